What follows belongs to an exercise in optimizing a design on an open flow for small area, a short achievable clock period and few clock cycles per item; a production flow would make more cautious choices.
Where RTL was checked, it was by simulation tests only, not by an equivalence proof against the original.
Order is by start time. A run may have started before the one above it ended, and the first run may already hold edits.
The series may have gaps, and a smaller design here may also do less where the tests do not look.
Function not checked in runs 3 to 13, 16, 19 and 21: the RTL went through the layout flow alone.

File: config.mk
export PLATFORM = sky130hd
export DESIGN_NAME = hash_ring_node_table
export DESIGN_NICKNAME = hash_ring_node_table
export VERILOG_FILES = /design/flow/design.v
export SDC_FILE = /design/flow/constraint.sdc
export NUM_CORES = 4
export LEC_CHECK = 0
export CAP_MARGIN = 20
export CORE_MARGIN = 2
export CORE_UTILIZATION = 40
export PLACE_DENSITY = 0.6
export SLEW_MARGIN = 20
File: constraint.sdc
create_clock -name core_clock -period 5.0 [get_ports {clk}]
set_input_delay 1.0000 -clock core_clock [delete_from_list [all_inputs] [get_ports {clk}]]
set_output_delay 1.0000 -clock core_clock [all_outputs]
set_load 0.01 [all_outputs]
File: design.v
package hrnt_pkg;
  localparam int TABLE_ENTRIES_DEF = 16;
  localparam int CMDQ_DEPTH        = 2;
  localparam int CMDQ_PTR_W        = $clog2(CMDQ_DEPTH);
  localparam logic [31:0] CRC_POLY = 32'hEDB88320;
  localparam logic [31:0] CRC_INIT = 32'hFFFFFFFF;
  typedef enum logic [1:0] {
    OP_FIND = 2'd0,
    OP_ADD  = 2'd1,
    OP_DEL  = 2'd2
  } op_t;
  typedef enum logic [1:0] {
    ST_OK        = 2'd0,
    ST_NOT_FOUND = 2'd1,
    ST_FULL      = 2'd2
  } status_t;
  typedef struct packed {
    logic [1:0]  opcode;
    logic [31:0] hash;
    logic [31:0] addr;
    logic [15:0] port;
  } cmd_t;
  typedef struct packed {
    logic [31:0] hash;
    logic [31:0] addr;
    logic [15:0] port;
  } entry_t;
  typedef enum logic [2:0] {
    BK_IDLE,
    BK_SCAN,
    BK_CHECK,
    BK_EXEC,
    BK_INS_RD,
    BK_INS_WR,
    BK_DEL_RD,
    BK_DEL_WR
  } bk_state_t;
  function automatic logic [31:0] crc_byte(input logic [31:0] crc, input logic [7:0] b);
    logic [31:0] c;
    c = crc ^ {24'd0, b};
    for (int k = 0; k < 8; k++) begin
      c = c[0] ? ((c >> 1) ^ CRC_POLY) : (c >> 1);
    end
    crc_byte = c;
  endfunction
endpackage
module hrnt_front (
  input  logic            clk,
  input  logic            rst_n,
  input  logic            in_valid,
  output logic            in_ready,
  input  logic [1:0]      in_opcode,
  input  logic [7:0]      in_key_byte,
  input  logic            in_last_byte,
  input  logic [31:0]     in_node_address,
  input  logic [15:0]     in_node_port,
  output logic            q_push,
  output hrnt_pkg::cmd_t  q_cmd,
  input  logic            q_full
);
  logic [31:0] crc_r, crc_nxt;
  logic [31:0] crc_step;
  logic        beat;
  assign in_ready = !q_full;
  assign beat        = in_valid && in_ready;
  assign crc_step    = hrnt_pkg::crc_byte(crc_r, in_key_byte);
  assign q_push       = beat && in_last_byte;
  assign q_cmd.opcode = in_opcode;
  assign q_cmd.hash   = ~crc_step;
  assign q_cmd.addr   = in_node_address;
  assign q_cmd.port   = in_node_port;
  always_comb begin
    crc_nxt = crc_r;
    if (beat) begin
      crc_nxt = in_last_byte ? hrnt_pkg::CRC_INIT : crc_step;
    end
  end
  always_ff @(posedge clk) begin
    if (!rst_n) begin
      crc_r <= hrnt_pkg::CRC_INIT;
    end else begin
      crc_r <= crc_nxt;
    end
  end
endmodule
module hrnt_cmd_q (
  input  logic            clk,
  input  logic            rst_n,
  input  logic            push,
  input  hrnt_pkg::cmd_t  push_data,
  output logic            full,
  input  logic            pop,
  output hrnt_pkg::cmd_t  pop_data,
  output logic            not_empty
);
  localparam int CNT_W = $clog2(hrnt_pkg::CMDQ_DEPTH + 1);
  logic [81:0]                       slot_r [hrnt_pkg::CMDQ_DEPTH];   
  logic [hrnt_pkg::CMDQ_PTR_W-1:0]   wr_ptr_r, wr_ptr_nxt;
  logic [hrnt_pkg::CMDQ_PTR_W-1:0]   rd_ptr_r, rd_ptr_nxt;
  logic [CNT_W-1:0]                  cnt_r, cnt_nxt;
  assign full      = (cnt_r == CNT_W'(hrnt_pkg::CMDQ_DEPTH));
  assign not_empty = (cnt_r != '0);
  assign pop_data  = slot_r[rd_ptr_r];
  always_comb begin
    wr_ptr_nxt = wr_ptr_r;
    rd_ptr_nxt = rd_ptr_r;
    cnt_nxt    = cnt_r;
    if (push) begin
      wr_ptr_nxt = wr_ptr_r + 1'b1;
    end
    if (pop) begin
      rd_ptr_nxt = rd_ptr_r + 1'b1;
    end
    if (push && !pop) begin
      cnt_nxt = cnt_r + 1'b1;
    end else if (pop && !push) begin
      cnt_nxt = cnt_r - 1'b1;
    end
  end
  always_ff @(posedge clk) begin
    if (!rst_n) begin
      wr_ptr_r <= '0;
      rd_ptr_r <= '0;
      cnt_r    <= '0;
    end else begin
      wr_ptr_r <= wr_ptr_nxt;
      rd_ptr_r <= rd_ptr_nxt;
      cnt_r    <= cnt_nxt;
    end
  end
  always_ff @(posedge clk) begin
    if (push) begin
      slot_r[wr_ptr_r] <= push_data;
    end
  end
endmodule
module hrnt_back #(
  parameter int TABLE_ENTRIES = hrnt_pkg::TABLE_ENTRIES_DEF
) (
  input  logic            clk,
  input  logic            rst_n,
  input  logic            q_valid,
  input  hrnt_pkg::cmd_t  q_cmd,
  output logic            q_pop,
  output logic            out_valid,
  input  logic            out_ready,
  output logic [1:0]      out_status,
  output logic [31:0]     out_found_address,
  output logic [15:0]     out_found_port,
  output logic [31:0]     out_key_hash
);
  localparam int CNT_W = $clog2(TABLE_ENTRIES + 1);
  localparam int IDX_W = $clog2(TABLE_ENTRIES);
  localparam logic [CNT_W-1:0] FULL_CNT = CNT_W'(TABLE_ENTRIES);
  logic [79:0]         tbl_mem [TABLE_ENTRIES];   
  hrnt_pkg::entry_t    rd_data_r;
  hrnt_pkg::bk_state_t state_r, state_nxt;
  hrnt_pkg::cmd_t      cmd_r, cmd_nxt;
  logic [CNT_W-1:0]    idx_r, idx_nxt;
  logic [CNT_W-1:0]    pos_r, pos_nxt;
  logic                hit_r, hit_nxt;
  logic [CNT_W-1:0]    count_r, count_nxt;
  logic                out_valid_r, out_valid_nxt;
  logic [1:0]          status_r, status_nxt;
  logic [31:0]         fa_r, fa_nxt;
  logic [15:0]         fp_r, fp_nxt;
  logic [31:0]         kh_r, kh_nxt;
  logic                rd_en;
  logic [IDX_W-1:0]    rd_idx;
  logic                wr_en;
  logic [IDX_W-1:0]    wr_idx;
  hrnt_pkg::entry_t    wr_data;
  logic                fin;
  logic [1:0]          fin_status;
  logic [CNT_W-1:0]    idx_dec;
  logic [CNT_W-1:0]    idx_inc;
  hrnt_pkg::entry_t    new_entry;
  assign idx_dec        = idx_r - 1'b1;
  assign idx_inc        = idx_r + 1'b1;
  assign new_entry.hash = cmd_r.hash;
  assign new_entry.addr = cmd_r.addr;
  assign new_entry.port = cmd_r.port;
  assign q_pop = (state_r == hrnt_pkg::BK_IDLE) && q_valid && !out_valid_r;
  always_comb begin
    state_nxt = state_r;
    unique case (state_r)
      hrnt_pkg::BK_IDLE: begin
        if (q_pop) state_nxt = hrnt_pkg::BK_SCAN;
      end
      hrnt_pkg::BK_SCAN: begin
        state_nxt = (idx_r == count_r) ? hrnt_pkg::BK_EXEC : hrnt_pkg::BK_CHECK;
      end
      hrnt_pkg::BK_CHECK: begin
        state_nxt = (rd_data_r.hash >= cmd_r.hash) ? hrnt_pkg::BK_EXEC : hrnt_pkg::BK_SCAN;
      end
      hrnt_pkg::BK_EXEC: begin
        state_nxt = hrnt_pkg::BK_IDLE;
        if (cmd_r.opcode == hrnt_pkg::OP_ADD && !hit_r && count_r != FULL_CNT &&
            pos_r != count_r) begin
          state_nxt = hrnt_pkg::BK_INS_RD;
        end else if (cmd_r.opcode == hrnt_pkg::OP_DEL && hit_r) begin
          state_nxt = hrnt_pkg::BK_DEL_RD;
        end
      end
      hrnt_pkg::BK_INS_RD: begin
        state_nxt = (idx_r == pos_r) ? hrnt_pkg::BK_IDLE : hrnt_pkg::BK_INS_WR;
      end
      hrnt_pkg::BK_INS_WR: begin
        state_nxt = hrnt_pkg::BK_INS_RD;
      end
      hrnt_pkg::BK_DEL_RD: begin
        state_nxt = (idx_inc == count_r) ? hrnt_pkg::BK_IDLE : hrnt_pkg::BK_DEL_WR;
      end
      hrnt_pkg::BK_DEL_WR: begin
        state_nxt = hrnt_pkg::BK_DEL_RD;
      end
      default: state_nxt = hrnt_pkg::BK_IDLE;
    endcase
  end
  always_comb begin
    cmd_nxt    = cmd_r;
    idx_nxt    = idx_r;
    pos_nxt    = pos_r;
    hit_nxt    = hit_r;
    count_nxt  = count_r;
    rd_en      = 1'b0;
    rd_idx     = idx_r[IDX_W-1:0];
    wr_en      = 1'b0;
    wr_idx     = idx_r[IDX_W-1:0];
    wr_data    = new_entry;
    fin        = 1'b0;
    fin_status = hrnt_pkg::ST_NOT_FOUND;
    fa_nxt     = fa_r;
    fp_nxt     = fp_r;
    unique case (state_r)
      hrnt_pkg::BK_IDLE: begin
        if (q_pop) begin
          cmd_nxt = q_cmd;
          idx_nxt = '0;
        end
      end
      hrnt_pkg::BK_SCAN: begin
        if (idx_r == count_r) begin
          pos_nxt = idx_r;
          hit_nxt = 1'b0;
        end else begin
          rd_en = 1'b1;
        end
      end
      hrnt_pkg::BK_CHECK: begin
        if (rd_data_r.hash >= cmd_r.hash) begin
          pos_nxt = idx_r;
          hit_nxt = (rd_data_r.hash == cmd_r.hash);
        end else begin
          idx_nxt = idx_inc;
        end
      end
      hrnt_pkg::BK_EXEC: begin
        fa_nxt = '0;
        fp_nxt = '0;
        case (cmd_r.opcode)
          hrnt_pkg::OP_FIND: begin
            fin = 1'b1;
            if (pos_r != count_r) begin
              fin_status = hrnt_pkg::ST_OK;
              fa_nxt     = rd_data_r.addr;
              fp_nxt     = rd_data_r.port;
            end
          end
          hrnt_pkg::OP_ADD: begin
            if (hit_r) begin
              fin        = 1'b1;
              fin_status = hrnt_pkg::ST_OK;
              wr_en      = 1'b1;
              wr_idx     = pos_r[IDX_W-1:0];
            end else if (count_r == FULL_CNT) begin
              fin        = 1'b1;
              fin_status = hrnt_pkg::ST_FULL;
            end else if (pos_r == count_r) begin
              fin        = 1'b1;
              fin_status = hrnt_pkg::ST_OK;
              wr_en      = 1'b1;
              wr_idx     = pos_r[IDX_W-1:0];
              count_nxt  = count_r + 1'b1;
            end else begin
              idx_nxt = count_r;
            end
          end
          hrnt_pkg::OP_DEL: begin
            if (hit_r) begin
              idx_nxt = pos_r;
            end else begin
              fin = 1'b1;
            end
          end
          default: begin
            fin = 1'b1;
          end
        endcase
      end
      hrnt_pkg::BK_INS_RD: begin
        if (idx_r == pos_r) begin
          fin        = 1'b1;
          fin_status = hrnt_pkg::ST_OK;
          wr_en      = 1'b1;
          count_nxt  = count_r + 1'b1;
        end else begin
          rd_en  = 1'b1;
          rd_idx = idx_dec[IDX_W-1:0];
        end
      end
      hrnt_pkg::BK_INS_WR: begin
        wr_en   = 1'b1;
        wr_data = rd_data_r;
        idx_nxt = idx_dec;
      end
      hrnt_pkg::BK_DEL_RD: begin
        if (idx_inc == count_r) begin
          fin        = 1'b1;
          fin_status = hrnt_pkg::ST_OK;
          count_nxt  = count_r - 1'b1;
        end else begin
          rd_en  = 1'b1;
          rd_idx = idx_inc[IDX_W-1:0];
        end
      end
      hrnt_pkg::BK_DEL_WR: begin
        wr_en   = 1'b1;
        wr_data = rd_data_r;
        idx_nxt = idx_inc;
      end
      default: ;
    endcase
  end
  always_comb begin
    out_valid_nxt = out_valid_r;
    status_nxt    = status_r;
    kh_nxt        = kh_r;
    if (out_valid_r && out_ready) begin
      out_valid_nxt = 1'b0;
    end
    if (fin) begin
      out_valid_nxt = 1'b1;
      status_nxt    = fin_status;
      kh_nxt        = cmd_r.hash;
    end
  end
  assign out_valid         = out_valid_r;
  assign out_status        = status_r;
  assign out_found_address = fa_r;
  assign out_found_port    = fp_r;
  assign out_key_hash      = kh_r;
  always_ff @(posedge clk) begin
    if (!rst_n) begin
      state_r     <= hrnt_pkg::BK_IDLE;
      count_r     <= '0;
      out_valid_r <= 1'b0;
    end else begin
      state_r     <= state_nxt;
      count_r     <= count_nxt;
      out_valid_r <= out_valid_nxt;
    end
  end
  always_ff @(posedge clk) begin
    cmd_r    <= cmd_nxt;
    idx_r    <= idx_nxt;
    pos_r    <= pos_nxt;
    hit_r    <= hit_nxt;
    status_r <= status_nxt;
    fa_r     <= fa_nxt;
    fp_r     <= fp_nxt;
    kh_r     <= kh_nxt;
  end
  always_ff @(posedge clk) begin
    if (wr_en) begin
      tbl_mem[wr_idx] <= wr_data;
    end
  end
  always_ff @(posedge clk) begin
    if (rd_en) begin
      rd_data_r <= tbl_mem[rd_idx];
    end
  end
endmodule
module hash_ring_node_table #(
  parameter int TABLE_ENTRIES = hrnt_pkg::TABLE_ENTRIES_DEF
) (
  input  logic         clk,
  input  logic         rst_n,
  input  logic         in_valid,
  output logic         in_ready,
  input  logic [1:0]   in_opcode,
  input  logic [7:0]   in_key_byte,
  input  logic         in_last_byte,
  input  logic [31:0]  in_node_address,
  input  logic [15:0]  in_node_port,
  output logic         out_valid,
  input  logic         out_ready,
  output logic [1:0]   out_status,
  output logic [31:0]  out_found_address,
  output logic [15:0]  out_found_port,
  output logic [31:0]  out_key_hash
);
  logic            q_push;
  hrnt_pkg::cmd_t  q_push_cmd;
  logic            q_full;
  logic            q_pop;
  hrnt_pkg::cmd_t  q_pop_cmd;
  logic            q_valid;
  hrnt_front u_front (
    .clk    (clk),
    .rst_n  (rst_n),
    .in_valid        (in_valid),
    .in_ready        (in_ready),
    .in_opcode       (in_opcode),
    .in_key_byte     (in_key_byte),
    .in_last_byte    (in_last_byte),
    .in_node_address (in_node_address),
    .in_node_port    (in_node_port),
    .q_push (q_push),
    .q_cmd  (q_push_cmd),
    .q_full (q_full)
  );
  hrnt_cmd_q u_cmd_q (
    .clk       (clk),
    .rst_n     (rst_n),
    .push      (q_push),
    .push_data (q_push_cmd),
    .full      (q_full),
    .pop       (q_pop),
    .pop_data  (q_pop_cmd),
    .not_empty (q_valid)
  );
  hrnt_back #(
    .TABLE_ENTRIES (TABLE_ENTRIES)
  ) u_back (
    .clk     (clk),
    .rst_n   (rst_n),
    .q_valid (q_valid),
    .q_cmd   (q_pop_cmd),
    .q_pop   (q_pop),
    .out_valid         (out_valid),
    .out_ready         (out_ready),
    .out_status        (out_status),
    .out_found_address (out_found_address),
    .out_found_port    (out_found_port),
    .out_key_hash      (out_key_hash)
  );
endmodule
File: run.sh
#!/bin/bash
# synth_recipe.tcl (not shown) runs the flow's synth.tcl, then flattens the netlist and writes it again
# the make line also repeats each setting of config.mk as NAME=value (left out here)
make -C /OpenROAD-flow-scripts/flow DESIGN_CONFIG=/design/flow/config.mk WORK_HOME=/design/flow/orfs CLKGATE_MAP_FILE= SYNTH_SCRIPT=/design/flow/synth_recipe.tcl finish
==> results of run 1 <==
## metal layers
layer,vias to the layer above,share of wire (%)
li1,16400,-
met1,18900,43
met2,1063,50
met3,238,4.9
met4,0,2.2
met5,-,0
## worst register-to-register path: stages, from the launching register on
cell       delay, ns
edfxtp_1        0.58
inv_1           0.20
ha_1            0.46
xnor2_1         0.15
o211ai_1        0.14
a211o_1         0.44
a2111oi_4       0.78
nand2_4         0.35
buf_12          0.31
buf_12          0.23
o22ai_1         0.29
nor4_2          0.08
## cell families (layout without fill, tap and decap cells)
logic type      Yosys count  after routing  share of synthesized area, %
flops                  1744           1744                          74.4
simple gates            787            787                          5.72
mux                     732            732                          11.1
compound gates          458            458                          4.46
buf+inv                 271            660                          2.38
xor+xnor                 98             98                          1.24
fa+ha+maj                42             42                         0.763
other cells               0              1                             0
## worst max-delay path by stage
stage / to / cells after the start / start / slack [ns]
2_1_floorplan: u_cmd_q.slot_r[0][0]$_DFFE_PP_ / 2 / in_last_byte / -0.10
3_3_place_gp: u_back.rd_data_r[59]$_DFFE_PP_ / 12 / u_back.idx_r[1]$_DFFE_PP_ / 0.92
3_5_place_dp: u_back.rd_data_r[75]$_DFFE_PP_ / 12 / u_back.idx_r[1]$_DFFE_PP_ / 0.84
4_1_cts: u_back.rd_data_r[75]$_DFFE_PP_ / 12 / u_back.idx_r[1]$_DFFE_PP_ / 0.80
5_1_grt: u_back.rd_data_r[32]$_DFFE_PP_ / 12 / u_back.idx_r[1]$_DFFE_PP_ / 0.47
6_report: u_back.rd_data_r[59]$_DFFE_PP_ / 11 / u_back.idx_r[1]$_DFFE_PP_ / 0.74
## cell usage in the layout (no fill, tap or decap), drive strengths merged, types with 13 or more instances in the layout
cell / count
o21ai: 15
inv: 59
a21o: 13
nand2: 537
xor2: 38
mux2: 326
o22ai: 85
clkinv: 66
nor2: 42
xnor2: 60
dfxtp: 45
o211ai: 38
and2: 54
clkdlybuf4s50: 146
ha: 41
buf: 132
a21oi: 180
clkbuf: 239
mux2i: 406
bufinv: 13
nor4: 83
nor3: 18
a32o: 80
edfxtp: 1699
## final cells by class
cell class | instances | area (um^2)
inverters | 52 | 199
clock inverters | 91 | 845
diodes | 1 | 2.50
flip-flops and latches | 1744 | 51900
clock buffers | 239 | 4840
repair buffers | 278 | 3270
well taps | 2325 | 2910
fillers | 14800 | 93100
multi-input cells | 2117 | 16600
## cell usage after synthesis (9+ instances only)
cell type,instances,area share [%]
edfxtp_1,1699,73
nand2_1,536,2.9
mux2i_1,406,5.8
mux2_2,326,5.3
a21oi_1,179,1.3
clkbuf_1,97,0.52
o22ai_1,85,0.76
a32o_1,80,1.1
nor4_2,79,1.4
buf_2,63,0.45
xnor2_1,59,0.74
and2_1,54,0.48
inv_1,52,0.28
dfxtp_1,45,1.3
ha_1,41,0.73
nor2_1,41,0.22
xor2_1,38,0.48
o211ai_1,37,0.40
buf_12,20,0.57
buf_4,15,0.16
nor3_1,15,0.11
o21ai_0,14,0.10
a21o_1,13,0.14
buf_8,12,0.26
nand3_1,9,0.065
## through the flow
stage          hold WS, ns  util [%]
2_1_floorplan        0.421         -
3_3_place_gp         0.472      43.1
3_5_place_dp         0.481      43.1
4_1_cts              0.492      46.4
5_1_grt              0.504      46.4
6_report             0.487      46.4
## sequential cells by signal, indices dropped and copies added (netlist names), 3 cells and up
name,cells
u_back.tbl_mem,1280
u_cmd_q.slot_r,164
u_back.cmd_r,82
u_back.rd_data_r,80
u_back.fa_r,32
u_back.kh_r,32
u_front.crc_r,32
u_back.fp_r,16
u_back.count_r,5
u_back.idx_r,5
u_back.pos_r,5
u_back.state_r,3
==> results.toml, run 1 <==
[floorplan]
io_pins = 147
coreArea_um2 = 174000
die_area_um2 = 178000
die_y_um = 422
dieWidth_um = 422
start_util_pct = 40.2
rows = 153

[cts]
clk_pin_slew_ns = 0.06
cts_hold_buf = 0
cts_buffers = 180
tritoncts = "done"
cts_resized = 0
clk_path_buf_depth = 3
postCtsSetupBuffers = 0
insertion_delay_ns = 0.80
ctsRootBufferMaster = "clkbuf_16"
htree_levels = 4
clock_sinks = 1744

[global_route]
met2_usage_pct = 31.7
grt_pass1_wl_um = 247000
use_met3_pct = 2.54
grt_util_met1_pct = 25.2
grt_max_degree = 81
antenna_found_initial = 2
grt_busiest_layer = "met2"
grt_pass1_vias = 36900
grtUsageTotal_pct = 18.7
gr-total-overflow = 0

[routing]
via_count = 36600
drt_iter0_drc = 3518
wirelength_um = 169000
wl_per_cell_um = 24.6
vias_per_cell = 5.35
drtAntennaViolNets = 0
dr.pass1.iters = 5
drc = 0

[timing]
worstMarginPinSlew_ns = 1.07
setup_slack_ns = 0.736
hold_violations = 0
relSlewSlack_pct = 28.3
max_freq_mhz = 235
min_period_ns = 4.26
slew_violations = 0
tns_ns = 0
setup_viol = 0
rsz0062_at_grt = "false"
finClkSkew_ns = 0.0285
post-route-period-util_pct = 85.3

[hold_path]
hold_path_end = "u_front.crc_r[27]$_SDFFE_PN1P_"
whs_path_depth = 2
worstHoldStart = "u_front.crc_r[27]$_SDFFE_PN1P_"
hold_class = "flop to flop"

[synthesis]
ys_seq_elements = 1744
syn_area_per_cell_um2 = 16.9
seq_area_frac_synth_pct = 74.4
yosys_warnings = 3
synth_enable_flop_cells = 1699
syn-num-nets = 4237
syn_inst = 4132
syn_area_um2 = 69800
synth_ff_type = "edfxtp_1"
synthArstFlopShare_pct = 0
yosysUniqueCellTypes = 75

[critical_path]
reg2reg_slack_ns = 0.74
crit_path_frequent_cell = "buf_12"
worstReg2RegEnd = "u_back.rd_data_r[59]$_DFFE_PP_"
critPathBufInv = 3
crit_path_cell_trace = "inv_1 -> ha_1 -> xnor2_1 -> o211ai_1 -> a211o_1 -> a2111oi_4 -> nand2_4 -> buf_12 -> buf_12 -> o22ai_1 -> nor4_2"
startpoint_type = "flop"
path_max_fanout = 28
critPathMaxStageDelay_ns = 0.78
path_class = "flop to flop"
cpMaxStageDelayCell = "a2111oi_4"
cp.arrival_ns = 4.80
cp-end-kind = "flop"
r2r_cells = 11
cp_data_required_time_ns = 5.53
r2r_start = "u_back.idx_r[1]$_DFFE_PP_"
crit_family = "compound AO/OA/AOI/OAI gates"

[placed_design]
portBuffers = 146
dp_slack_ns = 0.837
dp_hpwl_um = 90200
placed_cells = 6516
place.gp.congestion = 0.825
placed_cell_area_um2 = 74900

[cells_and_area]
fin_cells = 6847
final_nets = 4478
drive_gt1_share_pct = 18.4
stdcell_area_um2 = 80500
area_delta_synth_final_pct = 15.3

[run_status]
status = "timing/DRC/antenna clean"

[job]
cap_violations = 0
Testbench counts, summed over its fixed seeds: cycles 46,428, items 2,400.
Power of run 1 is not shown: the default activity estimate is doubtful for this run.
==> run 2, diff against run 1 <==
==> design.v (replaced) <==
package hrnt_pkg;
  localparam int TABLE_ENTRIES_DEF = 16;
  localparam logic [31:0] CRC_POLY = 32'hEDB88320;
  localparam logic [31:0] CRC_INIT = 32'hFFFFFFFF;
  localparam logic [1:0] OP_FIND = 2'd0;
  localparam logic [1:0] OP_ADD  = 2'd1;
  localparam logic [1:0] OP_DEL  = 2'd2;
  localparam logic [1:0] ST_OK        = 2'd0;
  localparam logic [1:0] ST_NOT_FOUND = 2'd1;
  localparam logic [1:0] ST_FULL      = 2'd2;
  function automatic logic [31:0] crc_byte(input logic [31:0] crc, input logic [7:0] b);
    logic [31:0] c;
    c = crc ^ {24'd0, b};
    for (int k = 0; k < 8; k++) begin
      c = c[0] ? ((c >> 1) ^ CRC_POLY) : (c >> 1);
    end
    crc_byte = c;
  endfunction
endpackage
module hrnt_front (
  input  logic        clk,
  input  logic        rst_n,
  input  logic        in_valid,
  output logic        in_ready,
  input  logic [1:0]  in_opcode,
  input  logic [7:0]  in_key_byte,
  input  logic        in_last_byte,
  input  logic [31:0] in_node_address,
  input  logic [15:0] in_node_port,
  output logic        c_load,       
  output logic [1:0]  c_op,
  output logic [31:0] c_hash,
  output logic [31:0] c_addr,
  output logic [15:0] c_port,
  input  logic        c_free_now,   
  input  logic        c_free_next   
);
  logic        rdy_r;
  logic        iv_r, il_r;
  logic [7:0]  ib_r;
  logic [1:0]  iop_r;
  logic [31:0] ia_r;
  logic [15:0] ip_r;
  logic [31:0] crc_r;
  logic [31:0] crc_step;
  logic        consume;
  logic        iv_nxt, il_nxt;
  assign in_ready = rdy_r;
  assign crc_step = hrnt_pkg::crc_byte(crc_r, ib_r);
  assign consume  = iv_r && (!il_r || c_free_now);
  assign c_load = consume && il_r;
  assign c_op   = iop_r;
  assign c_hash = ~crc_step;
  assign c_addr = ia_r;
  assign c_port = ip_r;
  assign iv_nxt = rdy_r ? in_valid     : (iv_r && !consume);
  assign il_nxt = rdy_r ? in_last_byte : il_r;
  always_ff @(posedge clk) begin
    if (!rst_n) begin
      rdy_r <= 1'b1;
      iv_r  <= 1'b0;
      crc_r <= hrnt_pkg::CRC_INIT;
    end else begin
      rdy_r <= !iv_nxt || !il_nxt || c_free_next;
      iv_r  <= iv_nxt;
      if (consume) crc_r <= il_r ? hrnt_pkg::CRC_INIT : crc_step;
    end
  end
  always_ff @(posedge clk) begin
    if (rdy_r) begin
      il_r  <= in_last_byte;
      ib_r  <= in_key_byte;
      iop_r <= in_opcode;
      ia_r  <= in_node_address;
      ip_r  <= in_node_port;
    end
  end
endmodule
module hrnt_back #(
  parameter int NTAP = 4
) (
  input  logic        clk,
  input  logic        rst_n,
  input  logic        c_load,
  input  logic [1:0]  c_op,
  input  logic [31:0] c_hash,
  input  logic [31:0] c_addr,
  input  logic [15:0] c_port,
  output logic        c_free_now,
  output logic        c_free_next,
  output logic        out_valid,
  input  logic        out_ready,
  output logic [1:0]  out_status,
  output logic [31:0] out_found_address,
  output logic [15:0] out_found_port,
  output logic [31:0] out_key_hash
);
  localparam int N  = 16;
  localparam int R  = N / NTAP;
  localparam int CW = $clog2(R + 1);
  typedef enum logic [1:0] {S_IDLE, S_CMP, S_UPD, S_INJ} st_t;
  logic [31:0] r_hash [N];
  logic [31:0] r_addr [N];
  logic [15:0] r_port [N];
  logic        r_vld  [N];
  logic [3:0]  r_rank [N];
  logic        f_ge   [N];
  logic        f_eq   [N];
  logic [1:0]  k_op;
  logic [31:0] k_hash;
  logic [31:0] k_addr;
  logic [15:0] k_port;
  st_t         st_r, st_nxt;
  logic [CW-1:0] cyc_r;
  logic [4:0]  count_r;
  logic        hit_r, fnd_r;
  logic [3:0]  brank_r;
  logic [3:0]  ins_rank_r;
  logic        ov_r;
  logic [1:0]  os_r;
  logic [31:0] oa_r, kh_r;
  logic [15:0] op_r;
  assign out_valid         = ov_r;
  assign out_status        = os_r;
  assign out_found_address = oa_r;
  assign out_found_port    = op_r;
  assign out_key_hash      = kh_r;
  logic full, do_clr, do_inc, do_dec, need_inj;
  logic [4:0] nlt;
  logic [1:0] status;
  assign full     = count_r[4];
  assign nlt      = fnd_r ? {1'b0, brank_r} : count_r;
  assign do_clr   = hit_r && (k_op == hrnt_pkg::OP_ADD || k_op == hrnt_pkg::OP_DEL);
  assign do_inc   = (k_op == hrnt_pkg::OP_ADD) && !hit_r && !full;
  assign do_dec   = (k_op == hrnt_pkg::OP_DEL) && hit_r;
  assign need_inj = (k_op == hrnt_pkg::OP_ADD) && (hit_r || !full);
  always_comb begin
    case (k_op)
      hrnt_pkg::OP_FIND: status = fnd_r ? hrnt_pkg::ST_OK : hrnt_pkg::ST_NOT_FOUND;
      hrnt_pkg::OP_ADD:  status = (hit_r || !full) ? hrnt_pkg::ST_OK : hrnt_pkg::ST_FULL;
      hrnt_pkg::OP_DEL:  status = hit_r ? hrnt_pkg::ST_OK : hrnt_pkg::ST_NOT_FOUND;
      default:           status = hrnt_pkg::ST_NOT_FOUND;
    endcase
  end
  logic upd, inj, cap, restart;
  assign upd     = (st_r == S_UPD);
  assign inj     = (st_r == S_INJ) && !r_vld[N-1];
  assign cap     = (st_r == S_CMP) && (cyc_r != '0);
  assign restart = cap && ov_r;
  assign c_free_now  = (st_r == S_IDLE) || (upd && !need_inj) || inj;
  always_comb begin
    st_nxt = st_r;
    case (st_r)
      S_IDLE: if (c_load) st_nxt = S_CMP;
      S_CMP:  if (!restart && cyc_r == CW'(R)) st_nxt = S_UPD;
      S_UPD:  st_nxt = need_inj ? S_INJ : (c_load ? S_CMP : S_IDLE);
      S_INJ:  if (inj) st_nxt = c_load ? S_CMP : S_IDLE;
      default: st_nxt = S_IDLE;
    endcase
  end
  assign c_free_next = (st_nxt == S_IDLE) ||
                       (st_nxt == S_UPD && k_op != hrnt_pkg::OP_ADD) ||
                       (st_nxt == S_INJ && st_r == S_INJ && !r_vld[N-2]);
  always_ff @(posedge clk) begin
    if (!rst_n) begin
      st_r <= S_IDLE;
    end else begin
      st_r <= st_nxt;
    end
  end
  always_ff @(posedge clk) begin
    if (st_nxt == S_CMP && st_r != S_CMP) begin
      cyc_r <= '0;
    end else if (restart) begin
      cyc_r <= CW'(1);
    end else if (st_r == S_CMP) begin
      cyc_r <= cyc_r + 1'b1;
    end
  end
  always_ff @(posedge clk) begin
    if (c_load && c_free_now) begin
      k_op   <= c_op;
      k_hash <= c_hash;
      k_addr <= c_addr;
      k_port <= c_port;
    end
  end
  logic [31:0] tap_hash [NTAP];
  logic        t_ge [NTAP];
  logic        t_eq [NTAP];
  always_comb begin
    for (int j = 0; j < NTAP; j++) begin
      tap_hash[j] = r_hash[j*R];
      t_ge[j] = r_vld[j*R] && (tap_hash[j] >= k_hash);
      t_eq[j] = r_vld[j*R] && (tap_hash[j] == k_hash);
    end
  end
  always_ff @(posedge clk) begin
    for (int i = 0; i < N; i++) begin
      if (((i + N - 1) % N) % R == 0) begin
        f_ge[i] <= t_ge[((i + N - 1) % N) / R];
        f_eq[i] <= t_eq[((i + N - 1) % N) / R];
      end else begin
        f_ge[i] <= f_ge[(i + N - 1) % N];
        f_eq[i] <= f_eq[(i + N - 1) % N];
      end
    end
  end
  logic        cd_ge [NTAP];
  logic        cd_eq [NTAP];
  logic [3:0]  cd_rk [NTAP];
  logic        win   [NTAP];
  logic        any_win, any_eq;
  logic        bfound;
  logic [31:0] win_addr;
  logic [15:0] win_port;
  logic [3:0]  win_rank;
  always_comb begin
    bfound = fnd_r && (cyc_r != CW'(1));
    for (int j = 0; j < NTAP; j++) begin
      cd_ge[j] = f_ge[(j*R + 1) % N];
      cd_eq[j] = f_eq[(j*R + 1) % N];
      cd_rk[j] = r_rank[(j*R + 1) % N];
    end
    any_eq = 1'b0;
    for (int j = 0; j < NTAP; j++) begin
      win[j] = cd_ge[j] && (!bfound || cd_rk[j] < brank_r);
      for (int i = 0; i < NTAP; i++) begin
        if (i != j) win[j] = win[j] && (!cd_ge[i] || cd_rk[j] < cd_rk[i]);
      end
      any_eq = any_eq || cd_eq[j];
    end
    any_win  = 1'b0;
    win_addr = '0;
    win_port = '0;
    win_rank = '0;
    for (int j = 0; j < NTAP; j++) begin
      any_win  = any_win || win[j];
      win_addr = win_addr | ({32{win[j]}} & r_addr[(j*R + 1) % N]);
      win_port = win_port | ({16{win[j]}} & r_port[(j*R + 1) % N]);
      win_rank = win_rank | ({4{win[j]}} & cd_rk[j]);
    end
  end
  always_ff @(posedge clk) begin
    if (cap && !restart) begin
      if (any_win) begin
        brank_r <= win_rank;
      end
      fnd_r <= bfound || any_win;
      hit_r <= (hit_r && cyc_r != CW'(1)) || any_eq;
    end
    if (upd) begin
      ins_rank_r <= nlt[3:0];
    end
  end
  always_ff @(posedge clk) begin
    for (int i = 0; i < N; i++) begin
      if (i == 0 && inj) begin
        r_hash[0] <= k_hash;
        r_addr[0] <= k_addr;
        r_port[0] <= k_port;
      end else begin
        r_hash[i] <= r_hash[(i + N - 1) % N];
        r_addr[i] <= r_addr[(i + N - 1) % N];
        r_port[i] <= r_port[(i + N - 1) % N];
      end
    end
  end
  for (genvar i = 0; i < N; i++) begin : g_slot
    localparam int S = (i + N - 1) % N;
    logic gt;
    assign gt = f_ge[S] && !f_eq[S];
    always_ff @(posedge clk) begin
      if (!rst_n) begin
        r_vld[i] <= 1'b0;
      end else if (i == 0 && inj) begin
        r_vld[i] <= 1'b1;
      end else begin
        r_vld[i] <= r_vld[S] && !(upd && do_clr && f_eq[S]);
      end
      if (i == 0 && inj) begin
        r_rank[i] <= ins_rank_r;
      end else if (upd && do_inc && gt) begin
        r_rank[i] <= r_rank[S] + 1'b1;
      end else if (upd && do_dec && gt) begin
        r_rank[i] <= r_rank[S] - 1'b1;
      end else begin
        r_rank[i] <= r_rank[S];
      end
    end
  end
  always_ff @(posedge clk) begin
    if (!rst_n) begin
      count_r <= '0;
    end else if (upd && do_inc) begin
      count_r <= count_r + 1'b1;
    end else if (upd && do_dec) begin
      count_r <= count_r - 1'b1;
    end
  end
  always_ff @(posedge clk) begin
    if (!rst_n) begin
      ov_r <= 1'b0;
    end else if (upd) begin
      ov_r <= 1'b1;
    end else if (out_ready) begin
      ov_r <= 1'b0;
    end
  end
  always_ff @(posedge clk) begin
    if (upd) begin
      os_r <= status;
      kh_r <= k_hash;
    end
    if (upd && !(k_op == hrnt_pkg::OP_FIND && fnd_r)) begin
      oa_r <= '0;
      op_r <= '0;
    end else if (cap && !restart && any_win) begin
      oa_r <= win_addr;
      op_r <= win_port;
    end
  end
endmodule
module hash_ring_node_table (
  input  logic         clk,
  input  logic         rst_n,
  input  logic         in_valid,
  output logic         in_ready,
  input  logic [1:0]   in_opcode,
  input  logic [7:0]   in_key_byte,
  input  logic         in_last_byte,
  input  logic [31:0]  in_node_address,
  input  logic [15:0]  in_node_port,
  output logic         out_valid,
  input  logic         out_ready,
  output logic [1:0]   out_status,
  output logic [31:0]  out_found_address,
  output logic [15:0]  out_found_port,
  output logic [31:0]  out_key_hash
);
  logic        c_load, c_free_now, c_free_next;
  logic [1:0]  c_op;
  logic [31:0] c_hash, c_addr;
  logic [15:0] c_port;
  hrnt_front u_front (
    .clk             (clk),
    .rst_n           (rst_n),
    .in_valid        (in_valid),
    .in_ready        (in_ready),
    .in_opcode       (in_opcode),
    .in_key_byte     (in_key_byte),
    .in_last_byte    (in_last_byte),
    .in_node_address (in_node_address),
    .in_node_port    (in_node_port),
    .c_load          (c_load),
    .c_op            (c_op),
    .c_hash          (c_hash),
    .c_addr          (c_addr),
    .c_port          (c_port),
    .c_free_now      (c_free_now),
    .c_free_next     (c_free_next)
  );
  hrnt_back u_back (
    .clk               (clk),
    .rst_n             (rst_n),
    .c_load            (c_load),
    .c_op              (c_op),
    .c_hash            (c_hash),
    .c_addr            (c_addr),
    .c_port            (c_port),
    .c_free_now        (c_free_now),
    .c_free_next       (c_free_next),
    .out_valid         (out_valid),
    .out_ready         (out_ready),
    .out_status        (out_status),
    .out_found_address (out_found_address),
    .out_found_port    (out_found_port),
    .out_key_hash      (out_key_hash)
  );
endmodule
==> run 2 against run 1 <==
- routed wire length decreased by 46%
- cell area decreased by 32%
- count of clock-buffer cells in the layout down 22
- critical path depth down 1
- non-clock buffer count decreased by 106
- critical endpoint is now u_back.op_r[1]$_SDFFE_PP0P_
- highest routed layer is now met5
==> results.toml, run 2 <==
[routing]
wirelength_um = 91700
vias_per_cell = 4.59
drtAntennaViolNets = 0
drt_iter0_drc = 1383
dr.pass1.iters = 5
wl_per_cell_um = 17.5
via_count = 24100
drc = 0

[placed_design]
dp_hpwl_um = 58000
place.gp.congestion = 0.807
portBuffers = 146

[global_route]
grtUsageTotal_pct = 15.5
grt_max_degree = 76
grt_pass1_wl_um = 140000
gr-total-overflow = 0
grt_pass1_vias = 24200
antenna_found_initial = 4

[critical_path]
startpoint_type = "flop"
r2r_cells = 10
path_class = "flop to flop"
cp.arrival_ns = 4.12
cp-end-kind = "flop"
cp_data_required_time_ns = 5.69
path_max_fanout = 30

[cells_and_area]
layout_commonest_cell = "dfxtp_1"
final_nets = 3862
top_regs = "u_back.r_addr x512, u_back.r_hash x512, u_back.r_port x256"
n_antenna_cell = 0
layout_common_cells = "dfxtp_1 (1485), nand2_1 (310), ha_1 (206)"
drive_gt1_share_pct = 8.13
area_delta_synth_final_pct = 18.6

[synthesis]
syn-num-nets = 3625
syn_inst = 3355
synthArstFlopShare_pct = 0
yosys.area.top_type_share_pct = 64.3
yosys_warnings = 16
seq_area_frac_synth_pct = 76.2
ys_top_cells_by_area = "dfxtp_1 (64%), edfxtp_1 (12%), ha_1 (5.6%)"
yosysMostFrequentCell = "dfxtp_1"
synth_area_leader_cell = "dfxtp_1"
syn_area_per_cell_um2 = 13.8
yosysUniqueCellTypes = 58
ys_seq_elements = 1670
synth.top_cells.by_count = "dfxtp_1 (1486), nand2_1 (311), ha_1 (206)"
syn_area_um2 = 46300
synth_enable_flop_cells = 184
synth_ff_type = "dfxtp_1"

[cts]
clk_pin_slew_ns = 0.06
clk_path_buf_depth = 3
tritoncts = "done"
insertion_delay_ns = 0.77
cts_hold_buf = 0
htree_levels = 4
postCtsSetupBuffers = 0
ctsRootBufferMaster = "clkbuf_16"
clock_sinks = 1670
cts_resized = 0
cts_buffers = 157

[hold_path]
whs_path_depth = 0
hold_class = "flop to flop"

[timing]
worstMarginPinSlew_ns = 0.996
min_period_ns = 3.42
rsz0062_at_grt = "false"
hold_violations = 0
tns_ns = 0
setup_viol = 0
slew_violations = 0
post-route-period-util_pct = 68.4
relSlewSlack_pct = 33.1
max_freq_mhz = 292
finClkSkew_ns = 0.0445

[floorplan]
start_util_pct = 40.4
dieWidth_um = 344
die_area_um2 = 118000
io_pins = 147
die_y_um = 344
coreArea_um2 = 115000
rows = 124

[run_status]
status = "timing/DRC/antenna clean"

[job]
cap_violations = 0
run 2: path summary, 6_finish.rpt:
check	from	slack, ns	endpoint
max	u_back.r_rank[5][1]$_DFF_P_	1.58	u_back.op_r[1]$_SDFFE_PP0P_
min	u_back.r_hash[13][9]$_DFF_P_	0.29	u_back.r_hash[14][9]$_DFF_P_
max reg2reg	u_back.r_rank[5][1]$_DFF_P_	1.58	u_back.op_r[1]$_SDFFE_PP0P_
min reg2reg	u_back.r_hash[13][9]$_DFF_P_	0.29	u_back.r_hash[14][9]$_DFF_P_
run 2: routing by layer:
layer | vias up | part of all wire [%] | track usage (%)
met4 | 2 | 2.2 | 4.82
li1 | 11900 | - | -
met2 | 370 | 44 | 23.8
met3 | 156 | 3.8 | 3.25
met5 | - | 0.012 | 0
met1 | 11600 | 50 | 22.0
run 2: critical path, cell delays in order (launching register included):
cell and delay [ns]:
dfxtp_1 0.48, inv_1 0.19, ha_1 0.32, nor2b_1 0.13, o211ai_1 0.20, a21boi_0 0.13
nor4b_1 0.36, and2_2 0.85, buf_4 0.40, a211oi_1 0.14, a21oi_1 0.15
run 2: cell type report:
cell class,instances,area [um^2]
tap,1512,1890
inverter,141,532
clock buffer,217,4490
clock inverter,79,891
multi-input combinational,1450,10100
sequential,1670,35300
fill,10100,59600
timing repair buffer,172,1670
run 2: through the flow:
stage	area (um^2)	hold slack, ns	utilization, %	instances	setup WS, ns
after floorplan	46300	0.310	-	3355	1.45
after detailed placement	49500	0.312	43.2	4945	1.61
after global routing	54900	0.295	47.9	5241	1.33
after CTS	54900	0.291	47.9	5241	1.59
after global placement	49500	0.310	43.2	4945	1.67
final	54900	0.287	47.9	5241	1.58
run 2: cells by family after synthesis:
group / count (synthesis) / synth area share [%]
DFF: 1670 / 76.2
AOI/OAI and AO/OA: 566 / 8.48
and+or+nand+nor: 547 / 5.19
buffers and inverters: 235 / 1.98
adders and majority gates: 207 / 5.61
xor gates and xnor gates: 123 / 2.38
muxes: 7 / 0.162
Testbench counts for the RTL of run 2, summed over its fixed seeds: cycles 30,455, items 2,400.
Power of run 2 is not shown: the default activity estimate is doubtful for this run.
==> run 3, diff against run 2 <==
--- a/design.v
+++ b/design.v
@@ -16,6 +16,18 @@
     end
     crc_byte = c;
   endfunction
+  function automatic logic [1:0] cmp_ge_eq(input logic [31:0] a, input logic [31:0] b);
+    logic [31:0] g, e;
+    g = a & ~b;
+    e = ~(a ^ b);
+    for (int w = 1; w < 32; w = w * 2) begin
+      for (int i = 0; i < 32; i += 2 * w) begin
+        g[i] = g[i + w] | (e[i + w] & g[i]);
+        e[i] = e[i + w] & e[i];
+      end
+    end
+    cmp_ge_eq = {g[0] | e[0], e[0]};
+  endfunction
 endpackage
 module hrnt_front (
   input  logic        clk,
@@ -191,8 +203,7 @@
   always_comb begin
     for (int j = 0; j < NTAP; j++) begin
       tap_hash[j] = r_hash[j*R];
-      t_ge[j] = r_vld[j*R] && (tap_hash[j] >= k_hash);
-      t_eq[j] = r_vld[j*R] && (tap_hash[j] == k_hash);
+      {t_ge[j], t_eq[j]} = {2{r_vld[j*R]}} & hrnt_pkg::cmp_ge_eq(tap_hash[j], k_hash);
     end
   end
   always_ff @(posedge clk) begin
--- a/config.mk
+++ b/config.mk
@@ -5,8 +5,10 @@
 export SDC_FILE = /design/flow/constraint.sdc
 export NUM_CORES = 4
 export LEC_CHECK = 0
+export ABC_CLOCK_PERIOD_IN_PS = 2300
 export CAP_MARGIN = 20
 export CORE_MARGIN = 2
 export CORE_UTILIZATION = 40
 export PLACE_DENSITY = 0.6
+export SETUP_SLACK_MARGIN = 2.7
 export SLEW_MARGIN = 20
==> run 3 against run 2 <==
- area after synthesis increased by 0.23%
- maximum frequency increased by 25%
- still clean
- critical path depth increased by 2
- die area increased by 0.22%
- first-iteration DRC count increased by 13%
- sequential share of layout area decreased by 2.0 points
==> results.toml, run 3 <==
[global_route]
antenna_found_initial = 8
grt_max_degree = 69
grt_pass1_wl_um = 148000
grt_pass1_vias = 24400
gr-total-overflow = 0
grtUsageTotal_pct = 16.5

[routing]
drt_iter0_drc = 1567
wl_per_cell_um = 18.8
dr.pass1.iters = 5
wirelength_um = 99800
via_count = 24800
drtAntennaViolNets = 0
drc = 0
vias_per_cell = 4.67

[critical_path]
reg2reg_slack_ns = 2.27
cp_data_required_time_ns = 5.47
startpoint_type = "flop"
r2r_cells = 12
cp.arrival_ns = 3.20
path_max_fanout = 5
cp-end-kind = "flop"
path_class = "flop to flop"

[floorplan]
start_util_pct = 40.5
rows = 124
die_y_um = 345
io_pins = 147
dieWidth_um = 345
die_area_um2 = 119000
coreArea_um2 = 115000

[synthesis]
syn_inst = 3339
synthArstFlopShare_pct = 0
ys_top_cells_by_area = "dfxtp_1 (64%), edfxtp_1 (12%), ha_1 (5.6%)"
synth_area_leader_cell = "dfxtp_1"
ys_seq_elements = 1670
yosysUniqueCellTypes = 69
yosys.area.top_type_share_pct = 64.1
synth_ff_type = "dfxtp_1"
syn-num-nets = 3609
seq_area_frac_synth_pct = 76.0
syn_area_um2 = 46400
yosysMostFrequentCell = "dfxtp_1"
synth_enable_flop_cells = 184
yosys_warnings = 16
synth.top_cells.by_count = "dfxtp_1 (1486), nand2_1 (324), ha_1 (206)"
syn_area_per_cell_um2 = 13.9

[cts]
cts_hold_buf = 0
htree_levels = 4
tritoncts = "done"
clk_pin_slew_ns = 0.07
clock_sinks = 1670
cts_buffers = 158
insertion_delay_ns = 0.76
ctsRootBufferMaster = "clkbuf_16"
clk_path_buf_depth = 3

[timing]
slew_violations = 0
tns_ns = 0
min_period_ns = 2.73
setup_viol = 0
rsz0062_at_grt = "true"
post-route-period-util_pct = 54.6
hold_violations = 0
worstMarginPinSlew_ns = 0.834
hold_ws_ns = 0.304
max_freq_mhz = 366
finClkSkew_ns = 0.0331
relSlewSlack_pct = 44.4

[hold_path]
whs_path_depth = 0
hold_class = "flop to flop"

[placed_design]
dp_hpwl_um = 56900
place.gp.congestion = 0.824
portBuffers = 146
placed_cells = 4922

[cells_and_area]
fin_cells = 5315
layout_commonest_cell = "dfxtp_1"
drive_gt1_share_pct = 16.5
top_regs = "u_back.r_addr x512, u_back.r_hash x512, u_back.r_port x256"
layout_common_cells = "dfxtp_1 (1424), nand2_1 (321), ha_1 (192)"
final_nets = 3943
area_delta_synth_final_pct = 22.6

[run_status]
status = "timing/DRC/antenna clean"

[job]
cap_violations = 0
run 3: changes by cell type in the layout (fill, tap and decap cells not counted), moves of 48 or more:
cell,delta
inv_1,-73
buf_6,+48
o21a_1,-49
clkdlybuf4s50_1,-84
dfxtp_1,-61
buf_4,+48
and3_1,+85
run 3: worst paths after layout:
kind | from | end
setup / recovery | u_back.brank_r[1]$_DFFE_PP_ | u_back.brank_r[3]$_DFFE_PP_
hold / removal | u_back.r_port[8][1]$_DFF_P_ | u_back.r_port[9][1]$_DFF_P_
setup reg to reg | u_back.brank_r[1]$_DFFE_PP_ | u_back.brank_r[3]$_DFFE_PP_
hold reg to reg | u_back.r_port[8][1]$_DFF_P_ | u_back.r_port[9][1]$_DFF_P_
run 3: cells by family after synthesis:
kind of cell	Yosys count	synth area share (%)
flops	1670	76.0
xor+xnor	124	2.46
fa+ha+maj	207	5.60
mux	53	1.16
simple gates	663	6.74
buf+inv	185	1.54
compound gates	437	6.48
run 3: layer usage:
layer	vias to the layer above	GRT usage (%)	share of wire, %
li1	12200	-	-
met1	12100	24.1	50
met2	425	24.8	44
met3	137	3.36	4.6
met4	2	4.95	2.1
met5	-	0	0.017
run 3: timing repair:
action / 4_1_cts / 5_1_grt
pin swaps: 21 / 45
cloned: 18 / 4
setup buffers: 49 / 32
gates resized for setup: 556 / 67
setup endpoints to repair: 361 / 217
run 3: area by class of cell:
class / instances / area (um^2)
diodes: 1 / 2.50
clock buffers: 238 / 4680
clock inverters: 51 / 622
fillers: 9704 / 57700
inverters: 87 / 363
multi-input cells: 1488 / 11100
flip-flops and latches: 1670 / 35400
well taps: 1512 / 1890
repair buffers: 267 / 2840
repair inverters: 1 / 11.3
run 3: metrics by stage:
step,utilization (%),instance area [um^2],setup slack (ns)
floorplan,-,46600,2.42
global placement,43.4,49700,1.61
detailed placement,43.4,49700,1.55
CTS,49.1,56300,2.28
global route,49.6,56900,2.16
finish,49.6,56900,2.27
run 3: worst max-delay path: stages (launching register included):
cell	delay [ns]
edfxtp_1	0.40
inv_2	0.13
buf_6	0.11
ha_1	0.24
a2111oi_4	0.36
nor3_4	0.10
a221oi_4	0.24
and3_4	0.25
o41ai_4	0.09
buf_4	0.18
buf_12	0.14
buf_4	0.14
inv_4	0.07
Power of run 3 is not shown: the default activity estimate is doubtful for this run.
==> run 4, diff against run 3 <==
==> design.v (replaced) <==
package hrnt_pkg;
  localparam int TABLE_ENTRIES_DEF = 16;
  localparam logic [31:0] CRC_POLY = 32'hEDB88320;
  localparam logic [31:0] CRC_INIT = 32'hFFFFFFFF;
  localparam logic [1:0] OP_FIND = 2'd0;
  localparam logic [1:0] OP_ADD  = 2'd1;
  localparam logic [1:0] OP_DEL  = 2'd2;
  localparam logic [1:0] ST_OK        = 2'd0;
  localparam logic [1:0] ST_NOT_FOUND = 2'd1;
  localparam logic [1:0] ST_FULL      = 2'd2;
  function automatic logic [31:0] crc_byte(input logic [31:0] crc, input logic [7:0] b);
    logic [31:0] c;
    c = crc ^ {24'd0, b};
    for (int k = 0; k < 8; k++) begin
      c = c[0] ? ((c >> 1) ^ CRC_POLY) : (c >> 1);
    end
    crc_byte = c;
  endfunction
  function automatic logic [1:0] cmp_ge_eq(input logic [31:0] a, input logic [31:0] b);
    logic [31:0] g, e;
    g = a & ~b;
    e = ~(a ^ b);
    for (int w = 1; w < 32; w = w * 2) begin
      for (int i = 0; i < 32; i += 2 * w) begin
        g[i] = g[i + w] | (e[i + w] & g[i]);
        e[i] = e[i + w] & e[i];
      end
    end
    cmp_ge_eq = {g[0] | e[0], e[0]};
  endfunction
  function automatic logic lt4(input logic [3:0] a, input logic [3:0] b);
    logic [3:0] l, e;
    l = ~a & b;
    e = ~(a ^ b);
    lt4 = l[3] | (e[3] & (l[2] | (e[2] & (l[1] | (e[1] & l[0])))));
  endfunction
endpackage
module hrnt_front (
  input  logic        clk,
  input  logic        rst_n,
  input  logic        in_valid,
  output logic        in_ready,
  input  logic [1:0]  in_opcode,
  input  logic [7:0]  in_key_byte,
  input  logic        in_last_byte,
  input  logic [31:0] in_node_address,
  input  logic [15:0] in_node_port,
  output logic        c_load,       
  output logic [1:0]  c_op,
  output logic [31:0] c_hash,
  output logic [31:0] c_addr,
  output logic [15:0] c_port,
  input  logic        c_free_now,   
  input  logic        c_free_next   
);
  logic        rdy_r;
  logic        bf_r;                
  logic [7:0]  bb_r;
  logic [1:0]  bop_r;
  logic [31:0] ba_r;
  logic [15:0] bp_r;
  logic [31:0] crc_r;
  logic [31:0] crc_base;
  logic        take, take_last, drain, direct, to_buf, bf_nxt;
  assign in_ready  = rdy_r;
  assign take      = in_valid && rdy_r;
  assign take_last = take && in_last_byte;
  assign drain     = bf_r && c_free_now;
  assign direct    = take_last && !bf_r && c_free_now;
  assign to_buf    = take_last && !direct;
  assign c_load = drain || direct;
  assign c_op   = bf_r ? bop_r : in_opcode;
  assign c_addr = bf_r ? ba_r  : in_node_address;
  assign c_port = bf_r ? bp_r  : in_node_port;
  assign c_hash = ~hrnt_pkg::crc_byte(crc_r, bf_r ? bb_r : in_key_byte);
  assign crc_base = drain ? hrnt_pkg::CRC_INIT : crc_r;
  assign bf_nxt   = to_buf || (bf_r && !drain);
  always_ff @(posedge clk) begin
    if (!rst_n) begin
      rdy_r <= 1'b1;
      bf_r  <= 1'b0;
      crc_r <= hrnt_pkg::CRC_INIT;
    end else begin
      rdy_r <= !bf_nxt || c_free_next;
      bf_r  <= bf_nxt;
      if (take && !in_last_byte) begin
        crc_r <= hrnt_pkg::crc_byte(crc_base, in_key_byte);
      end else if (direct) begin
        crc_r <= hrnt_pkg::CRC_INIT;
      end else begin
        crc_r <= crc_base;
      end
    end
  end
  always_ff @(posedge clk) begin
    if (to_buf) begin
      bb_r  <= in_key_byte;
      bop_r <= in_opcode;
      ba_r  <= in_node_address;
      bp_r  <= in_node_port;
    end
  end
endmodule
module hrnt_back #(
  parameter int NTAP = 4
) (
  input  logic        clk,
  input  logic        rst_n,
  input  logic        c_load,
  input  logic [1:0]  c_op,
  input  logic [31:0] c_hash,
  input  logic [31:0] c_addr,
  input  logic [15:0] c_port,
  output logic        c_free_now,
  output logic        c_free_next,
  output logic        out_valid,
  input  logic        out_ready,
  output logic [1:0]  out_status,
  output logic [31:0] out_found_address,
  output logic [15:0] out_found_port,
  output logic [31:0] out_key_hash
);
  localparam int N  = 16;
  localparam int R  = N / NTAP;    
  localparam int CW = $clog2(R + 1);
  logic [31:0] r_hash [N];
  logic [31:0] r_addr [N];
  logic [15:0] r_port [N];
  logic        r_vld  [N];
  logic [3:0]  r_rank [N];
  logic        f_ge   [N];    
  logic        f_eq   [N];
  logic [1:0]  k_op;
  logic [31:0] k_hash;
  logic [31:0] k_addr;
  logic [15:0] k_port;
  logic          act_r;        
  logic [CW-1:0] cyc_r;        
  logic          fov_r;        
  logic [1:0]    y_op_r;       
  logic          ipend_r;      
  logic [3:0]    ins_rank_r;
  logic [4:0]    count_r;
  logic          hit_r, fnd_r;
  logic [3:0]    brank_r;
  logic        ov_r;
  logic [1:0]  os_r;
  logic [31:0] oa_r, kh_r;
  logic [15:0] op_r;
  assign out_valid         = ov_r;
  assign out_status        = os_r;
  assign out_found_address = oa_r;
  assign out_found_port    = op_r;
  assign out_key_hash      = kh_r;
  logic t_ge [NTAP];
  logic t_eq [NTAP];
  always_comb begin
    for (int j = 0; j < NTAP; j++) begin
      {t_ge[j], t_eq[j]} = hrnt_pkg::cmp_ge_eq(r_hash[j*R], k_hash);
    end
  end
  always_ff @(posedge clk) begin
    for (int i = 0; i < N; i++) begin
      if (((i + N - 1) % N) % R == 0) begin
        f_ge[i] <= t_ge[((i + N - 1) % N) / R];
        f_eq[i] <= t_eq[((i + N - 1) % N) / R];
      end else begin
        f_ge[i] <= f_ge[(i + N - 1) % N];
        f_eq[i] <= f_eq[(i + N - 1) % N];
      end
    end
  end
  logic cap, restart, capt, first;
  assign cap     = act_r && (cyc_r != '0);
  assign restart = cap && ov_r && !out_ready;
  assign capt    = (cap && !restart) || fov_r;
  assign first   = act_r && (cyc_r == CW'(1));
  logic        cd_ge [NTAP];
  logic        cd_eq [NTAP];
  logic [3:0]  cd_rk [NTAP];
  logic        win   [NTAP];
  logic        any_win, any_eq, bfound, hit_f, fnd_f;
  logic [31:0] win_addr;
  logic [15:0] win_port;
  logic [3:0]  win_rank, brank_f;
  always_comb begin
    bfound = fnd_r && !first;
    for (int j = 0; j < NTAP; j++) begin
      cd_ge[j] = f_ge[(j*R + 1) % N] && r_vld[(j*R + 1) % N];
      cd_eq[j] = f_eq[(j*R + 1) % N] && r_vld[(j*R + 1) % N];
      cd_rk[j] = r_rank[(j*R + 1) % N];
    end
    any_eq = 1'b0;
    for (int j = 0; j < NTAP; j++) begin
      win[j] = cd_ge[j] && (!bfound || hrnt_pkg::lt4(cd_rk[j], brank_r));
      any_eq = any_eq || cd_eq[j];
    end
    for (int j = 0; j < NTAP; j++) begin
      for (int i = j + 1; i < NTAP; i++) begin
        if (hrnt_pkg::lt4(cd_rk[j], cd_rk[i])) begin
          win[i] = win[i] && !cd_ge[j];
        end else begin
          win[j] = win[j] && !cd_ge[i];
        end
      end
    end
    any_win  = 1'b0;
    win_addr = '0;
    win_port = '0;
    win_rank = '0;
    for (int j = 0; j < NTAP; j++) begin
      any_win  = any_win || win[j];
      win_addr = win_addr | ({32{win[j]}} & r_addr[(j*R + 1) % N]);
      win_port = win_port | ({16{win[j]}} & r_port[(j*R + 1) % N]);
      win_rank = win_rank | ({4{win[j]}} & cd_rk[j]);
    end
    hit_f   = (hit_r && !first) || any_eq;
    fnd_f   = bfound || any_win;
    brank_f = any_win ? win_rank : brank_r;
  end
  always_ff @(posedge clk) begin
    if (capt) begin
      hit_r   <= hit_f;
      fnd_r   <= fnd_f;
      brank_r <= brank_f;
    end
  end
  logic       fin_reg, fin;
  logic [1:0] op_f;
  logic       full, do_clr, do_inc, do_dec, need_inj, inj_fin, inj_wait, inj;
  logic [3:0] ins_f;
  logic [1:0] status;
  assign fin_reg  = act_r && (cyc_r == CW'(R)) && !restart;
  assign fin      = fin_reg || fov_r;
  assign op_f     = fov_r ? y_op_r : k_op;
  assign full     = count_r[4];
  assign do_clr   = fin && hit_f && (op_f == hrnt_pkg::OP_ADD || op_f == hrnt_pkg::OP_DEL);
  assign do_inc   = fin && (op_f == hrnt_pkg::OP_ADD) && !hit_f && !full;
  assign do_dec   = fin && (op_f == hrnt_pkg::OP_DEL) && hit_f;
  assign need_inj = (op_f == hrnt_pkg::OP_ADD) && (hit_f || !full);
  assign ins_f    = fnd_f ? brank_f : count_r[3:0];
  assign inj_fin  = fin_reg && need_inj && !r_vld[N-1];
  assign inj_wait = ipend_r && !r_vld[N-1];
  assign inj      = inj_fin || inj_wait;
  always_comb begin
    case (op_f)
      hrnt_pkg::OP_FIND: status = fnd_f ? hrnt_pkg::ST_OK : hrnt_pkg::ST_NOT_FOUND;
      hrnt_pkg::OP_ADD:  status = (hit_f || !full) ? hrnt_pkg::ST_OK : hrnt_pkg::ST_FULL;
      hrnt_pkg::OP_DEL:  status = hit_f ? hrnt_pkg::ST_OK : hrnt_pkg::ST_NOT_FOUND;
      default:           status = hrnt_pkg::ST_NOT_FOUND;
    endcase
  end
  logic ovl_ok, fin_free, idle, load;
  assign idle     = !act_r && !ipend_r;
  assign ovl_ok   = act_r && (cyc_r == CW'(R - 1)) && !restart && (k_op != hrnt_pkg::OP_ADD);
  assign fin_free = fin_reg && (!need_inj || inj_fin);
  assign c_free_now = idle || ovl_ok || fin_free || inj_wait;
  assign load       = c_load && c_free_now;
  logic          act_nxt, ipend_nxt, ov_nxt;
  logic [CW-1:0] cyc_nxt;
  always_comb begin
    act_nxt   = act_r;
    ipend_nxt = ipend_r;
    cyc_nxt   = cyc_r;
    if (fin_reg) begin
      act_nxt   = 1'b0;
      ipend_nxt = need_inj && !inj_fin;
    end
    if (inj_wait) ipend_nxt = 1'b0;
    if (restart) begin
      cyc_nxt = CW'(1);
    end else if (act_r && cyc_r != CW'(R)) begin
      cyc_nxt = cyc_r + 1'b1;
    end
    if (load) begin
      act_nxt = 1'b1;
      cyc_nxt = '0;
    end
    ov_nxt = fin || (ov_r && !out_ready);
  end
  assign c_free_next = (!act_nxt && !ipend_nxt) ||
                       (act_nxt && cyc_nxt == CW'(R - 1) && !ov_nxt && k_op != hrnt_pkg::OP_ADD) ||
                       (act_nxt && cyc_nxt == CW'(R) && k_op != hrnt_pkg::OP_ADD) ||
                       (ipend_nxt && !r_vld[N-2]);
  always_ff @(posedge clk) begin
    if (!rst_n) begin
      act_r   <= 1'b0;
      ipend_r <= 1'b0;
      fov_r   <= 1'b0;
      ov_r    <= 1'b0;
      count_r <= '0;
    end else begin
      act_r   <= act_nxt;
      ipend_r <= ipend_nxt;
      fov_r   <= load && ovl_ok;
      ov_r    <= ov_nxt;
      if (do_inc) begin
        count_r <= count_r + 1'b1;
      end else if (do_dec) begin
        count_r <= count_r - 1'b1;
      end
    end
  end
  always_ff @(posedge clk) begin
    cyc_r <= cyc_nxt;
    if (load && ovl_ok) y_op_r <= k_op;
    if (fin_reg) ins_rank_r <= ins_f;
    if (load) begin
      k_op   <= c_op;
      k_hash <= c_hash;
      k_addr <= c_addr;
      k_port <= c_port;
    end
  end
  always_ff @(posedge clk) begin
    for (int i = 0; i < N; i++) begin
      if (i == 0 && inj) begin
        r_hash[0] <= k_hash;
        r_addr[0] <= k_addr;
        r_port[0] <= k_port;
      end else begin
        r_hash[i] <= r_hash[(i + N - 1) % N];
        r_addr[i] <= r_addr[(i + N - 1) % N];
        r_port[i] <= r_port[(i + N - 1) % N];
      end
    end
  end
  for (genvar i = 0; i < N; i++) begin : g_slot
    localparam int S = (i + N - 1) % N;
    logic eq, gt;
    assign eq = f_eq[S] && r_vld[S];
    assign gt = f_ge[S] && !f_eq[S] && r_vld[S];
    always_ff @(posedge clk) begin
      if (!rst_n) begin
        r_vld[i] <= 1'b0;
      end else if (i == 0 && inj) begin
        r_vld[i] <= 1'b1;
      end else begin
        r_vld[i] <= r_vld[S] && !(do_clr && eq);
      end
      if (i == 0 && inj) begin
        r_rank[i] <= inj_fin ? ins_f : ins_rank_r;
      end else if (do_inc && gt) begin
        r_rank[i] <= r_rank[S] + 1'b1;
      end else if (do_dec && gt) begin
        r_rank[i] <= r_rank[S] - 1'b1;
      end else begin
        r_rank[i] <= r_rank[S];
      end
    end
  end
  always_ff @(posedge clk) begin
    if (fin) begin
      os_r <= status;
    end
    if (first && !restart) begin
      kh_r <= k_hash;
    end
    if (fin && !(op_f == hrnt_pkg::OP_FIND && fnd_f)) begin
      oa_r <= '0;
      op_r <= '0;
    end else if (capt && any_win) begin
      oa_r <= win_addr;
      op_r <= win_port;
    end
  end
endmodule
module hash_ring_node_table (
  input  logic         clk,
  input  logic         rst_n,
  input  logic         in_valid,
  output logic         in_ready,
  input  logic [1:0]   in_opcode,
  input  logic [7:0]   in_key_byte,
  input  logic         in_last_byte,
  input  logic [31:0]  in_node_address,
  input  logic [15:0]  in_node_port,
  output logic         out_valid,
  input  logic         out_ready,
  output logic [1:0]   out_status,
  output logic [31:0]  out_found_address,
  output logic [15:0]  out_found_port,
  output logic [31:0]  out_key_hash
);
  logic        c_load, c_free_now, c_free_next;
  logic [1:0]  c_op;
  logic [31:0] c_hash, c_addr;
  logic [15:0] c_port;
  hrnt_front u_front (
    .clk             (clk),
    .rst_n           (rst_n),
    .in_valid        (in_valid),
    .in_ready        (in_ready),
    .in_opcode       (in_opcode),
    .in_key_byte     (in_key_byte),
    .in_last_byte    (in_last_byte),
    .in_node_address (in_node_address),
    .in_node_port    (in_node_port),
    .c_load          (c_load),
    .c_op            (c_op),
    .c_hash          (c_hash),
    .c_addr          (c_addr),
    .c_port          (c_port),
    .c_free_now      (c_free_now),
    .c_free_next     (c_free_next)
  );
  hrnt_back u_back (
    .clk               (clk),
    .rst_n             (rst_n),
    .c_load            (c_load),
    .c_op              (c_op),
    .c_hash            (c_hash),
    .c_addr            (c_addr),
    .c_port            (c_port),
    .c_free_now        (c_free_now),
    .c_free_next       (c_free_next),
    .out_valid         (out_valid),
    .out_ready         (out_ready),
    .out_status        (out_status),
    .out_found_address (out_found_address),
    .out_found_port    (out_found_port),
    .out_key_hash      (out_key_hash)
  );
endmodule
==> run 4 against run 3 <==
- non-clock buffer count is 224 higher
- synthesized cell count is 4.5% higher
- global-route usage increased by 2.9 points
- clock skew up 0.014 ns
- largest cell class unchanged
- still clean
- die area is 3.5% higher
- critical endpoint is now u_back.oa_r[9]$_SDFFE_PP0P_
- worst setup slack got worse by 0.38 ns
- via count up 13%
- area after synthesis rose by 3.6%
==> results.toml, run 4 <==
[critical_path]
r2r_start = "u_back.brank_r[1]$_DFFE_PP_"
critPathLaunch = "u_back.brank_r[1]$_DFFE_PP_"
r2r_cells = 12
reg2reg_slack_ns = 1.89
crit_path_end = "u_back.oa_r[9]$_SDFFE_PP0P_"
startpoint_type = "flop"
cp-end-kind = "flop"
path_class = "flop to flop"
cp.arrival_ns = 3.73
path_max_fanout = 6
worstReg2RegEnd = "u_back.oa_r[9]$_SDFFE_PP0P_"
cp_data_required_time_ns = 5.62

[cts]
clk_path_buf_depth = 3
cts_buffers = 162
ctsRootBufferMaster = "clkbuf_16"
clk_pin_slew_ns = 0.07
cts_hold_buf = 0
tritoncts = "done"
htree_levels = 4
clock_sinks = 1672
insertion_delay_ns = 0.76

[synthesis]
yosys_warnings = 15
ys_seq_elements = 1672
synth.top_cells.by_count = "dfxtp_1 (1486), nand2_1 (255), ha_1 (201)"
yosysMostFrequentCell = "dfxtp_1"
syn_area_per_cell_um2 = 13.8
seq_area_frac_synth_pct = 73.5
synth_area_leader_cell = "dfxtp_1"
yosysUniqueCellTypes = 72
yosys.area.top_type_share_pct = 61.9
synth_ff_type = "dfxtp_1"
ys_top_cells_by_area = "dfxtp_1 (62%), edfxtp_1 (12%), ha_1 (5.2%)"
synth_enable_flop_cells = 186
synthArstFlopShare_pct = 0
syn_area_um2 = 48100
syn_inst = 3489
syn-num-nets = 3754

[global_route]
grt_util_met1_pct = 27.8
use_met3_pct = 3.44
grt_pass1_wl_um = 177000
grt_max_degree = 54
met2_usage_pct = 30.3
grtUsageTotal_pct = 19.4
antenna_found_initial = 5
grt_pass1_vias = 27700
gr-total-overflow = 0
grt_busiest_layer = "met2"

[timing]
min_period_ns = 3.11
max_freq_mhz = 321
setup_slack_ns = 1.89
hold_violations = 0
slew_violations = 0
finClkSkew_ns = 0.0472
post-route-period-util_pct = 62.2
worstMarginPinSlew_ns = 1.07
tns_ns = 0
setup_viol = 0
rsz0062_at_grt = "true"
relSlewSlack_pct = 28.3

[routing]
wirelength_um = 125000
drtAntennaViolNets = 0
drc = 0
via_count = 28100
drt_iter0_drc = 2089
vias_per_cell = 4.86
wl_per_cell_um = 21.7
dr.pass1.iters = 5

[floorplan]
start_util_pct = 40.2
coreArea_um2 = 119000
die_y_um = 351
dieWidth_um = 351
die_area_um2 = 123000
rows = 127
io_pins = 147

[cells_and_area]
area_delta_synth_final_pct = 34.5
layout_common_cells = "dfxtp_1 (1436), edfxtp_1 (186), ha_1 (184)"
drive_gt1_share_pct = 31.8
final_nets = 4292
layout_commonest_cell = "dfxtp_1"
top_regs = "u_back.r_addr x512, u_back.r_hash x512, u_back.r_port x256"

[run_status]
status = "timing/DRC/antenna clean"

[placed_design]
portBuffers = 146
dp_hpwl_um = 63300
dp_slack_ns = 1.22
place.gp.congestion = 0.828

[hold_path]
hold_class = "flop to flop"
worstHoldStart = "u_back.r_addr[12][24]$_DFF_P_"

[job]
cap_violations = 0
## run 4: per-layer routing
metal  up-vias  part of all wire, %
met5         -                0.029
met4         6                  1.9
met3       165                  5.4
met2       697                   45
met1     14000                   47
li1      13200                    -
## run 4: worst max-delay path: stages, from the launching register on
cell,delay (ns)
edfxtp_1,0.42
buf_6,0.16
ha_1,0.26
a31o_2,0.24
a21o_1,0.18
a211oi_2,0.28
nor4_4,0.09
buf_4,0.15
o41a_4,0.55
buf_12,0.19
buf_16,0.16
nor2_1,0.22
a221oi_4,0.05
## run 4: worst min-delay path by stage
stage | end | slack [ns] | cells past startpoint
after floorplan | u_back.r_addr[11][0]$_DFF_P_ | 0.31 | 0
after global placement | u_back.r_addr[7][16]$_DFF_P_ | 0.31 | 0
after detailed placement | u_back.r_addr[13][14]$_DFF_P_ | 0.31 | 0
after CTS | u_back.r_addr[13][24]$_DFF_P_ | 0.28 | 0
after global routing | u_back.r_hash[14][16]$_DFF_P_ | 0.30 | 0
final | u_back.r_addr[13][24]$_DFF_P_ | 0.29 | 0
## run 4: cells by family (layout without fill, tap and decap cells)
| family | count (synthesis) | count (layout) | share of synthesized area (%) |
|---|---|---|---|
| adders and majority gates | 202 | 202 | 5.27 |
| DFF | 1672 | 1672 | 73.5 |
| other | 0 | 2 | 0 |
| AOI/OAI and AO/OA | 519 | 521 | 8.05 |
| buffers and inverters | 210 | 882 | 1.75 |
| muxes | 61 | 61 | 1.40 |
| xor gates and xnor gates | 232 | 232 | 4.45 |
| and+or+nand+nor | 593 | 594 | 5.55 |
## run 4: through the flow
| stage | util, % | cells | hold slack [ns] | instance area (um^2) |
|---|---|---|---|---|
| global route | 54.1 | 5776 | 0.301 | 64600 |
| floorplan | - | 3489 | 0.310 | 49300 |
| global placement | 43.7 | 5152 | 0.310 | 52200 |
| CTS | 52.1 | 5675 | 0.285 | 62200 |
| detailed placement | 43.7 | 5152 | 0.312 | 52200 |
| finish | 54.1 | 5778 | 0.292 | 64600 |
## run 4: what timing repair did
| action | in CTS | in global routing |
|---|---|---|
| gates cloned | 58 | 13 |
| setup buffers | 164 | 88 |
| resized for setup | 853 | 385 |
| endpoints found under the setup margin | 499 | 456 |
| pin swaps | 170 | 266 |
## run 4: layout make-up
| class | instances | area, um^2 |
|---|---|---|
| fillers | 9576 | 54900 |
| flip-flops and latches | 1672 | 35500 |
| repair buffers | 491 | 6300 |
| clock buffers | 229 | 4700 |
| multi-input cells | 1610 | 14900 |
| well taps | 1612 | 2020 |
| inverters | 90 | 369 |
| diodes | 2 | 5.00 |
| clock inverters | 72 | 875 |
Power of run 4 is not shown: the default activity estimate is doubtful for this run.
==> run 5, diff against run 4 <==
--- a/design.v
+++ b/design.v
@@ -171,6 +171,8 @@
     end
   end
   logic cap, restart, capt, first;
+  logic [1:0] op_c;
+  assign op_c = fov_r ? y_op_r : k_op;
   assign cap     = act_r && (cyc_r != '0);
   assign restart = cap && ov_r && !out_ready;
   assign capt    = (cap && !restart) || fov_r;
@@ -178,7 +180,10 @@
   logic        cd_ge [NTAP];
   logic        cd_eq [NTAP];
   logic [3:0]  cd_rk [NTAP];
+  logic [3:0]  tp_rk [NTAP];
   logic        win   [NTAP];
+  logic [NTAP*NTAP-1:0] pw_r, pw_nxt;   
+  logic [NTAP-1:0]      lb_r, lb_nxt;   
   logic        any_win, any_eq, bfound, hit_f, fnd_f;
   logic [31:0] win_addr;
   logic [15:0] win_port;
@@ -189,15 +194,16 @@
       cd_ge[j] = f_ge[(j*R + 1) % N] && r_vld[(j*R + 1) % N];
       cd_eq[j] = f_eq[(j*R + 1) % N] && r_vld[(j*R + 1) % N];
       cd_rk[j] = r_rank[(j*R + 1) % N];
+      tp_rk[j] = r_rank[j*R];
     end
     any_eq = 1'b0;
     for (int j = 0; j < NTAP; j++) begin
-      win[j] = cd_ge[j] && (!bfound || hrnt_pkg::lt4(cd_rk[j], brank_r));
+      win[j] = cd_ge[j] && (!bfound || lb_r[j]);
       any_eq = any_eq || cd_eq[j];
     end
     for (int j = 0; j < NTAP; j++) begin
       for (int i = j + 1; i < NTAP; i++) begin
-        if (hrnt_pkg::lt4(cd_rk[j], cd_rk[i])) begin
+        if (pw_r[j*NTAP+i]) begin
           win[i] = win[i] && !cd_ge[j];
         end else begin
           win[j] = win[j] && !cd_ge[i];
@@ -217,6 +223,23 @@
     hit_f   = (hit_r && !first) || any_eq;
     fnd_f   = bfound || any_win;
     brank_f = any_win ? win_rank : brank_r;
+    for (int j = 0; j < NTAP; j++) begin
+      for (int i = 0; i < NTAP; i++) begin
+        pw_nxt[j*NTAP+i] = hrnt_pkg::lt4(tp_rk[j], tp_rk[i]);
+      end
+      lb_nxt[j] = 1'b0;
+      if (capt && any_win) begin
+        for (int k = 0; k < NTAP; k++) begin
+          lb_nxt[j] = lb_nxt[j] || (win[k] && hrnt_pkg::lt4(tp_rk[j], cd_rk[k]));
+        end
+      end else begin
+        lb_nxt[j] = hrnt_pkg::lt4(tp_rk[j], brank_r);
+      end
+    end
+  end
+  always_ff @(posedge clk) begin
+    pw_r <= pw_nxt;
+    lb_r <= lb_nxt;
   end
   always_ff @(posedge clk) begin
     if (capt) begin
@@ -356,12 +379,9 @@
     if (first && !restart) begin
       kh_r <= k_hash;
     end
-    if (fin && !(op_f == hrnt_pkg::OP_FIND && fnd_f)) begin
-      oa_r <= '0;
-      op_r <= '0;
-    end else if (capt && any_win) begin
-      oa_r <= win_addr;
-      op_r <= win_port;
+    if (capt && (first || any_win)) begin
+      oa_r <= (op_c == hrnt_pkg::OP_FIND) ? win_addr : '0;
+      op_r <= (op_c == hrnt_pkg::OP_FIND) ? win_port : '0;
     end
   end
 endmodule
==> run 5 against run 4 <==
- worst hold slack improved by 0.015 ns
- cell area barely moved
- area after synthesis rose by 2.6%
- flip-flop and latch count rose by 10
- sequential share of layout area rose by 0.92 points
- synthesized cell count fell by 1.7%
- die area rose by 2.6%
- first-iteration DRC count fell by 12%
==> results.toml, run 5 <==
[run_status]
status = "timing/DRC/antenna clean"

[cells_and_area]
final_nets = 4284
area_delta_synth_final_pct = 31.0
layout_commonest_cell = "dfxtp_1"
top_regs = "u_back.r_addr x512, u_back.r_hash x512, u_back.r_port x256"
drive_gt1_share_pct = 28.8
fin_cells = 5731
layout_common_cells = "dfxtp_1 (1440), edfxtp_1 (234), ha_1 (225)"

[timing]
max_freq_mhz = 363
worstMarginPinSlew_ns = 0.771
relSlewSlack_pct = 48.6
post-route-period-util_pct = 55.1
min_period_ns = 2.76
slew_violations = 0
hold_violations = 0
tns_ns = 0
finClkSkew_ns = 0.0325
rsz0062_at_grt = "true"
setup_viol = 0

[global_route]
antenna_found_initial = 11
grt_pass1_wl_um = 176000
gr-total-overflow = 0
grt_max_degree = 47
grtUsageTotal_pct = 18.8
grt_pass1_vias = 27500

[critical_path]
startpoint_type = "flop"
cpMaxStageDelayCell = "dfxtp_2"
cp-end-kind = "flop"
path_class = "flop to flop"
critPathBufInv = 2
critPathMaxStageDelay_ns = 0.38
crit_path_cell_trace = "inv_4 -> ha_4 -> and3b_2 -> o211a_4 -> a32oi_4 -> buf_12 -> nand3b_1 -> xor2_4 -> xnor3_1 -> o22ai_1 -> nand2_1"
path_max_fanout = 6
cp_data_required_time_ns = 5.62
cp.arrival_ns = 3.38
crit_family = "compound AO/OA/AOI/OAI gates"

[routing]
dr.pass1.iters = 5
wl_per_cell_um = 21.5
via_count = 27800
drc = 0
drtAntennaViolNets = 0
drt_iter0_drc = 1841
vias_per_cell = 4.85
wirelength_um = 123000

[cts]
clock_sinks = 1682
ctsRootBufferMaster = "clkbuf_16"
clk_path_buf_depth = 3
cts_hold_buf = 0
insertion_delay_ns = 0.77
cts_buffers = 157
tritoncts = "done"
clk_pin_slew_ns = 0.06
htree_levels = 4

[synthesis]
syn-num-nets = 3743
yosys.area.top_type_share_pct = 58.8
ys_top_cells_by_area = "dfxtp_1 (59%), edfxtp_1 (14%), ha_1 (6.3%)"
synth_enable_flop_cells = 234
synthArstFlopShare_pct = 0
synth.top_cells.by_count = "dfxtp_1 (1448), ha_1 (249), edfxtp_1 (234)"
syn_inst = 3430
syn_area_um2 = 49300
yosys_warnings = 16
synth_area_leader_cell = "dfxtp_1"
seq_area_frac_synth_pct = 73.0
ys_seq_elements = 1682
syn_area_per_cell_um2 = 14.4
yosysMostFrequentCell = "dfxtp_1"
synth_ff_type = "dfxtp_1"
yosysUniqueCellTypes = 71

[floorplan]
die_area_um2 = 126000
start_util_pct = 40.4
rows = 128
die_y_um = 355
coreArea_um2 = 122000
io_pins = 147
dieWidth_um = 355

[placed_design]
dp_hpwl_um = 64600
place.gp.congestion = 0.816
placed_cells = 5140
portBuffers = 146

[hold_path]
hold_class = "flop to flop"

[job]
cap_violations = 0
## run 5: repair_timing
action                     in CTS  in global routing
cloned                         41                 11
setup buffers                 174                 71
pin swaps                     178                152
resized for setup             845                251
setup endpoints to repair     581                529
## run 5: layer usage
metal | part of all wire (%) | vias to the layer above | global-route usage (%)
li1 | - | 13100 | -
met1 | 47 | 13800 | 26.7
met2 | 45 | 707 | 29.1
met3 | 5.5 | 195 | 3.41
met4 | 2.3 | 8 | 5.73
met5 | 0.039 | - | 0
## run 5: cell families (layout without fill, tap and decap cells)
| logic type | Yosys count | count (layout) | share of synthesized area (%) |
|---|---|---|---|
| compound gates | 531 | 540 | 7.44 |
| xor+xnor | 221 | 221 | 4.26 |
| fa+ha+maj | 250 | 250 | 6.36 |
| buf+inv | 193 | 855 | 1.56 |
| flops | 1682 | 1682 | 73.0 |
| mux | 148 | 148 | 3.33 |
| other cells | 0 | 3 | 0 |
| simple gates | 405 | 407 | 4.03 |
## run 5: through the flow
stage,utilization (%),hold slack [ns],instance area (um^2),setup slack [ns]
after floorplan,-,0.310,49500,1.33
after global placement,43.4,0.310,53000,0.798
after detailed placement,43.4,0.312,53000,0.711
after CTS,51.3,0.304,62600,2.34
after global routing,52.9,0.306,64600,2.19
final,52.9,0.307,64600,2.24
## run 5: worst reg2reg max path, cell delays in order, from the launching register on
cell and delay (ns):
dfxtp_2 0.38, inv_4 0.06, ha_4 0.16, and3b_2 0.24, o211a_4 0.28, a32oi_4 0.26, buf_12 0.17, nand3b_1 0.16
xor2_4 0.29, xnor3_1 0.38, o22ai_1 0.17, nand2_1 0.07
## run 5: path summary, 6_finish.rpt
path	from	slack, ns	cells after the start	to
worst max-delay path	u_back.cyc_r[1]$_DFF_P_	2.24	11	u_front.crc_r[7]$_SDFF_PN1_
worst max register to register	u_back.cyc_r[1]$_DFF_P_	2.24	11	u_front.crc_r[7]$_SDFF_PN1_
worst min register to register	u_back.r_hash[13][30]$_DFF_P_	0.31	0	u_back.r_hash[14][30]$_DFF_P_
worst min-delay path	u_back.r_hash[13][30]$_DFF_P_	0.31	0	u_back.r_hash[14][30]$_DFF_P_
## run 5: cell type report
| type | count | area [um^2] |
|---|---|---|
| Tap cell | 1625 | 2030 |
| Clock buffer | 234 | 4780 |
| Fill cell | 9844 | 57400 |
| Multi-Input combinational cell | 1566 | 15300 |
| Sequential cell | 1682 | 36000 |
| Clock inverter | 57 | 669 |
| Timing Repair Buffer | 469 | 5450 |
| Inverter | 95 | 385 |
| Antenna cell | 3 | 7.51 |
Power of run 5 is not shown: the default activity estimate is doubtful for this run.
==> run 6, diff against run 5 <==
--- a/config.mk
+++ b/config.mk
@@ -12,3 +12,4 @@
 export PLACE_DENSITY = 0.6
 export SETUP_SLACK_MARGIN = 2.7
 export SLEW_MARGIN = 20
+export TNS_END_PERCENT = 10
==> run 6 against run 5 <==
- count of clock-buffer cells in the layout down 9
- core utilization decreased by 2.4 points
- non-clock buffer count is 86 lower
- first-iteration DRC count is 4.1% lower
- die area unchanged
- via count shrank 3.2%
- worst setup slack got worse by 0.0018 ns
- global-route usage shrank 1.7 points
- largest cell class unchanged
- routed wire length shrank 8.7%
==> results.toml, run 6 <==
[cells_and_area]
stdcell_area_um2 = 61700
seq_area_um2 = 36000
multiInputGateArea_um2 = 13900
layout_common_cells = "dfxtp_1 (1440), edfxtp_1 (234), ha_1 (233)"
layout_commonest_cell = "dfxtp_1"
area_delta_synth_final_pct = 25.0
fillCellCount = 10200
top_regs = "u_back.r_addr x512, u_back.r_hash x512, u_back.r_port x256"
fin_cells = 5642
drive_gt1_share_pct = 20.8
final_nets = 4197

[cts]
clock_sinks = 1682
htree_levels = 4
cts_hold_buf = 0
ctsRootBufferMaster = "clkbuf_16"
clk_pin_slew_ns = 0.06
cts_buffers = 160
insertion_delay_ns = 0.78
tritoncts = "done"
clk_path_buf_depth = 3

[routing]
wl_per_cell_um = 20.0
drtAntennaViolNets = 0
via_count = 26900
drt_iter0_drc = 1766
drc = 0
dr.pass1.iters = 5
wirelength_um = 113000
vias_per_cell = 4.77

[floorplan]
start_util_pct = 40.4
coreArea_um2 = 122000
io_pins = 147
die_area_um2 = 126000
dieWidth_um = 355
rows = 128
die_y_um = 355

[run_status]
status = "timing/DRC/antenna clean"

[synthesis]
ys_top_cells_by_area = "dfxtp_1 (59%), edfxtp_1 (14%), ha_1 (6.3%)"
syn_area_per_cell_um2 = 14.4
yosys.area.top_type_share_pct = 58.8
synth_area_leader_cell = "dfxtp_1"
synthArstFlopShare_pct = 0
syn_inst = 3430
syn-num-nets = 3743
ys_seq_elements = 1682
synth_fa_ha_area_share_pct = 6.36
seq_area_frac_synth_pct = 73.0
synth_ff_type = "dfxtp_1"
yosysMostFrequentCell = "dfxtp_1"
syn_area_um2 = 49300
yosysUniqueCellTypes = 71
yosys.area_share.simple_pct = 4.03
synth_comb_area_leader = "compound AO/OA/AOI/OAI gates"
synth.top_cells.by_count = "dfxtp_1 (1448), ha_1 (249), edfxtp_1 (234)"
synth-compound-area-share_pct = 7.44
synth_mux_area_share_pct = 3.33
yosys_warnings = 16
synth_enable_flop_cells = 234
synth_xor_area_share_pct = 4.26

[global_route]
antenna_found_initial = 13
grt_pass1_vias = 25900
grt_pass1_wl_um = 161000
grt_max_degree = 47
gr-total-overflow = 0
grtUsageTotal_pct = 17.1

[critical_path]
cp_data_required_time_ns = 5.68
path_max_fanout = 6
startpoint_type = "flop"
cp.arrival_ns = 3.44
path_class = "flop to flop"
r2r_cells = 13
cp-end-kind = "flop"

[placed_design]
portBuffers = 146
placed_cells = 5139
place.gp.congestion = 0.813
placed_cell_area_um2 = 52900
dp_hpwl_um = 64000

[timing]
slew_violations = 0
post-route-period-util_pct = 55.2
setup_viol = 0
worstMarginPinSlew_ns = 0.854
max_freq_mhz = 363
min_period_ns = 2.76
rsz0062_at_grt = "true"
hold_violations = 0
tns_ns = 0
finClkSkew_ns = 0.0347
relSlewSlack_pct = 42.9

[hold_path]
hold_class = "flop to flop"
whs_path_depth = 0

[job]
cap_violations = 0
==> run 6: cell counts after synthesis <==
Identical to the previous run, type by type.
==> run 6: kinds of logic (layout without fill, tap and decap cells) <==
| logic type | Yosys count | count (layout) |
|---|---|---|
| adder cells (fa/ha/maj) | 250 | 250 |
| flip-flops | 1682 | 1682 |
| multiplexers | 148 | 148 |
| XOR/XNOR | 221 | 221 |
| buffers and inverters | 193 | 772 |
| AO/OA/AOI/OAI | 531 | 535 |
| other | 0 | 1 |
| AND/OR/NAND/NOR | 405 | 408 |
==> run 6: critical path, stage by stage, from the launching register on <==
cell and delay (ns):
dfxtp_4 0.40, ha_4 0.14, and3b_2 0.22, o211a_4 0.22, clkinvlp_4 0.15, nor3_4 0.24
inv_4 0.09, fa_2 0.35, a21o_1 0.20, a21oi_2 0.15, nand3_1 0.12, nor3_1 0.17
a21oi_1 0.07, a21oi_1 0.13
==> run 6: metal layers <==
| metal | routed length, um | global-route usage (%) |
|---|---|---|
| met2 | 49900 | 25.8 |
| met3 | 6340 | 4.02 |
| met1 | 53100 | 23.9 |
| met4 | 3370 | 6.10 |
| met5 | 70 | 0 |
==> run 6: area by class of cell <==
type	instances	share of cell area [%]
clock inverter	69	1.28
timing repair buffer	383	6.46
tap	1625	3.30
multi-input combinational	1562	22.5
sequential	1682	58.4
clock buffer	225	7.38
inverter	95	0.627
antenna	1	0.00406
==> run 6: metrics by stage <==
| step | utilization (%) | hold WS (ns) | worst slack, ns |
|---|---|---|---|
| 6_report | 50.5 | 0.304 | 2.24 |
| 4_1_cts | 48.9 | 0.302 | 2.30 |
| 2_1_floorplan | - | 0.310 | 1.33 |
| 5_1_grt | 50.5 | 0.310 | 2.13 |
| 3_3_place_gp | 43.3 | 0.310 | 0.674 |
| 3_5_place_dp | 43.3 | 0.312 | 0.709 |
==> run 6: worst paths after layout <==
path | startpoint | endpoint | slack (ns)
min | u_back.r_port[6][4]$_DFF_P_ | u_back.r_port[7][4]$_DFF_P_ | 0.30
max | u_back.cyc_r[0]$_DFF_P_ | u_back.count_r[4]$_SDFFE_PN0P_ | 2.24
min reg2reg | u_back.r_port[6][4]$_DFF_P_ | u_back.r_port[7][4]$_DFF_P_ | 0.30
max reg2reg | u_back.cyc_r[0]$_DFF_P_ | u_back.count_r[4]$_SDFFE_PN0P_ | 2.24
==> run 6: timing repair <==
| item | CTS | global route |
|---|---|---|
| cloned | 15 | 8 |
| setup endpoints to repair | 579 | 570 |
| pin swaps | 42 | 112 |
| gates resized for setup | 175 | 198 |
| setup buffers | 76 | 109 |
Power of run 6 is not shown: the default activity estimate is doubtful for this run.
==> run 7, diff against run 6 <==
--- a/config.mk
+++ b/config.mk
@@ -10,6 +10,5 @@
 export CORE_MARGIN = 2
 export CORE_UTILIZATION = 40
 export PLACE_DENSITY = 0.6
-export SETUP_SLACK_MARGIN = 2.7
+export SETUP_SLACK_MARGIN = 2.3
 export SLEW_MARGIN = 20
-export TNS_END_PERCENT = 10
==> run 7 against run 6 <==
- still clean
- core utilization decreased by 1.5 points
- first-iteration DRC count up 0.51%
- die area unchanged
- worst setup slack better by 0.074 ns
- register-to-register slack improved by 0.07 ns
- non-clock buffer count decreased by 120
- count of clock-buffer cells in the layout fell by 5
- final cell count shrank 2.1%
- routed wire length fell by 5.4%
- critical endpoint is now u_front.ba_r[30]$_DFFE_PP_
==> results.toml, run 7 <==
[floorplan]
dieWidth_um = 355
rows = 128
die_y_um = 355
start_util_pct = 40.4
io_pins = 147
coreArea_um2 = 122000
die_area_um2 = 126000

[global_route]
gr-total-overflow = 0
grt_pass1_wl_um = 160000
grt_max_degree = 50
antenna_found_initial = 11
grt_pass1_vias = 26100
grtUsageTotal_pct = 16.8

[critical_path]
critPathBufInv = 2
cp-end-kind = "flop"
critPathMaxStageDelay_ns = 0.41
crit_path_frequent_cell = "ha_1"
reg2reg_slack_ns = 2.32
path_class = "flop to flop"
startpoint_type = "flop"
cpMaxStageDelayCell = "or3_1"
crit_path_cell_trace = "buf_4 -> ha_1 -> ha_1 -> nand2_1 -> a211oi_4 -> or3_1 -> a21oi_4 -> o21a_4 -> buf_12"
cp_data_required_time_ns = 5.45
crit_family = "compound AO/OA/AOI/OAI gates"
r2r_cells = 9
cp.arrival_ns = 3.13
path_max_fanout = 35
r2r_start = "u_back.cyc_r[1]$_DFF_P_"
worstReg2RegEnd = "u_front.ba_r[30]$_DFFE_PP_"

[run_status]
status = "timing/DRC/antenna clean"

[cts]
insertion_delay_ns = 0.79
clk_path_buf_depth = 3
clock_sinks = 1682
htree_levels = 4
tritoncts = "done"
clk_pin_slew_ns = 0.07
cts_buffers = 158
cts_hold_buf = 0
ctsRootBufferMaster = "clkbuf_16"

[hold_path]
hold_class = "flop to flop"
hold_path_end = "u_back.r_hash[11][4]$_DFF_P_"
whs_path_depth = 0
worstHoldStart = "u_back.r_hash[10][4]$_DFF_P_"

[synthesis]
ys_seq_elements = 1682
yosysUniqueCellTypes = 71
ys_top_cells_by_area = "dfxtp_1 (59%), edfxtp_1 (14%), ha_1 (6.3%)"
synth_ff_type = "dfxtp_1"
syn_area_um2 = 49300
synth.top_cells.by_count = "dfxtp_1 (1448), ha_1 (249), edfxtp_1 (234)"
syn_area_per_cell_um2 = 14.4
yosysMostFrequentCell = "dfxtp_1"
syn-num-nets = 3743
yosys.area.top_type_share_pct = 58.8
seq_area_frac_synth_pct = 73.0
yosys_warnings = 16
syn_inst = 3430
synth_area_leader_cell = "dfxtp_1"
synthArstFlopShare_pct = 0
synth_enable_flop_cells = 234

[timing]
finClkSkew_ns = 0.0265
relSlewSlack_pct = 38.5
hold_violations = 0
worstMarginPinSlew_ns = 0.922
slew_violations = 0
tns_ns = 0
post-route-period-util_pct = 53.7
setup_viol = 0
hold_ws_ns = 0.306
min_period_ns = 2.68
rsz0062_at_grt = "true"
max_freq_mhz = 373

[routing]
drc = 0
via_count = 26200
dr.pass1.iters = 5
drt_iter0_drc = 1775
wl_per_cell_um = 19.3
drtAntennaViolNets = 0
vias_per_cell = 4.74
wirelength_um = 107000

[cells_and_area]
final_nets = 4074
layout_commonest_cell = "dfxtp_1"
top_regs = "u_back.r_addr x512, u_back.r_hash x512, u_back.r_port x256"
drive_gt1_share_pct = 16.4
final_core_util_pct = 49.0
area_delta_synth_final_pct = 21.2
fin_cells = 5523
layout_common_cells = "dfxtp_1 (1440), ha_1 (244), edfxtp_1 (234)"

[placed_design]
dp_hpwl_um = 64600
placed_cells = 5137
place.gp.congestion = 0.841
portBuffers = 146

[job]
cap_violations = 0
[run 7: changes by cell type in the layout (fill, tap and decap cells not counted), moves of 7 or more]
cell,previous run,this run
buf_4,152,85
buf_8,9,0
inv_1,71,87
xnor2_2,18,11
ha_1,233,244
inv_2,15,2
xnor2_1,115,127
clkdlybuf4s50_1,90,76
buf_6,37,8
dlygate4sd2_1,48,62
ha_4,14,5
[run 7: area by class of cell]
| cell class | instances | area, um^2 |
|---|---|---|
| diodes | 4 | 10.0 |
| repair buffers | 263 | 2650 |
| flip-flops and latches | 1682 | 36000 |
| fillers | 10500 | 62200 |
| clock buffers | 220 | 4560 |
| clock inverters | 73 | 826 |
| inverters | 95 | 377 |
| multi-input cells | 1561 | 13300 |
| well taps | 1625 | 2030 |
[run 7: worst reg2reg max path: stages (launching register included)]
cell and delay (ns):
dfxtp_2 0.34, buf_4 0.14, ha_1 0.17, ha_1 0.19
nand2_1 0.13, a211oi_4 0.08, or3_1 0.41, a21oi_4 0.19
o21a_4 0.34, buf_12 0.30
[run 7: stage by stage]
stage,instance area (um^2),setup WS [ns]
after global placement,53000,0.772
after CTS,59200,2.22
after global routing,59800,2.24
after detailed placement,53000,0.729
final,59800,2.32
after floorplan,49500,1.33
[run 7: worst max path at each step]
stage | slack (ns) | start | depth (start not counted) | to
after global routing | 2.24 | u_back.cyc_r[1]$_DFF_P_ | 13 | u_back.cyc_r[1]$_DFF_P_
after global placement | 0.77 | out_ready | 11 | u_front.crc_r[18]$_SDFF_PN1_
final | 2.32 | u_back.cyc_r[1]$_DFF_P_ | 9 | u_front.ba_r[30]$_DFFE_PP_
after detailed placement | 0.73 | out_ready | 11 | u_front.crc_r[18]$_SDFF_PN1_
after floorplan | 1.33 | out_ready | 8 | u_back.y_op_r[0]$_DFFE_PP_
after CTS | 2.22 | u_back.fov_r$_SDFF_PN0_ | 9 | u_back.k_hash[27]$_DFFE_PP_
[run 7: routing by layer]
metal  wire [um]  vias up  share of wire (%)  global-route usage [%]
met5          29        -              0.027                       0
met4        2480        4                2.3                    5.59
met3        5410      167                5.1                    3.51
met2       46800      581                 44                    25.5
met1       51900    12700                 49                    24.0
li1            -    12700                  -                       -
[run 7: cell families after synthesis]
family / share of synthesized area, %
AOI/OAI and AO/OA: 7.44
buffers and inverters: 1.56
adders and majority gates: 6.36
muxes: 3.33
xor gates and xnor gates: 4.26
DFF: 73.0
and+or+nand+nor: 4.03
[run 7: timing repair]
action	4_1_cts	5_1_grt
gates cloned	10	1
setup buffers	46	32
setup endpoints to repair	408	220
pin swaps	24	24
resized for setup	137	71
Power of run 7 is not shown: the default activity estimate is doubtful for this run.
==> run 8, diff against run 7 <==
--- a/design.v
+++ b/design.v
@@ -55,12 +55,12 @@
 );
   logic        rdy_r;
   logic        bf_r;                
-  logic [7:0]  bb_r;
+  logic [31:0] bh_r;
   logic [1:0]  bop_r;
   logic [31:0] ba_r;
   logic [15:0] bp_r;
   logic [31:0] crc_r;
-  logic [31:0] crc_base;
+  logic [31:0] crc_step;
   logic        take, take_last, drain, direct, to_buf, bf_nxt;
   assign in_ready  = rdy_r;
   assign take      = in_valid && rdy_r;
@@ -68,13 +68,13 @@
   assign drain     = bf_r && c_free_now;
   assign direct    = take_last && !bf_r && c_free_now;
   assign to_buf    = take_last && !direct;
+  assign crc_step  = hrnt_pkg::crc_byte(crc_r, in_key_byte);
   assign c_load = drain || direct;
   assign c_op   = bf_r ? bop_r : in_opcode;
   assign c_addr = bf_r ? ba_r  : in_node_address;
   assign c_port = bf_r ? bp_r  : in_node_port;
-  assign c_hash = ~hrnt_pkg::crc_byte(crc_r, bf_r ? bb_r : in_key_byte);
-  assign crc_base = drain ? hrnt_pkg::CRC_INIT : crc_r;
-  assign bf_nxt   = to_buf || (bf_r && !drain);
+  assign c_hash = bf_r ? bh_r  : ~crc_step;
+  assign bf_nxt = to_buf || (bf_r && !drain);
   always_ff @(posedge clk) begin
     if (!rst_n) begin
       rdy_r <= 1'b1;
@@ -83,18 +83,14 @@
     end else begin
       rdy_r <= !bf_nxt || c_free_next;
       bf_r  <= bf_nxt;
-      if (take && !in_last_byte) begin
-        crc_r <= hrnt_pkg::crc_byte(crc_base, in_key_byte);
-      end else if (direct) begin
-        crc_r <= hrnt_pkg::CRC_INIT;
-      end else begin
-        crc_r <= crc_base;
+      if (take) begin
+        crc_r <= in_last_byte ? hrnt_pkg::CRC_INIT : crc_step;
       end
     end
   end
   always_ff @(posedge clk) begin
     if (to_buf) begin
-      bb_r  <= in_key_byte;
+      bh_r  <= ~crc_step;
       bop_r <= in_opcode;
       ba_r  <= in_node_address;
       bp_r  <= in_node_port;
--- a/config.mk
+++ b/config.mk
@@ -9,6 +9,8 @@
 export CAP_MARGIN = 20
 export CORE_MARGIN = 2
 export CORE_UTILIZATION = 40
+export CTS_CLUSTER_DIAMETER = 100
+export CTS_CLUSTER_SIZE = 30
 export PLACE_DENSITY = 0.6
 export SETUP_SLACK_MARGIN = 2.3
 export SLEW_MARGIN = 20
==> run 8 against run 7 <==
- now fails the layout checks on antenna violations
- maximum frequency shrank 3.2%
- sequential share of layout area grew 5.7 points
- worst setup slack worse by 0.088 ns
- final cell count is 5.8% lower
- die area decreased by 0.70%
- clock skew rose by 0.0064 ns
- first-iteration DRC count fell by 10%
- largest cell class unchanged
==> results.toml, run 8 <==
[cells_and_area]
multiInputGateArea_um2 = 12100
area_delta_synth_final_pct = 13.7
layout_commonest_cell = "dfxtp_1"
final_nets = 3837
top_regs = "u_back.r_addr x512, u_back.r_hash x512, u_back.r_port x256"
drive_gt1_share_pct = 11.8
fillCellCount = 10800
stdcell_area_um2 = 55700
layout_common_cells = "dfxtp_1 (1439), edfxtp_1 (258), ha_1 (244)"
seq_area_um2 = 36800

[floorplan]
dieWidth_um = 354
die_area_um2 = 125000
coreArea_um2 = 122000
io_pins = 147
die_y_um = 354
start_util_pct = 40.2
rows = 128

[job]
cap_violations = 0

[critical_path]
cp-end-kind = "flop"
critPathMaxStageDelay_ns = 0.41
cp_data_required_time_ns = 5.62
crit_family = "compound AO/OA/AOI/OAI gates"
r2r_start = "u_back.cyc_r[0]$_DFF_P_"
path_max_fanout = 6
crit_path_cell_trace = "ha_4 -> nand3b_1 -> buf_6 -> a211oi_4 -> inv_2 -> nor4_4 -> inv_4 -> fa_2 -> a21o_1 -> a21oi_2 -> nand3_2 -> nor3_2 -> a21oi_1 -> a21oi_1"
critPathBufInv = 3
startpoint_type = "flop"
cp.arrival_ns = 3.39
cpMaxStageDelayCell = "dfxtp_4"
critPathLaunch = "u_back.cyc_r[0]$_DFF_P_"
crit_path_frequent_cell = "a21oi_1"
path_class = "flop to flop"

[synthesis]
synthArstFlopShare_pct = 0
synth_xor_area_share_pct = 2.19
yosys.area.top_type_share_pct = 59.2
syn_area_per_cell_um2 = 14.8
yosysUniqueCellTypes = 63
synth_ff_type = "dfxtp_1"
synth-compound-area-share_pct = 7.55
synth_comb_area_leader = "compound AO/OA/AOI/OAI gates"
syn-num-nets = 3623
synth_area_leader_cell = "dfxtp_1"
yosys.area_share.simple_pct = 3.60
syn_area_um2 = 49000
ys_seq_elements = 1706
synth.top_cells.by_count = "dfxtp_1 (1448), edfxtp_1 (258), ha_1 (249)"
synth_mux_area_share_pct = 3.87
synth_enable_flop_cells = 258
seq_area_frac_synth_pct = 75.0
synth_fa_ha_area_share_pct = 6.40
syn_inst = 3310
yosysMostFrequentCell = "dfxtp_1"
ys_top_cells_by_area = "dfxtp_1 (59%), edfxtp_1 (16%), ha_1 (6.4%)"
yosys_warnings = 16

[timing]
post-route-period-util_pct = 55.4
max_freq_mhz = 361
slew_violations = 0
min_period_ns = 2.77
tns_ns = 0
finClkSkew_ns = 0.0329
relSlewSlack_pct = 32.6
rsz0062_at_grt = "true"
worstMarginPinSlew_ns = 1.01
hold_violations = 0
setup_viol = 0

[global_route]
antenna_found_initial = 8
grt_busiest_layer = "met2"
gr-total-overflow = 0
grt_max_degree = 64
met2_usage_pct = 24.0
grt_pass1_vias = 24800
use_met3_pct = 2.52
grt_pass1_wl_um = 149000
grtUsageTotal_pct = 15.5
grt_util_met1_pct = 22.3

[cts]
clk_pin_slew_ns = 0.12
clk_path_buf_depth = 3
htree_levels = 3
cts_buffers = 69
clock_sinks = 1706
ctsRootBufferMaster = "clkbuf_16"
cts_hold_buf = 0
insertion_delay_ns = 0.68
tritoncts = "done"

[routing]
wl_per_cell_um = 18.9
drc = 0
drtAntennaViolNets = 1
via_count = 24600
vias_per_cell = 4.73
drt_iter0_drc = 1589
wirelength_um = 98300
dr.pass1.iters = 6

[hold_path]
worstHoldStart = "u_back.r_addr[11][17]$_DFF_P_"
hold_class = "flop to flop"

[run_status]
check-failures = "antenna violations"
status = "failed layout checks"

[placed_design]
dp_hpwl_um = 60900
portBuffers = 146
placed_cell_area_um2 = 52600
place.gp.congestion = 0.800
==> run 8: cell types whose count changed after synthesis, moves of 16 or more <==
cell      previous run  this run
a21o_1              53        37
a22oi_1            108       126
edfxtp_1           234       258
mux2_2             130       162
nand2_1            135        96
o211ai_1             7        33
o21a_1               2        22
xnor2_1            135        75
xor2_1              71        40
==> run 8: path summary, 6_finish.rpt <==
check | end | slack, ns | cells past startpoint
worst max-delay path | u_back.count_r[4]$_SDFFE_PN0P_ | 2.23 | 14
worst min-delay path | u_back.r_addr[12][17]$_DFF_P_ | 0.30 | 0
worst max register to register | u_back.count_r[4]$_SDFFE_PN0P_ | 2.23 | 14
worst min register to register | u_back.r_addr[12][17]$_DFF_P_ | 0.30 | 0
==> run 8: cells by family (layout without fill, tap and decap cells) <==
family                   Yosys count  after routing
AND/OR/NAND/NOR                  348            348
XOR/XNOR                         119            119
other                              0              5
flip-flops                      1706           1706
adder cells (fa/ha/maj)          250            250
AO/OA/AOI/OAI                    542            546
multiplexers                     169            169
buffers and inverters            176            437
==> run 8: timing repair <==
item | CTS | global route
gates cloned | 5 | 2
resized for setup | 63 | 40
endpoints found under the setup margin | 463 | 225
setup buffers | 32 | 16
pin swaps | 12 | 14
==> run 8: metrics by stage <==
stage	utilization, %	cells	hold slack (ns)	setup slack, ns
floorplan	-	3310	0.310	1.60
global placement	43.3	5023	0.310	1.09
detailed placement	43.3	5023	0.312	1.02
CTS	45.4	5182	0.315	2.29
global route	45.7	5200	0.301	2.08
finish	45.8	5205	0.304	2.23
==> run 8: final cells by class <==
class / instances / share of cell area, %
multi-input cells: 1432 / 21.8
well taps: 1625 / 3.65
repair buffers: 222 / 4.12
flip-flops and latches: 1706 / 66.0
inverters: 93 / 0.636
clock buffers: 109 / 3.41
clock inverters: 13 / 0.402
diodes: 5 / 0.0225
==> run 8: metal layers <==
layer  part of all wire (%)  up-vias
li1                       -    12000
met1                     50    12100
met2                     44      374
met3                    4.1      108
met4                    2.1        2
met5                  0.010        -
Power of run 8 is not shown: the default activity estimate is doubtful for this run.
==> run 9, diff against run 8 <==
--- a/config.mk
+++ b/config.mk
@@ -9,8 +9,8 @@
 export CAP_MARGIN = 20
 export CORE_MARGIN = 2
 export CORE_UTILIZATION = 40
-export CTS_CLUSTER_DIAMETER = 100
-export CTS_CLUSTER_SIZE = 30
+export CTS_BUF_LIST = sky130_fd_sc_hd__clkbuf_8
+export CTS_CLUSTER_SIZE = 20
 export PLACE_DENSITY = 0.6
 export SETUP_SLACK_MARGIN = 2.3
 export SLEW_MARGIN = 20
==> run 9 against run 8 <==
- worst hold slack got worse by 0.029 ns
- critical endpoint unchanged
- final cell count grew 6.4%
- routed wire length is 2.9% higher
- the run now finishes clean
- highest routed layer unchanged
- via count grew 4.7%
- clock skew rose by 0.040 ns
==> results.toml, run 9 <==
[timing]
worstMarginPinSlew_ns = 0.988
slew_violations = 0
rsz0062_at_grt = "true"
setup_viol = 0
max_freq_mhz = 367
post-route-period-util_pct = 54.6
finClkSkew_ns = 0.0730
tns_ns = 0
hold_violations = 0
relSlewSlack_pct = 34.1
min_period_ns = 2.73

[synthesis]
yosysUniqueCellTypes = 63
synth_ff_type = "dfxtp_1"
synth_enable_flop_cells = 258
syn-num-nets = 3623
seq_area_frac_synth_pct = 75.0
yosys.area.top_type_share_pct = 59.2
syn_area_um2 = 49000
yosys_warnings = 16
ys_top_cells_by_area = "dfxtp_1 (59%), edfxtp_1 (16%), ha_1 (6.4%)"
ys_seq_elements = 1706
synth.top_cells.by_count = "dfxtp_1 (1448), edfxtp_1 (258), ha_1 (249)"
syn_area_per_cell_um2 = 14.8
synth_area_leader_cell = "dfxtp_1"
syn_inst = 3310
synthArstFlopShare_pct = 0
yosysMostFrequentCell = "dfxtp_1"

[cells_and_area]
drive_gt1_share_pct = 18.9
layout_commonest_cell = "dfxtp_1"
fillCellCount = 10700
layout_common_cells = "dfxtp_1 (1442), clkbuf_8 (350), edfxtp_1 (258)"
top_regs = "u_back.r_addr x512, u_back.r_hash x512, u_back.r_port x256"
final_nets = 4027
area_delta_synth_final_pct = 19.8

[critical_path]
critPathMaxStageDelay_ns = 0.38
worstReg2RegEnd = "u_back.count_r[4]$_SDFFE_PN0P_"
critPathBufInv = 3
crit_path_cell_trace = "ha_1 -> nand3b_1 -> buf_6 -> a211oi_4 -> inv_2 -> nor4_4 -> inv_4 -> fa_2 -> a21o_1 -> a21oi_2 -> nand3_2 -> nor3_2 -> a21oi_1 -> a21oi_1"
r2r_cells = 14
path_max_fanout = 6
cp_data_required_time_ns = 5.87
cp.arrival_ns = 3.60
r2r_start = "u_back.cyc_r[0]$_DFF_P_"
crit_path_frequent_cell = "a21oi_1"
startpoint_type = "flop"
path_class = "flop to flop"
crit_family = "compound AO/OA/AOI/OAI gates"
cpMaxStageDelayCell = "dfxtp_4"
reg2reg_slack_ns = 2.27
cp-end-kind = "flop"

[hold_path]
hold_class = "flop to flop"
worstHoldStart = "u_back.r_addr[0][0]$_DFF_P_"
whs_path_depth = 0
hold_path_end = "u_back.r_addr[1][0]$_DFF_P_"

[routing]
drc = 0
wirelength_um = 101000
via_count = 25800
vias_per_cell = 4.66
wl_per_cell_um = 18.3
drtAntennaViolNets = 0
drt_iter0_drc = 1447
dr.pass1.iters = 5

[global_route]
gr-total-overflow = 0
grt_pass1_wl_um = 155000
grt_pass1_vias = 26700
antenna_found_initial = 6
grt_max_degree = 64
grtUsageTotal_pct = 16.2

[placed_design]
dp_hpwl_um = 60900
place.gp.congestion = 0.800
portBuffers = 146

[floorplan]
coreArea_um2 = 122000
die_y_um = 354
die_area_um2 = 125000
dieWidth_um = 354
io_pins = 147
rows = 128
start_util_pct = 40.2

[cts]
htree_levels = 5
ctsRootBufferMaster = "clkbuf_8"
tritoncts = "done"
clk_path_buf_depth = 4
cts_hold_buf = 0
cts_buffers = 277
insertion_delay_ns = 0.97
clk_pin_slew_ns = 0.06
clock_sinks = 1706

[job]
cap_violations = 0

[run_status]
status = "timing/DRC/antenna clean"
-- run 9: cell types whose count changed in the layout (fill, tap and decap cells not counted), moves of 10 or more --
cell,before,now
clkinv_1,3,15
clkdlybuf4s15_2,0,14
buf_2,0,22
clkbuf_1,39,0
buf_4,54,42
clkdlybuf4s15_1,0,20
dlygate4sd2_1,17,27
clkdlybuf4s50_1,126,61
clkinv_2,1,24
clkbuf_16,72,0
clkbuf_8,0,350
inv_1,84,161
-- run 9: worst max-delay path by stage --
stage / endpoint / start / slack (ns) / cells after the start
4_1_cts: u_back.r_rank[0][2]$_DFF_P_ / u_back.cyc_r[0]$_DFF_P_ / 2.14 / 12
5_1_grt: u_back.count_r[4]$_SDFFE_PN0P_ / u_back.cyc_r[0]$_DFF_P_ / 2.14 / 14
6_report: u_back.count_r[4]$_SDFFE_PN0P_ / u_back.cyc_r[0]$_DFF_P_ / 2.27 / 14
3_5_place_dp: u_back.r_rank[0][1]$_DFF_P_ / out_ready / 1.02 / 10
2_1_floorplan: u_back.k_addr[0]$_DFFE_PP_ / out_ready / 1.60 / 6
3_3_place_gp: u_back.r_rank[0][3]$_DFF_P_ / out_ready / 1.09 / 10
-- run 9: final cells by class --
cell class	count	area [um^2]	share of cell area, %
Clock buffer	349	4800	8.19
Clock inverter	127	718	1.22
Sequential cell	1706	36700	62.7
Inverter	93	357	0.608
Multi-Input combinational cell	1432	12000	20.5
Tap cell	1625	2030	3.47
Timing Repair Buffer	204	1940	3.31
Antenna cell	3	7.51	0.0128
-- run 9: what timing repair did --
action,4_1_cts,5_1_grt
gates cloned,5,0
endpoints found under the setup margin,519,271
setup buffers,18,14
pin swaps,11,12
resized for setup,244,33
-- run 9: logic make-up (layout without fill, tap and decap cells) --
| kind of cell | Yosys count | after routing | share of synthesized area (%) |
|---|---|---|---|
| muxes | 169 | 169 | 3.87 |
| AOI/OAI and AO/OA | 542 | 546 | 7.55 |
| adders and majority gates | 250 | 250 | 6.40 |
| DFF | 1706 | 1706 | 75.0 |
| buffers and inverters | 176 | 773 | 1.39 |
| other | 0 | 3 | 0 |
| xor gates and xnor gates | 119 | 119 | 2.19 |
| and+or+nand+nor | 348 | 348 | 3.60 |
-- run 9: stage by stage --
step | instance area [um^2] | cells | util (%) | hold WS, ns | worst slack (ns)
after floorplan | 49200 | 3310 | - | 0.310 | 1.60
after global placement | 52600 | 5023 | 43.3 | 0.310 | 1.09
after detailed placement | 52600 | 5023 | 43.3 | 0.312 | 1.02
after CTS | 58400 | 5522 | 48.0 | 0.274 | 2.14
after global routing | 58700 | 5537 | 48.2 | 0.277 | 2.14
final | 58700 | 5539 | 48.2 | 0.275 | 2.27
-- run 9: layer usage --
metal / up-vias / share of wire [%] / global-route usage [%]
li1: 12600 / - / -
met1: 12500 / 49 / 22.3
met2: 534 / 44 / 24.3
met3: 157 / 5.2 / 4.34
met4: 2 / 2.1 / 6.03
met5: - / 0.013 / 0
-- run 9: worst reg2reg max path: cells and delay by family, from the launching register on --
family | cells | cell delay (ns)
AOI/OAI and AO/OA | 5 | 0.74
adders and majority gates | 2 | 0.53
buffers and inverters | 3 | 0.38
DFF | 1 | 0.38
and+or+nand+nor | 4 | 0.64
Power of run 9 is not shown: the default activity estimate is doubtful for this run.
==> run 10, diff against run 9 <==
--- a/design.v
+++ b/design.v
@@ -59,7 +59,7 @@
   logic [1:0]  bop_r;
   logic [31:0] ba_r;
   logic [15:0] bp_r;
-  logic [31:0] crc_r;
+  logic [31:0] sh_r;                
   logic [31:0] crc_step;
   logic        take, take_last, drain, direct, to_buf, bf_nxt;
   assign in_ready  = rdy_r;
@@ -68,7 +68,7 @@
   assign drain     = bf_r && c_free_now;
   assign direct    = take_last && !bf_r && c_free_now;
   assign to_buf    = take_last && !direct;
-  assign crc_step  = hrnt_pkg::crc_byte(crc_r, in_key_byte);
+  assign crc_step  = sh_r ^ hrnt_pkg::crc_byte(32'd0, in_key_byte);
   assign c_load = drain || direct;
   assign c_op   = bf_r ? bop_r : in_opcode;
   assign c_addr = bf_r ? ba_r  : in_node_address;
@@ -79,12 +79,14 @@
     if (!rst_n) begin
       rdy_r <= 1'b1;
       bf_r  <= 1'b0;
-      crc_r <= hrnt_pkg::CRC_INIT;
+      sh_r  <= hrnt_pkg::crc_byte(hrnt_pkg::CRC_INIT, 8'd0);
     end else begin
       rdy_r <= !bf_nxt || c_free_next;
       bf_r  <= bf_nxt;
       if (take) begin
-        crc_r <= in_last_byte ? hrnt_pkg::CRC_INIT : crc_step;
+        sh_r <= in_last_byte ? hrnt_pkg::crc_byte(hrnt_pkg::CRC_INIT, 8'd0)
+                             : hrnt_pkg::crc_byte(sh_r, 8'd0) ^
+                               hrnt_pkg::crc_byte(hrnt_pkg::crc_byte(32'd0, in_key_byte), 8'd0);
       end
     end
   end
@@ -170,7 +172,7 @@
   logic [1:0] op_c;
   assign op_c = fov_r ? y_op_r : k_op;
   assign cap     = act_r && (cyc_r != '0);
-  assign restart = cap && ov_r && !out_ready;
+  assign restart = cap && (cyc_r != CW'(R)) && ov_r && !out_ready;
   assign capt    = (cap && !restart) || fov_r;
   assign first   = act_r && (cyc_r == CW'(1));
   logic        cd_ge [NTAP];
@@ -223,14 +225,7 @@
       for (int i = 0; i < NTAP; i++) begin
         pw_nxt[j*NTAP+i] = hrnt_pkg::lt4(tp_rk[j], tp_rk[i]);
       end
-      lb_nxt[j] = 1'b0;
-      if (capt && any_win) begin
-        for (int k = 0; k < NTAP; k++) begin
-          lb_nxt[j] = lb_nxt[j] || (win[k] && hrnt_pkg::lt4(tp_rk[j], cd_rk[k]));
-        end
-      end else begin
-        lb_nxt[j] = hrnt_pkg::lt4(tp_rk[j], brank_r);
-      end
+      lb_nxt[j] = hrnt_pkg::lt4(tp_rk[j], capt ? brank_f : brank_r);
     end
   end
   always_ff @(posedge clk) begin
@@ -249,7 +244,7 @@
   logic       full, do_clr, do_inc, do_dec, need_inj, inj_fin, inj_wait, inj;
   logic [3:0] ins_f;
   logic [1:0] status;
-  assign fin_reg  = act_r && (cyc_r == CW'(R)) && !restart;
+  assign fin_reg  = act_r && (cyc_r == CW'(R));
   assign fin      = fin_reg || fov_r;
   assign op_f     = fov_r ? y_op_r : k_op;
   assign full     = count_r[4];
@@ -273,8 +268,9 @@
   assign idle     = !act_r && !ipend_r;
   assign ovl_ok   = act_r && (cyc_r == CW'(R - 1)) && !restart && (k_op != hrnt_pkg::OP_ADD);
   assign fin_free = fin_reg && (!need_inj || inj_fin);
-  assign c_free_now = idle || ovl_ok || fin_free || inj_wait;
-  assign load       = c_load && c_free_now;
+  logic free_r;
+  assign c_free_now = free_r;
+  assign load       = c_load && free_r;
   logic          act_nxt, ipend_nxt, ov_nxt;
   logic [CW-1:0] cyc_nxt;
   always_comb begin
@@ -297,14 +293,18 @@
     end
     ov_nxt = fin || (ov_r && !out_ready);
   end
-  assign c_free_next = (!act_nxt && !ipend_nxt) ||
-                       (act_nxt && cyc_nxt == CW'(R - 1) && !ov_nxt && k_op != hrnt_pkg::OP_ADD) ||
-                       (act_nxt && cyc_nxt == CW'(R) && k_op != hrnt_pkg::OP_ADD) ||
-                       (ipend_nxt && !r_vld[N-2]);
+  assign c_free_next =
+      (!act_r && !ipend_r && !load) ||
+      (fin_reg && !load && (k_op != hrnt_pkg::OP_ADD || !need_inj || inj_fin)) ||
+      (inj_wait && !load) ||
+      (act_r && cyc_r == CW'(R - 2) && !ov_r && k_op != hrnt_pkg::OP_ADD) ||
+      (act_r && cyc_r == CW'(R - 1) && !ov_r && !load && k_op != hrnt_pkg::OP_ADD) ||
+      (((ipend_r && r_vld[N-1]) || (fin_reg && need_inj && r_vld[N-1])) && !r_vld[N-2]);
   always_ff @(posedge clk) begin
     if (!rst_n) begin
       act_r   <= 1'b0;
       ipend_r <= 1'b0;
+      free_r  <= 1'b1;
       fov_r   <= 1'b0;
       ov_r    <= 1'b0;
       count_r <= '0;
@@ -312,6 +312,7 @@
       act_r   <= act_nxt;
       ipend_r <= ipend_nxt;
       fov_r   <= load && ovl_ok;
+      free_r  <= c_free_next;
       ov_r    <= ov_nxt;
       if (do_inc) begin
         count_r <= count_r + 1'b1;
--- a/config.mk
+++ b/config.mk
@@ -8,9 +8,9 @@
 export ABC_CLOCK_PERIOD_IN_PS = 2300
 export CAP_MARGIN = 20
 export CORE_MARGIN = 2
-export CORE_UTILIZATION = 40
-export CTS_BUF_LIST = sky130_fd_sc_hd__clkbuf_8
-export CTS_CLUSTER_SIZE = 20
-export PLACE_DENSITY = 0.6
+export CORE_UTILIZATION = 55
+export CTS_CLUSTER_DIAMETER = 100
+export CTS_CLUSTER_SIZE = 30
+export PLACE_DENSITY = 0.7
 export SETUP_SLACK_MARGIN = 2.3
 export SLEW_MARGIN = 20
==> run 10 against run 9 <==
- still clean
- worst hold slack improved by 0.036 ns
- clock skew decreased by 0.041 ns
- sequential share of layout area increased by 3.9 points
- non-clock buffer count increased by 28
- synthesized cell count increased by 1.9%
- flip-flop and latch count increased by 1
- area after synthesis about the same
- die area decreased by 27%
==> results.toml, run 10 <==
[timing]
min_period_ns = 2.98
relSlewSlack_pct = 27.7
finClkSkew_ns = 0.0324
setup_viol = 0
tns_ns = 0
post-route-period-util_pct = 59.6
hold_violations = 0
worstMarginPinSlew_ns = 1.08
setup_slack_ns = 2.02
max_freq_mhz = 336
slew_violations = 0
rsz0062_at_grt = "true"
hold_ws_ns = 0.311

[cells_and_area]
layout_commonest_cell = "dfxtp_1"
fillCellCount = 6631
drive_gt1_share_pct = 11.0
final_nets = 3849
top_regs = "u_back.r_addr x512, u_back.r_hash x512, u_back.r_port x256"
layout_common_cells = "dfxtp_1 (1446), edfxtp_1 (254), ha_1 (195)"
area_delta_synth_final_pct = 12.5

[cts]
tritoncts = "done"
insertion_delay_ns = 0.67
ctsRootBufferMaster = "clkbuf_16"
clk_path_buf_depth = 3
clk_pin_slew_ns = 0.12
clock_sinks = 1707
cts_hold_buf = 0
cts_buffers = 68
htree_levels = 3

[routing]
wl_met2_um = 41500
drt_iter0_drc = 1528
met3_length_um = 4360
vias_per_cell = 5.17
wirelength_um = 95100
wirelength_met1_um = 47000
dr.pass1.iters = 5
wl_per_cell_um = 19.8
top_layer = "met5"
drc = 0
via_count = 24800
drtAntennaViolNets = 0

[synthesis]
synth.top_cells.by_count = "dfxtp_1 (1453), edfxtp_1 (254), ha_1 (202)"
synth_ff_type = "dfxtp_1"
synth_area_leader_cell = "dfxtp_1"
yosysMostFrequentCell = "dfxtp_1"
syn_inst = 3372
syn-num-nets = 3638
synthArstFlopShare_pct = 0
yosysUniqueCellTypes = 69
synth_enable_flop_cells = 254
yosys_warnings = 16
seq_area_frac_synth_pct = 74.9
ys_seq_elements = 1707
syn_area_um2 = 49000
syn_area_per_cell_um2 = 14.5
yosys.area.top_type_share_pct = 59.3
ys_top_cells_by_area = "dfxtp_1 (59%), edfxtp_1 (16%), ha_1 (5.2%)"

[run_status]
status = "timing/DRC/antenna clean"

[critical_path]
cp_data_required_time_ns = 5.61
cp-end-kind = "flop"
path_max_fanout = 5
startpoint_type = "flop"
cp.arrival_ns = 3.59
path_class = "flop to flop"

[global_route]
gr-total-overflow = 0
grt_pass1_vias = 24200
grtUsageTotal_pct = 20.2
antenna_found_initial = 2
grt_pass1_wl_um = 141000
grt_max_degree = 65

[floorplan]
coreArea_um2 = 88400
die_area_um2 = 91500
die_y_um = 303
dieWidth_um = 303
io_pins = 147
start_util_pct = 55.5
rows = 109

[placed_design]
dp_slack_ns = 1.33
portBuffers = 146
place.gp.congestion = 0.883
dp_hpwl_um = 60000

[job]
cap_violations = 0

[hold_path]
hold_class = "flop to flop"
==> run 10: cell types whose count changed after synthesis, moves of 16 or more <==
cell,change
mux2_2,-42
xor2_1,+27
xnor2_1,+77
ha_1,-47
o21a_1,-16
nor3_1,+17
nand2_1,+44
==> run 10: final cells by class <==
class	count	area [um^2]	area share [%]
Antenna cell	1	2.50	0.00454
Clock buffer	109	1950	3.54
Clock inverter	8	161	0.293
Inverter	94	383	0.694
Multi-Input combinational cell	1479	12100	22.0
Sequential cell	1707	36700	66.6
Tap cell	1165	1460	2.64
Timing Repair Buffer	232	2340	4.25
Timing Repair inverter	1	8.76	0.0159
==> run 10: cells by family (layout without fill, tap and decap cells) <==
group,after synthesis,after routing,share of synthesized area (%)
other,0,1,0
buffers and inverters,188,444,1.57
xor gates and xnor gates,226,226,4.23
muxes,129,129,2.94
adders and majority gates,203,203,5.20
AOI/OAI and AO/OA,494,494,6.88
and+or+nand+nor,425,427,4.29
DFF,1707,1707,74.9
==> run 10: repair_timing <==
item                                    4_1_cts  5_1_grt
pin swaps                                    36       27
resized for setup                            79       53
gates cloned                                  4        6
setup buffers                                33       23
endpoints found under the setup margin      262      234
==> run 10: path summary, 6_finish.rpt <==
check,from,to,slack [ns],cells past startpoint
setup / recovery,u_back.cyc_r[1]$_SDFFE_PP0P_,u_back.lb_r[0]$_DFF_P_,2.02,11
hold / removal,u_back.r_hash[14][11]$_DFF_P_,u_back.r_hash[15][11]$_DFF_P_,0.31,0
setup reg to reg,u_back.cyc_r[1]$_SDFFE_PP0P_,u_back.lb_r[0]$_DFF_P_,2.02,11
hold reg to reg,u_back.r_hash[14][11]$_DFF_P_,u_back.r_hash[15][11]$_DFF_P_,0.31,0
==> run 10: through the flow <==
stage	instance area (um^2)	utilization [%]	std cells
floorplan	49200	-	3372
global placement	51900	58.7	4611
detailed placement	51900	58.7	4612
CTS	54600	61.8	4766
global route	55200	62.4	4796
finish	55200	62.4	4796
==> run 10: worst max-delay path, stage by stage, from the launching register on <==
cell and delay, ns:
dfxtp_2 0.35, inv_2 0.05, ha_4 0.15, and3b_2 0.28, nor3_2 0.30, nor2_4 0.06, o41a_1 0.58, buf_6 0.19
a31oi_4 0.25, ha_1 0.19, or3b_4 0.39, a21oi_2 0.13
==> run 10: metal layers <==
layer  vias to the layer above  global-route usage [%]
li1                      12000                       -
met1                     12100                    30.4
met2                       527                    30.5
met3                       117                    3.10
met4                         2                    5.76
met5                         -                       0
Power of run 10 is not shown: the default activity estimate is doubtful for this run.
==> run 11, diff against run 10 <==
--- a/config.mk
+++ b/config.mk
@@ -8,9 +8,9 @@
 export ABC_CLOCK_PERIOD_IN_PS = 2300
 export CAP_MARGIN = 20
 export CORE_MARGIN = 2
-export CORE_UTILIZATION = 55
+export CORE_UTILIZATION = 40
 export CTS_CLUSTER_DIAMETER = 100
 export CTS_CLUSTER_SIZE = 30
-export PLACE_DENSITY = 0.7
+export PLACE_DENSITY = 0.6
 export SETUP_SLACK_MARGIN = 2.3
 export SLEW_MARGIN = 20
==> run 11 against run 10 <==
- largest cell class unchanged
- synthesized cell count is the same
- count of clock-buffer cells in the layout is the same
- worst setup slack gained 0.066 ns
- sequential share of layout area shrank 0.42 points
- area after synthesis is the same
- routed wire length grew 3.2%
- maximum frequency grew 2.3%
- non-clock buffer count shrank 14
- worst hold slack gained 0.0092 ns
- flip-flop and latch count is the same
- critical path depth grew 4
==> results.toml, run 11 <==
[synthesis]
ys_top_cells_by_area = "dfxtp_1 (59%), edfxtp_1 (16%), ha_1 (5.2%)"
synth_enable_flop_cells = 254
synth_area_leader_cell = "dfxtp_1"
syn_inst = 3372
synth.top_cells.by_count = "dfxtp_1 (1453), edfxtp_1 (254), ha_1 (202)"
yosysMostFrequentCell = "dfxtp_1"
syn-num-nets = 3638
syn_area_per_cell_um2 = 14.5
yosysUniqueCellTypes = 69
seq_area_frac_synth_pct = 74.9
synthArstFlopShare_pct = 0
ys_seq_elements = 1707
yosys.area.top_type_share_pct = 59.3
synth_ff_type = "dfxtp_1"
yosys_warnings = 16
syn_area_um2 = 49000

[timing]
relSlewSlack_pct = 37.8
finClkSkew_ns = 0.0382
worstMarginPinSlew_ns = 0.930
post-route-period-util_pct = 58.3
rsz0062_at_grt = "true"
max_freq_mhz = 343
slew_violations = 0
tns_ns = 0
min_period_ns = 2.91
hold_violations = 0
setup_viol = 0

[cts]
cts_buffers = 68
htree_levels = 3
tritoncts = "done"
clock_sinks = 1707
ctsRootBufferMaster = "clkbuf_16"
clk_path_buf_depth = 3
cts_hold_buf = 0
clk_pin_slew_ns = 0.12
insertion_delay_ns = 0.68

[placed_design]
dp_hpwl_um = 62300
portBuffers = 146
place.gp.congestion = 0.848

[floorplan]
rows = 128
die_area_um2 = 125000
coreArea_um2 = 122000
io_pins = 147
die_y_um = 354
dieWidth_um = 354
start_util_pct = 40.3

[routing]
drt_iter0_drc = 1701
wl_per_cell_um = 18.7
drc = 0
vias_per_cell = 4.66
drtAntennaViolNets = 0
via_count = 24400
dr.pass1.iters = 7
wirelength_um = 98200

[global_route]
grtUsageTotal_pct = 15.4
grt_pass1_vias = 24100
antenna_found_initial = 8
grt_pass1_wl_um = 148000
gr-total-overflow = 0
grt_max_degree = 60

[critical_path]
cpMaxStageDelayCell = "o41a_1"
cp_data_required_time_ns = 5.56
cp.arrival_ns = 3.47
crit_path_cell_trace = "inv_2 -> ha_4 -> and3b_2 -> nor3_4 -> nor2_4 -> buf_12 -> o41a_1 -> buf_4 -> nor2_4 -> a21oi_4 -> buf_12 -> ha_4 -> or2_4 -> a21oi_2 -> a21oi_2"
startpoint_type = "flop"
r2r_cells = 15
cp-end-kind = "flop"
critPathMaxStageDelay_ns = 0.45
path_class = "flop to flop"
path_max_fanout = 5

[hold_path]
whs_path_depth = 0
hold_class = "flop to flop"

[cells_and_area]
drive_gt1_share_pct = 10.4
top_regs = "u_back.r_addr x512, u_back.r_hash x512, u_back.r_port x256"
final_nets = 3834
area_delta_synth_final_pct = 13.2
layout_common_cells = "dfxtp_1 (1449), edfxtp_1 (254), ha_1 (194)"
layout_commonest_cell = "dfxtp_1"

[job]
cap_violations = 0

[run_status]
status = "timing/DRC/antenna clean"
-- run 11: cell counts after synthesis --
Identical to the previous run, type by type.
-- run 11: final cells by class --
type	count	area, um^2
timing repair inverter	1	8.76
clock inverter	10	123
fill	10900	66200
inverter	94	383
tap	1625	2030
sequential	1707	36700
clock buffer	109	1940
multi-input combinational	1478	12100
timing repair buffer	218	2170
antenna	2	5.00
-- run 11: worst paths after layout --
| check | slack (ns) | start | endpoint |
|---|---|---|---|
| min | 0.32 | u_back.r_addr[10][21]$_DFF_P_ | u_back.r_addr[11][21]$_DFF_P_ |
| min reg2reg | 0.32 | u_back.r_addr[10][21]$_DFF_P_ | u_back.r_addr[11][21]$_DFF_P_ |
| max reg2reg | 2.09 | u_back.cyc_r[1]$_SDFFE_PP0P_ | u_back.lb_r[2]$_DFF_P_ |
| max | 2.09 | u_back.cyc_r[1]$_SDFFE_PP0P_ | u_back.lb_r[2]$_DFF_P_ |
-- run 11: per-stage QoR --
step                utilization, %  setup slack (ns)  area, um^2  hold WS [ns]  cells
global route                  45.6              1.95       55500         0.324   5242
detailed placement            43.2              1.25       52500         0.312   5075
global placement              43.2              1.21       52500         0.310   5075
floorplan                        -              1.85       49200         0.310   3372
CTS                           45.3              2.08       55200         0.317   5227
finish                        45.6              2.09       55500         0.320   5244
-- run 11: worst max-delay path: cells and delay by family (launching register included) --
family	cells	cell delay, ns
buffers and inverters	4	0.52
and+or+nand+nor	5	0.89
DFF	1	0.35
AOI/OAI and AO/OA	4	0.68
adders and majority gates	2	0.35
-- run 11: timing repair --
item,CTS,global route
pin swaps,18,32
resized for setup,72,52
setup buffers,28,15
gates cloned,5,0
endpoints found under the setup margin,254,182
-- run 11: kinds of logic (layout without fill, tap and decap cells) --
kind of cell	after synthesis	after routing	synth area share, %
fa+ha+maj	203	203	5.20
xor+xnor	226	226	4.23
mux	129	129	2.94
other cells	0	2	0
compound gates	494	494	6.88
simple gates	425	426	4.29
flops	1707	1707	74.9
buf+inv	188	432	1.57
-- run 11: routing by layer --
| metal | global-route usage (%) | part of all wire (%) | up-vias |
|---|---|---|---|
| li1 | - | - | 12000 |
| met5 | 0 | 0.010 | - |
| met2 | 23.5 | 44 | 348 |
| met4 | 3.78 | 1.9 | 2 |
| met1 | 22.9 | 51 | 12000 |
| met3 | 2.30 | 3.5 | 113 |
Power of run 11 is not shown: the default activity estimate is doubtful for this run.
==> run 12, diff against run 11 <==
--- a/design.v
+++ b/design.v
@@ -34,6 +34,18 @@
     e = ~(a ^ b);
     lt4 = l[3] | (e[3] & (l[2] | (e[2] & (l[1] | (e[1] & l[0])))));
   endfunction
+  function automatic logic [4:0] inc5(input logic [4:0] a);
+    inc5 = a ^ {&a[3:0], &a[2:0], &a[1:0], a[0], 1'b1};
+  endfunction
+  function automatic logic [4:0] dec5(input logic [4:0] a);
+    dec5 = a ^ {~|a[3:0], ~|a[2:0], ~|a[1:0], ~a[0], 1'b1};
+  endfunction
+  function automatic logic [3:0] inc4(input logic [3:0] a);
+    inc4 = a ^ {&a[2:0], &a[1:0], a[0], 1'b1};
+  endfunction
+  function automatic logic [3:0] dec4(input logic [3:0] a);
+    dec4 = a ^ {~|a[2:0], ~|a[1:0], ~a[0], 1'b1};
+  endfunction
 endpackage
 module hrnt_front (
   input  logic        clk,
@@ -120,7 +132,6 @@
 );
   localparam int N  = 16;
   localparam int R  = N / NTAP;    
-  localparam int CW = $clog2(R + 1);
   logic [31:0] r_hash [N];
   logic [31:0] r_addr [N];
   logic [15:0] r_port [N];
@@ -132,8 +143,8 @@
   logic [31:0] k_hash;
   logic [31:0] k_addr;
   logic [15:0] k_port;
-  logic          act_r;        
-  logic [CW-1:0] cyc_r;        
+  logic [R:0]    ph_r;         
+  logic          act;
   logic          fov_r;        
   logic [1:0]    y_op_r;       
   logic          ipend_r;      
@@ -171,10 +182,11 @@
   logic cap, restart, capt, first;
   logic [1:0] op_c;
   assign op_c = fov_r ? y_op_r : k_op;
-  assign cap     = act_r && (cyc_r != '0);
-  assign restart = cap && (cyc_r != CW'(R)) && ov_r && !out_ready;
+  assign act     = |ph_r;
+  assign cap     = |ph_r[R:1];
+  assign restart = (|ph_r[R-1:1]) && ov_r && !out_ready;
   assign capt    = (cap && !restart) || fov_r;
-  assign first   = act_r && (cyc_r == CW'(1));
+  assign first   = ph_r[1];
   logic        cd_ge [NTAP];
   logic        cd_eq [NTAP];
   logic [3:0]  cd_rk [NTAP];
@@ -225,7 +237,14 @@
       for (int i = 0; i < NTAP; i++) begin
         pw_nxt[j*NTAP+i] = hrnt_pkg::lt4(tp_rk[j], tp_rk[i]);
       end
-      lb_nxt[j] = hrnt_pkg::lt4(tp_rk[j], capt ? brank_f : brank_r);
+      lb_nxt[j] = 1'b0;
+      if ((cap || fov_r) && any_win) begin
+        for (int k = 0; k < NTAP; k++) begin
+          lb_nxt[j] = lb_nxt[j] || (win[k] && hrnt_pkg::lt4(tp_rk[j], cd_rk[k]));
+        end
+      end else begin
+        lb_nxt[j] = hrnt_pkg::lt4(tp_rk[j], brank_r);
+      end
     end
   end
   always_ff @(posedge clk) begin
@@ -244,7 +263,7 @@
   logic       full, do_clr, do_inc, do_dec, need_inj, inj_fin, inj_wait, inj;
   logic [3:0] ins_f;
   logic [1:0] status;
-  assign fin_reg  = act_r && (cyc_r == CW'(R));
+  assign fin_reg  = ph_r[R];
   assign fin      = fin_reg || fov_r;
   assign op_f     = fov_r ? y_op_r : k_op;
   assign full     = count_r[4];
@@ -265,64 +284,52 @@
     endcase
   end
   logic ovl_ok, fin_free, idle, load;
-  assign idle     = !act_r && !ipend_r;
-  assign ovl_ok   = act_r && (cyc_r == CW'(R - 1)) && !restart && (k_op != hrnt_pkg::OP_ADD);
+  assign idle     = !act && !ipend_r;
+  assign ovl_ok   = ph_r[R-1] && !restart && (k_op != hrnt_pkg::OP_ADD);
   assign fin_free = fin_reg && (!need_inj || inj_fin);
   logic free_r;
   assign c_free_now = free_r;
   assign load       = c_load && free_r;
-  logic          act_nxt, ipend_nxt, ov_nxt;
-  logic [CW-1:0] cyc_nxt;
+  logic          ipend_nxt, ov_nxt;
+  logic [R:0]    ph_nxt;
   always_comb begin
-    act_nxt   = act_r;
     ipend_nxt = ipend_r;
-    cyc_nxt   = cyc_r;
-    if (fin_reg) begin
-      act_nxt   = 1'b0;
-      ipend_nxt = need_inj && !inj_fin;
-    end
+    if (fin_reg) ipend_nxt = need_inj && !inj_fin;
     if (inj_wait) ipend_nxt = 1'b0;
-    if (restart) begin
-      cyc_nxt = CW'(1);
-    end else if (act_r && cyc_r != CW'(R)) begin
-      cyc_nxt = cyc_r + 1'b1;
-    end
-    if (load) begin
-      act_nxt = 1'b1;
-      cyc_nxt = '0;
-    end
+    ph_nxt = {ph_r[R-1:0], 1'b0};
+    if (restart) ph_nxt = (R+1)'(2);
+    if (load)    ph_nxt = (R+1)'(1);
     ov_nxt = fin || (ov_r && !out_ready);
   end
   assign c_free_next =
-      (!act_r && !ipend_r && !load) ||
+      (!act && !ipend_r && !load) ||
       (fin_reg && !load && (k_op != hrnt_pkg::OP_ADD || !need_inj || inj_fin)) ||
       (inj_wait && !load) ||
-      (act_r && cyc_r == CW'(R - 2) && !ov_r && k_op != hrnt_pkg::OP_ADD) ||
-      (act_r && cyc_r == CW'(R - 1) && !ov_r && !load && k_op != hrnt_pkg::OP_ADD) ||
+      (ph_r[R-2] && !ov_r && k_op != hrnt_pkg::OP_ADD) ||
+      (ph_r[R-1] && !ov_r && !load && k_op != hrnt_pkg::OP_ADD) ||
       (((ipend_r && r_vld[N-1]) || (fin_reg && need_inj && r_vld[N-1])) && !r_vld[N-2]);
   always_ff @(posedge clk) begin
     if (!rst_n) begin
-      act_r   <= 1'b0;
+      ph_r    <= '0;
       ipend_r <= 1'b0;
       free_r  <= 1'b1;
       fov_r   <= 1'b0;
       ov_r    <= 1'b0;
       count_r <= '0;
     end else begin
-      act_r   <= act_nxt;
+      ph_r    <= ph_nxt;
       ipend_r <= ipend_nxt;
       fov_r   <= load && ovl_ok;
       free_r  <= c_free_next;
       ov_r    <= ov_nxt;
       if (do_inc) begin
-        count_r <= count_r + 1'b1;
+        count_r <= hrnt_pkg::inc5(count_r);
       end else if (do_dec) begin
-        count_r <= count_r - 1'b1;
+        count_r <= hrnt_pkg::dec5(count_r);
       end
     end
   end
   always_ff @(posedge clk) begin
-    cyc_r <= cyc_nxt;
     if (load && ovl_ok) y_op_r <= k_op;
     if (fin_reg) ins_rank_r <= ins_f;
     if (load) begin
@@ -361,9 +368,9 @@
       if (i == 0 && inj) begin
         r_rank[i] <= inj_fin ? ins_f : ins_rank_r;
       end else if (do_inc && gt) begin
-        r_rank[i] <= r_rank[S] + 1'b1;
+        r_rank[i] <= hrnt_pkg::inc4(r_rank[S]);
       end else if (do_dec && gt) begin
-        r_rank[i] <= r_rank[S] - 1'b1;
+        r_rank[i] <= hrnt_pkg::dec4(r_rank[S]);
       end else begin
         r_rank[i] <= r_rank[S];
       end
--- a/config.mk
+++ b/config.mk
@@ -10,7 +10,8 @@
 export CORE_MARGIN = 2
 export CORE_UTILIZATION = 40
 export CTS_CLUSTER_DIAMETER = 100
-export CTS_CLUSTER_SIZE = 30
+export CTS_CLUSTER_SIZE = 25
 export PLACE_DENSITY = 0.6
-export SETUP_SLACK_MARGIN = 2.3
+export SETUP_SLACK_MARGIN = 2.5
 export SLEW_MARGIN = 20
+export TNS_END_PERCENT = 30
==> run 12 against run 11 <==
- core utilization decreased by 0.15 points
- worst setup slack improved by 0.29 ns
- cell area grew 2.6%
- sequential share of layout area decreased by 1.5 points
- area after synthesis increased by 2.6%
- highest routed layer unchanged
- die area increased by 2.6%
- still clean on timing, DRC and antenna
- final cell count increased by 3.2%
- first-iteration DRC count fell by 0.88%
- critical path type is now input port to flop
- via count up 4.3%
==> results.toml, run 12 <==
[run_status]
status = "timing/DRC/antenna clean"

[routing]
wl_per_cell_um = 18.9
drt_iter0_drc = 1686
dr.pass1.iters = 7
via_count = 25500
wirelength_um = 103000
drc = 0
drtAntennaViolNets = 0
vias_per_cell = 4.71

[synthesis]
ys_top_cells_by_area = "dfxtp_1 (58%), edfxtp_1 (15%), ha_1 (6.8%)"
yosys_warnings = 16
syn_area_per_cell_um2 = 14.3
yosys.area.top_type_share_pct = 57.7
yosysMostFrequentCell = "dfxtp_1"
synth.top_cells.by_count = "dfxtp_1 (1450), ha_1 (274), edfxtp_1 (258)"
yosysUniqueCellTypes = 76
syn_area_um2 = 50300
synth_area_leader_cell = "dfxtp_1"
synth_enable_flop_cells = 258
synth-compound-area-share_pct = 7.47
synth_ff_type = "dfxtp_1"
yosys.area_share.simple_pct = 4.19
syn_inst = 3516
synth_fa_ha_area_share_pct = 6.81
synth_comb_area_leader = "compound AO/OA/AOI/OAI gates"
seq_area_frac_synth_pct = 73.1
synthArstFlopShare_pct = 0
synth_mux_area_share_pct = 2.66
synth_xor_area_share_pct = 4.07
ys_seq_elements = 1708
syn-num-nets = 3853

[global_route]
grt_max_degree = 58
grt_pass1_wl_um = 154000
gr-total-overflow = 0
antenna_found_initial = 9
grtUsageTotal_pct = 15.8
grt_pass1_vias = 25300

[floorplan]
start_util_pct = 40.2
dieWidth_um = 359
die_y_um = 359
die_area_um2 = 129000
rows = 130
coreArea_um2 = 125000
io_pins = 147

[timing]
hold_ws_ns = 0.286
worstMarginPinSlew_ns = 1.06
hold_violations = 0
relSlewSlack_pct = 28.8
finClkSkew_ns = 0.0633
max_freq_mhz = 382
tns_ns = 0
post-route-period-util_pct = 52.4
rsz0062_at_grt = "true"
slew_violations = 0
setup_viol = 0
min_period_ns = 2.62

[cells_and_area]
multiInputGateArea_um2 = 13000
layout_common_cells = "dfxtp_1 (1445), ha_1 (272), edfxtp_1 (258)"
fin_cells = 5413
top_regs = "u_back.r_addr x512, u_back.r_hash x512, u_back.r_port x256"
final_nets = 4043
fillCellCount = 11100
layout_commonest_cell = "dfxtp_1"
n_antenna_cell = 0
seq_area_um2 = 36800
area_delta_synth_final_pct = 13.2
drive_gt1_share_pct = 9.70

[placed_design]
dp_hpwl_um = 66300
placed_cells = 5237
place.gp.congestion = 0.820
portBuffers = 146

[cts]
htree_levels = 3
insertion_delay_ns = 0.71
ctsRootBufferMaster = "clkbuf_16"
cts_hold_buf = 0
clk_path_buf_depth = 3
tritoncts = "done"
clock_sinks = 1708
cts_buffers = 80
clk_pin_slew_ns = 0.10

[critical_path]
path_max_fanout = 6
cp_data_required_time_ns = 5.57
startpoint_type = "input port"
cp.arrival_ns = 3.19
path_class = "input port to flop"
cp-end-kind = "flop"

[job]
cap_violations = 0

[hold_path]
hold_class = "flop to flop"
## run 12: changes by cell type after synthesis, sizes merged, moves of 9 or more
| cell | previous run | this run |
|---|---|---|
| ha | 202 | 274 |
| o21ai | 61 | 111 |
| nor2 | 86 | 116 |
| o21a | 6 | 31 |
| buf | 28 | 47 |
| nand4 | 47 | 33 |
| clkbuf | 66 | 54 |
| and3b | 1 | 12 |
| o211ai | 22 | 11 |
| o22a | 0 | 11 |
| xor2 | 72 | 61 |
| a22oi | 125 | 135 |
| a31oi | 13 | 23 |
| a21o | 52 | 43 |
## run 12: final cells by class
cell class                      count  area share (%)
Clock inverter                     10           0.363
Timing Repair Buffer              207            3.93
Multi-Input combinational cell   1608            22.9
Sequential cell                  1708            64.6
Clock buffer                      129            3.88
Inverter                          101           0.672
Tap cell                         1650            3.63
## run 12: through the flow
stage / worst slack [ns] / util, % / instance area [um^2]
2_1_floorplan: 1.79 / - / 50300
4_1_cts: 2.24 / 45.1 / 56400
6_report: 2.38 / 45.5 / 56900
3_3_place_gp: 1.26 / 42.9 / 53700
3_5_place_dp: 1.21 / 42.9 / 53700
5_1_grt: 2.32 / 45.5 / 56900
## run 12: logic make-up after synthesis
family	Yosys count
DFF	1708
AOI/OAI and AO/OA	560
and+or+nand+nor	432
adders and majority gates	274
xor gates and xnor gates	221
buffers and inverters	202
muxes	119
## run 12: path summary, 6_finish.rpt
check	startpoint	cells past startpoint	end	slack (ns)
max	in_key_byte[5]	7	u_front.sh_r[19]$_SDFFE_PN1N_	2.38
min	u_back.r_addr[10][27]$_DFF_P_	0	u_back.r_addr[11][27]$_DFF_P_	0.29
max reg2reg	u_back.k_op[1]$_DFFE_PP_	12	u_back.r_rank[0][2]$_DFF_P_	2.50
min reg2reg	u_back.r_addr[10][27]$_DFF_P_	0	u_back.r_addr[11][27]$_DFF_P_	0.29
## run 12: per-layer routing
| layer | track usage [%] | up-vias | share of wire [%] |
|---|---|---|---|
| li1 | - | 12500 | - |
| met1 | 23.6 | 12500 | 50 |
| met2 | 23.8 | 421 | 43 |
| met3 | 2.58 | 125 | 4.2 |
| met4 | 4.25 | 10 | 2.1 |
| met5 | 0 | - | 0.069 |
## run 12: critical path, stage by stage
cell and delay [ns]:
clkdlybuf4s15_1 0.50, xor2_1 0.32, xnor2_1 0.23, xnor2_1 0.70, xnor2_1 0.21, xnor2_1 0.13, o21ai_0 0.08
## run 12: timing repair
item | CTS | global route
setup buffers | 12 | 21
resized for setup | 69 | 77
setup endpoints to repair | 453 | 381
cloned | 3 | 1
pin swaps | 5 | 12
Power of run 12 is not shown: the default activity estimate is doubtful for this run.
==> run 13, diff against run 12 <==
--- a/config.mk
+++ b/config.mk
@@ -12,6 +12,5 @@
 export CTS_CLUSTER_DIAMETER = 100
 export CTS_CLUSTER_SIZE = 25
 export PLACE_DENSITY = 0.6
-export SETUP_SLACK_MARGIN = 2.5
+export SETUP_SLACK_MARGIN = 2.3
 export SLEW_MARGIN = 20
-export TNS_END_PERCENT = 30
==> run 13 against run 12 <==
- area after synthesis is the same
- routed wire length shrank 0.53%
- count of clock-buffer cells in the layout down 3
- synthesized cell count unchanged
- maximum frequency is 4.2% lower
- core utilization down 0.38 points
- global-route usage is 0.058 points lower
- non-clock buffer count shrank 18
- critical path type unchanged
- critical endpoint is now u_front.sh_r[17]$_SDFFE_PN0N_
==> results.toml, run 13 <==
[run_status]
status = "timing/DRC/antenna clean"

[timing]
hold_violations = 0
relSlewSlack_pct = 30.9
setup_viol = 0
rsz0062_at_grt = "true"
max_freq_mhz = 365
tns_ns = 0
finClkSkew_ns = 0.0679
post-route-period-util_pct = 54.7
min_period_ns = 2.74
slew_violations = 0
worstMarginPinSlew_ns = 1.04

[cts]
clk_path_buf_depth = 3
clk_pin_slew_ns = 0.11
cts_hold_buf = 0
cts_buffers = 79
ctsRootBufferMaster = "clkbuf_16"
htree_levels = 3
clock_sinks = 1708
insertion_delay_ns = 0.72
tritoncts = "done"

[critical_path]
cp.arrival_ns = 3.31
cp_data_required_time_ns = 5.57
critPathLaunch = "in_key_byte[6]"
r2r_start = "u_back.k_op[1]$_DFFE_PP_"
cp-end-kind = "flop"
path_max_fanout = 9
path_class = "input port to flop"
startpoint_type = "input port"

[routing]
vias_per_cell = 4.73
via_count = 25500
wirelength_um = 102000
dr.pass1.iters = 5
drtAntennaViolNets = 0
wl_per_cell_um = 18.9
drc = 0
drt_iter0_drc = 1837

[floorplan]
coreArea_um2 = 125000
die_area_um2 = 129000
dieWidth_um = 359
die_y_um = 359
io_pins = 147
start_util_pct = 40.2
rows = 130

[synthesis]
syn_area_per_cell_um2 = 14.3
synth_area_leader_cell = "dfxtp_1"
syn_area_um2 = 50300
ys_top_cells_by_area = "dfxtp_1 (58%), edfxtp_1 (15%), ha_1 (6.8%)"
synth_ff_type = "dfxtp_1"
ys_seq_elements = 1708
yosys.area.top_type_share_pct = 57.7
synth_enable_flop_cells = 258
synth.top_cells.by_count = "dfxtp_1 (1450), ha_1 (274), edfxtp_1 (258)"
syn_inst = 3516
yosysMostFrequentCell = "dfxtp_1"
yosys_warnings = 16
yosysUniqueCellTypes = 76
synthArstFlopShare_pct = 0
seq_area_frac_synth_pct = 73.1
syn-num-nets = 3853

[cells_and_area]
drive_gt1_share_pct = 8.76
layout_common_cells = "dfxtp_1 (1447), ha_1 (273), edfxtp_1 (258)"
layout_commonest_cell = "dfxtp_1"
final_nets = 4023
area_delta_synth_final_pct = 12.2
top_regs = "u_back.r_addr x512, u_back.r_hash x512, u_back.r_port x256"

[global_route]
grt_pass1_vias = 25000
grt_pass1_wl_um = 154000
grt_max_degree = 84
gr-total-overflow = 0
antenna_found_initial = 10
grtUsageTotal_pct = 15.8

[hold_path]
hold_class = "flop to flop"
worstHoldStart = "u_back.r_hash[5][23]$_DFF_P_"

[placed_design]
dp_hpwl_um = 66300
place.gp.congestion = 0.838
portBuffers = 146

[job]
cap_violations = 0
run 13: worst max-delay path, stage by stage:
cell and delay, ns:
clkdlybuf4s50_1 0.49, buf_4 0.26, xor2_4 0.35, xnor2_2 0.23
xnor2_1 0.42, xnor2_2 0.17, xnor2_1 0.16, a32o_1 0.21
run 13: final timing paths:
path | end | depth (start not counted) | slack (ns)
worst min register to register | u_back.r_hash[6][23]$_DFF_P_ | 0 | 0.30
worst min-delay path | u_back.r_hash[6][23]$_DFF_P_ | 0 | 0.30
worst max-delay path | u_front.sh_r[17]$_SDFFE_PN0N_ | 8 | 2.26
worst max register to register | u_back.r_rank[10][0]$_DFF_P_ | 9 | 2.33
run 13: cell type report:
class                      instances  area, um^2
inverter                         101         383
tap                             1650        2060
clock inverter                    12         246
sequential                      1708       36800
timing repair buffer             189        1910
clock buffer                     126        2160
multi-input combinational       1607       12900
fill                           11200       68800
antenna                            2        5.00
run 13: cell families after synthesis:
family                   count (synthesis)  share of synthesized area [%]
adder cells (fa/ha/maj)                274                           6.81
flip-flops                            1708                           73.1
AO/OA/AOI/OAI                          560                           7.47
buffers and inverters                  202                           1.69
XOR/XNOR                               221                           4.07
multiplexers                           119                           2.66
AND/OR/NAND/NOR                        432                           4.19
run 13: through the flow:
| step | cell area (um^2) | hold WS [ns] | worst slack (ns) | cells | util (%) |
|---|---|---|---|---|---|
| final | 56500 | 0.305 | 2.26 | 5395 | 45.1 |
| after global routing | 56500 | 0.298 | 2.20 | 5393 | 45.1 |
| after CTS | 56300 | 0.302 | 2.29 | 5387 | 44.9 |
| after detailed placement | 53700 | 0.312 | 1.29 | 5238 | 42.9 |
| after global placement | 53700 | 0.310 | 1.34 | 5237 | 42.9 |
| after floorplan | 50400 | 0.310 | 1.79 | 3516 | - |
run 13: metal layers:
layer	GRT usage [%]	wire length, um
met1	23.5	50900
met2	23.5	43600
met3	2.95	5280
met4	4.10	2160
met5	0	52
run 13: repair_timing:
item	in CTS	in global routing
setup buffers	10	5
endpoints found under the hold margin	0	0
setup endpoints to repair	233	171
pin swaps	2	3
cloned	1	1
gates resized for setup	44	42
Power of run 13 is not shown: the default activity estimate is doubtful for this run.
==> run 14, diff against run 13 <==
--- a/design.v
+++ b/design.v
@@ -150,7 +150,9 @@
   logic          ipend_r;      
   logic [3:0]    ins_rank_r;
   logic [4:0]    count_r;
-  logic          hit_r, fnd_r;
+  logic          fnd_r;
+  logic          hacc_r, facc_r;   
+  logic          hfin_r, ffin_r;   
   logic [3:0]    brank_r;
   logic        ov_r;
   logic [1:0]  os_r;
@@ -188,13 +190,12 @@
   assign capt    = (cap && !restart) || fov_r;
   assign first   = ph_r[1];
   logic        cd_ge [NTAP];
-  logic        cd_eq [NTAP];
   logic [3:0]  cd_rk [NTAP];
   logic [3:0]  tp_rk [NTAP];
   logic        win   [NTAP];
   logic [NTAP*NTAP-1:0] pw_r, pw_nxt;   
   logic [NTAP-1:0]      lb_r, lb_nxt;   
-  logic        any_win, any_eq, bfound, hit_f, fnd_f;
+  logic        any_win, bfound, fnd_f;
   logic [31:0] win_addr;
   logic [15:0] win_port;
   logic [3:0]  win_rank, brank_f;
@@ -202,14 +203,11 @@
     bfound = fnd_r && !first;
     for (int j = 0; j < NTAP; j++) begin
       cd_ge[j] = f_ge[(j*R + 1) % N] && r_vld[(j*R + 1) % N];
-      cd_eq[j] = f_eq[(j*R + 1) % N] && r_vld[(j*R + 1) % N];
       cd_rk[j] = r_rank[(j*R + 1) % N];
       tp_rk[j] = r_rank[j*R];
     end
-    any_eq = 1'b0;
     for (int j = 0; j < NTAP; j++) begin
       win[j] = cd_ge[j] && (!bfound || lb_r[j]);
-      any_eq = any_eq || cd_eq[j];
     end
     for (int j = 0; j < NTAP; j++) begin
       for (int i = j + 1; i < NTAP; i++) begin
@@ -230,7 +228,6 @@
       win_port = win_port | ({16{win[j]}} & r_port[(j*R + 1) % N]);
       win_rank = win_rank | ({4{win[j]}} & cd_rk[j]);
     end
-    hit_f   = (hit_r && !first) || any_eq;
     fnd_f   = bfound || any_win;
     brank_f = any_win ? win_rank : brank_r;
     for (int j = 0; j < NTAP; j++) begin
@@ -253,7 +250,6 @@
   end
   always_ff @(posedge clk) begin
     if (capt) begin
-      hit_r   <= hit_f;
       fnd_r   <= fnd_f;
       brank_r <= brank_f;
     end
@@ -267,22 +263,37 @@
   assign fin      = fin_reg || fov_r;
   assign op_f     = fov_r ? y_op_r : k_op;
   assign full     = count_r[4];
-  assign do_clr   = fin && hit_f && (op_f == hrnt_pkg::OP_ADD || op_f == hrnt_pkg::OP_DEL);
-  assign do_inc   = fin && (op_f == hrnt_pkg::OP_ADD) && !hit_f && !full;
-  assign do_dec   = fin && (op_f == hrnt_pkg::OP_DEL) && hit_f;
-  assign need_inj = (op_f == hrnt_pkg::OP_ADD) && (hit_f || !full);
-  assign ins_f    = fnd_f ? brank_f : count_r[3:0];
+  assign do_clr   = fin && hfin_r && (op_f == hrnt_pkg::OP_ADD || op_f == hrnt_pkg::OP_DEL);
+  assign do_inc   = fin && (op_f == hrnt_pkg::OP_ADD) && !hfin_r && !full;
+  assign do_dec   = fin && (op_f == hrnt_pkg::OP_DEL) && hfin_r;
+  assign need_inj = (op_f == hrnt_pkg::OP_ADD) && (hfin_r || !full);
+  assign ins_f    = ffin_r ? brank_f : count_r[3:0];
   assign inj_fin  = fin_reg && need_inj && !r_vld[N-1];
   assign inj_wait = ipend_r && !r_vld[N-1];
   assign inj      = inj_fin || inj_wait;
   always_comb begin
     case (op_f)
-      hrnt_pkg::OP_FIND: status = fnd_f ? hrnt_pkg::ST_OK : hrnt_pkg::ST_NOT_FOUND;
-      hrnt_pkg::OP_ADD:  status = (hit_f || !full) ? hrnt_pkg::ST_OK : hrnt_pkg::ST_FULL;
-      hrnt_pkg::OP_DEL:  status = hit_f ? hrnt_pkg::ST_OK : hrnt_pkg::ST_NOT_FOUND;
+      hrnt_pkg::OP_FIND: status = ffin_r ? hrnt_pkg::ST_OK : hrnt_pkg::ST_NOT_FOUND;
+      hrnt_pkg::OP_ADD:  status = (hfin_r || !full) ? hrnt_pkg::ST_OK : hrnt_pkg::ST_FULL;
+      hrnt_pkg::OP_DEL:  status = hfin_r ? hrnt_pkg::ST_OK : hrnt_pkg::ST_NOT_FOUND;
       default:           status = hrnt_pkg::ST_NOT_FOUND;
     endcase
   end
+  logic t_hit, t_fnd;
+  always_comb begin
+    t_hit = 1'b0;
+    t_fnd = 1'b0;
+    for (int j = 0; j < NTAP; j++) begin
+      t_hit = t_hit || (t_eq[j] && r_vld[j*R] && !(do_clr && f_eq[j*R]));
+      t_fnd = t_fnd || (t_ge[j] && r_vld[j*R] && !(do_clr && f_eq[j*R]));
+    end
+  end
+  always_ff @(posedge clk) begin
+    hfin_r <= hacc_r || t_hit;
+    ffin_r <= facc_r || t_fnd;
+    hacc_r <= !load && (hacc_r || t_hit);
+    facc_r <= !load && (facc_r || t_fnd);
+  end
   logic ovl_ok, fin_free, idle, load;
   assign idle     = !act && !ipend_r;
   assign ovl_ok   = ph_r[R-1] && !restart && (k_op != hrnt_pkg::OP_ADD);
--- a/config.mk
+++ b/config.mk
@@ -12,5 +12,6 @@
 export CTS_CLUSTER_DIAMETER = 100
 export CTS_CLUSTER_SIZE = 25
 export PLACE_DENSITY = 0.6
-export SETUP_SLACK_MARGIN = 2.3
+export SETUP_SLACK_MARGIN = 2.7
 export SLEW_MARGIN = 20
+export TNS_END_PERCENT = 30
==> run 14 against run 13 <==
- worst hold slack better by 0.0050 ns
- sequential share of layout area is 1.4 points lower
- global-route usage is 0.19 points higher
- die area is 0.28% higher
- worst setup slack better by 0.24 ns
- routed wire length is 2.7% higher
- via count is 1.0% higher
- final cell count is 1.3% higher
- synthesized cell count is 0.14% lower
- maximum frequency is 9.5% higher
- core utilization is 1.0 points higher
- critical path type is now flop to output port
- highest routed layer unchanged
==> results.toml, run 14 <==
[critical_path]
cp-end-kind = "output port"
cp_data_required_time_ns = 4.00
path_class = "flop to output port"
critPathMaxStageDelay_ns = 0.48
crit_family = "flip-flops"
cpMaxStageDelayCell = "edfxtp_1"
path_max_fanout = 1
critPathLaunch = "u_back.kh_r[14]$_DFFE_PP_"
startpoint_type = "flop"
critPathBufInv = 1
r2r_start = "u_back.ph_r[1]$_SDFF_PP0_"
crit_path_cell_trace = "dlygate4sd2_1"
cp.arrival_ns = 1.50

[global_route]
grt_pass1_wl_um = 158000
grtUsageTotal_pct = 16.0
grt_max_degree = 53
grt_pass1_vias = 25500
gr-total-overflow = 0
antenna_found_initial = 5

[synthesis]
syn-num-nets = 3848
synth_area_leader_cell = "dfxtp_1"
seq_area_frac_synth_pct = 73.0
synth_ff_type = "dfxtp_1"
yosysMostFrequentCell = "dfxtp_1"
ys_top_cells_by_area = "dfxtp_1 (58%), edfxtp_1 (15%), ha_1 (6.8%)"
yosys.area.top_type_share_pct = 57.7
syn_area_per_cell_um2 = 14.4
ys_seq_elements = 1711
synth_enable_flop_cells = 257
yosys_warnings = 15
yosysUniqueCellTypes = 71
synthArstFlopShare_pct = 0
syn_area_um2 = 50400
syn_inst = 3511
synth.top_cells.by_count = "dfxtp_1 (1454), ha_1 (274), edfxtp_1 (257)"

[timing]
rsz0062_at_grt = "true"
slew_violations = 0
worstMarginPinSlew_ns = 0.960
relSlewSlack_pct = 35.6
max_freq_mhz = 400
finClkSkew_ns = 0.0370
post-route-period-util_pct = 50.0
setup_viol = 0
hold_violations = 0
hold_ws_ns = 0.310
min_period_ns = 2.50
tns_ns = 0

[floorplan]
die_area_um2 = 129000
start_util_pct = 40.2
die_y_um = 359
rows = 130
coreArea_um2 = 125000
io_pins = 147
dieWidth_um = 359

[cells_and_area]
layout_common_cells = "dfxtp_1 (1445), ha_1 (266), edfxtp_1 (257)"
final_core_util_pct = 46.1
drive_gt1_share_pct = 14.3
layout_commonest_cell = "dfxtp_1"
final_nets = 4096
top_regs = "u_back.r_addr x512, u_back.r_hash x512, u_back.r_port x256"
n_antenna_cell = 0
stdcell_area_um2 = 57800
area_delta_synth_final_pct = 14.6

[cts]
clock_sinks = 1711
ctsRootBufferMaster = "clkbuf_16"
htree_levels = 3
tritoncts = "done"
insertion_delay_ns = 0.69
clk_path_buf_depth = 3
clk_pin_slew_ns = 0.10
cts_buffers = 80
cts_hold_buf = 0

[routing]
wl_per_cell_um = 19.2
vias_per_cell = 4.72
wirelength_um = 105000
drtAntennaViolNets = 0
dr.pass1.iters = 5
drc = 0
via_count = 25800
drt_iter0_drc = 1679

[placed_design]
portBuffers = 146
placed_cell_area_um2 = 53900
dp_hpwl_um = 64700
place.gp.congestion = 0.838

[job]
cap_violations = 0

[run_status]
status = "timing/DRC/antenna clean"

[hold_path]
hold_class = "flop to flop"
worstHoldStart = "u_back.r_port[12][13]$_DFF_P_"
==> run 14: cell count changes after synthesis, moves of 11 or more <==
cell and change:
a21o_1 -30, a22oi_1 -13, buf_2 -18, inv_1 +19, mux2_2 +35, mux2i_1 +11, nand2_1 +17, nand3_1 +22
nor2_1 -31, o21ai_0 -26
==> run 14: final timing paths <==
path                                         to  cells after the start  slack (ns)
setup reg to reg  u_back.oa_r[18]$_SDFFCE_PP0P_                      7        2.54
hold reg to reg   u_back.r_port[13][13]$_DFF_P_                      0        0.31
hold / removal    u_back.r_port[13][13]$_DFF_P_                      0        0.31
setup / recovery               out_key_hash[14]                      1        2.50
==> run 14: layout make-up <==
cell class,count,area [um^2]
Clock buffer,127,2210
Clock inverter,11,201
Sequential cell,1711,36800
Tap cell,1650,2060
Multi-Input combinational cell,1600,13600
Fill cell,11000,67600
Inverter,117,443
Timing Repair Buffer,249,2430
==> run 14: cell families after synthesis <==
family,Yosys count,synth area share (%)
buffers and inverters,202,1.58
DFF,1711,73.0
AOI/OAI and AO/OA,490,6.48
and+or+nand+nor,458,4.53
adders and majority gates,274,6.80
xor gates and xnor gates,211,3.96
muxes,165,3.65
==> run 14: metal layers <==
layer  GRT usage, %  wire length, um  up-vias
met2           25.1            46600      413
li1               -                -    12600
met1           23.2            51900    12600
met5              0               34        -
met4           3.71             1980        4
met3           2.34             4320      131
==> run 14: metrics by stage <==
| step | setup slack, ns | instances |
|---|---|---|
| global placement | 1.26 | 5247 |
| floorplan | 1.71 | 3511 |
| CTS | 2.32 | 5449 |
| finish | 2.50 | 5465 |
| detailed placement | 1.21 | 5247 |
| global route | 2.45 | 5465 |
==> run 14: timing repair <==
action / CTS / global route
resized for setup: 255 / 138
cloned: 8 / 5
setup buffers: 56 / 11
pin swaps: 41 / 11
endpoints found under the setup margin: 598 / 403
Testbench counts for the RTL of run 14, summed over its fixed seeds: cycles 28,572, items 2,400.
Power of run 14 is not shown: the default activity estimate is doubtful for this run.
==> run 15, diff against run 14 <==
--- a/config.mk
+++ b/config.mk
@@ -12,6 +12,6 @@
 export CTS_CLUSTER_DIAMETER = 100
 export CTS_CLUSTER_SIZE = 25
 export PLACE_DENSITY = 0.6
-export SETUP_SLACK_MARGIN = 2.7
+export SETUP_SLACK_MARGIN = 2.5
 export SLEW_MARGIN = 20
 export TNS_END_PERCENT = 30
==> run 15 against run 14 <==
- still clean on timing, DRC and antenna
- routed wire length is 3.1% lower
- sequential share of layout area is 0.62 points higher
- flip-flop and latch count stayed put
- core utilization is 0.45 points lower
- worst hold slack worse by 0.00092 ns
- clock skew is 0.0071 ns higher
- worst setup slack worse by 0.13 ns
- final cell count is 0.97% lower
- critical path type is now input port to flop
- critical endpoint is now u_front.ba_r[1]$_DFFE_PP_
- largest cell class unchanged
==> results.toml, run 15 <==
[run_status]
status = "timing/DRC/antenna clean"

[critical_path]
cp.arrival_ns = 2.94
cpMaxStageDelayCell = "clkdlybuf4s50_1"
r2r_cells = 7
startpoint_type = "input port"
path_max_fanout = 84
critPathMaxStageDelay_ns = 0.79
cp-end-kind = "flop"
path_class = "input port to flop"
crit_path_cell_trace = "clkdlybuf4s50_1 -> and3_4 -> a21boi_4 -> buf_12"
cp_data_required_time_ns = 5.32

[hold_path]
whs_path_depth = 0
hold_class = "flop to flop"

[synthesis]
ys_seq_elements = 1711
ys_top_cells_by_area = "dfxtp_1 (58%), edfxtp_1 (15%), ha_1 (6.8%)"
syn-num-nets = 3848
syn_inst = 3511
yosysUniqueCellTypes = 71
synth_area_leader_cell = "dfxtp_1"
synth.top_cells.by_count = "dfxtp_1 (1454), ha_1 (274), edfxtp_1 (257)"
synth_ff_type = "dfxtp_1"
seq_area_frac_synth_pct = 73.0
yosys.area.top_type_share_pct = 57.7
syn_area_um2 = 50400
yosys_warnings = 15
synthArstFlopShare_pct = 0
yosysMostFrequentCell = "dfxtp_1"
syn_area_per_cell_um2 = 14.4
synth_enable_flop_cells = 257

[global_route]
gr-total-overflow = 0
grtUsageTotal_pct = 15.6
antenna_found_initial = 7
grt_pass1_vias = 25100
grt_pass1_wl_um = 154000
grt_max_degree = 85

[cells_and_area]
final_core_util_pct = 45.7
stdcell_area_um2 = 57300
top_regs = "u_back.r_addr x512, u_back.r_hash x512, u_back.r_port x256"
area_delta_synth_final_pct = 13.5
layout_common_cells = "dfxtp_1 (1446), ha_1 (272), edfxtp_1 (257)"
drive_gt1_share_pct = 10.9
fin_cells = 5412
layout_commonest_cell = "dfxtp_1"
final_nets = 4041

[cts]
cts_buffers = 79
cts_hold_buf = 0
clk_pin_slew_ns = 0.10
tritoncts = "done"
htree_levels = 3
clk_path_buf_depth = 3
insertion_delay_ns = 0.69
clock_sinks = 1711
ctsRootBufferMaster = "clkbuf_16"

[routing]
drc = 0
wl_per_cell_um = 18.8
wirelength_um = 102000
drtAntennaViolNets = 0
drt_iter0_drc = 1458
via_count = 25300
dr.pass1.iters = 7
vias_per_cell = 4.68

[floorplan]
die_y_um = 359
die_area_um2 = 129000
coreArea_um2 = 125000
dieWidth_um = 359
rows = 130
io_pins = 147
start_util_pct = 40.2

[placed_design]
placed_cells = 5246
placed_cell_area_um2 = 53900
dp_hpwl_um = 64700
portBuffers = 146
place.gp.congestion = 0.839

[timing]
hold_violations = 0
post-route-period-util_pct = 52.6
relSlewSlack_pct = 33.6
max_freq_mhz = 381
setup_viol = 0
worstMarginPinSlew_ns = 0.996
rsz0062_at_grt = "true"
finClkSkew_ns = 0.0441
min_period_ns = 2.63
tns_ns = 0
slew_violations = 0

[job]
cap_violations = 0
==> run 15: final cells by class <==
class | count | area [um^2]
antenna | 2 | 5.00
clock buffer | 128 | 2200
clock inverter | 9 | 173
fill | 11100 | 68200
inverter | 117 | 443
multi-input combinational | 1599 | 13400
sequential | 1711 | 36800
tap | 1650 | 2060
timing repair buffer | 196 | 2160
==> run 15: logic make-up after synthesis <==
kind of cell | share of synthesized area [%]
AND/OR/NAND/NOR | 4.53
multiplexers | 3.65
flip-flops | 73.0
buffers and inverters | 1.58
adder cells (fa/ha/maj) | 6.80
AO/OA/AOI/OAI | 6.48
XOR/XNOR | 3.96
==> run 15: routing by layer <==
| metal | track usage [%] | share of wire (%) |
|---|---|---|
| met1 | 22.7 | 50 |
| met2 | 24.4 | 44 |
| met3 | 2.11 | 3.7 |
| met4 | 4.24 | 2.2 |
| met5 | 0 | 0 |
==> run 15: final timing paths <==
| path | end | from | slack (ns) |
|---|---|---|---|
| worst max-delay path | u_front.ba_r[1]$_DFFE_PP_ | in_last_byte | 2.37 |
| worst max register to register | u_back.ins_rank_r[3]$_DFFE_PP_ | u_back.r_vld[9]$_SDFF_PN0_ | 2.49 |
| worst min-delay path | u_back.r_hash[3][10]$_DFF_P_ | u_back.r_hash[2][10]$_DFF_P_ | 0.31 |
| worst min register to register | u_back.r_hash[3][10]$_DFF_P_ | u_back.r_hash[2][10]$_DFF_P_ | 0.31 |
==> run 15: critical path: cells and delay by family <==
| kind | cells | cell delay, ns |
|---|---|---|
| buffers and inverters | 2 | 1.15 |
| AND/OR/NAND/NOR | 1 | 0.32 |
| AO/OA/AOI/OAI | 1 | 0.19 |
==> run 15: stage by stage <==
| step | hold slack, ns | setup slack (ns) |
|---|---|---|
| final | 0.309 | 2.37 |
| after global routing | 0.312 | 2.36 |
| after CTS | 0.304 | 2.24 |
| after detailed placement | 0.312 | 1.25 |
| after global placement | 0.310 | 1.30 |
| after floorplan | 0.310 | 1.71 |
==> run 15: what timing repair did <==
action / in CTS / in global routing
endpoints found under the setup margin: 537 / 420
setup buffers: 11 / 12
pin swaps: 8 / 11
gates cloned: 3 / 1
resized for setup: 111 / 120
Power of run 15 is not shown: the default activity estimate is doubtful for this run.
==> run 16, diff against run 15 <==
--- a/design.v
+++ b/design.v
@@ -103,7 +103,7 @@
     end
   end
   always_ff @(posedge clk) begin
-    if (to_buf) begin
+    if (!bf_r || c_free_now) begin
       bh_r  <= ~crc_step;
       bop_r <= in_opcode;
       ba_r  <= in_node_address;
@@ -148,7 +148,6 @@
   logic          fov_r;        
   logic [1:0]    y_op_r;       
   logic          ipend_r;      
-  logic [3:0]    ins_rank_r;
   logic [4:0]    count_r;
   logic          fnd_r;
   logic          hacc_r, facc_r;   
@@ -256,8 +255,8 @@
   end
   logic       fin_reg, fin;
   logic [1:0] op_f;
-  logic       full, do_clr, do_inc, do_dec, need_inj, inj_fin, inj_wait, inj;
-  logic [3:0] ins_f;
+  logic       full, do_clr, do_inc, do_dec, need_inj, inj_wait, inj;
+  logic [3:0] ins_rank;
   logic [1:0] status;
   assign fin_reg  = ph_r[R];
   assign fin      = fin_reg || fov_r;
@@ -267,10 +266,11 @@
   assign do_inc   = fin && (op_f == hrnt_pkg::OP_ADD) && !hfin_r && !full;
   assign do_dec   = fin && (op_f == hrnt_pkg::OP_DEL) && hfin_r;
   assign need_inj = (op_f == hrnt_pkg::OP_ADD) && (hfin_r || !full);
-  assign ins_f    = ffin_r ? brank_f : count_r[3:0];
-  assign inj_fin  = fin_reg && need_inj && !r_vld[N-1];
+  logic [4:0] count_dec;
+  assign count_dec = hrnt_pkg::dec5(count_r);
+  assign ins_rank  = fnd_r ? brank_r : count_dec[3:0];
   assign inj_wait = ipend_r && !r_vld[N-1];
-  assign inj      = inj_fin || inj_wait;
+  assign inj      = inj_wait;
   always_comb begin
     case (op_f)
       hrnt_pkg::OP_FIND: status = ffin_r ? hrnt_pkg::ST_OK : hrnt_pkg::ST_NOT_FOUND;
@@ -297,7 +297,7 @@
   logic ovl_ok, fin_free, idle, load;
   assign idle     = !act && !ipend_r;
   assign ovl_ok   = ph_r[R-1] && !restart && (k_op != hrnt_pkg::OP_ADD);
-  assign fin_free = fin_reg && (!need_inj || inj_fin);
+  assign fin_free = fin_reg && !need_inj;
   logic free_r;
   assign c_free_now = free_r;
   assign load       = c_load && free_r;
@@ -305,7 +305,7 @@
   logic [R:0]    ph_nxt;
   always_comb begin
     ipend_nxt = ipend_r;
-    if (fin_reg) ipend_nxt = need_inj && !inj_fin;
+    if (fin_reg) ipend_nxt = need_inj;
     if (inj_wait) ipend_nxt = 1'b0;
     ph_nxt = {ph_r[R-1:0], 1'b0};
     if (restart) ph_nxt = (R+1)'(2);
@@ -314,11 +314,11 @@
   end
   assign c_free_next =
       (!act && !ipend_r && !load) ||
-      (fin_reg && !load && (k_op != hrnt_pkg::OP_ADD || !need_inj || inj_fin)) ||
+      (fin_reg && !load && !need_inj) ||
       (inj_wait && !load) ||
       (ph_r[R-2] && !ov_r && k_op != hrnt_pkg::OP_ADD) ||
       (ph_r[R-1] && !ov_r && !load && k_op != hrnt_pkg::OP_ADD) ||
-      (((ipend_r && r_vld[N-1]) || (fin_reg && need_inj && r_vld[N-1])) && !r_vld[N-2]);
+      (((ipend_r && r_vld[N-1]) || (fin_reg && need_inj)) && !r_vld[N-2]);
   always_ff @(posedge clk) begin
     if (!rst_n) begin
       ph_r    <= '0;
@@ -342,7 +342,6 @@
   end
   always_ff @(posedge clk) begin
     if (load && ovl_ok) y_op_r <= k_op;
-    if (fin_reg) ins_rank_r <= ins_f;
     if (load) begin
       k_op   <= c_op;
       k_hash <= c_hash;
@@ -377,7 +376,7 @@
         r_vld[i] <= r_vld[S] && !(do_clr && eq);
       end
       if (i == 0 && inj) begin
-        r_rank[i] <= inj_fin ? ins_f : ins_rank_r;
+        r_rank[i] <= ins_rank;
       end else if (do_inc && gt) begin
         r_rank[i] <= hrnt_pkg::inc4(r_rank[S]);
       end else if (do_dec && gt) begin
--- a/config.mk
+++ b/config.mk
@@ -12,6 +12,6 @@
 export CTS_CLUSTER_DIAMETER = 100
 export CTS_CLUSTER_SIZE = 25
 export PLACE_DENSITY = 0.6
-export SETUP_SLACK_MARGIN = 2.5
+export SETUP_SLACK_MARGIN = 2.7
 export SLEW_MARGIN = 20
 export TNS_END_PERCENT = 30
==> run 16 against run 15 <==
- routed wire length up 0.35%
- synthesized cell count down 1.9%
- critical path type is now flop to flop
- highest routed layer is now met5
- clock skew down 0.0073 ns
- non-clock buffer count up 34
- first-iteration DRC count down 0.89%
- sequential share of layout area up 0.13 points
==> results.toml, run 16 <==
[cts]
ctsRootBufferMaster = "clkbuf_16"
cts_hold_buf = 0
tritoncts = "done"
clock_sinks = 1707
insertion_delay_ns = 0.68
cts_buffers = 79
clk_path_buf_depth = 3
htree_levels = 3
clk_pin_slew_ns = 0.10

[cells_and_area]
fillCellCount = 10900
final_core_util_pct = 46.0
fin_cells = 5368
drive_gt1_share_pct = 14.5
seq_area_um2 = 36700
layout_common_cells = "dfxtp_1 (1447), ha_1 (273), edfxtp_1 (253)"
area_delta_synth_final_pct = 13.9
layout_commonest_cell = "dfxtp_1"
top_regs = "u_back.r_addr x512, u_back.r_hash x512, u_back.r_port x256"
multiInputGateArea_um2 = 13400
final_nets = 4016

[placed_design]
portBuffers = 146
placed_cells = 5163
place.gp.congestion = 0.811
dp_hpwl_um = 63800

[synthesis]
ys_seq_elements = 1707
yosys.area_share.simple_pct = 3.77
syn_area_per_cell_um2 = 14.5
synth-compound-area-share_pct = 6.22
syn_inst = 3445
synth_enable_flop_cells = 253
yosysMostFrequentCell = "dfxtp_1"
yosys.area.top_type_share_pct = 58.2
synth_ff_type = "dfxtp_1"
synth_comb_area_leader = "adder cells"
yosysUniqueCellTypes = 58
synth_area_leader_cell = "dfxtp_1"
synth_xor_area_share_pct = 4.07
ys_top_cells_by_area = "dfxtp_1 (58%), edfxtp_1 (15%), ha_1 (7.0%)"
synth.top_cells.by_count = "dfxtp_1 (1454), ha_1 (278), edfxtp_1 (253)"
syn_area_um2 = 50000
yosys_warnings = 15
syn-num-nets = 3786
synth_fa_ha_area_share_pct = 6.96
synth_mux_area_share_pct = 4.01
synthArstFlopShare_pct = 0
seq_area_frac_synth_pct = 73.4

[routing]
drc = 0
wl_per_cell_um = 19.0
dr.pass1.iters = 5
drtAntennaViolNets = 0
wirelength_um = 102000
vias_per_cell = 4.68
via_count = 25100
drt_iter0_drc = 1445

[timing]
max_freq_mhz = 386
rsz0062_at_grt = "true"
hold_ws_ns = 0.306
tns_ns = 0
slew_violations = 0
hold_violations = 0
post-route-period-util_pct = 51.8
setup_viol = 0
relSlewSlack_pct = 31.6
min_period_ns = 2.59
finClkSkew_ns = 0.0368
worstMarginPinSlew_ns = 1.03

[critical_path]
startpoint_type = "flop"
critPathBufInv = 1
r2r_start = "u_back.k_hash[19]$_DFFE_PP_"
r2r_cells = 8
reg2reg_slack_ns = 2.41
path_class = "flop to flop"
cp_data_required_time_ns = 5.51
cp-end-kind = "flop"
cpMaxStageDelayCell = "edfxtp_1"
crit_family = "compound AO/OA/AOI/OAI gates"
worstReg2RegEnd = "u_back.facc_r$_DFF_P_"
crit_path_cell_trace = "inv_2 -> ha_4 -> a21oi_2 -> o21ai_2 -> a221o_1 -> a2111o_1 -> a221oi_2 -> a41oi_1"
cp.arrival_ns = 3.10
path_max_fanout = 3
critPathMaxStageDelay_ns = 0.54

[global_route]
grt_pass1_vias = 24900
grtUsageTotal_pct = 15.8
gr-total-overflow = 0
antenna_found_initial = 5
grt_pass1_wl_um = 153000
grt_max_degree = 58

[hold_path]
worstHoldStart = "u_back.r_hash[13][13]$_DFF_P_"
whs_path_depth = 0
hold_class = "flop to flop"
hold_path_end = "u_back.r_hash[14][13]$_DFF_P_"

[floorplan]
rows = 129
die_area_um2 = 128000
coreArea_um2 = 124000
io_pins = 147
start_util_pct = 40.4
die_y_um = 358
dieWidth_um = 358

[run_status]
status = "timing/DRC/antenna clean"

[job]
cap_violations = 0
==> run 16: per-layer routing <==
metal | GRT usage (%) | vias up | wire length (um)
met5 | 0 | - | 49
li1 | - | 12300 | -
met1 | 22.8 | 12300 | 50500
met4 | 4.14 | 8 | 2170
met3 | 2.77 | 126 | 4170
met2 | 24.6 | 350 | 45000
==> run 16: how the worst max path moves through the flow <==
stage,slack (ns),endpoint,startpoint,cells after the start
final,2.41,u_back.facc_r$_DFF_P_,u_back.k_hash[19]$_DFFE_PP_,8
after global routing,2.29,u_back.facc_r$_DFF_P_,u_back.k_hash[19]$_DFFE_PP_,8
after CTS,2.41,out_found_address[6],u_back.oa_r[6]$_SDFFCE_PP0P_,1
after detailed placement,1.34,u_front.sh_r[13]$_SDFFE_PN0P_,in_key_byte[2],7
after global placement,1.38,u_front.sh_r[13]$_SDFFE_PN0P_,in_key_byte[2],7
after floorplan,2.44,u_front.sh_r[15]$_SDFFE_PN0P_,in_key_byte[6],7
==> run 16: repair_timing <==
action	4_1_cts	5_1_grt
gates resized for setup	390	83
cloned	4	1
setup endpoints to repair	470	398
setup buffers	40	23
pin swaps	33	35
==> run 16: area by class of cell <==
class | instances | share of cell area, %
diodes | 1 | 0.00439
clock buffers | 127 | 3.84
clock inverters | 9 | 0.239
inverters | 118 | 0.786
multi-input cells | 1539 | 23.5
flip-flops and latches | 1707 | 64.5
well taps | 1637 | 3.60
repair buffers | 230 | 3.54
==> run 16: cells by family after synthesis <==
group / Yosys count
AOI/OAI and AO/OA: 487
xor gates and xnor gates: 216
adders and majority gates: 278
buffers and inverters: 202
DFF: 1707
muxes: 180
and+or+nand+nor: 375
==> run 16: stage by stage <==
| step | cell area, um^2 | setup slack (ns) |
|---|---|---|
| after CTS | 56500 | 2.41 |
| after global routing | 57000 | 2.29 |
| after global placement | 53500 | 1.38 |
| after floorplan | 50200 | 2.44 |
| after detailed placement | 53500 | 1.34 |
| final | 57000 | 2.41 |
==> run 16: worst register-to-register path, stage by stage (launching register included) <==
cell	delay (ns)
edfxtp_1	0.54
inv_2	0.16
ha_4	0.22
a21oi_2	0.16
o21ai_2	0.08
a221o_1	0.37
a2111o_1	0.48
a221oi_2	0.29
a41oi_1	0.14
Power of run 16 is not shown: the default activity estimate is doubtful for this run.
==> run 17, diff against run 16 <==
--- a/design.v
+++ b/design.v
@@ -145,6 +145,8 @@
   logic [15:0] k_port;
   logic [R:0]    ph_r;         
   logic          act;
+  logic [R:0]    ph_nxt;
+  logic          full, do_clr, do_inc, do_dec, need_inj, inj_wait, inj;
   logic          fov_r;        
   logic [1:0]    y_op_r;       
   logic          ipend_r;      
@@ -188,64 +190,50 @@
   assign restart = (|ph_r[R-1:1]) && ov_r && !out_ready;
   assign capt    = (cap && !restart) || fov_r;
   assign first   = ph_r[1];
-  logic        cd_ge [NTAP];
   logic [3:0]  cd_rk [NTAP];
   logic [3:0]  tp_rk [NTAP];
-  logic        win   [NTAP];
-  logic [NTAP*NTAP-1:0] pw_r, pw_nxt;   
-  logic [NTAP-1:0]      lb_r, lb_nxt;   
-  logic        any_win, bfound, fnd_f;
+  logic [NTAP-1:0] win_r, win_nxt;
+  logic        tp_ge [NTAP];
+  logic        lb    [NTAP];
+  logic        any_win, bfound, fnd_f, bf_after;
   logic [31:0] win_addr;
   logic [15:0] win_port;
   logic [3:0]  win_rank, brank_f;
   always_comb begin
     bfound = fnd_r && !first;
     for (int j = 0; j < NTAP; j++) begin
-      cd_ge[j] = f_ge[(j*R + 1) % N] && r_vld[(j*R + 1) % N];
       cd_rk[j] = r_rank[(j*R + 1) % N];
       tp_rk[j] = r_rank[j*R];
     end
-    for (int j = 0; j < NTAP; j++) begin
-      win[j] = cd_ge[j] && (!bfound || lb_r[j]);
-    end
-    for (int j = 0; j < NTAP; j++) begin
-      for (int i = j + 1; i < NTAP; i++) begin
-        if (pw_r[j*NTAP+i]) begin
-          win[i] = win[i] && !cd_ge[j];
-        end else begin
-          win[j] = win[j] && !cd_ge[i];
-        end
-      end
-    end
-    any_win  = 1'b0;
+    any_win  = |win_r;
     win_addr = '0;
     win_port = '0;
     win_rank = '0;
     for (int j = 0; j < NTAP; j++) begin
-      any_win  = any_win || win[j];
-      win_addr = win_addr | ({32{win[j]}} & r_addr[(j*R + 1) % N]);
-      win_port = win_port | ({16{win[j]}} & r_port[(j*R + 1) % N]);
-      win_rank = win_rank | ({4{win[j]}} & cd_rk[j]);
+      win_addr = win_addr | ({32{win_r[j]}} & r_addr[(j*R + 1) % N]);
+      win_port = win_port | ({16{win_r[j]}} & r_port[(j*R + 1) % N]);
+      win_rank = win_rank | ({4{win_r[j]}} & cd_rk[j]);
     end
     fnd_f   = bfound || any_win;
     brank_f = any_win ? win_rank : brank_r;
+    bf_after = !ph_nxt[1] && fnd_f;
     for (int j = 0; j < NTAP; j++) begin
-      for (int i = 0; i < NTAP; i++) begin
-        pw_nxt[j*NTAP+i] = hrnt_pkg::lt4(tp_rk[j], tp_rk[i]);
-      end
-      lb_nxt[j] = 1'b0;
-      if ((cap || fov_r) && any_win) begin
-        for (int k = 0; k < NTAP; k++) begin
-          lb_nxt[j] = lb_nxt[j] || (win[k] && hrnt_pkg::lt4(tp_rk[j], cd_rk[k]));
+      tp_ge[j] = t_ge[j] && r_vld[j*R] && !(do_clr && f_eq[j*R]);
+      lb[j]    = hrnt_pkg::lt4(tp_rk[j], brank_f);
+      win_nxt[j] = tp_ge[j] && (!bf_after || lb[j]);
+    end
+    for (int j = 0; j < NTAP; j++) begin
+      for (int i = j + 1; i < NTAP; i++) begin
+        if (hrnt_pkg::lt4(tp_rk[j], tp_rk[i])) begin
+          win_nxt[i] = win_nxt[i] && !tp_ge[j];
+        end else begin
+          win_nxt[j] = win_nxt[j] && !tp_ge[i];
         end
-      end else begin
-        lb_nxt[j] = hrnt_pkg::lt4(tp_rk[j], brank_r);
       end
     end
   end
   always_ff @(posedge clk) begin
-    pw_r <= pw_nxt;
-    lb_r <= lb_nxt;
+    win_r <= win_nxt;
   end
   always_ff @(posedge clk) begin
     if (capt) begin
@@ -255,7 +243,6 @@
   end
   logic       fin_reg, fin;
   logic [1:0] op_f;
-  logic       full, do_clr, do_inc, do_dec, need_inj, inj_wait, inj;
   logic [3:0] ins_rank;
   logic [1:0] status;
   assign fin_reg  = ph_r[R];
@@ -302,7 +289,6 @@
   assign c_free_now = free_r;
   assign load       = c_load && free_r;
   logic          ipend_nxt, ov_nxt;
-  logic [R:0]    ph_nxt;
   always_comb begin
     ipend_nxt = ipend_r;
     if (fin_reg) ipend_nxt = need_inj;
==> flow/run.sh (new file) <==
#!/bin/bash
# The standard layout (standard.sh: standard synthesis and ORFS on all steps), with
# one change: the buffers ORFS puts on the input and output ports are buf_4 cells instead of
# the default smallest buffer (a slow delay cell), so the port paths are not held back.
set -euo pipefail
export BUFFER_PORTS_ARGS="-buffer_cell sky130_fd_sc_hd__buf_4"
bash standard.sh > standard_flow.log 2>&1
==> standard.sh (new file) <==
#!/bin/bash
# synth_recipe.tcl (not shown) runs the flow's synth.tcl, then flattens the netlist and writes it again
# the make line also repeats each setting of config.mk as NAME=value (left out here)
make -C /OpenROAD-flow-scripts/flow DESIGN_CONFIG=/design/flow/config.mk WORK_HOME=/design/flow/orfs CLKGATE_MAP_FILE= SYNTH_SCRIPT=/design/flow/synth_recipe.tcl "${@:-finish}"
removed: run.sh
==> run 17 against run 16 <==
- still clean
- worst hold slack better by 0.0027 ns
- worst setup slack got worse by 0.078 ns
- cell area fell by 2.9%
- critical path depth increased by 1
- clock skew rose by 0.011 ns
- non-clock buffer count shrank 35
- final cell count down 3.0%
- first-iteration DRC count is 0.69% higher
- synthesized cell count shrank 3.4%
- via count down 5.0%
- die area down 2.0%
- critical path type unchanged
==> results.toml, run 17 <==
[run_status]
status = "timing/DRC/antenna clean"

[timing]
slew_violations = 0
hold_violations = 0
rsz0062_at_grt = "true"
hold_ws_ns = 0.309
tns_ns = 0
min_period_ns = 2.67
worstMarginPinSlew_ns = 0.887
post-route-period-util_pct = 53.4
max_freq_mhz = 375
finClkSkew_ns = 0.0480
relSlewSlack_pct = 40.9
setup_viol = 0

[synthesis]
yosysMostFrequentCell = "dfxtp_1"
syn-num-nets = 3621
synth_area_leader_cell = "dfxtp_1"
yosys_warnings = 15
yosys.area.top_type_share_pct = 59.2
yosysUniqueCellTypes = 66
syn_area_per_cell_um2 = 14.7
syn_inst = 3328
syn_area_um2 = 49000
ys_seq_elements = 1701
synthArstFlopShare_pct = 0
synth_ff_type = "dfxtp_1"
ys_top_cells_by_area = "dfxtp_1 (59%), edfxtp_1 (16%), ha_1 (5.9%)"
synth_enable_flop_cells = 253
seq_area_frac_synth_pct = 74.7
synth.top_cells.by_count = "dfxtp_1 (1448), edfxtp_1 (253), ha_1 (230)"

[hold_path]
worstHoldStart = "u_back.r_addr[10][29]$_DFF_P_"
whs_path_depth = 0
hold_class = "flop to flop"
hold_path_end = "u_back.r_addr[11][29]$_DFF_P_"

[cts]
ctsRootBufferMaster = "clkbuf_16"
clock_sinks = 1701
clk_path_buf_depth = 3
cts_buffers = 80
insertion_delay_ns = 0.69
tritoncts = "done"
clk_pin_slew_ns = 0.10
htree_levels = 3
cts_hold_buf = 0

[floorplan]
die_y_um = 354
io_pins = 147
die_area_um2 = 125000
rows = 128
dieWidth_um = 354
coreArea_um2 = 122000
start_util_pct = 40.2

[cells_and_area]
layout_commonest_cell = "dfxtp_1"
layout_common_cells = "dfxtp_1 (1438), edfxtp_1 (253), ha_1 (222)"
drive_gt1_share_pct = 16.8
area_delta_synth_final_pct = 12.9
top_regs = "u_back.r_addr x512, u_back.r_hash x512, u_back.r_port x256"
final_nets = 3816

[placed_design]
place.gp.congestion = 0.837
portBuffers = 146
dp_hpwl_um = 62200

[global_route]
grt_pass1_vias = 23400
grt_pass1_wl_um = 146000
gr-total-overflow = 0
grtUsageTotal_pct = 15.1
grt_max_degree = 56
antenna_found_initial = 1

[routing]
wl_met2_um = 41600
drt_iter0_drc = 1455
dr.pass1.iters = 6
drc = 0
met3_length_um = 3760
wirelength_um = 96000
drtAntennaViolNets = 0
wirelength_met1_um = 48800
wl_per_cell_um = 18.4
via_count = 23900
top_layer = "met5"
vias_per_cell = 4.59

[critical_path]
path_max_fanout = 5
cp-end-kind = "flop"
startpoint_type = "flop"
cp_data_required_time_ns = 5.57
worstReg2RegEnd = "u_back.win_r[0]$_DFF_P_"
cp.arrival_ns = 3.24
r2r_start = "u_back.k_hash[19]$_DFFE_PP_"
path_class = "flop to flop"
r2r_cells = 9
reg2reg_slack_ns = 2.33

[job]
cap_violations = 0
[run 17: cell types whose count changed after synthesis, sizes merged, moves of 8 or more]
cell,delta
a21o,+8
a21oi,-51
nand2b,-13
nand2,+19
and3b,-14
a21boi,+51
ha,-48
nor2,+19
o21a,-30
o21ai,-20
[run 17: logic make-up (layout without fill, tap and decap cells)]
| logic type | count (synthesis) | count (layout) | synth area share, % |
|---|---|---|---|
| AOI/OAI and AO/OA | 441 | 441 | 6.03 |
| xor gates and xnor gates | 209 | 209 | 4.18 |
| adders and majority gates | 230 | 230 | 5.87 |
| buffers and inverters | 197 | 448 | 1.66 |
| DFF | 1701 | 1701 | 74.7 |
| muxes | 173 | 173 | 3.95 |
| other | 0 | 1 | 0 |
| and+or+nand+nor | 377 | 378 | 3.63 |
[run 17: how the worst max path moves through the flow]
stage                                start                       to  slack, ns  cells past startpoint
2_1_floorplan                     in_valid  u_back.win_r[3]$_DFF_P_       1.61                      7
3_3_place_gp   u_back.k_hash[18]$_DFFE_PP_  u_back.win_r[3]$_DFF_P_       1.78                      8
3_5_place_dp   u_back.k_hash[18]$_DFFE_PP_  u_back.win_r[0]$_DFF_P_       1.69                      8
4_1_cts        u_back.k_hash[18]$_DFFE_PP_  u_back.win_r[0]$_DFF_P_       2.37                      9
5_1_grt        u_back.k_hash[19]$_DFFE_PP_  u_back.win_r[0]$_DFF_P_       2.25                      9
6_report       u_back.k_hash[19]$_DFFE_PP_  u_back.win_r[0]$_DFF_P_       2.33                      9
[run 17: critical path: stages, from the launching register on]
cell and delay, ns:
edfxtp_1 0.46, inv_2 0.10, buf_4 0.15, ha_4 0.26, nand4_1 0.24, nor4_4 0.49, inv_1 0.13, o22ai_4 0.26
o21ai_4 0.14, nor4_2 0.33
[run 17: area by class of cell]
type | instances | area, um^2
Inverter | 114 | 432
Multi-Input combinational cell | 1431 | 12300
Clock buffer | 129 | 2210
Clock inverter | 10 | 201
Sequential cell | 1701 | 36600
Timing Repair Buffer | 195 | 1560
Antenna cell | 1 | 2.50
Tap cell | 1625 | 2030
Fill cell | 10800 | 66400
[run 17: layer usage]
metal | global-route usage, % | up-vias
li1 | - | 11800
met1 | 22.6 | 11600
met2 | 23.1 | 385
met3 | 2.35 | 115
met4 | 3.57 | 2
met5 | 0 | -
[run 17: repair_timing]
item / CTS / global route
pin swaps: 19 / 37
cloned: 0 / 1
endpoints found under the setup margin: 156 / 159
gates resized for setup: 90 / 80
hold endpoints to repair: 0 / 0
setup buffers: 17 / 16
[run 17: stage by stage]
stage,cells,setup WS (ns),utilization (%),instance area [um^2]
floorplan,3328,1.61,-,49000
global placement,5032,1.78,42.7,51900
detailed placement,5032,1.69,42.7,51900
CTS,5188,2.37,45.0,54800
global route,5205,2.25,45.5,55300
finish,5206,2.33,45.5,55300
Testbench counts for the RTL of run 17, summed over its fixed seeds: cycles 28,659, items 2,400.
Power of run 17 is not shown: the default activity estimate is doubtful for this run.
==> run 18, diff against run 17 <==
--- a/config.mk
+++ b/config.mk
@@ -12,6 +12,6 @@
 export CTS_CLUSTER_DIAMETER = 100
 export CTS_CLUSTER_SIZE = 25
 export PLACE_DENSITY = 0.6
-export SETUP_SLACK_MARGIN = 2.7
+export SETUP_SLACK_MARGIN = 2.5
 export SLEW_MARGIN = 20
 export TNS_END_PERCENT = 30
==> run 18 against run 17 <==
- via count about the same
- core utilization about the same
- first-iteration DRC count up 2.9%
- die area unchanged
==> results.toml, run 18 <==
[run_status]
status = "timing/DRC/antenna clean"

[synthesis]
ys_top_cells_by_area = "dfxtp_1 (59%), edfxtp_1 (16%), ha_1 (5.9%)"
syn_area_per_cell_um2 = 14.7
syn_area_um2 = 49000
yosysUniqueCellTypes = 66
seq_area_frac_synth_pct = 74.7
synth_ff_type = "dfxtp_1"
synth-compound-area-share_pct = 6.03
synth_fa_ha_area_share_pct = 5.87
synth_mux_area_share_pct = 3.95
syn_inst = 3328
synth.top_cells.by_count = "dfxtp_1 (1448), edfxtp_1 (253), ha_1 (230)"
ys_seq_elements = 1701
synth_area_leader_cell = "dfxtp_1"
synth_comb_area_leader = "compound AO/OA/AOI/OAI gates"
synth_enable_flop_cells = 253
yosys.area_share.simple_pct = 3.63
synthArstFlopShare_pct = 0
yosysMostFrequentCell = "dfxtp_1"
synth_xor_area_share_pct = 4.18
yosys_warnings = 15
yosys.area.top_type_share_pct = 59.2
syn-num-nets = 3621

[timing]
hold_violations = 0
setup_viol = 0
slew_violations = 0
max_freq_mhz = 397
tns_ns = 0
worstMarginPinSlew_ns = 1.04
rsz0062_at_grt = "true"
relSlewSlack_pct = 30.5
post-route-period-util_pct = 50.4
finClkSkew_ns = 0.0244
min_period_ns = 2.52

[critical_path]
r2r_start = "u_back.k_hash[22]$_DFFE_PP_"
crit_path_frequent_cell = "buf_4"
path_max_fanout = 5
crit_path_cell_trace = "inv_2 -> buf_6 -> ha_4 -> nand4_1 -> buf_4 -> nor4_4 -> buf_4 -> a31oi_2 -> o2111ai_2 -> o21ai_4 -> o2bb2ai_2 -> nor4_2"
cp_data_required_time_ns = 5.59
critPathBufInv = 4
critPathMaxStageDelay_ns = 0.45
critPathLaunch = "u_back.k_hash[22]$_DFFE_PP_"
path_class = "flop to flop"
startpoint_type = "flop"
crit_family = "compound AO/OA/AOI/OAI gates"
cpMaxStageDelayCell = "edfxtp_1"
cp.arrival_ns = 3.11
cp-end-kind = "flop"

[job]
cap_violations = 0

[global_route]
grt_max_degree = 60
met2_usage_pct = 23.3
use_met3_pct = 2.48
grt_pass1_wl_um = 145000
grtUsageTotal_pct = 15.1
gr-total-overflow = 0
antenna_found_initial = 2
grt_util_met1_pct = 22.1
grt_pass1_vias = 23600
grt_busiest_layer = "met2"

[floorplan]
dieWidth_um = 354
die_area_um2 = 125000
rows = 128
die_y_um = 354
io_pins = 147
coreArea_um2 = 122000
start_util_pct = 40.2

[cells_and_area]
n_antenna_cell = 0
top_regs = "u_back.r_addr x512, u_back.r_hash x512, u_back.r_port x256"
final_nets = 3831
drive_gt1_share_pct = 17.1
layout_commonest_cell = "dfxtp_1"
area_delta_synth_final_pct = 13.0
fillCellCount = 10900
layout_common_cells = "dfxtp_1 (1441), edfxtp_1 (253), ha_1 (221)"

[routing]
drtAntennaViolNets = 0
via_count = 23900
drt_iter0_drc = 1497
dr.pass1.iters = 5
drc = 0
vias_per_cell = 4.58
wl_per_cell_um = 18.5
wirelength_um = 96600

[cts]
ctsRootBufferMaster = "clkbuf_16"
insertion_delay_ns = 0.68
clock_sinks = 1701
cts_buffers = 79
clk_pin_slew_ns = 0.10
htree_levels = 3
cts_hold_buf = 0
clk_path_buf_depth = 3
tritoncts = "done"

[hold_path]
worstHoldStart = "u_back.r_addr[3][22]$_DFF_P_"
hold_class = "flop to flop"

[placed_design]
portBuffers = 146
place.gp.congestion = 0.826
dp_hpwl_um = 62200
==> run 18: cell counts after synthesis <==
Identical to the previous run, type by type.
==> run 18: logic make-up after synthesis <==
kind of cell             count (synthesis)
adder cells (fa/ha/maj)                230
XOR/XNOR                               209
AND/OR/NAND/NOR                        377
multiplexers                           173
AO/OA/AOI/OAI                          441
buffers and inverters                  197
flip-flops                            1701
==> run 18: worst register-to-register path, stage by stage, from the launching register on <==
cell and delay [ns]:
edfxtp_1 0.45, inv_2 0.16, buf_6 0.12, ha_4 0.19
nand4_1 0.11, buf_4 0.15, nor4_4 0.04, buf_4 0.17
a31oi_2 0.15, o2111ai_2 0.19, o21ai_4 0.29, o2bb2ai_2 0.11
nor4_2 0.28
==> run 18: area by class of cell <==
class                           instances  area, um^2  area share, %
Sequential cell                      1701       36600           66.1
Clock buffer                          134        2260           4.08
Clock inverter                          8         143          0.258
Timing Repair Buffer                  212        1680           3.03
Multi-Input combinational cell       1430       12200           22.1
Inverter                              114         432          0.780
Tap cell                             1625        2030           3.67
==> run 18: repair_timing <==
item                                    4_1_cts  5_1_grt
setup buffers                                14       32
resized for setup                            74       82
endpoints found under the setup margin       74      137
pin swaps                                     9       33
cloned                                        0        1
==> run 18: through the flow <==
| step | hold WS (ns) | area (um^2) | setup slack [ns] | std cells | utilization (%) |
|---|---|---|---|---|---|
| after global placement | 0.310 | 51900 | 1.75 | 5035 | 42.7 |
| after detailed placement | 0.312 | 51900 | 1.75 | 5035 | 42.7 |
| after global routing | 0.322 | 55400 | 2.39 | 5224 | 45.5 |
| after CTS | 0.322 | 54700 | 2.39 | 5191 | 45.0 |
| final | 0.319 | 55400 | 2.48 | 5224 | 45.5 |
| after floorplan | 0.310 | 49000 | 1.61 | 3328 | - |
==> run 18: worst paths after layout <==
kind                            slack, ns                           end  cells after the start
worst max register to register       2.48       u_back.win_r[2]$_DFF_P_                     12
worst min register to register       0.32  u_back.r_addr[4][22]$_DFF_P_                      0
worst min-delay path                 0.32  u_back.r_addr[4][22]$_DFF_P_                      0
worst max-delay path                 2.48       u_back.win_r[2]$_DFF_P_                     12
==> run 18: metal layers <==
layer	share of wire, %	vias to the layer above	wire, um
met1	51	11700	49400
met5	0.010	-	10
li1	-	11800	-
met4	1.8	2	1750
met3	3.4	94	3270
met2	44	283	42200
Power of run 18 is not shown: the default activity estimate is doubtful for this run.
==> run 19, diff against run 18 <==
--- a/design.v
+++ b/design.v
@@ -17,16 +17,16 @@
     crc_byte = c;
   endfunction
   function automatic logic [1:0] cmp_ge_eq(input logic [31:0] a, input logic [31:0] b);
-    logic [31:0] g, e;
+    logic [31:0] g, l;
     g = a & ~b;
-    e = ~(a ^ b);
+    l = ~a & b;
     for (int w = 1; w < 32; w = w * 2) begin
       for (int i = 0; i < 32; i += 2 * w) begin
-        g[i] = g[i + w] | (e[i + w] & g[i]);
-        e[i] = e[i + w] & e[i];
+        g[i] = g[i + w] | (~l[i + w] & g[i]);
+        l[i] = l[i + w] | (~g[i + w] & l[i]);
       end
     end
-    cmp_ge_eq = {g[0] | e[0], e[0]};
+    cmp_ge_eq = {~l[0], ~(g[0] | l[0])};
   endfunction
   function automatic logic lt4(input logic [3:0] a, input logic [3:0] b);
     logic [3:0] l, e;
==> run 19 against run 18 <==
- still clean
- maximum frequency down 12%
- die area about the same
- flip-flop and latch count unchanged
- cell area up 0.82%
- synthesized cell count up 3.1%
- area after synthesis about the same
- sequential share of layout area down 0.54 points
- routed wire length up 0.50%
- core utilization up 0.43 points
- worst setup slack worse by 0.33 ns
- clock skew up 0.0086 ns
- critical path depth unchanged
==> results.toml, run 19 <==
[timing]
setup_slack_ns = 2.15
slew_violations = 0
setup_viol = 0
post-route-period-util_pct = 57.0
rsz0062_at_grt = "true"
max_freq_mhz = 351
hold_violations = 0
relSlewSlack_pct = 27.4
min_period_ns = 2.85
tns_ns = 0
finClkSkew_ns = 0.0330
worstMarginPinSlew_ns = 1.09
hold_ws_ns = 0.305

[routing]
drc = 0
wirelength_um = 97100
via_count = 24800
drtAntennaViolNets = 0
drt_iter0_drc = 1601
wl_per_cell_um = 18.1
dr.pass1.iters = 5
vias_per_cell = 4.63

[synthesis]
ys_top_cells_by_area = "dfxtp_1 (59%), edfxtp_1 (16%), mux2_2 (3.7%)"
synth_ff_type = "dfxtp_1"
yosys.area.top_type_share_pct = 59.2
synth_area_leader_cell = "dfxtp_1"
yosysMostFrequentCell = "dfxtp_1"
ys_seq_elements = 1701
synth_enable_flop_cells = 253
syn-num-nets = 3595
synth.top_cells.by_count = "dfxtp_1 (1448), edfxtp_1 (253), mux2_2 (160)"
yosysUniqueCellTypes = 73
synthArstFlopShare_pct = 0
syn_inst = 3430
syn_area_um2 = 49000
seq_area_frac_synth_pct = 74.7
syn_area_per_cell_um2 = 14.3
yosys_warnings = 15

[cells_and_area]
final_nets = 3838
fillCellCount = 10700
multiInputGateArea_um2 = 12300
top_regs = "u_back.r_addr x512, u_back.r_hash x512, u_back.r_port x256"
n_antenna_cell = 0
final_core_util_pct = 45.9
drive_gt1_share_pct = 18.1
layout_commonest_cell = "dfxtp_1"
area_delta_synth_final_pct = 14.0
layout_common_cells = "dfxtp_1 (1442), edfxtp_1 (253), buf_4 (230)"
seq_area_um2 = 36600

[critical_path]
startpoint_type = "flop"
path_class = "flop to flop"
cp-end-kind = "flop"
cp.arrival_ns = 3.46
cp_data_required_time_ns = 5.61
path_max_fanout = 5

[cts]
insertion_delay_ns = 0.70
ctsRootBufferMaster = "clkbuf_16"
htree_levels = 3
cts_buffers = 80
clk_path_buf_depth = 3
tritoncts = "done"
clk_pin_slew_ns = 0.10
clock_sinks = 1701

[floorplan]
io_pins = 147
die_area_um2 = 125000
dieWidth_um = 354
coreArea_um2 = 122000
die_y_um = 354
rows = 128
start_util_pct = 40.3

[global_route]
grtUsageTotal_pct = 15.3
grt_pass1_wl_um = 148000
grt_pass1_vias = 24500
gr-total-overflow = 0
antenna_found_initial = 2
grt_max_degree = 56

[run_status]
status = "timing/DRC/antenna clean"

[placed_design]
dp_hpwl_um = 62700
dp_slack_ns = 1.46
place.gp.congestion = 0.843
portBuffers = 146

[hold_path]
hold_class = "flop to flop"

[job]
cap_violations = 0
run 19: cell count changes after synthesis, sizes merged, moves of 13 or more:
cell    previous run  this run
nand2b             5        67
nor2              90       116
maj3               0       115
nand2            150       128
nand4             25         3
o21ai             66        95
nand3             19         6
a21boi            53         5
a21oi             90       113
nor2b              9        64
ha               230       102
run 19: path summary, 6_finish.rpt:
check	from	end	slack [ns]	cells after the start
setup / recovery	u_back.k_hash[8]$_DFFE_PP_	u_back.win_r[2]$_DFF_P_	2.15	12
setup reg to reg	u_back.k_hash[8]$_DFFE_PP_	u_back.win_r[2]$_DFF_P_	2.15	12
hold / removal	u_back.r_addr[14][28]$_DFF_P_	u_back.r_addr[15][28]$_DFF_P_	0.31	0
hold reg to reg	u_back.r_addr[14][28]$_DFF_P_	u_back.r_addr[15][28]$_DFF_P_	0.31	0
run 19: stage by stage:
stage	cells	instance area, um^2
2_1_floorplan	3430	49000
3_3_place_gp	5130	51900
3_5_place_dp	5130	51900
4_1_cts	5331	55400
5_1_grt	5358	55800
6_report	5358	55800
run 19: logic make-up (layout without fill, tap and decap cells):
group / after synthesis / in the layout / synth area share (%)
flip-flops: 1701 / 1701 / 74.7
AO/OA/AOI/OAI: 460 / 460 / 6.13
AND/OR/NAND/NOR: 452 / 452 / 4.59
adder cells (fa/ha/maj): 217 / 217 / 5.00
XOR/XNOR: 214 / 214 / 3.91
buffers and inverters: 211 / 514 / 1.65
multiplexers: 175 / 175 / 3.99
run 19: area by class of cell:
class	instances	area share [%]
clock inverters	15	0.536
clock buffers	127	3.90
multi-input cells	1518	22.0
repair buffers	252	3.55
well taps	1625	3.64
inverters	120	0.814
flip-flops and latches	1701	65.6
run 19: what timing repair did:
item | CTS | global route
setup endpoints to repair | 106 | 66
resized for setup | 149 | 38
cloned | 0 | 0
pin swaps | 46 | 31
hold buffers | 0 | 0
setup buffers | 59 | 27
endpoints found under the hold margin | 0 | 0
run 19: routing by layer:
metal | part of all wire, % | up-vias | track usage [%]
met3 | 4.1 | 140 | 2.40
met5 | 0.012 | - | 0
met1 | 50 | 12100 | 22.5
met4 | 2.9 | 2 | 5.31
li1 | - | 12100 | -
met2 | 43 | 422 | 23.0
run 19: worst max-delay path: stages, from the launching register on:
cell and delay (ns):
edfxtp_1 0.48, buf_6 0.16, nor2b_4 0.11, maj3_2 0.33
maj3_2 0.33, a21oi_4 0.18, buf_6 0.12, a311oi_4 0.13
o21ai_2 0.24, buf_4 0.16, nand2_4 0.06, a221o_1 0.29
a211oi_2 0.18
Power of run 19 is not shown: the default activity estimate is doubtful for this run.
==> run 20, diff against run 19 <==
==> design.v: back to that of run 14 <==
==> run 20 against run 19 <==
- still clean
- clock skew is 0.019 ns higher
- routed wire length is 6.2% higher
- non-clock buffer count is 76 lower
- worst hold slack worse by 0.0077 ns
- register-to-register slack better by 0.35 ns
- sequential share of layout area is 0.32 points lower
- core utilization is 0.90 points lower
- via count is 2.0% higher
- die area is 3.0% higher
- critical endpoint is now u_back.oa_r[21]$_SDFFCE_PP0P_
==> results.toml, run 20 <==
[run_status]
status = "timing/DRC/antenna clean"

[global_route]
grt_pass1_wl_um = 156000
grt_pass1_vias = 25000
grt_max_degree = 85
gr-total-overflow = 0
grtUsageTotal_pct = 15.8
antenna_found_initial = 4

[floorplan]
io_pins = 147
rows = 130
coreArea_um2 = 125000
die_y_um = 359
dieWidth_um = 359
die_area_um2 = 129000
start_util_pct = 40.2

[cells_and_area]
fillCellCount = 11100
fin_cells = 5400
area_delta_synth_final_pct = 11.9
top_regs = "u_back.r_addr x512, u_back.r_hash x512, u_back.r_port x256"
drive_gt1_share_pct = 13.7
layout_common_cells = "dfxtp_1 (1447), ha_1 (273), edfxtp_1 (257)"
layout_commonest_cell = "dfxtp_1"
final_nets = 4026

[critical_path]
crit_family = "simple AND/OR/NAND/NOR gates"
reg2reg_slack_ns = 2.50
path_max_fanout = 7
cp.arrival_ns = 2.92
cp-end-kind = "flop"
critPathMaxStageDelay_ns = 0.65
critPathBufInv = 0
path_class = "flop to flop"
r2r_cells = 5
r2r_start = "u_back.lb_r[2]$_DFF_P_"
startpoint_type = "flop"
crit_cells = 5
cpMaxStageDelayCell = "or4_4"
crit_path_cell_trace = "or3b_1 -> o2111a_2 -> and2_2 -> or4_4 -> o21a_4"
critPathLaunch = "u_back.lb_r[2]$_DFF_P_"
crit_path_end = "u_back.oa_r[21]$_SDFFCE_PP0P_"
worstReg2RegEnd = "u_back.oa_r[21]$_SDFFCE_PP0P_"
cp_data_required_time_ns = 5.42

[synthesis]
synth.top_cells.by_count = "dfxtp_1 (1454), ha_1 (274), edfxtp_1 (257)"
synth_ff_type = "dfxtp_1"
yosysUniqueCellTypes = 71
ys_top_cells_by_area = "dfxtp_1 (58%), edfxtp_1 (15%), ha_1 (6.8%)"
synth_enable_flop_cells = 257
synth_area_leader_cell = "dfxtp_1"
seq_area_frac_synth_pct = 73.0
syn_area_per_cell_um2 = 14.4
yosys.area.top_type_share_pct = 57.7
yosysMostFrequentCell = "dfxtp_1"
synthArstFlopShare_pct = 0
syn-num-nets = 3848
syn_area_um2 = 50400
yosys_warnings = 15
ys_seq_elements = 1711
syn_inst = 3511

[cts]
clock_sinks = 1711
tritoncts = "done"
insertion_delay_ns = 0.69
clk_pin_slew_ns = 0.11
htree_levels = 3
ctsRootBufferMaster = "clkbuf_16"
cts_hold_buf = 0
clk_path_buf_depth = 3
cts_buffers = 79

[timing]
tns_ns = 0
hold_violations = 0
setup_viol = 0
slew_violations = 0
finClkSkew_ns = 0.0523
worstMarginPinSlew_ns = 1.08
post-route-period-util_pct = 49.9
rsz0062_at_grt = "true"
setup_slack_ns = 2.50
relSlewSlack_pct = 28.0
min_period_ns = 2.50
max_freq_mhz = 401

[placed_design]
dp_slack_ns = 1.54
portBuffers = 146
placed_cells = 5241
dp_hpwl_um = 66000
place.gp.congestion = 0.836

[routing]
vias_per_cell = 4.69
via_count = 25300
dr.pass1.iters = 5
drc = 0
drtAntennaViolNets = 0
wl_met2_um = 45400
wl_per_cell_um = 19.1
wirelength_um = 103000
drt_iter0_drc = 1433
wirelength_met1_um = 51700
top_layer = "met5"
met3_length_um = 4130

[hold_path]
hold_class = "flop to flop"

[job]
cap_violations = 0
## run 20: what timing repair did
action,in CTS,in global routing
endpoints found under the setup margin,263,177
pin swaps,4,7
resized for setup,64,36
gates cloned,7,0
setup buffers,5,5
## run 20: metrics by stage
step                      utilization (%)  cell area, um^2  hold slack, ns
after CTS                            44.9            56300           0.298
after detailed placement             42.6            53500           0.312
after global placement               42.6            53500           0.310
after floorplan                         -            50500           0.310
after global routing                 45.0            56500           0.313
final                                45.0            56500           0.298
## run 20: worst min path at each step
| stage | from | to | slack (ns) | cells after the start |
|---|---|---|---|---|
| 6_report | u_back.r_hash[7][10]$_DFF_P_ | u_back.r_hash[8][10]$_DFF_P_ | 0.30 | 0 |
| 5_1_grt | u_back.r_hash[7][10]$_DFF_P_ | u_back.r_hash[8][10]$_DFF_P_ | 0.31 | 0 |
| 4_1_cts | u_back.r_hash[7][10]$_DFF_P_ | u_back.r_hash[8][10]$_DFF_P_ | 0.30 | 0 |
| 3_5_place_dp | u_back.r_addr[12][0]$_DFF_P_ | u_back.r_addr[13][0]$_DFF_P_ | 0.31 | 0 |
| 3_3_place_gp | u_back.r_hash[6][31]$_DFF_P_ | u_back.r_hash[7][31]$_DFF_P_ | 0.31 | 0 |
| 2_1_floorplan | u_back.r_addr[10][0]$_DFF_P_ | u_back.r_addr[11][0]$_DFF_P_ | 0.31 | 0 |
## run 20: cell families after synthesis
kind of cell               synth area share, %
DFF                                       73.0
AOI/OAI and AO/OA                         6.48
and+or+nand+nor                           4.53
adders and majority gates                 6.80
xor gates and xnor gates                  3.96
buffers and inverters                     1.58
muxes                                     3.65
## run 20: routing by layer
layer  GRT usage [%]  up-vias
met5               0        -
li1                -    12500
met4            3.70        4
met3            2.67      119
met1            23.0    12300
met2            24.4      371
## run 20: layout make-up
| type | instances | area, um^2 | area share, % |
|---|---|---|---|
| Clock inverter | 9 | 179 | 0.317 |
| Clock buffer | 132 | 2190 | 3.87 |
| Sequential cell | 1711 | 36800 | 65.3 |
| Timing Repair Buffer | 176 | 1410 | 2.49 |
| Tap cell | 1650 | 2060 | 3.66 |
| Antenna cell | 1 | 2.50 | 0.00443 |
| Multi-Input combinational cell | 1604 | 13300 | 23.6 |
| Inverter | 117 | 443 | 0.785 |
Testbench counts for the RTL of run 20, summed over its fixed seeds: cycles 28,572, items 2,400.
Power of run 20 is not shown: the default activity estimate is doubtful for this run.
==> run 21, diff against run 20 <==
==> design.v: back to that of run 19 <==
--- a/config.mk
+++ b/config.mk
@@ -5,7 +5,6 @@
 export SDC_FILE = /design/flow/constraint.sdc
 export NUM_CORES = 4
 export LEC_CHECK = 0
-export ABC_CLOCK_PERIOD_IN_PS = 2300
 export CAP_MARGIN = 20
 export CORE_MARGIN = 2
 export CORE_UTILIZATION = 40
==> run 21 against run 20 <==
- worst setup slack got worse by 0.35 ns
- final cell count decreased by 0.78%
- critical path depth increased by 7
- cell area decreased by 1.1%
- area after synthesis decreased by 3.0%
- routed wire length decreased by 5.9%
- die area decreased by 2.9%
- register-to-register slack got worse by 0.35 ns
- via count decreased by 2.0%
- global-route usage decreased by 0.43 points
- worst hold slack improved by 0.0077 ns
- maximum frequency decreased by 12%
- critical path type unchanged
==> results.toml, run 21 <==
[critical_path]
cp_data_required_time_ns = 5.61
cp-end-kind = "flop"
crit_path_cell_trace = "buf_6 -> nor2b_4 -> maj3_2 -> maj3_2 -> a21oi_4 -> buf_6 -> a311oi_4 -> o21ai_2 -> buf_4 -> nand2_4 -> a221o_1 -> a211oi_2"
critPathMaxStageDelay_ns = 0.48
path_max_fanout = 5
cpMaxStageDelayCell = "edfxtp_1"
crit_family = "compound AO/OA/AOI/OAI gates"
path_class = "flop to flop"
cp.arrival_ns = 3.46
startpoint_type = "flop"
critPathBufInv = 3

[placed_design]
placed_cell_area_um2 = 51900
dp_hpwl_um = 62700
place.gp.congestion = 0.843
placed_cells = 5130
portBuffers = 146

[timing]
setup_viol = 0
post-route-period-util_pct = 57.0
worstMarginPinSlew_ns = 1.09
max_freq_mhz = 351
hold_violations = 0
hold_ws_ns = 0.305
tns_ns = 0
relSlewSlack_pct = 27.4
finClkSkew_ns = 0.0330
rsz0062_at_grt = "true"
min_period_ns = 2.85
slew_violations = 0

[routing]
drt_iter0_drc = 1601
wl_per_cell_um = 18.1
drc = 0
via_count = 24800
wirelength_um = 97100
dr.pass1.iters = 5
vias_per_cell = 4.63
drtAntennaViolNets = 0

[floorplan]
dieWidth_um = 354
rows = 128
start_util_pct = 40.3
coreArea_um2 = 122000
die_y_um = 354
io_pins = 147
die_area_um2 = 125000

[cts]
cts_buffers = 80
clk_path_buf_depth = 3
tritoncts = "done"
clk_pin_slew_ns = 0.10
cts_hold_buf = 0
insertion_delay_ns = 0.70
htree_levels = 3
clock_sinks = 1701
ctsRootBufferMaster = "clkbuf_16"

[synthesis]
synthArstFlopShare_pct = 0
yosys_warnings = 15
syn_area_per_cell_um2 = 14.3
synth_area_leader_cell = "dfxtp_1"
ys_top_cells_by_area = "dfxtp_1 (59%), edfxtp_1 (16%), mux2_2 (3.7%)"
ys_seq_elements = 1701
yosysMostFrequentCell = "dfxtp_1"
syn-num-nets = 3595
synth.top_cells.by_count = "dfxtp_1 (1448), edfxtp_1 (253), mux2_2 (160)"
synth_enable_flop_cells = 253
yosysUniqueCellTypes = 73
yosys.area.top_type_share_pct = 59.2
seq_area_frac_synth_pct = 74.7
syn_area_um2 = 49000
syn_inst = 3430
synth_ff_type = "dfxtp_1"

[hold_path]
hold_class = "flop to flop"

[global_route]
gr-total-overflow = 0
grt_pass1_wl_um = 148000
grt_pass1_vias = 24500
grt_max_degree = 56
grtUsageTotal_pct = 15.3
antenna_found_initial = 2

[cells_and_area]
final_nets = 3838
area_delta_synth_final_pct = 14.0
top_regs = "u_back.r_addr x512, u_back.r_hash x512, u_back.r_port x256"
fin_cells = 5358
n_antenna_cell = 0
layout_commonest_cell = "dfxtp_1"
fillCellCount = 10700
layout_common_cells = "dfxtp_1 (1442), edfxtp_1 (253), buf_4 (230)"
stdcell_area_um2 = 55800
drive_gt1_share_pct = 18.1

[job]
cap_violations = 0

[run_status]
status = "timing/DRC/antenna clean"
run 21: timing repair:
item                       4_1_cts  5_1_grt
cloned                           0        0
pin swaps                       46       31
setup endpoints to repair      106       66
setup buffers                   59       27
resized for setup              149       38
run 21: final timing paths:
check	start	end	slack [ns]	depth (start not counted)
min reg2reg	u_back.r_addr[14][28]$_DFF_P_	u_back.r_addr[15][28]$_DFF_P_	0.31	0
max reg2reg	u_back.k_hash[8]$_DFFE_PP_	u_back.win_r[2]$_DFF_P_	2.15	12
max	u_back.k_hash[8]$_DFFE_PP_	u_back.win_r[2]$_DFF_P_	2.15	12
min	u_back.r_addr[14][28]$_DFF_P_	u_back.r_addr[15][28]$_DFF_P_	0.31	0
run 21: cells by family after synthesis:
group,Yosys count,synth area share (%)
and+or+nand+nor,452,4.59
adders and majority gates,217,5.00
DFF,1701,74.7
AOI/OAI and AO/OA,460,6.13
xor gates and xnor gates,214,3.91
muxes,175,3.99
buffers and inverters,211,1.65
run 21: worst reg2reg max path, cell delays in order, from the launching register on:
cell and delay (ns):
edfxtp_1 0.48, buf_6 0.16, nor2b_4 0.11, maj3_2 0.33, maj3_2 0.33, a21oi_4 0.18, buf_6 0.12, a311oi_4 0.13
o21ai_2 0.24, buf_4 0.16, nand2_4 0.06, a221o_1 0.30, a211oi_2 0.18
run 21: stage by stage:
stage / worst slack, ns / utilization (%)
2_1_floorplan: 1.43 / -
3_3_place_gp: 1.46 / 42.7
3_5_place_dp: 1.46 / 42.7
4_1_cts: 2.19 / 45.6
5_1_grt: 2.03 / 45.9
6_report: 2.15 / 45.9
run 21: layout make-up:
type                    instances  area, um^2  area share, %
clock buffers                 127        2180           3.90
clock inverters                15         299          0.536
inverters                     120         454          0.814
multi-input cells            1518       12300           22.0
flip-flops and latches       1701       36600           65.6
well taps                    1625        2030           3.64
repair buffers                252        1980           3.55
run 21: per-layer routing:
layer	part of all wire, %	vias up	track usage, %	wire [um]
met4	2.9	2	5.31	2820
met5	0.012	-	0	12
met2	43	422	23.0	41900
met3	4.1	140	2.40	3950
met1	50	12100	22.5	48400
li1	-	12100	-	-
Power of run 21 is not shown: the default activity estimate is doubtful for this run.
==> run 22, diff against run 21 <==
--- a/design.v
+++ b/design.v
@@ -17,16 +17,16 @@
     crc_byte = c;
   endfunction
   function automatic logic [1:0] cmp_ge_eq(input logic [31:0] a, input logic [31:0] b);
-    logic [31:0] g, l;
+    logic [31:0] g, e;
     g = a & ~b;
-    l = ~a & b;
+    e = ~(a ^ b);
     for (int w = 1; w < 32; w = w * 2) begin
       for (int i = 0; i < 32; i += 2 * w) begin
-        g[i] = g[i + w] | (~l[i + w] & g[i]);
-        l[i] = l[i + w] | (~g[i + w] & l[i]);
+        g[i] = g[i + w] | (e[i + w] & g[i]);
+        e[i] = e[i + w] & e[i];
       end
     end
-    cmp_ge_eq = {~l[0], ~(g[0] | l[0])};
+    cmp_ge_eq = {g[0] | e[0], e[0]};
   endfunction
   function automatic logic lt4(input logic [3:0] a, input logic [3:0] b);
     logic [3:0] l, e;
==> run 22 against run 21 <==
- still clean on timing, DRC and antenna
- first-iteration DRC count fell by 6.5%
- worst hold slack improved by 0.014 ns
- area after synthesis barely moved
- final cell count fell by 2.5%
- non-clock buffer count fell by 40
==> results.toml, run 22 <==
[critical_path]
cpMaxStageDelayCell = "edfxtp_1"
critPathMaxStageDelay_ns = 0.45
cp_data_required_time_ns = 5.59
cp.arrival_ns = 3.11
path_max_fanout = 5
cp-end-kind = "flop"
crit_family = "compound AO/OA/AOI/OAI gates"
critPathBufInv = 4
startpoint_type = "flop"
crit_path_cell_trace = "inv_2 -> buf_6 -> ha_4 -> nand4_1 -> buf_4 -> nor4_4 -> buf_4 -> a31oi_2 -> o2111ai_2 -> o21ai_4 -> o2bb2ai_2 -> nor4_2"
crit_path_frequent_cell = "buf_4"
critPathLaunch = "u_back.k_hash[22]$_DFFE_PP_"
r2r_start = "u_back.k_hash[22]$_DFFE_PP_"
path_class = "flop to flop"

[cells_and_area]
final_nets = 3831
area_delta_synth_final_pct = 13.0
seq_area_um2 = 36600
n_antenna_cell = 0
drive_gt1_share_pct = 17.1
fillCellCount = 10900
multiInputGateArea_um2 = 12200
layout_common_cells = "dfxtp_1 (1441), edfxtp_1 (253), ha_1 (221)"
layout_commonest_cell = "dfxtp_1"
top_regs = "u_back.r_addr x512, u_back.r_hash x512, u_back.r_port x256"

[synthesis]
syn_inst = 3328
yosysUniqueCellTypes = 66
yosys.area.top_type_share_pct = 59.2
syn_area_per_cell_um2 = 14.7
seq_area_frac_synth_pct = 74.7
ys_top_cells_by_area = "dfxtp_1 (59%), edfxtp_1 (16%), ha_1 (5.9%)"
ys_seq_elements = 1701
yosys_warnings = 15
synth_area_leader_cell = "dfxtp_1"
yosysMostFrequentCell = "dfxtp_1"
synth_ff_type = "dfxtp_1"
syn-num-nets = 3621
syn_area_um2 = 49000
synth_enable_flop_cells = 253
synth.top_cells.by_count = "dfxtp_1 (1448), edfxtp_1 (253), ha_1 (230)"
synthArstFlopShare_pct = 0

[cts]
cts_hold_buf = 0
clk_pin_slew_ns = 0.10
clock_sinks = 1701
htree_levels = 3
cts_buffers = 79
insertion_delay_ns = 0.68
ctsRootBufferMaster = "clkbuf_16"
clk_path_buf_depth = 3
tritoncts = "done"

[floorplan]
start_util_pct = 40.2
rows = 128
dieWidth_um = 354
die_y_um = 354
die_area_um2 = 125000
coreArea_um2 = 122000
io_pins = 147

[routing]
drc = 0
wirelength_um = 96600
via_count = 23900
wl_per_cell_um = 18.5
vias_per_cell = 4.58
dr.pass1.iters = 5
drt_iter0_drc = 1497
drtAntennaViolNets = 0

[placed_design]
dp_hpwl_um = 62200
portBuffers = 146
place.gp.congestion = 0.826

[run_status]
status = "timing/DRC/antenna clean"

[timing]
rsz0062_at_grt = "true"
max_freq_mhz = 397
tns_ns = 0
hold_violations = 0
setup_viol = 0
relSlewSlack_pct = 30.5
min_period_ns = 2.52
post-route-period-util_pct = 50.4
finClkSkew_ns = 0.0244
slew_violations = 0
worstMarginPinSlew_ns = 1.04

[global_route]
grt_pass1_wl_um = 145000
grt_pass1_vias = 23600
grtUsageTotal_pct = 15.1
gr-total-overflow = 0
antenna_found_initial = 2
grt_max_degree = 60

[hold_path]
worstHoldStart = "u_back.r_addr[3][22]$_DFF_P_"
hold_class = "flop to flop"

[job]
cap_violations = 0
run 22: cells by family after synthesis:
group | after synthesis | synth area share (%)
muxes | 173 | 3.95
adders and majority gates | 230 | 5.87
buffers and inverters | 197 | 1.66
xor gates and xnor gates | 209 | 4.18
AOI/OAI and AO/OA | 441 | 6.03
and+or+nand+nor | 377 | 3.63
DFF | 1701 | 74.7
run 22: per-layer routing:
layer | part of all wire, % | wire length [um] | up-vias | GRT usage [%]
met5 | 0.010 | 10 | - | 0
met4 | 1.8 | 1750 | 2 | 3.74
met3 | 3.4 | 3270 | 94 | 2.48
met2 | 44 | 42200 | 283 | 23.3
met1 | 51 | 49400 | 11700 | 22.1
li1 | - | - | 11800 | -
run 22: what timing repair did:
action / 4_1_cts / 5_1_grt
resized for setup: 74 / 82
gates cloned: 0 / 1
endpoints found under the setup margin: 74 / 137
setup buffers: 14 / 32
pin swaps: 9 / 33
run 22: cell type report:
class                           count  area share [%]
Sequential cell                  1701            66.1
Multi-Input combinational cell   1430            22.1
Timing Repair Buffer              212            3.03
Inverter                          114           0.780
Tap cell                         1625            3.67
Clock inverter                      8           0.258
Clock buffer                      134            4.08
run 22: final timing paths:
| check | end | slack [ns] | cells after the start |
|---|---|---|---|
| min | u_back.r_addr[4][22]$_DFF_P_ | 0.32 | 0 |
| min reg2reg | u_back.r_addr[4][22]$_DFF_P_ | 0.32 | 0 |
| max | u_back.win_r[2]$_DFF_P_ | 2.48 | 12 |
| max reg2reg | u_back.win_r[2]$_DFF_P_ | 2.48 | 12 |
run 22: through the flow:
stage	hold slack (ns)	cells	area [um^2]	setup slack [ns]	utilization (%)
floorplan	0.310	3328	49000	1.61	-
global placement	0.310	5035	51900	1.75	42.7
detailed placement	0.312	5035	51900	1.75	42.7
CTS	0.322	5191	54700	2.39	45.0
global route	0.322	5224	55400	2.39	45.5
finish	0.319	5224	55400	2.48	45.5
Testbench counts for the RTL of run 22, summed over its fixed seeds: cycles 28,659, items 2,400.
Power of run 22 is not shown: the default activity estimate is doubtful for this run.
==> run 23, diff against run 22 <==
--- a/config.mk
+++ b/config.mk
@@ -8,9 +8,9 @@
 export CAP_MARGIN = 20
 export CORE_MARGIN = 2
 export CORE_UTILIZATION = 40
-export CTS_CLUSTER_DIAMETER = 100
-export CTS_CLUSTER_SIZE = 25
-export PLACE_DENSITY = 0.6
+export CTS_CLUSTER_DIAMETER = 60
+export CTS_CLUSTER_SIZE = 20
+export PLACE_DENSITY = 0.65
 export SETUP_SLACK_MARGIN = 2.5
 export SLEW_MARGIN = 20
 export TNS_END_PERCENT = 30
==> run 23 against run 22 <==
- non-clock buffer count fell by 38
- count of clock-buffer cells in the layout grew 30
- synthesized cell count unchanged
- worst hold slack got worse by 0.023 ns
- highest routed layer is now met4
- final cell count increased by 0.38%
- die area unchanged
- area after synthesis unchanged
- global-route usage hardly changed
- worst setup slack got worse by 0.030 ns
==> results.toml, run 23 <==
[global_route]
gr-total-overflow = 0
grt_pass1_vias = 24100
grtUsageTotal_pct = 15.1
grt_pass1_wl_um = 145000
grt_max_degree = 63
antenna_found_initial = 3

[timing]
setup_viol = 0
max_freq_mhz = 392
slew_violations = 0
tns_ns = 0
rsz0062_at_grt = "true"
worstMarginPinSlew_ns = 1.01
hold_violations = 0
min_period_ns = 2.55
post-route-period-util_pct = 51.0
finClkSkew_ns = 0.0664
relSlewSlack_pct = 32.8

[floorplan]
die_y_um = 354
die_area_um2 = 125000
io_pins = 147
coreArea_um2 = 122000
dieWidth_um = 354
start_util_pct = 40.2
rows = 128

[hold_path]
hold_class = "flop to flop"
hold_path_end = "u_back.r_port[5][5]$_DFF_P_"
whs_path_depth = 0
worstHoldStart = "u_back.r_port[4][5]$_DFF_P_"

[routing]
via_count = 24000
wirelength_um = 95000
drt_iter0_drc = 1443
wl_per_cell_um = 18.1
drc = 0
dr.pass1.iters = 5
vias_per_cell = 4.58
drtAntennaViolNets = 0

[cells_and_area]
fillCellCount = 10700
layout_common_cells = "dfxtp_1 (1443), edfxtp_1 (253), ha_1 (228)"
stdcell_area_um2 = 55900
final_nets = 3821
drive_gt1_share_pct = 16.2
multiInputGateArea_um2 = 12000
fin_cells = 5244
area_delta_synth_final_pct = 14.1
top_regs = "u_back.r_addr x512, u_back.r_hash x512, u_back.r_port x256"
seq_area_um2 = 36600
layout_commonest_cell = "dfxtp_1"

[synthesis]
seq_area_frac_synth_pct = 74.7
synthArstFlopShare_pct = 0
ys_top_cells_by_area = "dfxtp_1 (59%), edfxtp_1 (16%), ha_1 (5.9%)"
ys_seq_elements = 1701
syn-num-nets = 3621
yosys_warnings = 15
synth_ff_type = "dfxtp_1"
yosysMostFrequentCell = "dfxtp_1"
synth.top_cells.by_count = "dfxtp_1 (1448), edfxtp_1 (253), ha_1 (230)"
yosysUniqueCellTypes = 66
synth_enable_flop_cells = 253
syn_area_um2 = 49000
yosys.area.top_type_share_pct = 59.2
syn_inst = 3328
synth_area_leader_cell = "dfxtp_1"
syn_area_per_cell_um2 = 14.7

[placed_design]
dp_hpwl_um = 61800
portBuffers = 146
placed_cell_area_um2 = 51900
place.gp.congestion = 0.857
placed_cells = 5032

[critical_path]
startpoint_type = "flop"
cp.arrival_ns = 3.16
reg2reg_slack_ns = 2.45
worstReg2RegEnd = "u_back.win_r[3]$_DFF_P_"
path_class = "flop to flop"
r2r_start = "u_back.k_hash[14]$_DFFE_PP_"
cp-end-kind = "flop"
r2r_cells = 9
path_max_fanout = 5
cp_data_required_time_ns = 5.61

[cts]
tritoncts = "done"
clock_sinks = 1701
ctsRootBufferMaster = "clkbuf_16"
insertion_delay_ns = 0.75
cts_hold_buf = 0
htree_levels = 3
cts_buffers = 107
clk_pin_slew_ns = 0.08
clk_path_buf_depth = 3

[run_status]
status = "timing/DRC/antenna clean"

[job]
cap_violations = 0
-- run 23: logic make-up after synthesis --
family	synth area share, %
mux	3.95
simple gates	3.63
xor+xnor	4.18
buf+inv	1.66
fa+ha+maj	5.87
compound gates	6.03
flops	74.7
-- run 23: worst max-delay path: stages, from the launching register on --
cell,delay (ns)
edfxtp_1,0.36
inv_1,0.11
ha_1,0.36
nand4_1,0.13
nor3_1,0.66
nand3_2,0.26
o2111ai_2,0.18
o21ai_4,0.12
nor2_1,0.17
nor4b_2,0.06
-- run 23: area by class of cell --
| type | count | share of cell area (%) |
|---|---|---|
| Antenna cell | 1 | 0.00448 |
| Timing Repair Buffer | 174 | 2.40 |
| Inverter | 114 | 0.772 |
| Clock buffer | 164 | 5.36 |
| Tap cell | 1625 | 3.64 |
| Sequential cell | 1701 | 65.5 |
| Multi-Input combinational cell | 1430 | 21.5 |
| Clock inverter | 35 | 0.851 |
-- run 23: routing by layer --
layer | track usage (%) | up-vias | part of all wire (%)
met5 | 0 | - | 0
met4 | 4.69 | 0 | 2.6
met3 | 2.89 | 151 | 4.3
met2 | 22.6 | 423 | 43
met1 | 22.0 | 11600 | 50
li1 | - | 11800 | -
-- run 23: stage by stage --
step                utilization, %  worst slack [ns]  hold WS, ns
finish                        45.9              2.45        0.296
global route                  45.9              2.29        0.292
CTS                           45.9              2.39        0.289
detailed placement            42.7              1.59        0.312
global placement              42.7              1.54        0.310
floorplan                        -              1.61        0.310
-- run 23: worst max-delay path by stage --
stage | start | endpoint | slack (ns) | cells past startpoint
6_report | u_back.k_hash[14]$_DFFE_PP_ | u_back.win_r[3]$_DFF_P_ | 2.45 | 9
5_1_grt | u_front.sh_r[5]$_SDFFE_PN1P_ | u_front.sh_r[17]$_SDFFE_PN0P_ | 2.29 | 7
4_1_cts | u_back.fov_r$_SDFF_PN0_ | u_back.r_rank[0][3]$_DFF_P_ | 2.39 | 10
3_5_place_dp | u_back.k_hash[26]$_DFFE_PP_ | u_back.win_r[3]$_DFF_P_ | 1.59 | 8
3_3_place_gp | u_back.k_hash[26]$_DFFE_PP_ | u_back.win_r[3]$_DFF_P_ | 1.54 | 8
2_1_floorplan | in_valid | u_back.win_r[3]$_DFF_P_ | 1.61 | 7
-- run 23: timing repair --
item                                    4_1_cts  5_1_grt
endpoints found under the setup margin       64       61
setup buffers                                11        1
resized for setup                            74       16
pin swaps                                    27        4
endpoints found under the hold margin         0        0
Power of run 23 is not shown: the default activity estimate is doubtful for this run.
==> run 24, diff against run 23 <==
--- a/config.mk
+++ b/config.mk
@@ -8,9 +8,9 @@
 export CAP_MARGIN = 20
 export CORE_MARGIN = 2
 export CORE_UTILIZATION = 40
-export CTS_CLUSTER_DIAMETER = 60
-export CTS_CLUSTER_SIZE = 20
-export PLACE_DENSITY = 0.65
-export SETUP_SLACK_MARGIN = 2.5
+export CTS_CLUSTER_DIAMETER = 100
+export CTS_CLUSTER_SIZE = 25
+export PLACE_DENSITY = 0.6
+export SETUP_SLACK_MARGIN = 2.6
 export SLEW_MARGIN = 20
-export TNS_END_PERCENT = 30
+export TNS_END_PERCENT = 50
==> run 24 against run 23 <==
- routed wire length is 0.60% higher
- clock skew is 0.018 ns lower
- area after synthesis stayed put
- critical endpoint is now u_back.win_r[0]$_DFF_P_
- largest cell class unchanged
==> results.toml, run 24 <==
[cells_and_area]
final_nets = 3804
final_core_util_pct = 45.2
area_delta_synth_final_pct = 12.4
drive_gt1_share_pct = 16.0
layout_common_cells = "dfxtp_1 (1440), edfxtp_1 (253), ha_1 (223)"
layout_commonest_cell = "dfxtp_1"
top_regs = "u_back.r_addr x512, u_back.r_hash x512, u_back.r_port x256"

[cts]
tritoncts = "done"
clock_sinks = 1701
cts_hold_buf = 0
htree_levels = 3
insertion_delay_ns = 0.69
ctsRootBufferMaster = "clkbuf_16"
clk_path_buf_depth = 3
clk_pin_slew_ns = 0.10
cts_buffers = 80

[synthesis]
synth_xor_area_share_pct = 4.18
syn_area_um2 = 49000
synth-compound-area-share_pct = 6.03
syn_inst = 3328
syn-num-nets = 3621
synth.top_cells.by_count = "dfxtp_1 (1448), edfxtp_1 (253), ha_1 (230)"
yosysUniqueCellTypes = 66
yosys.area.top_type_share_pct = 59.2
synth_mux_area_share_pct = 3.95
synth_area_leader_cell = "dfxtp_1"
synth_enable_flop_cells = 253
syn_area_per_cell_um2 = 14.7
yosys_warnings = 15
yosysMostFrequentCell = "dfxtp_1"
yosys.area_share.simple_pct = 3.63
ys_seq_elements = 1701
synth_comb_area_leader = "compound AO/OA/AOI/OAI gates"
synth_fa_ha_area_share_pct = 5.87
synth_ff_type = "dfxtp_1"
synthArstFlopShare_pct = 0
ys_top_cells_by_area = "dfxtp_1 (59%), edfxtp_1 (16%), ha_1 (5.9%)"
seq_area_frac_synth_pct = 74.7

[critical_path]
startpoint_type = "flop"
r2r_start = "u_back.k_hash[19]$_DFFE_PP_"
cp.arrival_ns = 3.21
cp-end-kind = "flop"
path_max_fanout = 5
worstReg2RegEnd = "u_back.win_r[0]$_DFF_P_"
cp_data_required_time_ns = 5.57
path_class = "flop to flop"
r2r_cells = 9
reg2reg_slack_ns = 2.36

[routing]
drc = 0
drtAntennaViolNets = 0
wirelength_um = 95600
vias_per_cell = 4.57
via_count = 23700
dr.pass1.iters = 5
drt_iter0_drc = 1441
wl_per_cell_um = 18.4

[timing]
tns_ns = 0
relSlewSlack_pct = 39.5
setup_viol = 0
post-route-period-util_pct = 52.7
hold_ws_ns = 0.308
hold_violations = 0
slew_violations = 0
finClkSkew_ns = 0.0485
worstMarginPinSlew_ns = 0.907
max_freq_mhz = 379
min_period_ns = 2.64
rsz0062_at_grt = "true"

[floorplan]
io_pins = 147
start_util_pct = 40.2
die_y_um = 354
rows = 128
coreArea_um2 = 122000
dieWidth_um = 354
die_area_um2 = 125000

[hold_path]
worstHoldStart = "u_back.r_addr[2][28]$_DFF_P_"
whs_path_depth = 0
hold_class = "flop to flop"
hold_path_end = "u_back.r_addr[3][28]$_DFF_P_"

[global_route]
antenna_found_initial = 1
grt_pass1_vias = 23400
grt_max_degree = 56
grtUsageTotal_pct = 15.1
gr-total-overflow = 0
grt_pass1_wl_um = 145000

[placed_design]
place.gp.congestion = 0.837
portBuffers = 146
dp_hpwl_um = 62200

[job]
cap_violations = 0

[run_status]
status = "timing/DRC/antenna clean"
run 24: worst max path at each step:
| stage | startpoint | end | slack (ns) | cells after the start |
|---|---|---|---|---|
| global placement | u_back.k_hash[18]$_DFFE_PP_ | u_back.win_r[3]$_DFF_P_ | 1.78 | 8 |
| floorplan | in_valid | u_back.win_r[3]$_DFF_P_ | 1.61 | 7 |
| detailed placement | u_back.k_hash[18]$_DFFE_PP_ | u_back.win_r[0]$_DFF_P_ | 1.69 | 8 |
| global route | u_back.k_hash[19]$_DFFE_PP_ | u_back.win_r[0]$_DFF_P_ | 2.26 | 9 |
| CTS | u_back.k_hash[18]$_DFFE_PP_ | u_back.win_r[0]$_DFF_P_ | 2.37 | 9 |
| finish | u_back.k_hash[19]$_DFFE_PP_ | u_back.win_r[0]$_DFF_P_ | 2.36 | 9 |
run 24: stage by stage:
| step | setup WS, ns | instance area, um^2 | cells |
|---|---|---|---|
| after floorplan | 1.61 | 49000 | 3328 |
| after global placement | 1.78 | 51900 | 5032 |
| after detailed placement | 1.69 | 51900 | 5032 |
| after CTS | 2.37 | 54700 | 5183 |
| after global routing | 2.26 | 55100 | 5193 |
| final | 2.36 | 55100 | 5194 |
run 24: repair_timing:
| action | in CTS | in global routing |
|---|---|---|
| resized for setup | 80 | 48 |
| pin swaps | 16 | 31 |
| endpoints found under the setup margin | 102 | 31 |
| setup buffers | 12 | 10 |
run 24: kinds of logic after synthesis:
family,after synthesis
flops,1701
compound gates,441
simple gates,377
fa+ha+maj,230
xor+xnor,209
buf+inv,197
mux,173
run 24: worst max-delay path, cell delays in order, from the launching register on:
cell      delay (ns)
edfxtp_1        0.45
inv_2           0.09
buf_4           0.15
ha_4            0.26
nand4_1         0.22
nor4_4          0.49
inv_1           0.13
o22ai_4         0.26
o21ai_4         0.14
nor4_2          0.32
run 24: area by class of cell:
cell class | count | area [um^2]
antenna | 1 | 2.50
clock buffer | 129 | 2210
clock inverter | 10 | 201
fill | 10800 | 66600
inverter | 114 | 432
multi-input combinational | 1430 | 12200
sequential | 1701 | 36600
tap | 1625 | 2030
timing repair buffer | 184 | 1440
run 24: layer usage:
layer	up-vias	global-route usage [%]	part of all wire, %
met5	-	0	0.0084
met4	2	3.57	2.0
met3	113	2.30	4.0
met2	367	23.0	44
met1	11500	22.5	50
li1	11800	-	-
Power of run 24 is not shown: the default activity estimate is doubtful for this run.
==> run 25, diff against run 24 <==
--- a/config.mk
+++ b/config.mk
@@ -11,6 +11,6 @@
 export CTS_CLUSTER_DIAMETER = 100
 export CTS_CLUSTER_SIZE = 25
 export PLACE_DENSITY = 0.6
-export SETUP_SLACK_MARGIN = 2.6
+export SETUP_SLACK_MARGIN = 2.4
 export SLEW_MARGIN = 20
-export TNS_END_PERCENT = 50
+export TNS_END_PERCENT = 20
==> run 25 against run 24 <==
- global-route usage about the same
- critical endpoint is now u_back.oa_r[31]$_SDFFCE_PP0P_
- worst setup slack improved by 0.040 ns
- die area unchanged
- non-clock buffer count shrank 3
- via count grew 0.24%
- count of clock-buffer cells in the layout rose by 3
- core utilization decreased by 0.12 points
- sequential share of layout area up 0.19 points
- area after synthesis unchanged
==> results.toml, run 25 <==
[floorplan]
die_area_um2 = 125000
die_y_um = 354
coreArea_um2 = 122000
dieWidth_um = 354
io_pins = 147
start_util_pct = 40.2
rows = 128

[synthesis]
ys_top_cells_by_area = "dfxtp_1 (59%), edfxtp_1 (16%), ha_1 (5.9%)"
syn_area_um2 = 49000
yosys.area.top_type_share_pct = 59.2
synth_enable_flop_cells = 253
synthArstFlopShare_pct = 0
syn_inst = 3328
synth_ff_type = "dfxtp_1"
yosysMostFrequentCell = "dfxtp_1"
yosys_warnings = 15
syn-num-nets = 3621
ys_seq_elements = 1701
synth.top_cells.by_count = "dfxtp_1 (1448), edfxtp_1 (253), ha_1 (230)"
yosysUniqueCellTypes = 66
syn_area_per_cell_um2 = 14.7
synth_area_leader_cell = "dfxtp_1"
seq_area_frac_synth_pct = 74.7

[routing]
via_count = 23800
drtAntennaViolNets = 0
wirelength_met1_um = 47000
vias_per_cell = 4.58
wl_per_cell_um = 18.3
top_layer = "met4"
wirelength_um = 95300
met3_length_um = 3930
drc = 0
dr.pass1.iters = 5
drt_iter0_drc = 1508
wl_met2_um = 42100

[cts]
clk_pin_slew_ns = 0.11
clk_path_buf_depth = 3
insertion_delay_ns = 0.70
clock_sinks = 1701
htree_levels = 3
tritoncts = "done"
ctsRootBufferMaster = "clkbuf_16"
cts_buffers = 79

[timing]
finClkSkew_ns = 0.0419
min_period_ns = 2.60
max_freq_mhz = 385
relSlewSlack_pct = 28.8
setup_viol = 0
hold_violations = 0
post-route-period-util_pct = 51.9
slew_violations = 0
worstMarginPinSlew_ns = 1.07
rsz0062_at_grt = "true"
tns_ns = 0

[global_route]
antenna_found_initial = 3
grt_pass1_wl_um = 144000
grtUsageTotal_pct = 15.1
gr-total-overflow = 0
grt_pass1_vias = 23500
grt_max_degree = 65

[cells_and_area]
seq_area_um2 = 36600
layout_common_cells = "dfxtp_1 (1442), edfxtp_1 (253), ha_1 (227)"
area_delta_synth_final_pct = 12.1
top_regs = "u_back.r_addr x512, u_back.r_hash x512, u_back.r_port x256"
layout_commonest_cell = "dfxtp_1"
drive_gt1_share_pct = 15.5
final_nets = 3801
multiInputGateArea_um2 = 12000
fillCellCount = 10900
n_antenna_cell = 0

[critical_path]
cp-end-kind = "flop"
cp_data_required_time_ns = 5.43
critPathMaxStageDelay_ns = 0.69
cpMaxStageDelayCell = "ha_2"
crit_path_cell_trace = "inv_1 -> o21a_1 -> ha_2 -> buf_4 -> a21boi_0"
startpoint_type = "flop"
cp.arrival_ns = 3.03
path_class = "flop to flop"
path_max_fanout = 25

[placed_design]
portBuffers = 146
place.gp.congestion = 0.821
dp_hpwl_um = 64000

[run_status]
status = "timing/DRC/antenna clean"

[job]
cap_violations = 0

[hold_path]
hold_class = "flop to flop"
-- run 25: cell count changes in the layout (fill, tap and decap cells not counted), sizes merged --
cell      change
buf           -3
diode         -1
clkbuf        +3
clkinv        +1
clkinvlp      +1
-- run 25: routing by layer --
layer  vias to the layer above  GRT usage, %
met1                     11600          21.8
met5                         -         0.151
met3                       113          2.60
li1                      11800             -
met2                       341          23.3
met4                         0          4.18
-- run 25: area by class of cell --
class / instances / share of cell area, %
Multi-Input combinational cell: 1430 / 21.8
Clock buffer: 132 / 4.02
Tap cell: 1625 / 3.70
Timing Repair Buffer: 181 / 2.60
Clock inverter: 11 / 0.410
Timing Repair inverter: 1 / 0.00911
Inverter: 114 / 0.786
Sequential cell: 1701 / 66.6
-- run 25: worst paths after layout --
| check | slack (ns) | to | cells after the start | from |
|---|---|---|---|---|
| max reg2reg | 2.40 | u_back.oa_r[31]$_SDFFCE_PP0P_ | 5 | u_back.k_op[0]$_DFFE_PP_ |
| max | 2.40 | u_back.oa_r[31]$_SDFFCE_PP0P_ | 5 | u_back.k_op[0]$_DFFE_PP_ |
| min reg2reg | 0.31 | u_back.r_hash[7][3]$_DFF_P_ | 0 | u_back.r_hash[6][3]$_DFF_P_ |
| min | 0.31 | u_back.r_hash[7][3]$_DFF_P_ | 0 | u_back.r_hash[6][3]$_DFF_P_ |
-- run 25: through the flow --
| step | instance area, um^2 | cells | hold slack [ns] | worst slack (ns) | util (%) |
|---|---|---|---|---|---|
| finish | 54900 | 5195 | 0.306 | 2.40 | 45.1 |
| global route | 54900 | 5195 | 0.306 | 2.23 | 45.1 |
| CTS | 54600 | 5183 | 0.300 | 2.36 | 44.9 |
| detailed placement | 52000 | 5036 | 0.312 | 1.56 | 42.7 |
| global placement | 51900 | 5035 | 0.310 | 1.52 | 42.7 |
| floorplan | 49000 | 3328 | 0.310 | 1.61 | - |
-- run 25: cells by family (layout without fill, tap and decap cells) --
family                     after synthesis  count (layout)  share of synthesized area, %
AOI/OAI and AO/OA                      441             441                          6.03
xor gates and xnor gates               209             209                          4.18
muxes                                  173             173                          3.95
buffers and inverters                  197             439                          1.66
DFF                                   1701            1701                          74.7
adders and majority gates              230             230                          5.87
and+or+nand+nor                        377             377                          3.63
-- run 25: worst max-delay path: cells and delay by family (launching register included) --
kind,cells,cell delay [ns]
buf+inv,2,0.57
flops,1,0.42
fa+ha+maj,1,0.69
compound gates,2,0.61
-- run 25: what timing repair did --
item | 4_1_cts | 5_1_grt
cloned | 1 | 0
setup buffers | 3 | 12
hold buffers | 0 | 0
endpoints found under the setup margin | 69 | 40
pin swaps | 9 | 26
gates resized for setup | 45 | 57
hold endpoints to repair | 0 | 0
Power of run 25 is not shown: the default activity estimate is doubtful for this run.
==> run 26, diff against run 25 <==
--- a/config.mk
+++ b/config.mk
@@ -7,10 +7,10 @@
 export LEC_CHECK = 0
 export CAP_MARGIN = 20
 export CORE_MARGIN = 2
-export CORE_UTILIZATION = 40
+export CORE_UTILIZATION = 55
 export CTS_CLUSTER_DIAMETER = 100
 export CTS_CLUSTER_SIZE = 25
-export PLACE_DENSITY = 0.6
-export SETUP_SLACK_MARGIN = 2.4
+export PLACE_DENSITY = 0.7
+export SETUP_SLACK_MARGIN = 2.5
 export SLEW_MARGIN = 20
-export TNS_END_PERCENT = 20
+export TNS_END_PERCENT = 30
==> run 26 against run 25 <==
- via count is 0.50% higher
- final cell count is 8.8% lower
- maximum frequency is 0.64% higher
- highest routed layer unchanged
==> results.toml, run 26 <==
[synthesis]
seq_area_frac_synth_pct = 74.7
ys_seq_elements = 1701
syn-num-nets = 3621
yosys_warnings = 15
synth_area_leader_cell = "dfxtp_1"
synth_comb_area_leader = "compound AO/OA/AOI/OAI gates"
yosysUniqueCellTypes = 66
syn_area_per_cell_um2 = 14.7
yosys.area.top_type_share_pct = 59.2
synth_ff_type = "dfxtp_1"
synth-compound-area-share_pct = 6.03
synth_enable_flop_cells = 253
syn_area_um2 = 49000
yosys.area_share.simple_pct = 3.63
synth.top_cells.by_count = "dfxtp_1 (1448), edfxtp_1 (253), ha_1 (230)"
ys_top_cells_by_area = "dfxtp_1 (59%), edfxtp_1 (16%), ha_1 (5.9%)"
syn_inst = 3328
synth_fa_ha_area_share_pct = 5.87
synthArstFlopShare_pct = 0
synth_mux_area_share_pct = 3.95
yosysMostFrequentCell = "dfxtp_1"
synth_xor_area_share_pct = 4.18

[critical_path]
cp_data_required_time_ns = 5.53
worstReg2RegEnd = "u_back.facc_r$_DFF_P_"
path_class = "flop to flop"
reg2reg_slack_ns = 2.42
r2r_cells = 9
cp.arrival_ns = 3.11
path_max_fanout = 5
r2r_start = "u_back.k_hash[17]$_DFFE_PP_"
cp-end-kind = "flop"
startpoint_type = "flop"

[run_status]
status = "timing/DRC/antenna clean"

[timing]
min_period_ns = 2.58
post-route-period-util_pct = 51.6
slew_violations = 0
tns_ns = 0
setup_viol = 0
worstMarginPinSlew_ns = 0.984
hold_violations = 0
rsz0062_at_grt = "true"
max_freq_mhz = 388
finClkSkew_ns = 0.0490
relSlewSlack_pct = 34.4

[global_route]
grtUsageTotal_pct = 20.0
grt_pass1_wl_um = 139000
antenna_found_initial = 4
grt_pass1_vias = 23500
grt_max_degree = 53
gr-total-overflow = 0

[floorplan]
coreArea_um2 = 88400
io_pins = 147
dieWidth_um = 302
start_util_pct = 55.4
die_y_um = 302
die_area_um2 = 91500
rows = 109

[routing]
wirelength_um = 92000
dr.pass1.iters = 5
vias_per_cell = 5.05
drt_iter0_drc = 1537
drtAntennaViolNets = 0
via_count = 23900
wl_per_cell_um = 19.4
drc = 0

[cts]
tritoncts = "done"
htree_levels = 3
ctsRootBufferMaster = "clkbuf_16"
cts_hold_buf = 0
clk_pin_slew_ns = 0.09
clk_path_buf_depth = 3
cts_buffers = 78
clock_sinks = 1701
insertion_delay_ns = 0.67

[hold_path]
whs_path_depth = 0
hold_path_end = "u_back.r_port[15][9]$_DFF_P_"
worstHoldStart = "u_back.r_port[14][9]$_DFF_P_"
hold_class = "flop to flop"

[cells_and_area]
final_nets = 3808
layout_common_cells = "dfxtp_1 (1442), edfxtp_1 (253), ha_1 (220)"
n_antenna_cell = 0
area_delta_synth_final_pct = 11.3
drive_gt1_share_pct = 16.5
fin_cells = 4738
layout_commonest_cell = "dfxtp_1"
final_core_util_pct = 61.7
top_regs = "u_back.r_addr x512, u_back.r_hash x512, u_back.r_port x256"

[job]
cap_violations = 0

[placed_design]
dp_hpwl_um = 59400
portBuffers = 146
place.gp.congestion = 0.884
placed_cells = 4572
[run 26: cell counts after synthesis]
No cell type changed its count.
[run 26: worst max-delay path by stage]
stage | from | end | slack, ns | cells after the start
final | u_back.k_hash[17]$_DFFE_PP_ | u_back.facc_r$_DFF_P_ | 2.42 | 9
after global routing | u_back.k_hash[17]$_DFFE_PP_ | u_back.facc_r$_DFF_P_ | 2.34 | 9
after CTS | u_back.k_op[0]$_DFFE_PP_ | u_back.op_r[15]$_SDFFCE_PP0P_ | 2.44 | 5
after detailed placement | in_key_byte[7] | u_front.sh_r[17]$_SDFFE_PN0P_ | 1.78 | 8
after global placement | in_key_byte[7] | u_front.sh_r[17]$_SDFFE_PN0P_ | 1.79 | 8
after floorplan | in_valid | u_back.win_r[3]$_DFF_P_ | 1.61 | 7
[run 26: per-layer routing]
metal | GRT usage, % | vias up | routed length [um]
met1 | 29.2 | 11600 | 45400
li1 | - | 11800 | -
met4 | 5.58 | 0 | 2050
met3 | 3.36 | 129 | 3970
met2 | 31.0 | 399 | 40600
met5 | 0 | - | 0
[run 26: logic make-up after synthesis]
group | Yosys count
muxes | 173
DFF | 1701
adders and majority gates | 230
xor gates and xnor gates | 209
buffers and inverters | 197
AOI/OAI and AO/OA | 441
and+or+nand+nor | 377
[run 26: what timing repair did]
action / 4_1_cts / 5_1_grt
pin swaps: 9 / 30
cloned: 1 / 0
setup buffers: 9 / 18
hold endpoints to repair: 0 / 0
setup endpoints to repair: 119 / 102
gates resized for setup: 66 / 89
[run 26: per-stage QoR]
| stage | hold WS [ns] | area [um^2] | setup WS (ns) |
|---|---|---|---|
| detailed placement | 0.312 | 51300 | 1.78 |
| finish | 0.311 | 54500 | 2.42 |
| CTS | 0.313 | 54000 | 2.44 |
| global placement | 0.310 | 51300 | 1.79 |
| global route | 0.318 | 54500 | 2.34 |
| floorplan | 0.310 | 49000 | 1.61 |
[run 26: worst max-delay path, stage by stage, from the launching register on]
cell	delay [ns]
edfxtp_1	0.42
inv_2	0.14
ha_4	0.22
a21oi_2	0.17
o21ai_2	0.07
a221o_1	0.33
a2111o_1	0.46
o21ai_4	0.26
nand4_1	0.18
and2_1	0.19
[run 26: cell type report]
class                      instances  area (um^2)
inverter                         114          432
sequential                      1701        36600
fill                            6571        33800
multi-input combinational       1431        12200
clock buffer                     130         2150
tap                             1165         1460
timing repair buffer             189         1500
clock inverter                     8          174
Power of run 26 is not shown: the default activity estimate is doubtful for this run.
==> run 27, diff against run 26 <==
--- a/config.mk
+++ b/config.mk
@@ -7,10 +7,10 @@
 export LEC_CHECK = 0
 export CAP_MARGIN = 20
 export CORE_MARGIN = 2
-export CORE_UTILIZATION = 55
-export CTS_CLUSTER_DIAMETER = 100
-export CTS_CLUSTER_SIZE = 25
-export PLACE_DENSITY = 0.7
+export CORE_UTILIZATION = 40
+export CTS_CLUSTER_DIAMETER = 150
+export CTS_CLUSTER_SIZE = 30
+export PLACE_DENSITY = 0.6
 export SETUP_SLACK_MARGIN = 2.5
 export SLEW_MARGIN = 20
 export TNS_END_PERCENT = 30
==> run 27 against run 26 <==
- flip-flop and latch count is the same
- die area grew 37%
- routed wire length grew 4.1%
- count of clock-buffer cells in the layout shrank 17
- worst setup slack gained 0.041 ns
- critical path type unchanged
==> results.toml, run 27 <==
[critical_path]
cpMaxStageDelayCell = "edfxtp_1"
worstReg2RegEnd = "u_back.win_r[2]$_DFF_P_"
r2r_cells = 8
path_class = "flop to flop"
crit_path_cell_trace = "inv_2 -> ha_1 -> nand4_1 -> nor4_4 -> and3_4 -> a2111o_1 -> o21ai_4 -> nor4_2"
critPathMaxStageDelay_ns = 0.44
cp_data_required_time_ns = 5.59
reg2reg_slack_ns = 2.46
path_max_fanout = 5
cp.arrival_ns = 3.13
critPathLaunch = "u_back.k_hash[30]$_DFFE_PP_"
r2r_start = "u_back.k_hash[30]$_DFFE_PP_"
cp-end-kind = "flop"
startpoint_type = "flop"

[cts]
htree_levels = 3
clock_sinks = 1701
tritoncts = "done"
insertion_delay_ns = 0.71
clk_pin_slew_ns = 0.11
clk_path_buf_depth = 3
cts_hold_buf = 0
cts_buffers = 67
ctsRootBufferMaster = "clkbuf_16"

[synthesis]
yosys_warnings = 15
synth.top_cells.by_count = "dfxtp_1 (1448), edfxtp_1 (253), ha_1 (230)"
yosysUniqueCellTypes = 66
synthArstFlopShare_pct = 0
synth_enable_flop_cells = 253
syn_area_per_cell_um2 = 14.7
ys_top_cells_by_area = "dfxtp_1 (59%), edfxtp_1 (16%), ha_1 (5.9%)"
seq_area_frac_synth_pct = 74.7
yosysMostFrequentCell = "dfxtp_1"
synth_ff_type = "dfxtp_1"
synth_area_leader_cell = "dfxtp_1"
syn_inst = 3328
syn-num-nets = 3621
yosys.area.top_type_share_pct = 59.2
ys_seq_elements = 1701
syn_area_um2 = 49000

[global_route]
grt_busiest_layer = "met2"
grt_pass1_wl_um = 145000
grt_max_degree = 60
grt_util_met1_pct = 21.8
met2_usage_pct = 23.5
grtUsageTotal_pct = 15.1
gr-total-overflow = 0
antenna_found_initial = 3
grt_pass1_vias = 23500
use_met3_pct = 2.47

[floorplan]
die_area_um2 = 125000
die_y_um = 354
dieWidth_um = 354
start_util_pct = 40.2
rows = 128
coreArea_um2 = 122000
io_pins = 147

[routing]
wirelength_um = 95800
drtAntennaViolNets = 0
vias_per_cell = 4.58
dr.pass1.iters = 5
drt_iter0_drc = 1471
wl_per_cell_um = 18.5
drc = 0
via_count = 23800

[timing]
hold_violations = 0
slew_violations = 0
post-route-period-util_pct = 50.8
tns_ns = 0
max_freq_mhz = 394
rsz0062_at_grt = "true"
relSlewSlack_pct = 30.9
min_period_ns = 2.54
hold_ws_ns = 0.316
finClkSkew_ns = 0.0353
setup_viol = 0
worstMarginPinSlew_ns = 1.04

[cells_and_area]
top_regs = "u_back.r_addr x512, u_back.r_hash x512, u_back.r_port x256"
final_nets = 3809
drive_gt1_share_pct = 16.4
fin_cells = 5192
layout_common_cells = "dfxtp_1 (1441), edfxtp_1 (253), ha_1 (220)"
fillCellCount = 10900
layout_commonest_cell = "dfxtp_1"
area_delta_synth_final_pct = 11.9

[hold_path]
hold_class = "flop to flop"
hold_path_end = "u_back.r_port[9][2]$_DFF_P_"
whs_path_depth = 0
worstHoldStart = "u_back.r_port[8][2]$_DFF_P_"

[run_status]
status = "timing/DRC/antenna clean"

[placed_design]
portBuffers = 146
place.gp.congestion = 0.826
dp_hpwl_um = 62200
placed_cells = 5035

[job]
cap_violations = 0
run 27: critical path: cells and delay by family, from the launching register on:
family / cells / cell delay, ns
AO/OA/AOI/OAI: 2 / 0.31
adder cells (fa/ha/maj): 1 / 0.30
buffers and inverters: 1 / 0.08
flip-flops: 1 / 0.44
AND/OR/NAND/NOR: 4 / 1.28
run 27: logic make-up (layout without fill, tap and decap cells):
kind of cell,Yosys count,in the layout,synth area share (%)
flip-flops,1701,1701,74.7
buffers and inverters,197,435,1.66
AND/OR/NAND/NOR,377,377,3.63
XOR/XNOR,209,209,4.18
adder cells (fa/ha/maj),230,230,5.87
multiplexers,173,173,3.95
other,0,1,0
AO/OA/AOI/OAI,441,441,6.03
run 27: stage by stage:
| step | worst slack, ns | instance area (um^2) | utilization, % |
|---|---|---|---|
| 3_5_place_dp | 1.75 | 51900 | 42.7 |
| 3_3_place_gp | 1.75 | 51900 | 42.7 |
| 2_1_floorplan | 1.61 | 49000 | - |
| 6_report | 2.46 | 54800 | 45.0 |
| 4_1_cts | 2.38 | 54300 | 44.6 |
| 5_1_grt | 2.36 | 54800 | 45.0 |
run 27: routing by layer:
layer	part of all wire, %	wire length [um]	vias to the layer above
met1	51	48700	11700
met5	0.011	11	-
met3	3.2	3030	101
li1	-	-	11800
met4	1.9	1860	2
met2	44	42200	259
run 27: repair_timing:
action	4_1_cts	5_1_grt
pin swaps	11	29
gates resized for setup	63	80
setup buffers	11	26
endpoints found under the setup margin	73	123
run 27: final cells by class:
type | count | area, um^2 | share of cell area [%]
Sequential cell | 1701 | 36600 | 66.8
Multi-Input combinational cell | 1430 | 12200 | 22.3
Tap cell | 1625 | 2030 | 3.71
Clock buffer | 113 | 1880 | 3.43
Timing Repair Buffer | 202 | 1570 | 2.85
Inverter | 114 | 432 | 0.787
Clock inverter | 6 | 111 | 0.203
Antenna cell | 1 | 2.50 | 0.00456
run 27: worst max-delay path by stage:
stage | slack, ns | to
3_3_place_gp | 1.75 | u_front.sh_r[17]$_SDFFE_PN0P_
3_5_place_dp | 1.75 | u_front.sh_r[17]$_SDFFE_PN0P_
2_1_floorplan | 1.61 | u_back.win_r[3]$_DFF_P_
5_1_grt | 2.36 | u_back.win_r[2]$_DFF_P_
4_1_cts | 2.38 | u_back.r_rank[0][3]$_DFF_P_
6_report | 2.46 | u_back.win_r[2]$_DFF_P_
Power of run 27 is not shown: the default activity estimate is doubtful for this run.
==> run 28, diff against run 27 <==
--- a/config.mk
+++ b/config.mk
@@ -7,10 +7,10 @@
 export LEC_CHECK = 0
 export CAP_MARGIN = 20
 export CORE_MARGIN = 2
-export CORE_UTILIZATION = 40
-export CTS_CLUSTER_DIAMETER = 150
-export CTS_CLUSTER_SIZE = 30
-export PLACE_DENSITY = 0.6
-export SETUP_SLACK_MARGIN = 2.5
+export CORE_UTILIZATION = 50
+export CTS_CLUSTER_DIAMETER = 100
+export CTS_CLUSTER_SIZE = 25
+export PLACE_DENSITY = 0.7
+export SETUP_SLACK_MARGIN = 2.6
 export SLEW_MARGIN = 20
 export TNS_END_PERCENT = 30
==> run 28 against run 27 <==
- global-route usage grew 3.1 points
- area after synthesis is the same
- sequential share of layout area grew 0.26 points
- worst hold slack lost 0.020 ns
- critical endpoint is now u_back.win_r[0]$_DFF_P_
- largest cell class unchanged
==> results.toml, run 28 <==
[run_status]
status = "timing/DRC/antenna clean"

[timing]
min_period_ns = 2.57
tns_ns = 0
post-route-period-util_pct = 51.5
rsz0062_at_grt = "true"
hold_violations = 0
max_freq_mhz = 388
relSlewSlack_pct = 36.0
setup_viol = 0
slew_violations = 0
finClkSkew_ns = 0.0368
worstMarginPinSlew_ns = 0.960

[cells_and_area]
layout_commonest_cell = "dfxtp_1"
area_delta_synth_final_pct = 11.5
final_core_util_pct = 56.4
top_regs = "u_back.r_addr x512, u_back.r_hash x512, u_back.r_port x256"
drive_gt1_share_pct = 16.2
final_nets = 3807
fillCellCount = 7592
layout_common_cells = "dfxtp_1 (1441), edfxtp_1 (253), ha_1 (224)"

[critical_path]
cpMaxStageDelayCell = "buf_8"
critPathBufInv = 1
cp_data_required_time_ns = 5.57
path_max_fanout = 52
cp-end-kind = "flop"
crit_family = "compound AO/OA/AOI/OAI gates"
startpoint_type = "flop"
path_class = "flop to flop"
critPathMaxStageDelay_ns = 0.43
crit_path_cell_trace = "buf_8 -> a22oi_1 -> a31oi_4 -> ha_1 -> a31o_2 -> a21o_1 -> a211oi_1 -> nor4_2"
cp.arrival_ns = 3.14

[routing]
drc = 0
vias_per_cell = 4.97
drt_iter0_drc = 1644
drtAntennaViolNets = 0
dr.pass1.iters = 5
via_count = 24100
wl_per_cell_um = 18.9
wirelength_um = 91600

[synthesis]
yosys.area.top_type_share_pct = 59.2
ys_top_cells_by_area = "dfxtp_1 (59%), edfxtp_1 (16%), ha_1 (5.9%)"
yosysUniqueCellTypes = 66
yosysMostFrequentCell = "dfxtp_1"
synthArstFlopShare_pct = 0
seq_area_frac_synth_pct = 74.7
synth_area_leader_cell = "dfxtp_1"
ys_seq_elements = 1701
synth_ff_type = "dfxtp_1"
yosys_warnings = 15
yosys.area_share.simple_pct = 3.63
syn_inst = 3328
synth.top_cells.by_count = "dfxtp_1 (1448), edfxtp_1 (253), ha_1 (230)"
syn_area_um2 = 49000
synth_mux_area_share_pct = 3.95
synth_comb_area_leader = "compound AO/OA/AOI/OAI gates"
syn-num-nets = 3621
synth-compound-area-share_pct = 6.03
synth_xor_area_share_pct = 4.18
synth_fa_ha_area_share_pct = 5.87
syn_area_per_cell_um2 = 14.7
synth_enable_flop_cells = 253

[cts]
cts_hold_buf = 0
clk_path_buf_depth = 3
tritoncts = "done"
htree_levels = 3
ctsRootBufferMaster = "clkbuf_16"
clock_sinks = 1701
clk_pin_slew_ns = 0.10
insertion_delay_ns = 0.70
cts_buffers = 78

[global_route]
grt_max_degree = 55
grt_pass1_vias = 23500
gr-total-overflow = 0
antenna_found_initial = 5
grt_pass1_wl_um = 138000
grtUsageTotal_pct = 18.1

[job]
cap_violations = 0

[floorplan]
io_pins = 147
dieWidth_um = 317
die_y_um = 317
rows = 114
die_area_um2 = 100000
start_util_pct = 50.6
coreArea_um2 = 96900

[placed_design]
dp_hpwl_um = 59800
place.gp.congestion = 0.883
portBuffers = 146

[hold_path]
hold_class = "flop to flop"
[run 28: kinds of logic after synthesis]
kind of cell             count (synthesis)
AND/OR/NAND/NOR                        377
flip-flops                            1701
adder cells (fa/ha/maj)                230
buffers and inverters                  197
XOR/XNOR                               209
multiplexers                           173
AO/OA/AOI/OAI                          441
[run 28: layout make-up]
| cell class | instances | area (um^2) | area share (%) |
|---|---|---|---|
| Tap cell | 1276 | 1600 | 2.92 |
| Timing Repair Buffer | 189 | 1470 | 2.68 |
| Sequential cell | 1701 | 36600 | 67.0 |
| Multi-Input combinational cell | 1430 | 12200 | 22.3 |
| Clock buffer | 133 | 2170 | 3.97 |
| Clock inverter | 9 | 171 | 0.314 |
| Antenna cell | 3 | 7.51 | 0.0137 |
| Inverter | 114 | 434 | 0.795 |
[run 28: worst paths after layout]
| check | start | endpoint | slack [ns] | cells after the start |
|---|---|---|---|---|
| worst max-delay path | u_back.win_r[3]$_DFF_P_ | u_back.win_r[0]$_DFF_P_ | 2.43 | 8 |
| worst min-delay path | u_back.r_addr[14][13]$_DFF_P_ | u_back.r_addr[15][13]$_DFF_P_ | 0.30 | 0 |
| worst max register to register | u_back.win_r[3]$_DFF_P_ | u_back.win_r[0]$_DFF_P_ | 2.43 | 8 |
| worst min register to register | u_back.r_addr[14][13]$_DFF_P_ | u_back.r_addr[15][13]$_DFF_P_ | 0.30 | 0 |
[run 28: routing by layer]
layer,wire (um),global-route usage [%],part of all wire [%]
met1,44400,26.5,48
met2,41000,28.1,45
met3,4280,2.85,4.7
met4,1940,5.09,2.1
met5,0,0,0
[run 28: repair_timing]
| action | in CTS | in global routing |
|---|---|---|
| endpoints found under the setup margin | 80 | 118 |
| setup buffers | 6 | 20 |
| gates resized for setup | 71 | 69 |
| pin swaps | 19 | 21 |
[run 28: stage by stage]
step           setup WS [ns]  instance area (um^2)  hold WS (ns)  std cells
2_1_floorplan           1.61                 49000         0.310       3328
3_3_place_gp            1.76                 51500         0.310       4683
3_5_place_dp            1.77                 51500         0.312       4684
4_1_cts                 2.40                 54200         0.290       4832
5_1_grt                 2.29                 54600         0.304       4853
6_report                2.43                 54600         0.296       4855
Power of run 28 is not shown: the default activity estimate is doubtful for this run.
==> run 29, diff against run 28 <==
--- a/config.mk
+++ b/config.mk
@@ -7,10 +7,10 @@
 export LEC_CHECK = 0
 export CAP_MARGIN = 20
 export CORE_MARGIN = 2
-export CORE_UTILIZATION = 50
+export CORE_UTILIZATION = 45
 export CTS_CLUSTER_DIAMETER = 100
 export CTS_CLUSTER_SIZE = 25
-export PLACE_DENSITY = 0.7
-export SETUP_SLACK_MARGIN = 2.6
+export PLACE_DENSITY = 0.65
+export SETUP_SLACK_MARGIN = 2.7
 export SLEW_MARGIN = 20
 export TNS_END_PERCENT = 30
==> run 29 against run 28 <==
- still clean on timing, DRC and antenna
- routed wire length up 5.5%
- final cell count grew 3.6%
- core utilization is 5.1 points lower
- area after synthesis unchanged
- synthesized cell count stayed put
- sequential share of layout area shrank 1.2 points
- count of clock-buffer cells in the layout fell by 2
- clock skew down 0.0089 ns
- critical path type unchanged
==> results.toml, run 29 <==
[run_status]
status = "timing/DRC/antenna clean"

[floorplan]
die_y_um = 334
rows = 121
dieWidth_um = 334
start_util_pct = 45.2
io_pins = 147
coreArea_um2 = 108000
die_area_um2 = 112000

[synthesis]
seq_area_frac_synth_pct = 74.7
ys_top_cells_by_area = "dfxtp_1 (59%), edfxtp_1 (16%), ha_1 (5.9%)"
ys_seq_elements = 1701
yosys.area.top_type_share_pct = 59.2
synth_enable_flop_cells = 253
yosysUniqueCellTypes = 66
syn_area_per_cell_um2 = 14.7
synthArstFlopShare_pct = 0
yosys_warnings = 15
syn_area_um2 = 49000
syn-num-nets = 3621
syn_inst = 3328
yosysMostFrequentCell = "dfxtp_1"
synth_area_leader_cell = "dfxtp_1"
synth.top_cells.by_count = "dfxtp_1 (1448), edfxtp_1 (253), ha_1 (230)"
synth_ff_type = "dfxtp_1"

[routing]
drc = 0
wirelength_um = 96600
vias_per_cell = 4.83
via_count = 24300
drtAntennaViolNets = 0
wl_per_cell_um = 19.2
drt_iter0_drc = 1522
dr.pass1.iters = 5

[cts]
clock_sinks = 1701
insertion_delay_ns = 0.69
tritoncts = "done"
ctsRootBufferMaster = "clkbuf_16"
clk_pin_slew_ns = 0.10
cts_buffers = 79
htree_levels = 3
clk_path_buf_depth = 3
cts_hold_buf = 0

[placed_design]
portBuffers = 146
place.gp.congestion = 0.851
dp_hpwl_um = 61900

[global_route]
grt_pass1_wl_um = 143000
grt_pass1_vias = 23800
grtUsageTotal_pct = 16.9
gr-total-overflow = 0
grt_max_degree = 67
antenna_found_initial = 2

[hold_path]
whs_path_depth = 0
hold_path_end = "u_back.r_addr[8][30]$_DFF_P_"
hold_class = "flop to flop"
worstHoldStart = "u_back.r_addr[7][30]$_DFF_P_"

[timing]
worstMarginPinSlew_ns = 0.972
post-route-period-util_pct = 53.0
setup_viol = 0
rsz0062_at_grt = "true"
min_period_ns = 2.65
finClkSkew_ns = 0.0279
max_freq_mhz = 377
tns_ns = 0
slew_violations = 0
hold_violations = 0
relSlewSlack_pct = 35.2

[critical_path]
startpoint_type = "flop"
r2r_start = "u_back.k_hash[22]$_DFFE_PP_"
cp.arrival_ns = 3.24
critPathLaunch = "u_back.k_hash[22]$_DFFE_PP_"
cp_data_required_time_ns = 5.59
cp-end-kind = "flop"
reg2reg_slack_ns = 2.35
worstReg2RegEnd = "u_back.facc_r$_DFF_P_"
r2r_cells = 9
path_max_fanout = 5
path_class = "flop to flop"

[cells_and_area]
final_nets = 3850
drive_gt1_share_pct = 18.6
fillCellCount = 9079
top_regs = "u_back.r_addr x512, u_back.r_hash x512, u_back.r_port x256"
layout_commonest_cell = "dfxtp_1"
layout_common_cells = "dfxtp_1 (1440), edfxtp_1 (253), ha_1 (211)"
area_delta_synth_final_pct = 13.6

[job]
cap_violations = 0
## run 29: cell counts after synthesis
Identical to the previous run, type by type.
## run 29: critical path, stage by stage, from the launching register on
cell      delay, ns
edfxtp_1       0.50
inv_4          0.16
ha_4           0.22
a21oi_1        0.18
nand2_1        0.07
a221o_1        0.31
a2111o_1       0.46
o21ai_4        0.25
nand4_1        0.20
and2_1         0.19
## run 29: cell families (layout without fill, tap and decap cells)
group | Yosys count | after routing | share of synthesized area (%)
AOI/OAI and AO/OA | 441 | 442 | 6.03
xor gates and xnor gates | 209 | 209 | 4.18
adders and majority gates | 230 | 230 | 5.87
buffers and inverters | 197 | 482 | 1.66
DFF | 1701 | 1701 | 74.7
muxes | 173 | 173 | 3.95
other | 0 | 1 | 0
and+or+nand+nor | 377 | 379 | 3.63
## run 29: routing by layer
metal	routed length (um)	global-route usage, %
met1	47800	24.6
met2	42200	25.8
met3	4500	3.17
met4	2130	4.57
met5	0	0
## run 29: final cells by class
cell class | instances | area [um^2] | share of cell area [%]
diodes | 1 | 2.50 | 0.00450
clock buffers | 131 | 2170 | 3.90
clock inverters | 9 | 154 | 0.277
inverters | 114 | 442 | 0.794
multi-input cells | 1433 | 12700 | 22.8
flip-flops and latches | 1701 | 36600 | 65.8
well taps | 1414 | 1770 | 3.18
repair buffers | 227 | 1830 | 3.29
repair inverters | 1 | 5.00 | 0.00900
## run 29: how the worst max path moves through the flow
stage / end / slack [ns]
floorplan: u_back.win_r[3]$_DFF_P_ / 1.61
global placement: u_front.sh_r[17]$_SDFFE_PN0P_ / 1.76
detailed placement: u_back.win_r[3]$_DFF_P_ / 1.78
CTS: out_key_hash[2] / 2.50
global route: u_back.facc_r$_DFF_P_ / 2.30
finish: u_back.facc_r$_DFF_P_ / 2.35
## run 29: through the flow
stage / utilization [%] / hold slack [ns] / setup WS, ns / instances / area, um^2
after detailed placement: 47.7 / 0.312 / 1.78 / 4819 / 51700
final: 51.3 / 0.311 / 2.35 / 5031 / 55600
after floorplan: - / 0.310 / 1.61 / 3328 / 49000
after global placement: 47.7 / 0.310 / 1.76 / 4819 / 51700
after global routing: 51.3 / 0.313 / 2.30 / 5030 / 55600
after CTS: 50.4 / 0.312 / 2.50 / 4987 / 54600
## run 29: what timing repair did
item,4_1_cts,5_1_grt
pin swaps,20,46
gates cloned,1,3
setup buffers,27,40
resized for setup,119,112
endpoints found under the setup margin,346,336
Power of run 29 is not shown: the default activity estimate is doubtful for this run.
==> run 30, diff against run 29 <==
--- a/config.mk
+++ b/config.mk
@@ -11,6 +11,6 @@
 export CTS_CLUSTER_DIAMETER = 100
 export CTS_CLUSTER_SIZE = 25
 export PLACE_DENSITY = 0.65
-export SETUP_SLACK_MARGIN = 2.7
+export SETUP_SLACK_MARGIN = 2.6
 export SLEW_MARGIN = 20
 export TNS_END_PERCENT = 30
==> run 30 against run 29 <==
- final cell count down 0.36%
- first-iteration DRC count is the same
- critical path type unchanged
- cell area is 1.0% lower
- worst hold slack got worse by 0.0056 ns
- register-to-register slack better by 0.14 ns
- global-route usage barely moved
- critical path depth is the same
- worst setup slack better by 0.14 ns
- highest routed layer unchanged
==> results.toml, run 30 <==
[timing]
min_period_ns = 2.51
tns_ns = 0
hold_ws_ns = 0.305
setup_viol = 0
worstMarginPinSlew_ns = 1.03
hold_violations = 0
relSlewSlack_pct = 31.0
post-route-period-util_pct = 50.2
max_freq_mhz = 398
slew_violations = 0
rsz0062_at_grt = "true"
finClkSkew_ns = 0.0431

[placed_design]
place.gp.congestion = 0.853
portBuffers = 146
dp_hpwl_um = 62400

[cells_and_area]
n_antenna_cell = 0
layout_common_cells = "dfxtp_1 (1441), edfxtp_1 (253), ha_1 (220)"
layout_commonest_cell = "dfxtp_1"
final_core_util_pct = 50.8
final_nets = 3830
drive_gt1_share_pct = 16.8
top_regs = "u_back.r_addr x512, u_back.r_hash x512, u_back.r_port x256"
area_delta_synth_final_pct = 12.4

[global_route]
grt_pass1_vias = 24000
grtUsageTotal_pct = 16.9
antenna_found_initial = 1
grt_pass1_wl_um = 144000
gr-total-overflow = 0
grt_max_degree = 52

[cts]
clk_path_buf_depth = 3
clock_sinks = 1701
tritoncts = "done"
clk_pin_slew_ns = 0.10
ctsRootBufferMaster = "clkbuf_16"
insertion_delay_ns = 0.69
cts_hold_buf = 0
htree_levels = 3
cts_buffers = 79

[synthesis]
syn-num-nets = 3621
synth_enable_flop_cells = 253
syn_inst = 3328
yosys.area.top_type_share_pct = 59.2
synth.top_cells.by_count = "dfxtp_1 (1448), edfxtp_1 (253), ha_1 (230)"
syn_area_per_cell_um2 = 14.7
synth_area_leader_cell = "dfxtp_1"
yosysMostFrequentCell = "dfxtp_1"
synth_ff_type = "dfxtp_1"
yosysUniqueCellTypes = 66
syn_area_um2 = 49000
ys_top_cells_by_area = "dfxtp_1 (59%), edfxtp_1 (16%), ha_1 (5.9%)"
yosys_warnings = 15
ys_seq_elements = 1701
synthArstFlopShare_pct = 0
seq_area_frac_synth_pct = 74.7

[floorplan]
rows = 121
die_y_um = 334
dieWidth_um = 334
start_util_pct = 45.2
io_pins = 147
die_area_um2 = 112000
coreArea_um2 = 108000

[routing]
drt_iter0_drc = 1522
via_count = 24200
drtAntennaViolNets = 0
wl_per_cell_um = 18.9
dr.pass1.iters = 5
wirelength_um = 94800
vias_per_cell = 4.83
drc = 0

[hold_path]
hold_class = "flop to flop"

[job]
cap_violations = 0

[critical_path]
cp-end-kind = "flop"
path_max_fanout = 5
cp_data_required_time_ns = 5.60
startpoint_type = "flop"
cp.arrival_ns = 3.11
path_class = "flop to flop"

[run_status]
status = "timing/DRC/antenna clean"
run 30: cell type report:
cell class	instances	area [um^2]
Clock inverter	9	156
Fill cell	9173	53300
Tap cell	1414	1770
Clock buffer	134	2230
Sequential cell	1701	36600
Timing Repair Buffer	211	1690
Multi-Input combinational cell	1430	12200
Inverter	114	432
run 30: logic make-up after synthesis:
| family | count (synthesis) | synth area share, % |
|---|---|---|
| xor gates and xnor gates | 209 | 4.18 |
| and+or+nand+nor | 377 | 3.63 |
| DFF | 1701 | 74.7 |
| adders and majority gates | 230 | 5.87 |
| buffers and inverters | 197 | 1.66 |
| muxes | 173 | 3.95 |
| AOI/OAI and AO/OA | 441 | 6.03 |
run 30: timing repair:
action	CTS	global route
endpoints found under the setup margin	100	33
pin swaps	30	20
gates resized for setup	110	33
setup buffers	25	18
run 30: through the flow:
stage / worst slack (ns) / std cells / cell area (um^2)
detailed placement: 1.70 / 4827 / 51700
floorplan: 1.61 / 3328 / 49000
CTS: 2.49 / 4995 / 54800
finish: 2.49 / 5013 / 55100
global placement: 1.77 / 4825 / 51700
global route: 2.42 / 5013 / 55100
run 30: worst max-delay path, cell delays in order, from the launching register on:
cell and delay (ns):
edfxtp_1 0.46, inv_2 0.16, ha_4 0.23, a21oi_2 0.15, o21ai_2 0.08, a221o_1 0.35
a2111o_1 0.44, o21ai_4 0.25, nand4_1 0.14, and2_1 0.18
run 30: worst paths after layout:
check / from / endpoint / slack, ns / depth (start not counted)
setup / recovery: u_back.k_hash[19]$_DFFE_PP_ / u_back.facc_r$_DFF_P_ / 2.49 / 9
setup reg to reg: u_back.k_hash[19]$_DFFE_PP_ / u_back.facc_r$_DFF_P_ / 2.49 / 9
hold reg to reg: u_back.r_port[10][15]$_DFF_P_ / u_back.r_port[11][15]$_DFF_P_ / 0.31 / 0
hold / removal: u_back.r_port[10][15]$_DFF_P_ / u_back.r_port[11][15]$_DFF_P_ / 0.31 / 0
run 30: per-layer routing:
metal,global-route usage [%],part of all wire (%),vias up
met5,0,0,-
met4,4.09,2.2,0
met3,2.59,4.0,133
met2,26.2,44,435
met1,24.8,50,11800
li1,-,-,11800
Power of run 30 is not shown: the default activity estimate is doubtful for this run.
==> run 31, diff against run 30 <==
--- a/config.mk
+++ b/config.mk
@@ -11,6 +11,6 @@
 export CTS_CLUSTER_DIAMETER = 100
 export CTS_CLUSTER_SIZE = 25
 export PLACE_DENSITY = 0.65
-export SETUP_SLACK_MARGIN = 2.6
+export SETUP_SLACK_MARGIN = 2.55
 export SLEW_MARGIN = 20
-export TNS_END_PERCENT = 30
+export TNS_END_PERCENT = 40
==> run 31 against run 30 <==
- register-to-register slack worse by 0.02 ns
- clock skew is 0.015 ns lower
- area after synthesis stayed put
- routed wire length is 0.66% higher
- synthesized cell count stayed put
- non-clock buffer count is 5 lower
- count of clock-buffer cells in the layout is 3 lower
- largest cell class unchanged
- highest routed layer unchanged
==> results.toml, run 31 <==
[run_status]
status = "timing/DRC/antenna clean"

[critical_path]
cp-end-kind = "flop"
cpMaxStageDelayCell = "edfxtp_1"
crit_path_cell_trace = "inv_2 -> ha_1 -> nand4_1 -> inv_1 -> a221o_1 -> a2111o_1 -> o21ai_4 -> nand4_1 -> and2_1"
startpoint_type = "flop"
path_max_fanout = 5
critPathMaxStageDelay_ns = 0.47
crit_family = "compound AO/OA/AOI/OAI gates"
crit_path_frequent_cell = "nand4_1"
path_class = "flop to flop"
critPathBufInv = 2
cp_data_required_time_ns = 5.59
cp.arrival_ns = 3.13

[cts]
clk_path_buf_depth = 3
insertion_delay_ns = 0.69
clk_pin_slew_ns = 0.10
ctsRootBufferMaster = "clkbuf_16"
cts_buffers = 79
clock_sinks = 1701
cts_hold_buf = 0
htree_levels = 3
tritoncts = "done"

[synthesis]
syn_area_um2 = 49000
synth_ff_type = "dfxtp_1"
ys_seq_elements = 1701
yosys.area.top_type_share_pct = 59.2
seq_area_frac_synth_pct = 74.7
synth_area_leader_cell = "dfxtp_1"
yosys_warnings = 15
syn_area_per_cell_um2 = 14.7
yosysMostFrequentCell = "dfxtp_1"
synth.top_cells.by_count = "dfxtp_1 (1448), edfxtp_1 (253), ha_1 (230)"
syn-num-nets = 3621
ys_top_cells_by_area = "dfxtp_1 (59%), edfxtp_1 (16%), ha_1 (5.9%)"
synthArstFlopShare_pct = 0
synth_enable_flop_cells = 253
yosysUniqueCellTypes = 66
syn_inst = 3328

[routing]
dr.pass1.iters = 5
vias_per_cell = 4.83
drt_iter0_drc = 1510
via_count = 24200
wl_per_cell_um = 19.1
drc = 0
drtAntennaViolNets = 0
wirelength_um = 95400

[cells_and_area]
fin_cells = 5008
drive_gt1_share_pct = 17.2
final_nets = 3827
area_delta_synth_final_pct = 12.4
layout_commonest_cell = "dfxtp_1"
top_regs = "u_back.r_addr x512, u_back.r_hash x512, u_back.r_port x256"
layout_common_cells = "dfxtp_1 (1441), edfxtp_1 (253), ha_1 (218)"
fillCellCount = 9139

[timing]
setup_slack_ns = 2.46
slew_violations = 0
setup_viol = 0
min_period_ns = 2.54
finClkSkew_ns = 0.0278
hold_ws_ns = 0.311
tns_ns = 0
relSlewSlack_pct = 34.1
post-route-period-util_pct = 50.7
worstMarginPinSlew_ns = 0.988
max_freq_mhz = 394
rsz0062_at_grt = "true"
hold_violations = 0

[placed_design]
dp_hpwl_um = 61900
place.gp.congestion = 0.851
dp_slack_ns = 1.78
portBuffers = 146
placed_cells = 4819

[floorplan]
rows = 121
io_pins = 147
coreArea_um2 = 108000
die_area_um2 = 112000
dieWidth_um = 334
die_y_um = 334
start_util_pct = 45.2

[job]
cap_violations = 0

[global_route]
antenna_found_initial = 2
grt_max_degree = 67
gr-total-overflow = 0
grtUsageTotal_pct = 16.9
grt_pass1_wl_um = 143000
grt_pass1_vias = 23800

[hold_path]
hold_class = "flop to flop"
-- run 31: cell counts after synthesis --
No cell type changed its count.
-- run 31: stage by stage --
stage / util, % / area [um^2]
6_report: 50.8 / 55100
3_3_place_gp: 47.7 / 51700
3_5_place_dp: 47.7 / 51700
2_1_floorplan: - / 49000
5_1_grt: 50.8 / 55100
4_1_cts: 50.4 / 54600
-- run 31: logic make-up (layout without fill, tap and decap cells) --
| group | Yosys count | count (layout) | synth area share [%] |
|---|---|---|---|
| AND/OR/NAND/NOR | 377 | 377 | 3.63 |
| flip-flops | 1701 | 1701 | 74.7 |
| XOR/XNOR | 209 | 209 | 4.18 |
| other | 0 | 1 | 0 |
| buffers and inverters | 197 | 461 | 1.66 |
| multiplexers | 173 | 173 | 3.95 |
| AO/OA/AOI/OAI | 441 | 442 | 6.03 |
| adder cells (fa/ha/maj) | 230 | 230 | 5.87 |
-- run 31: cell type report --
| type | instances | area [um^2] | area share, % |
|---|---|---|---|
| clock buffer | 131 | 2170 | 3.94 |
| inverter | 114 | 437 | 0.793 |
| tap | 1414 | 1770 | 3.21 |
| antenna | 1 | 2.50 | 0.00454 |
| timing repair inverter | 1 | 5.00 | 0.00909 |
| sequential | 1701 | 36600 | 66.5 |
| multi-input combinational | 1431 | 12300 | 22.3 |
| clock inverter | 9 | 154 | 0.279 |
| timing repair buffer | 206 | 1630 | 2.96 |
-- run 31: final timing paths --
check,from,slack [ns],cells after the start,end
min,u_back.r_addr[7][30]$_DFF_P_,0.31,0,u_back.r_addr[8][30]$_DFF_P_
max reg2reg,u_back.k_hash[20]$_DFFE_PP_,2.46,9,u_back.facc_r$_DFF_P_
min reg2reg,u_back.r_addr[7][30]$_DFF_P_,0.31,0,u_back.r_addr[8][30]$_DFF_P_
max,u_back.k_hash[20]$_DFFE_PP_,2.46,9,u_back.facc_r$_DFF_P_
-- run 31: what timing repair did --
action                                  4_1_cts  5_1_grt
resized for setup                           102       64
setup buffers                                26       20
gates cloned                                  1        1
endpoints found under the setup margin       96       51
pin swaps                                    23       27
-- run 31: worst register-to-register path, cell delays in order, from the launching register on --
cell and delay, ns:
edfxtp_1 0.47, inv_2 0.14, ha_1 0.23, nand4_1 0.12, inv_1 0.05, a221o_1 0.36, a2111o_1 0.45, o21ai_4 0.24
nand4_1 0.20, and2_1 0.19
-- run 31: routing by layer --
layer	global-route usage, %	vias up	routed length, um
met1	24.6	11800	47100
li1	-	11800	-
met3	3.14	122	4500
met2	25.9	430	41600
met5	0	-	0
met4	4.48	0	2200
Power of run 31 is not shown: the default activity estimate is doubtful for this run.
==> run 32, diff against run 31 <==
==> config.mk (replaced) <==
export PLATFORM = sky130hd
export DESIGN_NAME = hash_ring_node_table
export DESIGN_NICKNAME = hash_ring_node_table
export VERILOG_FILES = /design/flow/design.v
export SDC_FILE = /design/flow/constraint.sdc
export NUM_CORES = 4
export LEC_CHECK = 0
export CAP_MARGIN = 0
export CORE_MARGIN = 2
export CORE_UTILIZATION = 45
export CTS_CLUSTER_DIAMETER = 100
export CTS_CLUSTER_SIZE = 25
export PLACE_DENSITY = 0.65
export SETUP_SLACK_MARGIN = 2.6
export SLEW_MARGIN = 0
export TNS_END_PERCENT = 30
==> run 32 against run 31 <==
- non-clock buffer count up 7
- core utilization up 0.17 points
- area after synthesis unchanged
- sequential share of layout area down 0.20 points
- count of clock-buffer cells in the layout up 1
- flip-flop and latch count unchanged
- critical path depth unchanged
- final cell count up 0.14%
- first-iteration DRC count up 2.7%
==> results.toml, run 32 <==
[run_status]
status = "timing/DRC/antenna clean"

[global_route]
grt_pass1_vias = 24000
antenna_found_initial = 1
gr-total-overflow = 0
grtUsageTotal_pct = 16.9
grt_max_degree = 52
grt_pass1_wl_um = 143000

[cells_and_area]
seq_area_um2 = 36600
drive_gt1_share_pct = 17.6
fillCellCount = 9159
top_regs = "u_back.r_addr x512, u_back.r_hash x512, u_back.r_port x256"
area_delta_synth_final_pct = 12.8
multiInputGateArea_um2 = 12400
final_nets = 3833
layout_commonest_cell = "dfxtp_1"
layout_common_cells = "dfxtp_1 (1441), edfxtp_1 (253), ha_1 (217)"

[synthesis]
syn_area_per_cell_um2 = 14.7
synth_area_leader_cell = "dfxtp_1"
synthArstFlopShare_pct = 0
synth_comb_area_leader = "compound AO/OA/AOI/OAI gates"
yosys.area_share.simple_pct = 3.63
syn-num-nets = 3621
synth_xor_area_share_pct = 4.18
synth_ff_type = "dfxtp_1"
synth_fa_ha_area_share_pct = 5.87
syn_inst = 3328
yosysUniqueCellTypes = 66
syn_area_um2 = 49000
yosys_warnings = 15
seq_area_frac_synth_pct = 74.7
yosys.area.top_type_share_pct = 59.2
yosysMostFrequentCell = "dfxtp_1"
ys_seq_elements = 1701
synth-compound-area-share_pct = 6.03
synth_enable_flop_cells = 253
ys_top_cells_by_area = "dfxtp_1 (59%), edfxtp_1 (16%), ha_1 (5.9%)"
synth_mux_area_share_pct = 3.95
synth.top_cells.by_count = "dfxtp_1 (1448), edfxtp_1 (253), ha_1 (230)"

[timing]
setup_slack_ns = 2.51
max_freq_mhz = 402
tns_ns = 0
slew_violations = 0
setup_viol = 0
rsz0062_at_grt = "true"
relSlewSlack_pct = 30.7
post-route-period-util_pct = 49.8
finClkSkew_ns = 0.0319
min_period_ns = 2.49
hold_violations = 0
worstMarginPinSlew_ns = 1.04

[floorplan]
io_pins = 147
dieWidth_um = 334
die_y_um = 334
coreArea_um2 = 108000
rows = 121
start_util_pct = 45.2
die_area_um2 = 112000

[routing]
drt_iter0_drc = 1551
via_count = 24100
drtAntennaViolNets = 0
wl_per_cell_um = 18.9
dr.pass1.iters = 7
vias_per_cell = 4.81
wirelength_um = 95000
drc = 0

[cts]
clk_path_buf_depth = 3
ctsRootBufferMaster = "clkbuf_16"
insertion_delay_ns = 0.68
clock_sinks = 1701
tritoncts = "done"
cts_hold_buf = 0
cts_buffers = 79
clk_pin_slew_ns = 0.11
htree_levels = 3

[critical_path]
startpoint_type = "flop"
path_class = "flop to flop"
cp.arrival_ns = 3.07
crit_family = "compound AO/OA/AOI/OAI gates"
cp-end-kind = "flop"
critPathBufInv = 1
cp_data_required_time_ns = 5.58
path_max_fanout = 5
crit_path_cell_trace = "inv_2 -> ha_4 -> a21oi_2 -> o21ai_2 -> a221o_1 -> a2111o_1 -> o21ai_4 -> nand4_1 -> and2_1"
cpMaxStageDelayCell = "edfxtp_1"
critPathMaxStageDelay_ns = 0.46

[hold_path]
hold_class = "flop to flop"

[placed_design]
dp_slack_ns = 1.72
portBuffers = 146
dp_hpwl_um = 62000
place.gp.congestion = 0.853

[job]
cap_violations = 0
-- run 32: cell counts after synthesis --
Identical to the previous run, type by type.
-- run 32: path summary, 6_finish.rpt --
kind	startpoint	to	slack, ns	depth (start not counted)
setup / recovery	u_back.k_hash[19]$_DFFE_PP_	u_back.facc_r$_DFF_P_	2.51	9
hold / removal	u_back.r_addr[12][29]$_DFF_P_	u_back.r_addr[13][29]$_DFF_P_	0.31	0
setup reg to reg	u_back.k_hash[19]$_DFFE_PP_	u_back.facc_r$_DFF_P_	2.51	9
hold reg to reg	u_back.r_addr[12][29]$_DFF_P_	u_back.r_addr[13][29]$_DFF_P_	0.31	0
-- run 32: what timing repair did --
item                                    in CTS  in global routing
setup buffers                               27                 20
endpoints found under the setup margin     162                123
pin swaps                                   28                 27
resized for setup                          103                 73
cloned                                       1                  0
-- run 32: metrics by stage --
stage | std cells | hold WS, ns | area, um^2 | utilization, %
final | 5015 | 0.311 | 55300 | 51.0
after detailed placement | 4825 | 0.312 | 51700 | 47.7
after global placement | 4825 | 0.310 | 51700 | 47.7
after global routing | 5014 | 0.320 | 55300 | 51.0
after CTS | 4994 | 0.311 | 54700 | 50.5
after floorplan | 3328 | 0.310 | 49000 | -
-- run 32: routing by layer --
| layer | vias to the layer above | GRT usage (%) | share of wire (%) |
|---|---|---|---|
| li1 | 11800 | - | - |
| met1 | 11700 | 24.9 | 50 |
| met2 | 416 | 25.5 | 44 |
| met3 | 130 | 2.66 | 4.1 |
| met4 | 0 | 5.13 | 2.6 |
| met5 | - | 0 | 0 |
-- run 32: cells by family (layout without fill, tap and decap cells) --
family                     Yosys count  in the layout
DFF                               1701           1701
other                                0              1
muxes                              173            173
adders and majority gates          230            230
AOI/OAI and AO/OA                  441            441
and+or+nand+nor                    377            378
buffers and inverters              197            468
xor gates and xnor gates           209            209
-- run 32: layout make-up --
cell class                      instances  share of cell area (%)
Inverter                              114                   0.781
Clock inverter                          9                   0.260
Sequential cell                      1701                    66.2
Clock buffer                          132                    4.05
Antenna cell                            1                 0.00453
Timing Repair Buffer                  213                    3.03
Multi-Input combinational cell       1431                    22.4
Tap cell                             1414                    3.20
Power of run 32 is not shown: the default activity estimate is doubtful for this run.
==> run 33, diff against run 32 <==
--- a/config.mk
+++ b/config.mk
@@ -5,12 +5,12 @@
 export SDC_FILE = /design/flow/constraint.sdc
 export NUM_CORES = 4
 export LEC_CHECK = 0
-export CAP_MARGIN = 0
+export CAP_MARGIN = 10
 export CORE_MARGIN = 2
 export CORE_UTILIZATION = 45
 export CTS_CLUSTER_DIAMETER = 100
 export CTS_CLUSTER_SIZE = 25
 export PLACE_DENSITY = 0.65
 export SETUP_SLACK_MARGIN = 2.6
-export SLEW_MARGIN = 0
+export SLEW_MARGIN = 10
 export TNS_END_PERCENT = 30
==> run 33 against run 32 <==
- non-clock buffer count stayed put
- core utilization stayed put
- die area stayed put
- register-to-register slack hardly changed
- synthesized cell count stayed put
- area after synthesis stayed put
- final cell count stayed put
- via count stayed put
- critical path type unchanged
==> results.toml, run 33 <==
[synthesis]
syn_area_um2 = 49000
yosysUniqueCellTypes = 66
seq_area_frac_synth_pct = 74.7
yosys.area.top_type_share_pct = 59.2
synth_fa_ha_area_share_pct = 5.87
synth.top_cells.by_count = "dfxtp_1 (1448), edfxtp_1 (253), ha_1 (230)"
syn_inst = 3328
yosys.area_share.simple_pct = 3.63
synth_comb_area_leader = "compound AO/OA/AOI/OAI gates"
yosys_warnings = 15
synth_area_leader_cell = "dfxtp_1"
synth_mux_area_share_pct = 3.95
synth_ff_type = "dfxtp_1"
synth_enable_flop_cells = 253
yosysMostFrequentCell = "dfxtp_1"
synth_xor_area_share_pct = 4.18
synthArstFlopShare_pct = 0
synth-compound-area-share_pct = 6.03
ys_top_cells_by_area = "dfxtp_1 (59%), edfxtp_1 (16%), ha_1 (5.9%)"
syn-num-nets = 3621
syn_area_per_cell_um2 = 14.7
ys_seq_elements = 1701

[floorplan]
coreArea_um2 = 108000
dieWidth_um = 334
die_area_um2 = 112000
rows = 121
start_util_pct = 45.2
io_pins = 147
die_y_um = 334

[cells_and_area]
seq_area_um2 = 36600
layout_commonest_cell = "dfxtp_1"
fillCellCount = 9159
final_nets = 3833
layout_common_cells = "dfxtp_1 (1441), edfxtp_1 (253), ha_1 (217)"
multiInputGateArea_um2 = 12400
final_core_util_pct = 51.0
drive_gt1_share_pct = 17.6
area_delta_synth_final_pct = 12.8
top_regs = "u_back.r_addr x512, u_back.r_hash x512, u_back.r_port x256"
stdcell_area_um2 = 55300

[global_route]
grtUsageTotal_pct = 16.9
gr-total-overflow = 0
grt_pass1_vias = 24000
antenna_found_initial = 1
grt_pass1_wl_um = 143000
grt_max_degree = 52

[timing]
worstMarginPinSlew_ns = 1.04
max_freq_mhz = 402
tns_ns = 0
hold_violations = 0
relSlewSlack_pct = 30.7
min_period_ns = 2.49
setup_viol = 0
rsz0062_at_grt = "true"
finClkSkew_ns = 0.0319
hold_ws_ns = 0.311
post-route-period-util_pct = 49.8
slew_violations = 0

[cts]
cts_buffers = 79
clk_path_buf_depth = 3
clock_sinks = 1701
clk_pin_slew_ns = 0.11
insertion_delay_ns = 0.68
htree_levels = 3
tritoncts = "done"
ctsRootBufferMaster = "clkbuf_16"

[routing]
wl_per_cell_um = 18.9
dr.pass1.iters = 7
via_count = 24100
vias_per_cell = 4.81
drc = 0
wirelength_um = 95000
drt_iter0_drc = 1551
drtAntennaViolNets = 0

[placed_design]
portBuffers = 146
place.gp.congestion = 0.853
placed_cell_area_um2 = 51700
dp_hpwl_um = 62000

[critical_path]
r2r_start = "u_back.k_hash[19]$_DFFE_PP_"
path_class = "flop to flop"
r2r_cells = 9
cp-end-kind = "flop"
path_max_fanout = 5
critPathLaunch = "u_back.k_hash[19]$_DFFE_PP_"
cp_data_required_time_ns = 5.58
startpoint_type = "flop"
cp.arrival_ns = 3.07
worstReg2RegEnd = "u_back.facc_r$_DFF_P_"
reg2reg_slack_ns = 2.51
crit_path_end = "u_back.facc_r$_DFF_P_"

[hold_path]
hold_class = "flop to flop"

[job]
cap_violations = 0

[run_status]
status = "timing/DRC/antenna clean"
[run 33: cell counts in the layout (fill, tap and decap cells not counted)]
Identical to the previous run, type by type.
[run 33: layout make-up]
class,instances,share of cell area (%)
Clock buffer,132,4.05
Clock inverter,9,0.260
Inverter,114,0.781
Timing Repair Buffer,213,3.03
Sequential cell,1701,66.2
Antenna cell,1,0.00453
Multi-Input combinational cell,1431,22.4
Tap cell,1414,3.20
[run 33: worst min-delay path by stage]
| stage | start | endpoint | slack, ns | cells past startpoint |
|---|---|---|---|---|
| after floorplan | u_back.r_addr[10][0]$_DFF_P_ | u_back.r_addr[11][0]$_DFF_P_ | 0.31 | 0 |
| after global placement | u_back.r_hash[14][20]$_DFF_P_ | u_back.r_hash[15][20]$_DFF_P_ | 0.31 | 0 |
| after detailed placement | u_back.r_addr[12][20]$_DFF_P_ | u_back.r_addr[13][20]$_DFF_P_ | 0.31 | 0 |
| after CTS | u_back.r_addr[12][29]$_DFF_P_ | u_back.r_addr[13][29]$_DFF_P_ | 0.31 | 0 |
| after global routing | u_back.r_port[10][15]$_DFF_P_ | u_back.r_port[11][15]$_DFF_P_ | 0.32 | 0 |
| final | u_back.r_addr[12][29]$_DFF_P_ | u_back.r_addr[13][29]$_DFF_P_ | 0.31 | 0 |
[run 33: stage by stage]
| step | cells | worst slack, ns |
|---|---|---|
| 6_report | 5015 | 2.51 |
| 5_1_grt | 5014 | 2.42 |
| 4_1_cts | 4994 | 2.46 |
| 3_5_place_dp | 4825 | 1.72 |
| 3_3_place_gp | 4825 | 1.77 |
| 2_1_floorplan | 3328 | 1.61 |
[run 33: critical path, stage by stage (launching register included)]
cell      delay [ns]
edfxtp_1        0.46
inv_2           0.16
ha_4            0.23
a21oi_2         0.14
o21ai_2         0.08
a221o_1         0.35
a2111o_1        0.44
o21ai_4         0.24
nand4_1         0.13
and2_1          0.17
[run 33: what timing repair did]
item	in CTS	in global routing
setup buffers	27	20
cloned	1	0
pin swaps	28	27
resized for setup	103	73
endpoints found under the setup margin	162	123
hold buffers	0	0
hold endpoints to repair	0	0
[run 33: cell families (layout without fill, tap and decap cells)]
logic type / Yosys count / in the layout
flip-flops: 1701 / 1701
adder cells (fa/ha/maj): 230 / 230
multiplexers: 173 / 173
AO/OA/AOI/OAI: 441 / 441
other: 0 / 1
buffers and inverters: 197 / 468
AND/OR/NAND/NOR: 377 / 378
XOR/XNOR: 209 / 209
[run 33: layer usage]
metal | up-vias | GRT usage, % | wire length [um]
met2 | 416 | 25.5 | 41500
met1 | 11700 | 24.9 | 47200
met3 | 130 | 2.66 | 3940
li1 | 11800 | - | -
met5 | - | 0 | 0
met4 | 0 | 5.13 | 2450
Power of run 33 is not shown: the default activity estimate is doubtful for this run.
==> run 34, diff against run 33 <==
--- a/config.mk
+++ b/config.mk
@@ -5,12 +5,13 @@
 export SDC_FILE = /design/flow/constraint.sdc
 export NUM_CORES = 4
 export LEC_CHECK = 0
-export CAP_MARGIN = 10
+export CAP_MARGIN = 20
 export CORE_MARGIN = 2
 export CORE_UTILIZATION = 45
+export CTS_BUF_LIST = sky130_fd_sc_hd__clkbuf_16 sky130_fd_sc_hd__clkbuf_8 sky130_fd_sc_hd__clkbuf_4
 export CTS_CLUSTER_DIAMETER = 100
 export CTS_CLUSTER_SIZE = 25
 export PLACE_DENSITY = 0.65
 export SETUP_SLACK_MARGIN = 2.6
-export SLEW_MARGIN = 10
+export SLEW_MARGIN = 20
 export TNS_END_PERCENT = 30
==> run 34 against run 33 <==
- routed wire length decreased by 0.15%
- area after synthesis unchanged
- highest routed layer unchanged
- flip-flop and latch count unchanged
- largest cell class unchanged
- core utilization about the same
- non-clock buffer count unchanged
- still clean
- maximum frequency decreased by 0.75%
- via count increased by 0.44%
- global-route usage about the same
- worst setup slack got worse by 0.019 ns
- critical endpoint unchanged
- final cell count about the same
==> results.toml, run 34 <==
[placed_design]
place.gp.congestion = 0.853
portBuffers = 146
placed_cell_area_um2 = 51700
dp_slack_ns = 1.70
dp_hpwl_um = 62400

[cells_and_area]
top_regs = "u_back.r_addr x512, u_back.r_hash x512, u_back.r_port x256"
area_delta_synth_final_pct = 12.9
layout_common_cells = "dfxtp_1 (1441), edfxtp_1 (253), ha_1 (221)"
final_core_util_pct = 51.0
fillCellCount = 9136
final_nets = 3832
stdcell_area_um2 = 55300
drive_gt1_share_pct = 18.3
layout_commonest_cell = "dfxtp_1"

[synthesis]
synth.top_cells.by_count = "dfxtp_1 (1448), edfxtp_1 (253), ha_1 (230)"
syn_area_per_cell_um2 = 14.7
ys_top_cells_by_area = "dfxtp_1 (59%), edfxtp_1 (16%), ha_1 (5.9%)"
synth_ff_type = "dfxtp_1"
yosysMostFrequentCell = "dfxtp_1"
syn_inst = 3328
yosysUniqueCellTypes = 66
seq_area_frac_synth_pct = 74.7
synth_area_leader_cell = "dfxtp_1"
yosys.area.top_type_share_pct = 59.2
ys_seq_elements = 1701
synthArstFlopShare_pct = 0
syn_area_um2 = 49000
syn-num-nets = 3621
synth_enable_flop_cells = 253
yosys_warnings = 15

[timing]
finClkSkew_ns = 0.0409
relSlewSlack_pct = 31.4
post-route-period-util_pct = 50.2
worstMarginPinSlew_ns = 1.03
hold_violations = 0
max_freq_mhz = 399
setup_viol = 0
tns_ns = 0
min_period_ns = 2.51
slew_violations = 0
rsz0062_at_grt = "true"
setup_slack_ns = 2.49

[routing]
via_count = 24200
drtAntennaViolNets = 0
wl_per_cell_um = 18.9
drt_iter0_drc = 1530
drc = 0
dr.pass1.iters = 5
vias_per_cell = 4.83
wirelength_um = 94900

[critical_path]
startpoint_type = "flop"
reg2reg_slack_ns = 2.49
path_class = "flop to flop"
cp-end-kind = "flop"
cp_data_required_time_ns = 5.59
cp.arrival_ns = 3.10
path_max_fanout = 5

[cts]
ctsRootBufferMaster = "clkbuf_16"
insertion_delay_ns = 0.69
tritoncts = "done"
clk_pin_slew_ns = 0.10
htree_levels = 3
clock_sinks = 1701
cts_hold_buf = 0
clk_path_buf_depth = 3
cts_buffers = 79

[floorplan]
dieWidth_um = 334
die_y_um = 334
rows = 121
io_pins = 147
start_util_pct = 45.2
coreArea_um2 = 108000
die_area_um2 = 112000

[global_route]
grt_pass1_vias = 24000
grt_max_degree = 52
gr-total-overflow = 0
grtUsageTotal_pct = 16.9
grt_pass1_wl_um = 144000
antenna_found_initial = 1

[run_status]
status = "timing/DRC/antenna clean"

[job]
cap_violations = 0

[hold_path]
hold_class = "flop to flop"
[run 34: what timing repair did]
| item | 4_1_cts | 5_1_grt |
|---|---|---|
| pin swaps | 30 | 21 |
| setup endpoints to repair | 99 | 33 |
| setup buffers | 24 | 21 |
| resized for setup | 109 | 39 |
[run 34: logic make-up after synthesis]
group                      count (synthesis)  share of synthesized area, %
muxes                                    173                          3.95
adders and majority gates                230                          5.87
DFF                                     1701                          74.7
and+or+nand+nor                          377                          3.63
xor gates and xnor gates                 209                          4.18
AOI/OAI and AO/OA                        441                          6.03
buffers and inverters                    197                          1.66
[run 34: worst max-delay path: stages (launching register included)]
cell,delay (ns)
edfxtp_1,0.46
inv_2,0.16
ha_4,0.23
a21oi_2,0.15
o21ai_2,0.08
a221o_1,0.35
a2111o_1,0.43
o21ai_4,0.23
nand4_1,0.14
and2_1,0.18
[run 34: layer usage]
| metal | vias to the layer above | track usage (%) | routed length [um] |
|---|---|---|---|
| met3 | 130 | 2.54 | 3980 |
| met1 | 11800 | 24.9 | 47000 |
| met2 | 439 | 26.2 | 41800 |
| li1 | 11800 | - | - |
| met4 | 0 | 3.98 | 2110 |
| met5 | - | 0 | 0 |
[run 34: stage by stage]
stage / hold slack (ns) / instances
floorplan: 0.310 / 3328
global placement: 0.310 / 4825
detailed placement: 0.312 / 4827
CTS: 0.306 / 4994
global route: 0.313 / 5015
finish: 0.306 / 5016
[run 34: area by class of cell]
class                           instances  area [um^2]  share of cell area [%]
Clock buffer                          134         2420                    4.39
Timing Repair Buffer                  213         1700                    3.07
Clock inverter                          9          156                   0.283
Antenna cell                            1         2.50                 0.00453
Tap cell                             1414         1770                    3.20
Multi-Input combinational cell       1430        12200                    22.1
Inverter                              114          434                   0.785
Sequential cell                      1701        36600                    66.2
[run 34: path summary, 6_finish.rpt]
path,from,to,cells past startpoint
hold reg to reg,u_back.r_port[10][15]$_DFF_P_,u_back.r_port[11][15]$_DFF_P_,0
hold / removal,u_back.r_port[10][15]$_DFF_P_,u_back.r_port[11][15]$_DFF_P_,0
setup / recovery,u_back.k_hash[19]$_DFFE_PP_,u_back.facc_r$_DFF_P_,9
setup reg to reg,u_back.k_hash[19]$_DFFE_PP_,u_back.facc_r$_DFF_P_,9
Power of run 34 is not shown: the default activity estimate is doubtful for this run.
==> run 35, diff against run 34 <==
--- a/config.mk
+++ b/config.mk
@@ -8,9 +8,9 @@
 export CAP_MARGIN = 20
 export CORE_MARGIN = 2
 export CORE_UTILIZATION = 45
-export CTS_BUF_LIST = sky130_fd_sc_hd__clkbuf_16 sky130_fd_sc_hd__clkbuf_8 sky130_fd_sc_hd__clkbuf_4
-export CTS_CLUSTER_DIAMETER = 100
-export CTS_CLUSTER_SIZE = 25
+export CTS_BUF_LIST = sky130_fd_sc_hd__clkbuf_8
+export CTS_CLUSTER_DIAMETER = 60
+export CTS_CLUSTER_SIZE = 16
 export PLACE_DENSITY = 0.65
 export SETUP_SLACK_MARGIN = 2.6
 export SLEW_MARGIN = 20
==> run 35 against run 34 <==
- cell area about the same
- critical path depth shrank 8
- synthesized cell count stayed put
- via count is 1.4% higher
- flip-flop and latch count did not move
- first-iteration DRC count is 7.2% lower
- clock skew rose by 0.019 ns
- sequential share of layout area is 0.051 points lower
- maximum frequency down 4.1%
- worst hold slack got worse by 0.0030 ns
- largest cell class unchanged
==> results.toml, run 35 <==
[timing]
slew_violations = 0
tns_ns = 0
hold_violations = 0
min_period_ns = 2.62
rsz0062_at_grt = "true"
finClkSkew_ns = 0.0602
worstMarginPinSlew_ns = 1.01
post-route-period-util_pct = 52.4
max_freq_mhz = 382
relSlewSlack_pct = 32.8
setup_viol = 0

[floorplan]
die_area_um2 = 112000
die_y_um = 334
dieWidth_um = 334
rows = 121
io_pins = 147
start_util_pct = 45.2
coreArea_um2 = 108000

[global_route]
grt_pass1_vias = 24500
antenna_found_initial = 3
grt_max_degree = 52
grtUsageTotal_pct = 17.2
grt_pass1_wl_um = 145000
gr-total-overflow = 0

[routing]
dr.pass1.iters = 5
drc = 0
drtAntennaViolNets = 0
via_count = 24600
wl_per_cell_um = 18.8
drt_iter0_drc = 1420
wirelength_um = 96200
vias_per_cell = 4.81

[synthesis]
synth_enable_flop_cells = 253
synth_ff_type = "dfxtp_1"
yosysUniqueCellTypes = 66
yosys.area.top_type_share_pct = 59.2
syn_area_per_cell_um2 = 14.7
syn-num-nets = 3621
synth.top_cells.by_count = "dfxtp_1 (1448), edfxtp_1 (253), ha_1 (230)"
synth_area_leader_cell = "dfxtp_1"
syn_inst = 3328
yosys_warnings = 15
synthArstFlopShare_pct = 0
seq_area_frac_synth_pct = 74.7
ys_seq_elements = 1701
yosysMostFrequentCell = "dfxtp_1"
syn_area_um2 = 49000
ys_top_cells_by_area = "dfxtp_1 (59%), edfxtp_1 (16%), ha_1 (5.9%)"

[critical_path]
critPathMaxStageDelay_ns = 0.56
critPathBufInv = 1
path_class = "flop to output port"
worstReg2RegEnd = "u_back.win_r[1]$_DFF_P_"
r2r_start = "u_back.k_hash[19]$_DFFE_PP_"
reg2reg_slack_ns = 2.53
cp.arrival_ns = 1.62
crit_path_cell_trace = "buf_6"
path_max_fanout = 1
startpoint_type = "flop"
cp_data_required_time_ns = 4.00
cpMaxStageDelayCell = "edfxtp_1"
crit_family = "flip-flops"
r2r_cells = 9
cp-end-kind = "output port"

[cts]
clock_sinks = 1701
insertion_delay_ns = 0.85
tritoncts = "done"
clk_pin_slew_ns = 0.10
clk_path_buf_depth = 3
htree_levels = 4
ctsRootBufferMaster = "clkbuf_8"
cts_buffers = 132

[hold_path]
hold_class = "flop to flop"
hold_path_end = "u_back.r_hash[11][31]$_DFF_P_"
whs_path_depth = 0
worstHoldStart = "u_back.r_hash[10][31]$_DFF_P_"

[run_status]
status = "timing/DRC/antenna clean"

[cells_and_area]
fillCellCount = 9177
top_regs = "u_back.r_addr x512, u_back.r_hash x512, u_back.r_port x256"
area_delta_synth_final_pct = 13.0
final_nets = 3887
layout_commonest_cell = "dfxtp_1"
layout_common_cells = "dfxtp_1 (1439), edfxtp_1 (253), ha_1 (222)"
drive_gt1_share_pct = 18.5

[job]
cap_violations = 0

[placed_design]
portBuffers = 146
place.gp.congestion = 0.853
dp_hpwl_um = 62400
[run 35: cell counts after synthesis]
No cell type changed its count.
[run 35: cell type report]
| cell class | count | area (um^2) | area share [%] |
|---|---|---|---|
| Timing Repair Buffer | 215 | 1810 | 3.28 |
| Sequential cell | 1701 | 36600 | 66.2 |
| Inverter | 114 | 432 | 0.780 |
| Clock buffer | 136 | 1870 | 3.38 |
| Antenna cell | 2 | 5.00 | 0.00904 |
| Tap cell | 1414 | 1770 | 3.20 |
| Clock inverter | 96 | 634 | 1.15 |
| Multi-Input combinational cell | 1430 | 12200 | 22.1 |
[run 35: worst max path at each step]
| stage | cells after the start | from | to | slack, ns |
|---|---|---|---|---|
| after floorplan | 7 | in_valid | u_back.win_r[3]$_DFF_P_ | 1.61 |
| after global routing | 1 | u_back.kh_r[3]$_DFFE_PP_ | out_key_hash[3] | 2.31 |
| final | 1 | u_back.kh_r[3]$_DFFE_PP_ | out_key_hash[3] | 2.38 |
| after detailed placement | 9 | u_back.k_hash[15]$_DFFE_PP_ | u_back.facc_r$_DFF_P_ | 1.70 |
| after CTS | 1 | u_back.kh_r[3]$_DFFE_PP_ | out_key_hash[3] | 2.28 |
| after global placement | 9 | u_back.k_hash[13]$_DFFE_PP_ | u_back.win_r[0]$_DFF_P_ | 1.77 |
[run 35: what timing repair did]
action                                  in CTS  in global routing
resized for setup                          116                 53
hold buffers                                 0                  0
pin swaps                                   33                 25
setup buffers                               30                 17
endpoints found under the setup margin     182                115
gates cloned                                 0                  0
[run 35: kinds of logic after synthesis]
| family | synth area share (%) |
|---|---|
| buffers and inverters | 1.66 |
| AOI/OAI and AO/OA | 6.03 |
| DFF | 74.7 |
| and+or+nand+nor | 3.63 |
| xor gates and xnor gates | 4.18 |
| muxes | 3.95 |
| adders and majority gates | 5.87 |
[run 35: stage by stage]
| stage | setup slack [ns] | area, um^2 | util (%) | std cells | hold slack, ns |
|---|---|---|---|---|---|
| floorplan | 1.61 | 49000 | - | 3328 | 0.310 |
| global placement | 1.77 | 51700 | 47.7 | 4825 | 0.310 |
| detailed placement | 1.70 | 51700 | 47.7 | 4827 | 0.312 |
| CTS | 2.28 | 55000 | 50.7 | 5089 | 0.237 |
| global route | 2.31 | 55300 | 51.1 | 5108 | 0.269 |
| finish | 2.38 | 55300 | 51.1 | 5108 | 0.303 |
[run 35: routing by layer]
metal	GRT usage, %	wire length, um	vias to the layer above	share of wire, %
met5	0	0	-	0
met4	5.15	2060	0	2.1
met3	2.92	3780	128	3.9
met2	26.0	41900	448	44
met1	25.2	48400	12000	50
li1	-	-	12000	-
[run 35: worst reg2reg max path, stage by stage (launching register included)]
cell	delay, ns
edfxtp_1	0.45
inv_2	0.16
ha_4	0.23
a21oi_2	0.13
o21ai_2	0.07
a221o_1	0.35
a2111o_1	0.43
o21ai_4	0.22
nor2b_1	0.08
nor4_1	0.25
Power of run 35 is not shown: the default activity estimate is doubtful for this run.

## separate check: timing with driven ports
How much do the figures lean on ideal ports? The routed layouts below were timed once more, with nothing changed but the port constraints. Step 1, drivers: a clkbuf_16 drives clk and a buf_2 each remaining input, both assumed. Step 2, shift: input delay + t, output delay - t, t = (earliest + latest rising clock arrival at the registers) / 2. This alone moves slack from input paths to output paths. a / b / c = no drivers / after step 1 / after step 2; a / b = the first two.
run | shift t [ns] | setup slack, ns | worst data-port slew with drivers (ns)
run 1 | 0.868 | 0.736 / 0.736 / 0.736 | 0.05
run 2 | 0.820 | 1.578 / 1.578 / 1.578 | 0.15
run 3 | 0.810 | 2.269 / 2.269 / 2.269 | 0.07
run 4 | 0.814 | 1.888 / 1.888 / 1.593 | 0.16
run 5 | 0.823 | 2.243 / 2.243 / 1.593 | 0.19
run 6 | 0.835 | 2.242 / 2.242 / 1.502 | 0.18
run 7 | 0.843 | 2.316 / 2.300 / 1.463 | 0.16
run 8 | 0.733 | 2.228 / 2.228 / 1.531 | 0.23
run 9 | 0.988 | 2.272 / 2.261 / 1.306 | 0.18
run 10 | 0.718 | 2.021 / 2.021 / 1.426 | 0.09
run 11 | 0.733 | 2.087 / 2.087 / 1.557 | 0.14
run 12 | 0.748 | 2.380 / 2.311 / 1.651 | 0.17
run 13 | 0.754 | 2.264 / 2.259 / 1.505 | 0.19
run 14 | 0.744 | 2.501 / 2.436 / 1.722 | 0.18
run 15 | 0.741 | 2.372 / 2.392 / 1.669 | 0.13
run 16 | 0.730 | 2.409 / 2.409 / 1.851 | 0.13
run 17 | 0.740 | 2.331 / 2.331 / 1.931 | 0.13
run 18 | 0.748 | 2.482 / 2.460 / 1.879 | 0.11
run 19 | 0.756 | 2.151 / 2.151 / 1.744 | 0.14
run 20 | 0.736 | 2.503 / 2.503 / 1.919 | 0.15
run 21 | 0.756 | 2.151 / 2.151 / 1.744 | 0.14
run 22 | 0.748 | 2.482 / 2.460 / 1.879 | 0.11
run 23 | 0.786 | 2.452 / 2.452 / 1.767 | 0.12
run 24 | 0.738 | 2.364 / 2.364 / 1.952 | 0.13
run 25 | 0.753 | 2.404 / 2.404 / 1.740 | 0.11
run 26 | 0.716 | 2.421 / 2.421 / 1.765 | 0.12
run 27 | 0.751 | 2.462 / 2.462 / 1.854 | 0.11
run 28 | 0.740 | 2.425 / 2.425 / 1.992 | 0.12
run 29 | 0.734 | 2.350 / 2.350 / 1.922 | 0.07
run 30 | 0.736 | 2.488 / 2.449 / 1.884 | 0.09
run 31 | 0.732 | 2.464 / 2.435 / 1.971 | 0.07
run 32 | 0.740 | 2.509 / 2.473 / 1.896 | 0.11
run 33 | 0.740 | 2.509 / 2.473 / 1.896 | 0.11
run 34 | 0.738 | 2.491 / 2.443 / 1.862 | 0.10
run 35 | 0.883 | 2.382 / 2.316 / 1.879 | 0.11
For run 9, which loses most, drivers alone change the setup slack by -0.011 ns; drivers and shift together by -0.966 ns.
